From an optimization exercise on the open Yosys and OpenROAD flow, aimed at small area and few clock cycles per item; shortcuts taken in it are not production practice.
RTL that was checked went through simulation tests only; none was proved equivalent to the original.
The runs stand in the order in which they began. Some may have run side by side, so a run need not build on the results above it, and the first need not be the original design.
Not every run is shown, and edits may drop behaviour that the tests do not exercise.
Function not checked in runs 2, 13, 17, 19 to 23 and 27: the RTL went through the layout flow alone.

[flow/design.v]
module dsp_mac_pipe #(
  parameter int AW      = 18,
  parameter int BW      = 18,
  parameter int PW      = 48,
  parameter int MREG    = 1,
  parameter int ACC_LEN = 16
) (
  input  logic                 CLK,
  input  logic                 RSTN,
  input  logic                 IN_VALID,
  output logic                 IN_READY,
  input  logic signed [AW-1:0] A,
  input  logic signed [BW-1:0] B,
  input  logic signed [BW-1:0] D,
  input  logic signed [PW-1:0] C,
  input  logic [3:0]           OPMODE,
  output logic                 OUT_VALID,
  input  logic                 OUT_READY,
  output logic signed [PW-1:0] P,
  output logic                 CARRYOUT,
  output logic                 OVERFLOW
);
  localparam int OW = BW + 1;
  localparam int MW = AW + BW + 1;
  localparam int CW = (ACC_LEN > 1) ? $clog2(ACC_LEN) : 1;
  logic out_vld_q;
  logic en;
  assign en           = !(out_vld_q && !OUT_READY);
  assign IN_READY     = en;
  logic                 vld_p1_q;
  logic signed [AW-1:0] a_p1_q;
  logic signed [BW-1:0] b_p1_q, d_p1_q;
  logic signed [PW-1:0] c_p1_q;
  logic [3:0]           op_p1_q;
  always_ff @(posedge CLK or negedge RSTN) begin
    if (!RSTN)   vld_p1_q <= 1'b0;
    else if (en) vld_p1_q <= IN_VALID;
  end
  always_ff @(posedge CLK) begin
    if (en) begin
      a_p1_q  <= A;
      b_p1_q  <= B;
      d_p1_q  <= D;
      c_p1_q  <= C;
      op_p1_q <= OPMODE;
    end
  end
  logic signed [OW-1:0] pre_d;
  logic                 vld_p2_q;
  logic signed [AW-1:0] a_p2_q;
  logic signed [OW-1:0] pre_p2_q;
  logic signed [PW-1:0] c_p2_q;
  logic [3:0]           op_p2_q;
  assign pre_d = op_p1_q[0] ? (op_p1_q[1] ? (OW'(d_p1_q) - OW'(b_p1_q))
                                          : (OW'(d_p1_q) + OW'(b_p1_q)))
                            : OW'(b_p1_q);
  always_ff @(posedge CLK or negedge RSTN) begin
    if (!RSTN)   vld_p2_q <= 1'b0;
    else if (en) vld_p2_q <= vld_p1_q;
  end
  always_ff @(posedge CLK) begin
    if (en) begin
      a_p2_q   <= a_p1_q;
      pre_p2_q <= pre_d;
      c_p2_q   <= c_p1_q;
      op_p2_q  <= op_p1_q;
    end
  end
  logic signed [MW-1:0] m_d;
  logic signed [MW-1:0] m_s4;
  logic signed [PW-1:0] c_s4;
  logic [3:0]           op_s4;
  logic                 vld_s4;
  assign m_d = MW'(a_p2_q) * MW'(pre_p2_q);
  if (MREG != 0) begin : g_mreg
    logic                 vld_p3_q;
    logic signed [MW-1:0] m_p3_q;
    logic signed [PW-1:0] c_p3_q;
    logic [3:0]           op_p3_q;
    always_ff @(posedge CLK or negedge RSTN) begin
      if (!RSTN)   vld_p3_q <= 1'b0;
      else if (en) vld_p3_q <= vld_p2_q;
    end
    always_ff @(posedge CLK) begin
      if (en) begin
        m_p3_q  <= m_d;
        c_p3_q  <= c_p2_q;
        op_p3_q <= op_p2_q;
      end
    end
    assign m_s4   = m_p3_q;
    assign c_s4   = c_p3_q;
    assign op_s4  = op_p3_q;
    assign vld_s4 = vld_p3_q;
  end else begin : g_nomreg
    assign m_s4   = m_d;
    assign c_s4   = c_p2_q;
    assign op_s4  = op_p2_q;
    assign vld_s4 = vld_p2_q;
  end
  logic signed [PW-1:0] acc_q;
  logic [CW-1:0]        cnt_q;
  logic signed [PW-1:0] p_q;
  logic                 co_q, ovf_q;
  logic signed [PW-1:0] m_ext, base, addend, wrap_d, res_d;
  logic [PW:0]          sum_u;
  logic                 ovf_d, last_d, emit_d;
  always_comb begin
    m_ext  = PW'(m_s4);
    base   = (op_s4[2] && (cnt_q != '0)) ? acc_q : c_s4;
    addend = op_s4[3] ? -m_ext : m_ext;
    sum_u  = op_s4[3] ? ({1'b0, base} - {1'b0, m_ext})
                      : ({1'b0, base} + {1'b0, m_ext});
    wrap_d = sum_u[PW-1:0];
    ovf_d  = (base[PW-1] == addend[PW-1]) && (wrap_d[PW-1] != base[PW-1]);
    res_d  = wrap_d;
    last_d = (cnt_q == CW'(ACC_LEN - 1));
    emit_d = vld_s4 && (!op_s4[2] || last_d);
  end
  always_ff @(posedge CLK or negedge RSTN) begin
    if (!RSTN) begin
      out_vld_q <= 1'b0;
      p_q       <= '0;
      co_q      <= 1'b0;
      ovf_q     <= 1'b0;
      acc_q     <= '0;
      cnt_q     <= '0;
    end else if (en) begin
      out_vld_q <= emit_d;
      if (emit_d) begin
        p_q   <= res_d;
        co_q  <= sum_u[PW];
        ovf_q <= ovf_d;
      end
      if (vld_s4) begin
        if (op_s4[2]) begin
          acc_q <= res_d;
          cnt_q <= last_d ? '0 : cnt_q + 1'b1;
        end else begin
          cnt_q <= '0;
        end
      end
    end
  end
  assign OUT_VALID = out_vld_q;
  assign P         = p_q;
  assign CARRYOUT  = co_q;
  assign OVERFLOW  = ovf_q;
endmodule
[flow/run.sh]
#!/bin/bash
# synth_recipe.tcl (not shown) runs the flow's synth.tcl, then flattens the netlist and writes it again
# the make line also repeats each setting of config.mk as NAME=value (left out here)
make -C /OpenROAD-flow-scripts/flow DESIGN_CONFIG=/design/flow/config.mk WORK_HOME=/design/flow/orfs CLKGATE_MAP_FILE= SYNTH_SCRIPT=/design/flow/synth_recipe.tcl finish
[flow/config.mk]
export PLATFORM = sky130hd
export DESIGN_NAME = dsp_mac_pipe
export DESIGN_NICKNAME = dsp_mac_pipe
export VERILOG_FILES = /design/flow/design.v
export SDC_FILE = /design/flow/constraint.sdc
export NUM_CORES = 4
export LEC_CHECK = 0
export CAP_MARGIN = 20
export CORE_MARGIN = 2
export CORE_UTILIZATION = 40
export SLEW_MARGIN = 20
[flow/constraint.sdc]
create_clock -name core_clock -period 7.0 [get_ports {CLK}]
set_input_delay 1.4000 -clock core_clock [delete_from_list [all_inputs] [get_ports {CLK}]]
set_output_delay 1.4000 -clock core_clock [all_outputs]
set_load 0.01 [all_outputs]
==> run_results.csv, run 1 <==
group,metric,value,unit
run_status,status,"complete, no violations",
yosys,seq_area_frac_synth,36.3,%
critical_path,crit_top_cell,"fa_1",
route,drt_iter0_markers,1083,
clock_network,clock_latency,0.62,ns
grt,grt_antenna_before_repair,0,
clock_network,clk_path_buf_depth,3,
timing,fin_crit,6.71,ns
grt,gr-total-overflow,0,
yosys,synth_edf_count,280,
timing,relSlewSlack,41.2,%
timing,fin_crit_sh,95.8,%
grt,first_global_vias,21738,
die,fp.dieW,280,µm
grt,grt_util_all_layers,18.4,%
critical_path,crit_path_top_delay_cell,"edfxtp_1",
timing,rsz0062_at_grt,"true",
yosys,ys_async_sr_fraction,27.5,%
yosys,synth_area_leaders,"edfxtp_1 28%, fa_1 23%, dfrtp_1 8.7%, ha_1 6.8%, inv_1 5.6%",
clock_network,cts_buffers,45,
critical_path,worstSetupPathType,"reg2reg",
worst_hold_path,hold_class,"reg2reg",
yosys,synth.avg_cell_area,10.7,µm²
timing,setup_viol,0,
timing,tightest_slew,0.882,ns
placement,place.gp.congestion,0.912,
critical_path,cp-end-kind,"flop",
yosys,synth_cell_types,69,
clock_network,htreeDepth,2,
yosys,synth_cells,2846,
clock_network,cts_num_sinks,386,
route,vias_per_cell,4.99,
finish,layout-drive-gt1-share,8.13,%
timing,finClkSkew,0.0304,ns
clock_network,cts_hold_buffers,0,
yosys,synthFlopType,"edfxtp_1",
timing,report.final.slew_viol_count,0,
grt,grt_max_degree,95,
route,wl,70700,µm
finish,syn2layout_area_growth,15.5,%
timing,worst_slack,0.291,ns
finish,fill_cells,7001,
critical_path,worstPathMaxFanout,9,
die,floorplan.initialDensity,40.3,%
route,post_drt_wl_per_cell,17.4,µm
critical_path,crit_arrival,7.07,ns
job,maxCapViolCount,0,
clock_network,root_buffer,"clkbuf_16",
clock_network,cts_tree,"done",
yosys,yosysWarningCount,1,
die,row_count,101,
route,num_vias,20274,
die,fp.dieH,280,µm
critical_path,slowest_delay,0.58,ns
route,drtAntennaViolNets,0,
yosys,synth_nets,3468,
die,boundaryPins,162,
critical_path,path_cells,"buf_4 > nand2_1 > fa_1 > inv_1 > fa_1 > fa_1 > fa_1 > fa_1 > inv_1 > fa_1 > inv_1 > ha_1 > nand3_1 > nor2_1 > nand2_1 > a2111o_1 > a21oi_1 > o31ai_2 > a2111oi_0 > nor2_1 > xnor2_1",
critical_path,startpoint_type,"flop",
finish,n_antenna_cell,0,
yosys,synth-seq-cells,386,
die,coreArea,0.0756,mm²
critical_path,crit_required,7.36,ns
placement,pre_cts_ws,0.0724,ns
clock_network,path_clk_slew,0.06,ns
placement,numPortBuffers,161,
route,dr.pass1.iters,7,
yosys,synth.cell_area,0.0304,mm²
placement,hpwl,56200,µm
route,drc,0,
timing,hold_violations,0,
yosys,synth_largest_type_area_fraction,27.6,%
timing,fmax,149,MHz
die,die_area,0.0783,mm²
finish,final_nets,3675,
yosys,yosys.area.top_type,"edfxtp_1",
grt,grt_pass1_wl,115000,µm
## synth_stat cells (4+ instances only)
library cell  instances
and2_1              173
a211o_1               5
nor2_1              103
or3_1                 6
o21ai_1              11
o2111ai_1             4
mux2_2               63
nand4_1              12
xor2_1               33
a31oi_1              13
o21bai_1             14
clkbuf_1             84
fa_1                347
buf_1                 7
dfrtp_1             106
o211ai_1              6
o21a_1               10
inv_1               458
a21o_1               44
o21ai_0             139
and3_1               14
ha_1                165
nand3_1              29
buf_2                 7
xnor2_1             114
nand2_1             327
a2111oi_0             4
nor2b_1              13
o31ai_1               7
edfxtp_1            280
nor3_1               29
nand2b_1             25
nor4_1                7
a21oi_1             124
mux2i_1              12
## timing repair
item	4_1_cts	5_1_grt
endpoints found under the setup margin	0	7
hold endpoints to repair	0	0
gates resized for setup	0	2
setup buffers	0	21
## routing by layer
layer,share of wire [%],vias up,routed length [µm],track usage [%]
met1,45,10156,31800,24.4
met3,4.0,72,2830,2.41
met2,49,381,34900,32.2
met5,0,-,0,0
li1,-,9665,-,-
met4,1.6,0,1140,3.89
## cell families (layout without fill, tap and decap cells)
group / Yosys count / count (layout) / share of synthesized area, %
multiplexers: 75 / 75 / 2.73
adder cells (fa/ha/maj): 512 / 512 / 29.6
buffers and inverters: 556 / 799 / 6.89
flip-flops: 386 / 386 / 36.3
XOR/XNOR: 147 / 147 / 4.23
AND/OR/NAND/NOR: 751 / 751 / 11.8
AO/OA/AOI/OAI: 419 / 419 / 8.41
## final timing paths
kind,from,to,slack [ns],cells past startpoint
worst min-delay path,c_p2_q[21]$_DFFE_PN_,g_mreg.c_p3_q[21]$_DFFE_PN_,0.40,0
worst max register to register,pre_p2_q[11]$_DFFE_PN_,g_mreg.m_p3_q[35]$_DFFE_PN_,0.29,21
max in group asynchronous,RSTN,p_q[35]$_DFFE_PN0P_,4.95,2
worst max-delay path,pre_p2_q[11]$_DFFE_PN_,g_mreg.m_p3_q[35]$_DFFE_PN_,0.29,21
min in group asynchronous,RSTN,acc_q[4]$_DFFE_PN0P_,0.93,1
worst min register to register,c_p2_q[21]$_DFFE_PN_,g_mreg.c_p3_q[21]$_DFFE_PN_,0.40,0
## sequential cells by signal, indices dropped and copies added, names as in the netlist, 19 cells and up
| register | count |
|---|---|
| acc_q | 48 |
| g_mreg.c_p3_q | 48 |
| c_p1_q | 48 |
| g_mreg.m_p3_q | 37 |
| c_p2_q | 48 |
| pre_p2_q | 19 |
| p_q | 48 |
## stage by stage
| stage | setup TNS [ns] | instances | area [µm²] | hold WS, ns | utilization, % |
|---|---|---|---|---|---|
| finish | 0 | 4067 | 35100 | 0.397 | 46.5 |
| detailed placement | 0 | 3963 | 33500 | 0.405 | 44.3 |
| global placement | 0 | 3963 | 33500 | 0.405 | 44.3 |
| global route | -0.0954 | 4067 | 35100 | 0.411 | 46.5 |
| CTS | 0 | 4046 | 34900 | 0.389 | 46.2 |
| floorplan | 0 | 2846 | 30400 | 0.400 | - |
## placed cells by master, fill, tap and decap left out, types with 44 or more instances in the layout
master,count
a21oi_1,124
buf_4,95
edfxtp_1,280
xnor2_1,114
ha_1,165
mux2_2,63
inv_1,457
clkdlybuf4s50_1,160
o21ai_0,139
dfrtp_1,106
a21o_1,44
clkbuf_16,45
fa_1,347
and2_1,173
nand2_1,326
nor2_1,103
## critical path, delay by kind of cell (launching register included)
kind,cells,cell delay [ns]
buffers and inverters,4,0.42
AOI/OAI and AO/OA,4,1.21
and+or+nand+nor,5,0.64
adders and majority gates,7,3.45
xor gates and xnor gates,1,0.14
DFF,1,0.58
## layout make-up
| type | instances | area, µm² | area share (%) |
|---|---|---|---|
| Clock inverter | 30 | 294 | 0.837 |
| Multi-Input combinational cell | 1904 | 17300 | 49.3 |
| Tap cell | 978 | 1220 | 3.48 |
| Clock buffer | 53 | 1170 | 3.32 |
| Inverter | 458 | 1720 | 4.90 |
| Sequential cell | 386 | 11100 | 31.5 |
| Timing Repair Buffer | 258 | 2360 | 6.72 |
Testbench counts, summed over its fixed seeds: cycles 32,078, items 32,046.
Power of run 1 is not shown: default switching activity piles up to over one toggle a cycle in this logic, so the estimate is an artifact.
==> run 2: changes to the inputs <==
==> flow/design.v (replaced) <==
module dsp_mac_pipe (
  input  logic               CLK,
  input  logic               RSTN,
  input  logic               IN_VALID,
  output logic               IN_READY,
  input  logic signed [17:0] A,
  input  logic signed [17:0] B,
  input  logic signed [17:0] D,
  input  logic signed [47:0] C,
  input  logic [3:0]         OPMODE,
  output logic               OUT_VALID,
  input  logic               OUT_READY,
  output logic signed [47:0] P,
  output logic               CARRYOUT,
  output logic               OVERFLOW
);
  logic        vld_q;
  logic [3:0]  cnt_q;
  logic [47:0] r_q;
  logic        co_q, ovf_q;
  logic take;
  assign IN_READY = !vld_q || OUT_READY;
  assign take     = IN_VALID && IN_READY;
  logic        sb;
  logic [18:0] dg, bx, pre;
  logic [19:0] pre_w;
  assign sb    = OPMODE[0] & OPMODE[1];
  assign dg    = OPMODE[0] ? {D[17], D} : 19'd0;
  assign bx    = {B[17], B} ^ {19{sb}};
  assign pre_w = {dg, 1'b1} + {bx, sb};
  assign pre   = pre_w[19:1];
  logic [18:0] a_ext;
  logic [8:0]  one, two, neg;
  assign a_ext = {A, 1'b0};
  always_comb begin
    for (int i = 0; i < 9; i++) begin
      one[i] = take & (a_ext[2*i+1] ^ a_ext[2*i]);
      two[i] = take & ((a_ext[2*i+2] & ~a_ext[2*i+1] & ~a_ext[2*i]) |
                       (~a_ext[2*i+2] & a_ext[2*i+1] & a_ext[2*i]));
      neg[i] = take & (a_ext[2*i+2] ^ OPMODE[3]);
    end
  end
  logic [19:0] pre2, pre1;
  assign pre1 = {pre[18], pre};
  assign pre2 = {pre, 1'b0};
  logic [19:0] y0, y1, y2, y3, y4, y5, y6, y7, y8;
  assign y0 = (({20{one[0]}} & pre1) | ({20{two[0]}} & pre2)) ^ {20{neg[0]}};
  assign y1 = (({20{one[1]}} & pre1) | ({20{two[1]}} & pre2)) ^ {20{neg[1]}};
  assign y2 = (({20{one[2]}} & pre1) | ({20{two[2]}} & pre2)) ^ {20{neg[2]}};
  assign y3 = (({20{one[3]}} & pre1) | ({20{two[3]}} & pre2)) ^ {20{neg[3]}};
  assign y4 = (({20{one[4]}} & pre1) | ({20{two[4]}} & pre2)) ^ {20{neg[4]}};
  assign y5 = (({20{one[5]}} & pre1) | ({20{two[5]}} & pre2)) ^ {20{neg[5]}};
  assign y6 = (({20{one[6]}} & pre1) | ({20{two[6]}} & pre2)) ^ {20{neg[6]}};
  assign y7 = (({20{one[7]}} & pre1) | ({20{two[7]}} & pre2)) ^ {20{neg[7]}};
  assign y8 = (({20{one[8]}} & pre1) | ({20{two[8]}} & pre2)) ^ {20{neg[8]}};
  logic        use_acc;
  logic [47:0] base;
  assign use_acc = !take || (OPMODE[2] && (cnt_q != 4'd0));
  assign base    = use_acc ? r_q : C;
  wire s1, c2;
  assign s1 = neg[0] ^ base[0] ^ 1'b0;
  assign c2 = (neg[0] & base[0]) | (1'b0 & (neg[0] ^ base[0]));
  wire s3, c4;
  assign s3 = base[1] ^ c2 ^ 1'b0;
  assign c4 = (base[1] & c2) | (1'b0 & (base[1] ^ c2));
  wire s5, c6;
  assign s5 = neg[1] ^ base[2] ^ c4;
  assign c6 = (neg[1] & base[2]) | (c4 & (neg[1] ^ base[2]));
  wire s7, c8;
  assign s7 = y0[2] ^ y1[0] ^ 1'b0;
  assign c8 = (y0[2] & y1[0]) | (1'b0 & (y0[2] ^ y1[0]));
  wire s9, c10;
  assign s9 = base[3] ^ c6 ^ y0[3];
  assign c10 = (base[3] & c6) | (y0[3] & (base[3] ^ c6));
  wire s11, c12;
  assign s11 = y1[1] ^ c8 ^ 1'b0;
  assign c12 = (y1[1] & c8) | (1'b0 & (y1[1] ^ c8));
  wire s13, c14;
  assign s13 = neg[2] ^ base[4] ^ y0[4];
  assign c14 = (neg[2] & base[4]) | (y0[4] & (neg[2] ^ base[4]));
  wire s15, c16;
  assign s15 = y1[2] ^ y2[0] ^ c10;
  assign c16 = (y1[2] & y2[0]) | (c10 & (y1[2] ^ y2[0]));
  wire s17, c18;
  assign s17 = s13 ^ c12 ^ 1'b0;
  assign c18 = (s13 & c12) | (1'b0 & (s13 ^ c12));
  wire s19, c20;
  assign s19 = base[5] ^ y0[5] ^ y1[3];
  assign c20 = (base[5] & y0[5]) | (y1[3] & (base[5] ^ y0[5]));
  wire s21, c22;
  assign s21 = y2[1] ^ c14 ^ s19;
  assign c22 = (y2[1] & c14) | (s19 & (y2[1] ^ c14));
  wire s23, c24;
  assign s23 = c16 ^ s21 ^ 1'b0;
  assign c24 = (c16 & s21) | (1'b0 & (c16 ^ s21));
  wire s25, c26;
  assign s25 = neg[3] ^ base[6] ^ y0[6];
  assign c26 = (neg[3] & base[6]) | (y0[6] & (neg[3] ^ base[6]));
  wire s27, c28;
  assign s27 = y1[4] ^ y2[2] ^ y3[0];
  assign c28 = (y1[4] & y2[2]) | (y3[0] & (y1[4] ^ y2[2]));
  wire s29, c30;
  assign s29 = c20 ^ s25 ^ s27;
  assign c30 = (c20 & s25) | (s27 & (c20 ^ s25));
  wire s31, c32;
  assign s31 = c22 ^ s29 ^ 1'b0;
  assign c32 = (c22 & s29) | (1'b0 & (c22 ^ s29));
  wire s33, c34;
  assign s33 = base[7] ^ y0[7] ^ y1[5];
  assign c34 = (base[7] & y0[7]) | (y1[5] & (base[7] ^ y0[7]));
  wire s35, c36;
  assign s35 = y2[3] ^ y3[1] ^ c26;
  assign c36 = (y2[3] & y3[1]) | (c26 & (y2[3] ^ y3[1]));
  wire s37, c38;
  assign s37 = c28 ^ s33 ^ c30;
  assign c38 = (c28 & s33) | (c30 & (c28 ^ s33));
  wire s39, c40;
  assign s39 = s35 ^ c32 ^ 1'b0;
  assign c40 = (s35 & c32) | (1'b0 & (s35 ^ c32));
  wire s41, c42;
  assign s41 = neg[4] ^ base[8] ^ y0[8];
  assign c42 = (neg[4] & base[8]) | (y0[8] & (neg[4] ^ base[8]));
  wire s43, c44;
  assign s43 = y1[6] ^ y2[4] ^ y3[2];
  assign c44 = (y1[6] & y2[4]) | (y3[2] & (y1[6] ^ y2[4]));
  wire s45, c46;
  assign s45 = y4[0] ^ c34 ^ s41;
  assign c46 = (y4[0] & c34) | (s41 & (y4[0] ^ c34));
  wire s47, c48;
  assign s47 = s43 ^ c36 ^ s45;
  assign c48 = (s43 & c36) | (s45 & (s43 ^ c36));
  wire s49, c50;
  assign s49 = c38 ^ s47 ^ 1'b0;
  assign c50 = (c38 & s47) | (1'b0 & (c38 ^ s47));
  wire s51, c52;
  assign s51 = base[9] ^ y0[9] ^ y1[7];
  assign c52 = (base[9] & y0[9]) | (y1[7] & (base[9] ^ y0[9]));
  wire s53, c54;
  assign s53 = y2[5] ^ y3[3] ^ y4[1];
  assign c54 = (y2[5] & y3[3]) | (y4[1] & (y2[5] ^ y3[3]));
  wire s55, c56;
  assign s55 = c42 ^ c44 ^ s51;
  assign c56 = (c42 & c44) | (s51 & (c42 ^ c44));
  wire s57, c58;
  assign s57 = s53 ^ c46 ^ s55;
  assign c58 = (s53 & c46) | (s55 & (s53 ^ c46));
  wire s59, c60;
  assign s59 = c48 ^ s57 ^ 1'b0;
  assign c60 = (c48 & s57) | (1'b0 & (c48 ^ s57));
  wire s61, c62;
  assign s61 = neg[5] ^ base[10] ^ y0[10];
  assign c62 = (neg[5] & base[10]) | (y0[10] & (neg[5] ^ base[10]));
  wire s63, c64;
  assign s63 = y1[8] ^ y2[6] ^ y3[4];
  assign c64 = (y1[8] & y2[6]) | (y3[4] & (y1[8] ^ y2[6]));
  wire s65, c66;
  assign s65 = y4[2] ^ y5[0] ^ c52;
  assign c66 = (y4[2] & y5[0]) | (c52 & (y4[2] ^ y5[0]));
  wire s67, c68;
  assign s67 = c54 ^ s61 ^ s63;
  assign c68 = (c54 & s61) | (s63 & (c54 ^ s61));
  wire s69, c70;
  assign s69 = c56 ^ s65 ^ s67;
  assign c70 = (c56 & s65) | (s67 & (c56 ^ s65));
  wire s71, c72;
  assign s71 = c58 ^ s69 ^ 1'b0;
  assign c72 = (c58 & s69) | (1'b0 & (c58 ^ s69));
  wire s73, c74;
  assign s73 = base[11] ^ y0[11] ^ y1[9];
  assign c74 = (base[11] & y0[11]) | (y1[9] & (base[11] ^ y0[11]));
  wire s75, c76;
  assign s75 = y2[7] ^ y3[5] ^ y4[3];
  assign c76 = (y2[7] & y3[5]) | (y4[3] & (y2[7] ^ y3[5]));
  wire s77, c78;
  assign s77 = y5[1] ^ c62 ^ c64;
  assign c78 = (y5[1] & c62) | (c64 & (y5[1] ^ c62));
  wire s79, c80;
  assign s79 = s73 ^ s75 ^ c66;
  assign c80 = (s73 & s75) | (c66 & (s73 ^ s75));
  wire s81, c82;
  assign s81 = c68 ^ s77 ^ s79;
  assign c82 = (c68 & s77) | (s79 & (c68 ^ s77));
  wire s83, c84;
  assign s83 = c70 ^ s81 ^ 1'b0;
  assign c84 = (c70 & s81) | (1'b0 & (c70 ^ s81));
  wire s85, c86;
  assign s85 = neg[6] ^ base[12] ^ y0[12];
  assign c86 = (neg[6] & base[12]) | (y0[12] & (neg[6] ^ base[12]));
  wire s87, c88;
  assign s87 = y1[10] ^ y2[8] ^ y3[6];
  assign c88 = (y1[10] & y2[8]) | (y3[6] & (y1[10] ^ y2[8]));
  wire s89, c90;
  assign s89 = y4[4] ^ y5[2] ^ y6[0];
  assign c90 = (y4[4] & y5[2]) | (y6[0] & (y4[4] ^ y5[2]));
  wire s91, c92;
  assign s91 = c74 ^ c76 ^ s85;
  assign c92 = (c74 & c76) | (s85 & (c74 ^ c76));
  wire s93, c94;
  assign s93 = s87 ^ s89 ^ c78;
  assign c94 = (s87 & s89) | (c78 & (s87 ^ s89));
  wire s95, c96;
  assign s95 = s91 ^ c80 ^ s93;
  assign c96 = (s91 & c80) | (s93 & (s91 ^ c80));
  wire s97, c98;
  assign s97 = c82 ^ s95 ^ 1'b0;
  assign c98 = (c82 & s95) | (1'b0 & (c82 ^ s95));
  wire s99, c100;
  assign s99 = base[13] ^ y0[13] ^ y1[11];
  assign c100 = (base[13] & y0[13]) | (y1[11] & (base[13] ^ y0[13]));
  wire s101, c102;
  assign s101 = y2[9] ^ y3[7] ^ y4[5];
  assign c102 = (y2[9] & y3[7]) | (y4[5] & (y2[9] ^ y3[7]));
  wire s103, c104;
  assign s103 = y5[3] ^ y6[1] ^ c86;
  assign c104 = (y5[3] & y6[1]) | (c86 & (y5[3] ^ y6[1]));
  wire s105, c106;
  assign s105 = c88 ^ c90 ^ s99;
  assign c106 = (c88 & c90) | (s99 & (c88 ^ c90));
  wire s107, c108;
  assign s107 = s101 ^ c92 ^ s103;
  assign c108 = (s101 & c92) | (s103 & (s101 ^ c92));
  wire s109, c110;
  assign s109 = s105 ^ c94 ^ s107;
  assign c110 = (s105 & c94) | (s107 & (s105 ^ c94));
  wire s111, c112;
  assign s111 = c96 ^ s109 ^ 1'b0;
  assign c112 = (c96 & s109) | (1'b0 & (c96 ^ s109));
  wire s113, c114;
  assign s113 = neg[7] ^ base[14] ^ y0[14];
  assign c114 = (neg[7] & base[14]) | (y0[14] & (neg[7] ^ base[14]));
  wire s115, c116;
  assign s115 = y1[12] ^ y2[10] ^ y3[8];
  assign c116 = (y1[12] & y2[10]) | (y3[8] & (y1[12] ^ y2[10]));
  wire s117, c118;
  assign s117 = y4[6] ^ y5[4] ^ y6[2];
  assign c118 = (y4[6] & y5[4]) | (y6[2] & (y4[6] ^ y5[4]));
  wire s119, c120;
  assign s119 = y7[0] ^ c100 ^ c102;
  assign c120 = (y7[0] & c100) | (c102 & (y7[0] ^ c100));
  wire s121, c122;
  assign s121 = s113 ^ s115 ^ s117;
  assign c122 = (s113 & s115) | (s117 & (s113 ^ s115));
  wire s123, c124;
  assign s123 = c104 ^ c106 ^ s119;
  assign c124 = (c104 & c106) | (s119 & (c104 ^ c106));
  wire s125, c126;
  assign s125 = s121 ^ c108 ^ s123;
  assign c126 = (s121 & c108) | (s123 & (s121 ^ c108));
  wire s127, c128;
  assign s127 = c110 ^ s125 ^ 1'b0;
  assign c128 = (c110 & s125) | (1'b0 & (c110 ^ s125));
  wire s129, c130;
  assign s129 = base[15] ^ y0[15] ^ y1[13];
  assign c130 = (base[15] & y0[15]) | (y1[13] & (base[15] ^ y0[15]));
  wire s131, c132;
  assign s131 = y2[11] ^ y3[9] ^ y4[7];
  assign c132 = (y2[11] & y3[9]) | (y4[7] & (y2[11] ^ y3[9]));
  wire s133, c134;
  assign s133 = y5[5] ^ y6[3] ^ y7[1];
  assign c134 = (y5[5] & y6[3]) | (y7[1] & (y5[5] ^ y6[3]));
  wire s135, c136;
  assign s135 = c114 ^ c116 ^ c118;
  assign c136 = (c114 & c116) | (c118 & (c114 ^ c116));
  wire s137, c138;
  assign s137 = s129 ^ s131 ^ s133;
  assign c138 = (s129 & s131) | (s133 & (s129 ^ s131));
  wire s139, c140;
  assign s139 = c120 ^ c122 ^ s135;
  assign c140 = (c120 & c122) | (s135 & (c120 ^ c122));
  wire s141, c142;
  assign s141 = s137 ^ c124 ^ s139;
  assign c142 = (s137 & c124) | (s139 & (s137 ^ c124));
  wire s143, c144;
  assign s143 = c126 ^ s141 ^ 1'b0;
  assign c144 = (c126 & s141) | (1'b0 & (c126 ^ s141));
  wire s145, c146;
  assign s145 = neg[8] ^ base[16] ^ y0[16];
  assign c146 = (neg[8] & base[16]) | (y0[16] & (neg[8] ^ base[16]));
  wire s147, c148;
  assign s147 = y1[14] ^ y2[12] ^ y3[10];
  assign c148 = (y1[14] & y2[12]) | (y3[10] & (y1[14] ^ y2[12]));
  wire s149, c150;
  assign s149 = y4[8] ^ y5[6] ^ y6[4];
  assign c150 = (y4[8] & y5[6]) | (y6[4] & (y4[8] ^ y5[6]));
  wire s151, c152;
  assign s151 = y7[2] ^ y8[0] ^ c130;
  assign c152 = (y7[2] & y8[0]) | (c130 & (y7[2] ^ y8[0]));
  wire s153, c154;
  assign s153 = c132 ^ c134 ^ s145;
  assign c154 = (c132 & c134) | (s145 & (c132 ^ c134));
  wire s155, c156;
  assign s155 = s147 ^ s149 ^ c136;
  assign c156 = (s147 & s149) | (c136 & (s147 ^ s149));
  wire s157, c158;
  assign s157 = c138 ^ s151 ^ s153;
  assign c158 = (c138 & s151) | (s153 & (c138 ^ s151));
  wire s159, c160;
  assign s159 = c140 ^ s155 ^ s157;
  assign c160 = (c140 & s155) | (s157 & (c140 ^ s155));
  wire s161, c162;
  assign s161 = c142 ^ s159 ^ 1'b0;
  assign c162 = (c142 & s159) | (1'b0 & (c142 ^ s159));
  wire s163, c164;
  assign s163 = base[17] ^ y0[17] ^ y1[15];
  assign c164 = (base[17] & y0[17]) | (y1[15] & (base[17] ^ y0[17]));
  wire s165, c166;
  assign s165 = y2[13] ^ y3[11] ^ y4[9];
  assign c166 = (y2[13] & y3[11]) | (y4[9] & (y2[13] ^ y3[11]));
  wire s167, c168;
  assign s167 = y5[7] ^ y6[5] ^ y7[3];
  assign c168 = (y5[7] & y6[5]) | (y7[3] & (y5[7] ^ y6[5]));
  wire s169, c170;
  assign s169 = y8[1] ^ c146 ^ c148;
  assign c170 = (y8[1] & c146) | (c148 & (y8[1] ^ c146));
  wire s171, c172;
  assign s171 = c150 ^ s163 ^ s165;
  assign c172 = (c150 & s163) | (s165 & (c150 ^ s163));
  wire s173, c174;
  assign s173 = s167 ^ c152 ^ c154;
  assign c174 = (s167 & c152) | (c154 & (s167 ^ c152));
  wire s175, c176;
  assign s175 = s169 ^ s171 ^ c156;
  assign c176 = (s169 & s171) | (c156 & (s169 ^ s171));
  wire s177, c178;
  assign s177 = c158 ^ s173 ^ s175;
  assign c178 = (c158 & s173) | (s175 & (c158 ^ s173));
  wire s179, c180;
  assign s179 = c160 ^ s177 ^ 1'b0;
  assign c180 = (c160 & s177) | (1'b0 & (c160 ^ s177));
  wire s181, c182;
  assign s181 = base[18] ^ y0[18] ^ y1[16];
  assign c182 = (base[18] & y0[18]) | (y1[16] & (base[18] ^ y0[18]));
  wire s183, c184;
  assign s183 = y2[14] ^ y3[12] ^ y4[10];
  assign c184 = (y2[14] & y3[12]) | (y4[10] & (y2[14] ^ y3[12]));
  wire s185, c186;
  assign s185 = y5[8] ^ y6[6] ^ y7[4];
  assign c186 = (y5[8] & y6[6]) | (y7[4] & (y5[8] ^ y6[6]));
  wire s187, c188;
  assign s187 = y8[2] ^ c164 ^ c166;
  assign c188 = (y8[2] & c164) | (c166 & (y8[2] ^ c164));
  wire s189, c190;
  assign s189 = c168 ^ s181 ^ s183;
  assign c190 = (c168 & s181) | (s183 & (c168 ^ s181));
  wire s191, c192;
  assign s191 = s185 ^ c170 ^ c172;
  assign c192 = (s185 & c170) | (c172 & (s185 ^ c170));
  wire s193, c194;
  assign s193 = s187 ^ s189 ^ c174;
  assign c194 = (s187 & s189) | (c174 & (s187 ^ s189));
  wire s195, c196;
  assign s195 = s191 ^ c176 ^ s193;
  assign c196 = (s191 & c176) | (s193 & (s191 ^ c176));
  wire s197, c198;
  assign s197 = c178 ^ s195 ^ 1'b0;
  assign c198 = (c178 & s195) | (1'b0 & (c178 ^ s195));
  wire s199, c200;
  assign s199 = 1'b1 ^ base[19] ^ ~y0[19];
  assign c200 = (1'b1 & base[19]) | (~y0[19] & (1'b1 ^ base[19]));
  wire s201, c202;
  assign s201 = y1[17] ^ y2[15] ^ y3[13];
  assign c202 = (y1[17] & y2[15]) | (y3[13] & (y1[17] ^ y2[15]));
  wire s203, c204;
  assign s203 = y4[11] ^ y5[9] ^ y6[7];
  assign c204 = (y4[11] & y5[9]) | (y6[7] & (y4[11] ^ y5[9]));
  wire s205, c206;
  assign s205 = y7[5] ^ y8[3] ^ c182;
  assign c206 = (y7[5] & y8[3]) | (c182 & (y7[5] ^ y8[3]));
  wire s207, c208;
  assign s207 = c184 ^ c186 ^ s199;
  assign c208 = (c184 & c186) | (s199 & (c184 ^ c186));
  wire s209, c210;
  assign s209 = s201 ^ s203 ^ c188;
  assign c210 = (s201 & s203) | (c188 & (s201 ^ s203));
  wire s211, c212;
  assign s211 = c190 ^ s205 ^ s207;
  assign c212 = (c190 & s205) | (s207 & (c190 ^ s205));
  wire s213, c214;
  assign s213 = c192 ^ s209 ^ s211;
  assign c214 = (c192 & s209) | (s211 & (c192 ^ s209));
  wire s215, c216;
  assign s215 = c194 ^ s213 ^ c196;
  assign c216 = (c194 & s213) | (c196 & (c194 ^ s213));
  wire s217, c218;
  assign s217 = 1'b1 ^ base[20] ^ y1[18];
  assign c218 = (1'b1 & base[20]) | (y1[18] & (1'b1 ^ base[20]));
  wire s219, c220;
  assign s219 = y2[16] ^ y3[14] ^ y4[12];
  assign c220 = (y2[16] & y3[14]) | (y4[12] & (y2[16] ^ y3[14]));
  wire s221, c222;
  assign s221 = y5[10] ^ y6[8] ^ y7[6];
  assign c222 = (y5[10] & y6[8]) | (y7[6] & (y5[10] ^ y6[8]));
  wire s223, c224;
  assign s223 = y8[4] ^ c200 ^ c202;
  assign c224 = (y8[4] & c200) | (c202 & (y8[4] ^ c200));
  wire s225, c226;
  assign s225 = c204 ^ s217 ^ s219;
  assign c226 = (c204 & s217) | (s219 & (c204 ^ s217));
  wire s227, c228;
  assign s227 = s221 ^ c206 ^ c208;
  assign c228 = (s221 & c206) | (c208 & (s221 ^ c206));
  wire s229, c230;
  assign s229 = s223 ^ s225 ^ c210;
  assign c230 = (s223 & s225) | (c210 & (s223 ^ s225));
  wire s231, c232;
  assign s231 = c212 ^ s227 ^ s229;
  assign c232 = (c212 & s227) | (s229 & (c212 ^ s227));
  wire s233, c234;
  assign s233 = c214 ^ s231 ^ 1'b0;
  assign c234 = (c214 & s231) | (1'b0 & (c214 ^ s231));
  wire s235, c236;
  assign s235 = base[21] ^ ~y1[19] ^ y2[17];
  assign c236 = (base[21] & ~y1[19]) | (y2[17] & (base[21] ^ ~y1[19]));
  wire s237, c238;
  assign s237 = y3[15] ^ y4[13] ^ y5[11];
  assign c238 = (y3[15] & y4[13]) | (y5[11] & (y3[15] ^ y4[13]));
  wire s239, c240;
  assign s239 = y6[9] ^ y7[7] ^ y8[5];
  assign c240 = (y6[9] & y7[7]) | (y8[5] & (y6[9] ^ y7[7]));
  wire s241, c242;
  assign s241 = c218 ^ c220 ^ c222;
  assign c242 = (c218 & c220) | (c222 & (c218 ^ c220));
  wire s243, c244;
  assign s243 = s235 ^ s237 ^ s239;
  assign c244 = (s235 & s237) | (s239 & (s235 ^ s237));
  wire s245, c246;
  assign s245 = c224 ^ c226 ^ s241;
  assign c246 = (c224 & c226) | (s241 & (c224 ^ c226));
  wire s247, c248;
  assign s247 = s243 ^ c228 ^ s245;
  assign c248 = (s243 & c228) | (s245 & (s243 ^ c228));
  wire s249, c250;
  assign s249 = c230 ^ s247 ^ c232;
  assign c250 = (c230 & s247) | (c232 & (c230 ^ s247));
  wire s251, c252;
  assign s251 = 1'b1 ^ base[22] ^ y2[18];
  assign c252 = (1'b1 & base[22]) | (y2[18] & (1'b1 ^ base[22]));
  wire s253, c254;
  assign s253 = y3[16] ^ y4[14] ^ y5[12];
  assign c254 = (y3[16] & y4[14]) | (y5[12] & (y3[16] ^ y4[14]));
  wire s255, c256;
  assign s255 = y6[10] ^ y7[8] ^ y8[6];
  assign c256 = (y6[10] & y7[8]) | (y8[6] & (y6[10] ^ y7[8]));
  wire s257, c258;
  assign s257 = c236 ^ c238 ^ c240;
  assign c258 = (c236 & c238) | (c240 & (c236 ^ c238));
  wire s259, c260;
  assign s259 = s251 ^ s253 ^ s255;
  assign c260 = (s251 & s253) | (s255 & (s251 ^ s253));
  wire s261, c262;
  assign s261 = c242 ^ c244 ^ s257;
  assign c262 = (c242 & c244) | (s257 & (c242 ^ c244));
  wire s263, c264;
  assign s263 = s259 ^ c246 ^ s261;
  assign c264 = (s259 & c246) | (s261 & (s259 ^ c246));
  wire s265, c266;
  assign s265 = c248 ^ s263 ^ 1'b0;
  assign c266 = (c248 & s263) | (1'b0 & (c248 ^ s263));
  wire s267, c268;
  assign s267 = base[23] ^ ~y2[19] ^ y3[17];
  assign c268 = (base[23] & ~y2[19]) | (y3[17] & (base[23] ^ ~y2[19]));
  wire s269, c270;
  assign s269 = y4[15] ^ y5[13] ^ y6[11];
  assign c270 = (y4[15] & y5[13]) | (y6[11] & (y4[15] ^ y5[13]));
  wire s271, c272;
  assign s271 = y7[9] ^ y8[7] ^ c252;
  assign c272 = (y7[9] & y8[7]) | (c252 & (y7[9] ^ y8[7]));
  wire s273, c274;
  assign s273 = c254 ^ c256 ^ s267;
  assign c274 = (c254 & c256) | (s267 & (c254 ^ c256));
  wire s275, c276;
  assign s275 = s269 ^ c258 ^ c260;
  assign c276 = (s269 & c258) | (c260 & (s269 ^ c258));
  wire s277, c278;
  assign s277 = s271 ^ s273 ^ c262;
  assign c278 = (s271 & s273) | (c262 & (s271 ^ s273));
  wire s279, c280;
  assign s279 = s275 ^ c264 ^ s277;
  assign c280 = (s275 & c264) | (s277 & (s275 ^ c264));
  wire s281, c282;
  assign s281 = 1'b1 ^ base[24] ^ y3[18];
  assign c282 = (1'b1 & base[24]) | (y3[18] & (1'b1 ^ base[24]));
  wire s283, c284;
  assign s283 = y4[16] ^ y5[14] ^ y6[12];
  assign c284 = (y4[16] & y5[14]) | (y6[12] & (y4[16] ^ y5[14]));
  wire s285, c286;
  assign s285 = y7[10] ^ y8[8] ^ c268;
  assign c286 = (y7[10] & y8[8]) | (c268 & (y7[10] ^ y8[8]));
  wire s287, c288;
  assign s287 = c270 ^ s281 ^ s283;
  assign c288 = (c270 & s281) | (s283 & (c270 ^ s281));
  wire s289, c290;
  assign s289 = c272 ^ c274 ^ s285;
  assign c290 = (c272 & c274) | (s285 & (c272 ^ c274));
  wire s291, c292;
  assign s291 = s287 ^ c276 ^ s289;
  assign c292 = (s287 & c276) | (s289 & (s287 ^ c276));
  wire s293, c294;
  assign s293 = c278 ^ s291 ^ 1'b0;
  assign c294 = (c278 & s291) | (1'b0 & (c278 ^ s291));
  wire s295, c296;
  assign s295 = base[25] ^ ~y3[19] ^ y4[17];
  assign c296 = (base[25] & ~y3[19]) | (y4[17] & (base[25] ^ ~y3[19]));
  wire s297, c298;
  assign s297 = y5[15] ^ y6[13] ^ y7[11];
  assign c298 = (y5[15] & y6[13]) | (y7[11] & (y5[15] ^ y6[13]));
  wire s299, c300;
  assign s299 = y8[9] ^ c282 ^ c284;
  assign c300 = (y8[9] & c282) | (c284 & (y8[9] ^ c282));
  wire s301, c302;
  assign s301 = s295 ^ s297 ^ c286;
  assign c302 = (s295 & s297) | (c286 & (s295 ^ s297));
  wire s303, c304;
  assign s303 = c288 ^ s299 ^ c290;
  assign c304 = (c288 & s299) | (c290 & (c288 ^ s299));
  wire s305, c306;
  assign s305 = s301 ^ c292 ^ s303;
  assign c306 = (s301 & c292) | (s303 & (s301 ^ c292));
  wire s307, c308;
  assign s307 = 1'b1 ^ base[26] ^ y4[18];
  assign c308 = (1'b1 & base[26]) | (y4[18] & (1'b1 ^ base[26]));
  wire s309, c310;
  assign s309 = y5[16] ^ y6[14] ^ y7[12];
  assign c310 = (y5[16] & y6[14]) | (y7[12] & (y5[16] ^ y6[14]));
  wire s311, c312;
  assign s311 = y8[10] ^ c296 ^ c298;
  assign c312 = (y8[10] & c296) | (c298 & (y8[10] ^ c296));
  wire s313, c314;
  assign s313 = s307 ^ s309 ^ c300;
  assign c314 = (s307 & s309) | (c300 & (s307 ^ s309));
  wire s315, c316;
  assign s315 = s311 ^ c302 ^ s313;
  assign c316 = (s311 & c302) | (s313 & (s311 ^ c302));
  wire s317, c318;
  assign s317 = c304 ^ s315 ^ 1'b0;
  assign c318 = (c304 & s315) | (1'b0 & (c304 ^ s315));
  wire s319, c320;
  assign s319 = base[27] ^ ~y4[19] ^ y5[17];
  assign c320 = (base[27] & ~y4[19]) | (y5[17] & (base[27] ^ ~y4[19]));
  wire s321, c322;
  assign s321 = y6[15] ^ y7[13] ^ y8[11];
  assign c322 = (y6[15] & y7[13]) | (y8[11] & (y6[15] ^ y7[13]));
  wire s323, c324;
  assign s323 = c308 ^ c310 ^ s319;
  assign c324 = (c308 & c310) | (s319 & (c308 ^ c310));
  wire s325, c326;
  assign s325 = s321 ^ c312 ^ s323;
  assign c326 = (s321 & c312) | (s323 & (s321 ^ c312));
  wire s327, c328;
  assign s327 = c314 ^ s325 ^ c316;
  assign c328 = (c314 & s325) | (c316 & (c314 ^ s325));
  wire s329, c330;
  assign s329 = 1'b1 ^ base[28] ^ y5[18];
  assign c330 = (1'b1 & base[28]) | (y5[18] & (1'b1 ^ base[28]));
  wire s331, c332;
  assign s331 = y6[16] ^ y7[14] ^ y8[12];
  assign c332 = (y6[16] & y7[14]) | (y8[12] & (y6[16] ^ y7[14]));
  wire s333, c334;
  assign s333 = c320 ^ c322 ^ s329;
  assign c334 = (c320 & c322) | (s329 & (c320 ^ c322));
  wire s335, c336;
  assign s335 = s331 ^ c324 ^ s333;
  assign c336 = (s331 & c324) | (s333 & (s331 ^ c324));
  wire s337, c338;
  assign s337 = c326 ^ s335 ^ 1'b0;
  assign c338 = (c326 & s335) | (1'b0 & (c326 ^ s335));
  wire s339, c340;
  assign s339 = base[29] ^ ~y5[19] ^ y6[17];
  assign c340 = (base[29] & ~y5[19]) | (y6[17] & (base[29] ^ ~y5[19]));
  wire s341, c342;
  assign s341 = y7[15] ^ y8[13] ^ c330;
  assign c342 = (y7[15] & y8[13]) | (c330 & (y7[15] ^ y8[13]));
  wire s343, c344;
  assign s343 = c332 ^ s339 ^ c334;
  assign c344 = (c332 & s339) | (c334 & (c332 ^ s339));
  wire s345, c346;
  assign s345 = s341 ^ c336 ^ s343;
  assign c346 = (s341 & c336) | (s343 & (s341 ^ c336));
  wire s347, c348;
  assign s347 = 1'b1 ^ base[30] ^ y6[18];
  assign c348 = (1'b1 & base[30]) | (y6[18] & (1'b1 ^ base[30]));
  wire s349, c350;
  assign s349 = y7[16] ^ y8[14] ^ c340;
  assign c350 = (y7[16] & y8[14]) | (c340 & (y7[16] ^ y8[14]));
  wire s351, c352;
  assign s351 = s347 ^ c342 ^ s349;
  assign c352 = (s347 & c342) | (s349 & (s347 ^ c342));
  wire s353, c354;
  assign s353 = c344 ^ s351 ^ 1'b0;
  assign c354 = (c344 & s351) | (1'b0 & (c344 ^ s351));
  wire s355, c356;
  assign s355 = base[31] ^ ~y6[19] ^ y7[17];
  assign c356 = (base[31] & ~y6[19]) | (y7[17] & (base[31] ^ ~y6[19]));
  wire s357, c358;
  assign s357 = y8[15] ^ c348 ^ s355;
  assign c358 = (y8[15] & c348) | (s355 & (y8[15] ^ c348));
  wire s359, c360;
  assign s359 = c350 ^ s357 ^ c352;
  assign c360 = (c350 & s357) | (c352 & (c350 ^ s357));
  wire s361, c362;
  assign s361 = 1'b1 ^ base[32] ^ y7[18];
  assign c362 = (1'b1 & base[32]) | (y7[18] & (1'b1 ^ base[32]));
  wire s363, c364;
  assign s363 = y8[16] ^ c356 ^ s361;
  assign c364 = (y8[16] & c356) | (s361 & (y8[16] ^ c356));
  wire s365, c366;
  assign s365 = c358 ^ s363 ^ 1'b0;
  assign c366 = (c358 & s363) | (1'b0 & (c358 ^ s363));
  wire s367, c368;
  assign s367 = base[33] ^ ~y7[19] ^ y8[17];
  assign c368 = (base[33] & ~y7[19]) | (y8[17] & (base[33] ^ ~y7[19]));
  wire s369, c370;
  assign s369 = c362 ^ s367 ^ c364;
  assign c370 = (c362 & s367) | (c364 & (c362 ^ s367));
  wire s371, c372;
  assign s371 = 1'b1 ^ base[34] ^ y8[18];
  assign c372 = (1'b1 & base[34]) | (y8[18] & (1'b1 ^ base[34]));
  wire s373, c374;
  assign s373 = c368 ^ s371 ^ 1'b0;
  assign c374 = (c368 & s371) | (1'b0 & (c368 ^ s371));
  wire s375, c376;
  assign s375 = base[35] ^ ~y8[19] ^ c372;
  assign c376 = (base[35] & ~y8[19]) | (c372 & (base[35] ^ ~y8[19]));
  wire s377, c378;
  assign s377 = 1'b1 ^ base[36] ^ 1'b0;
  assign c378 = (1'b1 & base[36]) | (1'b0 & (1'b1 ^ base[36]));
  wire [38:0] sx, sy;
  assign sx = {1'b1, 1'b1, s377, c374, s373, c366, s365, c354, c346, c338, s337, c318, c306, c294, c280, c266, s265, c234, c216, c198, c180, c162, c144, c128, c112, c98, c84, c72, c60, c50, c40, s37, c24, c18, s15, s9, s5, s3, s1};
  assign sy = {1'b0, c378, c376, s375, c370, s369, c360, s359, s353, s345, c328, s327, s317, s305, s293, s279, c250, s249, s233, s215, s197, s179, s161, s143, s127, s111, s97, s83, s71, s59, s49, s39, s31, s23, s17, s11, s7, y0[1], y0[0]};
  logic [38:0] wlo;
  assign wlo = sx + sy;
  logic [11:0] bh, bh_p, bh_m, uh;
  assign bh   = {base[47], base[47:37]};
  assign bh_p = bh + 12'd1;
  assign bh_m = bh - 12'd1;
  always_comb begin
    case (wlo[38:37])
      2'b01:   uh = bh_p;
      2'b11:   uh = bh_m;
      default: uh = bh;
    endcase
  end
  logic s_m;
  assign s_m = (A[17] ^ pre[18]) & (|A) & (|pre);
  logic [47:0] res;
  logic        ovf, co, last, emit;
  assign res  = {uh[10:0], wlo[36:0]};
  assign ovf  = uh[11] ^ uh[10];
  assign co   = uh[11] ^ base[47] ^ s_m;
  assign last = (cnt_q == 4'd15);
  assign emit = !OPMODE[2] || last;
  always_ff @(posedge CLK or negedge RSTN) begin
    if (!RSTN) begin
      vld_q <= 1'b0;
      cnt_q <= 4'd0;
    end else begin
      if (take) begin
        vld_q <= emit;
        cnt_q <= (OPMODE[2] && !last) ? cnt_q + 4'd1 : 4'd0;
      end else if (OUT_READY) begin
        vld_q <= 1'b0;
      end
    end
  end
  always_ff @(posedge CLK) begin
    r_q <= res;
  end
  always_ff @(posedge CLK) begin
    if (take) begin
      co_q  <= co;
      ovf_q <= ovf;
    end
  end
  assign OUT_VALID = vld_q;
  assign P         = r_q;
  assign CARRYOUT  = co_q;
  assign OVERFLOW  = ovf_q;
endmodule
==> run 2 against run 1 <==
The layout now fails its checks (setup timing). Worst setup slack got worse by 3.5 ns. Synthesized cell count decreased by 43%. Wire length decreased by 31%. Sequential share of layout area decreased by 26 points. Utilization increased by 15 points. Clock skew decreased by 0.023 ns. Global-route usage increased by 8.8 points. Via count decreased by 32%. Hold slack improved by 0.20 ns. Non-clock buffer count increased by 366. Cell count decreased by 36%. Highest routed layer unchanged.
==> run_results.csv, run 2 <==
group,metric,value,unit
clock_network,cts_tree,"done",
yosys,synth.avg_cell_area,8.47,µm²
timing,relSlewSlack,64.6,%
clock_network,htreeDepth,2,
grt,grt_pass1_wl,75500,µm
worst_hold_path,hold_class,"reg2reg",
timing,worst_slack,-3.25,ns
timing,rsz0062_at_grt,"true",
placement,hpwl,39500,µm
run_status,status,"complete, but fails checks",
timing,hold_violations,0,
grt,busiest_layer,"met2",
route,vias_per_cell,5.27,
clock_network,root_buffer,"clkbuf_16",
grt,gr-total-overflow,0,
finish,top_register,"r_q",
yosys,synth_nets,1983,
critical_path,cp-end-kind,"flop",
yosys,yosysWarningCount,1,
yosys,synth.cell_area,0.0137,mm²
run_status,failed_checks,"setup timing",
clock_network,clock_latency,0.34,ns
yosys,synth_area_leaders,"fa_1 23%, xnor2_1 12%, ha_1 9.6%, dfxtp_1 7.0%, xor2_1 5.4%",
finish,stdcell_area,0.0207,mm²
timing,fmax,97.6,MHz
grt,grt_use_met2,46.2,%
timing,finClkSkew,0.00722,ns
die,die_area,0.0357,mm²
route,drtAntennaViolNets,0,
finish,syn2layout_area_growth,51.6,%
critical_path,cp.depth,43,
grt,grt_antenna_before_repair,1,
critical_path,path_buf_inv,6,
critical_path,worstSetupPathType,"in2reg",
finish,final_nets,2520,
timing,fin_crit,10.25,ns
yosys,synthFlopType,"dfxtp_1",
grt,first_global_vias,14173,
die,floorplan.initialDensity,40.7,%
finish,reg.largest.list,"r_q (48), cnt_q (4)",
finish,layout-drive-gt1-share,33.5,%
finish,final_common_cell,"buf_4",
route,drc,0,
critical_path,r2r.worst_path.cells,39,
route,drt_iter0_markers,784,
clock_network,path_clk_slew,0.08,ns
placement,numPortBuffers,161,
finish,layout_common_cells,"431 x buf_4, 175 x inv_1, 163 x xnor2_1",
grt,met3_usage,3.76,%
route,num_vias,13700,
yosys,synth.most_common_cell,"inv_1",
die,coreArea,0.0336,mm²
critical_path,worstPathMaxFanout,6,
worst_hold_path,hold_depth,2,
critical_path,startpoint_type,"input port",
timing,tightest_slew,0.528,ns
critical_path,slowest_delay,0.49,ns
die,boundaryPins,162,
die,fp.dieW,189,µm
clock_network,clk_path_buf_depth,2,
clock_network,cts_buffers,5,
critical_path,reg2reg_from,"vld_q$_DFFE_PN0P_",
grt,met1_usage,34.8,%
route,wl,48600,µm
yosys,netlist_top_cells_count,"187 x inv_1, 185 x xnor2_1, 154 x fa_1",
critical_path,r2r_end,"ovf_q$_DFFE_PP_",
yosys,synth_cells,1614,
clock_network,cts_num_sinks,55,
timing,fin_crit_sh,146,%
route,dr.pass1.iters,7,
route,post_drt_wl_per_cell,18.7,µm
yosys,yosys.area.top_type,"fa_1",
timing,report.final.slew_viol_count,0,
worst_hold_path,hold_end,"cnt_q[0]$_DFFE_PN0P_",
critical_path,r2r_slack,-1.24,ns
finish,largest_reg_flops,48,
placement,place_area,0.0193,mm²
yosys,synth_edf_count,2,
critical_path,crit_path_top_delay_cell,"a2111o_1",
placement,place.gp.congestion,0.951,
yosys,ys_async_sr_fraction,9.09,%
yosys,synth_cell_types,76,
timing,setup_viol,38,
critical_path,crit_required,7.10,ns
job,maxCapViolCount,0,
yosys,seq_area_frac_synth,8.39,%
critical_path,crit_family,"adder cells",
grt,grt_util_all_layers,27.2,%
critical_path,crit_arrival,10.34,ns
finish,fill_cells,2854,
die,fp.dieH,189,µm
yosys,synth-seq-cells,55,
yosys,synth_largest_type_area_fraction,22.6,%
grt,grt_max_degree,27,
die,row_count,67,
worst_hold_path,hold_start,"cnt_q[0]$_DFFE_PN0P_",
run 2: changes by cell type in the layout (fill, tap and decap cells not counted), sizes merged, moves of 143 or more:
cell and change:
fa -193, inv -270, buf +364, edfxtp -278
and2 -143, nand2 -240
run 2: layer usage:
layer  share of wire, %  vias to the layer above
li1                   -                     6541
met1                 43                     6668
met2                 48                      407
met3                5.5                       84
met4                3.6                        0
met5                  0                        -
run 2: metrics by stage:
step / TNS [ns] / hold WS (ns) / util, % / setup slack [ns] / cells
2_1_floorplan: -49.60 / 0.469 / - / -3.35 / 1614
3_3_place_gp: -96.60 / 0.549 / 57.4 / -4.41 / 2559
3_5_place_dp: -101.55 / 0.584 / 57.4 / -4.56 / 2559
4_1_cts: -58.58 / 0.595 / 59.2 / -3.36 / 2579
5_1_grt: -63.35 / 0.619 / 61.6 / -3.60 / 2601
6_report: -53.59 / 0.593 / 61.6 / -3.25 / 2601
run 2: cells by family (layout without fill, tap and decap cells):
family | Yosys count | after routing | synth area share [%]
compound gates | 381 | 381 | 18.3
simple gates | 298 | 299 | 10.5
buf+inv | 286 | 823 | 8.20
xor+xnor | 272 | 272 | 17.6
fa+ha+maj | 259 | 259 | 32.2
mux | 63 | 63 | 4.84
flops | 55 | 55 | 8.39
other cells | 0 | 1 | 0
run 2: cell type report:
type / instances / area (µm²) / share of cell area (%)
Multi-Input combinational cell: 1274 / 12800 / 61.7
Timing Repair Buffer: 624 / 5380 / 26.0
Sequential cell: 55 / 1150 / 5.53
Inverter: 191 / 717 / 3.46
Tap cell: 448 / 561 / 2.71
Clock buffer: 6 / 129 / 0.622
Clock inverter: 2 / 7.51 / 0.0362
Antenna cell: 1 / 2.50 / 0.0121
run 2: worst max path at each step:
stage | start | to | slack, ns
after CTS | D[3] | ovf_q$_DFFE_PP_ | -3.36
after floorplan | OPMODE[1] | ovf_q$_DFFE_PP_ | -3.35
after global routing | OPMODE[0] | ovf_q$_DFFE_PP_ | -3.60
after detailed placement | OPMODE[0] | ovf_q$_DFFE_PP_ | -4.56
after global placement | OPMODE[0] | ovf_q$_DFFE_PP_ | -4.41
final | B[9] | ovf_q$_DFFE_PP_ | -3.25
run 2: worst min-delay path: stages, from the launching register on:
cell and delay, ns:
dfrtp_1 0.35, buf_4 0.13, o21ai_0 0.08
run 2: timing repair:
| item | CTS | global route |
|---|---|---|
| pin swaps | 74 | 116 |
| setup buffers | 12 | 21 |
| setup endpoints to repair | 40 | 40 |
| resized for setup | 88 | 136 |
| hold buffers | 0 | 0 |
| gates cloned | 1 | 3 |
Power of run 2 is left out for the same reason.
==> run 3: changes to the inputs <==
--- a/flow/design.v
+++ b/flow/design.v
@@ -18,26 +18,46 @@
   logic [3:0]  cnt_q;
   logic [47:0] r_q;
   logic        co_q, ovf_q;
-  logic take;
-  assign IN_READY = !vld_q || OUT_READY;
-  assign take     = IN_VALID && IN_READY;
+  logic        v1_q;
+  logic [17:0] a1_q;
+  logic [18:0] pre1_q;
+  logic [47:0] c1_q;
+  logic [1:0]  op1_q;      
+  logic fire, adv;
+  assign fire     = v1_q && (!vld_q || OUT_READY);
+  assign adv      = !v1_q || fire;
+  assign IN_READY = adv;
   logic        sb;
-  logic [18:0] dg, bx, pre;
+  logic [18:0] dg, bx, pre_d;
   logic [19:0] pre_w;
   assign sb    = OPMODE[0] & OPMODE[1];
   assign dg    = OPMODE[0] ? {D[17], D} : 19'd0;
   assign bx    = {B[17], B} ^ {19{sb}};
   assign pre_w = {dg, 1'b1} + {bx, sb};
-  assign pre   = pre_w[19:1];
+  assign pre_d = pre_w[19:1];
+  always_ff @(posedge CLK or negedge RSTN) begin
+    if (!RSTN)    v1_q <= 1'b0;
+    else if (adv) v1_q <= IN_VALID;
+  end
+  always_ff @(posedge CLK) begin
+    if (adv) begin
+      a1_q   <= A;
+      pre1_q <= pre_d;
+      c1_q   <= C;
+      op1_q  <= OPMODE[3:2];
+    end
+  end
+  logic [18:0] pre;
   logic [18:0] a_ext;
   logic [8:0]  one, two, neg;
-  assign a_ext = {A, 1'b0};
+  assign pre   = pre1_q;
+  assign a_ext = {a1_q, 1'b0};
   always_comb begin
     for (int i = 0; i < 9; i++) begin
-      one[i] = take & (a_ext[2*i+1] ^ a_ext[2*i]);
-      two[i] = take & ((a_ext[2*i+2] & ~a_ext[2*i+1] & ~a_ext[2*i]) |
+      one[i] = v1_q & (a_ext[2*i+1] ^ a_ext[2*i]);
+      two[i] = v1_q & ((a_ext[2*i+2] & ~a_ext[2*i+1] & ~a_ext[2*i]) |
                        (~a_ext[2*i+2] & a_ext[2*i+1] & a_ext[2*i]));
-      neg[i] = take & (a_ext[2*i+2] ^ OPMODE[3]);
+      neg[i] = v1_q & (a_ext[2*i+2] ^ op1_q[1]);
     end
   end
   logic [19:0] pre2, pre1;
@@ -55,8 +75,8 @@
   assign y8 = (({20{one[8]}} & pre1) | ({20{two[8]}} & pre2)) ^ {20{neg[8]}};
   logic        use_acc;
   logic [47:0] base;
-  assign use_acc = !take || (OPMODE[2] && (cnt_q != 4'd0));
-  assign base    = use_acc ? r_q : C;
+  assign use_acc = op1_q[0] && (cnt_q != 4'd0);
+  assign base    = use_acc ? r_q : c1_q;
   wire s1, c2;
   assign s1 = neg[0] ^ base[0] ^ 1'b0;
   assign c2 = (neg[0] & base[0]) | (1'b0 & (neg[0] ^ base[0]));
@@ -624,49 +644,72 @@
   wire s377, c378;
   assign s377 = 1'b1 ^ base[36] ^ 1'b0;
   assign c378 = (1'b1 & base[36]) | (1'b0 & (1'b1 ^ base[36]));
-  wire [38:0] sx, sy;
-  assign sx = {1'b1, 1'b1, s377, c374, s373, c366, s365, c354, c346, c338, s337, c318, c306, c294, c280, c266, s265, c234, c216, c198, c180, c162, c144, c128, c112, c98, c84, c72, c60, c50, c40, s37, c24, c18, s15, s9, s5, s3, s1};
-  assign sy = {1'b0, c378, c376, s375, c370, s369, c360, s359, s353, s345, c328, s327, s317, s305, s293, s279, c250, s249, s233, s215, s197, s179, s161, s143, s127, s111, s97, s83, s71, s59, s49, s39, s31, s23, s17, s11, s7, y0[1], y0[0]};
-  logic [38:0] wlo;
-  assign wlo = sx + sy;
-  logic [11:0] bh, bh_p, bh_m, uh;
-  assign bh   = {base[47], base[47:37]};
-  assign bh_p = bh + 12'd1;
-  assign bh_m = bh - 12'd1;
-  always_comb begin
-    case (wlo[38:37])
-      2'b01:   uh = bh_p;
-      2'b11:   uh = bh_m;
-      default: uh = bh;
-    endcase
-  end
+  wire s379, c380;
+  assign s379 = 1'b1 ^ base[37] ^ 1'b0;
+  assign c380 = (1'b1 & base[37]) | (1'b0 & (1'b1 ^ base[37]));
+  wire s381, c382;
+  assign s381 = 1'b1 ^ base[38] ^ 1'b0;
+  assign c382 = (1'b1 & base[38]) | (1'b0 & (1'b1 ^ base[38]));
+  wire s383, c384;
+  assign s383 = 1'b1 ^ base[39] ^ 1'b0;
+  assign c384 = (1'b1 & base[39]) | (1'b0 & (1'b1 ^ base[39]));
+  wire s385, c386;
+  assign s385 = 1'b1 ^ base[40] ^ 1'b0;
+  assign c386 = (1'b1 & base[40]) | (1'b0 & (1'b1 ^ base[40]));
+  wire s387, c388;
+  assign s387 = 1'b1 ^ base[41] ^ 1'b0;
+  assign c388 = (1'b1 & base[41]) | (1'b0 & (1'b1 ^ base[41]));
+  wire s389, c390;
+  assign s389 = 1'b1 ^ base[42] ^ 1'b0;
+  assign c390 = (1'b1 & base[42]) | (1'b0 & (1'b1 ^ base[42]));
+  wire s391, c392;
+  assign s391 = 1'b1 ^ base[43] ^ 1'b0;
+  assign c392 = (1'b1 & base[43]) | (1'b0 & (1'b1 ^ base[43]));
+  wire s393, c394;
+  assign s393 = 1'b1 ^ base[44] ^ 1'b0;
+  assign c394 = (1'b1 & base[44]) | (1'b0 & (1'b1 ^ base[44]));
+  wire s395, c396;
+  assign s395 = 1'b1 ^ base[45] ^ 1'b0;
+  assign c396 = (1'b1 & base[45]) | (1'b0 & (1'b1 ^ base[45]));
+  wire s397, c398;
+  assign s397 = 1'b1 ^ base[46] ^ 1'b0;
+  assign c398 = (1'b1 & base[46]) | (1'b0 & (1'b1 ^ base[46]));
+  wire s399, c400;
+  assign s399 = 1'b1 ^ base[47] ^ 1'b0;
+  assign c400 = (1'b1 & base[47]) | (1'b0 & (1'b1 ^ base[47]));
+  wire s401, c402;
+  assign s401 = 1'b1 ^ base[47] ^ 1'b0;
+  assign c402 = (1'b1 & base[47]) | (1'b0 & (1'b1 ^ base[47]));
+  wire [48:0] sx, sy;
+  assign sx = {c400, c398, c396, c394, c392, c390, c388, c386, c384, c382, c380, c378, s377, c374, s373, c366, s365, c354, c346, c338, s337, c318, c306, c294, c280, c266, s265, c234, c216, c198, c180, c162, c144, c128, c112, c98, c84, c72, c60, c50, c40, s37, c24, c18, s15, s9, s5, s3, s1};
+  assign sy = {s401, s399, s397, s395, s393, s391, s389, s387, s385, s383, s381, s379, c376, s375, c370, s369, c360, s359, s353, s345, c328, s327, s317, s305, s293, s279, c250, s249, s233, s215, s197, s179, s161, s143, s127, s111, s97, s83, s71, s59, s49, s39, s31, s23, s17, s11, s7, y0[1], y0[0]};
+  logic [48:0] u;
+  assign u = sx + sy;
   logic s_m;
-  assign s_m = (A[17] ^ pre[18]) & (|A) & (|pre);
+  assign s_m = (a1_q[17] ^ pre[18]) & (|a1_q) & (|pre);
   logic [47:0] res;
   logic        ovf, co, last, emit;
-  assign res  = {uh[10:0], wlo[36:0]};
-  assign ovf  = uh[11] ^ uh[10];
-  assign co   = uh[11] ^ base[47] ^ s_m;
+  assign res  = u[47:0];
+  assign ovf  = u[48] ^ u[47];
+  assign co   = u[48] ^ base[47] ^ s_m;
   assign last = (cnt_q == 4'd15);
-  assign emit = !OPMODE[2] || last;
+  assign emit = !op1_q[0] || last;
   always_ff @(posedge CLK or negedge RSTN) begin
     if (!RSTN) begin
       vld_q <= 1'b0;
       cnt_q <= 4'd0;
     end else begin
-      if (take) begin
+      if (fire) begin
         vld_q <= emit;
-        cnt_q <= (OPMODE[2] && !last) ? cnt_q + 4'd1 : 4'd0;
+        cnt_q <= (op1_q[0] && !last) ? cnt_q + 4'd1 : 4'd0;
       end else if (OUT_READY) begin
         vld_q <= 1'b0;
       end
     end
   end
   always_ff @(posedge CLK) begin
-    r_q <= res;
-  end
-  always_ff @(posedge CLK) begin
-    if (take) begin
+    if (fire) begin
+      r_q   <= res;
       co_q  <= co;
       ovf_q <= ovf;
     end
==> run 3 against run 2 <==
The run now finishes clean. Wire length is 2.7% higher. Die area is 24% higher. First-iteration DRC count is 16% higher. Non-clock buffer count is 317 lower. Synthesized cell count is 7.4% higher. Clock-buffer cell count is 12 higher. Utilization is 12 points lower. Hold slack worse by 0.080 ns. Final area is 0.33% lower. Critical path depth is 21 lower. Global-route usage is 3.9 points lower.
==> run_results.csv, run 3 <==
group,metric,value,unit
finish,final_nets,2298,
timing,fin_crit,6.75,ns
clock_network,cts_hold_buffers,0,
clock_network,clk_path_buf_depth,2,
finish,final_common_cell,"inv_1",
finish,fill_cells,3923,
timing,rsz0062_at_grt,"false",
timing,worst_slack,0.252,ns
grt,first_global_vias,13735,
grt,grt_antenna_before_repair,1,
placement,hpwl,39800,µm
finish,layout_common_cells,"180 x inv_1, 161 x clkdlybuf4s50_1, 160 x xnor2_1",
critical_path,startpoint_type,"flop",
critical_path,slowest_delay,0.52,ns
finish,n_antenna_cell,0,
critical_path,path_buf_inv,3,
finish,layout-drive-gt1-share,11.8,%
yosys,yosysWarningCount,1,
grt,gr-total-overflow,0,
die,fp.dieW,210,µm
timing,timing.setup.tns,0,ns
route,drt_iter0_markers,909,
critical_path,crit_family,"adder cells",
yosys,yosys.area.top_type,"edfxtp_1",
grt,grt_max_degree,54,
clock_network,cts_num_sinks,143,
grt,grt_util_all_layers,23.2,%
yosys,synth_edf_count,137,
timing,fin_crit_sh,96.4,%
job,maxCapViolCount,0,
timing,finClkSkew,0.0160,ns
clock_network,htreeDepth,4,
yosys,synth.avg_cell_area,9.82,µm²
critical_path,path_cells,"or3b_2 > a21boi_4 > a22oi_1 > xnor2_1 > fa_2 > fa_1 > fa_1 > fa_1 > fa_1 > fa_1 > ha_1 > buf_4 > a21oi_1 > o21bai_1 > a22o_1 > a31o_1 > o31ai_2 > buf_4 > o31a_2 > buf_4 > o2111ai_1 > or3b_1",
route,drc,0,
critical_path,crit_arrival,6.99,ns
critical_path,crit_required,7.24,ns
placement,pre_cts_ws,-0.00141,ns
yosys,synth.cell_area,0.0170,mm²
route,vias_per_cell,5.39,
route,drtAntennaViolNets,0,
clock_network,root_buffer,"clkbuf_16",
die,fp.dieH,210,µm
die,die_area,0.0442,mm²
finish,final_core_util,49.2,%
die,row_count,75,
timing,hold_violations,0,
route,dr.pass1.iters,5,
critical_path,cp-end-kind,"flop",
die,coreArea,0.0419,mm²
die,boundaryPins,162,
timing,tightest_slew,0.811,ns
route,wl,49900,µm
finish,syn2layout_area_growth,21.2,%
yosys,synthFlopType,"edfxtp_1",
finish,reg.largest.list,"c1_q (48), r_q (48), pre1_q (19)",
placement,place.gp.congestion,0.983,
yosys,synth_area_leaders,"edfxtp_1 24%, fa_1 18%, xnor2_1 8.2%, ha_1 7.6%, a22oi_1 6.4%",
timing,setup_viol,0,
worst_hold_path,hold_class,"reg2reg",
clock_network,clock_latency,0.49,ns
finish,stdcell_area,0.0206,mm²
yosys,synth_largest_type_area_fraction,24.2,%
yosys,netlist_top_cells_count,"181 x inv_1, 160 x xnor2_1, 153 x fa_1",
critical_path,crit_top_cell,"fa_1",
yosys,synth_cells,1734,
critical_path,worstPathMaxFanout,6,
placement,place_area,0.0199,mm²
run_status,status,"complete, no violations",
yosys,synth-seq-cells,143,
clock_network,path_clk_slew,0.07,ns
timing,report.final.slew_viol_count,0,
yosys,synth.most_common_cell,"inv_1",
timing,fmax,148,MHz
placement,numPortBuffers,161,
route,num_vias,13376,
yosys,synth_nets,2101,
die,floorplan.initialDensity,40.6,%
critical_path,crit_path_top_delay_cell,"or3b_2",
critical_path,worstSetupPathType,"reg2reg",
timing,relSlewSlack,45.9,%
clock_network,cts_buffers,17,
yosys,synth_cell_types,71,
clock_network,cts_tree,"done",
yosys,ys_async_sr_fraction,4.20,%
route,post_drt_wl_per_cell,20.1,µm
yosys,seq_area_frac_synth,25.0,%
critical_path,r2r_slack,0.25,ns
grt,grt_pass1_wl,77800,µm
run 3: cell count changes after synthesis, moves of 34 or more:
cell	delta
a22oi_1	+122
nor2_1	-48
edfxtp_1	+135
xor2_1	+37
clkbuf_1	+34
o22ai_1	-117
dfxtp_1	-48
run 3: final timing paths:
kind,endpoint,cells past startpoint,start
setup reg to reg,r_q[45]$_DFFE_PP_,22,a1_q[5]$_DFFE_PP_
min in group asynchronous,cnt_q[2]$_DFFE_PN0P_,1,RSTN
setup / recovery,r_q[45]$_DFFE_PP_,22,a1_q[5]$_DFFE_PP_
hold reg to reg,cnt_q[3]$_DFFE_PN0P_,1,cnt_q[3]$_DFFE_PN0P_
max in group asynchronous,v1_q$_DFFE_PN0P_,1,RSTN
hold / removal,cnt_q[3]$_DFFE_PN0P_,1,cnt_q[3]$_DFFE_PN0P_
run 3: kinds of logic after synthesis:
logic type / share of synthesized area, %
compound gates: 14.8
simple gates: 9.81
buf+inv: 7.07
xor+xnor: 14.6
fa+ha+maj: 25.6
flops: 25.0
mux: 3.10
run 3: worst register-to-register path: stages, from the launching register on:
cell and delay [ns]:
edfxtp_1 0.43, or3b_2 0.52, a21boi_4 0.19, a22oi_1 0.10, xnor2_1 0.18, fa_2 0.42, fa_1 0.48, fa_1 0.46
fa_1 0.52, fa_1 0.47, fa_1 0.44, ha_1 0.31, buf_4 0.15, a21oi_1 0.08, o21bai_1 0.20, a22o_1 0.16
a31o_1 0.15, o31ai_2 0.09, buf_4 0.19, o31a_2 0.30, buf_4 0.14, o2111ai_1 0.17, or3b_1 0.36
run 3: cell type report:
| class | count | area (µm²) | share of cell area [%] |
|---|---|---|---|
| Multi-Input combinational cell | 1280 | 11700 | 56.5 |
| Sequential cell | 143 | 4260 | 20.7 |
| Timing Repair Buffer | 307 | 2810 | 13.6 |
| Inverter | 182 | 683 | 3.31 |
| Tap cell | 539 | 674 | 3.27 |
| Clock buffer | 18 | 429 | 2.08 |
| Clock inverter | 14 | 131 | 0.636 |
run 3: through the flow:
step           instances  hold slack [ns]
2_1_floorplan       1734            0.469
6_report            2483            0.513
3_3_place_gp        2438            0.499
5_1_grt             2483            0.535
3_5_place_dp        2438            0.506
4_1_cts             2470            0.520
run 3: repair_timing:
item,in CTS,in global routing
pin swaps,0,5
setup buffers,0,13
gates resized for setup,1,20
endpoints found under the setup margin,1,17
run 3: metal layers:
metal	part of all wire [%]	up-vias	global-route usage [%]
li1	-	6343	-
met4	2.6	2	8.73
met3	5.6	62	4.95
met1	46	6603	31.3
met2	46	366	36.8
met5	0.024	-	0
Testbench counts for the RTL of run 3, summed over its fixed seeds: cycles 32,062, items 32,046.
Power of run 3 is left out for the same reason.
==> run 4: changes to the inputs <==
--- a/flow/design.v
+++ b/flow/design.v
@@ -54,10 +54,10 @@
   assign a_ext = {a1_q, 1'b0};
   always_comb begin
     for (int i = 0; i < 9; i++) begin
-      one[i] = v1_q & (a_ext[2*i+1] ^ a_ext[2*i]);
-      two[i] = v1_q & ((a_ext[2*i+2] & ~a_ext[2*i+1] & ~a_ext[2*i]) |
+      one[i] = fire & (a_ext[2*i+1] ^ a_ext[2*i]);
+      two[i] = fire & ((a_ext[2*i+2] & ~a_ext[2*i+1] & ~a_ext[2*i]) |
                        (~a_ext[2*i+2] & a_ext[2*i+1] & a_ext[2*i]));
-      neg[i] = v1_q & (a_ext[2*i+2] ^ op1_q[1]);
+      neg[i] = fire & (a_ext[2*i+2] ^ op1_q[1]);
     end
   end
   logic [19:0] pre2, pre1;
@@ -75,7 +75,7 @@
   assign y8 = (({20{one[8]}} & pre1) | ({20{two[8]}} & pre2)) ^ {20{neg[8]}};
   logic        use_acc;
   logic [47:0] base;
-  assign use_acc = op1_q[0] && (cnt_q != 4'd0);
+  assign use_acc = !fire || (op1_q[0] && (cnt_q != 4'd0));
   assign base    = use_acc ? r_q : c1_q;
   wire s1, c2;
   assign s1 = neg[0] ^ base[0] ^ 1'b0;
@@ -708,8 +708,10 @@
     end
   end
   always_ff @(posedge CLK) begin
+    r_q <= res;
+  end
+  always_ff @(posedge CLK) begin
     if (fire) begin
-      r_q   <= res;
       co_q  <= co;
       ovf_q <= ovf;
     end
==> run 4 against run 3 <==
Still clean. First-iteration DRC count is 5.0% lower. Register-to-register slack better by 0.44 ns. Die area is 3.1% lower. Utilization is 4.6 points higher. Global-route usage is 1.3 points higher. Flip-flop and latch count stayed put. Clock-buffer cell count is 1 higher. Highest routed layer unchanged.
==> run_results.csv, run 4 <==
group,metric,value,unit
run_status,status,"complete, no violations",
clock_network,clk_path_buf_depth,2,
critical_path,crit_family,"adder cells",
finish,syn2layout_area_growth,32.9,%
route,drt_iter0_markers,864,
yosys,synth_largest_type_area_fraction,18.6,%
critical_path,slowest_delay,0.55,ns
yosys,netlist_top_cells_count,"186 x inv_1, 172 x xnor2_1, 153 x fa_1",
finish,reg.largest.list,"c1_q (48), r_q (48), pre1_q (19)",
critical_path,r2r_end,"r_q[41]$_DFF_P_",
yosys,synth-seq-cells,143,
yosys,synth.avg_cell_area,9.51,µm²
grt,grt_pass1_wl,81400,µm
timing,timing.hold.ws,0.508,ns
route,vias_per_cell,5.28,
route,wl,51600,µm
timing,tightest_slew,0.974,ns
yosys,seq_area_frac_synth,22.9,%
critical_path,worstPathMaxFanout,7,
timing,fin_crit,6.85,ns
die,coreArea,0.0407,mm²
finish,n_antenna_cell,0,
critical_path,crit_path_top_delay_cell,"fa_1",
die,boundaryPins,162,
critical_path,startpoint_type,"input port",
yosys,synth_nets,2103,
finish,layout-drive-gt1-share,23.2,%
critical_path,crit_top_cell,"fa_2",
route,post_drt_wl_per_cell,19.7,µm
yosys,yosys.area.top_type,"fa_1",
grt,grt_util_all_layers,24.6,%
yosys,yosysWarningCount,1,
clock_network,cts_num_sinks,143,
critical_path,cp-end-kind,"flop",
finish,final_common_cell,"buf_4",
die,fp.dieW,207,µm
critical_path,path_buf_inv,5,
route,dr.pass1.iters,5,
route,drc,0,
die,floorplan.initialDensity,40.5,%
critical_path,crit_required,7.23,ns
finish,layout_common_cells,"263 x buf_4, 182 x inv_1, 166 x xnor2_1",
finish,multiInputGateArea,0.0123,mm²
grt,grt_max_degree,40,
critical_path,reg2reg_from,"op1_q[1]$_DFFE_PP_",
clock_network,clock_latency,0.51,ns
timing,report.final.slew_viol_count,0,
clock_network,cts_tree,"done",
critical_path,startpoint,"OUT_READY",
placement,place.gp.congestion,0.902,
timing,rsz0062_at_grt,"true",
critical_path,endpoint,"ovf_q$_DFFE_PN_",
worst_hold_path,hold_start,"cnt_q[3]$_DFFE_PN0N_",
yosys,ys_async_sr_fraction,4.20,%
timing,finClkSkew,0.0400,ns
clock_network,htreeDepth,4,
clock_network,path_clk_slew,0.07,ns
yosys,synth.most_common_cell,"inv_1",
clock_network,cts_hold_buffers,0,
timing,timing.setup.tns,0,ns
finish,final_nets,2443,
placement,numPortBuffers,161,
yosys,synth_cells,1736,
placement,hpwl,41300,µm
critical_path,r2r_slack,0.69,ns
yosys,synth.cell_area,0.0165,mm²
die,row_count,74,
timing,fin_crit_sh,97.9,%
clock_network,root_buffer,"clkbuf_16",
placement,place_area,0.0205,mm²
yosys,synthFlopType,"edfxtp_1",
yosys,synth_edf_count,89,
timing,setup_viol,0,
die,fp.dieH,207,µm
finish,stdcell_area,0.0219,mm²
timing,relSlewSlack,35.1,%
grt,grt_antenna_before_repair,1,
worst_hold_path,hold_class,"reg2reg",
route,drtAntennaViolNets,0,
critical_path,cp.depth,25,
yosys,synth_cell_types,72,
timing,worst_slack,0.147,ns
die,die_area,0.0429,mm²
timing,fmax,146,MHz
placement,pre_cts_ws,-0.933,ns
finish,fill_cells,3732,
yosys,synth_area_leaders,"fa_1 19%, edfxtp_1 16%, xnor2_1 9.1%, ha_1 7.9%, a22oi_1 6.6%",
route,num_vias,13842,
critical_path,r2r.worst_path.cells,19,
critical_path,crit_arrival,7.09,ns
clock_network,cts_buffers,17,
critical_path,worstSetupPathType,"in2reg",
grt,gr-total-overflow,0,
grt,first_global_vias,14578,
timing,hold_violations,0,
job,maxCapViolCount,0,
finish,seq_area,0.00378,mm²
[run 4: changes by cell type after synthesis, moves of 12 or more]
cell and delta:
xnor2_1 +12, dfxtp_1 +48, nor2_1 +41, and2_1 -20, edfxtp_1 -48, a21oi_1 +23, nand2_1 -16, nor3_1 +17
[run 4: layout make-up]
cell class                      instances  area share, %
Clock buffer                           19           1.97
Clock inverter                         13          0.708
Inverter                              188           3.27
Multi-Input combinational cell       1282           56.0
Sequential cell                       143           17.3
Tap cell                              532           3.04
Timing Repair Buffer                  444           17.8
[run 4: how the worst min path moves through the flow]
stage,endpoint,slack [ns],cells past startpoint
detailed placement,cnt_q[3]$_DFFE_PN0N_,0.49,1
floorplan,cnt_q[3]$_DFFE_PN0N_,0.47,1
finish,cnt_q[3]$_DFFE_PN0N_,0.51,1
global route,cnt_q[3]$_DFFE_PN0N_,0.54,1
global placement,cnt_q[3]$_DFFE_PN0N_,0.50,1
CTS,cnt_q[3]$_DFFE_PN0N_,0.51,1
[run 4: cell families after synthesis]
| family | synth area share (%) |
|---|---|
| AOI/OAI and AO/OA | 16.2 |
| buffers and inverters | 7.30 |
| and+or+nand+nor | 8.24 |
| xor gates and xnor gates | 15.2 |
| adders and majority gates | 26.4 |
| DFF | 22.9 |
| muxes | 3.66 |
[run 4: timing repair]
item                                    in CTS  in global routing
gates resized for setup                     64                 61
endpoints found under the setup margin      18                 16
setup buffers                               16                  7
pin swaps                                   26                 57
cloned                                       1                  0
[run 4: through the flow]
step | utilization [%] | cells
2_1_floorplan | - | 1736
3_3_place_gp | 50.4 | 2567
3_5_place_dp | 50.4 | 2567
4_1_cts | 53.1 | 2616
5_1_grt | 53.8 | 2621
6_report | 53.8 | 2621
[run 4: per-layer routing]
layer	wire, µm	share of wire (%)	track usage [%]
met5	11	0.021	0
met2	23800	46	40.1
met4	1520	2.9	8.50
met3	2850	5.5	4.37
met1	23400	45	32.9
Testbench counts for the RTL of run 4, summed over its fixed seeds: cycles 32,062, items 32,046.
Power of run 4 is left out for the same reason.
==> run 5: changes to the inputs <==
--- a/flow/design.v
+++ b/flow/design.v
@@ -54,10 +54,10 @@
   assign a_ext = {a1_q, 1'b0};
   always_comb begin
     for (int i = 0; i < 9; i++) begin
-      one[i] = fire & (a_ext[2*i+1] ^ a_ext[2*i]);
-      two[i] = fire & ((a_ext[2*i+2] & ~a_ext[2*i+1] & ~a_ext[2*i]) |
+      one[i] = v1_q & (a_ext[2*i+1] ^ a_ext[2*i]);
+      two[i] = v1_q & ((a_ext[2*i+2] & ~a_ext[2*i+1] & ~a_ext[2*i]) |
                        (~a_ext[2*i+2] & a_ext[2*i+1] & a_ext[2*i]));
-      neg[i] = fire & (a_ext[2*i+2] ^ op1_q[1]);
+      neg[i] = v1_q & (a_ext[2*i+2] ^ op1_q[1]);
     end
   end
   logic [19:0] pre2, pre1;
@@ -75,7 +75,7 @@
   assign y8 = (({20{one[8]}} & pre1) | ({20{two[8]}} & pre2)) ^ {20{neg[8]}};
   logic        use_acc;
   logic [47:0] base;
-  assign use_acc = !fire || (op1_q[0] && (cnt_q != 4'd0));
+  assign use_acc = op1_q[0] && (cnt_q != 4'd0);
   assign base    = use_acc ? r_q : c1_q;
   wire s1, c2;
   assign s1 = neg[0] ^ base[0] ^ 1'b0;
@@ -708,10 +708,8 @@
     end
   end
   always_ff @(posedge CLK) begin
-    r_q <= res;
-  end
-  always_ff @(posedge CLK) begin
     if (fire) begin
+      r_q   <= res;
       co_q  <= co;
       ovf_q <= ovf;
     end
==> flow/flow/run.sh (new file) <==
#!/bin/bash
# The standard ORFS layout (standard.sh), with one change: the port
# buffers that global placement inserts on every input and output are
# sky130_fd_sc_hd__buf_1 instead of the tool's default pick; timing repair
# still resizes any of them that need more drive.
set -euo pipefail
bash standard.sh "BUFFER_PORTS_ARGS=-buffer_cell sky130_fd_sc_hd__buf_1" finish > standard.log 2>&1
==> flow/standard.sh (new file) <==
#!/bin/bash
# synth_recipe.tcl (not shown) runs the flow's synth.tcl, then flattens the netlist and writes it again
# the make line also repeats each setting of config.mk as NAME=value (left out here)
make -C /OpenROAD-flow-scripts/flow DESIGN_CONFIG=/design/flow/config.mk WORK_HOME=/design/flow/orfs CLKGATE_MAP_FILE= SYNTH_SCRIPT=/design/flow/synth_recipe.tcl "${@:-finish}"
removed: flow/run.sh
==> run 5 against run 4 <==
Still clean. Non-clock buffer count fell by 153. Synthesized cell count fell by 0.12%. Clock skew fell by 0.024 ns. Via count fell by 4.5%. First-iteration DRC count rose by 0.93%. Fmax rose by 1.6%. Utilization fell by 7.3 points. Global-route usage fell by 1.0 points. Wire length fell by 3.0%. Critical path depth did not move. Worst setup slack improved by 0.11 ns. Sequential share of layout area rose by 4.6 points. Critical endpoint is now r_q[45]$_DFFE_PP_.
==> run_results.csv, run 5 <==
group,metric,value,unit
placement,place_inst,2432,
grt,first_global_vias,13617,
finish,syn2layout_area_growth,14.5,%
finish,final_cells,2467,
clock_network,clock_latency,0.49,ns
die,row_count,75,
run_status,status,"complete, no violations",
worst_hold_path,hold_depth,1,
yosys,yosys.area.top_type,"edfxtp_1",
clock_network,cts_buffers,17,
finish,reg.largest.list,"c1_q (48), r_q (48), pre1_q (19)",
critical_path,worstPathMaxFanout,6,
grt,grt_max_degree,33,
critical_path,crit_arrival,6.98,ns
critical_path,reg2reg_from,"a1_q[7]$_DFFE_PP_",
finish,n_antenna_cell,0,
finish,seq_area,0.00426,mm²
yosys,synth_cells,1734,
finish,layout_common_cells,"180 x inv_1, 161 x buf_1, 160 x xnor2_1",
worst_hold_path,hold_end,"cnt_q[3]$_DFFE_PN0P_",
finish,fill_cells,4075,
yosys,netlist_top_cells_count,"181 x inv_1, 160 x xnor2_1, 153 x fa_1",
critical_path,r2r_end,"r_q[45]$_DFFE_PP_",
route,wl,50100,µm
grt,grt_pass1_wl,78400,µm
critical_path,crit_required,7.23,ns
yosys,synth.most_common_cell,"inv_1",
clock_network,path_clk_slew,0.07,ns
yosys,synth.cell_area,0.0170,mm²
finish,multiInputGateArea,0.0116,mm²
placement,numPortBuffers,161,
placement,place_area,0.0188,mm²
yosys,synth_edf_count,137,
yosys,seq_area_frac_synth,25.0,%
clock_network,cts_tree,"done",
clock_network,htreeDepth,4,
timing,fin_crit_sh,96.4,%
die,boundaryPins,162,
route,drtAntennaViolNets,0,
yosys,synth_area_leaders,"edfxtp_1 24%, fa_1 18%, xnor2_1 8.2%, ha_1 7.6%, a22oi_1 6.4%",
worst_hold_path,hold_class,"reg2reg",
timing,relSlewSlack,52.7,%
timing,finClkSkew,0.0156,ns
critical_path,worstSetupPathType,"reg2reg",
die,floorplan.initialDensity,40.6,%
timing,fmax,148,MHz
clock_network,root_buffer,"clkbuf_16",
timing,fin_crit,6.74,ns
yosys,yosysWarningCount,1,
placement,place.gp.congestion,0.902,
worst_hold_path,hold_start,"cnt_q[3]$_DFFE_PN0P_",
grt,grt_util_all_layers,23.5,%
grt,gr-total-overflow,0,
yosys,synth_nets,2101,
timing,timing.hold.ws,0.541,ns
yosys,synth_largest_type_area_fraction,24.2,%
die,fp.dieH,210,µm
die,die_area,0.0442,mm²
job,maxCapViolCount,0,
timing,setup_viol,0,
route,vias_per_cell,5.36,
critical_path,startpoint_type,"flop",
clock_network,cts_num_sinks,143,
clock_network,cts_hold_buffers,0,
critical_path,r2r_slack,0.26,ns
route,num_vias,13214,
route,drt_iter0_markers,872,
yosys,synthFlopType,"edfxtp_1",
die,coreArea,0.0419,mm²
route,dr.pass1.iters,8,
finish,layout-drive-gt1-share,11.2,%
critical_path,r2r.worst_path.cells,25,
critical_path,cp-end-kind,"flop",
clock_network,clk_path_buf_depth,2,
yosys,ys_async_sr_fraction,4.20,%
timing,report.final.slew_viol_count,0,
timing,hold_violations,0,
finish,final_common_cell,"inv_1",
yosys,synth-seq-cells,143,
route,drc,0,
finish,stdcell_area,0.0195,mm²
finish,final_nets,2282,
die,fp.dieW,210,µm
placement,hpwl,40100,µm
yosys,synth.avg_cell_area,9.82,µm²
timing,tightest_slew,0.704,ns
grt,grt_antenna_before_repair,0,
timing,timing.setup.tns,0,ns
route,post_drt_wl_per_cell,20.3,µm
yosys,synth_cell_types,71,
[run 5: cell types whose count changed after synthesis, sizes merged, moves of 9 or more]
| cell | before | now |
|---|---|---|
| dfxtp | 48 | 0 |
| edfxtp | 89 | 137 |
| nor2 | 80 | 39 |
| a21oi | 89 | 66 |
| and2 | 24 | 44 |
| nor3 | 23 | 6 |
| nand2 | 90 | 106 |
| o21ai | 48 | 63 |
| xnor2 | 172 | 161 |
| a21o | 30 | 20 |
| nand3 | 23 | 33 |
| nand2b | 13 | 22 |
[run 5: worst max-delay path by stage]
| stage | endpoint | slack [ns] | cells after the start | from |
|---|---|---|---|---|
| 2_1_floorplan | r_q[45]$_DFFE_PP_ | 0.003 | 22 | a1_q[9]$_DFFE_PP_ |
| 3_3_place_gp | co_q$_DFFE_PP_ | 0.14 | 22 | a1_q[5]$_DFFE_PP_ |
| 3_5_place_dp | co_q$_DFFE_PP_ | 0.05 | 24 | a1_q[5]$_DFFE_PP_ |
| 4_1_cts | co_q$_DFFE_PP_ | 0.04 | 22 | a1_q[5]$_DFFE_PP_ |
| 5_1_grt | r_q[45]$_DFFE_PP_ | -0.007 | 25 | a1_q[7]$_DFFE_PP_ |
| 6_report | r_q[45]$_DFFE_PP_ | 0.26 | 25 | a1_q[7]$_DFFE_PP_ |
[run 5: area by class of cell]
type | instances | share of cell area [%]
Inverter | 182 | 3.50
Tap cell | 539 | 3.46
Sequential cell | 143 | 21.9
Timing Repair Buffer | 291 | 8.44
Clock buffer | 17 | 2.18
Multi-Input combinational cell | 1280 | 59.7
Clock inverter | 15 | 0.834
[run 5: layer usage]
metal  wire length, µm  track usage, %  up-vias
met5                 0               0        -
met4              1400            8.41        0
met3              2460            3.84       78
met2             23200            37.8      360
met1             23000            32.2     6464
li1                  -               -     6312
[run 5: cell families (layout without fill, tap and decap cells)]
group / Yosys count / in the layout / share of synthesized area, %
and+or+nand+nor: 321 / 321 / 9.81
buffers and inverters: 311 / 505 / 7.07
adders and majority gates: 257 / 257 / 25.6
DFF: 143 / 143 / 25.0
xor gates and xnor gates: 283 / 283 / 14.6
AOI/OAI and AO/OA: 368 / 368 / 14.8
muxes: 51 / 51 / 3.10
[run 5: worst max-delay path, cell delays in order (launching register included)]
cell,delay (ns)
edfxtp_1,0.41
or3b_2,0.51
a21boi_2,0.17
buf_4,0.16
a22oi_1,0.08
xnor2_1,0.18
fa_1,0.57
inv_1,0.06
fa_1,0.54
inv_1,0.06
fa_1,0.52
inv_1,0.06
fa_1,0.43
fa_1,0.48
ha_4,0.31
buf_4,0.11
inv_1,0.03
o21bai_1,0.20
or3_1,0.18
a31o_1,0.20
o31ai_2,0.08
buf_4,0.19
o31a_2,0.29
buf_4,0.14
o2111ai_1,0.17
or3b_1,0.35
[run 5: per-stage QoR]
step,utilization (%),setup slack (ns)
after floorplan,-,0.00275
after global placement,44.9,0.141
after detailed placement,44.9,0.0549
after CTS,46.3,0.0446
after global routing,46.5,-0.00738
final,46.5,0.255
[run 5: timing repair]
action | CTS | global route
setup buffers | 0 | 3
endpoints found under the setup margin | 0 | 16
gates resized for setup | 0 | 15
Testbench counts for the RTL of run 5, summed over its fixed seeds: cycles 32,062, items 32,046.
Power of run 5 is left out for the same reason.
==> run 6: changes to the inputs <==
==> flow/design.v (replaced) <==
module dsp_mac_pipe (
  input  logic               CLK,
  input  logic               RSTN,
  input  logic               IN_VALID,
  output logic               IN_READY,
  input  logic signed [17:0] A,
  input  logic signed [17:0] B,
  input  logic signed [17:0] D,
  input  logic signed [47:0] C,
  input  logic [3:0]         OPMODE,
  output logic               OUT_VALID,
  input  logic               OUT_READY,
  output logic signed [47:0] P,
  output logic               CARRYOUT,
  output logic               OVERFLOW
);
  logic        vld_q;
  logic [3:0]  cnt_q;
  logic [47:0] r_q;
  logic        co_q, ovf_q;
  logic        v1_q;
  logic [17:0] a1_q;
  logic [18:0] pre1_q;
  logic [47:0] c1_q;
  logic [1:0]  op1_q;      
  logic fire, adv;
  assign fire     = v1_q && (!vld_q || OUT_READY);
  assign adv      = !v1_q || fire;
  assign IN_READY = adv;
  logic        sb;
  logic [18:0] dg, bx, pre_d;
  logic [19:0] pre_w;
  assign sb    = OPMODE[0] & OPMODE[1];
  assign dg    = OPMODE[0] ? {D[17], D} : 19'd0;
  assign bx    = {B[17], B} ^ {19{sb}};
  assign pre_w = {dg, 1'b1} + {bx, sb};
  assign pre_d = pre_w[19:1];
  always_ff @(posedge CLK or negedge RSTN) begin
    if (!RSTN)    v1_q <= 1'b0;
    else if (adv) v1_q <= IN_VALID;
  end
  always_ff @(posedge CLK) begin
    if (adv) begin
      a1_q   <= A;
      pre1_q <= pre_d;
      c1_q   <= C;
      op1_q  <= OPMODE[3:2];
    end
  end
  logic [18:0] pre;
  logic [18:0] a_ext;
  logic [8:0]  one, two, neg;
  assign pre   = pre1_q;
  assign a_ext = {a1_q, 1'b0};
  always_comb begin
    for (int i = 0; i < 9; i++) begin
      one[i] = v1_q & (a_ext[2*i+1] ^ a_ext[2*i]);
      two[i] = v1_q & ((a_ext[2*i+2] & ~a_ext[2*i+1] & ~a_ext[2*i]) |
                       (~a_ext[2*i+2] & a_ext[2*i+1] & a_ext[2*i]));
      neg[i] = v1_q & (a_ext[2*i+2] ^ op1_q[1]);
    end
  end
  logic [19:0] pre2, pre1;
  assign pre1 = {pre[18], pre};
  assign pre2 = {pre, 1'b0};
  logic [19:0] y0, y1, y2, y3, y4, y5, y6, y7, y8;
  assign y0 = (({20{one[0]}} & pre1) | ({20{two[0]}} & pre2)) ^ {20{neg[0]}};
  assign y1 = (({20{one[1]}} & pre1) | ({20{two[1]}} & pre2)) ^ {20{neg[1]}};
  assign y2 = (({20{one[2]}} & pre1) | ({20{two[2]}} & pre2)) ^ {20{neg[2]}};
  assign y3 = (({20{one[3]}} & pre1) | ({20{two[3]}} & pre2)) ^ {20{neg[3]}};
  assign y4 = (({20{one[4]}} & pre1) | ({20{two[4]}} & pre2)) ^ {20{neg[4]}};
  assign y5 = (({20{one[5]}} & pre1) | ({20{two[5]}} & pre2)) ^ {20{neg[5]}};
  assign y6 = (({20{one[6]}} & pre1) | ({20{two[6]}} & pre2)) ^ {20{neg[6]}};
  assign y7 = (({20{one[7]}} & pre1) | ({20{two[7]}} & pre2)) ^ {20{neg[7]}};
  assign y8 = (({20{one[8]}} & pre1) | ({20{two[8]}} & pre2)) ^ {20{neg[8]}};
  logic        use_acc;
  logic [47:0] base;
  assign use_acc = op1_q[0] && (cnt_q != 4'd0);
  assign base    = use_acc ? r_q : c1_q;
  wire s1, c2;
  assign {c2, s1} = {1'b0, neg[0]} + {1'b0, base[0]} + {1'b0, 1'b0};
  wire s3, c4;
  assign {c4, s3} = {1'b0, base[1]} + {1'b0, c2} + {1'b0, 1'b0};
  wire s5, c6;
  assign {c6, s5} = {1'b0, neg[1]} + {1'b0, base[2]} + {1'b0, c4};
  wire s7, c8;
  assign {c8, s7} = {1'b0, y0[2]} + {1'b0, y1[0]} + {1'b0, 1'b0};
  wire s9, c10;
  assign {c10, s9} = {1'b0, base[3]} + {1'b0, c6} + {1'b0, y0[3]};
  wire s11, c12;
  assign {c12, s11} = {1'b0, y1[1]} + {1'b0, c8} + {1'b0, 1'b0};
  wire s13, c14;
  assign {c14, s13} = {1'b0, neg[2]} + {1'b0, base[4]} + {1'b0, y0[4]};
  wire s15, c16;
  assign {c16, s15} = {1'b0, y1[2]} + {1'b0, y2[0]} + {1'b0, c10};
  wire s17, c18;
  assign {c18, s17} = {1'b0, s13} + {1'b0, c12} + {1'b0, 1'b0};
  wire s19, c20;
  assign {c20, s19} = {1'b0, base[5]} + {1'b0, y0[5]} + {1'b0, y1[3]};
  wire s21, c22;
  assign {c22, s21} = {1'b0, y2[1]} + {1'b0, c14} + {1'b0, s19};
  wire s23, c24;
  assign {c24, s23} = {1'b0, c16} + {1'b0, s21} + {1'b0, 1'b0};
  wire s25, c26;
  assign {c26, s25} = {1'b0, neg[3]} + {1'b0, base[6]} + {1'b0, y0[6]};
  wire s27, c28;
  assign {c28, s27} = {1'b0, y1[4]} + {1'b0, y2[2]} + {1'b0, y3[0]};
  wire s29, c30;
  assign {c30, s29} = {1'b0, c20} + {1'b0, s25} + {1'b0, s27};
  wire s31, c32;
  assign {c32, s31} = {1'b0, c22} + {1'b0, s29} + {1'b0, 1'b0};
  wire s33, c34;
  assign {c34, s33} = {1'b0, base[7]} + {1'b0, y0[7]} + {1'b0, y1[5]};
  wire s35, c36;
  assign {c36, s35} = {1'b0, y2[3]} + {1'b0, y3[1]} + {1'b0, c26};
  wire s37, c38;
  assign {c38, s37} = {1'b0, c28} + {1'b0, s33} + {1'b0, c30};
  wire s39, c40;
  assign {c40, s39} = {1'b0, s35} + {1'b0, c32} + {1'b0, 1'b0};
  wire s41, c42;
  assign {c42, s41} = {1'b0, neg[4]} + {1'b0, base[8]} + {1'b0, y0[8]};
  wire s43, c44;
  assign {c44, s43} = {1'b0, y1[6]} + {1'b0, y2[4]} + {1'b0, y3[2]};
  wire s45, c46;
  assign {c46, s45} = {1'b0, y4[0]} + {1'b0, c34} + {1'b0, s41};
  wire s47, c48;
  assign {c48, s47} = {1'b0, s43} + {1'b0, c36} + {1'b0, s45};
  wire s49, c50;
  assign {c50, s49} = {1'b0, c38} + {1'b0, s47} + {1'b0, 1'b0};
  wire s51, c52;
  assign {c52, s51} = {1'b0, base[9]} + {1'b0, y0[9]} + {1'b0, y1[7]};
  wire s53, c54;
  assign {c54, s53} = {1'b0, y2[5]} + {1'b0, y3[3]} + {1'b0, y4[1]};
  wire s55, c56;
  assign {c56, s55} = {1'b0, c42} + {1'b0, c44} + {1'b0, s51};
  wire s57, c58;
  assign {c58, s57} = {1'b0, s53} + {1'b0, c46} + {1'b0, s55};
  wire s59, c60;
  assign {c60, s59} = {1'b0, c48} + {1'b0, s57} + {1'b0, 1'b0};
  wire s61, c62;
  assign {c62, s61} = {1'b0, neg[5]} + {1'b0, base[10]} + {1'b0, y0[10]};
  wire s63, c64;
  assign {c64, s63} = {1'b0, y1[8]} + {1'b0, y2[6]} + {1'b0, y3[4]};
  wire s65, c66;
  assign {c66, s65} = {1'b0, y4[2]} + {1'b0, y5[0]} + {1'b0, c52};
  wire s67, c68;
  assign {c68, s67} = {1'b0, c54} + {1'b0, s61} + {1'b0, s63};
  wire s69, c70;
  assign {c70, s69} = {1'b0, c56} + {1'b0, s65} + {1'b0, s67};
  wire s71, c72;
  assign {c72, s71} = {1'b0, c58} + {1'b0, s69} + {1'b0, 1'b0};
  wire s73, c74;
  assign {c74, s73} = {1'b0, base[11]} + {1'b0, y0[11]} + {1'b0, y1[9]};
  wire s75, c76;
  assign {c76, s75} = {1'b0, y2[7]} + {1'b0, y3[5]} + {1'b0, y4[3]};
  wire s77, c78;
  assign {c78, s77} = {1'b0, y5[1]} + {1'b0, c62} + {1'b0, c64};
  wire s79, c80;
  assign {c80, s79} = {1'b0, s73} + {1'b0, s75} + {1'b0, c66};
  wire s81, c82;
  assign {c82, s81} = {1'b0, c68} + {1'b0, s77} + {1'b0, s79};
  wire s83, c84;
  assign {c84, s83} = {1'b0, c70} + {1'b0, s81} + {1'b0, 1'b0};
  wire s85, c86;
  assign {c86, s85} = {1'b0, neg[6]} + {1'b0, base[12]} + {1'b0, y0[12]};
  wire s87, c88;
  assign {c88, s87} = {1'b0, y1[10]} + {1'b0, y2[8]} + {1'b0, y3[6]};
  wire s89, c90;
  assign {c90, s89} = {1'b0, y4[4]} + {1'b0, y5[2]} + {1'b0, y6[0]};
  wire s91, c92;
  assign {c92, s91} = {1'b0, c74} + {1'b0, c76} + {1'b0, s85};
  wire s93, c94;
  assign {c94, s93} = {1'b0, s87} + {1'b0, s89} + {1'b0, c78};
  wire s95, c96;
  assign {c96, s95} = {1'b0, s91} + {1'b0, c80} + {1'b0, s93};
  wire s97, c98;
  assign {c98, s97} = {1'b0, c82} + {1'b0, s95} + {1'b0, 1'b0};
  wire s99, c100;
  assign {c100, s99} = {1'b0, base[13]} + {1'b0, y0[13]} + {1'b0, y1[11]};
  wire s101, c102;
  assign {c102, s101} = {1'b0, y2[9]} + {1'b0, y3[7]} + {1'b0, y4[5]};
  wire s103, c104;
  assign {c104, s103} = {1'b0, y5[3]} + {1'b0, y6[1]} + {1'b0, c86};
  wire s105, c106;
  assign {c106, s105} = {1'b0, c88} + {1'b0, c90} + {1'b0, s99};
  wire s107, c108;
  assign {c108, s107} = {1'b0, s101} + {1'b0, c92} + {1'b0, s103};
  wire s109, c110;
  assign {c110, s109} = {1'b0, s105} + {1'b0, c94} + {1'b0, s107};
  wire s111, c112;
  assign {c112, s111} = {1'b0, c96} + {1'b0, s109} + {1'b0, 1'b0};
  wire s113, c114;
  assign {c114, s113} = {1'b0, neg[7]} + {1'b0, base[14]} + {1'b0, y0[14]};
  wire s115, c116;
  assign {c116, s115} = {1'b0, y1[12]} + {1'b0, y2[10]} + {1'b0, y3[8]};
  wire s117, c118;
  assign {c118, s117} = {1'b0, y4[6]} + {1'b0, y5[4]} + {1'b0, y6[2]};
  wire s119, c120;
  assign {c120, s119} = {1'b0, y7[0]} + {1'b0, c100} + {1'b0, c102};
  wire s121, c122;
  assign {c122, s121} = {1'b0, s113} + {1'b0, s115} + {1'b0, s117};
  wire s123, c124;
  assign {c124, s123} = {1'b0, c104} + {1'b0, c106} + {1'b0, s119};
  wire s125, c126;
  assign {c126, s125} = {1'b0, s121} + {1'b0, c108} + {1'b0, s123};
  wire s127, c128;
  assign {c128, s127} = {1'b0, c110} + {1'b0, s125} + {1'b0, 1'b0};
  wire s129, c130;
  assign {c130, s129} = {1'b0, base[15]} + {1'b0, y0[15]} + {1'b0, y1[13]};
  wire s131, c132;
  assign {c132, s131} = {1'b0, y2[11]} + {1'b0, y3[9]} + {1'b0, y4[7]};
  wire s133, c134;
  assign {c134, s133} = {1'b0, y5[5]} + {1'b0, y6[3]} + {1'b0, y7[1]};
  wire s135, c136;
  assign {c136, s135} = {1'b0, c114} + {1'b0, c116} + {1'b0, c118};
  wire s137, c138;
  assign {c138, s137} = {1'b0, s129} + {1'b0, s131} + {1'b0, s133};
  wire s139, c140;
  assign {c140, s139} = {1'b0, c120} + {1'b0, c122} + {1'b0, s135};
  wire s141, c142;
  assign {c142, s141} = {1'b0, s137} + {1'b0, c124} + {1'b0, s139};
  wire s143, c144;
  assign {c144, s143} = {1'b0, c126} + {1'b0, s141} + {1'b0, 1'b0};
  wire s145, c146;
  assign {c146, s145} = {1'b0, neg[8]} + {1'b0, base[16]} + {1'b0, y0[16]};
  wire s147, c148;
  assign {c148, s147} = {1'b0, y1[14]} + {1'b0, y2[12]} + {1'b0, y3[10]};
  wire s149, c150;
  assign {c150, s149} = {1'b0, y4[8]} + {1'b0, y5[6]} + {1'b0, y6[4]};
  wire s151, c152;
  assign {c152, s151} = {1'b0, y7[2]} + {1'b0, y8[0]} + {1'b0, c130};
  wire s153, c154;
  assign {c154, s153} = {1'b0, c132} + {1'b0, c134} + {1'b0, s145};
  wire s155, c156;
  assign {c156, s155} = {1'b0, s147} + {1'b0, s149} + {1'b0, c136};
  wire s157, c158;
  assign {c158, s157} = {1'b0, c138} + {1'b0, s151} + {1'b0, s153};
  wire s159, c160;
  assign {c160, s159} = {1'b0, c140} + {1'b0, s155} + {1'b0, s157};
  wire s161, c162;
  assign {c162, s161} = {1'b0, c142} + {1'b0, s159} + {1'b0, 1'b0};
  wire s163, c164;
  assign {c164, s163} = {1'b0, base[17]} + {1'b0, y0[17]} + {1'b0, y1[15]};
  wire s165, c166;
  assign {c166, s165} = {1'b0, y2[13]} + {1'b0, y3[11]} + {1'b0, y4[9]};
  wire s167, c168;
  assign {c168, s167} = {1'b0, y5[7]} + {1'b0, y6[5]} + {1'b0, y7[3]};
  wire s169, c170;
  assign {c170, s169} = {1'b0, y8[1]} + {1'b0, c146} + {1'b0, c148};
  wire s171, c172;
  assign {c172, s171} = {1'b0, c150} + {1'b0, s163} + {1'b0, s165};
  wire s173, c174;
  assign {c174, s173} = {1'b0, s167} + {1'b0, c152} + {1'b0, c154};
  wire s175, c176;
  assign {c176, s175} = {1'b0, s169} + {1'b0, s171} + {1'b0, c156};
  wire s177, c178;
  assign {c178, s177} = {1'b0, c158} + {1'b0, s173} + {1'b0, s175};
  wire s179, c180;
  assign {c180, s179} = {1'b0, c160} + {1'b0, s177} + {1'b0, 1'b0};
  wire s181, c182;
  assign {c182, s181} = {1'b0, base[18]} + {1'b0, y0[18]} + {1'b0, y1[16]};
  wire s183, c184;
  assign {c184, s183} = {1'b0, y2[14]} + {1'b0, y3[12]} + {1'b0, y4[10]};
  wire s185, c186;
  assign {c186, s185} = {1'b0, y5[8]} + {1'b0, y6[6]} + {1'b0, y7[4]};
  wire s187, c188;
  assign {c188, s187} = {1'b0, y8[2]} + {1'b0, c164} + {1'b0, c166};
  wire s189, c190;
  assign {c190, s189} = {1'b0, c168} + {1'b0, s181} + {1'b0, s183};
  wire s191, c192;
  assign {c192, s191} = {1'b0, s185} + {1'b0, c170} + {1'b0, c172};
  wire s193, c194;
  assign {c194, s193} = {1'b0, s187} + {1'b0, s189} + {1'b0, c174};
  wire s195, c196;
  assign {c196, s195} = {1'b0, s191} + {1'b0, c176} + {1'b0, s193};
  wire s197, c198;
  assign {c198, s197} = {1'b0, c178} + {1'b0, s195} + {1'b0, 1'b0};
  wire s199, c200;
  assign {c200, s199} = {1'b0, 1'b1} + {1'b0, base[19]} + {1'b0, ~y0[19]};
  wire s201, c202;
  assign {c202, s201} = {1'b0, y1[17]} + {1'b0, y2[15]} + {1'b0, y3[13]};
  wire s203, c204;
  assign {c204, s203} = {1'b0, y4[11]} + {1'b0, y5[9]} + {1'b0, y6[7]};
  wire s205, c206;
  assign {c206, s205} = {1'b0, y7[5]} + {1'b0, y8[3]} + {1'b0, c182};
  wire s207, c208;
  assign {c208, s207} = {1'b0, c184} + {1'b0, c186} + {1'b0, s199};
  wire s209, c210;
  assign {c210, s209} = {1'b0, s201} + {1'b0, s203} + {1'b0, c188};
  wire s211, c212;
  assign {c212, s211} = {1'b0, c190} + {1'b0, s205} + {1'b0, s207};
  wire s213, c214;
  assign {c214, s213} = {1'b0, c192} + {1'b0, s209} + {1'b0, s211};
  wire s215, c216;
  assign {c216, s215} = {1'b0, c194} + {1'b0, s213} + {1'b0, c196};
  wire s217, c218;
  assign {c218, s217} = {1'b0, 1'b1} + {1'b0, base[20]} + {1'b0, y1[18]};
  wire s219, c220;
  assign {c220, s219} = {1'b0, y2[16]} + {1'b0, y3[14]} + {1'b0, y4[12]};
  wire s221, c222;
  assign {c222, s221} = {1'b0, y5[10]} + {1'b0, y6[8]} + {1'b0, y7[6]};
  wire s223, c224;
  assign {c224, s223} = {1'b0, y8[4]} + {1'b0, c200} + {1'b0, c202};
  wire s225, c226;
  assign {c226, s225} = {1'b0, c204} + {1'b0, s217} + {1'b0, s219};
  wire s227, c228;
  assign {c228, s227} = {1'b0, s221} + {1'b0, c206} + {1'b0, c208};
  wire s229, c230;
  assign {c230, s229} = {1'b0, s223} + {1'b0, s225} + {1'b0, c210};
  wire s231, c232;
  assign {c232, s231} = {1'b0, c212} + {1'b0, s227} + {1'b0, s229};
  wire s233, c234;
  assign {c234, s233} = {1'b0, c214} + {1'b0, s231} + {1'b0, 1'b0};
  wire s235, c236;
  assign {c236, s235} = {1'b0, base[21]} + {1'b0, ~y1[19]} + {1'b0, y2[17]};
  wire s237, c238;
  assign {c238, s237} = {1'b0, y3[15]} + {1'b0, y4[13]} + {1'b0, y5[11]};
  wire s239, c240;
  assign {c240, s239} = {1'b0, y6[9]} + {1'b0, y7[7]} + {1'b0, y8[5]};
  wire s241, c242;
  assign {c242, s241} = {1'b0, c218} + {1'b0, c220} + {1'b0, c222};
  wire s243, c244;
  assign {c244, s243} = {1'b0, s235} + {1'b0, s237} + {1'b0, s239};
  wire s245, c246;
  assign {c246, s245} = {1'b0, c224} + {1'b0, c226} + {1'b0, s241};
  wire s247, c248;
  assign {c248, s247} = {1'b0, s243} + {1'b0, c228} + {1'b0, s245};
  wire s249, c250;
  assign {c250, s249} = {1'b0, c230} + {1'b0, s247} + {1'b0, c232};
  wire s251, c252;
  assign {c252, s251} = {1'b0, 1'b1} + {1'b0, base[22]} + {1'b0, y2[18]};
  wire s253, c254;
  assign {c254, s253} = {1'b0, y3[16]} + {1'b0, y4[14]} + {1'b0, y5[12]};
  wire s255, c256;
  assign {c256, s255} = {1'b0, y6[10]} + {1'b0, y7[8]} + {1'b0, y8[6]};
  wire s257, c258;
  assign {c258, s257} = {1'b0, c236} + {1'b0, c238} + {1'b0, c240};
  wire s259, c260;
  assign {c260, s259} = {1'b0, s251} + {1'b0, s253} + {1'b0, s255};
  wire s261, c262;
  assign {c262, s261} = {1'b0, c242} + {1'b0, c244} + {1'b0, s257};
  wire s263, c264;
  assign {c264, s263} = {1'b0, s259} + {1'b0, c246} + {1'b0, s261};
  wire s265, c266;
  assign {c266, s265} = {1'b0, c248} + {1'b0, s263} + {1'b0, 1'b0};
  wire s267, c268;
  assign {c268, s267} = {1'b0, base[23]} + {1'b0, ~y2[19]} + {1'b0, y3[17]};
  wire s269, c270;
  assign {c270, s269} = {1'b0, y4[15]} + {1'b0, y5[13]} + {1'b0, y6[11]};
  wire s271, c272;
  assign {c272, s271} = {1'b0, y7[9]} + {1'b0, y8[7]} + {1'b0, c252};
  wire s273, c274;
  assign {c274, s273} = {1'b0, c254} + {1'b0, c256} + {1'b0, s267};
  wire s275, c276;
  assign {c276, s275} = {1'b0, s269} + {1'b0, c258} + {1'b0, c260};
  wire s277, c278;
  assign {c278, s277} = {1'b0, s271} + {1'b0, s273} + {1'b0, c262};
  wire s279, c280;
  assign {c280, s279} = {1'b0, s275} + {1'b0, c264} + {1'b0, s277};
  wire s281, c282;
  assign {c282, s281} = {1'b0, 1'b1} + {1'b0, base[24]} + {1'b0, y3[18]};
  wire s283, c284;
  assign {c284, s283} = {1'b0, y4[16]} + {1'b0, y5[14]} + {1'b0, y6[12]};
  wire s285, c286;
  assign {c286, s285} = {1'b0, y7[10]} + {1'b0, y8[8]} + {1'b0, c268};
  wire s287, c288;
  assign {c288, s287} = {1'b0, c270} + {1'b0, s281} + {1'b0, s283};
  wire s289, c290;
  assign {c290, s289} = {1'b0, c272} + {1'b0, c274} + {1'b0, s285};
  wire s291, c292;
  assign {c292, s291} = {1'b0, s287} + {1'b0, c276} + {1'b0, s289};
  wire s293, c294;
  assign {c294, s293} = {1'b0, c278} + {1'b0, s291} + {1'b0, 1'b0};
  wire s295, c296;
  assign {c296, s295} = {1'b0, base[25]} + {1'b0, ~y3[19]} + {1'b0, y4[17]};
  wire s297, c298;
  assign {c298, s297} = {1'b0, y5[15]} + {1'b0, y6[13]} + {1'b0, y7[11]};
  wire s299, c300;
  assign {c300, s299} = {1'b0, y8[9]} + {1'b0, c282} + {1'b0, c284};
  wire s301, c302;
  assign {c302, s301} = {1'b0, s295} + {1'b0, s297} + {1'b0, c286};
  wire s303, c304;
  assign {c304, s303} = {1'b0, c288} + {1'b0, s299} + {1'b0, c290};
  wire s305, c306;
  assign {c306, s305} = {1'b0, s301} + {1'b0, c292} + {1'b0, s303};
  wire s307, c308;
  assign {c308, s307} = {1'b0, 1'b1} + {1'b0, base[26]} + {1'b0, y4[18]};
  wire s309, c310;
  assign {c310, s309} = {1'b0, y5[16]} + {1'b0, y6[14]} + {1'b0, y7[12]};
  wire s311, c312;
  assign {c312, s311} = {1'b0, y8[10]} + {1'b0, c296} + {1'b0, c298};
  wire s313, c314;
  assign {c314, s313} = {1'b0, s307} + {1'b0, s309} + {1'b0, c300};
  wire s315, c316;
  assign {c316, s315} = {1'b0, s311} + {1'b0, c302} + {1'b0, s313};
  wire s317, c318;
  assign {c318, s317} = {1'b0, c304} + {1'b0, s315} + {1'b0, 1'b0};
  wire s319, c320;
  assign {c320, s319} = {1'b0, base[27]} + {1'b0, ~y4[19]} + {1'b0, y5[17]};
  wire s321, c322;
  assign {c322, s321} = {1'b0, y6[15]} + {1'b0, y7[13]} + {1'b0, y8[11]};
  wire s323, c324;
  assign {c324, s323} = {1'b0, c308} + {1'b0, c310} + {1'b0, s319};
  wire s325, c326;
  assign {c326, s325} = {1'b0, s321} + {1'b0, c312} + {1'b0, s323};
  wire s327, c328;
  assign {c328, s327} = {1'b0, c314} + {1'b0, s325} + {1'b0, c316};
  wire s329, c330;
  assign {c330, s329} = {1'b0, 1'b1} + {1'b0, base[28]} + {1'b0, y5[18]};
  wire s331, c332;
  assign {c332, s331} = {1'b0, y6[16]} + {1'b0, y7[14]} + {1'b0, y8[12]};
  wire s333, c334;
  assign {c334, s333} = {1'b0, c320} + {1'b0, c322} + {1'b0, s329};
  wire s335, c336;
  assign {c336, s335} = {1'b0, s331} + {1'b0, c324} + {1'b0, s333};
  wire s337, c338;
  assign {c338, s337} = {1'b0, c326} + {1'b0, s335} + {1'b0, 1'b0};
  wire s339, c340;
  assign {c340, s339} = {1'b0, base[29]} + {1'b0, ~y5[19]} + {1'b0, y6[17]};
  wire s341, c342;
  assign {c342, s341} = {1'b0, y7[15]} + {1'b0, y8[13]} + {1'b0, c330};
  wire s343, c344;
  assign {c344, s343} = {1'b0, c332} + {1'b0, s339} + {1'b0, c334};
  wire s345, c346;
  assign {c346, s345} = {1'b0, s341} + {1'b0, c336} + {1'b0, s343};
  wire s347, c348;
  assign {c348, s347} = {1'b0, 1'b1} + {1'b0, base[30]} + {1'b0, y6[18]};
  wire s349, c350;
  assign {c350, s349} = {1'b0, y7[16]} + {1'b0, y8[14]} + {1'b0, c340};
  wire s351, c352;
  assign {c352, s351} = {1'b0, s347} + {1'b0, c342} + {1'b0, s349};
  wire s353, c354;
  assign {c354, s353} = {1'b0, c344} + {1'b0, s351} + {1'b0, 1'b0};
  wire s355, c356;
  assign {c356, s355} = {1'b0, base[31]} + {1'b0, ~y6[19]} + {1'b0, y7[17]};
  wire s357, c358;
  assign {c358, s357} = {1'b0, y8[15]} + {1'b0, c348} + {1'b0, s355};
  wire s359, c360;
  assign {c360, s359} = {1'b0, c350} + {1'b0, s357} + {1'b0, c352};
  wire s361, c362;
  assign {c362, s361} = {1'b0, 1'b1} + {1'b0, base[32]} + {1'b0, y7[18]};
  wire s363, c364;
  assign {c364, s363} = {1'b0, y8[16]} + {1'b0, c356} + {1'b0, s361};
  wire s365, c366;
  assign {c366, s365} = {1'b0, c358} + {1'b0, s363} + {1'b0, 1'b0};
  wire s367, c368;
  assign {c368, s367} = {1'b0, base[33]} + {1'b0, ~y7[19]} + {1'b0, y8[17]};
  wire s369, c370;
  assign {c370, s369} = {1'b0, c362} + {1'b0, s367} + {1'b0, c364};
  wire s371, c372;
  assign {c372, s371} = {1'b0, 1'b1} + {1'b0, base[34]} + {1'b0, y8[18]};
  wire s373, c374;
  assign {c374, s373} = {1'b0, c368} + {1'b0, s371} + {1'b0, 1'b0};
  wire s375, c376;
  assign {c376, s375} = {1'b0, base[35]} + {1'b0, ~y8[19]} + {1'b0, c372};
  wire s377, c378;
  assign {c378, s377} = {1'b0, 1'b1} + {1'b0, base[36]} + {1'b0, 1'b0};
  wire s379, c380;
  assign {c380, s379} = {1'b0, 1'b1} + {1'b0, base[37]} + {1'b0, 1'b0};
  wire s381, c382;
  assign {c382, s381} = {1'b0, 1'b1} + {1'b0, base[38]} + {1'b0, 1'b0};
  wire s383, c384;
  assign {c384, s383} = {1'b0, 1'b1} + {1'b0, base[39]} + {1'b0, 1'b0};
  wire s385, c386;
  assign {c386, s385} = {1'b0, 1'b1} + {1'b0, base[40]} + {1'b0, 1'b0};
  wire s387, c388;
  assign {c388, s387} = {1'b0, 1'b1} + {1'b0, base[41]} + {1'b0, 1'b0};
  wire s389, c390;
  assign {c390, s389} = {1'b0, 1'b1} + {1'b0, base[42]} + {1'b0, 1'b0};
  wire s391, c392;
  assign {c392, s391} = {1'b0, 1'b1} + {1'b0, base[43]} + {1'b0, 1'b0};
  wire s393, c394;
  assign {c394, s393} = {1'b0, 1'b1} + {1'b0, base[44]} + {1'b0, 1'b0};
  wire s395, c396;
  assign {c396, s395} = {1'b0, 1'b1} + {1'b0, base[45]} + {1'b0, 1'b0};
  wire s397, c398;
  assign {c398, s397} = {1'b0, 1'b1} + {1'b0, base[46]} + {1'b0, 1'b0};
  wire s399, c400;
  assign {c400, s399} = {1'b0, 1'b1} + {1'b0, base[47]} + {1'b0, 1'b0};
  wire s401, c402;
  assign {c402, s401} = {1'b0, 1'b1} + {1'b0, base[47]} + {1'b0, 1'b0};
  wire [48:0] sx, sy;
  assign sx = {c400, c398, c396, c394, c392, c390, c388, c386, c384, c382, c380, c378, s377, c374, s373, c366, s365, c354, c346, c338, s337, c318, c306, c294, c280, c266, s265, c234, c216, c198, c180, c162, c144, c128, c112, c98, c84, c72, c60, c50, c40, s37, c24, c18, s15, s9, s5, s3, s1};
  assign sy = {s401, s399, s397, s395, s393, s391, s389, s387, s385, s383, s381, s379, c376, s375, c370, s369, c360, s359, s353, s345, c328, s327, s317, s305, s293, s279, c250, s249, s233, s215, s197, s179, s161, s143, s127, s111, s97, s83, s71, s59, s49, s39, s31, s23, s17, s11, s7, y0[1], y0[0]};
  logic [48:0] u;
  assign u = sx + sy;
  logic s_m;
  assign s_m = (a1_q[17] ^ pre[18]) & (|a1_q) & (|pre);
  logic [47:0] res;
  logic        ovf, co, last, emit;
  assign res  = u[47:0];
  assign ovf  = u[48] ^ u[47];
  assign co   = u[48] ^ base[47] ^ s_m;
  assign last = (cnt_q == 4'd15);
  assign emit = !op1_q[0] || last;
  always_ff @(posedge CLK or negedge RSTN) begin
    if (!RSTN) begin
      vld_q <= 1'b0;
      cnt_q <= 4'd0;
    end else begin
      if (fire) begin
        vld_q <= emit;
        cnt_q <= (op1_q[0] && !last) ? cnt_q + 4'd1 : 4'd0;
      end else if (OUT_READY) begin
        vld_q <= 1'b0;
      end
    end
  end
  always_ff @(posedge CLK) begin
    if (fire) begin
      r_q   <= res;
      co_q  <= co;
      ovf_q <= ovf;
    end
  end
  assign OUT_VALID = vld_q;
  assign P         = r_q;
  assign CARRYOUT  = co_q;
  assign OVERFLOW  = ovf_q;
endmodule
==> flow/flow/run.sh (replaced) <==
#!/bin/bash
# The standard ORFS layout (standard.sh), with these changes:
# - the port buffers that global placement inserts on every input and output
#   are sky130_fd_sc_hd__buf_1 instead of the tool's default pick; timing
#   repair still resizes any of them that need more drive;
# - Yosys's synth runs without its early "abc -fast" pass, so the full adders
#   that ORFS extracts keep the polarity the RTL writes them in (the final ABC
#   mapping and everything else are unchanged).
set -euo pipefail
bash standard.sh "BUFFER_PORTS_ARGS=-buffer_cell sky130_fd_sc_hd__buf_1" "SYNTH_ARGS=-noabc" finish > standard.log 2>&1
==> run 6 against run 5 <==
Still clean. Fmax increased by 0.81%. First-iteration DRC count up 11%. Hold slack gained 0.012 ns. Wire length is 3.6% lower. Cell count shrank 8.1%. Final area is 5.3% lower. Register-to-register slack better by 0.05 ns. Highest routed layer unchanged. Worst setup slack improved by 0.054 ns. Utilization down 1.3 points. Critical endpoint is now co_q$_DFFE_PP_. Non-clock buffer count shrank 59. Die area fell by 2.8%.
==> run_results.csv, run 6 <==
group,metric,value,unit
run_status,status,"complete, no violations",
finish,syn2layout_area_growth,11.7,%
timing,setup_viol,0,
placement,place.gp.congestion,0.918,
yosys,yosys.area.top_type,"edfxtp_1",
route,wl_met1,21100,µm
critical_path,r2r_slack,0.31,ns
route,drt_iter0_markers,966,
yosys,netlist_top_cells_count,"232 x xnor2_1, 154 x fa_1, 144 x a22oi_1",
finish,layout-drive-gt1-share,8.93,%
die,fp.dieH,207,µm
route,top_layer,"met4",
finish,fill_cells,3929,
yosys,synth_area_leaders,"edfxtp_1 25%, fa_1 19%, xnor2_1 12%, ha_1 7.9%, a22oi_1 6.5%",
critical_path,cp-end-kind,"flop",
finish,layout_common_cells,"232 x xnor2_1, 161 x buf_1, 154 x fa_1",
clock_network,path_clk_slew,0.06,ns
clock_network,cts_post_setup_buffers_inserted,0,
die,floorplan.initialDensity,40.5,%
clock_network,cts_num_sinks,143,
die,row_count,74,
job,maxCapViolCount,0,
critical_path,crit_arrival,6.92,ns
die,die_area,0.0430,mm²
die,boundaryPins,162,
grt,gr-total-overflow,0,
grt,grt_pass1_wl,75800,µm
yosys,yosysWarningCount,1,
yosys,synth_cell_types,63,
placement,hpwl,37900,µm
route,wl,48300,µm
clock_network,cts_hold_buffers,0,
route,wl_met2,23200,µm
clock_network,root_buffer,"clkbuf_16",
timing,tightest_slew,0.847,ns
timing,fmax,149,MHz
timing,fin_crit,6.69,ns
timing,fin_crit_sh,95.6,%
timing,relSlewSlack,43.0,%
route,dr.pass1.iters,5,
yosys,synthFlopType,"edfxtp_1",
critical_path,endpoint,"co_q$_DFFE_PP_",
yosys,synth.most_common_cell,"xnor2_1",
yosys,synth.cell_area,0.0165,mm²
route,num_vias,12646,
timing,finClkSkew,0.00895,ns
placement,pre_cts_ws,0.203,ns
critical_path,reg2reg_from,"op1_q[1]$_DFFE_PP_",
yosys,seq_area_frac_synth,25.8,%
critical_path,startpoint,"op1_q[1]$_DFFE_PP_",
finish,final_common_cell,"xnor2_1",
critical_path,r2r_end,"co_q$_DFFE_PP_",
finish,final_nets,2092,
yosys,synth.avg_cell_area,10.4,µm²
grt,grt_antenna_before_repair,0,
yosys,synth-seq-cells,143,
placement,numPortBuffers,161,
die,coreArea,0.0408,mm²
yosys,synth_largest_type_area_fraction,24.9,%
finish,reg.largest.list,"c1_q (48), r_q (48), pre1_q (19)",
route,drc,0,
critical_path,slowest_delay,0.66,ns
yosys,synth_cells,1592,
timing,hold_violations,0,
clock_network,htreeDepth,4,
clock_network,cts_resized,0,
die,fp.dieW,207,µm
clock_network,clock_latency,0.47,ns
route,dr_wl_met3,2540,µm
timing,report.final.slew_viol_count,0,
yosys,synth_nets,1961,
timing,worst_slack,0.309,ns
critical_path,worstSetupPathType,"reg2reg",
critical_path,crit_top_cell,"fa_1",
grt,grt_max_degree,57,
finish,multiInputGateArea,0.0116,mm²
timing,rsz0062_at_grt,"false",
critical_path,worstPathMaxFanout,15,
critical_path,path_cells,"xor2_1 > nand2_1 > inv_2 > buf_4 > xnor2_1 > fa_1 > fa_1 > fa_1 > fa_1 > fa_1 > ha_1 > and3_1 > nand2_1 > a211o_1 > or3_4 > a2111oi_4 > o211ai_2 > a21oi_1 > and4bb_1",
grt,grt_util_all_layers,23.0,%
finish,n_antenna_cell,0,
critical_path,crit_path_top_delay_cell,"edfxtp_1",
timing,timing.setup.tns,0,ns
route,drtAntennaViolNets,0,
clock_network,cts_buffers,17,
clock_network,clk_path_buf_depth,2,
worst_hold_path,hold_start,"cnt_q[2]$_DFFE_PN0P_",
worst_hold_path,hold_class,"reg2reg",
route,post_drt_wl_per_cell,21.3,µm
critical_path,crit_required,7.23,ns
route,vias_per_cell,5.58,
critical_path,startpoint_type,"flop",
critical_path,r2r.worst_path.cells,19,
finish,seq_area,0.00427,mm²
grt,first_global_vias,13249,
yosys,ys_async_sr_fraction,4.20,%
yosys,synth_edf_count,137,
clock_network,cts_tree,"done",
## run 6: cell count changes in the layout (fill, tap and decap cells not counted), moves of 27 or more
cell	previous run	this run
xor2_1	122	56
inv_1	180	56
xnor2_1	160	232
buf_4	124	71
nand2_1	104	77
## run 6: worst min path at each step
stage	slack [ns]	to	depth (start not counted)
after floorplan	0.50	cnt_q[2]$_DFFE_PN0P_	1
after global placement	0.53	cnt_q[2]$_DFFE_PN0P_	1
after detailed placement	0.54	cnt_q[2]$_DFFE_PN0P_	1
after CTS	0.55	cnt_q[2]$_DFFE_PN0P_	1
after global routing	0.58	cnt_q[2]$_DFFE_PN0P_	1
final	0.55	cnt_q[2]$_DFFE_PN0P_	1
## run 6: per-stage QoR
stage / instances / hold slack [ns] / instance area [µm²] / util, %
2_1_floorplan: 1592 / 0.499 / 16500 / -
3_3_place_gp: 2236 / 0.535 / 17900 / 43.8
3_5_place_dp: 2236 / 0.544 / 17900 / 43.8
4_1_cts: 2267 / 0.553 / 18500 / 45.2
5_1_grt: 2267 / 0.580 / 18500 / 45.2
6_report: 2267 / 0.552 / 18500 / 45.2
## run 6: logic make-up (layout without fill, tap and decap cells)
family	Yosys count	count (layout)	share of synthesized area, %
adder cells (fa/ha/maj)	259	259	26.6
AND/OR/NAND/NOR	268	268	8.29
multiplexers	57	57	3.66
buffers and inverters	186	329	4.33
flip-flops	143	143	25.8
AO/OA/AOI/OAI	391	391	16.1
XOR/XNOR	288	288	15.3
## run 6: cell type report
| class | instances | share of cell area, % |
|---|---|---|
| Multi-Input combinational cell | 1263 | 62.7 |
| Timing Repair Buffer | 232 | 6.16 |
| Tap cell | 532 | 3.60 |
| Clock inverter | 12 | 0.779 |
| Sequential cell | 143 | 23.1 |
| Inverter | 66 | 1.34 |
| Clock buffer | 19 | 2.34 |
## run 6: worst max-delay path: cells and delay by family (launching register included)
kind | cells | cell delay (ns)
AO/OA/AOI/OAI | 4 | 1.10
XOR/XNOR | 2 | 0.40
adder cells (fa/ha/maj) | 6 | 2.76
buffers and inverters | 2 | 0.49
flip-flops | 1 | 0.66
AND/OR/NAND/NOR | 5 | 1.04
## run 6: layer usage
| layer | vias to the layer above | global-route usage [%] |
|---|---|---|
| met5 | - | 0 |
| met4 | 0 | 8.45 |
| met3 | 80 | 4.24 |
| met2 | 419 | 38.5 |
| met1 | 6238 | 29.8 |
| li1 | 5909 | - |
Testbench counts for the RTL of run 6, summed over its fixed seeds: cycles 32,062, items 32,046.
Power of run 6 is left out for the same reason.
==> run 7: changes to the inputs <==
==> flow/flow/run.sh (replaced) <==
#!/bin/bash
# The standard ORFS layout (standard.sh), with these changes:
# - the port buffers that global placement inserts on every input and output
#   are sky130_fd_sc_hd__buf_1 instead of the tool's default pick; timing
#   repair still resizes any of them that need more drive;
# - Yosys's synth runs without its early "abc -fast" pass, so the full adders
#   that ORFS extracts keep the polarity the RTL writes them in (the final ABC
#   mapping and everything else are unchanged);
# - global placement is not timing driven (later timing repair still runs).
set -euo pipefail
bash standard.sh "BUFFER_PORTS_ARGS=-buffer_cell sky130_fd_sc_hd__buf_1" "SYNTH_ARGS=-noabc" \
  "GPL_TIMING_DRIVEN=0" finish > standard.log 2>&1
==> run 7 against run 6 <==
Synthesized cell count did not move. Sequential share of layout area decreased by 0.45 points. Utilization is 0.90 points higher. Wire length up 4.8%. Hold slack got worse by 0.0073 ns. Global-route usage is 1.0 points higher. Fmax decreased by 1.7%. Register-to-register slack got worse by 0.12 ns. Final area increased by 2.0%. Area after synthesis stayed put. Critical path type unchanged. Highest routed layer unchanged.
==> run_results.csv, run 7 <==
group,metric,value,unit
yosys,synth_cells,1592,
finish,n_antenna_cell,0,
critical_path,worstPathMaxFanout,10,
worst_hold_path,hold_start,"cnt_q[2]$_DFFE_PN0P_",
critical_path,path_cells,"clkbuf_2 > a22oi_2 > xnor2_2 > fa_1 > fa_1 > fa_2 > fa_1 > fa_1 > fa_1 > ha_1 > buf_4 > and3_4 > nand2_1 > a211o_1 > or3_4 > a2111oi_4 > o211ai_2 > a21oi_2 > and4bb_1",
grt,grt_pass1_wl,79100,µm
timing,timing.setup.tns,0,ns
yosys,ys_async_sr_fraction,4.20,%
critical_path,reg2reg_from,"pre1_q[12]$_DFFE_PP_",
timing,hold_violations,0,
die,coreArea,0.0408,mm²
worst_hold_path,hold_depth,1,
yosys,synth_cell_types,63,
timing,finClkSkew,0.0140,ns
die,fp.dieH,207,µm
placement,numPortBuffers,161,
finish,final_common_cell,"xnor2_1",
grt,first_global_vias,13461,
grt,gr-total-overflow,0,
critical_path,startpoint_type,"flop",
die,boundaryPins,162,
placement,hpwl,40300,µm
critical_path,r2r_end,"co_q$_DFFE_PP_",
clock_network,clk_path_buf_depth,2,
finish,final_nets,2133,
finish,reg.largest.list,"c1_q (48), r_q (48), pre1_q (19)",
placement,place.gp.congestion,0.949,
critical_path,crit_path_top_delay_cell,"edfxtp_1",
route,drtAntennaViolNets,0,
timing,fin_crit_sh,97.2,%
clock_network,cts_buffers,17,
critical_path,slowest_delay,0.77,ns
clock_network,cts_tree,"done",
yosys,synth.most_common_cell,"xnor2_1",
yosys,netlist_top_cells_count,"232 x xnor2_1, 154 x fa_1, 144 x a22oi_1",
die,row_count,74,
timing,fin_crit,6.81,ns
clock_network,root_buffer,"clkbuf_16",
route,vias_per_cell,5.62,
yosys,synthFlopType,"edfxtp_1",
clock_network,path_clk_slew,0.07,ns
critical_path,crit_top_cell,"fa_1",
route,post_drt_wl_per_cell,21.9,µm
yosys,synth_edf_count,137,
timing,setup_viol,0,
grt,grt_util_all_layers,24.1,%
grt,grt_antenna_before_repair,0,
route,dr.pass1.iters,7,
route,wl,50600,µm
die,die_area,0.0430,mm²
worst_hold_path,hold_end,"cnt_q[2]$_DFFE_PN0P_",
critical_path,r2r.worst_path.cells,19,
die,fp.dieW,207,µm
yosys,seq_area_frac_synth,25.8,%
timing,report.final.slew_viol_count,0,
finish,fill_cells,3866,
placement,place_inst,2287,
run_status,status,"complete, no violations",
finish,layout_common_cells,"230 x xnor2_1, 163 x buf_1, 144 x fa_1",
timing,fmax,147,MHz
critical_path,cp-end-kind,"flop",
clock_network,clock_latency,0.48,ns
finish,seq_area,0.00427,mm²
job,maxCapViolCount,0,
timing,tightest_slew,0.776,ns
yosys,synth.cell_area,0.0165,mm²
yosys,synth.avg_cell_area,10.4,µm²
route,drc,0,
clock_network,cts_num_sinks,143,
die,floorplan.initialDensity,40.5,%
placement,place_area,0.0179,mm²
route,drt_iter0_markers,1024,
route,num_vias,12976,
yosys,synth-seq-cells,143,
finish,multiInputGateArea,0.0117,mm²
yosys,yosys.area.top_type,"edfxtp_1",
critical_path,worstSetupPathType,"reg2reg",
worst_hold_path,hold_class,"reg2reg",
yosys,synth_nets,1961,
clock_network,htreeDepth,4,
finish,stdcell_area,0.0188,mm²
finish,final_core_util,46.1,%
yosys,synth_area_leaders,"edfxtp_1 25%, fa_1 19%, xnor2_1 12%, ha_1 7.9%, a22oi_1 6.5%",
critical_path,crit_arrival,7.04,ns
finish,syn2layout_area_growth,13.9,%
timing,relSlewSlack,48.3,%
yosys,yosysWarningCount,1,
finish,layout-drive-gt1-share,11.9,%
finish,final_cells,2309,
critical_path,crit_required,7.23,ns
grt,grt_max_degree,57,
critical_path,r2r_slack,0.19,ns
yosys,synth_largest_type_area_fraction,24.9,%
[run 7: cell counts after synthesis]
No cell type changed its count.
[run 7: final cells by class]
cell class	count	area share, %
well taps	532	3.53
inverters	66	1.45
plain buffers	86	2.68
clock buffers	17	2.26
clock inverters	15	0.797
multi-input cells	1263	62.2
repair buffers	187	4.46
flip-flops and latches	143	22.6
[run 7: per-stage QoR]
step                hold slack [ns]  setup WS (ns)
CTS                           0.550        0.00122
global placement              0.518          -1.51
detailed placement            0.541          -1.58
finish                        0.545          0.193
floorplan                     0.499          0.153
global route                  0.580       -0.00858
[run 7: critical path, delay by kind of cell, from the launching register on]
family	cells	cell delay, ns
xor gates and xnor gates	1	0.19
adders and majority gates	7	2.85
AOI/OAI and AO/OA	5	1.31
DFF	1	0.77
buffers and inverters	2	0.58
and+or+nand+nor	4	0.86
[run 7: worst max-delay path by stage]
stage	start	endpoint	slack, ns	depth (start not counted)
CTS	pre1_q[7]$_DFFE_PP_	co_q$_DFFE_PP_	0.001	18
global placement	v1_q$_DFFE_PN0P_	r_q[36]$_DFFE_PP_	-1.51	20
detailed placement	v1_q$_DFFE_PN0P_	r_q[36]$_DFFE_PP_	-1.58	20
floorplan	v1_q$_DFFE_PN0P_	co_q$_DFFE_PP_	0.15	21
finish	pre1_q[12]$_DFFE_PP_	co_q$_DFFE_PP_	0.19	19
global route	cnt_q[0]$_DFFE_PN0P_	co_q$_DFFE_PP_	-0.009	21
[run 7: routing by layer]
layer | part of all wire (%) | routed length, µm | GRT usage [%] | up-vias
li1 | - | - | - | 6005
met1 | 44 | 22100 | 31.9 | 6451
met2 | 48 | 24100 | 39.9 | 435
met3 | 5.4 | 2740 | 3.56 | 85
met4 | 3.3 | 1670 | 9.11 | 0
met5 | 0 | 0 | 0 | -
[run 7: kinds of logic (layout without fill, tap and decap cells)]
| logic type | count (synthesis) | in the layout | share of synthesized area (%) |
|---|---|---|---|
| fa+ha+maj | 259 | 259 | 26.6 |
| compound gates | 391 | 391 | 16.1 |
| buf+inv | 186 | 371 | 4.33 |
| mux | 57 | 57 | 3.66 |
| xor+xnor | 288 | 288 | 15.3 |
| flops | 143 | 143 | 25.8 |
| simple gates | 268 | 268 | 8.29 |
[run 7: timing repair]
item                                   CTS  global route
endpoints found under the hold margin    0             0
hold buffers                             0             0
resized for setup                       97            76
setup endpoints to repair               34            11
setup buffers                            4            20
pin swaps                                3            11
Power of run 7 is left out for the same reason.
==> run 8: changes to the inputs <==
--- a/flow/flow/run.sh
+++ b/flow/flow/run.sh
@@ -6,7 +6,9 @@
 # - Yosys's synth runs without its early "abc -fast" pass, so the full adders
 #   that ORFS extracts keep the polarity the RTL writes them in (the final ABC
 #   mapping and everything else are unchanged);
-# - global placement is not timing driven (later timing repair still runs).
+# - clock tree synthesis uses smaller clock buffers, larger sink clusters and
+#   no dummy loads.
 set -euo pipefail
 bash standard.sh "BUFFER_PORTS_ARGS=-buffer_cell sky130_fd_sc_hd__buf_1" "SYNTH_ARGS=-noabc" \
-  "GPL_TIMING_DRIVEN=0" finish > standard.log 2>&1
+  "CTS_ARGS=-sink_clustering_enable -repair_clock_nets -buf_list {sky130_fd_sc_hd__clkbuf_4 sky130_fd_sc_hd__clkbuf_8} -sink_clustering_size 30 -sink_clustering_max_diameter 100 -dont_use_dummy_load" \
+  finish > standard.log 2>&1
==> run 8 against run 7 <==
Still clean on timing, DRC and antenna. Critical path depth increased by 2. Register-to-register slack gained 0.12 ns. Clock-buffer cell count unchanged. Area after synthesis stayed put. Critical path type unchanged. Critical endpoint unchanged. Largest cell class unchanged.
==> run_results.csv, run 8 <==
group,metric,value,unit
run_status,status,"complete, no violations",
grt,grt_pass1_wl,75400,µm
timing,timing.setup.tns,0,ns
timing,finClkSkew,0.0297,ns
route,wl,48000,µm
timing,report.final.slew_viol_count,0,
finish,final_cells,2253,
critical_path,worstPathMaxFanout,7,
grt,gr-total-overflow,0,
yosys,synth_comb_area_leader,"adder cells",
finish,fill_cells,3955,
route,num_vias,12655,
yosys,synth_edf_count,137,
timing,rsz0062_at_grt,"false",
critical_path,crit_arrival,6.95,ns
critical_path,path_buf_inv,0,
clock_network,cts_buffers,17,
yosys,synth.avg_cell_area,10.4,µm²
critical_path,crit_required,7.26,ns
finish,multiInputGateArea,0.0116,mm²
finish,layout-drive-gt1-share,8.48,%
yosys,synth.cell_area,0.0165,mm²
route,dr.pass1.iters,5,
die,coreArea,0.0408,mm²
die,boundaryPins,162,
yosys,netlist_top_cells_count,"232 x xnor2_1, 154 x fa_1, 144 x a22oi_1",
die,fp.dieH,207,µm
grt,first_global_vias,13206,
clock_network,path_clk_slew,0.07,ns
timing,fmax,149,MHz
die,row_count,74,
finish,reg.largest.list,"c1_q (48), r_q (48), pre1_q (19)",
critical_path,crit_family,"adder cells",
placement,hpwl,37900,µm
timing,relSlewSlack,44.0,%
placement,place.gp.congestion,0.918,
clock_network,cts_tree,"done",
grt,grt_util_all_layers,22.9,%
yosys,ys_async_sr_fraction,4.20,%
yosys,yosys.area.top_type,"edfxtp_1",
clock_network,clk_path_buf_depth,2,
yosys,synth_largest_type_area_fraction,24.9,%
critical_path,path_cells,"nor2_1 > nand2_1 > o21ai_0 > and2_1 > a22oi_1 > xnor2_1 > fa_1 > fa_1 > fa_1 > fa_1 > fa_1 > fa_1 > ha_1 > and3_1 > nand2_1 > a211o_1 > or3_4 > a2111oi_4 > o211ai_2 > a21oi_1 > and4bb_1",
finish,final_nets,2092,
yosys,synthAdderAreaFrac,26.6,%
grt,grt_antenna_before_repair,0,
yosys,synth_cell_types,63,
finish,final_common_cell,"xnor2_1",
clock_network,htreeDepth,4,
clock_network,cts_num_sinks,143,
clock_network,root_buffer,"clkbuf_8",
yosys,synthXorXnorAreaFrac,15.3,%
die,fp.dieW,207,µm
finish,seq_area,0.00427,mm²
timing,fin_crit_sh,95.6,%
placement,numPortBuffers,161,
worst_hold_path,hold_class,"reg2reg",
die,die_area,0.0430,mm²
yosys,synth_nets,1961,
finish,stdcell_area,0.0181,mm²
placement,place_inst,2236,
critical_path,crit_top_cell,"fa_1",
yosys,synth_cells,1592,
yosys,synthMuxAreaShare,3.66,%
route,vias_per_cell,5.62,
yosys,seq_area_frac_synth,25.8,%
grt,grt_max_degree,57,
critical_path,slowest_delay,0.50,ns
yosys,synthFlopType,"edfxtp_1",
finish,layout_common_cells,"232 x xnor2_1, 161 x buf_1, 154 x fa_1",
critical_path,worstSetupPathType,"reg2reg",
yosys,synth-simple-area-share,8.29,%
finish,syn2layout_area_growth,9.58,%
route,drtAntennaViolNets,0,
timing,tightest_slew,0.832,ns
critical_path,cp-end-kind,"flop",
yosys,synth-seq-cells,143,
job,maxCapViolCount,0,
critical_path,startpoint_type,"flop",
critical_path,crit_path_top_delay_cell,"fa_1",
timing,hold_violations,0,
yosys,yosysWarningCount,1,
route,post_drt_wl_per_cell,21.3,µm
yosys,synth_area_leaders,"edfxtp_1 25%, fa_1 19%, xnor2_1 12%, ha_1 7.9%, a22oi_1 6.5%",
route,drt_iter0_markers,894,
yosys,synth_compound_area_share,16.1,%
timing,setup_viol,0,
yosys,synth.most_common_cell,"xnor2_1",
finish,n_antenna_cell,0,
die,floorplan.initialDensity,40.5,%
placement,place_area,0.0179,mm²
route,drc,0,
clock_network,clock_latency,0.51,ns
timing,fin_crit,6.69,ns
clock_network,cts_post_setup_buffers_inserted,0,
==> run 8: kinds of logic (layout without fill, tap and decap cells) <==
group | count (synthesis) | in the layout
AO/OA/AOI/OAI | 391 | 391
AND/OR/NAND/NOR | 268 | 268
flip-flops | 143 | 143
buffers and inverters | 186 | 315
adder cells (fa/ha/maj) | 259 | 259
multiplexers | 57 | 57
XOR/XNOR | 288 | 288
==> run 8: area by class of cell <==
type	instances	share of cell area, %
timing repair buffer	232	6.28
multi-input combinational	1263	63.9
inverter	66	1.37
clock buffer	17	1.29
tap	532	3.67
sequential	143	23.5
==> run 8: path summary, 6_finish.rpt <==
| check | from | slack, ns | depth (start not counted) | to |
|---|---|---|---|---|
| max in group asynchronous | RSTN | 5.92 | 1 | v1_q$_DFFE_PN0P_ |
| max reg2reg | a1_q[7]$_DFFE_PP_ | 0.31 | 21 | co_q$_DFFE_PP_ |
| min | cnt_q[2]$_DFFE_PN0P_ | 0.56 | 1 | cnt_q[2]$_DFFE_PN0P_ |
| max | a1_q[7]$_DFFE_PP_ | 0.31 | 21 | co_q$_DFFE_PP_ |
| min in group asynchronous | RSTN | 0.78 | 1 | cnt_q[2]$_DFFE_PN0P_ |
| min reg2reg | cnt_q[2]$_DFFE_PN0P_ | 0.56 | 1 | cnt_q[2]$_DFFE_PN0P_ |
==> run 8: worst register-to-register path: cells and delay by family (launching register included) <==
kind	cells	cell delay (ns)
AOI/OAI and AO/OA	6	1.31
xor gates and xnor gates	1	0.18
adders and majority gates	7	3.14
DFF	1	0.49
and+or+nand+nor	7	1.33
==> run 8: what timing repair did <==
action / CTS / global route
resized for setup: 0 / 3
setup endpoints to repair: 0 / 4
hold buffers: 0 / 0
==> run 8: layer usage <==
metal	global-route usage, %	wire length [µm]	up-vias	share of wire [%]
met4	8.05	1460	0	3.0
met5	0	0	-	0
met2	38.3	23100	442	48
met3	4.33	2820	79	5.9
met1	29.6	20700	6243	43
li1	-	-	5891	-
==> run 8: metrics by stage <==
step           hold slack, ns  setup WS, ns  util [%]
6_report                0.557         0.310      44.4
5_1_grt                 0.582        0.0119      44.4
4_1_cts                 0.555         0.171      44.4
3_5_place_dp            0.544         0.203      43.8
3_3_place_gp            0.535        0.0930      43.8
2_1_floorplan           0.499         0.153         -
Power of run 8 is left out for the same reason.
==> run 9: changes to the inputs <==
--- a/flow/flow/run.sh
+++ b/flow/flow/run.sh
@@ -7,8 +7,10 @@
 #   that ORFS extracts keep the polarity the RTL writes them in (the final ABC
 #   mapping and everything else are unchanged);
 # - clock tree synthesis uses smaller clock buffers, larger sink clusters and
-#   no dummy loads.
+#   no dummy loads;
+# - global placement keeps none of the timing-driven resizer changes (later
+#   repair steps still run).
 set -euo pipefail
 bash standard.sh "BUFFER_PORTS_ARGS=-buffer_cell sky130_fd_sc_hd__buf_1" "SYNTH_ARGS=-noabc" \
   "CTS_ARGS=-sink_clustering_enable -repair_clock_nets -buf_list {sky130_fd_sc_hd__clkbuf_4 sky130_fd_sc_hd__clkbuf_8} -sink_clustering_size 30 -sink_clustering_max_diameter 100 -dont_use_dummy_load" \
-  finish > standard.log 2>&1
+  "GPL_KEEP_OVERFLOW=0" finish > standard.log 2>&1
==> run 9 against run 8 <==
Global-route usage decreased by 1.6 points. Still clean on timing, DRC and antenna. Final area increased by 0.34%. Non-clock buffer count decreased by 33. Clock skew about the same. Via count decreased by 0.80%. Register-to-register slack got worse by 0.09 ns. Critical endpoint is now r_q[36]$_DFFE_PP_. Sequential share of layout area decreased by 0.066 points. First-iteration DRC count increased by 11%. Highest routed layer unchanged. Synthesized cell count unchanged. Die area unchanged.
==> run_results.csv, run 9 <==
group,metric,value,unit
clock_network,cts_tree,"done",
yosys,seq_area_frac_synth,25.8,%
critical_path,worstPathMaxFanout,19,
critical_path,r2r.worst_path.cells,18,
finish,final_nets,2061,
grt,grt_util_all_layers,21.3,%
timing,tightest_slew,0.950,ns
grt,grt_use_met2,35.8,%
critical_path,r2r_end,"r_q[36]$_DFFE_PP_",
finish,layout_common_cells,"232 x xnor2_1, 161 x buf_1, 154 x fa_1",
yosys,synth_edf_count,137,
timing,fin_crit_sh,96.8,%
finish,final_common_cell,"xnor2_1",
die,die_area,0.0430,mm²
timing,fmax,148,MHz
timing,worst_slack,0.225,ns
critical_path,crit_required,7.24,ns
clock_network,path_clk_slew,0.07,ns
timing,report.final.slew_viol_count,0,
finish,layout-drive-gt1-share,8.22,%
yosys,synth_area_leaders,"edfxtp_1 25%, fa_1 19%, xnor2_1 12%, ha_1 7.9%, a22oi_1 6.5%",
timing,timing.hold.ws,0.566,ns
critical_path,crit_path_top_delay_cell,"edfxtp_1",
route,post_drt_wl_per_cell,20.5,µm
clock_network,root_buffer,"clkbuf_8",
critical_path,startpoint,"pre1_q[11]$_DFFE_PP_",
clock_network,cts_buffers,17,
critical_path,cp-end-kind,"flop",
yosys,synth_cells,1592,
yosys,synth_largest_type_area_fraction,24.9,%
critical_path,slowest_delay,0.96,ns
die,fp.dieH,207,µm
critical_path,r2r_slack,0.22,ns
critical_path,crit_arrival,7.02,ns
clock_network,clk_path_buf_depth,2,
grt,gr-total-overflow,0,
critical_path,worstSetupPathType,"reg2reg",
grt,busiest_layer,"met2",
placement,numPortBuffers,161,
worst_hold_path,hold_class,"reg2reg",
yosys,synth.cell_area,0.0165,mm²
placement,hpwl,34800,µm
timing,hold_violations,0,
route,vias_per_cell,5.65,
yosys,yosys.area.top_type,"edfxtp_1",
route,wl,45600,µm
finish,n_antenna_cell,0,
finish,syn2layout_area_growth,9.95,%
finish,stdcell_area,0.0182,mm²
timing,relSlewSlack,36.7,%
placement,place_area,0.0175,mm²
route,drc,0,
die,fp.dieW,207,µm
yosys,synth.avg_cell_area,10.4,µm²
yosys,synth-seq-cells,143,
critical_path,reg2reg_from,"pre1_q[11]$_DFFE_PP_",
clock_network,cts_num_sinks,143,
yosys,yosysWarningCount,1,
grt,grt_max_degree,58,
timing,finClkSkew,0.0296,ns
yosys,netlist_top_cells_count,"232 x xnor2_1, 154 x fa_1, 144 x a22oi_1",
yosys,synth_nets,1961,
placement,pre_cts_ws,-0.949,ns
route,drt_iter0_markers,992,
yosys,synth.most_common_cell,"xnor2_1",
die,row_count,74,
grt,grt_antenna_before_repair,0,
worst_hold_path,hold_depth,1,
critical_path,endpoint,"r_q[36]$_DFFE_PP_",
yosys,synth_cell_types,63,
clock_network,htreeDepth,4,
die,boundaryPins,162,
yosys,synthFlopType,"edfxtp_1",
critical_path,crit_top_cell,"fa_1",
yosys,ys_async_sr_fraction,4.20,%
job,maxCapViolCount,0,
timing,timing.setup.tns,0,ns
timing,fin_crit,6.78,ns
critical_path,path_cells,"xor2_1 > a21oi_1 > xnor2_1 > and2_1 > fa_1 > fa_1 > fa_1 > fa_1 > ha_1 > ha_1 > a21oi_2 > o21ai_0 > a211oi_2 > o211ai_1 > a21oi_1 > o21ai_0 > a21oi_1 > xnor2_1",
route,num_vias,12554,
run_status,status,"complete, no violations",
finish,reg.largest.list,"c1_q (48), r_q (48), pre1_q (19)",
grt,met3_usage,4.22,%
finish,fill_cells,3913,
clock_network,clock_latency,0.51,ns
die,floorplan.initialDensity,40.5,%
grt,first_global_vias,12820,
timing,setup_viol,0,
route,dr.pass1.iters,8,
route,drtAntennaViolNets,0,
die,coreArea,0.0408,mm²
placement,place.gp.congestion,0.916,
critical_path,startpoint_type,"flop",
grt,grt_pass1_wl,71300,µm
grt,met1_usage,26.3,%
run 9: cell counts after synthesis:
No cell type changed its count.
run 9: cell type report:
type	count	area [µm²]	share of cell area, %
Timing Repair inverter	1	5.00	0.0275
Inverter	66	298	1.64
Multi-Input combinational cell	1264	11700	64.3
Tap cell	532	666	3.66
Timing Repair Buffer	199	1020	5.62
Clock buffer	17	234	1.29
Sequential cell	143	4270	23.5
run 9: worst min-delay path by stage:
stage | slack, ns | endpoint | start
CTS | 0.57 | cnt_q[2]$_DFFE_PN0P_ | cnt_q[2]$_DFFE_PN0P_
finish | 0.57 | cnt_q[2]$_DFFE_PN0P_ | cnt_q[2]$_DFFE_PN0P_
floorplan | 0.50 | cnt_q[2]$_DFFE_PN0P_ | cnt_q[2]$_DFFE_PN0P_
detailed placement | 0.56 | cnt_q[2]$_DFFE_PN0P_ | cnt_q[2]$_DFFE_PN0P_
global route | 0.60 | cnt_q[2]$_DFFE_PN0P_ | cnt_q[2]$_DFFE_PN0P_
global placement | 0.53 | cnt_q[2]$_DFFE_PN0P_ | cnt_q[2]$_DFFE_PN0P_
run 9: worst max-delay path: cells and delay by family, from the launching register on:
family / cells / cell delay (ns)
AO/OA/AOI/OAI: 8 / 2.31
XOR/XNOR: 3 / 0.48
adder cells (fa/ha/maj): 6 / 2.54
flip-flops: 1 / 0.96
AND/OR/NAND/NOR: 1 / 0.21
run 9: timing repair:
action,in CTS,in global routing
setup buffers,7,25
endpoints found under the setup margin,28,9
cloned,0,3
hold buffers,0,0
hold endpoints to repair,0,0
pin swaps,1,4
gates resized for setup,20,42
run 9: cell families after synthesis:
family	share of synthesized area, %
compound gates	16.1
xor+xnor	15.3
fa+ha+maj	26.6
buf+inv	4.33
flops	25.8
mux	3.66
simple gates	8.29
run 9: routing by layer:
layer	wire length, µm	vias to the layer above
met3	2490	89
li1	-	5835
met5	0	-
met1	19000	6206
met4	1990	0
met2	22100	424
run 9: per-stage QoR:
stage,util (%),std cells
floorplan,-,1592
global placement,42.5,2165
detailed placement,42.8,2170
CTS,43.6,2194
global route,44.5,2222
finish,44.5,2222
Power of run 9 is left out for the same reason.
==> run 10: changes to the inputs <==
--- a/flow/flow/run.sh
+++ b/flow/flow/run.sh
@@ -8,9 +8,9 @@
 #   mapping and everything else are unchanged);
 # - clock tree synthesis uses smaller clock buffers, larger sink clusters and
 #   no dummy loads;
-# - global placement keeps none of the timing-driven resizer changes (later
-#   repair steps still run).
+# - after global routing, gates on paths with positive slack are downsized
+#   (ORFS RECOVER_POWER).
 set -euo pipefail
 bash standard.sh "BUFFER_PORTS_ARGS=-buffer_cell sky130_fd_sc_hd__buf_1" "SYNTH_ARGS=-noabc" \
   "CTS_ARGS=-sink_clustering_enable -repair_clock_nets -buf_list {sky130_fd_sc_hd__clkbuf_4 sky130_fd_sc_hd__clkbuf_8} -sink_clustering_size 30 -sink_clustering_max_diameter 100 -dont_use_dummy_load" \
-  "GPL_KEEP_OVERFLOW=0" finish > standard.log 2>&1
+  "RECOVER_POWER=100" finish > standard.log 2>&1
==> run 10 against run 9 <==
Now fails the layout checks on capacitance limit, slew limit. Sequential share of layout area rose by 0.12 points. Fmax rose by 1.3%. Utilization fell by 0.25 points. Cell count rose by 1.4%. Largest cell class unchanged.
==> run_results.csv, run 10 <==
group,metric,value,unit
yosys,synth_area_leaders,"edfxtp_1 25%, fa_1 19%, xnor2_1 12%, ha_1 7.9%, a22oi_1 6.5%",
die,fp.dieW,207,µm
clock_network,path_clk_slew,0.07,ns
timing,setup_viol,0,
route,wl,48000,µm
die,die_area,0.0430,mm²
critical_path,crit_required,7.26,ns
clock_network,clk_path_buf_depth,2,
timing,fin_crit,6.69,ns
yosys,synth-seq-cells,143,
clock_network,clock_latency,0.51,ns
die,fp.dieH,207,µm
finish,fill_cells,3966,
die,floorplan.initialDensity,40.5,%
timing,fmax,149,MHz
grt,grt_antenna_before_repair,0,
route,num_vias,12623,
critical_path,reg2reg_from,"op1_q[1]$_DFFE_PP_",
placement,numPortBuffers,161,
critical_path,startpoint_type,"flop",
die,boundaryPins,162,
clock_network,root_buffer,"clkbuf_8",
yosys,synth_largest_type_area_fraction,24.9,%
timing,tightest_slew,3.14,ns
route,drtAntennaViolNets,0,
yosys,synth_edf_count,137,
yosys,synthFlopType,"edfxtp_1",
timing,timing.setup.tns,0,ns
timing,hold_violations,0,
yosys,synth_cells,1592,
finish,layout-drive-gt1-share,7.90,%
yosys,ys_async_sr_fraction,4.20,%
clock_network,cts_tree,"done",
job,maxCapViolCount,3,
clock_network,cts_num_sinks,143,
grt,grt_util_all_layers,22.9,%
grt,grt_pass1_wl,75400,µm
placement,place.gp.congestion,0.918,
grt,first_global_vias,13206,
placement,hpwl,37900,µm
timing,report.final.slew_viol_count,143,
yosys,synth_cell_types,63,
yosys,yosysWarningCount,1,
timing,relSlewSlack,-109,%
critical_path,r2r_end,"co_q$_DFFE_PP_",
run_status,status,"complete, but fails checks",
clock_network,htreeDepth,4,
run_status,failed_checks,"capacitance limit, slew limit",
critical_path,r2r.worst_path.cells,18,
timing,finClkSkew,0.0299,ns
timing,rsz0062_at_grt,"false",
route,post_drt_wl_per_cell,21.3,µm
yosys,netlist_top_cells_count,"232 x xnor2_1, 154 x fa_1, 144 x a22oi_1",
yosys,synth_nets,1961,
yosys,synth.most_common_cell,"xnor2_1",
finish,final_common_cell,"xnor2_1",
critical_path,worstPathMaxFanout,20,
timing,fin_crit_sh,95.6,%
finish,reg.largest.list,"c1_q (48), r_q (48), pre1_q (19)",
route,drc,0,
route,dr.pass1.iters,6,
yosys,seq_area_frac_synth,25.8,%
route,vias_per_cell,5.60,
critical_path,r2r_slack,0.31,ns
critical_path,crit_arrival,6.95,ns
worst_hold_path,hold_depth,1,
critical_path,worstSetupPathType,"reg2reg",
finish,syn2layout_area_growth,9.33,%
worst_hold_path,hold_start,"cnt_q[2]$_DFFE_PN0P_",
critical_path,cp-end-kind,"flop",
grt,grt_max_degree,57,
die,coreArea,0.0408,mm²
yosys,yosys.area.top_type,"edfxtp_1",
clock_network,cts_buffers,17,
yosys,synth.avg_cell_area,10.4,µm²
grt,gr-total-overflow,0,
finish,layout_common_cells,"232 x xnor2_1, 159 x buf_1, 154 x fa_1",
finish,final_nets,2092,
route,drt_iter0_markers,953,
die,row_count,74,
yosys,synth.cell_area,0.0165,mm²
finish,n_antenna_cell,0,
worst_hold_path,hold_class,"reg2reg",
worst_hold_path,hold_end,"cnt_q[2]$_DFFE_PN0P_",
-- run 10: cells by family after synthesis --
logic type                 count (synthesis)  share of synthesized area (%)
AOI/OAI and AO/OA                        391                           16.1
xor gates and xnor gates                 288                           15.3
and+or+nand+nor                          268                           8.29
adders and majority gates                259                           26.6
buffers and inverters                    186                           4.33
DFF                                      143                           25.8
muxes                                     57                           3.66
-- run 10: layout make-up --
| class | count | area [µm²] | area share (%) |
|---|---|---|---|
| sequential | 143 | 4270 | 23.6 |
| multi-input combinational | 1263 | 11600 | 63.9 |
| clock buffer | 17 | 234 | 1.29 |
| inverter | 66 | 248 | 1.37 |
| tap | 532 | 666 | 3.68 |
| timing repair buffer | 232 | 1110 | 6.14 |
-- run 10: metrics by stage --
stage	instances	cell area (µm²)	setup WS, ns	util, %	hold WS (ns)
3_3_place_gp	2236	17900	0.0930	43.8	0.535
2_1_floorplan	1592	16500	0.153	-	0.499
3_5_place_dp	2236	17900	0.203	43.8	0.544
6_report	2253	18100	0.311	44.3	0.556
4_1_cts	2253	18100	0.171	44.4	0.555
5_1_grt	2253	18100	0.00852	44.3	0.582
-- run 10: critical path, stage by stage, from the launching register on --
cell and delay, ns:
edfxtp_1 0.66, buf_4 0.42, xnor2_1 0.13, and2_0 0.24
fa_1 0.47, fa_1 0.46, fa_1 0.48, fa_1 0.51
fa_1 0.40, fa_1 0.46, ha_1 0.30, and3_1 0.18
nand2_1 0.08, a211o_1 0.30, or3_4 0.37, a2111oi_4 0.44
o211ai_2 0.19, a21oi_1 0.17, and4bb_1 0.19
-- run 10: metal layers --
metal | GRT usage [%] | part of all wire (%)
met1 | 29.6 | 43
met2 | 38.3 | 48
met3 | 4.33 | 5.8
met4 | 8.05 | 3.3
met5 | 0 | 0
-- run 10: worst max-delay path by stage --
stage	startpoint	to	cells after the start
finish	op1_q[1]$_DFFE_PP_	co_q$_DFFE_PP_	18
global placement	v1_q$_DFFE_PN0P_	r_q[32]$_DFFE_PP_	21
floorplan	v1_q$_DFFE_PN0P_	co_q$_DFFE_PP_	21
global route	op1_q[1]$_DFFE_PP_	co_q$_DFFE_PP_	20
detailed placement	v1_q$_DFFE_PN0P_	co_q$_DFFE_PP_	19
CTS	v1_q$_DFFE_PN0P_	r_q[32]$_DFFE_PP_	21
-- run 10: repair_timing --
| action | in CTS | in global routing |
|---|---|---|
| hold buffers | 0 | 0 |
| endpoints found under the setup margin | 0 | 4 |
| setup buffers | 0 | 0 |
| gates resized for setup | 0 | 3 |
Power of run 10 is left out for the same reason.
==> run 11: changes to the inputs <==
==> flow/flow/run.sh (replaced) <==
#!/bin/bash
# The standard ORFS layout (standard.sh), with these changes:
# - the port buffers that global placement inserts on every input and output
#   are sky130_fd_sc_hd__buf_1 instead of the tool's default pick; timing
#   repair still resizes any of them that need more drive;
# - Yosys's synth runs without its early "abc -fast" pass, so the full adders
#   that ORFS extracts keep the polarity the RTL writes them in (the final ABC
#   mapping and everything else are unchanged);
# - clock tree synthesis uses smaller clock buffers, larger sink clusters and
#   no dummy loads.
set -euo pipefail
bash standard.sh "BUFFER_PORTS_ARGS=-buffer_cell sky130_fd_sc_hd__buf_1" "SYNTH_ARGS=-noabc" \
  "CTS_ARGS=-sink_clustering_enable -repair_clock_nets -buf_list {sky130_fd_sc_hd__clkbuf_4 sky130_fd_sc_hd__clkbuf_8} -sink_clustering_size 60 -sink_clustering_max_diameter 250 -dont_use_dummy_load" \
  finish > standard.log 2>&1
==> run 11 against run 10 <==
The run now finishes clean. Fmax about the same. Utilization increased by 0.10 points. First-iteration DRC count decreased by 6.2%. Wire length hardly changed. Critical endpoint unchanged. Largest cell class unchanged. Highest routed layer unchanged.
==> run_results.csv, run 11 <==
group,metric,value,unit
run_status,status,"complete, no violations",
yosys,yosysWarningCount,1,
clock_network,root_buffer,"clkbuf_8",
finish,fill_cells,3955,
timing,report.final.slew_viol_count,0,
route,drtAntennaViolNets,0,
placement,numPortBuffers,161,
timing,tightest_slew,0.832,ns
route,vias_per_cell,5.62,
route,dr.pass1.iters,5,
job,maxCapViolCount,0,
finish,final_core_util,44.4,%
clock_network,htreeDepth,4,
finish,final_nets,2092,
grt,grt_pass1_wl,75400,µm
die,boundaryPins,162,
yosys,synth.cell_area,0.0165,mm²
clock_network,path_clk_slew,0.07,ns
critical_path,cp-end-kind,"flop",
grt,gr-total-overflow,0,
route,post_drt_wl_per_cell,21.3,µm
die,coreArea,0.0408,mm²
yosys,synth.most_common_cell,"xnor2_1",
timing,hold_violations,0,
clock_network,cts_num_sinks,143,
critical_path,worstPathMaxFanout,7,
route,drt_iter0_markers,894,
yosys,synth_nets,1961,
timing,fin_crit,6.69,ns
grt,grt_antenna_before_repair,0,
yosys,synth.avg_cell_area,10.4,µm²
yosys,synth_edf_count,137,
finish,reg.largest.list,"c1_q (48), r_q (48), pre1_q (19)",
critical_path,crit_required,7.26,ns
yosys,ys_async_sr_fraction,4.20,%
grt,first_global_vias,13206,
critical_path,crit_arrival,6.95,ns
grt,grt_util_all_layers,22.9,%
placement,pre_cts_ws,0.203,ns
die,row_count,74,
route,wl,48000,µm
yosys,synth_cells,1592,
yosys,yosys.area.top_type,"edfxtp_1",
finish,final_common_cell,"xnor2_1",
yosys,synth_area_leaders,"edfxtp_1 25%, fa_1 19%, xnor2_1 12%, ha_1 7.9%, a22oi_1 6.5%",
timing,worst_slack,0.310,ns
timing,relSlewSlack,44.0,%
placement,place_inst,2236,
critical_path,path_cells,"nor2_1 > nand2_1 > o21ai_0 > and2_1 > a22oi_1 > xnor2_1 > fa_1 > fa_1 > fa_1 > fa_1 > fa_1 > fa_1 > ha_1 > and3_1 > nand2_1 > a211o_1 > or3_4 > a2111oi_4 > o211ai_2 > a21oi_1 > and4bb_1",
timing,rsz0062_at_grt,"false",
timing,fin_crit_sh,95.6,%
clock_network,clock_latency,0.51,ns
finish,syn2layout_area_growth,9.58,%
yosys,synth-seq-cells,143,
critical_path,crit_top_cell,"fa_1",
yosys,netlist_top_cells_count,"232 x xnor2_1, 154 x fa_1, 144 x a22oi_1",
placement,hpwl,37900,µm
die,fp.dieH,207,µm
timing,timing.setup.tns,0,ns
die,floorplan.initialDensity,40.5,%
clock_network,clk_path_buf_depth,2,
critical_path,crit_path_top_delay_cell,"fa_1",
timing,setup_viol,0,
critical_path,crit_family,"adder cells",
yosys,synth_largest_type_area_fraction,24.9,%
yosys,synth_cell_types,63,
finish,layout-drive-gt1-share,8.48,%
clock_network,cts_post_setup_buffers_inserted,0,
die,die_area,0.0430,mm²
clock_network,cts_buffers,17,
yosys,seq_area_frac_synth,25.8,%
finish,n_antenna_cell,0,
critical_path,worstSetupPathType,"reg2reg",
critical_path,slowest_delay,0.50,ns
placement,place.gp.congestion,0.918,
timing,fmax,149,MHz
yosys,synthFlopType,"edfxtp_1",
critical_path,path_buf_inv,0,
timing,finClkSkew,0.0297,ns
critical_path,startpoint_type,"flop",
clock_network,cts_tree,"done",
die,fp.dieW,207,µm
route,num_vias,12655,
finish,final_cells,2253,
finish,layout_common_cells,"232 x xnor2_1, 161 x buf_1, 154 x fa_1",
worst_hold_path,hold_class,"reg2reg",
grt,grt_max_degree,57,
route,drc,0,
run 11: cell types whose count changed in the layout (fill, tap and decap cells not counted), sizes merged:
cell and delta:
buf +9, clkbuf -9
run 11: logic make-up after synthesis:
group,Yosys count,synth area share [%]
AOI/OAI and AO/OA,391,16.1
xor gates and xnor gates,288,15.3
adders and majority gates,259,26.6
buffers and inverters,186,4.33
DFF,143,25.8
muxes,57,3.66
and+or+nand+nor,268,8.29
run 11: final timing paths:
path,cells past startpoint,slack [ns],end,start
worst max-delay path,21,0.31,co_q$_DFFE_PP_,a1_q[7]$_DFFE_PP_
max in group asynchronous,1,5.92,v1_q$_DFFE_PN0P_,RSTN
worst min-delay path,1,0.56,cnt_q[2]$_DFFE_PN0P_,cnt_q[2]$_DFFE_PN0P_
worst min register to register,1,0.56,cnt_q[2]$_DFFE_PN0P_,cnt_q[2]$_DFFE_PN0P_
min in group asynchronous,1,0.78,cnt_q[2]$_DFFE_PN0P_,RSTN
worst max register to register,21,0.31,co_q$_DFFE_PP_,a1_q[7]$_DFFE_PP_
run 11: area by class of cell:
class | count | area [µm²] | share of cell area [%]
flip-flops and latches | 143 | 4270 | 23.5
repair buffers | 232 | 1140 | 6.28
clock buffers | 17 | 234 | 1.29
well taps | 532 | 666 | 3.67
multi-input cells | 1263 | 11600 | 63.9
inverters | 66 | 248 | 1.37
run 11: layer usage:
metal / track usage (%) / vias up / share of wire, %
li1: - / 5891 / -
met1: 29.6 / 6243 / 43
met2: 38.3 / 442 / 48
met3: 4.33 / 79 / 5.9
met4: 8.05 / 0 / 3.0
met5: 0 / - / 0
run 11: what timing repair did:
item / in CTS / in global routing
setup endpoints to repair: 0 / 4
hold buffers: 0 / 0
resized for setup: 0 / 3
run 11: metrics by stage:
step	hold slack, ns	cell area [µm²]
floorplan	0.499	16500
global placement	0.535	17900
detailed placement	0.544	17900
CTS	0.555	18100
global route	0.582	18100
finish	0.557	18100
Power of run 11 is left out for the same reason.
==> run 12: changes to the inputs <==
--- a/flow/flow/run.sh
+++ b/flow/flow/run.sh
@@ -10,5 +10,5 @@
 #   no dummy loads.
 set -euo pipefail
 bash standard.sh "BUFFER_PORTS_ARGS=-buffer_cell sky130_fd_sc_hd__buf_1" "SYNTH_ARGS=-noabc" \
-  "CTS_ARGS=-sink_clustering_enable -repair_clock_nets -buf_list {sky130_fd_sc_hd__clkbuf_4 sky130_fd_sc_hd__clkbuf_8} -sink_clustering_size 60 -sink_clustering_max_diameter 250 -dont_use_dummy_load" \
+  "CTS_ARGS=-sink_clustering_enable -repair_clock_nets -buf_list {sky130_fd_sc_hd__clkbuf_4 sky130_fd_sc_hd__clkbuf_8} -sink_clustering_size 30 -sink_clustering_max_diameter 100 -dont_use_dummy_load" \
   finish > standard.log 2>&1
--- a/flow/config.mk
+++ b/flow/config.mk
@@ -7,5 +7,6 @@
 export LEC_CHECK = 0
 export CAP_MARGIN = 20
 export CORE_MARGIN = 2
-export CORE_UTILIZATION = 40
+export CORE_UTILIZATION = 55
+export PLACE_DENSITY = 0.7
 export SLEW_MARGIN = 20
==> run 12 against run 11 <==
Utilization increased by 17 points. Critical path depth decreased by 1. Synthesized cell count unchanged. Worst setup slack got worse by 0.036 ns. Still clean on timing, DRC and antenna. First-iteration DRC count increased by 26%. Clock-buffer cell count unchanged. Sequential share of layout area about the same. Final area about the same. Wire length decreased by 2.2%. Die area decreased by 27%. Via count increased by 1.4%.
==> run_results.csv, run 12 <==
group,metric,value,unit
clock_network,cts_num_sinks,143,
route,vias_per_cell,6.01,
finish,final_cells,2134,
placement,place_area,0.0179,mm²
yosys,synthXorXnorAreaFrac,15.3,%
yosys,synth_area_leaders,"edfxtp_1 25%, fa_1 19%, xnor2_1 12%, ha_1 7.9%, a22oi_1 6.5%",
yosys,synth-seq-cells,143,
yosys,synth-simple-area-share,8.29,%
yosys,yosysWarningCount,1,
timing,fin_crit,6.73,ns
job,maxCapViolCount,0,
die,floorplan.initialDensity,55.8,%
finish,final_common_cell,"xnor2_1",
critical_path,r2r.worst_path.cells,20,
yosys,synth_largest_type_area_fraction,24.9,%
grt,grt_util_all_layers,30.9,%
timing,timing.setup.tns,0,ns
die,row_count,63,
critical_path,worstPathMaxFanout,7,
route,post_drt_wl_per_cell,22.0,µm
yosys,synthMuxAreaShare,3.66,%
yosys,yosys.area.top_type,"edfxtp_1",
timing,report.final.slew_viol_count,0,
timing,setup_viol,0,
worst_hold_path,hold_class,"reg2reg",
yosys,synthFlopType,"edfxtp_1",
die,die_area,0.0315,mm²
timing,relSlewSlack,44.2,%
clock_network,htreeDepth,4,
critical_path,crit_arrival,7.01,ns
placement,place_inst,2112,
die,coreArea,0.0296,mm²
timing,tightest_slew,0.838,ns
yosys,synth_cells,1592,
yosys,synth_compound_area_share,16.1,%
placement,numPortBuffers,161,
clock_network,path_clk_slew,0.09,ns
grt,grt_max_degree,58,
grt,first_global_vias,13136,
clock_network,root_buffer,"clkbuf_8",
timing,finClkSkew,0.0441,ns
critical_path,r2r_slack,0.27,ns
route,dr.pass1.iters,6,
critical_path,slowest_delay,0.52,ns
critical_path,worstSetupPathType,"reg2reg",
yosys,synth_nets,1961,
finish,final_nets,2115,
placement,place.gp.congestion,0.972,
yosys,netlist_top_cells_count,"232 x xnor2_1, 154 x fa_1, 144 x a22oi_1",
timing,hold_violations,0,
worst_hold_path,hold_depth,1,
finish,reg.largest.list,"c1_q (48), r_q (48), pre1_q (19)",
run_status,status,"complete, no violations",
critical_path,crit_required,7.28,ns
yosys,synthAdderAreaFrac,26.6,%
yosys,ys_async_sr_fraction,4.20,%
yosys,synth.avg_cell_area,10.4,µm²
yosys,synth_comb_area_leader,"adder cells",
die,fp.dieH,177,µm
finish,layout-drive-gt1-share,9.58,%
finish,n_antenna_cell,0,
timing,fin_crit_sh,96.1,%
grt,grt_antenna_before_repair,0,
critical_path,startpoint_type,"flop",
placement,hpwl,37600,µm
finish,syn2layout_area_growth,9.62,%
clock_network,cts_hold_buffers,0,
critical_path,crit_path_top_delay_cell,"edfxtp_1",
yosys,seq_area_frac_synth,25.8,%
grt,gr-total-overflow,0,
yosys,synth.cell_area,0.0165,mm²
timing,worst_slack,0.273,ns
critical_path,cp-end-kind,"flop",
grt,grt_pass1_wl,72900,µm
clock_network,cts_buffers,17,
critical_path,crit_top_cell,"fa_1",
route,drt_iter0_markers,1125,
yosys,synth_edf_count,137,
clock_network,clk_path_buf_depth,2,
critical_path,path_cells,"buf_4 > xor2_1 > and2_1 > a22oi_1 > xnor2_1 > fa_1 > fa_1 > fa_1 > fa_1 > fa_1 > fa_1 > ha_1 > and3_1 > nand2_1 > a211o_1 > or3_4 > a2111oi_4 > o211ai_2 > a21oi_1 > and4bb_1",
die,boundaryPins,162,
placement,pre_cts_ws,0.193,ns
finish,layout_common_cells,"232 x xnor2_1, 161 x buf_1, 154 x fa_1",
finish,stdcell_area,0.0181,mm²
clock_network,cts_tree,"done",
yosys,synth.most_common_cell,"xnor2_1",
yosys,synth_cell_types,63,
clock_network,clock_latency,0.52,ns
timing,fmax,149,MHz
die,fp.dieW,177,µm
route,wl,47000,µm
timing,rsz0062_at_grt,"false",
route,num_vias,12835,
route,drc,0,
route,drtAntennaViolNets,0,
==> run 12: changes by cell type in the layout (fill, tap and decap cells not counted), sizes merged <==
cell / before / now
buf: 232 / 255
==> run 12: cell families (layout without fill, tap and decap cells) <==
| family | after synthesis | count (layout) |
|---|---|---|
| compound gates | 391 | 391 |
| xor+xnor | 288 | 288 |
| fa+ha+maj | 259 | 259 |
| buf+inv | 186 | 338 |
| flops | 143 | 143 |
| mux | 57 | 57 |
| simple gates | 268 | 268 |
==> run 12: per-stage QoR <==
| step | hold slack (ns) | util (%) |
|---|---|---|
| final | 0.556 | 61.2 |
| after global routing | 0.585 | 61.2 |
| after CTS | 0.549 | 61.0 |
| after detailed placement | 0.536 | 60.2 |
| after global placement | 0.534 | 60.2 |
| after floorplan | 0.499 | - |
==> run 12: per-layer routing <==
layer	GRT usage, %	vias to the layer above	wire, µm
li1	-	5939	-
met1	38.5	6305	19300
met2	53.1	506	23000
met3	6.53	85	3270
met4	10.6	0	1450
met5	0	-	0
==> run 12: worst paths after layout <==
path,startpoint,end
worst max-delay path,a1_q[7]$_DFFE_PP_,co_q$_DFFE_PP_
worst min-delay path,cnt_q[2]$_DFFE_PN0P_,cnt_q[2]$_DFFE_PN0P_
worst max register to register,a1_q[7]$_DFFE_PP_,co_q$_DFFE_PP_
worst min register to register,cnt_q[2]$_DFFE_PN0P_,cnt_q[2]$_DFFE_PN0P_
max in group asynchronous,RSTN,cnt_q[3]$_DFFE_PN0P_
min in group asynchronous,RSTN,v1_q$_DFFE_PN0P_
==> run 12: repair_timing <==
action	4_1_cts	5_1_grt
gates resized for setup	0	1
setup endpoints to repair	0	6
setup buffers	0	5
==> run 12: layout make-up <==
class	instances	area, µm²
sequential	143	4260
clock buffer	17	234
multi-input combinational	1263	11600
timing repair buffer	255	1320
inverter	66	248
tap	390	488
fill	2565	11500
==> run 12: worst max-delay path, delay by kind of cell (launching register included) <==
| kind | cells | cell delay, ns |
|---|---|---|
| and+or+nand+nor | 5 | 1.05 |
| buffers and inverters | 1 | 0.19 |
| adders and majority gates | 7 | 3.05 |
| xor gates and xnor gates | 2 | 0.33 |
| AOI/OAI and AO/OA | 5 | 1.35 |
| DFF | 1 | 0.52 |
Power of run 12 is left out for the same reason.
==> run 13: changes to the inputs <==
--- a/flow/design.v
+++ b/flow/design.v
@@ -29,11 +29,13 @@
   assign IN_READY = adv;
   logic        sb;
   logic [18:0] dg, bx, pre_d;
-  logic [19:0] pre_w;
+  logic [19:0] pre_w, pre_x, pre_y;
   assign sb    = OPMODE[0] & OPMODE[1];
   assign dg    = OPMODE[0] ? {D[17], D} : 19'd0;
   assign bx    = {B[17], B} ^ {19{sb}};
-  assign pre_w = {dg, 1'b1} + {bx, sb};
+  assign pre_x = {dg, 1'b1};
+  assign pre_y = {bx, sb};
+  assign pre_w = pre_x + pre_y;
   assign pre_d = pre_w[19:1];
   always_ff @(posedge CLK or negedge RSTN) begin
     if (!RSTN)    v1_q <= 1'b0;
@@ -78,23 +80,23 @@
   assign use_acc = op1_q[0] && (cnt_q != 4'd0);
   assign base    = use_acc ? r_q : c1_q;
   wire s1, c2;
-  assign {c2, s1} = {1'b0, neg[0]} + {1'b0, base[0]} + {1'b0, 1'b0};
+  assign {c2, s1} = {1'b0, neg[0]} + {1'b0, base[0]} + {1'b0, y0[0]};
   wire s3, c4;
-  assign {c4, s3} = {1'b0, base[1]} + {1'b0, c2} + {1'b0, 1'b0};
+  assign {c4, s3} = {1'b0, base[1]} + {1'b0, y0[1]} + {1'b0, c2};
   wire s5, c6;
-  assign {c6, s5} = {1'b0, neg[1]} + {1'b0, base[2]} + {1'b0, c4};
+  assign {c6, s5} = {1'b0, neg[1]} + {1'b0, base[2]} + {1'b0, y0[2]};
   wire s7, c8;
-  assign {c8, s7} = {1'b0, y0[2]} + {1'b0, y1[0]} + {1'b0, 1'b0};
+  assign {c8, s7} = {1'b0, y1[0]} + {1'b0, s5} + {1'b0, c4};
   wire s9, c10;
-  assign {c10, s9} = {1'b0, base[3]} + {1'b0, c6} + {1'b0, y0[3]};
+  assign {c10, s9} = {1'b0, base[3]} + {1'b0, y0[3]} + {1'b0, y1[1]};
   wire s11, c12;
-  assign {c12, s11} = {1'b0, y1[1]} + {1'b0, c8} + {1'b0, 1'b0};
+  assign {c12, s11} = {1'b0, c6} + {1'b0, s9} + {1'b0, 1'b0};
   wire s13, c14;
   assign {c14, s13} = {1'b0, neg[2]} + {1'b0, base[4]} + {1'b0, y0[4]};
   wire s15, c16;
   assign {c16, s15} = {1'b0, y1[2]} + {1'b0, y2[0]} + {1'b0, c10};
   wire s17, c18;
-  assign {c18, s17} = {1'b0, s13} + {1'b0, c12} + {1'b0, 1'b0};
+  assign {c18, s17} = {1'b0, s13} + {1'b0, c12} + {1'b0, s15};
   wire s19, c20;
   assign {c20, s19} = {1'b0, base[5]} + {1'b0, y0[5]} + {1'b0, y1[3]};
   wire s21, c22;
@@ -454,36 +456,433 @@
   wire s375, c376;
   assign {c376, s375} = {1'b0, base[35]} + {1'b0, ~y8[19]} + {1'b0, c372};
   wire s377, c378;
-  assign {c378, s377} = {1'b0, 1'b1} + {1'b0, base[36]} + {1'b0, 1'b0};
+  assign {c378, s377} = {1'b0, c374} + {1'b0, s375} + {1'b0, 1'b0};
   wire s379, c380;
-  assign {c380, s379} = {1'b0, 1'b1} + {1'b0, base[37]} + {1'b0, 1'b0};
+  assign {c380, s379} = {1'b0, 1'b1} + {1'b0, base[36]} + {1'b0, c376};
   wire s381, c382;
-  assign {c382, s381} = {1'b0, 1'b1} + {1'b0, base[38]} + {1'b0, 1'b0};
+  assign {c382, s381} = {1'b0, 1'b1} + {1'b0, base[37]} + {1'b0, 1'b0};
   wire s383, c384;
-  assign {c384, s383} = {1'b0, 1'b1} + {1'b0, base[39]} + {1'b0, 1'b0};
+  assign {c384, s383} = {1'b0, 1'b1} + {1'b0, base[38]} + {1'b0, c382};
   wire s385, c386;
-  assign {c386, s385} = {1'b0, 1'b1} + {1'b0, base[40]} + {1'b0, 1'b0};
+  assign {c386, s385} = {1'b0, 1'b1} + {1'b0, base[39]} + {1'b0, c384};
   wire s387, c388;
-  assign {c388, s387} = {1'b0, 1'b1} + {1'b0, base[41]} + {1'b0, 1'b0};
+  assign {c388, s387} = {1'b0, 1'b1} + {1'b0, base[40]} + {1'b0, c386};
   wire s389, c390;
-  assign {c390, s389} = {1'b0, 1'b1} + {1'b0, base[42]} + {1'b0, 1'b0};
+  assign {c390, s389} = {1'b0, 1'b1} + {1'b0, base[41]} + {1'b0, c388};
   wire s391, c392;
-  assign {c392, s391} = {1'b0, 1'b1} + {1'b0, base[43]} + {1'b0, 1'b0};
+  assign {c392, s391} = {1'b0, 1'b1} + {1'b0, base[42]} + {1'b0, c390};
   wire s393, c394;
-  assign {c394, s393} = {1'b0, 1'b1} + {1'b0, base[44]} + {1'b0, 1'b0};
+  assign {c394, s393} = {1'b0, 1'b1} + {1'b0, base[43]} + {1'b0, c392};
   wire s395, c396;
-  assign {c396, s395} = {1'b0, 1'b1} + {1'b0, base[45]} + {1'b0, 1'b0};
+  assign {c396, s395} = {1'b0, 1'b1} + {1'b0, base[44]} + {1'b0, 1'b0};
   wire s397, c398;
-  assign {c398, s397} = {1'b0, 1'b1} + {1'b0, base[46]} + {1'b0, 1'b0};
+  assign {c398, s397} = {1'b0, 1'b1} + {1'b0, base[45]} + {1'b0, c396};
   wire s399, c400;
-  assign {c400, s399} = {1'b0, 1'b1} + {1'b0, base[47]} + {1'b0, 1'b0};
+  assign {c400, s399} = {1'b0, 1'b1} + {1'b0, base[46]} + {1'b0, c398};
   wire s401, c402;
-  assign {c402, s401} = {1'b0, 1'b1} + {1'b0, base[47]} + {1'b0, 1'b0};
+  assign {c402, s401} = {1'b0, 1'b1} + {1'b0, base[47]} + {1'b0, c400};
+  wire s403, c404;
+  assign {c404, s403} = {1'b0, 1'b1} + {1'b0, base[47]} + {1'b0, c402};
   wire [48:0] sx, sy;
-  assign sx = {c400, c398, c396, c394, c392, c390, c388, c386, c384, c382, c380, c378, s377, c374, s373, c366, s365, c354, c346, c338, s337, c318, c306, c294, c280, c266, s265, c234, c216, c198, c180, c162, c144, c128, c112, c98, c84, c72, c60, c50, c40, s37, c24, c18, s15, s9, s5, s3, s1};
-  assign sy = {s401, s399, s397, s395, s393, s391, s389, s387, s385, s383, s381, s379, c376, s375, c370, s369, c360, s359, s353, s345, c328, s327, s317, s305, s293, s279, c250, s249, s233, s215, s197, s179, s161, s143, s127, s111, s97, s83, s71, s59, s49, s39, s31, s23, s17, s11, s7, y0[1], y0[0]};
+  assign sx = {s403, s401, s399, s397, s395, s393, s391, s389, s387, s385, s383, s381, c378, s377, s373, c366, s365, c354, c346, c338, s337, c318, c306, c294, c280, c266, s265, c234, c216, c198, c180, c162, c144, c128, c112, c98, c84, c72, c60, c50, c40, s37, c24, c18, s17, s11, s7, s3, s1};
+  assign sy = {1'b0, 1'b0, 1'b0, 1'b0, c394, 1'b0, 1'b0, 1'b0, 1'b0, 1'b0, 1'b0, c380, s379, 1'b0, c370, s369, c360, s359, s353, s345, c328, s327, s317, s305, s293, s279, c250, s249, s233, s215, s197, s179, s161, s143, s127, s111, s97, s83, s71, s59, s49, s39, s31, s23, 1'b0, c8, 1'b0, 1'b0, 1'b0};
+  wire [48:0] cpa_s;
+  wire [48:0] cp_g0, cp_p0;
+  assign cp_g0 = sx & sy;
+  assign cp_p0 = sx ^ sy;
+  wire cp_G1, cp_P1;
+  assign cp_G1 = cp_g0[1] | (cp_p0[1] & cp_g0[0]);
+  assign cp_P1 = cp_p0[1] & cp_p0[0];
+  wire cp_G2, cp_P2;
+  assign cp_G2 = cp_g0[3] | (cp_p0[3] & cp_g0[2]);
+  assign cp_P2 = cp_p0[3] & cp_p0[2];
+  wire cp_G3, cp_P3;
+  assign cp_G3 = cp_g0[5] | (cp_p0[5] & cp_g0[4]);
+  assign cp_P3 = cp_p0[5] & cp_p0[4];
+  wire cp_G4, cp_P4;
+  assign cp_G4 = cp_g0[7] | (cp_p0[7] & cp_g0[6]);
+  assign cp_P4 = cp_p0[7] & cp_p0[6];
+  wire cp_G5, cp_P5;
+  assign cp_G5 = cp_g0[9] | (cp_p0[9] & cp_g0[8]);
+  assign cp_P5 = cp_p0[9] & cp_p0[8];
+  wire cp_G6, cp_P6;
+  assign cp_G6 = cp_g0[11] | (cp_p0[11] & cp_g0[10]);
+  assign cp_P6 = cp_p0[11] & cp_p0[10];
+  wire cp_G7, cp_P7;
+  assign cp_G7 = cp_g0[13] | (cp_p0[13] & cp_g0[12]);
+  assign cp_P7 = cp_p0[13] & cp_p0[12];
+  wire cp_G8, cp_P8;
+  assign cp_G8 = cp_g0[15] | (cp_p0[15] & cp_g0[14]);
+  assign cp_P8 = cp_p0[15] & cp_p0[14];
+  wire cp_G9, cp_P9;
+  assign cp_G9 = cp_g0[17] | (cp_p0[17] & cp_g0[16]);
+  assign cp_P9 = cp_p0[17] & cp_p0[16];
+  wire cp_G10, cp_P10;
+  assign cp_G10 = cp_g0[19] | (cp_p0[19] & cp_g0[18]);
+  assign cp_P10 = cp_p0[19] & cp_p0[18];
+  wire cp_G11, cp_P11;
+  assign cp_G11 = cp_g0[21] | (cp_p0[21] & cp_g0[20]);
+  assign cp_P11 = cp_p0[21] & cp_p0[20];
+  wire cp_G12, cp_P12;
+  assign cp_G12 = cp_g0[23] | (cp_p0[23] & cp_g0[22]);
+  assign cp_P12 = cp_p0[23] & cp_p0[22];
+  wire cp_G13, cp_P13;
+  assign cp_G13 = cp_g0[25] | (cp_p0[25] & cp_g0[24]);
+  assign cp_P13 = cp_p0[25] & cp_p0[24];
+  wire cp_G14, cp_P14;
+  assign cp_G14 = cp_g0[27] | (cp_p0[27] & cp_g0[26]);
+  assign cp_P14 = cp_p0[27] & cp_p0[26];
+  wire cp_G15, cp_P15;
+  assign cp_G15 = cp_g0[29] | (cp_p0[29] & cp_g0[28]);
+  assign cp_P15 = cp_p0[29] & cp_p0[28];
+  wire cp_G16, cp_P16;
+  assign cp_G16 = cp_g0[31] | (cp_p0[31] & cp_g0[30]);
+  assign cp_P16 = cp_p0[31] & cp_p0[30];
+  wire cp_G17, cp_P17;
+  assign cp_G17 = cp_g0[33] | (cp_p0[33] & cp_g0[32]);
+  assign cp_P17 = cp_p0[33] & cp_p0[32];
+  wire cp_G18, cp_P18;
+  assign cp_G18 = cp_g0[35] | (cp_p0[35] & cp_g0[34]);
+  assign cp_P18 = cp_p0[35] & cp_p0[34];
+  wire cp_G19, cp_P19;
+  assign cp_G19 = cp_g0[37] | (cp_p0[37] & cp_g0[36]);
+  assign cp_P19 = cp_p0[37] & cp_p0[36];
+  wire cp_G20, cp_P20;
+  assign cp_G20 = cp_g0[39] | (cp_p0[39] & cp_g0[38]);
+  assign cp_P20 = cp_p0[39] & cp_p0[38];
+  wire cp_G21, cp_P21;
+  assign cp_G21 = cp_g0[41] | (cp_p0[41] & cp_g0[40]);
+  assign cp_P21 = cp_p0[41] & cp_p0[40];
+  wire cp_G22, cp_P22;
+  assign cp_G22 = cp_g0[43] | (cp_p0[43] & cp_g0[42]);
+  assign cp_P22 = cp_p0[43] & cp_p0[42];
+  wire cp_G23, cp_P23;
+  assign cp_G23 = cp_g0[45] | (cp_p0[45] & cp_g0[44]);
+  assign cp_P23 = cp_p0[45] & cp_p0[44];
+  wire cp_G24, cp_P24;
+  assign cp_G24 = cp_g0[47] | (cp_p0[47] & cp_g0[46]);
+  assign cp_P24 = cp_p0[47] & cp_p0[46];
+  wire cp_G25, cp_P25;
+  assign cp_G25 = cp_g0[2] | (cp_p0[2] & cp_G1);
+  assign cp_P25 = cp_p0[2] & cp_P1;
+  wire cp_G26, cp_P26;
+  assign cp_G26 = cp_G2 | (cp_P2 & cp_G1);
+  assign cp_P26 = cp_P2 & cp_P1;
+  wire cp_G27, cp_P27;
+  assign cp_G27 = cp_g0[6] | (cp_p0[6] & cp_G3);
+  assign cp_P27 = cp_p0[6] & cp_P3;
+  wire cp_G28, cp_P28;
+  assign cp_G28 = cp_G4 | (cp_P4 & cp_G3);
+  assign cp_P28 = cp_P4 & cp_P3;
+  wire cp_G29, cp_P29;
+  assign cp_G29 = cp_g0[10] | (cp_p0[10] & cp_G5);
+  assign cp_P29 = cp_p0[10] & cp_P5;
+  wire cp_G30, cp_P30;
+  assign cp_G30 = cp_G6 | (cp_P6 & cp_G5);
+  assign cp_P30 = cp_P6 & cp_P5;
+  wire cp_G31, cp_P31;
+  assign cp_G31 = cp_g0[14] | (cp_p0[14] & cp_G7);
+  assign cp_P31 = cp_p0[14] & cp_P7;
+  wire cp_G32, cp_P32;
+  assign cp_G32 = cp_G8 | (cp_P8 & cp_G7);
+  assign cp_P32 = cp_P8 & cp_P7;
+  wire cp_G33, cp_P33;
+  assign cp_G33 = cp_g0[18] | (cp_p0[18] & cp_G9);
+  assign cp_P33 = cp_p0[18] & cp_P9;
+  wire cp_G34, cp_P34;
+  assign cp_G34 = cp_G10 | (cp_P10 & cp_G9);
+  assign cp_P34 = cp_P10 & cp_P9;
+  wire cp_G35, cp_P35;
+  assign cp_G35 = cp_g0[22] | (cp_p0[22] & cp_G11);
+  assign cp_P35 = cp_p0[22] & cp_P11;
+  wire cp_G36, cp_P36;
+  assign cp_G36 = cp_G12 | (cp_P12 & cp_G11);
+  assign cp_P36 = cp_P12 & cp_P11;
+  wire cp_G37, cp_P37;
+  assign cp_G37 = cp_g0[26] | (cp_p0[26] & cp_G13);
+  assign cp_P37 = cp_p0[26] & cp_P13;
+  wire cp_G38, cp_P38;
+  assign cp_G38 = cp_G14 | (cp_P14 & cp_G13);
+  assign cp_P38 = cp_P14 & cp_P13;
+  wire cp_G39, cp_P39;
+  assign cp_G39 = cp_g0[30] | (cp_p0[30] & cp_G15);
+  assign cp_P39 = cp_p0[30] & cp_P15;
+  wire cp_G40, cp_P40;
+  assign cp_G40 = cp_G16 | (cp_P16 & cp_G15);
+  assign cp_P40 = cp_P16 & cp_P15;
+  wire cp_G41, cp_P41;
+  assign cp_G41 = cp_g0[34] | (cp_p0[34] & cp_G17);
+  assign cp_P41 = cp_p0[34] & cp_P17;
+  wire cp_G42, cp_P42;
+  assign cp_G42 = cp_G18 | (cp_P18 & cp_G17);
+  assign cp_P42 = cp_P18 & cp_P17;
+  wire cp_G43, cp_P43;
+  assign cp_G43 = cp_g0[38] | (cp_p0[38] & cp_G19);
+  assign cp_P43 = cp_p0[38] & cp_P19;
+  wire cp_G44, cp_P44;
+  assign cp_G44 = cp_G20 | (cp_P20 & cp_G19);
+  assign cp_P44 = cp_P20 & cp_P19;
+  wire cp_G45, cp_P45;
+  assign cp_G45 = cp_g0[42] | (cp_p0[42] & cp_G21);
+  assign cp_P45 = cp_p0[42] & cp_P21;
+  wire cp_G46, cp_P46;
+  assign cp_G46 = cp_G22 | (cp_P22 & cp_G21);
+  assign cp_P46 = cp_P22 & cp_P21;
+  wire cp_G47, cp_P47;
+  assign cp_G47 = cp_g0[46] | (cp_p0[46] & cp_G23);
+  assign cp_P47 = cp_p0[46] & cp_P23;
+  wire cp_G48, cp_P48;
+  assign cp_G48 = cp_G24 | (cp_P24 & cp_G23);
+  assign cp_P48 = cp_P24 & cp_P23;
+  wire cp_G49, cp_P49;
+  assign cp_G49 = cp_g0[4] | (cp_p0[4] & cp_G26);
+  assign cp_P49 = cp_p0[4] & cp_P26;
+  wire cp_G50, cp_P50;
+  assign cp_G50 = cp_G3 | (cp_P3 & cp_G26);
+  assign cp_P50 = cp_P3 & cp_P26;
+  wire cp_G51, cp_P51;
+  assign cp_G51 = cp_G27 | (cp_P27 & cp_G26);
+  assign cp_P51 = cp_P27 & cp_P26;
+  wire cp_G52, cp_P52;
+  assign cp_G52 = cp_G28 | (cp_P28 & cp_G26);
+  assign cp_P52 = cp_P28 & cp_P26;
+  wire cp_G53, cp_P53;
+  assign cp_G53 = cp_g0[12] | (cp_p0[12] & cp_G30);
+  assign cp_P53 = cp_p0[12] & cp_P30;
+  wire cp_G54, cp_P54;
+  assign cp_G54 = cp_G7 | (cp_P7 & cp_G30);
+  assign cp_P54 = cp_P7 & cp_P30;
+  wire cp_G55, cp_P55;
+  assign cp_G55 = cp_G31 | (cp_P31 & cp_G30);
+  assign cp_P55 = cp_P31 & cp_P30;
+  wire cp_G56, cp_P56;
+  assign cp_G56 = cp_G32 | (cp_P32 & cp_G30);
+  assign cp_P56 = cp_P32 & cp_P30;
+  wire cp_G57, cp_P57;
+  assign cp_G57 = cp_g0[20] | (cp_p0[20] & cp_G34);
+  assign cp_P57 = cp_p0[20] & cp_P34;
+  wire cp_G58, cp_P58;
+  assign cp_G58 = cp_G11 | (cp_P11 & cp_G34);
+  assign cp_P58 = cp_P11 & cp_P34;
+  wire cp_G59, cp_P59;
+  assign cp_G59 = cp_G35 | (cp_P35 & cp_G34);
+  assign cp_P59 = cp_P35 & cp_P34;
+  wire cp_G60, cp_P60;
+  assign cp_G60 = cp_G36 | (cp_P36 & cp_G34);
+  assign cp_P60 = cp_P36 & cp_P34;
+  wire cp_G61, cp_P61;
+  assign cp_G61 = cp_g0[28] | (cp_p0[28] & cp_G38);
+  assign cp_P61 = cp_p0[28] & cp_P38;
+  wire cp_G62, cp_P62;
+  assign cp_G62 = cp_G15 | (cp_P15 & cp_G38);
+  assign cp_P62 = cp_P15 & cp_P38;
+  wire cp_G63, cp_P63;
+  assign cp_G63 = cp_G39 | (cp_P39 & cp_G38);
+  assign cp_P63 = cp_P39 & cp_P38;
+  wire cp_G64, cp_P64;
+  assign cp_G64 = cp_G40 | (cp_P40 & cp_G38);
+  assign cp_P64 = cp_P40 & cp_P38;
+  wire cp_G65, cp_P65;
+  assign cp_G65 = cp_g0[36] | (cp_p0[36] & cp_G42);
+  assign cp_P65 = cp_p0[36] & cp_P42;
+  wire cp_G66, cp_P66;
+  assign cp_G66 = cp_G19 | (cp_P19 & cp_G42);
+  assign cp_P66 = cp_P19 & cp_P42;
+  wire cp_G67, cp_P67;
+  assign cp_G67 = cp_G43 | (cp_P43 & cp_G42);
+  assign cp_P67 = cp_P43 & cp_P42;
+  wire cp_G68, cp_P68;
+  assign cp_G68 = cp_G44 | (cp_P44 & cp_G42);
+  assign cp_P68 = cp_P44 & cp_P42;
+  wire cp_G69, cp_P69;
+  assign cp_G69 = cp_g0[44] | (cp_p0[44] & cp_G46);
+  assign cp_P69 = cp_p0[44] & cp_P46;
+  wire cp_G70, cp_P70;
+  assign cp_G70 = cp_G23 | (cp_P23 & cp_G46);
+  assign cp_P70 = cp_P23 & cp_P46;
+  wire cp_G71, cp_P71;
+  assign cp_G71 = cp_G47 | (cp_P47 & cp_G46);
+  assign cp_P71 = cp_P47 & cp_P46;
+  wire cp_G72, cp_P72;
+  assign cp_G72 = cp_G48 | (cp_P48 & cp_G46);
+  assign cp_P72 = cp_P48 & cp_P46;
+  wire cp_G73, cp_P73;
+  assign cp_G73 = cp_g0[8] | (cp_p0[8] & cp_G52);
+  assign cp_P73 = cp_p0[8] & cp_P52;
+  wire cp_G74, cp_P74;
+  assign cp_G74 = cp_G5 | (cp_P5 & cp_G52);
+  assign cp_P74 = cp_P5 & cp_P52;
+  wire cp_G75, cp_P75;
+  assign cp_G75 = cp_G29 | (cp_P29 & cp_G52);
+  assign cp_P75 = cp_P29 & cp_P52;
+  wire cp_G76, cp_P76;
+  assign cp_G76 = cp_G30 | (cp_P30 & cp_G52);
+  assign cp_P76 = cp_P30 & cp_P52;
+  wire cp_G77, cp_P77;
+  assign cp_G77 = cp_G53 | (cp_P53 & cp_G52);
+  assign cp_P77 = cp_P53 & cp_P52;
+  wire cp_G78, cp_P78;
+  assign cp_G78 = cp_G54 | (cp_P54 & cp_G52);
+  assign cp_P78 = cp_P54 & cp_P52;
+  wire cp_G79, cp_P79;
+  assign cp_G79 = cp_G55 | (cp_P55 & cp_G52);
+  assign cp_P79 = cp_P55 & cp_P52;
+  wire cp_G80, cp_P80;
+  assign cp_G80 = cp_G56 | (cp_P56 & cp_G52);
+  assign cp_P80 = cp_P56 & cp_P52;
+  wire cp_G81, cp_P81;
+  assign cp_G81 = cp_g0[24] | (cp_p0[24] & cp_G60);
+  assign cp_P81 = cp_p0[24] & cp_P60;
+  wire cp_G82, cp_P82;
+  assign cp_G82 = cp_G13 | (cp_P13 & cp_G60);
+  assign cp_P82 = cp_P13 & cp_P60;
+  wire cp_G83, cp_P83;
+  assign cp_G83 = cp_G37 | (cp_P37 & cp_G60);
+  assign cp_P83 = cp_P37 & cp_P60;
+  wire cp_G84, cp_P84;
+  assign cp_G84 = cp_G38 | (cp_P38 & cp_G60);
+  assign cp_P84 = cp_P38 & cp_P60;
+  wire cp_G85, cp_P85;
+  assign cp_G85 = cp_G61 | (cp_P61 & cp_G60);
+  assign cp_P85 = cp_P61 & cp_P60;
+  wire cp_G86, cp_P86;
+  assign cp_G86 = cp_G62 | (cp_P62 & cp_G60);
+  assign cp_P86 = cp_P62 & cp_P60;
+  wire cp_G87, cp_P87;
+  assign cp_G87 = cp_G63 | (cp_P63 & cp_G60);
+  assign cp_P87 = cp_P63 & cp_P60;
+  wire cp_G88, cp_P88;
+  assign cp_G88 = cp_G64 | (cp_P64 & cp_G60);
+  assign cp_P88 = cp_P64 & cp_P60;
+  wire cp_G89, cp_P89;
+  assign cp_G89 = cp_g0[40] | (cp_p0[40] & cp_G68);
+  assign cp_P89 = cp_p0[40] & cp_P68;
+  wire cp_G90, cp_P90;
+  assign cp_G90 = cp_G21 | (cp_P21 & cp_G68);
+  assign cp_P90 = cp_P21 & cp_P68;
+  wire cp_G91, cp_P91;
+  assign cp_G91 = cp_G45 | (cp_P45 & cp_G68);
+  assign cp_P91 = cp_P45 & cp_P68;
+  wire cp_G92, cp_P92;
+  assign cp_G92 = cp_G46 | (cp_P46 & cp_G68);
+  assign cp_P92 = cp_P46 & cp_P68;
+  wire cp_G93, cp_P93;
+  assign cp_G93 = cp_G69 | (cp_P69 & cp_G68);
+  assign cp_P93 = cp_P69 & cp_P68;
+  wire cp_G94, cp_P94;
+  assign cp_G94 = cp_G70 | (cp_P70 & cp_G68);
+  assign cp_P94 = cp_P70 & cp_P68;
+  wire cp_G95, cp_P95;
+  assign cp_G95 = cp_G71 | (cp_P71 & cp_G68);
+  assign cp_P95 = cp_P71 & cp_P68;
+  wire cp_G96, cp_P96;
+  assign cp_G96 = cp_G72 | (cp_P72 & cp_G68);
+  assign cp_P96 = cp_P72 & cp_P68;
+  wire cp_G97, cp_P97;
+  assign cp_G97 = cp_g0[16] | (cp_p0[16] & cp_G80);
+  assign cp_P97 = cp_p0[16] & cp_P80;
+  wire cp_G98, cp_P98;
+  assign cp_G98 = cp_G9 | (cp_P9 & cp_G80);
+  assign cp_P98 = cp_P9 & cp_P80;
+  wire cp_G99, cp_P99;
+  assign cp_G99 = cp_G33 | (cp_P33 & cp_G80);
+  assign cp_P99 = cp_P33 & cp_P80;
+  wire cp_G100, cp_P100;
+  assign cp_G100 = cp_G34 | (cp_P34 & cp_G80);
+  assign cp_P100 = cp_P34 & cp_P80;
+  wire cp_G101, cp_P101;
+  assign cp_G101 = cp_G57 | (cp_P57 & cp_G80);
+  assign cp_P101 = cp_P57 & cp_P80;
+  wire cp_G102, cp_P102;
+  assign cp_G102 = cp_G58 | (cp_P58 & cp_G80);
+  assign cp_P102 = cp_P58 & cp_P80;
+  wire cp_G103, cp_P103;
+  assign cp_G103 = cp_G59 | (cp_P59 & cp_G80);
+  assign cp_P103 = cp_P59 & cp_P80;
+  wire cp_G104, cp_P104;
+  assign cp_G104 = cp_G60 | (cp_P60 & cp_G80);
+  assign cp_P104 = cp_P60 & cp_P80;
+  wire cp_G105, cp_P105;
+  assign cp_G105 = cp_G81 | (cp_P81 & cp_G80);
+  assign cp_P105 = cp_P81 & cp_P80;
+  wire cp_G106, cp_P106;
+  assign cp_G106 = cp_G82 | (cp_P82 & cp_G80);
+  assign cp_P106 = cp_P82 & cp_P80;
+  wire cp_G107, cp_P107;
+  assign cp_G107 = cp_G83 | (cp_P83 & cp_G80);
+  assign cp_P107 = cp_P83 & cp_P80;
+  wire cp_G108, cp_P108;
+  assign cp_G108 = cp_G84 | (cp_P84 & cp_G80);
+  assign cp_P108 = cp_P84 & cp_P80;
+  wire cp_G109, cp_P109;
+  assign cp_G109 = cp_G85 | (cp_P85 & cp_G80);
+  assign cp_P109 = cp_P85 & cp_P80;
+  wire cp_G110, cp_P110;
+  assign cp_G110 = cp_G86 | (cp_P86 & cp_G80);
+  assign cp_P110 = cp_P86 & cp_P80;
+  wire cp_G111, cp_P111;
+  assign cp_G111 = cp_G87 | (cp_P87 & cp_G80);
+  assign cp_P111 = cp_P87 & cp_P80;
+  wire cp_G112, cp_P112;
+  assign cp_G112 = cp_G88 | (cp_P88 & cp_G80);
+  assign cp_P112 = cp_P88 & cp_P80;
+  wire cp_G113, cp_P113;
+  assign cp_G113 = cp_g0[48] | (cp_p0[48] & cp_G96);
+  assign cp_P113 = cp_p0[48] & cp_P96;
+  wire cp_G114, cp_P114;
+  assign cp_G114 = cp_g0[32] | (cp_p0[32] & cp_G112);
+  assign cp_P114 = cp_p0[32] & cp_P112;
+  wire cp_G115, cp_P115;
+  assign cp_G115 = cp_G17 | (cp_P17 & cp_G112);
+  assign cp_P115 = cp_P17 & cp_P112;
+  wire cp_G116, cp_P116;
+  assign cp_G116 = cp_G41 | (cp_P41 & cp_G112);
+  assign cp_P116 = cp_P41 & cp_P112;
+  wire cp_G117, cp_P117;
+  assign cp_G117 = cp_G42 | (cp_P42 & cp_G112);
+  assign cp_P117 = cp_P42 & cp_P112;
+  wire cp_G118, cp_P118;
+  assign cp_G118 = cp_G65 | (cp_P65 & cp_G112);
+  assign cp_P118 = cp_P65 & cp_P112;
+  wire cp_G119, cp_P119;
+  assign cp_G119 = cp_G66 | (cp_P66 & cp_G112);
+  assign cp_P119 = cp_P66 & cp_P112;
+  wire cp_G120, cp_P120;
+  assign cp_G120 = cp_G67 | (cp_P67 & cp_G112);
+  assign cp_P120 = cp_P67 & cp_P112;
+  wire cp_G121, cp_P121;
+  assign cp_G121 = cp_G68 | (cp_P68 & cp_G112);
+  assign cp_P121 = cp_P68 & cp_P112;
+  wire cp_G122, cp_P122;
+  assign cp_G122 = cp_G89 | (cp_P89 & cp_G112);
+  assign cp_P122 = cp_P89 & cp_P112;
+  wire cp_G123, cp_P123;
+  assign cp_G123 = cp_G90 | (cp_P90 & cp_G112);
+  assign cp_P123 = cp_P90 & cp_P112;
+  wire cp_G124, cp_P124;
+  assign cp_G124 = cp_G91 | (cp_P91 & cp_G112);
+  assign cp_P124 = cp_P91 & cp_P112;
+  wire cp_G125, cp_P125;
+  assign cp_G125 = cp_G92 | (cp_P92 & cp_G112);
+  assign cp_P125 = cp_P92 & cp_P112;
+  wire cp_G126, cp_P126;
+  assign cp_G126 = cp_G93 | (cp_P93 & cp_G112);
+  assign cp_P126 = cp_P93 & cp_P112;
+  wire cp_G127, cp_P127;
+  assign cp_G127 = cp_G94 | (cp_P94 & cp_G112);
+  assign cp_P127 = cp_P94 & cp_P112;
+  wire cp_G128, cp_P128;
+  assign cp_G128 = cp_G95 | (cp_P95 & cp_G112);
+  assign cp_P128 = cp_P95 & cp_P112;
+  wire cp_G129, cp_P129;
+  assign cp_G129 = cp_G96 | (cp_P96 & cp_G112);
+  assign cp_P129 = cp_P96 & cp_P112;
+  wire cp_G130, cp_P130;
+  assign cp_G130 = cp_G113 | (cp_P113 & cp_G112);
+  assign cp_P130 = cp_P113 & cp_P112;
+  assign cpa_s = {cp_p0[48] ^ cp_G129, cp_p0[47] ^ cp_G128, cp_p0[46] ^ cp_G127, cp_p0[45] ^ cp_G126, cp_p0[44] ^ cp_G125, cp_p0[43] ^ cp_G124, cp_p0[42] ^ cp_G123, cp_p0[41] ^ cp_G122, cp_p0[40] ^ cp_G121, cp_p0[39] ^ cp_G120, cp_p0[38] ^ cp_G119, cp_p0[37] ^ cp_G118, cp_p0[36] ^ cp_G117, cp_p0[35] ^ cp_G116, cp_p0[34] ^ cp_G115, cp_p0[33] ^ cp_G114, cp_p0[32] ^ cp_G112, cp_p0[31] ^ cp_G111, cp_p0[30] ^ cp_G110, cp_p0[29] ^ cp_G109, cp_p0[28] ^ cp_G108, cp_p0[27] ^ cp_G107, cp_p0[26] ^ cp_G106, cp_p0[25] ^ cp_G105, cp_p0[24] ^ cp_G104, cp_p0[23] ^ cp_G103, cp_p0[22] ^ cp_G102, cp_p0[21] ^ cp_G101, cp_p0[20] ^ cp_G100, cp_p0[19] ^ cp_G99, cp_p0[18] ^ cp_G98, cp_p0[17] ^ cp_G97, cp_p0[16] ^ cp_G80, cp_p0[15] ^ cp_G79, cp_p0[14] ^ cp_G78, cp_p0[13] ^ cp_G77, cp_p0[12] ^ cp_G76, cp_p0[11] ^ cp_G75, cp_p0[10] ^ cp_G74, cp_p0[9] ^ cp_G73, cp_p0[8] ^ cp_G52, cp_p0[7] ^ cp_G51, cp_p0[6] ^ cp_G50, cp_p0[5] ^ cp_G49, cp_p0[4] ^ cp_G26, cp_p0[3] ^ cp_G25, cp_p0[2] ^ cp_G1, cp_p0[1] ^ cp_g0[0], cp_p0[0]};
   logic [48:0] u;
-  assign u = sx + sy;
+  assign u = cpa_s;
   logic s_m;
   assign s_m = (a1_q[17] ^ pre[18]) & (|a1_q) & (|pre);
   logic [47:0] res;
--- a/flow/config.mk
+++ b/flow/config.mk
@@ -7,6 +7,5 @@
 export LEC_CHECK = 0
 export CAP_MARGIN = 20
 export CORE_MARGIN = 2
-export CORE_UTILIZATION = 55
-export PLACE_DENSITY = 0.7
+export CORE_UTILIZATION = 40
 export SLEW_MARGIN = 20
==> run 13 against run 12 <==
Synthesized cell count shrank 12%. First-iteration DRC count shrank 36%. Global-route usage shrank 8.9 points. Sequential share of layout area grew 1.1 points. Utilization shrank 16 points. Highest routed layer unchanged.
==> run_results.csv, run 13 <==
group,metric,value,unit
run_status,status,"complete, no violations",
grt,grt_max_degree,58,
yosys,synth_largest_type_area_fraction,26.6,%
timing,timing.setup.tns,0,ns
die,boundaryPins,162,
critical_path,r2r_end,"co_q$_DFFE_PP_",
timing,rsz0062_at_grt,"false",
clock_network,root_buffer,"clkbuf_8",
worst_hold_path,hold_class,"reg2reg",
critical_path,reg2reg_from,"a1_q[6]$_DFFE_PP_",
die,fp.dieW,201,µm
placement,numPortBuffers,161,
grt,grt_util_all_layers,22.0,%
yosys,synth.most_common_cell,"xnor2_1",
timing,fmax,149,MHz
yosys,yosys.area.top_type,"edfxtp_1",
route,drt_iter0_markers,718,
yosys,yosysWarningCount,1,
timing,report.final.slew_viol_count,0,
timing,finClkSkew,0.0340,ns
timing,relSlewSlack,47.0,%
worst_hold_path,hold_end,"cnt_q[2]$_DFFE_PN0P_",
die,row_count,72,
clock_network,htreeDepth,4,
critical_path,cp-end-kind,"flop",
finish,reg.largest.list,"c1_q (48), r_q (48), pre1_q (19)",
yosys,netlist_top_cells_count,"219 x xnor2_1, 160 x fa_1, 141 x a22oi_1",
die,fp.dieH,201,µm
yosys,synth_cell_types,60,
yosys,ys_async_sr_fraction,4.20,%
grt,gr-total-overflow,0,
timing,hold_violations,0,
critical_path,crit_required,7.30,ns
yosys,synth-seq-cells,143,
yosys,synth.avg_cell_area,11.1,µm²
placement,hpwl,34500,µm
route,drtAntennaViolNets,0,
route,vias_per_cell,5.38,
yosys,synth.cell_area,0.0155,mm²
clock_network,cts_tree,"done",
finish,syn2layout_area_growth,11.9,%
yosys,synth_cells,1397,
route,num_vias,11196,
timing,tightest_slew,0.795,ns
critical_path,r2r.worst_path.cells,21,
critical_path,crit_arrival,7.00,ns
route,dr.pass1.iters,6,
die,coreArea,0.0384,mm²
yosys,synth_nets,1768,
worst_hold_path,hold_depth,1,
route,wl,42700,µm
route,drc,0,
clock_network,path_clk_slew,0.09,ns
route,post_drt_wl_per_cell,20.5,µm
finish,n_antenna_cell,0,
finish,layout-drive-gt1-share,10.6,%
clock_network,clk_path_buf_depth,2,
grt,first_global_vias,11886,
critical_path,worstPathMaxFanout,12,
clock_network,clock_latency,0.54,ns
die,die_area,0.0402,mm²
finish,final_common_cell,"xnor2_1",
critical_path,worstSetupPathType,"reg2reg",
finish,final_nets,1937,
worst_hold_path,hold_start,"cnt_q[2]$_DFFE_PN0P_",
critical_path,r2r_slack,0.30,ns
grt,grt_pass1_wl,66800,µm
finish,layout_common_cells,"219 x xnor2_1, 161 x buf_1, 160 x fa_1",
timing,setup_viol,0,
grt,grt_antenna_before_repair,0,
clock_network,cts_buffers,17,
job,maxCapViolCount,0,
yosys,synthFlopType,"edfxtp_1",
yosys,synth_edf_count,137,
clock_network,cts_num_sinks,143,
critical_path,startpoint_type,"flop",
yosys,seq_area_frac_synth,27.6,%
timing,fin_crit,6.70,ns
placement,place.gp.congestion,0.924,
die,floorplan.initialDensity,40.3,%
timing,fin_crit_sh,95.7,%
yosys,synth_area_leaders,"edfxtp_1 27%, fa_1 21%, xnor2_1 12%, ha_1 8.2%, a22oi_1 6.8%",
==> run 13: cell count changes after synthesis, moves of 6 or more <==
cell      change
o21a_1        -9
a31oi_1       -9
o21ai_0      -22
nand2_1      -30
o21bai_1     -10
xnor2_1      -13
clkbuf_1      -6
a21o_1        -7
buf_2         -8
and2_1        -9
inv_1        -16
a21oi_1      -36
fa_1          +6
==> run 13: worst max-delay path, stage by stage (launching register included) <==
cell	delay (ns)
edfxtp_1	0.43
or3b_2	0.49
a21boi_1	0.21
buf_6	0.20
a22oi_1	0.12
xnor2_1	0.18
fa_1	0.41
fa_1	0.44
fa_1	0.47
fa_1	0.57
fa_1	0.41
ha_1	0.28
ha_1	0.29
a211oi_1	0.29
o21ai_0	0.18
nor2_1	0.20
nand3_1	0.15
a21o_1	0.25
o31a_1	0.30
o2111a_2	0.33
o21ai_1	0.20
xnor2_1	0.09
==> run 13: kinds of logic (layout without fill, tap and decap cells) <==
group / Yosys count / count (layout) / synth area share, %
XOR/XNOR: 280 / 280 / 15.9
buffers and inverters: 156 / 323 / 3.80
flip-flops: 143 / 143 / 27.6
AND/OR/NAND/NOR: 223 / 223 / 7.61
adder cells (fa/ha/maj): 261 / 261 / 28.9
AO/OA/AOI/OAI: 281 / 281 / 12.6
multiplexers: 53 / 53 / 3.66
==> run 13: through the flow <==
| step | hold slack, ns | cell area (µm²) | worst slack (ns) | utilization (%) | instances |
|---|---|---|---|---|---|
| 2_1_floorplan | 0.499 | 15500 | 0.283 | - | 1397 |
| 3_3_place_gp | 0.518 | 17000 | 0.324 | 44.4 | 2063 |
| 3_5_place_dp | 0.537 | 17000 | 0.209 | 44.4 | 2063 |
| 4_1_cts | 0.543 | 17300 | 0.182 | 45.0 | 2080 |
| 5_1_grt | 0.574 | 17300 | 0.00406 | 45.1 | 2082 |
| 6_report | 0.546 | 17300 | 0.298 | 45.1 | 2082 |
==> run 13: layer usage <==
metal / share of wire, % / GRT usage [%] / vias up
li1: - / - / 5243
met1: 43 / 28.0 / 5535
met2: 47 / 36.6 / 351
met3: 6.3 / 4.53 / 67
met4: 3.3 / 9.44 / 0
met5: 0 / 0 / -
==> run 13: worst max path at each step <==
stage | to | startpoint | slack (ns) | cells past startpoint
4_1_cts | co_q$_DFFE_PP_ | a1_q[7]$_DFFE_PP_ | 0.18 | 21
6_report | co_q$_DFFE_PP_ | a1_q[6]$_DFFE_PP_ | 0.30 | 21
2_1_floorplan | co_q$_DFFE_PP_ | a1_q[1]$_DFFE_PP_ | 0.28 | 23
3_3_place_gp | co_q$_DFFE_PP_ | a1_q[7]$_DFFE_PP_ | 0.32 | 21
3_5_place_dp | co_q$_DFFE_PP_ | a1_q[7]$_DFFE_PP_ | 0.21 | 21
5_1_grt | r_q[31]$_DFFE_PP_ | a1_q[7]$_DFFE_PP_ | 0.004 | 23
==> run 13: final cells by class <==
| type | instances | area [µm²] |
|---|---|---|
| tap | 518 | 648 |
| fill | 3670 | 21100 |
| timing repair buffer | 257 | 1340 |
| sequential | 143 | 4270 |
| inverter | 49 | 184 |
| multi-input combinational | 1098 | 10600 |
| clock buffer | 17 | 234 |
==> run 13: what timing repair did <==
action / CTS / global route
endpoints found under the hold margin: 0 / 0
hold buffers: 0 / 0
setup endpoints to repair: 0 / 14
setup buffers: 0 / 2
resized for setup: 0 / 5
Power of run 13 is left out for the same reason.
==> run 14: changes to the inputs <==
--- a/flow/design.v
+++ b/flow/design.v
@@ -35,7 +35,109 @@
   assign bx    = {B[17], B} ^ {19{sb}};
   assign pre_x = {dg, 1'b1};
   assign pre_y = {bx, sb};
-  assign pre_w = pre_x + pre_y;
+  wire [19:0] pp_g0, pp_p0;
+  assign pp_g0 = pre_x & pre_y;
+  assign pp_p0 = pre_x ^ pre_y;
+  wire pp_G1, pp_P1;
+  assign pp_G1 = pp_g0[1] | (pp_p0[1] & pp_g0[0]);
+  assign pp_P1 = pp_p0[1] & pp_p0[0];
+  wire pp_G2, pp_P2;
+  assign pp_G2 = pp_g0[3] | (pp_p0[3] & pp_g0[2]);
+  assign pp_P2 = pp_p0[3] & pp_p0[2];
+  wire pp_G3, pp_P3;
+  assign pp_G3 = pp_g0[5] | (pp_p0[5] & pp_g0[4]);
+  assign pp_P3 = pp_p0[5] & pp_p0[4];
+  wire pp_G4, pp_P4;
+  assign pp_G4 = pp_g0[7] | (pp_p0[7] & pp_g0[6]);
+  assign pp_P4 = pp_p0[7] & pp_p0[6];
+  wire pp_G5, pp_P5;
+  assign pp_G5 = pp_g0[9] | (pp_p0[9] & pp_g0[8]);
+  assign pp_P5 = pp_p0[9] & pp_p0[8];
+  wire pp_G6, pp_P6;
+  assign pp_G6 = pp_g0[11] | (pp_p0[11] & pp_g0[10]);
+  assign pp_P6 = pp_p0[11] & pp_p0[10];
+  wire pp_G7, pp_P7;
+  assign pp_G7 = pp_g0[13] | (pp_p0[13] & pp_g0[12]);
+  assign pp_P7 = pp_p0[13] & pp_p0[12];
+  wire pp_G8, pp_P8;
+  assign pp_G8 = pp_g0[15] | (pp_p0[15] & pp_g0[14]);
+  assign pp_P8 = pp_p0[15] & pp_p0[14];
+  wire pp_G9, pp_P9;
+  assign pp_G9 = pp_g0[17] | (pp_p0[17] & pp_g0[16]);
+  assign pp_P9 = pp_p0[17] & pp_p0[16];
+  wire pp_G10, pp_P10;
+  assign pp_G10 = pp_g0[19] | (pp_p0[19] & pp_g0[18]);
+  assign pp_P10 = pp_p0[19] & pp_p0[18];
+  wire pp_G11, pp_P11;
+  assign pp_G11 = pp_G2 | (pp_P2 & pp_G1);
+  assign pp_P11 = pp_P2 & pp_P1;
+  wire pp_G12, pp_P12;
+  assign pp_G12 = pp_G4 | (pp_P4 & pp_G3);
+  assign pp_P12 = pp_P4 & pp_P3;
+  wire pp_G13, pp_P13;
+  assign pp_G13 = pp_G6 | (pp_P6 & pp_G5);
+  assign pp_P13 = pp_P6 & pp_P5;
+  wire pp_G14, pp_P14;
+  assign pp_G14 = pp_G8 | (pp_P8 & pp_G7);
+  assign pp_P14 = pp_P8 & pp_P7;
+  wire pp_G15, pp_P15;
+  assign pp_G15 = pp_G10 | (pp_P10 & pp_G9);
+  assign pp_P15 = pp_P10 & pp_P9;
+  wire pp_G16, pp_P16;
+  assign pp_G16 = pp_G12 | (pp_P12 & pp_G11);
+  assign pp_P16 = pp_P12 & pp_P11;
+  wire pp_G17, pp_P17;
+  assign pp_G17 = pp_G14 | (pp_P14 & pp_G13);
+  assign pp_P17 = pp_P14 & pp_P13;
+  wire pp_G18, pp_P18;
+  assign pp_G18 = pp_G17 | (pp_P17 & pp_G16);
+  assign pp_P18 = pp_P17 & pp_P16;
+  wire pp_G19, pp_P19;
+  assign pp_G19 = pp_G13 | (pp_P13 & pp_G16);
+  assign pp_P19 = pp_P13 & pp_P16;
+  wire pp_G20, pp_P20;
+  assign pp_G20 = pp_G15 | (pp_P15 & pp_G18);
+  assign pp_P20 = pp_P15 & pp_P18;
+  wire pp_G21, pp_P21;
+  assign pp_G21 = pp_G3 | (pp_P3 & pp_G11);
+  assign pp_P21 = pp_P3 & pp_P11;
+  wire pp_G22, pp_P22;
+  assign pp_G22 = pp_G5 | (pp_P5 & pp_G16);
+  assign pp_P22 = pp_P5 & pp_P16;
+  wire pp_G23, pp_P23;
+  assign pp_G23 = pp_G7 | (pp_P7 & pp_G19);
+  assign pp_P23 = pp_P7 & pp_P19;
+  wire pp_G24, pp_P24;
+  assign pp_G24 = pp_G9 | (pp_P9 & pp_G18);
+  assign pp_P24 = pp_P9 & pp_P18;
+  wire pp_G25, pp_P25;
+  assign pp_G25 = pp_g0[2] | (pp_p0[2] & pp_G1);
+  assign pp_P25 = pp_p0[2] & pp_P1;
+  wire pp_G26, pp_P26;
+  assign pp_G26 = pp_g0[4] | (pp_p0[4] & pp_G11);
+  assign pp_P26 = pp_p0[4] & pp_P11;
+  wire pp_G27, pp_P27;
+  assign pp_G27 = pp_g0[6] | (pp_p0[6] & pp_G21);
+  assign pp_P27 = pp_p0[6] & pp_P21;
+  wire pp_G28, pp_P28;
+  assign pp_G28 = pp_g0[8] | (pp_p0[8] & pp_G16);
+  assign pp_P28 = pp_p0[8] & pp_P16;
+  wire pp_G29, pp_P29;
+  assign pp_G29 = pp_g0[10] | (pp_p0[10] & pp_G22);
+  assign pp_P29 = pp_p0[10] & pp_P22;
+  wire pp_G30, pp_P30;
+  assign pp_G30 = pp_g0[12] | (pp_p0[12] & pp_G19);
+  assign pp_P30 = pp_p0[12] & pp_P19;
+  wire pp_G31, pp_P31;
+  assign pp_G31 = pp_g0[14] | (pp_p0[14] & pp_G23);
+  assign pp_P31 = pp_p0[14] & pp_P23;
+  wire pp_G32, pp_P32;
+  assign pp_G32 = pp_g0[16] | (pp_p0[16] & pp_G18);
+  assign pp_P32 = pp_p0[16] & pp_P18;
+  wire pp_G33, pp_P33;
+  assign pp_G33 = pp_g0[18] | (pp_p0[18] & pp_G24);
+  assign pp_P33 = pp_p0[18] & pp_P24;
+  assign pre_w = {pp_p0[19] ^ pp_G33, pp_p0[18] ^ pp_G24, pp_p0[17] ^ pp_G32, pp_p0[16] ^ pp_G18, pp_p0[15] ^ pp_G31, pp_p0[14] ^ pp_G23, pp_p0[13] ^ pp_G30, pp_p0[12] ^ pp_G19, pp_p0[11] ^ pp_G29, pp_p0[10] ^ pp_G22, pp_p0[9] ^ pp_G28, pp_p0[8] ^ pp_G16, pp_p0[7] ^ pp_G27, pp_p0[6] ^ pp_G21, pp_p0[5] ^ pp_G26, pp_p0[4] ^ pp_G11, pp_p0[3] ^ pp_G25, pp_p0[2] ^ pp_G1, pp_p0[1] ^ pp_g0[0], pp_p0[0]};
   assign pre_d = pre_w[19:1];
   always_ff @(posedge CLK or negedge RSTN) begin
     if (!RSTN)    v1_q <= 1'b0;
@@ -456,36 +558,34 @@
   wire s375, c376;
   assign {c376, s375} = {1'b0, base[35]} + {1'b0, ~y8[19]} + {1'b0, c372};
   wire s377, c378;
-  assign {c378, s377} = {1'b0, c374} + {1'b0, s375} + {1'b0, 1'b0};
+  assign {c378, s377} = {1'b0, 1'b1} + {1'b0, base[36]} + {1'b0, 1'b0};
   wire s379, c380;
-  assign {c380, s379} = {1'b0, 1'b1} + {1'b0, base[36]} + {1'b0, c376};
+  assign {c380, s379} = {1'b0, 1'b1} + {1'b0, base[37]} + {1'b0, 1'b0};
   wire s381, c382;
-  assign {c382, s381} = {1'b0, 1'b1} + {1'b0, base[37]} + {1'b0, 1'b0};
+  assign {c382, s381} = {1'b0, 1'b1} + {1'b0, base[38]} + {1'b0, 1'b0};
   wire s383, c384;
-  assign {c384, s383} = {1'b0, 1'b1} + {1'b0, base[38]} + {1'b0, c382};
+  assign {c384, s383} = {1'b0, 1'b1} + {1'b0, base[39]} + {1'b0, 1'b0};
   wire s385, c386;
-  assign {c386, s385} = {1'b0, 1'b1} + {1'b0, base[39]} + {1'b0, c384};
+  assign {c386, s385} = {1'b0, 1'b1} + {1'b0, base[40]} + {1'b0, 1'b0};
   wire s387, c388;
-  assign {c388, s387} = {1'b0, 1'b1} + {1'b0, base[40]} + {1'b0, c386};
+  assign {c388, s387} = {1'b0, 1'b1} + {1'b0, base[41]} + {1'b0, 1'b0};
   wire s389, c390;
-  assign {c390, s389} = {1'b0, 1'b1} + {1'b0, base[41]} + {1'b0, c388};
+  assign {c390, s389} = {1'b0, 1'b1} + {1'b0, base[42]} + {1'b0, 1'b0};
   wire s391, c392;
-  assign {c392, s391} = {1'b0, 1'b1} + {1'b0, base[42]} + {1'b0, c390};
+  assign {c392, s391} = {1'b0, 1'b1} + {1'b0, base[43]} + {1'b0, 1'b0};
   wire s393, c394;
-  assign {c394, s393} = {1'b0, 1'b1} + {1'b0, base[43]} + {1'b0, c392};
+  assign {c394, s393} = {1'b0, 1'b1} + {1'b0, base[44]} + {1'b0, 1'b0};
   wire s395, c396;
-  assign {c396, s395} = {1'b0, 1'b1} + {1'b0, base[44]} + {1'b0, 1'b0};
+  assign {c396, s395} = {1'b0, 1'b1} + {1'b0, base[45]} + {1'b0, 1'b0};
   wire s397, c398;
-  assign {c398, s397} = {1'b0, 1'b1} + {1'b0, base[45]} + {1'b0, c396};
+  assign {c398, s397} = {1'b0, 1'b1} + {1'b0, base[46]} + {1'b0, 1'b0};
   wire s399, c400;
-  assign {c400, s399} = {1'b0, 1'b1} + {1'b0, base[46]} + {1'b0, c398};
+  assign {c400, s399} = {1'b0, 1'b1} + {1'b0, base[47]} + {1'b0, 1'b0};
   wire s401, c402;
-  assign {c402, s401} = {1'b0, 1'b1} + {1'b0, base[47]} + {1'b0, c400};
-  wire s403, c404;
-  assign {c404, s403} = {1'b0, 1'b1} + {1'b0, base[47]} + {1'b0, c402};
+  assign {c402, s401} = {1'b0, 1'b1} + {1'b0, base[47]} + {1'b0, 1'b0};
   wire [48:0] sx, sy;
-  assign sx = {s403, s401, s399, s397, s395, s393, s391, s389, s387, s385, s383, s381, c378, s377, s373, c366, s365, c354, c346, c338, s337, c318, c306, c294, c280, c266, s265, c234, c216, c198, c180, c162, c144, c128, c112, c98, c84, c72, c60, c50, c40, s37, c24, c18, s17, s11, s7, s3, s1};
-  assign sy = {1'b0, 1'b0, 1'b0, 1'b0, c394, 1'b0, 1'b0, 1'b0, 1'b0, 1'b0, 1'b0, c380, s379, 1'b0, c370, s369, c360, s359, s353, s345, c328, s327, s317, s305, s293, s279, c250, s249, s233, s215, s197, s179, s161, s143, s127, s111, s97, s83, s71, s59, s49, s39, s31, s23, 1'b0, c8, 1'b0, 1'b0, 1'b0};
+  assign sx = {c400, c398, c396, c394, c392, c390, c388, c386, c384, c382, c380, c378, s377, c374, s373, c366, s365, c354, c346, c338, s337, c318, c306, c294, c280, c266, s265, c234, c216, c198, c180, c162, c144, c128, c112, c98, c84, c72, c60, c50, c40, s37, c24, c18, s17, s11, s7, s3, s1};
+  assign sy = {s401, s399, s397, s395, s393, s391, s389, s387, s385, s383, s381, s379, c376, s375, c370, s369, c360, s359, s353, s345, c328, s327, s317, s305, s293, s279, c250, s249, s233, s215, s197, s179, s161, s143, s127, s111, s97, s83, s71, s59, s49, s39, s31, s23, 1'b0, c8, 1'b0, 1'b0, 1'b0};
   wire [48:0] cpa_s;
   wire [48:0] cp_g0, cp_p0;
   assign cp_g0 = sx & sy;
==> run 14 against run 13 <==
Still clean. Die area fell by 0.17%. Hold slack got worse by 0.016 ns. First-iteration DRC count fell by 7.9%. Wire length fell by 2.8%. Clock-buffer cell count did not move. Sequential share of layout area rose by 0.10 points. Worst setup slack got worse by 0.067 ns. Register-to-register slack got worse by 0.07 ns. Critical endpoint unchanged.
==> run_results.csv, run 14 <==
group,metric,value,unit
run_status,status,"complete, no violations",
yosys,synth_compound_area_share,12.2,%
yosys,netlist_top_cells_count,"208 x xnor2_1, 169 x fa_1, 145 x a22oi_1",
clock_network,cts_buffers,17,
grt,grt_antenna_before_repair,0,
yosys,synthMuxAreaShare,3.92,%
timing,report.final.slew_viol_count,0,
finish,fill_cells,3597,
yosys,synth-seq-cells,143,
yosys,yosysWarningCount,1,
die,boundaryPins,162,
route,post_drt_wl_per_cell,20.2,µm
timing,setup_viol,0,
yosys,synth_comb_area_leader,"adder cells",
worst_hold_path,hold_end,"cnt_q[3]$_DFFE_PN0P_",
critical_path,crit_path_top_delay_cell,"fa_1",
route,vias_per_cell,5.32,
route,wl,41600,µm
yosys,synthFlopType,"edfxtp_1",
critical_path,cp-end-kind,"flop",
yosys,synth_nets,1761,
route,drt_iter0_markers,661,
timing,fin_crit,6.77,ns
finish,seq_area,0.00427,mm²
die,die_area,0.0402,mm²
critical_path,crit_arrival,7.06,ns
critical_path,crit_top_cell,"fa_1",
timing,tightest_slew,0.815,ns
critical_path,r2r.worst_path.cells,21,
worst_hold_path,hold_depth,1,
grt,grt_max_degree,55,
route,drc,0,
yosys,synth_largest_type_area_fraction,26.7,%
clock_network,cts_hold_buffers,0,
timing,fin_crit_sh,96.7,%
clock_network,htreeDepth,4,
timing,hold_violations,0,
yosys,synthXorXnorAreaFrac,15.2,%
critical_path,slowest_delay,0.55,ns
finish,layout_common_cells,"208 x xnor2_1, 169 x fa_1, 161 x buf_1",
yosys,synth_cell_types,50,
finish,layout-drive-gt1-share,10.3,%
timing,relSlewSlack,45.7,%
clock_network,root_buffer,"clkbuf_8",
route,num_vias,10930,
grt,first_global_vias,11354,
finish,final_common_cell,"xnor2_1",
placement,hpwl,32800,µm
critical_path,r2r_slack,0.23,ns
critical_path,crit_family,"adder cells",
worst_hold_path,hold_class,"reg2reg",
worst_hold_path,hold_start,"cnt_q[3]$_DFFE_PN0P_",
critical_path,path_cells,"or3b_2 > a21boi_1 > buf_4 > a22oi_1 > xnor2_1 > fa_1 > fa_1 > fa_1 > fa_1 > ha_1 > ha_1 > nand4_1 > or2_2 > or3_4 > a2111oi_4 > buf_4 > o21ai_2 > a211oi_4 > nor3_1 > nor3_1 > xnor2_1",
critical_path,worstPathMaxFanout,5,
timing,fmax,148,MHz
critical_path,r2r_end,"co_q$_DFFE_PP_",
critical_path,worstSetupPathType,"reg2reg",
yosys,seq_area_frac_synth,27.6,%
grt,grt_pass1_wl,65400,µm
yosys,synthAdderAreaFrac,29.8,%
route,drtAntennaViolNets,0,
clock_network,clock_latency,0.53,ns
finish,n_antenna_cell,0,
critical_path,startpoint_type,"flop",
yosys,synth.most_common_cell,"xnor2_1",
die,floorplan.initialDensity,40.8,%
placement,place.gp.congestion,0.940,
yosys,yosys.area.top_type,"edfxtp_1",
yosys,synth_area_leaders,"edfxtp_1 27%, fa_1 22%, xnor2_1 12%, ha_1 7.9%, a22oi_1 7.1%",
critical_path,reg2reg_from,"a1_q[12]$_DFFE_PP_",
finish,final_nets,1921,
die,coreArea,0.0378,mm²
clock_network,path_clk_slew,0.08,ns
yosys,synth.cell_area,0.0154,mm²
finish,syn2layout_area_growth,11.7,%
finish,reg.largest.list,"c1_q (48), r_q (48), pre1_q (19)",
yosys,synth_edf_count,137,
timing,finClkSkew,0.0344,ns
die,fp.dieH,200,µm
die,row_count,71,
yosys,ys_async_sr_fraction,4.20,%
yosys,synth.avg_cell_area,11.1,µm²
clock_network,clk_path_buf_depth,2,
job,maxCapViolCount,0,
grt,grt_util_all_layers,21.2,%
yosys,synth_cells,1385,
critical_path,crit_required,7.29,ns
placement,numPortBuffers,161,
timing,timing.setup.tns,0,ns
die,fp.dieW,200,µm
clock_network,cts_num_sinks,143,
route,dr.pass1.iters,5,
clock_network,cts_tree,"done",
grt,gr-total-overflow,0,
yosys,synth-simple-area-share,7.44,%
critical_path,path_buf_inv,2,
finish,multiInputGateArea,0.0106,mm²
## run 14: cell types whose count changed after synthesis, sizes merged, moves of 5 or more
cell   previous run  this run
mux2i            25        30
a21oi            49        41
inv              49        54
nor2             29        52
fa              160       169
xnor2           219       208
nand3            16        10
nor3             29        14
## run 14: layout make-up
cell class                      instances  area share, %
Multi-Input combinational cell       1084           61.7
Sequential cell                       143           24.8
Timing Repair Buffer                  245           7.26
Tap cell                              511           3.71
Clock buffer                           17           1.36
Inverter                               54           1.18
## run 14: worst max path at each step
stage	startpoint	end	slack, ns	cells past startpoint
floorplan	a1_q[3]$_DFFE_PP_	r_q[47]$_DFFE_PP_	0.06	22
global placement	a1_q[3]$_DFFE_PP_	r_q[47]$_DFFE_PP_	0.17	21
detailed placement	a1_q[9]$_DFFE_PP_	r_q[47]$_DFFE_PP_	0.07	21
CTS	a1_q[9]$_DFFE_PP_	r_q[47]$_DFFE_PP_	0.08	21
global route	a1_q[3]$_DFFE_PP_	co_q$_DFFE_PP_	-0.01	22
finish	a1_q[12]$_DFFE_PP_	co_q$_DFFE_PP_	0.23	21
## run 14: timing repair
item                       in CTS  in global routing
gates resized for setup         0                 12
setup buffers                   0                  4
setup endpoints to repair       0                 17
## run 14: metrics by stage
| step | hold slack, ns | cell area, µm² | util, % | std cells | setup WS (ns) |
|---|---|---|---|---|---|
| detailed placement | 0.507 | 16900 | 44.7 | 2033 | 0.0699 |
| finish | 0.530 | 17200 | 45.5 | 2054 | 0.231 |
| CTS | 0.524 | 17100 | 45.3 | 2050 | 0.0795 |
| global route | 0.564 | 17200 | 45.5 | 2054 | -0.0114 |
| floorplan | 0.469 | 15400 | - | 1385 | 0.0592 |
| global placement | 0.493 | 16900 | 44.7 | 2033 | 0.175 |
## run 14: cells by family (layout without fill, tap and decap cells)
| group | after synthesis | after routing |
|---|---|---|
| AOI/OAI and AO/OA | 269 | 269 |
| xor gates and xnor gates | 267 | 267 |
| adders and majority gates | 266 | 266 |
| buffers and inverters | 158 | 316 |
| DFF | 143 | 143 |
| muxes | 57 | 57 |
| and+or+nand+nor | 225 | 225 |
## run 14: worst register-to-register path, cell delays in order, from the launching register on
cell and delay, ns:
edfxtp_1 0.45, or3b_2 0.49, a21boi_1 0.17, buf_4 0.16
a22oi_1 0.09, xnor2_1 0.38, fa_1 0.53, fa_1 0.41
fa_1 0.55, fa_1 0.42, ha_1 0.29, ha_1 0.35
nand4_1 0.15, or2_2 0.34, or3_4 0.39, a2111oi_4 0.35
buf_4 0.21, o21ai_2 0.11, a211oi_4 0.32, nor3_1 0.10
nor3_1 0.19, xnor2_1 0.09
## run 14: layer usage
layer	share of wire [%]	GRT usage, %	wire, µm	vias up
met5	0	0	0	-
met4	2.1	6.56	860	0
met3	5.3	3.57	2190	45
met2	46	33.8	19200	344
met1	46	29.6	19300	5402
li1	-	-	-	5139
Testbench counts for the RTL of run 14, summed over its fixed seeds: cycles 32,062, items 32,046.
Power of run 14 is left out for the same reason.
==> run 15: changes to the inputs <==
--- a/flow/flow/run.sh
+++ b/flow/flow/run.sh
@@ -7,8 +7,11 @@
 #   that ORFS extracts keep the polarity the RTL writes them in (the final ABC
 #   mapping and everything else are unchanged);
 # - clock tree synthesis uses smaller clock buffers, larger sink clusters and
-#   no dummy loads.
+#   no dummy loads;
+# - the platform's don't-use list, plus the buffers above 2x drive, so that
+#   repair buffers with small cells.
 set -euo pipefail
+DU="sky130_fd_sc_hd__probe_p_8 sky130_fd_sc_hd__probec_p_8 sky130_fd_sc_hd__lpflow_bleeder_1 sky130_fd_sc_hd__lpflow_clkbufkapwr_1 sky130_fd_sc_hd__lpflow_clkbufkapwr_16 sky130_fd_sc_hd__lpflow_clkbufkapwr_2 sky130_fd_sc_hd__lpflow_clkbufkapwr_4 sky130_fd_sc_hd__lpflow_clkbufkapwr_8 sky130_fd_sc_hd__lpflow_clkinvkapwr_1 sky130_fd_sc_hd__lpflow_clkinvkapwr_16 sky130_fd_sc_hd__lpflow_clkinvkapwr_2 sky130_fd_sc_hd__lpflow_clkinvkapwr_4 sky130_fd_sc_hd__lpflow_clkinvkapwr_8 sky130_fd_sc_hd__lpflow_decapkapwr_12 sky130_fd_sc_hd__lpflow_decapkapwr_3 sky130_fd_sc_hd__lpflow_decapkapwr_4 sky130_fd_sc_hd__lpflow_decapkapwr_6 sky130_fd_sc_hd__lpflow_decapkapwr_8 sky130_fd_sc_hd__lpflow_inputiso0n_1 sky130_fd_sc_hd__lpflow_inputiso0p_1 sky130_fd_sc_hd__lpflow_inputiso1n_1 sky130_fd_sc_hd__lpflow_inputiso1p_1 sky130_fd_sc_hd__lpflow_inputisolatch_1 sky130_fd_sc_hd__lpflow_isobufsrc_1 sky130_fd_sc_hd__lpflow_isobufsrc_16 sky130_fd_sc_hd__lpflow_isobufsrc_2 sky130_fd_sc_hd__lpflow_isobufsrc_4 sky130_fd_sc_hd__lpflow_isobufsrc_8 sky130_fd_sc_hd__lpflow_isobufsrckapwr_16 sky130_fd_sc_hd__lpflow_lsbuf_lh_hl_isowell_tap_1 sky130_fd_sc_hd__lpflow_lsbuf_lh_hl_isowell_tap_2 sky130_fd_sc_hd__lpflow_lsbuf_lh_hl_isowell_tap_4 sky130_fd_sc_hd__lpflow_lsbuf_lh_isowell_4 sky130_fd_sc_hd__lpflow_lsbuf_lh_isowell_tap_1 sky130_fd_sc_hd__lpflow_lsbuf_lh_isowell_tap_2 sky130_fd_sc_hd__lpflow_lsbuf_lh_isowell_tap_4 sky130_fd_sc_hd__buf_4 sky130_fd_sc_hd__buf_6 sky130_fd_sc_hd__buf_8 sky130_fd_sc_hd__buf_12 sky130_fd_sc_hd__buf_16"
 bash standard.sh "BUFFER_PORTS_ARGS=-buffer_cell sky130_fd_sc_hd__buf_1" "SYNTH_ARGS=-noabc" \
   "CTS_ARGS=-sink_clustering_enable -repair_clock_nets -buf_list {sky130_fd_sc_hd__clkbuf_4 sky130_fd_sc_hd__clkbuf_8} -sink_clustering_size 30 -sink_clustering_max_diameter 100 -dont_use_dummy_load" \
-  finish > standard.log 2>&1
+  "DONT_USE_CELLS=$DU" finish > standard.log 2>&1
==> run 15 against run 14 <==
Still clean on timing, DRC and antenna. Worst setup slack improved by 0.0042 ns. Non-clock buffer count increased by 47. Area after synthesis unchanged. Largest cell class unchanged.
==> run_results.csv, run 15 <==
group,metric,value,unit
run_status,status,"complete, no violations",
critical_path,crit_required,7.30,ns
clock_network,path_clk_slew,0.09,ns
yosys,synth_cell_types,50,
clock_network,cts_buffers,17,
critical_path,startpoint_type,"flop",
timing,tightest_slew,1.00,ns
yosys,synth_area_leaders,"edfxtp_1 27%, fa_1 22%, xnor2_1 12%, ha_1 7.9%, a22oi_1 7.1%",
die,die_area,0.0402,mm²
timing,fin_crit_sh,96.6,%
route,drtAntennaViolNets,0,
die,row_count,71,
yosys,synth_edf_count,137,
timing,hold_violations,0,
clock_network,clock_latency,0.54,ns
finish,final_nets,1968,
route,wl_met1,18700,µm
route,num_vias,11117,
finish,final_common_cell,"xnor2_1",
timing,finClkSkew,0.0361,ns
clock_network,cts_hold_buffers,0,
yosys,yosys.area.top_type,"edfxtp_1",
finish,fill_cells,3607,
yosys,synthXorXnorAreaFrac,15.2,%
timing,worst_slack,0.235,ns
yosys,synth_nets,1761,
yosys,synth-seq-cells,143,
placement,pre_cts_ws,-0.185,ns
yosys,synthFlopType,"edfxtp_1",
route,dr.pass1.iters,6,
critical_path,worstPathMaxFanout,19,
route,drt_iter0_markers,612,
die,fp.dieW,200,µm
critical_path,startpoint,"a1_q[13]$_DFFE_PP_",
placement,numPortBuffers,161,
finish,layout-drive-gt1-share,8.62,%
worst_hold_path,hold_class,"reg2reg",
timing,report.final.slew_viol_count,0,
critical_path,cp-end-kind,"flop",
grt,grt_pass1_wl,66000,µm
finish,final_cells,2101,
route,vias_per_cell,5.29,
placement,hpwl,33000,µm
yosys,yosysWarningCount,1,
yosys,synth_cells,1385,
critical_path,reg2reg_from,"a1_q[13]$_DFFE_PP_",
route,wl_met2,19300,µm
placement,place.gp.congestion,0.902,
grt,grt_antenna_before_repair,1,
critical_path,worstSetupPathType,"reg2reg",
worst_hold_path,hold_start,"cnt_q[3]$_DFFE_PN0P_",
finish,syn2layout_area_growth,16.3,%
job,maxCapViolCount,0,
die,floorplan.initialDensity,40.8,%
clock_network,htreeDepth,4,
finish,reg.largest.list,"c1_q (48), r_q (48), pre1_q (19)",
route,dr_wl_met3,2610,µm
yosys,netlist_top_cells_count,"208 x xnor2_1, 169 x fa_1, 145 x a22oi_1",
yosys,synth_comb_area_leader,"adder cells",
timing,fin_crit,6.76,ns
timing,timing.hold.ws,0.527,ns
yosys,synth.avg_cell_area,11.1,µm²
clock_network,clk_path_buf_depth,2,
yosys,seq_area_frac_synth,27.6,%
grt,grt_util_all_layers,21.4,%
grt,gr-total-overflow,0,
timing,relSlewSlack,33.2,%
yosys,synthAdderAreaFrac,29.8,%
die,fp.dieH,200,µm
yosys,synth-simple-area-share,7.44,%
yosys,synth_largest_type_area_fraction,26.7,%
timing,fmax,148,MHz
yosys,synthMuxAreaShare,3.92,%
die,coreArea,0.0378,mm²
route,post_drt_wl_per_cell,19.7,µm
route,top_layer,"met4",
clock_network,cts_num_sinks,143,
yosys,ys_async_sr_fraction,4.20,%
grt,grt_max_degree,63,
grt,first_global_vias,11710,
clock_network,cts_tree,"done",
route,drc,0,
finish,n_antenna_cell,0,
finish,layout_common_cells,"208 x xnor2_1, 169 x fa_1, 161 x buf_1",
placement,place_inst,2077,
critical_path,crit_arrival,7.07,ns
route,wl,41500,µm
yosys,synth_compound_area_share,12.2,%
clock_network,root_buffer,"clkbuf_8",
timing,rsz0062_at_grt,"true",
yosys,synth.cell_area,0.0154,mm²
die,boundaryPins,162,
yosys,synth.most_common_cell,"xnor2_1",
timing,setup_viol,0,
run 15: cell count changes in the layout (fill, tap and decap cells not counted), sizes merged:
cell           delta
clkbuf            +7
buf              -80
clkdlybuf4s18    +19
dlygate4sd1      +82
bufbuf           +16
clkdlybuf4s15     +3
run 15: final cells by class:
class	count	area, µm²	area share, %
inverters	54	203	1.13
flip-flops and latches	143	4270	23.8
multi-input cells	1084	10700	59.6
repair buffers	292	1920	10.7
clock buffers	17	234	1.30
well taps	511	639	3.56
run 15: worst paths after layout:
kind                                        end  slack [ns]  cells after the start
max                              co_q$_DFFE_PP_        0.24                     20
max in group asynchronous      v1_q$_DFFE_PN0P_        5.98                      1
min in group asynchronous  cnt_q[3]$_DFFE_PN0P_        0.74                      1
min                        cnt_q[3]$_DFFE_PN0P_        0.53                      1
max reg2reg                      co_q$_DFFE_PP_        0.24                     20
min reg2reg                cnt_q[3]$_DFFE_PN0P_        0.53                      1
run 15: what timing repair did:
item / 4_1_cts / 5_1_grt
gates cloned: 0 / 0
setup buffers: 0 / 7
pin swaps: 0 / 7
resized for setup: 1 / 42
endpoints found under the setup margin: 9 / 24
run 15: logic make-up after synthesis:
group,Yosys count
AOI/OAI and AO/OA,269
xor gates and xnor gates,267
adders and majority gates,266
buffers and inverters,158
DFF,143
muxes,57
and+or+nand+nor,225
run 15: worst max-delay path: stages (launching register included):
cell             delay, ns
edfxtp_1              0.42
dlygate4sd1_1         0.31
xor2_1                0.17
and2_1                0.18
clkdlybuf4s18_2       0.41
nand2_1               0.18
mux2i_1               0.51
fa_1                  0.51
fa_1                  0.52
fa_1                  0.42
ha_1                  0.29
ha_1                  0.31
nand4_1               0.15
or2_2                 0.33
or3_4                 0.38
a2111oi_4             0.54
o21ai_4               0.16
a211oi_4              0.33
nor3_1                0.09
nor3_1                0.22
xnor2_1               0.09
run 15: routing by layer:
layer  track usage [%]  up-vias
met5                 0        -
met1              28.8     5490
met2              34.4      347
met3              4.38       37
li1                  -     5243
met4              7.62        0
run 15: stage by stage:
step           TNS [ns]  instance area, µm²  util [%]
6_report              0               17900      47.4
4_1_cts               0               17800      47.0
5_1_grt         -0.0315               17900      47.4
3_5_place_dp      -1.09               17600      46.4
3_3_place_gp     -0.397               17600      46.4
2_1_floorplan         0               15400         -
Power of run 15 is left out for the same reason.
==> run 16: changes to the inputs <==
==> flow/flow/run.sh (replaced) <==
#!/bin/bash
# The standard ORFS layout (standard.sh), with these changes:
# - the port buffers that global placement inserts on every input and output
#   are sky130_fd_sc_hd__buf_1 instead of the tool's default pick; timing
#   repair still resizes any of them that need more drive;
# - Yosys's synth runs without its early "abc -fast" pass, so the full adders
#   that ORFS extracts keep the polarity the RTL writes them in (the final ABC
#   mapping and everything else are unchanged);
# - clock tree synthesis uses smaller clock buffers, larger sink clusters and
#   no dummy loads.
set -euo pipefail
bash standard.sh "BUFFER_PORTS_ARGS=-buffer_cell sky130_fd_sc_hd__buf_1" "SYNTH_ARGS=-noabc" \
  "CTS_ARGS=-sink_clustering_enable -repair_clock_nets -buf_list {sky130_fd_sc_hd__clkbuf_4 sky130_fd_sc_hd__clkbuf_8} -sink_clustering_size 30 -sink_clustering_max_diameter 100 -dont_use_dummy_load" \
  finish > standard.log 2>&1
--- a/flow/config.mk
+++ b/flow/config.mk
@@ -9,3 +9,4 @@
 export CORE_MARGIN = 2
 export CORE_UTILIZATION = 40
 export SLEW_MARGIN = 20
+export TNS_END_PERCENT = 0
==> run 16 against run 15 <==
Still clean on timing, DRC and antenna. Non-clock buffer count fell by 47. Via count fell by 1.4%. Final area fell by 4.1%. Synthesized cell count did not move. Clock skew fell by 0.0017 ns. Sequential share of layout area rose by 1.0 points. Register-to-register slack got worse by 0.02 ns. Cell count fell by 2.2%. Worst setup slack got worse by 0.019 ns. Critical path type unchanged.
==> run_results.csv, run 16 <==
group,metric,value,unit
grt,grt_max_degree,55,
placement,place.gp.congestion,0.940,
finish,final_core_util,45.5,%
placement,place_area,0.0169,mm²
grt,grt_util_all_layers,21.2,%
run_status,status,"complete, no violations",
route,vias_per_cell,5.34,
finish,n_antenna_cell,0,
yosys,synth_nets,1761,
clock_network,cts_num_sinks,143,
die,boundaryPins,162,
yosys,seq_area_frac_synth,27.6,%
timing,timing.setup.tns,0,ns
critical_path,crit_arrival,7.07,ns
yosys,synth.most_common_cell,"xnor2_1",
finish,layout_common_cells,"208 x xnor2_1, 169 x fa_1, 161 x buf_1",
worst_hold_path,hold_class,"reg2reg",
grt,grt_antenna_before_repair,0,
critical_path,r2r_slack,0.22,ns
yosys,synthFlopType,"edfxtp_1",
critical_path,r2r_end,"r_q[44]$_DFFE_PP_",
timing,rsz0062_at_grt,"true",
yosys,synth.avg_cell_area,11.1,µm²
timing,finClkSkew,0.0344,ns
die,floorplan.initialDensity,40.8,%
finish,final_common_cell,"xnor2_1",
timing,hold_violations,0,
clock_network,path_clk_slew,0.08,ns
die,fp.dieW,200,µm
yosys,yosys.area.top_type,"edfxtp_1",
yosys,yosysWarningCount,1,
yosys,synth-seq-cells,143,
timing,report.final.slew_viol_count,0,
clock_network,cts_buffers,17,
yosys,netlist_top_cells_count,"208 x xnor2_1, 169 x fa_1, 145 x a22oi_1",
clock_network,root_buffer,"clkbuf_8",
critical_path,crit_required,7.28,ns
critical_path,worstSetupPathType,"reg2reg",
clock_network,htreeDepth,4,
worst_hold_path,hold_depth,1,
yosys,synth.cell_area,0.0154,mm²
placement,numPortBuffers,161,
timing,timing.hold.ws,0.533,ns
die,fp.dieH,200,µm
route,drc,0,
route,num_vias,10963,
route,post_drt_wl_per_cell,20.2,µm
timing,relSlewSlack,45.6,%
die,row_count,71,
worst_hold_path,hold_end,"cnt_q[3]$_DFFE_PN0P_",
worst_hold_path,hold_start,"cnt_q[3]$_DFFE_PN0P_",
placement,hpwl,32800,µm
clock_network,cts_hold_buffers,0,
grt,gr-total-overflow,0,
yosys,synth_edf_count,137,
yosys,synth_area_leaders,"edfxtp_1 27%, fa_1 22%, xnor2_1 12%, ha_1 7.9%, a22oi_1 7.1%",
critical_path,reg2reg_from,"a1_q[12]$_DFFE_PP_",
route,dr.pass1.iters,5,
grt,grt_pass1_wl,65400,µm
critical_path,worstPathMaxFanout,5,
finish,syn2layout_area_growth,11.5,%
clock_network,clk_path_buf_depth,2,
die,die_area,0.0402,mm²
yosys,synth_cells,1385,
critical_path,startpoint_type,"flop",
finish,stdcell_area,0.0172,mm²
job,maxCapViolCount,0,
finish,reg.largest.list,"c1_q (48), r_q (48), pre1_q (19)",
clock_network,cts_tree,"done",
critical_path,r2r.worst_path.cells,21,
route,drt_iter0_markers,610,
yosys,synth_largest_type_area_fraction,26.7,%
route,wl,41500,µm
finish,final_nets,1921,
timing,fin_crit,6.78,ns
grt,first_global_vias,11354,
timing,setup_viol,0,
timing,fmax,147,MHz
critical_path,cp-end-kind,"flop",
finish,layout-drive-gt1-share,10.0,%
die,coreArea,0.0378,mm²
timing,tightest_slew,0.816,ns
clock_network,clock_latency,0.53,ns
yosys,ys_async_sr_fraction,4.20,%
timing,fin_crit_sh,96.9,%
route,drtAntennaViolNets,0,
yosys,synth_cell_types,50,
==> run 16: logic make-up (layout without fill, tap and decap cells) <==
family / Yosys count / after routing / synth area share [%]
AO/OA/AOI/OAI: 269 / 269 / 12.2
XOR/XNOR: 267 / 267 / 15.2
adder cells (fa/ha/maj): 266 / 266 / 29.8
buffers and inverters: 158 / 316 / 3.84
flip-flops: 143 / 143 / 27.6
multiplexers: 57 / 57 / 3.92
AND/OR/NAND/NOR: 225 / 225 / 7.44
==> run 16: metal layers <==
metal | wire [µm] | share of wire, % | GRT usage [%]
met1 | 19200 | 46 | 29.6
met2 | 19200 | 46 | 33.8
met3 | 2170 | 5.2 | 3.57
met4 | 833 | 2.0 | 6.56
met5 | 0 | 0 | 0
==> run 16: per-stage QoR <==
stage          instances  setup slack [ns]
2_1_floorplan       1385            0.0592
3_3_place_gp        2033             0.175
3_5_place_dp        2033            0.0699
4_1_cts             2050            0.0795
5_1_grt             2054           -0.0592
6_report            2054             0.216
==> run 16: layout make-up <==
cell class              count  area, µm²
well taps                 511        639
fillers                  3598      20600
multi-input cells        1084      10600
repair buffers            245       1250
flip-flops and latches    143       4270
clock buffers              17        234
inverters                  54        203
==> run 16: worst max path at each step <==
stage	startpoint	endpoint	slack, ns	depth (start not counted)
floorplan	a1_q[3]$_DFFE_PP_	r_q[47]$_DFFE_PP_	0.06	22
global placement	a1_q[3]$_DFFE_PP_	r_q[47]$_DFFE_PP_	0.17	21
detailed placement	a1_q[9]$_DFFE_PP_	r_q[47]$_DFFE_PP_	0.07	21
CTS	a1_q[9]$_DFFE_PP_	r_q[47]$_DFFE_PP_	0.08	21
global route	a1_q[3]$_DFFE_PP_	r_q[33]$_DFFE_PP_	-0.06	20
finish	a1_q[12]$_DFFE_PP_	r_q[44]$_DFFE_PP_	0.22	21
==> run 16: critical path: stages, from the launching register on <==
cell	delay [ns]
edfxtp_1	0.45
or3b_2	0.49
a21boi_1	0.17
buf_4	0.16
a22oi_1	0.09
xnor2_1	0.39
fa_1	0.53
fa_1	0.41
fa_1	0.55
fa_1	0.42
ha_1	0.29
ha_1	0.35
nand4_1	0.15
or2_2	0.34
or3_4	0.39
a2111oi_4	0.35
buf_4	0.20
o21ai_2	0.09
a21boi_1	0.32
a21o_1	0.19
a21oi_1	0.09
xnor2_1	0.13
==> run 16: repair_timing <==
action	CTS	global route
endpoints found under the setup margin	0	17
setup buffers	0	4
resized for setup	0	8
Power of run 16 is left out for the same reason.
==> run 17: too many edits to list; what changed since run 16 <==
flow/design.v: 1019 -> 896 lines; modules unchanged: 0
  dsp_mac_pipe: edited, 1019 -> 896 lines, not shown
--- a/flow/config.mk
+++ b/flow/config.mk
@@ -9,4 +9,3 @@
 export CORE_MARGIN = 2
 export CORE_UTILIZATION = 40
 export SLEW_MARGIN = 20
-export TNS_END_PERCENT = 0
==> run 17 against run 16 <==
Final area grew 4.3%. Critical path depth grew 4. Synthesized cell count shrank 2.2%. Flip-flop and latch count is the same. Clock-buffer cell count is the same. Fmax grew 1.3%. Clock skew grew 0.0023 ns. Worst setup slack gained 0.084 ns. Hold slack lost 0.014 ns. Cell count grew 1.2%. Area after synthesis grew 1.4%. Die area grew 1.4%. Critical path type unchanged. Largest cell class unchanged.
==> run_results.csv, run 17 <==
group,metric,value,unit
run_status,status,"complete, no violations",
grt,first_global_vias,11528,
critical_path,crit_arrival,7.05,ns
job,maxCapViolCount,0,
finish,reg.largest.list,"c1_q (48), r_q (48), pre1_q (19)",
yosys,synth.most_common_cell,"xnor2_1",
finish,final_cells,2079,
timing,fmax,149,MHz
finish,final_nets,1957,
clock_network,clock_latency,0.52,ns
clock_network,clk_path_buf_depth,2,
yosys,synth_nets,1748,
finish,final_common_cell,"xnor2_1",
critical_path,reg2reg_from,"a1_q[5]$_DFFE_PP_",
placement,place_inst,2051,
critical_path,worstSetupPathType,"reg2reg",
die,boundaryPins,162,
timing,timing.hold.ws,0.518,ns
die,row_count,72,
route,wl,42100,µm
grt,grt_util_all_layers,21.3,%
yosys,synth_area_leaders,"edfxtp_1 26%, fa_1 24%, xnor2_1 11%, a22oi_1 7.8%, ha_1 7.5%",
yosys,yosys.area.top_type,"edfxtp_1",
yosys,synth-seq-cells,143,
timing,setup_viol,0,
timing,report.final.slew_viol_count,0,
placement,hpwl,34100,µm
placement,numPortBuffers,161,
critical_path,r2r_end,"ovf_q$_DFFE_PP_",
timing,fin_crit_sh,95.7,%
clock_network,cts_tree,"done",
worst_hold_path,hold_class,"reg2reg",
route,num_vias,11024,
timing,worst_slack,0.300,ns
yosys,ys_async_sr_fraction,4.20,%
timing,fin_crit,6.70,ns
finish,layout-drive-gt1-share,14.3,%
critical_path,crit_required,7.35,ns
yosys,synth.avg_cell_area,11.6,µm²
yosys,yosysWarningCount,1,
grt,grt_antenna_before_repair,0,
route,drtAntennaViolNets,0,
critical_path,worstPathMaxFanout,9,
route,drc,0,
die,coreArea,0.0386,mm²
clock_network,cts_buffers,17,
clock_network,cts_num_sinks,143,
worst_hold_path,hold_depth,1,
die,fp.dieW,202,µm
route,dr.pass1.iters,5,
timing,hold_violations,0,
die,die_area,0.0407,mm²
yosys,synth_edf_count,137,
yosys,seq_area_frac_synth,27.3,%
yosys,synth.cell_area,0.0156,mm²
clock_network,root_buffer,"clkbuf_8",
finish,n_antenna_cell,0,
yosys,synth_cells,1354,
finish,layout_common_cells,"196 x xnor2_1, 181 x fa_1, 162 x a22oi_1",
route,drt_iter0_markers,743,
critical_path,r2r_slack,0.30,ns
yosys,netlist_top_cells_count,"196 x xnor2_1, 190 x fa_1, 162 x a22oi_1",
timing,finClkSkew,0.0367,ns
critical_path,startpoint_type,"flop",
placement,pre_cts_ws,-0.00786,ns
timing,relSlewSlack,49.1,%
timing,tightest_slew,0.764,ns
route,post_drt_wl_per_cell,20.3,µm
yosys,synth_cell_types,54,
critical_path,r2r.worst_path.cells,25,
worst_hold_path,hold_start,"cnt_q[3]$_DFFE_PN0P_",
placement,place.gp.congestion,0.895,
die,floorplan.initialDensity,40.5,%
critical_path,cp-end-kind,"flop",
finish,syn2layout_area_growth,14.7,%
clock_network,htreeDepth,4,
route,vias_per_cell,5.30,
finish,fill_cells,3603,
grt,grt_max_degree,62,
yosys,synthFlopType,"edfxtp_1",
grt,grt_pass1_wl,66200,µm
finish,final_core_util,46.4,%
clock_network,path_clk_slew,0.09,ns
clock_network,cts_hold_buffers,0,
grt,gr-total-overflow,0,
die,fp.dieH,202,µm
yosys,synth_largest_type_area_fraction,26.3,%
worst_hold_path,hold_end,"cnt_q[3]$_DFFE_PN0P_",
## run 17: cell families after synthesis
group	share of synthesized area (%)
fa+ha+maj	31.8
compound gates	12.7
xor+xnor	13.4
buf+inv	4.10
simple gates	5.73
flops	27.3
mux	4.98
## run 17: per-stage QoR
step | setup TNS (ns) | area (µm²)
2_1_floorplan | 0 | 15600
5_1_grt | -0.0839 | 17900
3_3_place_gp | 0 | 17500
6_report | 0 | 17900
3_5_place_dp | -0.00786 | 17500
4_1_cts | 0 | 17700
## run 17: layout make-up
cell class / count / area [µm²] / area share (%)
multi-input combinational: 1040 / 10900 / 60.7
sequential: 143 / 4270 / 23.8
timing repair buffer: 294 / 1660 / 9.23
tap: 518 / 648 / 3.61
inverter: 67 / 251 / 1.40
clock buffer: 17 / 234 / 1.30
## run 17: worst max-delay path by stage
stage                                   from              end  slack [ns]  cells after the start
after floorplan           op1_q[1]$_DFFE_PP_  ovf_q$_DFFE_PP_       0.004                     25
after global placement     a1_q[2]$_DFFE_PP_  ovf_q$_DFFE_PP_        0.12                     25
after detailed placement   a1_q[2]$_DFFE_PP_  ovf_q$_DFFE_PP_      -0.008                     24
after CTS                  a1_q[2]$_DFFE_PP_  ovf_q$_DFFE_PP_        0.04                     24
after global routing       a1_q[1]$_DFFE_PP_  ovf_q$_DFFE_PP_       -0.08                     25
final                      a1_q[5]$_DFFE_PP_  ovf_q$_DFFE_PP_        0.30                     25
## run 17: what timing repair did
item,in CTS,in global routing
gates resized for setup,0,32
endpoints found under the setup margin,0,3
setup buffers,0,11
## run 17: routing by layer
metal | global-route usage (%) | part of all wire [%]
met1 | 30.7 | 47
met2 | 32.4 | 45
met3 | 4.26 | 6.2
met4 | 6.46 | 1.9
met5 | 0 | 0
## run 17: critical path, cell delays in order (launching register included)
cell	delay, ns
edfxtp_1	0.52
xor2_1	0.21
and2_1	0.29
buf_4	0.22
buf_4	0.14
a22oi_1	0.27
xnor2_1	0.19
fa_1	0.48
fa_1	0.57
fa_1	0.45
fa_2	0.64
ha_4	0.22
a21oi_1	0.13
nand2_1	0.10
a221oi_2	0.30
o22ai_2	0.13
a31o_4	0.26
a21oi_4	0.15
o31a_1	0.16
o31a_1	0.15
o21bai_1	0.09
a21oi_2	0.16
fa_2	0.26
nand2_1	0.05
or3_1	0.32
o311ai_2	0.09
Power of run 17 is left out for the same reason.
==> run 18: changes to the inputs <==
--- a/flow/design.v
+++ b/flow/design.v
@@ -663,201 +663,324 @@
   assign cp_G24 = cp_g0[47] | (cp_p0[47] & cp_g0[46]);
   assign cp_P24 = cp_p0[47] & cp_p0[46];
   wire cp_G25, cp_P25;
-  assign cp_G25 = cp_G2 | (cp_P2 & cp_G1);
-  assign cp_P25 = cp_P2 & cp_P1;
+  assign cp_G25 = cp_g0[2] | (cp_p0[2] & cp_G1);
+  assign cp_P25 = cp_p0[2] & cp_P1;
   wire cp_G26, cp_P26;
-  assign cp_G26 = cp_G4 | (cp_P4 & cp_G3);
-  assign cp_P26 = cp_P4 & cp_P3;
+  assign cp_G26 = cp_G2 | (cp_P2 & cp_G1);
+  assign cp_P26 = cp_P2 & cp_P1;
   wire cp_G27, cp_P27;
-  assign cp_G27 = cp_G6 | (cp_P6 & cp_G5);
-  assign cp_P27 = cp_P6 & cp_P5;
+  assign cp_G27 = cp_g0[6] | (cp_p0[6] & cp_G3);
+  assign cp_P27 = cp_p0[6] & cp_P3;
   wire cp_G28, cp_P28;
-  assign cp_G28 = cp_G8 | (cp_P8 & cp_G7);
-  assign cp_P28 = cp_P8 & cp_P7;
+  assign cp_G28 = cp_G4 | (cp_P4 & cp_G3);
+  assign cp_P28 = cp_P4 & cp_P3;
   wire cp_G29, cp_P29;
-  assign cp_G29 = cp_G10 | (cp_P10 & cp_G9);
-  assign cp_P29 = cp_P10 & cp_P9;
+  assign cp_G29 = cp_g0[10] | (cp_p0[10] & cp_G5);
+  assign cp_P29 = cp_p0[10] & cp_P5;
   wire cp_G30, cp_P30;
-  assign cp_G30 = cp_G12 | (cp_P12 & cp_G11);
-  assign cp_P30 = cp_P12 & cp_P11;
+  assign cp_G30 = cp_G6 | (cp_P6 & cp_G5);
+  assign cp_P30 = cp_P6 & cp_P5;
   wire cp_G31, cp_P31;
-  assign cp_G31 = cp_G14 | (cp_P14 & cp_G13);
-  assign cp_P31 = cp_P14 & cp_P13;
+  assign cp_G31 = cp_g0[14] | (cp_p0[14] & cp_G7);
+  assign cp_P31 = cp_p0[14] & cp_P7;
   wire cp_G32, cp_P32;
-  assign cp_G32 = cp_G16 | (cp_P16 & cp_G15);
-  assign cp_P32 = cp_P16 & cp_P15;
+  assign cp_G32 = cp_G8 | (cp_P8 & cp_G7);
+  assign cp_P32 = cp_P8 & cp_P7;
   wire cp_G33, cp_P33;
-  assign cp_G33 = cp_G18 | (cp_P18 & cp_G17);
-  assign cp_P33 = cp_P18 & cp_P17;
+  assign cp_G33 = cp_g0[18] | (cp_p0[18] & cp_G9);
+  assign cp_P33 = cp_p0[18] & cp_P9;
   wire cp_G34, cp_P34;
-  assign cp_G34 = cp_G20 | (cp_P20 & cp_G19);
-  assign cp_P34 = cp_P20 & cp_P19;
+  assign cp_G34 = cp_G10 | (cp_P10 & cp_G9);
+  assign cp_P34 = cp_P10 & cp_P9;
   wire cp_G35, cp_P35;
-  assign cp_G35 = cp_G22 | (cp_P22 & cp_G21);
-  assign cp_P35 = cp_P22 & cp_P21;
+  assign cp_G35 = cp_g0[22] | (cp_p0[22] & cp_G11);
+  assign cp_P35 = cp_p0[22] & cp_P11;
   wire cp_G36, cp_P36;
-  assign cp_G36 = cp_G24 | (cp_P24 & cp_G23);
-  assign cp_P36 = cp_P24 & cp_P23;
+  assign cp_G36 = cp_G12 | (cp_P12 & cp_G11);
+  assign cp_P36 = cp_P12 & cp_P11;
   wire cp_G37, cp_P37;
-  assign cp_G37 = cp_G26 | (cp_P26 & cp_G25);
-  assign cp_P37 = cp_P26 & cp_P25;
+  assign cp_G37 = cp_g0[26] | (cp_p0[26] & cp_G13);
+  assign cp_P37 = cp_p0[26] & cp_P13;
   wire cp_G38, cp_P38;
-  assign cp_G38 = cp_G28 | (cp_P28 & cp_G27);
-  assign cp_P38 = cp_P28 & cp_P27;
+  assign cp_G38 = cp_G14 | (cp_P14 & cp_G13);
+  assign cp_P38 = cp_P14 & cp_P13;
   wire cp_G39, cp_P39;
-  assign cp_G39 = cp_G30 | (cp_P30 & cp_G29);
-  assign cp_P39 = cp_P30 & cp_P29;
+  assign cp_G39 = cp_g0[30] | (cp_p0[30] & cp_G15);
+  assign cp_P39 = cp_p0[30] & cp_P15;
   wire cp_G40, cp_P40;
-  assign cp_G40 = cp_G32 | (cp_P32 & cp_G31);
-  assign cp_P40 = cp_P32 & cp_P31;
+  assign cp_G40 = cp_G16 | (cp_P16 & cp_G15);
+  assign cp_P40 = cp_P16 & cp_P15;
   wire cp_G41, cp_P41;
-  assign cp_G41 = cp_G34 | (cp_P34 & cp_G33);
-  assign cp_P41 = cp_P34 & cp_P33;
+  assign cp_G41 = cp_g0[34] | (cp_p0[34] & cp_G17);
+  assign cp_P41 = cp_p0[34] & cp_P17;
   wire cp_G42, cp_P42;
-  assign cp_G42 = cp_G36 | (cp_P36 & cp_G35);
-  assign cp_P42 = cp_P36 & cp_P35;
+  assign cp_G42 = cp_G18 | (cp_P18 & cp_G17);
+  assign cp_P42 = cp_P18 & cp_P17;
   wire cp_G43, cp_P43;
-  assign cp_G43 = cp_G38 | (cp_P38 & cp_G37);
-  assign cp_P43 = cp_P38 & cp_P37;
+  assign cp_G43 = cp_g0[38] | (cp_p0[38] & cp_G19);
+  assign cp_P43 = cp_p0[38] & cp_P19;
   wire cp_G44, cp_P44;
-  assign cp_G44 = cp_G40 | (cp_P40 & cp_G39);
-  assign cp_P44 = cp_P40 & cp_P39;
+  assign cp_G44 = cp_G20 | (cp_P20 & cp_G19);
+  assign cp_P44 = cp_P20 & cp_P19;
   wire cp_G45, cp_P45;
-  assign cp_G45 = cp_G42 | (cp_P42 & cp_G41);
-  assign cp_P45 = cp_P42 & cp_P41;
+  assign cp_G45 = cp_g0[42] | (cp_p0[42] & cp_G21);
+  assign cp_P45 = cp_p0[42] & cp_P21;
   wire cp_G46, cp_P46;
-  assign cp_G46 = cp_G44 | (cp_P44 & cp_G43);
-  assign cp_P46 = cp_P44 & cp_P43;
+  assign cp_G46 = cp_G22 | (cp_P22 & cp_G21);
+  assign cp_P46 = cp_P22 & cp_P21;
   wire cp_G47, cp_P47;
-  assign cp_G47 = cp_G45 | (cp_P45 & cp_G46);
-  assign cp_P47 = cp_P45 & cp_P46;
+  assign cp_G47 = cp_g0[46] | (cp_p0[46] & cp_G23);
+  assign cp_P47 = cp_p0[46] & cp_P23;
   wire cp_G48, cp_P48;
-  assign cp_G48 = cp_G39 | (cp_P39 & cp_G43);
-  assign cp_P48 = cp_P39 & cp_P43;
+  assign cp_G48 = cp_G24 | (cp_P24 & cp_G23);
+  assign cp_P48 = cp_P24 & cp_P23;
   wire cp_G49, cp_P49;
-  assign cp_G49 = cp_G41 | (cp_P41 & cp_G46);
-  assign cp_P49 = cp_P41 & cp_P46;
+  assign cp_G49 = cp_g0[4] | (cp_p0[4] & cp_G26);
+  assign cp_P49 = cp_p0[4] & cp_P26;
   wire cp_G50, cp_P50;
-  assign cp_G50 = cp_G27 | (cp_P27 & cp_G37);
-  assign cp_P50 = cp_P27 & cp_P37;
+  assign cp_G50 = cp_G3 | (cp_P3 & cp_G26);
+  assign cp_P50 = cp_P3 & cp_P26;
   wire cp_G51, cp_P51;
-  assign cp_G51 = cp_G29 | (cp_P29 & cp_G43);
-  assign cp_P51 = cp_P29 & cp_P43;
+  assign cp_G51 = cp_G27 | (cp_P27 & cp_G26);
+  assign cp_P51 = cp_P27 & cp_P26;
   wire cp_G52, cp_P52;
-  assign cp_G52 = cp_G31 | (cp_P31 & cp_G48);
-  assign cp_P52 = cp_P31 & cp_P48;
+  assign cp_G52 = cp_G28 | (cp_P28 & cp_G26);
+  assign cp_P52 = cp_P28 & cp_P26;
   wire cp_G53, cp_P53;
-  assign cp_G53 = cp_G33 | (cp_P33 & cp_G46);
-  assign cp_P53 = cp_P33 & cp_P46;
+  assign cp_G53 = cp_g0[12] | (cp_p0[12] & cp_G30);
+  assign cp_P53 = cp_p0[12] & cp_P30;
   wire cp_G54, cp_P54;
-  assign cp_G54 = cp_G35 | (cp_P35 & cp_G49);
-  assign cp_P54 = cp_P35 & cp_P49;
+  assign cp_G54 = cp_G7 | (cp_P7 & cp_G30);
+  assign cp_P54 = cp_P7 & cp_P30;
   wire cp_G55, cp_P55;
-  assign cp_G55 = cp_G3 | (cp_P3 & cp_G25);
-  assign cp_P55 = cp_P3 & cp_P25;
+  assign cp_G55 = cp_G31 | (cp_P31 & cp_G30);
+  assign cp_P55 = cp_P31 & cp_P30;
   wire cp_G56, cp_P56;
-  assign cp_G56 = cp_G5 | (cp_P5 & cp_G37);
-  assign cp_P56 = cp_P5 & cp_P37;
+  assign cp_G56 = cp_G32 | (cp_P32 & cp_G30);
+  assign cp_P56 = cp_P32 & cp_P30;
   wire cp_G57, cp_P57;
-  assign cp_G57 = cp_G7 | (cp_P7 & cp_G50);
-  assign cp_P57 = cp_P7 & cp_P50;
+  assign cp_G57 = cp_g0[20] | (cp_p0[20] & cp_G34);
+  assign cp_P57 = cp_p0[20] & cp_P34;
   wire cp_G58, cp_P58;
-  assign cp_G58 = cp_G9 | (cp_P9 & cp_G43);
-  assign cp_P58 = cp_P9 & cp_P43;
+  assign cp_G58 = cp_G11 | (cp_P11 & cp_G34);
+  assign cp_P58 = cp_P11 & cp_P34;
   wire cp_G59, cp_P59;
-  assign cp_G59 = cp_G11 | (cp_P11 & cp_G51);
-  assign cp_P59 = cp_P11 & cp_P51;
+  assign cp_G59 = cp_G35 | (cp_P35 & cp_G34);
+  assign cp_P59 = cp_P35 & cp_P34;
   wire cp_G60, cp_P60;
-  assign cp_G60 = cp_G13 | (cp_P13 & cp_G48);
-  assign cp_P60 = cp_P13 & cp_P48;
+  assign cp_G60 = cp_G36 | (cp_P36 & cp_G34);
+  assign cp_P60 = cp_P36 & cp_P34;
   wire cp_G61, cp_P61;
-  assign cp_G61 = cp_G15 | (cp_P15 & cp_G52);
-  assign cp_P61 = cp_P15 & cp_P52;
+  assign cp_G61 = cp_g0[28] | (cp_p0[28] & cp_G38);
+  assign cp_P61 = cp_p0[28] & cp_P38;
   wire cp_G62, cp_P62;
-  assign cp_G62 = cp_G17 | (cp_P17 & cp_G46);
-  assign cp_P62 = cp_P17 & cp_P46;
+  assign cp_G62 = cp_G15 | (cp_P15 & cp_G38);
+  assign cp_P62 = cp_P15 & cp_P38;
   wire cp_G63, cp_P63;
-  assign cp_G63 = cp_G19 | (cp_P19 & cp_G53);
-  assign cp_P63 = cp_P19 & cp_P53;
+  assign cp_G63 = cp_G39 | (cp_P39 & cp_G38);
+  assign cp_P63 = cp_P39 & cp_P38;
   wire cp_G64, cp_P64;
-  assign cp_G64 = cp_G21 | (cp_P21 & cp_G49);
-  assign cp_P64 = cp_P21 & cp_P49;
+  assign cp_G64 = cp_G40 | (cp_P40 & cp_G38);
+  assign cp_P64 = cp_P40 & cp_P38;
   wire cp_G65, cp_P65;
-  assign cp_G65 = cp_G23 | (cp_P23 & cp_G54);
-  assign cp_P65 = cp_P23 & cp_P54;
+  assign cp_G65 = cp_g0[36] | (cp_p0[36] & cp_G42);
+  assign cp_P65 = cp_p0[36] & cp_P42;
   wire cp_G66, cp_P66;
-  assign cp_G66 = cp_g0[2] | (cp_p0[2] & cp_G1);
-  assign cp_P66 = cp_p0[2] & cp_P1;
+  assign cp_G66 = cp_G19 | (cp_P19 & cp_G42);
+  assign cp_P66 = cp_P19 & cp_P42;
   wire cp_G67, cp_P67;
-  assign cp_G67 = cp_g0[4] | (cp_p0[4] & cp_G25);
-  assign cp_P67 = cp_p0[4] & cp_P25;
+  assign cp_G67 = cp_G43 | (cp_P43 & cp_G42);
+  assign cp_P67 = cp_P43 & cp_P42;
   wire cp_G68, cp_P68;
-  assign cp_G68 = cp_g0[6] | (cp_p0[6] & cp_G55);
-  assign cp_P68 = cp_p0[6] & cp_P55;
+  assign cp_G68 = cp_G44 | (cp_P44 & cp_G42);
+  assign cp_P68 = cp_P44 & cp_P42;
   wire cp_G69, cp_P69;
-  assign cp_G69 = cp_g0[8] | (cp_p0[8] & cp_G37);
-  assign cp_P69 = cp_p0[8] & cp_P37;
+  assign cp_G69 = cp_g0[44] | (cp_p0[44] & cp_G46);
+  assign cp_P69 = cp_p0[44] & cp_P46;
   wire cp_G70, cp_P70;
-  assign cp_G70 = cp_g0[10] | (cp_p0[10] & cp_G56);
-  assign cp_P70 = cp_p0[10] & cp_P56;
+  assign cp_G70 = cp_G23 | (cp_P23 & cp_G46);
+  assign cp_P70 = cp_P23 & cp_P46;
   wire cp_G71, cp_P71;
-  assign cp_G71 = cp_g0[12] | (cp_p0[12] & cp_G50);
-  assign cp_P71 = cp_p0[12] & cp_P50;
+  assign cp_G71 = cp_G47 | (cp_P47 & cp_G46);
+  assign cp_P71 = cp_P47 & cp_P46;
   wire cp_G72, cp_P72;
-  assign cp_G72 = cp_g0[14] | (cp_p0[14] & cp_G57);
-  assign cp_P72 = cp_p0[14] & cp_P57;
+  assign cp_G72 = cp_G48 | (cp_P48 & cp_G46);
+  assign cp_P72 = cp_P48 & cp_P46;
   wire cp_G73, cp_P73;
-  assign cp_G73 = cp_g0[16] | (cp_p0[16] & cp_G43);
-  assign cp_P73 = cp_p0[16] & cp_P43;
+  assign cp_G73 = cp_g0[8] | (cp_p0[8] & cp_G52);
+  assign cp_P73 = cp_p0[8] & cp_P52;
   wire cp_G74, cp_P74;
-  assign cp_G74 = cp_g0[18] | (cp_p0[18] & cp_G58);
-  assign cp_P74 = cp_p0[18] & cp_P58;
+  assign cp_G74 = cp_G5 | (cp_P5 & cp_G52);
+  assign cp_P74 = cp_P5 & cp_P52;
   wire cp_G75, cp_P75;
-  assign cp_G75 = cp_g0[20] | (cp_p0[20] & cp_G51);
-  assign cp_P75 = cp_p0[20] & cp_P51;
+  assign cp_G75 = cp_G29 | (cp_P29 & cp_G52);
+  assign cp_P75 = cp_P29 & cp_P52;
   wire cp_G76, cp_P76;
-  assign cp_G76 = cp_g0[22] | (cp_p0[22] & cp_G59);
-  assign cp_P76 = cp_p0[22] & cp_P59;
+  assign cp_G76 = cp_G30 | (cp_P30 & cp_G52);
+  assign cp_P76 = cp_P30 & cp_P52;
   wire cp_G77, cp_P77;
-  assign cp_G77 = cp_g0[24] | (cp_p0[24] & cp_G48);
-  assign cp_P77 = cp_p0[24] & cp_P48;
+  assign cp_G77 = cp_G53 | (cp_P53 & cp_G52);
+  assign cp_P77 = cp_P53 & cp_P52;
   wire cp_G78, cp_P78;
-  assign cp_G78 = cp_g0[26] | (cp_p0[26] & cp_G60);
-  assign cp_P78 = cp_p0[26] & cp_P60;
+  assign cp_G78 = cp_G54 | (cp_P54 & cp_G52);
+  assign cp_P78 = cp_P54 & cp_P52;
   wire cp_G79, cp_P79;
-  assign cp_G79 = cp_g0[28] | (cp_p0[28] & cp_G52);
-  assign cp_P79 = cp_p0[28] & cp_P52;
+  assign cp_G79 = cp_G55 | (cp_P55 & cp_G52);
+  assign cp_P79 = cp_P55 & cp_P52;
   wire cp_G80, cp_P80;
-  assign cp_G80 = cp_g0[30] | (cp_p0[30] & cp_G61);
-  assign cp_P80 = cp_p0[30] & cp_P61;
+  assign cp_G80 = cp_G56 | (cp_P56 & cp_G52);
+  assign cp_P80 = cp_P56 & cp_P52;
   wire cp_G81, cp_P81;
-  assign cp_G81 = cp_g0[32] | (cp_p0[32] & cp_G46);
-  assign cp_P81 = cp_p0[32] & cp_P46;
+  assign cp_G81 = cp_g0[24] | (cp_p0[24] & cp_G60);
+  assign cp_P81 = cp_p0[24] & cp_P60;
   wire cp_G82, cp_P82;
-  assign cp_G82 = cp_g0[34] | (cp_p0[34] & cp_G62);
-  assign cp_P82 = cp_p0[34] & cp_P62;
+  assign cp_G82 = cp_G13 | (cp_P13 & cp_G60);
+  assign cp_P82 = cp_P13 & cp_P60;
   wire cp_G83, cp_P83;
-  assign cp_G83 = cp_g0[36] | (cp_p0[36] & cp_G53);
-  assign cp_P83 = cp_p0[36] & cp_P53;
+  assign cp_G83 = cp_G37 | (cp_P37 & cp_G60);
+  assign cp_P83 = cp_P37 & cp_P60;
   wire cp_G84, cp_P84;
-  assign cp_G84 = cp_g0[38] | (cp_p0[38] & cp_G63);
-  assign cp_P84 = cp_p0[38] & cp_P63;
+  assign cp_G84 = cp_G38 | (cp_P38 & cp_G60);
+  assign cp_P84 = cp_P38 & cp_P60;
   wire cp_G85, cp_P85;
-  assign cp_G85 = cp_g0[40] | (cp_p0[40] & cp_G49);
-  assign cp_P85 = cp_p0[40] & cp_P49;
+  assign cp_G85 = cp_G61 | (cp_P61 & cp_G60);
+  assign cp_P85 = cp_P61 & cp_P60;
   wire cp_G86, cp_P86;
-  assign cp_G86 = cp_g0[42] | (cp_p0[42] & cp_G64);
-  assign cp_P86 = cp_p0[42] & cp_P64;
+  assign cp_G86 = cp_G62 | (cp_P62 & cp_G60);
+  assign cp_P86 = cp_P62 & cp_P60;
   wire cp_G87, cp_P87;
-  assign cp_G87 = cp_g0[44] | (cp_p0[44] & cp_G54);
-  assign cp_P87 = cp_p0[44] & cp_P54;
+  assign cp_G87 = cp_G63 | (cp_P63 & cp_G60);
+  assign cp_P87 = cp_P63 & cp_P60;
   wire cp_G88, cp_P88;
-  assign cp_G88 = cp_g0[46] | (cp_p0[46] & cp_G65);
-  assign cp_P88 = cp_p0[46] & cp_P65;
+  assign cp_G88 = cp_G64 | (cp_P64 & cp_G60);
+  assign cp_P88 = cp_P64 & cp_P60;
   wire cp_G89, cp_P89;
-  assign cp_G89 = cp_g0[48] | (cp_p0[48] & cp_G47);
-  assign cp_P89 = cp_p0[48] & cp_P47;
-  assign cpa_s = {cp_p0[48] ^ cp_G47, cp_p0[47] ^ cp_G88, cp_p0[46] ^ cp_G65, cp_p0[45] ^ cp_G87, cp_p0[44] ^ cp_G54, cp_p0[43] ^ cp_G86, cp_p0[42] ^ cp_G64, cp_p0[41] ^ cp_G85, cp_p0[40] ^ cp_G49, cp_p0[39] ^ cp_G84, cp_p0[38] ^ cp_G63, cp_p0[37] ^ cp_G83, cp_p0[36] ^ cp_G53, cp_p0[35] ^ cp_G82, cp_p0[34] ^ cp_G62, cp_p0[33] ^ cp_G81, cp_p0[32] ^ cp_G46, cp_p0[31] ^ cp_G80, cp_p0[30] ^ cp_G61, cp_p0[29] ^ cp_G79, cp_p0[28] ^ cp_G52, cp_p0[27] ^ cp_G78, cp_p0[26] ^ cp_G60, cp_p0[25] ^ cp_G77, cp_p0[24] ^ cp_G48, cp_p0[23] ^ cp_G76, cp_p0[22] ^ cp_G59, cp_p0[21] ^ cp_G75, cp_p0[20] ^ cp_G51, cp_p0[19] ^ cp_G74, cp_p0[18] ^ cp_G58, cp_p0[17] ^ cp_G73, cp_p0[16] ^ cp_G43, cp_p0[15] ^ cp_G72, cp_p0[14] ^ cp_G57, cp_p0[13] ^ cp_G71, cp_p0[12] ^ cp_G50, cp_p0[11] ^ cp_G70, cp_p0[10] ^ cp_G56, cp_p0[9] ^ cp_G69, cp_p0[8] ^ cp_G37, cp_p0[7] ^ cp_G68, cp_p0[6] ^ cp_G55, cp_p0[5] ^ cp_G67, cp_p0[4] ^ cp_G25, cp_p0[3] ^ cp_G66, cp_p0[2] ^ cp_G1, cp_p0[1] ^ cp_g0[0], cp_p0[0]};
+  assign cp_G89 = cp_g0[40] | (cp_p0[40] & cp_G68);
+  assign cp_P89 = cp_p0[40] & cp_P68;
+  wire cp_G90, cp_P90;
+  assign cp_G90 = cp_G21 | (cp_P21 & cp_G68);
+  assign cp_P90 = cp_P21 & cp_P68;
+  wire cp_G91, cp_P91;
+  assign cp_G91 = cp_G45 | (cp_P45 & cp_G68);
+  assign cp_P91 = cp_P45 & cp_P68;
+  wire cp_G92, cp_P92;
+  assign cp_G92 = cp_G46 | (cp_P46 & cp_G68);
+  assign cp_P92 = cp_P46 & cp_P68;
+  wire cp_G93, cp_P93;
+  assign cp_G93 = cp_G69 | (cp_P69 & cp_G68);
+  assign cp_P93 = cp_P69 & cp_P68;
+  wire cp_G94, cp_P94;
+  assign cp_G94 = cp_G70 | (cp_P70 & cp_G68);
+  assign cp_P94 = cp_P70 & cp_P68;
+  wire cp_G95, cp_P95;
+  assign cp_G95 = cp_G71 | (cp_P71 & cp_G68);
+  assign cp_P95 = cp_P71 & cp_P68;
+  wire cp_G96, cp_P96;
+  assign cp_G96 = cp_G72 | (cp_P72 & cp_G68);
+  assign cp_P96 = cp_P72 & cp_P68;
+  wire cp_G97, cp_P97;
+  assign cp_G97 = cp_g0[16] | (cp_p0[16] & cp_G80);
+  assign cp_P97 = cp_p0[16] & cp_P80;
+  wire cp_G98, cp_P98;
+  assign cp_G98 = cp_G9 | (cp_P9 & cp_G80);
+  assign cp_P98 = cp_P9 & cp_P80;
+  wire cp_G99, cp_P99;
+  assign cp_G99 = cp_G33 | (cp_P33 & cp_G80);
+  assign cp_P99 = cp_P33 & cp_P80;
+  wire cp_G100, cp_P100;
+  assign cp_G100 = cp_G34 | (cp_P34 & cp_G80);
+  assign cp_P100 = cp_P34 & cp_P80;
+  wire cp_G101, cp_P101;
+  assign cp_G101 = cp_G57 | (cp_P57 & cp_G80);
+  assign cp_P101 = cp_P57 & cp_P80;
+  wire cp_G102, cp_P102;
+  assign cp_G102 = cp_G58 | (cp_P58 & cp_G80);
+  assign cp_P102 = cp_P58 & cp_P80;
+  wire cp_G103, cp_P103;
+  assign cp_G103 = cp_G59 | (cp_P59 & cp_G80);
+  assign cp_P103 = cp_P59 & cp_P80;
+  wire cp_G104, cp_P104;
+  assign cp_G104 = cp_G60 | (cp_P60 & cp_G80);
+  assign cp_P104 = cp_P60 & cp_P80;
+  wire cp_G105, cp_P105;
+  assign cp_G105 = cp_G81 | (cp_P81 & cp_G80);
+  assign cp_P105 = cp_P81 & cp_P80;
+  wire cp_G106, cp_P106;
+  assign cp_G106 = cp_G82 | (cp_P82 & cp_G80);
+  assign cp_P106 = cp_P82 & cp_P80;
+  wire cp_G107, cp_P107;
+  assign cp_G107 = cp_G83 | (cp_P83 & cp_G80);
+  assign cp_P107 = cp_P83 & cp_P80;
+  wire cp_G108, cp_P108;
+  assign cp_G108 = cp_G84 | (cp_P84 & cp_G80);
+  assign cp_P108 = cp_P84 & cp_P80;
+  wire cp_G109, cp_P109;
+  assign cp_G109 = cp_G85 | (cp_P85 & cp_G80);
+  assign cp_P109 = cp_P85 & cp_P80;
+  wire cp_G110, cp_P110;
+  assign cp_G110 = cp_G86 | (cp_P86 & cp_G80);
+  assign cp_P110 = cp_P86 & cp_P80;
+  wire cp_G111, cp_P111;
+  assign cp_G111 = cp_G87 | (cp_P87 & cp_G80);
+  assign cp_P111 = cp_P87 & cp_P80;
+  wire cp_G112, cp_P112;
+  assign cp_G112 = cp_G88 | (cp_P88 & cp_G80);
+  assign cp_P112 = cp_P88 & cp_P80;
+  wire cp_G113, cp_P113;
+  assign cp_G113 = cp_g0[48] | (cp_p0[48] & cp_G96);
+  assign cp_P113 = cp_p0[48] & cp_P96;
+  wire cp_G114, cp_P114;
+  assign cp_G114 = cp_g0[32] | (cp_p0[32] & cp_G112);
+  assign cp_P114 = cp_p0[32] & cp_P112;
+  wire cp_G115, cp_P115;
+  assign cp_G115 = cp_G17 | (cp_P17 & cp_G112);
+  assign cp_P115 = cp_P17 & cp_P112;
+  wire cp_G116, cp_P116;
+  assign cp_G116 = cp_G41 | (cp_P41 & cp_G112);
+  assign cp_P116 = cp_P41 & cp_P112;
+  wire cp_G117, cp_P117;
+  assign cp_G117 = cp_G42 | (cp_P42 & cp_G112);
+  assign cp_P117 = cp_P42 & cp_P112;
+  wire cp_G118, cp_P118;
+  assign cp_G118 = cp_G65 | (cp_P65 & cp_G112);
+  assign cp_P118 = cp_P65 & cp_P112;
+  wire cp_G119, cp_P119;
+  assign cp_G119 = cp_G66 | (cp_P66 & cp_G112);
+  assign cp_P119 = cp_P66 & cp_P112;
+  wire cp_G120, cp_P120;
+  assign cp_G120 = cp_G67 | (cp_P67 & cp_G112);
+  assign cp_P120 = cp_P67 & cp_P112;
+  wire cp_G121, cp_P121;
+  assign cp_G121 = cp_G68 | (cp_P68 & cp_G112);
+  assign cp_P121 = cp_P68 & cp_P112;
+  wire cp_G122, cp_P122;
+  assign cp_G122 = cp_G89 | (cp_P89 & cp_G112);
+  assign cp_P122 = cp_P89 & cp_P112;
+  wire cp_G123, cp_P123;
+  assign cp_G123 = cp_G90 | (cp_P90 & cp_G112);
+  assign cp_P123 = cp_P90 & cp_P112;
+  wire cp_G124, cp_P124;
+  assign cp_G124 = cp_G91 | (cp_P91 & cp_G112);
+  assign cp_P124 = cp_P91 & cp_P112;
+  wire cp_G125, cp_P125;
+  assign cp_G125 = cp_G92 | (cp_P92 & cp_G112);
+  assign cp_P125 = cp_P92 & cp_P112;
+  wire cp_G126, cp_P126;
+  assign cp_G126 = cp_G93 | (cp_P93 & cp_G112);
+  assign cp_P126 = cp_P93 & cp_P112;
+  wire cp_G127, cp_P127;
+  assign cp_G127 = cp_G94 | (cp_P94 & cp_G112);
+  assign cp_P127 = cp_P94 & cp_P112;
+  wire cp_G128, cp_P128;
+  assign cp_G128 = cp_G95 | (cp_P95 & cp_G112);
+  assign cp_P128 = cp_P95 & cp_P112;
+  wire cp_G129, cp_P129;
+  assign cp_G129 = cp_G96 | (cp_P96 & cp_G112);
+  assign cp_P129 = cp_P96 & cp_P112;
+  wire cp_G130, cp_P130;
+  assign cp_G130 = cp_G113 | (cp_P113 & cp_G112);
+  assign cp_P130 = cp_P113 & cp_P112;
+  assign cpa_s = {cp_p0[48] ^ cp_G129, cp_p0[47] ^ cp_G128, cp_p0[46] ^ cp_G127, cp_p0[45] ^ cp_G126, cp_p0[44] ^ cp_G125, cp_p0[43] ^ cp_G124, cp_p0[42] ^ cp_G123, cp_p0[41] ^ cp_G122, cp_p0[40] ^ cp_G121, cp_p0[39] ^ cp_G120, cp_p0[38] ^ cp_G119, cp_p0[37] ^ cp_G118, cp_p0[36] ^ cp_G117, cp_p0[35] ^ cp_G116, cp_p0[34] ^ cp_G115, cp_p0[33] ^ cp_G114, cp_p0[32] ^ cp_G112, cp_p0[31] ^ cp_G111, cp_p0[30] ^ cp_G110, cp_p0[29] ^ cp_G109, cp_p0[28] ^ cp_G108, cp_p0[27] ^ cp_G107, cp_p0[26] ^ cp_G106, cp_p0[25] ^ cp_G105, cp_p0[24] ^ cp_G104, cp_p0[23] ^ cp_G103, cp_p0[22] ^ cp_G102, cp_p0[21] ^ cp_G101, cp_p0[20] ^ cp_G100, cp_p0[19] ^ cp_G99, cp_p0[18] ^ cp_G98, cp_p0[17] ^ cp_G97, cp_p0[16] ^ cp_G80, cp_p0[15] ^ cp_G79, cp_p0[14] ^ cp_G78, cp_p0[13] ^ cp_G77, cp_p0[12] ^ cp_G76, cp_p0[11] ^ cp_G75, cp_p0[10] ^ cp_G74, cp_p0[9] ^ cp_G73, cp_p0[8] ^ cp_G52, cp_p0[7] ^ cp_G51, cp_p0[6] ^ cp_G50, cp_p0[5] ^ cp_G49, cp_p0[4] ^ cp_G26, cp_p0[3] ^ cp_G25, cp_p0[2] ^ cp_G1, cp_p0[1] ^ cp_g0[0], cp_p0[0]};
   logic [48:0] u;
   assign u = cpa_s;
   logic s_m;
==> run 18 against run 17 <==
Sequential share of layout area increased by 0.97 points. Via count is 0.68% higher. First-iteration DRC count fell by 4.6%. Synthesized cell count grew 1.5%. Critical path type unchanged. Largest cell class unchanged. Highest routed layer unchanged.
==> run_results.csv, run 18 <==
group,metric,value,unit
finish,fill_cells,3707,
route,drtAntennaViolNets,0,
grt,grt_pass1_wl,68000,µm
route,dr.pass1.iters,5,
yosys,ys_async_sr_fraction,4.20,%
timing,report.final.slew_viol_count,0,
critical_path,worstPathMaxFanout,12,
yosys,synth_cell_types,63,
job,maxCapViolCount,0,
yosys,yosys.area.top_type,"edfxtp_1",
finish,layout_common_cells,"208 x xnor2_1, 172 x fa_1, 162 x a22oi_1",
route,num_vias,11099,
die,die_area,0.0408,mm²
yosys,seq_area_frac_synth,27.2,%
grt,gr-total-overflow,0,
yosys,synth_area_leaders,"edfxtp_1 26%, fa_1 22%, xnor2_1 12%, a22oi_1 7.8%, ha_1 7.5%",
die,fp.dieW,202,µm
finish,stdcell_area,0.0172,mm²
route,drt_iter0_markers,709,
clock_network,cts_num_sinks,143,
critical_path,crit_top_cell,"fa_1",
clock_network,cts_resized,0,
critical_path,crit_required,7.29,ns
critical_path,crit_arrival,6.75,ns
die,row_count,72,
yosys,synth.most_common_cell,"xnor2_1",
die,fp.dieH,202,µm
worst_hold_path,hold_class,"reg2reg",
grt,grt_max_degree,68,
finish,seq_area,0.00426,mm²
timing,relSlewSlack,35.1,%
clock_network,cts_post_setup_buffers_inserted,0,
placement,hpwl,33500,µm
grt,grt_util_all_layers,21.9,%
critical_path,startpoint_type,"flop",
timing,timing.hold.ws,0.571,ns
yosys,synthFlopType,"edfxtp_1",
clock_network,cts_tree,"done",
yosys,netlist_top_cells_count,"208 x xnor2_1, 172 x fa_1, 162 x a22oi_1",
finish,n_antenna_cell,0,
yosys,yosysWarningCount,1,
timing,tightest_slew,0.974,ns
yosys,synth_edf_count,137,
timing,hold_violations,0,
critical_path,worstSetupPathType,"reg2reg",
critical_path,path_cells,"or3b_2 > a21boi_4 > a22oi_1 > xnor2_1 > fa_1 > fa_1 > fa_1 > fa_1 > fa_1 > ha_1 > a211o_1 > a21o_1 > nor3_2 > a2111oi_0 > buf_4 > nor3_2 > o21bai_2 > a21oi_1 > xnor2_1",
finish,multiInputGateArea,0.0108,mm²
clock_network,clk_path_buf_depth,2,
finish,final_common_cell,"xnor2_1",
run_status,status,"complete, no violations",
placement,place.gp.congestion,0.923,
grt,first_global_vias,11890,
critical_path,crit_family,"adder cells",
route,vias_per_cell,5.47,
critical_path,path_buf_inv,1,
route,wl,42600,µm
placement,pre_cts_ws,0.320,ns
clock_network,htreeDepth,4,
yosys,synth.cell_area,0.0157,mm²
critical_path,cp-end-kind,"flop",
timing,fin_crit_sh,92.4,%
clock_network,clock_latency,0.53,ns
placement,numPortBuffers,161,
yosys,synth_cells,1374,
finish,final_nets,1890,
route,drc,0,
yosys,synth_largest_type_area_fraction,26.3,%
timing,timing.setup.tns,0,ns
die,floorplan.initialDensity,40.5,%
clock_network,cts_hold_buffers,0,
yosys,synth.avg_cell_area,11.4,µm²
critical_path,slowest_delay,0.53,ns
clock_network,cts_buffers,17,
timing,fmax,155,MHz
yosys,synth_nets,1750,
placement,place_area,0.0170,mm²
timing,fin_crit,6.47,ns
critical_path,crit_path_top_delay_cell,"fa_1",
clock_network,root_buffer,"clkbuf_8",
timing,rsz0062_at_grt,"false",
grt,grt_antenna_before_repair,0,
timing,worst_slack,0.534,ns
finish,reg.largest.list,"c1_q (48), r_q (48), pre1_q (19)",
die,coreArea,0.0386,mm²
die,boundaryPins,162,
clock_network,path_clk_slew,0.08,ns
timing,setup_viol,0,
timing,finClkSkew,0.0266,ns
route,post_drt_wl_per_cell,21.0,µm
finish,layout-drive-gt1-share,9.06,%
yosys,synth-seq-cells,143,
finish,syn2layout_area_growth,10.1,%
[run 18: through the flow]
stage / utilization (%) / cells
after floorplan: - / 1374
after global placement: 44.0 / 2013
after detailed placement: 44.0 / 2013
after CTS: 44.6 / 2030
after global routing: 44.6 / 2030
final: 44.6 / 2030
[run 18: cell type report]
cell class	count	share of cell area (%)
multi-input cells	1063	62.5
clock buffers	17	1.36
flip-flops and latches	143	24.7
repair buffers	225	6.29
inverters	64	1.39
well taps	518	3.76
[run 18: path summary, 6_finish.rpt]
path,startpoint,end,slack (ns),depth (start not counted)
worst min register to register,cnt_q[2]$_DFFE_PN0P_,cnt_q[2]$_DFFE_PN0P_,0.57,1
worst min-delay path,cnt_q[2]$_DFFE_PN0P_,cnt_q[2]$_DFFE_PN0P_,0.57,1
worst max-delay path,a1_q[3]$_DFFE_PP_,r_q[38]$_DFFE_PP_,0.53,19
max in group asynchronous,RSTN,vld_q$_DFFE_PN0P_,5.99,1
min in group asynchronous,RSTN,cnt_q[0]$_DFFE_PN0P_,0.74,1
worst max register to register,a1_q[3]$_DFFE_PP_,r_q[38]$_DFFE_PP_,0.53,19
[run 18: layer usage]
metal / vias up / global-route usage, % / routed length [µm]
met5: - / 0 / 0
met4: 0 / 8.56 / 1200
met3: 60 / 3.87 / 2110
met2: 330 / 35.7 / 20300
met1: 5581 / 28.9 / 19000
li1: 5128 / - / -
[run 18: logic make-up (layout without fill, tap and decap cells)]
kind of cell,count (synthesis),after routing,synth area share (%)
AO/OA/AOI/OAI,289,289,13.7
XOR/XNOR,255,255,14.3
adder cells (fa/ha/maj),266,266,29.5
buffers and inverters,168,306,4.18
flip-flops,143,143,27.2
multiplexers,74,74,4.91
AND/OR/NAND/NOR,179,179,6.19
Testbench counts for the RTL of run 18, summed over its fixed seeds: cycles 32,062, items 32,046.
Power of run 18 is left out for the same reason.
==> run 19: changes to the inputs <==
--- a/flow/design.v
+++ b/flow/design.v
@@ -158,8 +158,8 @@
   assign a_ext = {a1_q, 1'b0};
   always_comb begin
     for (int i = 0; i < 9; i++) begin
-      one[i] = v1_q & (a_ext[2*i+1] ^ a_ext[2*i]);
-      two[i] = v1_q & ((a_ext[2*i+2] & ~a_ext[2*i+1] & ~a_ext[2*i]) |
+      one[i] = a_ext[2*i+1] ^ a_ext[2*i];
+      two[i] = ((a_ext[2*i+2] & ~a_ext[2*i+1] & ~a_ext[2*i]) |
                        (~a_ext[2*i+2] & a_ext[2*i+1] & a_ext[2*i]));
       neg[i] = v1_q & (a_ext[2*i+2] ^ op1_q[1]);
     end
==> run 19 against run 18 <==
Register-to-register slack got worse by 0.18 ns. Cell count decreased by 1.3%. Critical path depth increased by 1. Global-route usage decreased by 0.62 points. Non-clock buffer count decreased by 14. Wire length decreased by 5.2%.
==> run_results.csv, run 19 <==
group,metric,value,unit
run_status,status,"complete, no violations",
yosys,yosysWarningCount,1,
critical_path,path_buf_inv,1,
critical_path,startpoint_type,"flop",
grt,grt_max_degree,61,
yosys,synthFlopType,"edfxtp_1",
timing,tightest_slew,0.943,ns
placement,hpwl,31500,µm
timing,setup_viol,0,
route,num_vias,10834,
timing,fmax,150,MHz
critical_path,slowest_delay,0.56,ns
placement,place.gp.congestion,0.886,
die,boundaryPins,162,
yosys,synth_edf_count,137,
timing,timing.setup.tns,0,ns
yosys,synth_cells,1363,
route,post_drt_wl_per_cell,20.2,µm
route,drtAntennaViolNets,0,
critical_path,path_cells,"nand2b_1 > o21ai_1 > buf_4 > a22oi_1 > xnor2_1 > fa_1 > fa_1 > fa_1 > fa_1 > fa_1 > ha_1 > nand3_2 > or3_1 > nand4b_1 > nand3_2 > a211oi_4 > o22ai_2 > a311o_1 > nor4_1 > a311o_1",
timing,fin_crit_sh,95.0,%
grt,grt_antenna_before_repair,0,
yosys,synth_cell_types,55,
finish,multiInputGateArea,0.0105,mm²
clock_network,cts_resized,0,
finish,layout-drive-gt1-share,7.64,%
finish,n_antenna_cell,0,
route,drc,0,
yosys,synthXorXnorAreaFrac,15.3,%
die,row_count,71,
clock_network,clk_path_buf_depth,2,
worst_hold_path,hold_class,"reg2reg",
yosys,synth-seq-cells,143,
route,dr.pass1.iters,7,
yosys,synth.cell_area,0.0153,mm²
clock_network,path_clk_slew,0.09,ns
finish,final_nets,1871,
finish,layout_common_cells,"206 x xnor2_1, 172 x fa_1, 161 x buf_1",
finish,fill_cells,3549,
clock_network,cts_buffers,17,
clock_network,htreeDepth,4,
route,wl,40400,µm
grt,grt_util_all_layers,21.2,%
placement,numPortBuffers,161,
yosys,ys_async_sr_fraction,4.20,%
grt,grt_pass1_wl,63200,µm
yosys,synth_area_leaders,"edfxtp_1 27%, fa_1 22%, xnor2_1 12%, ha_1 7.7%, a22oi_1 7.1%",
critical_path,crit_top_cell,"fa_1",
clock_network,root_buffer,"clkbuf_8",
yosys,synth_nets,1739,
die,die_area,0.0399,mm²
clock_network,cts_tree,"done",
job,maxCapViolCount,0,
yosys,synth_compound_area_share,12.9,%
placement,pre_cts_ws,0.336,ns
yosys,synth-simple-area-share,6.48,%
timing,hold_violations,0,
yosys,synth_comb_area_leader,"adder cells",
grt,first_global_vias,11368,
die,fp.dieW,200,µm
critical_path,worstPathMaxFanout,18,
finish,seq_area,0.00426,mm²
timing,fin_crit,6.65,ns
yosys,synthAdderAreaFrac,30.1,%
timing,relSlewSlack,37.1,%
grt,gr-total-overflow,0,
clock_network,clock_latency,0.50,ns
yosys,synth.most_common_cell,"xnor2_1",
yosys,yosys.area.top_type,"edfxtp_1",
die,fp.dieH,200,µm
yosys,seq_area_frac_synth,27.8,%
finish,final_common_cell,"xnor2_1",
finish,syn2layout_area_growth,9.83,%
timing,rsz0062_at_grt,"false",
clock_network,cts_post_setup_buffers_inserted,0,
clock_network,cts_hold_buffers,0,
timing,report.final.slew_viol_count,0,
critical_path,worstSetupPathType,"reg2reg",
clock_network,cts_num_sinks,143,
critical_path,crit_required,7.24,ns
yosys,synthMuxAreaShare,3.32,%
timing,worst_slack,0.349,ns
die,coreArea,0.0377,mm²
critical_path,crit_path_top_delay_cell,"edfxtp_1",
yosys,synth_largest_type_area_fraction,26.8,%
die,floorplan.initialDensity,40.7,%
yosys,netlist_top_cells_count,"206 x xnor2_1, 172 x fa_1, 144 x a22oi_1",
route,drt_iter0_markers,698,
critical_path,crit_arrival,6.90,ns
yosys,synth.avg_cell_area,11.2,µm²
route,vias_per_cell,5.41,
finish,reg.largest.list,"c1_q (48), r_q (48), pre1_q (19)",
timing,finClkSkew,0.0380,ns
critical_path,cp-end-kind,"flop",
critical_path,crit_family,"adder cells",
==> run 19: changes by cell type after synthesis, sizes merged, moves of 6 or more <==
cell and delta:
xor2 +15, and2 -30, a21boi -7, nand2b +8, nor2 -8, mux2i -26, nand2 +36, buf -8
a22oi -18, a21oi +6, o21ai +20
==> run 19: path summary, 6_finish.rpt <==
path,cells after the start,startpoint,slack (ns),endpoint
max,20,a1_q[5]$_DFFE_PP_,0.35,ovf_q$_DFFE_PP_
min,1,cnt_q[2]$_DFFE_PN0P_,0.55,cnt_q[2]$_DFFE_PN0P_
max reg2reg,20,a1_q[5]$_DFFE_PP_,0.35,ovf_q$_DFFE_PP_
min reg2reg,1,cnt_q[2]$_DFFE_PN0P_,0.55,cnt_q[2]$_DFFE_PN0P_
max in group asynchronous,1,RSTN,5.96,cnt_q[1]$_DFFE_PN0P_
min in group asynchronous,1,RSTN,0.79,vld_q$_DFFE_PN0P_
==> run 19: cell families after synthesis <==
| kind of cell | count (synthesis) |
|---|---|
| AOI/OAI and AO/OA | 282 |
| xor gates and xnor gates | 267 |
| adders and majority gates | 266 |
| buffers and inverters | 166 |
| DFF | 143 |
| muxes | 48 |
| and+or+nand+nor | 191 |
==> run 19: through the flow <==
stage,cell area (µm²),utilization (%),std cells,hold slack [ns]
after CTS,16800,44.7,2004,0.555
after floorplan,15300,-,1363,0.501
after global routing,16800,44.7,2004,0.589
after detailed placement,16600,44.1,1987,0.541
after global placement,16600,44.1,1987,0.541
final,16800,44.7,2004,0.551
==> run 19: layout make-up <==
type	instances	area share, %
well taps	511	3.80
clock buffers	17	1.39
inverters	68	1.52
repair buffers	211	5.89
flip-flops and latches	143	25.3
multi-input cells	1054	62.1
==> run 19: per-layer routing <==
layer | up-vias | GRT usage [%] | wire length [µm]
met3 | 50 | 4.50 | 2290
li1 | 5035 | - | -
met4 | 0 | 7.27 | 964
met1 | 5428 | 27.9 | 17700
met2 | 321 | 35.0 | 19500
met5 | - | 0 | 0
Power of run 19 is left out for the same reason.
==> run 20: changes to the inputs <==
--- a/flow/design.v
+++ b/flow/design.v
@@ -182,381 +182,381 @@
   assign use_acc = op1_q[0] && (cnt_q != 4'd0);
   assign base    = use_acc ? r_q : c1_q;
   wire s1, c2;
-  assign {c2, s1} = {1'b0, neg[7]} + {1'b0, base[14]} + {1'b0, 1'b0};
+  assign {c2, s1} = {1'b0, neg[0]} + {1'b0, base[0]} + {1'b0, y0[0]};
   wire s3, c4;
-  assign {c4, s3} = {1'b0, base[15]} + {1'b0, y0[15]} + {1'b0, 1'b0};
+  assign {c4, s3} = {1'b0, base[1]} + {1'b0, y0[1]} + {1'b0, c2};
   wire s5, c6;
-  assign {c6, s5} = {1'b0, neg[8]} + {1'b0, base[16]} + {1'b0, y0[16]};
+  assign {c6, s5} = {1'b0, neg[1]} + {1'b0, base[2]} + {1'b0, y0[2]};
   wire s7, c8;
-  assign {c8, s7} = {1'b0, y1[14]} + {1'b0, y2[12]} + {1'b0, 1'b0};
+  assign {c8, s7} = {1'b0, y1[0]} + {1'b0, s5} + {1'b0, c4};
   wire s9, c10;
-  assign {c10, s9} = {1'b0, base[17]} + {1'b0, y0[17]} + {1'b0, y1[15]};
+  assign {c10, s9} = {1'b0, base[3]} + {1'b0, y0[3]} + {1'b0, y1[1]};
   wire s11, c12;
-  assign {c12, s11} = {1'b0, y2[13]} + {1'b0, y3[11]} + {1'b0, 1'b0};
+  assign {c12, s11} = {1'b0, c6} + {1'b0, s9} + {1'b0, 1'b0};
   wire s13, c14;
-  assign {c14, s13} = {1'b0, base[18]} + {1'b0, y0[18]} + {1'b0, y1[16]};
+  assign {c14, s13} = {1'b0, neg[2]} + {1'b0, base[4]} + {1'b0, y0[4]};
   wire s15, c16;
-  assign {c16, s15} = {1'b0, y2[14]} + {1'b0, y3[12]} + {1'b0, 1'b0};
+  assign {c16, s15} = {1'b0, y1[2]} + {1'b0, y2[0]} + {1'b0, c10};
   wire s17, c18;
-  assign {c18, s17} = {1'b0, 1'b1} + {1'b0, base[19]} + {1'b0, ~y0[19]};
+  assign {c18, s17} = {1'b0, s13} + {1'b0, c12} + {1'b0, s15};
   wire s19, c20;
-  assign {c20, s19} = {1'b0, y1[17]} + {1'b0, y2[15]} + {1'b0, y3[13]};
+  assign {c20, s19} = {1'b0, base[5]} + {1'b0, y0[5]} + {1'b0, y1[3]};
   wire s21, c22;
-  assign {c22, s21} = {1'b0, 1'b1} + {1'b0, base[20]} + {1'b0, y1[18]};
+  assign {c22, s21} = {1'b0, y2[1]} + {1'b0, c14} + {1'b0, s19};
   wire s23, c24;
-  assign {c24, s23} = {1'b0, y2[16]} + {1'b0, y3[14]} + {1'b0, 1'b0};
+  assign {c24, s23} = {1'b0, c16} + {1'b0, s21} + {1'b0, 1'b0};
   wire s25, c26;
-  assign {c26, s25} = {1'b0, base[21]} + {1'b0, ~y1[19]} + {1'b0, y2[17]};
+  assign {c26, s25} = {1'b0, neg[3]} + {1'b0, base[6]} + {1'b0, y0[6]};
   wire s27, c28;
-  assign {c28, s27} = {1'b0, 1'b1} + {1'b0, base[22]} + {1'b0, 1'b0};
+  assign {c28, s27} = {1'b0, y1[4]} + {1'b0, y2[2]} + {1'b0, y3[0]};
   wire s29, c30;
-  assign {c30, s29} = {1'b0, neg[4]} + {1'b0, base[8]} + {1'b0, 1'b0};
+  assign {c30, s29} = {1'b0, c20} + {1'b0, s25} + {1'b0, s27};
   wire s31, c32;
-  assign {c32, s31} = {1'b0, base[9]} + {1'b0, y0[9]} + {1'b0, 1'b0};
+  assign {c32, s31} = {1'b0, c22} + {1'b0, s29} + {1'b0, 1'b0};
   wire s33, c34;
-  assign {c34, s33} = {1'b0, neg[5]} + {1'b0, base[10]} + {1'b0, y0[10]};
+  assign {c34, s33} = {1'b0, base[7]} + {1'b0, y0[7]} + {1'b0, y1[5]};
   wire s35, c36;
-  assign {c36, s35} = {1'b0, y1[8]} + {1'b0, y2[6]} + {1'b0, 1'b0};
+  assign {c36, s35} = {1'b0, y2[3]} + {1'b0, y3[1]} + {1'b0, c26};
   wire s37, c38;
-  assign {c38, s37} = {1'b0, base[11]} + {1'b0, y0[11]} + {1'b0, y1[9]};
+  assign {c38, s37} = {1'b0, c28} + {1'b0, s33} + {1'b0, c30};
   wire s39, c40;
-  assign {c40, s39} = {1'b0, y2[7]} + {1'b0, y3[5]} + {1'b0, 1'b0};
+  assign {c40, s39} = {1'b0, s35} + {1'b0, c32} + {1'b0, 1'b0};
   wire s41, c42;
-  assign {c42, s41} = {1'b0, neg[6]} + {1'b0, base[12]} + {1'b0, y0[12]};
+  assign {c42, s41} = {1'b0, neg[4]} + {1'b0, base[8]} + {1'b0, y0[8]};
   wire s43, c44;
-  assign {c44, s43} = {1'b0, y1[10]} + {1'b0, y2[8]} + {1'b0, y3[6]};
+  assign {c44, s43} = {1'b0, y1[6]} + {1'b0, y2[4]} + {1'b0, y3[2]};
   wire s45, c46;
-  assign {c46, s45} = {1'b0, y4[4]} + {1'b0, y5[2]} + {1'b0, 1'b0};
+  assign {c46, s45} = {1'b0, y4[0]} + {1'b0, c34} + {1'b0, s41};
   wire s47, c48;
-  assign {c48, s47} = {1'b0, base[13]} + {1'b0, y0[13]} + {1'b0, y1[11]};
+  assign {c48, s47} = {1'b0, s43} + {1'b0, c36} + {1'b0, s45};
   wire s49, c50;
-  assign {c50, s49} = {1'b0, y2[9]} + {1'b0, y3[7]} + {1'b0, y4[5]};
+  assign {c50, s49} = {1'b0, c38} + {1'b0, s47} + {1'b0, 1'b0};
   wire s51, c52;
-  assign {c52, s51} = {1'b0, y5[3]} + {1'b0, y6[1]} + {1'b0, 1'b0};
+  assign {c52, s51} = {1'b0, base[9]} + {1'b0, y0[9]} + {1'b0, y1[7]};
   wire s53, c54;
-  assign {c54, s53} = {1'b0, s1} + {1'b0, y0[14]} + {1'b0, y1[12]};
+  assign {c54, s53} = {1'b0, y2[5]} + {1'b0, y3[3]} + {1'b0, y4[1]};
   wire s55, c56;
-  assign {c56, s55} = {1'b0, y2[10]} + {1'b0, y3[8]} + {1'b0, y4[6]};
+  assign {c56, s55} = {1'b0, c42} + {1'b0, c44} + {1'b0, s51};
   wire s57, c58;
-  assign {c58, s57} = {1'b0, y5[4]} + {1'b0, y6[2]} + {1'b0, y7[0]};
+  assign {c58, s57} = {1'b0, s53} + {1'b0, c46} + {1'b0, s55};
   wire s59, c60;
-  assign {c60, s59} = {1'b0, c2} + {1'b0, y1[13]} + {1'b0, y2[11]};
+  assign {c60, s59} = {1'b0, c48} + {1'b0, s57} + {1'b0, 1'b0};
   wire s61, c62;
-  assign {c62, s61} = {1'b0, y3[9]} + {1'b0, y4[7]} + {1'b0, y5[5]};
+  assign {c62, s61} = {1'b0, neg[5]} + {1'b0, base[10]} + {1'b0, y0[10]};
   wire s63, c64;
-  assign {c64, s63} = {1'b0, y6[3]} + {1'b0, y7[1]} + {1'b0, s3};
+  assign {c64, s63} = {1'b0, y1[8]} + {1'b0, y2[6]} + {1'b0, y3[4]};
   wire s65, c66;
-  assign {c66, s65} = {1'b0, y3[10]} + {1'b0, y4[8]} + {1'b0, y5[6]};
+  assign {c66, s65} = {1'b0, y4[2]} + {1'b0, y5[0]} + {1'b0, c52};
   wire s67, c68;
-  assign {c68, s67} = {1'b0, y6[4]} + {1'b0, y7[2]} + {1'b0, y8[0]};
+  assign {c68, s67} = {1'b0, c54} + {1'b0, s61} + {1'b0, s63};
   wire s69, c70;
-  assign {c70, s69} = {1'b0, c4} + {1'b0, s5} + {1'b0, s7};
+  assign {c70, s69} = {1'b0, c56} + {1'b0, s65} + {1'b0, s67};
   wire s71, c72;
-  assign {c72, s71} = {1'b0, y4[9]} + {1'b0, y5[7]} + {1'b0, y6[5]};
+  assign {c72, s71} = {1'b0, c58} + {1'b0, s69} + {1'b0, 1'b0};
   wire s73, c74;
-  assign {c74, s73} = {1'b0, y7[3]} + {1'b0, y8[1]} + {1'b0, c6};
+  assign {c74, s73} = {1'b0, base[11]} + {1'b0, y0[11]} + {1'b0, y1[9]};
   wire s75, c76;
-  assign {c76, s75} = {1'b0, c8} + {1'b0, s9} + {1'b0, s11};
+  assign {c76, s75} = {1'b0, y2[7]} + {1'b0, y3[5]} + {1'b0, y4[3]};
   wire s77, c78;
-  assign {c78, s77} = {1'b0, y4[10]} + {1'b0, y5[8]} + {1'b0, y6[6]};
+  assign {c78, s77} = {1'b0, y5[1]} + {1'b0, c62} + {1'b0, c64};
   wire s79, c80;
-  assign {c80, s79} = {1'b0, y7[4]} + {1'b0, y8[2]} + {1'b0, c10};
+  assign {c80, s79} = {1'b0, s73} + {1'b0, s75} + {1'b0, c66};
   wire s81, c82;
-  assign {c82, s81} = {1'b0, c12} + {1'b0, s13} + {1'b0, s15};
+  assign {c82, s81} = {1'b0, c68} + {1'b0, s77} + {1'b0, s79};
   wire s83, c84;
-  assign {c84, s83} = {1'b0, y4[11]} + {1'b0, y5[9]} + {1'b0, y6[7]};
+  assign {c84, s83} = {1'b0, c70} + {1'b0, s81} + {1'b0, 1'b0};
   wire s85, c86;
-  assign {c86, s85} = {1'b0, y7[5]} + {1'b0, y8[3]} + {1'b0, c14};
+  assign {c86, s85} = {1'b0, neg[6]} + {1'b0, base[12]} + {1'b0, y0[12]};
   wire s87, c88;
-  assign {c88, s87} = {1'b0, c16} + {1'b0, s17} + {1'b0, s19};
+  assign {c88, s87} = {1'b0, y1[10]} + {1'b0, y2[8]} + {1'b0, y3[6]};
   wire s89, c90;
-  assign {c90, s89} = {1'b0, y4[12]} + {1'b0, y5[10]} + {1'b0, y6[8]};
+  assign {c90, s89} = {1'b0, y4[4]} + {1'b0, y5[2]} + {1'b0, y6[0]};
   wire s91, c92;
-  assign {c92, s91} = {1'b0, y7[6]} + {1'b0, y8[4]} + {1'b0, c18};
+  assign {c92, s91} = {1'b0, c74} + {1'b0, c76} + {1'b0, s85};
   wire s93, c94;
-  assign {c94, s93} = {1'b0, c20} + {1'b0, s21} + {1'b0, s23};
+  assign {c94, s93} = {1'b0, s87} + {1'b0, s89} + {1'b0, c78};
   wire s95, c96;
-  assign {c96, s95} = {1'b0, y3[15]} + {1'b0, y4[13]} + {1'b0, y5[11]};
+  assign {c96, s95} = {1'b0, s91} + {1'b0, c80} + {1'b0, s93};
   wire s97, c98;
-  assign {c98, s97} = {1'b0, y6[9]} + {1'b0, y7[7]} + {1'b0, y8[5]};
+  assign {c98, s97} = {1'b0, c82} + {1'b0, s95} + {1'b0, 1'b0};
   wire s99, c100;
-  assign {c100, s99} = {1'b0, c22} + {1'b0, c24} + {1'b0, s25};
+  assign {c100, s99} = {1'b0, base[13]} + {1'b0, y0[13]} + {1'b0, y1[11]};
   wire s101, c102;
-  assign {c102, s101} = {1'b0, s27} + {1'b0, y2[18]} + {1'b0, y3[16]};
+  assign {c102, s101} = {1'b0, y2[9]} + {1'b0, y3[7]} + {1'b0, y4[5]};
   wire s103, c104;
-  assign {c104, s103} = {1'b0, y4[14]} + {1'b0, y5[12]} + {1'b0, y6[10]};
+  assign {c104, s103} = {1'b0, y5[3]} + {1'b0, y6[1]} + {1'b0, c86};
   wire s105, c106;
-  assign {c106, s105} = {1'b0, y7[8]} + {1'b0, y8[6]} + {1'b0, c26};
+  assign {c106, s105} = {1'b0, c88} + {1'b0, c90} + {1'b0, s99};
   wire s107, c108;
-  assign {c108, s107} = {1'b0, base[23]} + {1'b0, c28} + {1'b0, ~y2[19]};
+  assign {c108, s107} = {1'b0, s101} + {1'b0, c92} + {1'b0, s103};
   wire s109, c110;
-  assign {c110, s109} = {1'b0, y3[17]} + {1'b0, y4[15]} + {1'b0, y5[13]};
+  assign {c110, s109} = {1'b0, s105} + {1'b0, c94} + {1'b0, s107};
   wire s111, c112;
-  assign {c112, s111} = {1'b0, y6[11]} + {1'b0, y7[9]} + {1'b0, y8[7]};
+  assign {c112, s111} = {1'b0, c96} + {1'b0, s109} + {1'b0, 1'b0};
   wire s113, c114;
-  assign {c114, s113} = {1'b0, 1'b1} + {1'b0, base[24]} + {1'b0, y3[18]};
+  assign {c114, s113} = {1'b0, neg[7]} + {1'b0, base[14]} + {1'b0, y0[14]};
   wire s115, c116;
-  assign {c116, s115} = {1'b0, y4[16]} + {1'b0, y5[14]} + {1'b0, y6[12]};
+  assign {c116, s115} = {1'b0, y1[12]} + {1'b0, y2[10]} + {1'b0, y3[8]};
   wire s117, c118;
-  assign {c118, s117} = {1'b0, y7[10]} + {1'b0, y8[8]} + {1'b0, 1'b0};
+  assign {c118, s117} = {1'b0, y4[6]} + {1'b0, y5[4]} + {1'b0, y6[2]};
   wire s119, c120;
-  assign {c120, s119} = {1'b0, base[25]} + {1'b0, ~y3[19]} + {1'b0, y4[17]};
+  assign {c120, s119} = {1'b0, y7[0]} + {1'b0, c100} + {1'b0, c102};
   wire s121, c122;
-  assign {c122, s121} = {1'b0, y5[15]} + {1'b0, y6[13]} + {1'b0, y7[11]};
+  assign {c122, s121} = {1'b0, s113} + {1'b0, s115} + {1'b0, s117};
   wire s123, c124;
-  assign {c124, s123} = {1'b0, 1'b1} + {1'b0, base[26]} + {1'b0, y4[18]};
+  assign {c124, s123} = {1'b0, c104} + {1'b0, c106} + {1'b0, s119};
   wire s125, c126;
-  assign {c126, s125} = {1'b0, y5[16]} + {1'b0, y6[14]} + {1'b0, 1'b0};
+  assign {c126, s125} = {1'b0, s121} + {1'b0, c108} + {1'b0, s123};
   wire s127, c128;
-  assign {c128, s127} = {1'b0, base[27]} + {1'b0, ~y4[19]} + {1'b0, y5[17]};
+  assign {c128, s127} = {1'b0, c110} + {1'b0, s125} + {1'b0, 1'b0};
   wire s129, c130;
-  assign {c130, s129} = {1'b0, 1'b1} + {1'b0, base[28]} + {1'b0, 1'b0};
+  assign {c130, s129} = {1'b0, base[15]} + {1'b0, y0[15]} + {1'b0, y1[13]};
   wire s131, c132;
-  assign {c132, s131} = {1'b0, neg[2]} + {1'b0, base[4]} + {1'b0, 1'b0};
+  assign {c132, s131} = {1'b0, y2[11]} + {1'b0, y3[9]} + {1'b0, y4[7]};
   wire s133, c134;
-  assign {c134, s133} = {1'b0, base[5]} + {1'b0, y0[5]} + {1'b0, 1'b0};
+  assign {c134, s133} = {1'b0, y5[5]} + {1'b0, y6[3]} + {1'b0, y7[1]};
   wire s135, c136;
-  assign {c136, s135} = {1'b0, neg[3]} + {1'b0, base[6]} + {1'b0, y0[6]};
+  assign {c136, s135} = {1'b0, c114} + {1'b0, c116} + {1'b0, c118};
   wire s137, c138;
-  assign {c138, s137} = {1'b0, y1[4]} + {1'b0, y2[2]} + {1'b0, 1'b0};
+  assign {c138, s137} = {1'b0, s129} + {1'b0, s131} + {1'b0, s133};
   wire s139, c140;
-  assign {c140, s139} = {1'b0, base[7]} + {1'b0, y0[7]} + {1'b0, y1[5]};
+  assign {c140, s139} = {1'b0, c120} + {1'b0, c122} + {1'b0, s135};
   wire s141, c142;
-  assign {c142, s141} = {1'b0, y2[3]} + {1'b0, y3[1]} + {1'b0, 1'b0};
+  assign {c142, s141} = {1'b0, s137} + {1'b0, c124} + {1'b0, s139};
   wire s143, c144;
-  assign {c144, s143} = {1'b0, s29} + {1'b0, y0[8]} + {1'b0, y1[6]};
+  assign {c144, s143} = {1'b0, c126} + {1'b0, s141} + {1'b0, 1'b0};
   wire s145, c146;
-  assign {c146, s145} = {1'b0, y2[4]} + {1'b0, y3[2]} + {1'b0, y4[0]};
+  assign {c146, s145} = {1'b0, neg[8]} + {1'b0, base[16]} + {1'b0, y0[16]};
   wire s147, c148;
-  assign {c148, s147} = {1'b0, c30} + {1'b0, y1[7]} + {1'b0, y2[5]};
+  assign {c148, s147} = {1'b0, y1[14]} + {1'b0, y2[12]} + {1'b0, y3[10]};
   wire s149, c150;
-  assign {c150, s149} = {1'b0, y3[3]} + {1'b0, y4[1]} + {1'b0, s31};
+  assign {c150, s149} = {1'b0, y4[8]} + {1'b0, y5[6]} + {1'b0, y6[4]};
   wire s151, c152;
-  assign {c152, s151} = {1'b0, y3[4]} + {1'b0, y4[2]} + {1'b0, y5[0]};
+  assign {c152, s151} = {1'b0, y7[2]} + {1'b0, y8[0]} + {1'b0, c130};
   wire s153, c154;
-  assign {c154, s153} = {1'b0, c32} + {1'b0, s33} + {1'b0, s35};
+  assign {c154, s153} = {1'b0, c132} + {1'b0, c134} + {1'b0, s145};
   wire s155, c156;
-  assign {c156, s155} = {1'b0, y4[3]} + {1'b0, y5[1]} + {1'b0, c34};
+  assign {c156, s155} = {1'b0, s147} + {1'b0, s149} + {1'b0, c136};
   wire s157, c158;
-  assign {c158, s157} = {1'b0, c36} + {1'b0, s37} + {1'b0, s39};
+  assign {c158, s157} = {1'b0, c138} + {1'b0, s151} + {1'b0, s153};
   wire s159, c160;
-  assign {c160, s159} = {1'b0, y6[0]} + {1'b0, c38} + {1'b0, c40};
+  assign {c160, s159} = {1'b0, c140} + {1'b0, s155} + {1'b0, s157};
   wire s161, c162;
-  assign {c162, s161} = {1'b0, s41} + {1'b0, s43} + {1'b0, s45};
+  assign {c162, s161} = {1'b0, c142} + {1'b0, s159} + {1'b0, 1'b0};
   wire s163, c164;
-  assign {c164, s163} = {1'b0, c42} + {1'b0, c44} + {1'b0, c46};
+  assign {c164, s163} = {1'b0, base[17]} + {1'b0, y0[17]} + {1'b0, y1[15]};
   wire s165, c166;
-  assign {c166, s165} = {1'b0, s47} + {1'b0, s49} + {1'b0, s51};
+  assign {c166, s165} = {1'b0, y2[13]} + {1'b0, y3[11]} + {1'b0, y4[9]};
   wire s167, c168;
-  assign {c168, s167} = {1'b0, c48} + {1'b0, c50} + {1'b0, c52};
+  assign {c168, s167} = {1'b0, y5[7]} + {1'b0, y6[5]} + {1'b0, y7[3]};
   wire s169, c170;
-  assign {c170, s169} = {1'b0, s53} + {1'b0, s55} + {1'b0, s57};
+  assign {c170, s169} = {1'b0, y8[1]} + {1'b0, c146} + {1'b0, c148};
   wire s171, c172;
-  assign {c172, s171} = {1'b0, c54} + {1'b0, c56} + {1'b0, c58};
+  assign {c172, s171} = {1'b0, c150} + {1'b0, s163} + {1'b0, s165};
   wire s173, c174;
-  assign {c174, s173} = {1'b0, s59} + {1'b0, s61} + {1'b0, s63};
+  assign {c174, s173} = {1'b0, s167} + {1'b0, c152} + {1'b0, c154};
   wire s175, c176;
-  assign {c176, s175} = {1'b0, c60} + {1'b0, c62} + {1'b0, s65};
+  assign {c176, s175} = {1'b0, s169} + {1'b0, s171} + {1'b0, c156};
   wire s177, c178;
-  assign {c178, s177} = {1'b0, s67} + {1'b0, c64} + {1'b0, s69};
+  assign {c178, s177} = {1'b0, c158} + {1'b0, s173} + {1'b0, s175};
   wire s179, c180;
-  assign {c180, s179} = {1'b0, c66} + {1'b0, c68} + {1'b0, s71};
+  assign {c180, s179} = {1'b0, c160} + {1'b0, s177} + {1'b0, 1'b0};
   wire s181, c182;
-  assign {c182, s181} = {1'b0, c70} + {1'b0, s73} + {1'b0, s75};
+  assign {c182, s181} = {1'b0, base[18]} + {1'b0, y0[18]} + {1'b0, y1[16]};
   wire s183, c184;
-  assign {c184, s183} = {1'b0, c72} + {1'b0, s77} + {1'b0, c74};
+  assign {c184, s183} = {1'b0, y2[14]} + {1'b0, y3[12]} + {1'b0, y4[10]};
   wire s185, c186;
-  assign {c186, s185} = {1'b0, c76} + {1'b0, s79} + {1'b0, s81};
+  assign {c186, s185} = {1'b0, y5[8]} + {1'b0, y6[6]} + {1'b0, y7[4]};
   wire s187, c188;
-  assign {c188, s187} = {1'b0, c78} + {1'b0, s83} + {1'b0, c80};
+  assign {c188, s187} = {1'b0, y8[2]} + {1'b0, c164} + {1'b0, c166};
   wire s189, c190;
-  assign {c190, s189} = {1'b0, c82} + {1'b0, s85} + {1'b0, s87};
+  assign {c190, s189} = {1'b0, c168} + {1'b0, s181} + {1'b0, s183};
   wire s191, c192;
-  assign {c192, s191} = {1'b0, c84} + {1'b0, s89} + {1'b0, c86};
+  assign {c192, s191} = {1'b0, s185} + {1'b0, c170} + {1'b0, c172};
   wire s193, c194;
-  assign {c194, s193} = {1'b0, c88} + {1'b0, s91} + {1'b0, s93};
+  assign {c194, s193} = {1'b0, s187} + {1'b0, s189} + {1'b0, c174};
   wire s195, c196;
-  assign {c196, s195} = {1'b0, c90} + {1'b0, s95} + {1'b0, s97};
+  assign {c196, s195} = {1'b0, s191} + {1'b0, c176} + {1'b0, s193};
   wire s197, c198;
-  assign {c198, s197} = {1'b0, c92} + {1'b0, c94} + {1'b0, s99};
+  assign {c198, s197} = {1'b0, c178} + {1'b0, s195} + {1'b0, 1'b0};
   wire s199, c200;
-  assign {c200, s199} = {1'b0, c96} + {1'b0, c98} + {1'b0, s101};
+  assign {c200, s199} = {1'b0, 1'b1} + {1'b0, base[19]} + {1'b0, ~y0[19]};
   wire s201, c202;
-  assign {c202, s201} = {1'b0, s103} + {1'b0, c100} + {1'b0, s105};
+  assign {c202, s201} = {1'b0, y1[17]} + {1'b0, y2[15]} + {1'b0, y3[13]};
   wire s203, c204;
-  assign {c204, s203} = {1'b0, c102} + {1'b0, c104} + {1'b0, s107};
+  assign {c204, s203} = {1'b0, y4[11]} + {1'b0, y5[9]} + {1'b0, y6[7]};
   wire s205, c206;
-  assign {c206, s205} = {1'b0, s109} + {1'b0, s111} + {1'b0, c106};
+  assign {c206, s205} = {1'b0, y7[5]} + {1'b0, y8[3]} + {1'b0, c182};
   wire s207, c208;
-  assign {c208, s207} = {1'b0, c108} + {1'b0, c110} + {1'b0, c112};
+  assign {c208, s207} = {1'b0, c184} + {1'b0, c186} + {1'b0, s199};
   wire s209, c210;
-  assign {c210, s209} = {1'b0, s113} + {1'b0, s115} + {1'b0, s117};
+  assign {c210, s209} = {1'b0, s201} + {1'b0, s203} + {1'b0, c188};
   wire s211, c212;
-  assign {c212, s211} = {1'b0, y8[9]} + {1'b0, c114} + {1'b0, c116};
+  assign {c212, s211} = {1'b0, c190} + {1'b0, s205} + {1'b0, s207};
   wire s213, c214;
-  assign {c214, s213} = {1'b0, c118} + {1'b0, s119} + {1'b0, s121};
+  assign {c214, s213} = {1'b0, c192} + {1'b0, s209} + {1'b0, s211};
   wire s215, c216;
-  assign {c216, s215} = {1'b0, y7[12]} + {1'b0, y8[10]} + {1'b0, c120};
+  assign {c216, s215} = {1'b0, c194} + {1'b0, s213} + {1'b0, c196};
   wire s217, c218;
-  assign {c218, s217} = {1'b0, c122} + {1'b0, s123} + {1'b0, s125};
+  assign {c218, s217} = {1'b0, 1'b1} + {1'b0, base[20]} + {1'b0, y1[18]};
   wire s219, c220;
-  assign {c220, s219} = {1'b0, y6[15]} + {1'b0, y7[13]} + {1'b0, y8[11]};
+  assign {c220, s219} = {1'b0, y2[16]} + {1'b0, y3[14]} + {1'b0, y4[12]};
   wire s221, c222;
-  assign {c222, s221} = {1'b0, c124} + {1'b0, c126} + {1'b0, s127};
+  assign {c222, s221} = {1'b0, y5[10]} + {1'b0, y6[8]} + {1'b0, y7[6]};
   wire s223, c224;
-  assign {c224, s223} = {1'b0, s129} + {1'b0, y5[18]} + {1'b0, y6[16]};
+  assign {c224, s223} = {1'b0, y8[4]} + {1'b0, c200} + {1'b0, c202};
   wire s225, c226;
-  assign {c226, s225} = {1'b0, y7[14]} + {1'b0, y8[12]} + {1'b0, c128};
+  assign {c226, s225} = {1'b0, c204} + {1'b0, s217} + {1'b0, s219};
   wire s227, c228;
-  assign {c228, s227} = {1'b0, base[29]} + {1'b0, c130} + {1'b0, ~y5[19]};
+  assign {c228, s227} = {1'b0, s221} + {1'b0, c206} + {1'b0, c208};
   wire s229, c230;
-  assign {c230, s229} = {1'b0, y6[17]} + {1'b0, y7[15]} + {1'b0, y8[13]};
+  assign {c230, s229} = {1'b0, s223} + {1'b0, s225} + {1'b0, c210};
   wire s231, c232;
-  assign {c232, s231} = {1'b0, 1'b1} + {1'b0, base[30]} + {1'b0, y6[18]};
+  assign {c232, s231} = {1'b0, c212} + {1'b0, s227} + {1'b0, s229};
   wire s233, c234;
-  assign {c234, s233} = {1'b0, y7[16]} + {1'b0, y8[14]} + {1'b0, 1'b0};
+  assign {c234, s233} = {1'b0, c214} + {1'b0, s231} + {1'b0, 1'b0};
   wire s235, c236;
-  assign {c236, s235} = {1'b0, base[31]} + {1'b0, ~y6[19]} + {1'b0, y7[17]};
+  assign {c236, s235} = {1'b0, base[21]} + {1'b0, ~y1[19]} + {1'b0, y2[17]};
   wire s237, c238;
-  assign {c238, s237} = {1'b0, 1'b1} + {1'b0, base[32]} + {1'b0, 1'b0};
+  assign {c238, s237} = {1'b0, y3[15]} + {1'b0, y4[13]} + {1'b0, y5[11]};
   wire s239, c240;
-  assign {c240, s239} = {1'b0, neg[1]} + {1'b0, base[2]} + {1'b0, 1'b0};
+  assign {c240, s239} = {1'b0, y6[9]} + {1'b0, y7[7]} + {1'b0, y8[5]};
   wire s241, c242;
-  assign {c242, s241} = {1'b0, base[3]} + {1'b0, y0[3]} + {1'b0, 1'b0};
+  assign {c242, s241} = {1'b0, c218} + {1'b0, c220} + {1'b0, c222};
   wire s243, c244;
-  assign {c244, s243} = {1'b0, s131} + {1'b0, y0[4]} + {1'b0, y1[2]};
+  assign {c244, s243} = {1'b0, s235} + {1'b0, s237} + {1'b0, s239};
   wire s245, c246;
-  assign {c246, s245} = {1'b0, c132} + {1'b0, y1[3]} + {1'b0, y2[1]};
+  assign {c246, s245} = {1'b0, c224} + {1'b0, c226} + {1'b0, s241};
   wire s247, c248;
-  assign {c248, s247} = {1'b0, y3[0]} + {1'b0, c134} + {1'b0, s135};
+  assign {c248, s247} = {1'b0, s243} + {1'b0, c228} + {1'b0, s245};
   wire s249, c250;
-  assign {c250, s249} = {1'b0, c136} + {1'b0, c138} + {1'b0, s139};
+  assign {c250, s249} = {1'b0, c230} + {1'b0, s247} + {1'b0, c232};
   wire s251, c252;
-  assign {c252, s251} = {1'b0, c140} + {1'b0, c142} + {1'b0, s143};
+  assign {c252, s251} = {1'b0, 1'b1} + {1'b0, base[22]} + {1'b0, y2[18]};
   wire s253, c254;
-  assign {c254, s253} = {1'b0, c144} + {1'b0, c146} + {1'b0, s147};
+  assign {c254, s253} = {1'b0, y3[16]} + {1'b0, y4[14]} + {1'b0, y5[12]};
   wire s255, c256;
-  assign {c256, s255} = {1'b0, c148} + {1'b0, s151} + {1'b0, c150};
+  assign {c256, s255} = {1'b0, y6[10]} + {1'b0, y7[8]} + {1'b0, y8[6]};
   wire s257, c258;
-  assign {c258, s257} = {1'b0, c152} + {1'b0, c154} + {1'b0, s155};
+  assign {c258, s257} = {1'b0, c236} + {1'b0, c238} + {1'b0, c240};
   wire s259, c260;
-  assign {c260, s259} = {1'b0, c156} + {1'b0, c158} + {1'b0, s159};
+  assign {c260, s259} = {1'b0, s251} + {1'b0, s253} + {1'b0, s255};
   wire s261, c262;
-  assign {c262, s261} = {1'b0, c160} + {1'b0, c162} + {1'b0, s163};
+  assign {c262, s261} = {1'b0, c242} + {1'b0, c244} + {1'b0, s257};
   wire s263, c264;
-  assign {c264, s263} = {1'b0, c164} + {1'b0, c166} + {1'b0, s167};
+  assign {c264, s263} = {1'b0, s259} + {1'b0, c246} + {1'b0, s261};
   wire s265, c266;
-  assign {c266, s265} = {1'b0, c168} + {1'b0, c170} + {1'b0, s171};
+  assign {c266, s265} = {1'b0, c248} + {1'b0, s263} + {1'b0, 1'b0};
   wire s267, c268;
-  assign {c268, s267} = {1'b0, c172} + {1'b0, s175} + {1'b0, c174};
+  assign {c268, s267} = {1'b0, base[23]} + {1'b0, ~y2[19]} + {1'b0, y3[17]};
   wire s269, c270;
-  assign {c270, s269} = {1'b0, c176} + {1'b0, s179} + {1'b0, c178};
+  assign {c270, s269} = {1'b0, y4[15]} + {1'b0, y5[13]} + {1'b0, y6[11]};
   wire s271, c272;
-  assign {c272, s271} = {1'b0, c180} + {1'b0, s183} + {1'b0, c182};
+  assign {c272, s271} = {1'b0, y7[9]} + {1'b0, y8[7]} + {1'b0, c252};
   wire s273, c274;
-  assign {c274, s273} = {1'b0, c184} + {1'b0, s187} + {1'b0, c186};
+  assign {c274, s273} = {1'b0, c254} + {1'b0, c256} + {1'b0, s267};
   wire s275, c276;
-  assign {c276, s275} = {1'b0, c188} + {1'b0, s191} + {1'b0, c190};
+  assign {c276, s275} = {1'b0, s269} + {1'b0, c258} + {1'b0, c260};
   wire s277, c278;
-  assign {c278, s277} = {1'b0, s195} + {1'b0, c192} + {1'b0, c194};
+  assign {c278, s277} = {1'b0, s271} + {1'b0, s273} + {1'b0, c262};
   wire s279, c280;
-  assign {c280, s279} = {1'b0, c196} + {1'b0, s199} + {1'b0, c198};
+  assign {c280, s279} = {1'b0, s275} + {1'b0, c264} + {1'b0, s277};
   wire s281, c282;
-  assign {c282, s281} = {1'b0, c200} + {1'b0, s203} + {1'b0, c202};
+  assign {c282, s281} = {1'b0, 1'b1} + {1'b0, base[24]} + {1'b0, y3[18]};
   wire s283, c284;
-  assign {c284, s283} = {1'b0, c204} + {1'b0, s207} + {1'b0, s209};
+  assign {c284, s283} = {1'b0, y4[16]} + {1'b0, y5[14]} + {1'b0, y6[12]};
   wire s285, c286;
-  assign {c286, s285} = {1'b0, c208} + {1'b0, c210} + {1'b0, s211};
+  assign {c286, s285} = {1'b0, y7[10]} + {1'b0, y8[8]} + {1'b0, c268};
   wire s287, c288;
-  assign {c288, s287} = {1'b0, c212} + {1'b0, c214} + {1'b0, s215};
+  assign {c288, s287} = {1'b0, c270} + {1'b0, s281} + {1'b0, s283};
   wire s289, c290;
-  assign {c290, s289} = {1'b0, s219} + {1'b0, c216} + {1'b0, c218};
+  assign {c290, s289} = {1'b0, c272} + {1'b0, c274} + {1'b0, s285};
   wire s291, c292;
-  assign {c292, s291} = {1'b0, c220} + {1'b0, s223} + {1'b0, c222};
+  assign {c292, s291} = {1'b0, s287} + {1'b0, c276} + {1'b0, s289};
   wire s293, c294;
-  assign {c294, s293} = {1'b0, c224} + {1'b0, s227} + {1'b0, s229};
+  assign {c294, s293} = {1'b0, c278} + {1'b0, s291} + {1'b0, 1'b0};
   wire s295, c296;
-  assign {c296, s295} = {1'b0, c228} + {1'b0, c230} + {1'b0, s231};
+  assign {c296, s295} = {1'b0, base[25]} + {1'b0, ~y3[19]} + {1'b0, y4[17]};
   wire s297, c298;
-  assign {c298, s297} = {1'b0, y8[15]} + {1'b0, c232} + {1'b0, c234};
+  assign {c298, s297} = {1'b0, y5[15]} + {1'b0, y6[13]} + {1'b0, y7[11]};
   wire s299, c300;
-  assign {c300, s299} = {1'b0, s237} + {1'b0, y7[18]} + {1'b0, y8[16]};
+  assign {c300, s299} = {1'b0, y8[9]} + {1'b0, c282} + {1'b0, c284};
   wire s301, c302;
-  assign {c302, s301} = {1'b0, base[33]} + {1'b0, c238} + {1'b0, ~y7[19]};
+  assign {c302, s301} = {1'b0, s295} + {1'b0, s297} + {1'b0, c286};
   wire s303, c304;
-  assign {c304, s303} = {1'b0, 1'b1} + {1'b0, base[34]} + {1'b0, 1'b0};
+  assign {c304, s303} = {1'b0, c288} + {1'b0, s299} + {1'b0, c290};
   wire s305, c306;
-  assign {c306, s305} = {1'b0, neg[0]} + {1'b0, base[0]} + {1'b0, 1'b0};
+  assign {c306, s305} = {1'b0, s301} + {1'b0, c292} + {1'b0, s303};
   wire s307, c308;
-  assign {c308, s307} = {1'b0, base[1]} + {1'b0, y0[1]} + {1'b0, 1'b0};
+  assign {c308, s307} = {1'b0, 1'b1} + {1'b0, base[26]} + {1'b0, y4[18]};
   wire s309, c310;
-  assign {c310, s309} = {1'b0, s239} + {1'b0, y0[2]} + {1'b0, y1[0]};
+  assign {c310, s309} = {1'b0, y5[16]} + {1'b0, y6[14]} + {1'b0, y7[12]};
   wire s311, c312;
-  assign {c312, s311} = {1'b0, c240} + {1'b0, y1[1]} + {1'b0, s241};
+  assign {c312, s311} = {1'b0, y8[10]} + {1'b0, c296} + {1'b0, c298};
   wire s313, c314;
-  assign {c314, s313} = {1'b0, y2[0]} + {1'b0, c242} + {1'b0, s243};
+  assign {c314, s313} = {1'b0, s307} + {1'b0, s309} + {1'b0, c300};
   wire s315, c316;
-  assign {c316, s315} = {1'b0, c244} + {1'b0, s133} + {1'b0, s245};
+  assign {c316, s315} = {1'b0, s311} + {1'b0, c302} + {1'b0, s313};
   wire s317, c318;
-  assign {c318, s317} = {1'b0, c246} + {1'b0, s137} + {1'b0, s247};
+  assign {c318, s317} = {1'b0, c304} + {1'b0, s315} + {1'b0, 1'b0};
   wire s319, c320;
-  assign {c320, s319} = {1'b0, s141} + {1'b0, c248} + {1'b0, s249};
+  assign {c320, s319} = {1'b0, base[27]} + {1'b0, ~y4[19]} + {1'b0, y5[17]};
   wire s321, c322;
-  assign {c322, s321} = {1'b0, s145} + {1'b0, c250} + {1'b0, s251};
+  assign {c322, s321} = {1'b0, y6[15]} + {1'b0, y7[13]} + {1'b0, y8[11]};
   wire s323, c324;
-  assign {c324, s323} = {1'b0, c252} + {1'b0, s149} + {1'b0, s253};
+  assign {c324, s323} = {1'b0, c308} + {1'b0, c310} + {1'b0, s319};
   wire s325, c326;
-  assign {c326, s325} = {1'b0, c254} + {1'b0, s153} + {1'b0, s255};
+  assign {c326, s325} = {1'b0, s321} + {1'b0, c312} + {1'b0, s323};
   wire s327, c328;
-  assign {c328, s327} = {1'b0, s157} + {1'b0, c256} + {1'b0, s257};
+  assign {c328, s327} = {1'b0, c314} + {1'b0, s325} + {1'b0, c316};
   wire s329, c330;
-  assign {c330, s329} = {1'b0, s161} + {1'b0, c258} + {1'b0, s259};
+  assign {c330, s329} = {1'b0, 1'b1} + {1'b0, base[28]} + {1'b0, y5[18]};
   wire s331, c332;
-  assign {c332, s331} = {1'b0, s165} + {1'b0, c260} + {1'b0, s261};
+  assign {c332, s331} = {1'b0, y6[16]} + {1'b0, y7[14]} + {1'b0, y8[12]};
   wire s333, c334;
-  assign {c334, s333} = {1'b0, s169} + {1'b0, c262} + {1'b0, s263};
+  assign {c334, s333} = {1'b0, c320} + {1'b0, c322} + {1'b0, s329};
   wire s335, c336;
-  assign {c336, s335} = {1'b0, c264} + {1'b0, s265} + {1'b0, s173};
+  assign {c336, s335} = {1'b0, s331} + {1'b0, c324} + {1'b0, s333};
   wire s337, c338;
-  assign {c338, s337} = {1'b0, c266} + {1'b0, s177} + {1'b0, s267};
+  assign {c338, s337} = {1'b0, c326} + {1'b0, s335} + {1'b0, 1'b0};
   wire s339, c340;
-  assign {c340, s339} = {1'b0, s181} + {1'b0, c268} + {1'b0, s269};
+  assign {c340, s339} = {1'b0, base[29]} + {1'b0, ~y5[19]} + {1'b0, y6[17]};
   wire s341, c342;
-  assign {c342, s341} = {1'b0, s185} + {1'b0, c270} + {1'b0, s271};
+  assign {c342, s341} = {1'b0, y7[15]} + {1'b0, y8[13]} + {1'b0, c330};
   wire s343, c344;
-  assign {c344, s343} = {1'b0, s189} + {1'b0, c272} + {1'b0, s273};
+  assign {c344, s343} = {1'b0, c332} + {1'b0, s339} + {1'b0, c334};
   wire s345, c346;
-  assign {c346, s345} = {1'b0, s193} + {1'b0, c274} + {1'b0, s275};
+  assign {c346, s345} = {1'b0, s341} + {1'b0, c336} + {1'b0, s343};
   wire s347, c348;
-  assign {c348, s347} = {1'b0, s197} + {1'b0, c276} + {1'b0, s277};
+  assign {c348, s347} = {1'b0, 1'b1} + {1'b0, base[30]} + {1'b0, y6[18]};
   wire s349, c350;
-  assign {c350, s349} = {1'b0, s201} + {1'b0, c278} + {1'b0, s279};
+  assign {c350, s349} = {1'b0, y7[16]} + {1'b0, y8[14]} + {1'b0, c340};
   wire s351, c352;
-  assign {c352, s351} = {1'b0, s205} + {1'b0, c280} + {1'b0, s281};
+  assign {c352, s351} = {1'b0, s347} + {1'b0, c342} + {1'b0, s349};
   wire s353, c354;
-  assign {c354, s353} = {1'b0, c206} + {1'b0, s283} + {1'b0, c282};
+  assign {c354, s353} = {1'b0, c344} + {1'b0, s351} + {1'b0, 1'b0};
   wire s355, c356;
-  assign {c356, s355} = {1'b0, s213} + {1'b0, c284} + {1'b0, s285};
+  assign {c356, s355} = {1'b0, base[31]} + {1'b0, ~y6[19]} + {1'b0, y7[17]};
   wire s357, c358;
-  assign {c358, s357} = {1'b0, s217} + {1'b0, c286} + {1'b0, s287};
+  assign {c358, s357} = {1'b0, y8[15]} + {1'b0, c348} + {1'b0, s355};
   wire s359, c360;
-  assign {c360, s359} = {1'b0, s221} + {1'b0, c288} + {1'b0, s289};
+  assign {c360, s359} = {1'b0, c350} + {1'b0, s357} + {1'b0, c352};
   wire s361, c362;
-  assign {c362, s361} = {1'b0, s225} + {1'b0, c290} + {1'b0, s291};
+  assign {c362, s361} = {1'b0, 1'b1} + {1'b0, base[32]} + {1'b0, y7[18]};
   wire s363, c364;
-  assign {c364, s363} = {1'b0, c226} + {1'b0, s293} + {1'b0, c292};
+  assign {c364, s363} = {1'b0, y8[16]} + {1'b0, c356} + {1'b0, s361};
   wire s365, c366;
-  assign {c366, s365} = {1'b0, s233} + {1'b0, c294} + {1'b0, s295};
+  assign {c366, s365} = {1'b0, c358} + {1'b0, s363} + {1'b0, 1'b0};
   wire s367, c368;
-  assign {c368, s367} = {1'b0, s235} + {1'b0, c296} + {1'b0, s297};
+  assign {c368, s367} = {1'b0, base[33]} + {1'b0, ~y7[19]} + {1'b0, y8[17]};
   wire s369, c370;
-  assign {c370, s369} = {1'b0, c236} + {1'b0, s299} + {1'b0, c298};
+  assign {c370, s369} = {1'b0, c362} + {1'b0, s367} + {1'b0, c364};
   wire s371, c372;
-  assign {c372, s371} = {1'b0, y8[17]} + {1'b0, c300} + {1'b0, s301};
+  assign {c372, s371} = {1'b0, 1'b1} + {1'b0, base[34]} + {1'b0, y8[18]};
   wire s373, c374;
-  assign {c374, s373} = {1'b0, s303} + {1'b0, y8[18]} + {1'b0, c302};
+  assign {c374, s373} = {1'b0, c368} + {1'b0, s371} + {1'b0, 1'b0};
   wire s375, c376;
-  assign {c376, s375} = {1'b0, base[35]} + {1'b0, c304} + {1'b0, ~y8[19]};
+  assign {c376, s375} = {1'b0, base[35]} + {1'b0, ~y8[19]} + {1'b0, c372};
   wire s377, c378;
   assign {c378, s377} = {1'b0, 1'b1} + {1'b0, base[36]} + {1'b0, 1'b0};
   wire s379, c380;
@@ -584,8 +584,8 @@
   wire s401, c402;
   assign {c402, s401} = {1'b0, 1'b1} + {1'b0, base[47]} + {1'b0, 1'b0};
   wire [48:0] sx, sy;
-  assign sx = {c400, c398, c396, c394, c392, c390, c388, c386, c384, c382, c380, c378, s377, s375, c372, s371, c368, c366, s365, c362, c360, c358, c356, s355, c352, c350, c348, c346, c344, c342, c340, c338, c336, c334, c332, c330, c328, c326, c324, c322, c320, c318, c316, c314, c312, c310, c308, c306, s305};
-  assign sy = {s401, s399, s397, s395, s393, s391, s389, s387, s385, s383, s381, s379, c376, c374, s373, c370, s369, s367, c364, s363, s361, s359, s357, c354, s353, s351, s349, s347, s345, s343, s341, s339, s337, s335, s333, s331, s329, s327, s325, s323, s321, s319, s317, s315, s313, s311, s309, s307, y0[0]};
+  assign sx = {c400, c398, c396, c394, c392, c390, c388, c386, c384, c382, c380, c378, s377, c374, s373, c366, s365, c354, c346, c338, s337, c318, c306, c294, c280, c266, s265, c234, c216, c198, c180, c162, c144, c128, c112, c98, c84, c72, c60, c50, c40, s37, c24, c18, s17, s11, s7, s3, s1};
+  assign sy = {s401, s399, s397, s395, s393, s391, s389, s387, s385, s383, s381, s379, c376, s375, c370, s369, c360, s359, s353, s345, c328, s327, s317, s305, s293, s279, c250, s249, s233, s215, s197, s179, s161, s143, s127, s111, s97, s83, s71, s59, s49, s39, s31, s23, 1'b0, c8, 1'b0, 1'b0, 1'b0};
   wire [48:0] cpa_s;
   wire [48:0] cp_g0, cp_p0;
   assign cp_g0 = sx & sy;
==> run 20 against run 19 <==
Critical path depth increased by 1. Flip-flop and latch count unchanged. Utilization increased by 0.25 points. Global-route usage increased by 0.17 points. Hold slack improved by 0.020 ns. Critical path type unchanged. Largest cell class unchanged.
==> run_results.csv, run 20 <==
group,metric,value,unit
run_status,status,"complete, no violations",
finish,fill_cells,3583,
die,die_area,0.0395,mm²
timing,fin_crit,6.61,ns
yosys,yosysWarningCount,1,
placement,place.gp.congestion,0.931,
route,drc,0,
finish,syn2layout_area_growth,11.2,%
route,num_vias,10965,
critical_path,crit_arrival,6.97,ns
timing,hold_violations,0,
clock_network,htreeDepth,4,
die,coreArea,0.0375,mm²
yosys,synth.avg_cell_area,11.3,µm²
die,row_count,71,
yosys,synth-simple-area-share,5.76,%
yosys,synth_largest_type_area_fraction,27.2,%
critical_path,worstSetupPathType,"reg2reg",
placement,place_inst,1986,
critical_path,cp-end-kind,"flop",
yosys,synth_comb_area_leader,"adder cells",
yosys,synth_nets,1719,
die,boundaryPins,162,
yosys,synthMuxAreaShare,3.39,%
clock_network,cts_hold_buffers,0,
finish,final_nets,1872,
clock_network,cts_num_sinks,143,
finish,layout-drive-gt1-share,9.04,%
grt,grt_antenna_before_repair,0,
grt,gr-total-overflow,0,
critical_path,crit_required,7.36,ns
yosys,synthXorXnorAreaFrac,15.3,%
yosys,synth.most_common_cell,"xnor2_1",
die,floorplan.initialDensity,40.4,%
yosys,synth_edf_count,137,
job,maxCapViolCount,0,
finish,n_antenna_cell,0,
die,fp.dieH,199,µm
worst_hold_path,hold_class,"reg2reg",
timing,fmax,151,MHz
route,post_drt_wl_per_cell,20.2,µm
yosys,synth_cells,1343,
route,dr.pass1.iters,5,
yosys,synthFlopType,"edfxtp_1",
grt,grt_util_all_layers,21.4,%
finish,reg.largest.list,"c1_q (48), r_q (48), pre1_q (19)",
grt,grt_pass1_wl,63600,µm
finish,multiInputGateArea,0.0103,mm²
yosys,ys_async_sr_fraction,4.20,%
yosys,yosys.area.top_type,"edfxtp_1",
timing,relSlewSlack,44.5,%
yosys,synthAdderAreaFrac,30.3,%
yosys,synth.cell_area,0.0152,mm²
timing,fin_crit_sh,94.5,%
yosys,synth_compound_area_share,13.2,%
route,drt_iter0_markers,813,
critical_path,worstPathMaxFanout,18,
route,wl,40500,µm
finish,final_cells,2005,
grt,first_global_vias,11252,
clock_network,cts_tree,"done",
grt,grt_max_degree,56,
yosys,seq_area_frac_synth,28.1,%
clock_network,clk_path_buf_depth,2,
placement,numPortBuffers,161,
critical_path,startpoint_type,"flop",
placement,hpwl,32200,µm
clock_network,root_buffer,"clkbuf_8",
timing,setup_viol,0,
clock_network,cts_buffers,17,
timing,timing.setup.tns,0,ns
finish,seq_area,0.00426,mm²
timing,report.final.slew_viol_count,0,
yosys,synth_area_leaders,"edfxtp_1 27%, fa_1 22%, xnor2_1 12%, ha_1 8.0%, a22oi_1 7.2%",
finish,final_common_cell,"xnor2_1",
clock_network,clock_latency,0.50,ns
timing,tightest_slew,0.832,ns
finish,layout_common_cells,"206 x xnor2_1, 169 x fa_1, 161 x buf_1",
yosys,netlist_top_cells_count,"206 x xnor2_1, 169 x fa_1, 145 x a22oi_1",
yosys,synth-seq-cells,143,
timing,finClkSkew,0.0318,ns
route,drtAntennaViolNets,0,
die,fp.dieW,199,µm
clock_network,path_clk_slew,0.08,ns
route,vias_per_cell,5.47,
yosys,synth_cell_types,56,
==> run 20: final timing paths <==
kind / start / to / slack [ns] / depth (start not counted)
max: a1_q[11]$_DFFE_PP_ / r_q[44]$_DFFE_PP_ / 0.39 / 21
max reg2reg: a1_q[11]$_DFFE_PP_ / r_q[44]$_DFFE_PP_ / 0.39 / 21
min reg2reg: cnt_q[2]$_DFFE_PN0P_ / cnt_q[2]$_DFFE_PN0P_ / 0.57 / 1
min in group asynchronous: RSTN / v1_q$_DFFE_PN0P_ / 0.78 / 1
min: cnt_q[2]$_DFFE_PN0P_ / cnt_q[2]$_DFFE_PN0P_ / 0.57 / 1
max in group asynchronous: RSTN / cnt_q[2]$_DFFE_PN0P_ / 5.97 / 1
==> run 20: worst max-delay path: stages, from the launching register on <==
cell	delay, ns
edfxtp_1	0.54
nand2b_1	0.21
o21ai_1	0.21
buf_12	0.19
a22oi_1	0.13
xnor2_1	0.18
fa_1	0.43
fa_1	0.44
fa_1	0.43
fa_1	0.51
fa_1	0.41
fa_1	0.47
ha_1	0.37
nand2_1	0.06
o21ai_0	0.33
a221oi_2	0.13
nor2b_1	0.32
nor2_1	0.14
o21bai_4	0.26
a21oi_4	0.12
or4b_1	0.51
nand3_1	0.09
==> run 20: timing repair <==
action	CTS	global route
setup buffers	0	2
setup endpoints to repair	0	9
gates resized for setup	0	3
==> run 20: cell type report <==
| cell class | instances | share of cell area [%] |
|---|---|---|
| Multi-Input combinational cell | 1046 | 61.3 |
| Clock buffer | 17 | 1.39 |
| Inverter | 58 | 1.29 |
| Timing Repair Buffer | 230 | 6.96 |
| Tap cell | 511 | 3.79 |
| Sequential cell | 143 | 25.3 |
==> run 20: through the flow <==
stage                     setup slack [ns]  util [%]  cell area, µm²  hold slack (ns)
after floorplan                      0.542         -           15200            0.500
after global placement               0.379      44.2           16600            0.526
after detailed placement             0.267      44.2           16600            0.555
after CTS                            0.229      44.9           16800            0.571
after global routing              -0.00297      45.0           16900            0.601
final                                0.388      45.0           16900            0.572
==> run 20: routing by layer <==
layer	track usage [%]	vias up	routed length [µm]
li1	-	5001	-
met1	28.2	5525	17500
met2	36.6	396	20000
met3	2.98	43	2240
met4	6.30	0	800
met5	0	-	0
==> run 20: logic make-up after synthesis <==
logic type / Yosys count
compound gates: 285
fa+ha+maj: 266
buf+inv: 154
simple gates: 183
xor+xnor: 264
mux: 48
flops: 143
Power of run 20 is left out for the same reason.
==> run 21: changes to the inputs <==
--- a/flow/design.v
+++ b/flow/design.v
@@ -164,9 +164,11 @@
       neg[i] = v1_q & (a_ext[2*i+2] ^ op1_q[1]);
     end
   end
+  logic [18:0] pre_v;
   logic [19:0] pre2, pre1;
-  assign pre1 = {pre[18], pre};
-  assign pre2 = {pre, 1'b0};
+  assign pre_v = pre & {19{v1_q}};
+  assign pre1 = {pre_v[18], pre_v};
+  assign pre2 = {pre_v, 1'b0};
   logic [19:0] y0, y1, y2, y3, y4, y5, y6, y7, y8;
   assign y0 = (({20{one[0]}} & pre1) | ({20{two[0]}} & pre2)) ^ {20{neg[0]}};
   assign y1 = (({20{one[1]}} & pre1) | ({20{two[1]}} & pre2)) ^ {20{neg[1]}};
==> run 21 against run 20 <==
Critical path depth is 1 lower. Global-route usage is 1.3 points higher. Sequential share of layout area is 0.62 points lower. Critical path type unchanged. Critical endpoint is now r_q[32]$_DFFE_PP_.
==> run_results.csv, run 21 <==
group,metric,value,unit
finish,reg.largest.list,"c1_q (48), r_q (48), pre1_q (19)",
yosys,synth_largest_type_area_fraction,26.9,%
worst_hold_path,hold_class,"reg2reg",
finish,final_nets,1922,
route,wl,43300,µm
grt,gr-total-overflow,0,
finish,fill_cells,3616,
timing,timing.setup.tns,0,ns
route,drtAntennaViolNets,0,
job,maxCapViolCount,0,
yosys,synth-seq-cells,143,
critical_path,crit_arrival,6.96,ns
clock_network,cts_resized,0,
grt,first_global_vias,11261,
finish,final_common_cell,"xnor2_1",
clock_network,cts_hold_buffers,0,
yosys,yosysWarningCount,1,
placement,hpwl,35400,µm
yosys,ys_async_sr_fraction,4.20,%
finish,syn2layout_area_growth,12.8,%
yosys,seq_area_frac_synth,27.9,%
die,floorplan.initialDensity,40.6,%
yosys,synth_area_leaders,"edfxtp_1 27%, fa_1 22%, xnor2_1 11%, ha_1 7.9%, a22oi_1 5.3%",
placement,numPortBuffers,161,
clock_network,cts_tree,"done",
timing,fin_crit,6.71,ns
timing,report.final.slew_viol_count,0,
critical_path,cp-end-kind,"flop",
yosys,synth_nets,1726,
clock_network,cts_buffers,17,
clock_network,clk_path_buf_depth,2,
yosys,synthFlopType,"edfxtp_1",
yosys,synth_cells,1350,
route,drt_iter0_markers,676,
critical_path,startpoint_type,"flop",
clock_network,root_buffer,"clkbuf_8",
finish,multiInputGateArea,0.0105,mm²
timing,finClkSkew,0.0519,ns
die,boundaryPins,162,
clock_network,htreeDepth,4,
timing,fin_crit_sh,95.8,%
timing,hold_violations,0,
grt,grt_max_degree,64,
yosys,synth_edf_count,137,
route,num_vias,11082,
clock_network,path_clk_slew,0.10,ns
timing,setup_viol,0,
yosys,synth.most_common_cell,"xnor2_1",
grt,grt_antenna_before_repair,0,
route,drc,0,
clock_network,clock_latency,0.53,ns
critical_path,r2r.worst_path.cells,20,
die,coreArea,0.0377,mm²
placement,place.gp.congestion,0.911,
grt,grt_util_all_layers,22.7,%
timing,rsz0062_at_grt,"false",
clock_network,cts_num_sinks,143,
finish,n_antenna_cell,0,
critical_path,crit_required,7.26,ns
finish,seq_area,0.00426,mm²
clock_network,cts_post_setup_buffers_inserted,0,
yosys,synth_cell_types,64,
die,row_count,71,
die,fp.dieH,200,µm
die,fp.dieW,200,µm
finish,layout-drive-gt1-share,10.8,%
timing,fmax,149,MHz
timing,relSlewSlack,40.3,%
yosys,yosys.area.top_type,"edfxtp_1",
route,vias_per_cell,5.39,
finish,layout_common_cells,"199 x xnor2_1, 169 x fa_1, 161 x buf_1",
worst_hold_path,hold_depth,1,
timing,tightest_slew,0.893,ns
critical_path,worstSetupPathType,"reg2reg",
route,dr.pass1.iters,5,
route,post_drt_wl_per_cell,21.1,µm
run_status,status,"complete, no violations",
die,die_area,0.0399,mm²
yosys,synth.avg_cell_area,11.3,µm²
critical_path,worstPathMaxFanout,8,
grt,grt_pass1_wl,66600,µm
yosys,netlist_top_cells_count,"199 x xnor2_1, 169 x fa_1, 137 x edfxtp_1",
yosys,synth.cell_area,0.0153,mm²
## run 21: cell types whose count changed after synthesis, sizes merged, moves of 13 or more
cell,delta
o21ai,-25
nand2,-21
a21oi,+13
clkbuf,-15
o22ai,+55
and2,+20
a22oi,-37
## run 21: metal layers
layer / GRT usage, % / up-vias / share of wire, %
met5: 0 / - / 0
met4: 7.63 / 0 / 2.4
met3: 3.90 / 44 / 5.9
met2: 34.2 / 372 / 44
met1: 32.9 / 5493 / 48
li1: - / 5173 / -
## run 21: layout make-up
| type | count | share of cell area [%] |
|---|---|---|
| clock buffer | 17 | 1.35 |
| inverter | 56 | 1.22 |
| multi-input combinational | 1071 | 61.0 |
| sequential | 143 | 24.7 |
| tap | 511 | 3.70 |
| timing repair buffer | 257 | 8.03 |
## run 21: logic make-up after synthesis
group,after synthesis,synth area share (%)
compound gates,280,13.0
fa+ha+maj,266,30.0
xor+xnor,262,15.0
simple gates,215,7.36
flops,143,27.9
buf+inv,136,3.38
mux,48,3.36
## run 21: through the flow
step                      utilization [%]  setup WS [ns]  hold slack (ns)  std cells  area [µm²]
final                                45.9          0.292            0.559       2055       17300
after global routing                 45.9         0.0266            0.631       2055       17300
after CTS                            45.9          0.319            0.572       2055       17300
after detailed placement             45.2          0.353            0.562       2038       17000
after global placement               45.2          0.418            0.525       2038       17000
after floorplan                         -          0.479            0.500       1350       15300
## run 21: final timing paths
path	start	to	slack, ns
max in group asynchronous	RSTN	cnt_q[2]$_DFFE_PN0P_	5.98
min in group asynchronous	RSTN	v1_q$_DFFE_PN0P_	0.75
hold reg to reg	cnt_q[2]$_DFFE_PN0P_	cnt_q[2]$_DFFE_PN0P_	0.56
setup / recovery	a1_q[3]$_DFFE_PP_	r_q[32]$_DFFE_PP_	0.29
setup reg to reg	a1_q[3]$_DFFE_PP_	r_q[32]$_DFFE_PP_	0.29
hold / removal	cnt_q[2]$_DFFE_PN0P_	cnt_q[2]$_DFFE_PN0P_	0.56
## run 21: worst max-delay path, cell delays in order, from the launching register on
cell,delay (ns)
edfxtp_1,0.52
nor2b_1,0.19
nand2_1,0.07
o21ai_1,0.33
buf_4,0.24
a22oi_1,0.09
xnor2_1,0.17
fa_1,0.42
fa_1,0.44
fa_1,0.49
fa_1,0.51
fa_1,0.40
fa_1,0.43
ha_1,0.33
and4_1,0.22
and4_1,0.25
nand2_1,0.08
a21oi_2,0.19
o21ai_4,0.08
o21ai_0,0.46
fa_1,0.51
Power of run 21 is left out for the same reason.
==> run 22: changes to the inputs <==
--- a/flow/design.v
+++ b/flow/design.v
@@ -184,381 +184,381 @@
   assign use_acc = op1_q[0] && (cnt_q != 4'd0);
   assign base    = use_acc ? r_q : c1_q;
   wire s1, c2;
-  assign {c2, s1} = {1'b0, neg[0]} + {1'b0, base[0]} + {1'b0, y0[0]};
+  assign {c2, s1} = {1'b0, neg[7]} + {1'b0, base[14]} + {1'b0, 1'b0};
   wire s3, c4;
-  assign {c4, s3} = {1'b0, base[1]} + {1'b0, y0[1]} + {1'b0, c2};
+  assign {c4, s3} = {1'b0, base[15]} + {1'b0, y0[15]} + {1'b0, 1'b0};
   wire s5, c6;
-  assign {c6, s5} = {1'b0, neg[1]} + {1'b0, base[2]} + {1'b0, y0[2]};
+  assign {c6, s5} = {1'b0, neg[8]} + {1'b0, base[16]} + {1'b0, y0[16]};
   wire s7, c8;
-  assign {c8, s7} = {1'b0, y1[0]} + {1'b0, s5} + {1'b0, c4};
+  assign {c8, s7} = {1'b0, y1[14]} + {1'b0, y2[12]} + {1'b0, 1'b0};
   wire s9, c10;
-  assign {c10, s9} = {1'b0, base[3]} + {1'b0, y0[3]} + {1'b0, y1[1]};
+  assign {c10, s9} = {1'b0, base[17]} + {1'b0, y0[17]} + {1'b0, y1[15]};
   wire s11, c12;
-  assign {c12, s11} = {1'b0, c6} + {1'b0, s9} + {1'b0, 1'b0};
+  assign {c12, s11} = {1'b0, y2[13]} + {1'b0, y3[11]} + {1'b0, 1'b0};
   wire s13, c14;
-  assign {c14, s13} = {1'b0, neg[2]} + {1'b0, base[4]} + {1'b0, y0[4]};
+  assign {c14, s13} = {1'b0, base[18]} + {1'b0, y0[18]} + {1'b0, y1[16]};
   wire s15, c16;
-  assign {c16, s15} = {1'b0, y1[2]} + {1'b0, y2[0]} + {1'b0, c10};
+  assign {c16, s15} = {1'b0, y2[14]} + {1'b0, y3[12]} + {1'b0, 1'b0};
   wire s17, c18;
-  assign {c18, s17} = {1'b0, s13} + {1'b0, c12} + {1'b0, s15};
+  assign {c18, s17} = {1'b0, 1'b1} + {1'b0, base[19]} + {1'b0, ~y0[19]};
   wire s19, c20;
-  assign {c20, s19} = {1'b0, base[5]} + {1'b0, y0[5]} + {1'b0, y1[3]};
+  assign {c20, s19} = {1'b0, y1[17]} + {1'b0, y2[15]} + {1'b0, y3[13]};
   wire s21, c22;
-  assign {c22, s21} = {1'b0, y2[1]} + {1'b0, c14} + {1'b0, s19};
+  assign {c22, s21} = {1'b0, 1'b1} + {1'b0, base[20]} + {1'b0, y1[18]};
   wire s23, c24;
-  assign {c24, s23} = {1'b0, c16} + {1'b0, s21} + {1'b0, 1'b0};
+  assign {c24, s23} = {1'b0, y2[16]} + {1'b0, y3[14]} + {1'b0, 1'b0};
   wire s25, c26;
-  assign {c26, s25} = {1'b0, neg[3]} + {1'b0, base[6]} + {1'b0, y0[6]};
+  assign {c26, s25} = {1'b0, base[21]} + {1'b0, ~y1[19]} + {1'b0, y2[17]};
   wire s27, c28;
-  assign {c28, s27} = {1'b0, y1[4]} + {1'b0, y2[2]} + {1'b0, y3[0]};
+  assign {c28, s27} = {1'b0, 1'b1} + {1'b0, base[22]} + {1'b0, 1'b0};
   wire s29, c30;
-  assign {c30, s29} = {1'b0, c20} + {1'b0, s25} + {1'b0, s27};
+  assign {c30, s29} = {1'b0, neg[4]} + {1'b0, base[8]} + {1'b0, 1'b0};
   wire s31, c32;
-  assign {c32, s31} = {1'b0, c22} + {1'b0, s29} + {1'b0, 1'b0};
+  assign {c32, s31} = {1'b0, base[9]} + {1'b0, y0[9]} + {1'b0, 1'b0};
   wire s33, c34;
-  assign {c34, s33} = {1'b0, base[7]} + {1'b0, y0[7]} + {1'b0, y1[5]};
+  assign {c34, s33} = {1'b0, neg[5]} + {1'b0, base[10]} + {1'b0, y0[10]};
   wire s35, c36;
-  assign {c36, s35} = {1'b0, y2[3]} + {1'b0, y3[1]} + {1'b0, c26};
+  assign {c36, s35} = {1'b0, y1[8]} + {1'b0, y2[6]} + {1'b0, 1'b0};
   wire s37, c38;
-  assign {c38, s37} = {1'b0, c28} + {1'b0, s33} + {1'b0, c30};
+  assign {c38, s37} = {1'b0, base[11]} + {1'b0, y0[11]} + {1'b0, y1[9]};
   wire s39, c40;
-  assign {c40, s39} = {1'b0, s35} + {1'b0, c32} + {1'b0, 1'b0};
+  assign {c40, s39} = {1'b0, y2[7]} + {1'b0, y3[5]} + {1'b0, 1'b0};
   wire s41, c42;
-  assign {c42, s41} = {1'b0, neg[4]} + {1'b0, base[8]} + {1'b0, y0[8]};
+  assign {c42, s41} = {1'b0, neg[6]} + {1'b0, base[12]} + {1'b0, y0[12]};
   wire s43, c44;
-  assign {c44, s43} = {1'b0, y1[6]} + {1'b0, y2[4]} + {1'b0, y3[2]};
+  assign {c44, s43} = {1'b0, y1[10]} + {1'b0, y2[8]} + {1'b0, y3[6]};
   wire s45, c46;
-  assign {c46, s45} = {1'b0, y4[0]} + {1'b0, c34} + {1'b0, s41};
+  assign {c46, s45} = {1'b0, y4[4]} + {1'b0, y5[2]} + {1'b0, 1'b0};
   wire s47, c48;
-  assign {c48, s47} = {1'b0, s43} + {1'b0, c36} + {1'b0, s45};
+  assign {c48, s47} = {1'b0, base[13]} + {1'b0, y0[13]} + {1'b0, y1[11]};
   wire s49, c50;
-  assign {c50, s49} = {1'b0, c38} + {1'b0, s47} + {1'b0, 1'b0};
+  assign {c50, s49} = {1'b0, y2[9]} + {1'b0, y3[7]} + {1'b0, y4[5]};
   wire s51, c52;
-  assign {c52, s51} = {1'b0, base[9]} + {1'b0, y0[9]} + {1'b0, y1[7]};
+  assign {c52, s51} = {1'b0, y5[3]} + {1'b0, y6[1]} + {1'b0, 1'b0};
   wire s53, c54;
-  assign {c54, s53} = {1'b0, y2[5]} + {1'b0, y3[3]} + {1'b0, y4[1]};
+  assign {c54, s53} = {1'b0, s1} + {1'b0, y0[14]} + {1'b0, y1[12]};
   wire s55, c56;
-  assign {c56, s55} = {1'b0, c42} + {1'b0, c44} + {1'b0, s51};
+  assign {c56, s55} = {1'b0, y2[10]} + {1'b0, y3[8]} + {1'b0, y4[6]};
   wire s57, c58;
-  assign {c58, s57} = {1'b0, s53} + {1'b0, c46} + {1'b0, s55};
+  assign {c58, s57} = {1'b0, y5[4]} + {1'b0, y6[2]} + {1'b0, y7[0]};
   wire s59, c60;
-  assign {c60, s59} = {1'b0, c48} + {1'b0, s57} + {1'b0, 1'b0};
+  assign {c60, s59} = {1'b0, c2} + {1'b0, y1[13]} + {1'b0, y2[11]};
   wire s61, c62;
-  assign {c62, s61} = {1'b0, neg[5]} + {1'b0, base[10]} + {1'b0, y0[10]};
+  assign {c62, s61} = {1'b0, y3[9]} + {1'b0, y4[7]} + {1'b0, y5[5]};
   wire s63, c64;
-  assign {c64, s63} = {1'b0, y1[8]} + {1'b0, y2[6]} + {1'b0, y3[4]};
+  assign {c64, s63} = {1'b0, y6[3]} + {1'b0, y7[1]} + {1'b0, s3};
   wire s65, c66;
-  assign {c66, s65} = {1'b0, y4[2]} + {1'b0, y5[0]} + {1'b0, c52};
+  assign {c66, s65} = {1'b0, y3[10]} + {1'b0, y4[8]} + {1'b0, y5[6]};
   wire s67, c68;
-  assign {c68, s67} = {1'b0, c54} + {1'b0, s61} + {1'b0, s63};
+  assign {c68, s67} = {1'b0, y6[4]} + {1'b0, y7[2]} + {1'b0, y8[0]};
   wire s69, c70;
-  assign {c70, s69} = {1'b0, c56} + {1'b0, s65} + {1'b0, s67};
+  assign {c70, s69} = {1'b0, c4} + {1'b0, s5} + {1'b0, s7};
   wire s71, c72;
-  assign {c72, s71} = {1'b0, c58} + {1'b0, s69} + {1'b0, 1'b0};
+  assign {c72, s71} = {1'b0, y4[9]} + {1'b0, y5[7]} + {1'b0, y6[5]};
   wire s73, c74;
-  assign {c74, s73} = {1'b0, base[11]} + {1'b0, y0[11]} + {1'b0, y1[9]};
+  assign {c74, s73} = {1'b0, y7[3]} + {1'b0, y8[1]} + {1'b0, c6};
   wire s75, c76;
-  assign {c76, s75} = {1'b0, y2[7]} + {1'b0, y3[5]} + {1'b0, y4[3]};
+  assign {c76, s75} = {1'b0, c8} + {1'b0, s9} + {1'b0, s11};
   wire s77, c78;
-  assign {c78, s77} = {1'b0, y5[1]} + {1'b0, c62} + {1'b0, c64};
+  assign {c78, s77} = {1'b0, y4[10]} + {1'b0, y5[8]} + {1'b0, y6[6]};
   wire s79, c80;
-  assign {c80, s79} = {1'b0, s73} + {1'b0, s75} + {1'b0, c66};
+  assign {c80, s79} = {1'b0, y7[4]} + {1'b0, y8[2]} + {1'b0, c10};
   wire s81, c82;
-  assign {c82, s81} = {1'b0, c68} + {1'b0, s77} + {1'b0, s79};
+  assign {c82, s81} = {1'b0, c12} + {1'b0, s13} + {1'b0, s15};
   wire s83, c84;
-  assign {c84, s83} = {1'b0, c70} + {1'b0, s81} + {1'b0, 1'b0};
+  assign {c84, s83} = {1'b0, y4[11]} + {1'b0, y5[9]} + {1'b0, y6[7]};
   wire s85, c86;
-  assign {c86, s85} = {1'b0, neg[6]} + {1'b0, base[12]} + {1'b0, y0[12]};
+  assign {c86, s85} = {1'b0, y7[5]} + {1'b0, y8[3]} + {1'b0, c14};
   wire s87, c88;
-  assign {c88, s87} = {1'b0, y1[10]} + {1'b0, y2[8]} + {1'b0, y3[6]};
+  assign {c88, s87} = {1'b0, c16} + {1'b0, s17} + {1'b0, s19};
   wire s89, c90;
-  assign {c90, s89} = {1'b0, y4[4]} + {1'b0, y5[2]} + {1'b0, y6[0]};
+  assign {c90, s89} = {1'b0, y4[12]} + {1'b0, y5[10]} + {1'b0, y6[8]};
   wire s91, c92;
-  assign {c92, s91} = {1'b0, c74} + {1'b0, c76} + {1'b0, s85};
+  assign {c92, s91} = {1'b0, y7[6]} + {1'b0, y8[4]} + {1'b0, c18};
   wire s93, c94;
-  assign {c94, s93} = {1'b0, s87} + {1'b0, s89} + {1'b0, c78};
+  assign {c94, s93} = {1'b0, c20} + {1'b0, s21} + {1'b0, s23};
   wire s95, c96;
-  assign {c96, s95} = {1'b0, s91} + {1'b0, c80} + {1'b0, s93};
+  assign {c96, s95} = {1'b0, y3[15]} + {1'b0, y4[13]} + {1'b0, y5[11]};
   wire s97, c98;
-  assign {c98, s97} = {1'b0, c82} + {1'b0, s95} + {1'b0, 1'b0};
+  assign {c98, s97} = {1'b0, y6[9]} + {1'b0, y7[7]} + {1'b0, y8[5]};
   wire s99, c100;
-  assign {c100, s99} = {1'b0, base[13]} + {1'b0, y0[13]} + {1'b0, y1[11]};
+  assign {c100, s99} = {1'b0, c22} + {1'b0, c24} + {1'b0, s25};
   wire s101, c102;
-  assign {c102, s101} = {1'b0, y2[9]} + {1'b0, y3[7]} + {1'b0, y4[5]};
+  assign {c102, s101} = {1'b0, s27} + {1'b0, y2[18]} + {1'b0, y3[16]};
   wire s103, c104;
-  assign {c104, s103} = {1'b0, y5[3]} + {1'b0, y6[1]} + {1'b0, c86};
+  assign {c104, s103} = {1'b0, y4[14]} + {1'b0, y5[12]} + {1'b0, y6[10]};
   wire s105, c106;
-  assign {c106, s105} = {1'b0, c88} + {1'b0, c90} + {1'b0, s99};
+  assign {c106, s105} = {1'b0, y7[8]} + {1'b0, y8[6]} + {1'b0, c26};
   wire s107, c108;
-  assign {c108, s107} = {1'b0, s101} + {1'b0, c92} + {1'b0, s103};
+  assign {c108, s107} = {1'b0, base[23]} + {1'b0, c28} + {1'b0, ~y2[19]};
   wire s109, c110;
-  assign {c110, s109} = {1'b0, s105} + {1'b0, c94} + {1'b0, s107};
+  assign {c110, s109} = {1'b0, y3[17]} + {1'b0, y4[15]} + {1'b0, y5[13]};
   wire s111, c112;
-  assign {c112, s111} = {1'b0, c96} + {1'b0, s109} + {1'b0, 1'b0};
+  assign {c112, s111} = {1'b0, y6[11]} + {1'b0, y7[9]} + {1'b0, y8[7]};
   wire s113, c114;
-  assign {c114, s113} = {1'b0, neg[7]} + {1'b0, base[14]} + {1'b0, y0[14]};
+  assign {c114, s113} = {1'b0, 1'b1} + {1'b0, base[24]} + {1'b0, y3[18]};
   wire s115, c116;
-  assign {c116, s115} = {1'b0, y1[12]} + {1'b0, y2[10]} + {1'b0, y3[8]};
+  assign {c116, s115} = {1'b0, y4[16]} + {1'b0, y5[14]} + {1'b0, y6[12]};
   wire s117, c118;
-  assign {c118, s117} = {1'b0, y4[6]} + {1'b0, y5[4]} + {1'b0, y6[2]};
+  assign {c118, s117} = {1'b0, y7[10]} + {1'b0, y8[8]} + {1'b0, 1'b0};
   wire s119, c120;
-  assign {c120, s119} = {1'b0, y7[0]} + {1'b0, c100} + {1'b0, c102};
+  assign {c120, s119} = {1'b0, base[25]} + {1'b0, ~y3[19]} + {1'b0, y4[17]};
   wire s121, c122;
-  assign {c122, s121} = {1'b0, s113} + {1'b0, s115} + {1'b0, s117};
+  assign {c122, s121} = {1'b0, y5[15]} + {1'b0, y6[13]} + {1'b0, y7[11]};
   wire s123, c124;
-  assign {c124, s123} = {1'b0, c104} + {1'b0, c106} + {1'b0, s119};
+  assign {c124, s123} = {1'b0, 1'b1} + {1'b0, base[26]} + {1'b0, y4[18]};
   wire s125, c126;
-  assign {c126, s125} = {1'b0, s121} + {1'b0, c108} + {1'b0, s123};
+  assign {c126, s125} = {1'b0, y5[16]} + {1'b0, y6[14]} + {1'b0, 1'b0};
   wire s127, c128;
-  assign {c128, s127} = {1'b0, c110} + {1'b0, s125} + {1'b0, 1'b0};
+  assign {c128, s127} = {1'b0, base[27]} + {1'b0, ~y4[19]} + {1'b0, y5[17]};
   wire s129, c130;
-  assign {c130, s129} = {1'b0, base[15]} + {1'b0, y0[15]} + {1'b0, y1[13]};
+  assign {c130, s129} = {1'b0, 1'b1} + {1'b0, base[28]} + {1'b0, 1'b0};
   wire s131, c132;
-  assign {c132, s131} = {1'b0, y2[11]} + {1'b0, y3[9]} + {1'b0, y4[7]};
+  assign {c132, s131} = {1'b0, neg[2]} + {1'b0, base[4]} + {1'b0, 1'b0};
   wire s133, c134;
-  assign {c134, s133} = {1'b0, y5[5]} + {1'b0, y6[3]} + {1'b0, y7[1]};
+  assign {c134, s133} = {1'b0, base[5]} + {1'b0, y0[5]} + {1'b0, 1'b0};
   wire s135, c136;
-  assign {c136, s135} = {1'b0, c114} + {1'b0, c116} + {1'b0, c118};
+  assign {c136, s135} = {1'b0, neg[3]} + {1'b0, base[6]} + {1'b0, y0[6]};
   wire s137, c138;
-  assign {c138, s137} = {1'b0, s129} + {1'b0, s131} + {1'b0, s133};
+  assign {c138, s137} = {1'b0, y1[4]} + {1'b0, y2[2]} + {1'b0, 1'b0};
   wire s139, c140;
-  assign {c140, s139} = {1'b0, c120} + {1'b0, c122} + {1'b0, s135};
+  assign {c140, s139} = {1'b0, base[7]} + {1'b0, y0[7]} + {1'b0, y1[5]};
   wire s141, c142;
-  assign {c142, s141} = {1'b0, s137} + {1'b0, c124} + {1'b0, s139};
+  assign {c142, s141} = {1'b0, y2[3]} + {1'b0, y3[1]} + {1'b0, 1'b0};
   wire s143, c144;
-  assign {c144, s143} = {1'b0, c126} + {1'b0, s141} + {1'b0, 1'b0};
+  assign {c144, s143} = {1'b0, s29} + {1'b0, y0[8]} + {1'b0, y1[6]};
   wire s145, c146;
-  assign {c146, s145} = {1'b0, neg[8]} + {1'b0, base[16]} + {1'b0, y0[16]};
+  assign {c146, s145} = {1'b0, y2[4]} + {1'b0, y3[2]} + {1'b0, y4[0]};
   wire s147, c148;
-  assign {c148, s147} = {1'b0, y1[14]} + {1'b0, y2[12]} + {1'b0, y3[10]};
+  assign {c148, s147} = {1'b0, c30} + {1'b0, y1[7]} + {1'b0, y2[5]};
   wire s149, c150;
-  assign {c150, s149} = {1'b0, y4[8]} + {1'b0, y5[6]} + {1'b0, y6[4]};
+  assign {c150, s149} = {1'b0, y3[3]} + {1'b0, y4[1]} + {1'b0, s31};
   wire s151, c152;
-  assign {c152, s151} = {1'b0, y7[2]} + {1'b0, y8[0]} + {1'b0, c130};
+  assign {c152, s151} = {1'b0, y3[4]} + {1'b0, y4[2]} + {1'b0, y5[0]};
   wire s153, c154;
-  assign {c154, s153} = {1'b0, c132} + {1'b0, c134} + {1'b0, s145};
+  assign {c154, s153} = {1'b0, c32} + {1'b0, s33} + {1'b0, s35};
   wire s155, c156;
-  assign {c156, s155} = {1'b0, s147} + {1'b0, s149} + {1'b0, c136};
+  assign {c156, s155} = {1'b0, y4[3]} + {1'b0, y5[1]} + {1'b0, c34};
   wire s157, c158;
-  assign {c158, s157} = {1'b0, c138} + {1'b0, s151} + {1'b0, s153};
+  assign {c158, s157} = {1'b0, c36} + {1'b0, s37} + {1'b0, s39};
   wire s159, c160;
-  assign {c160, s159} = {1'b0, c140} + {1'b0, s155} + {1'b0, s157};
+  assign {c160, s159} = {1'b0, y6[0]} + {1'b0, c38} + {1'b0, c40};
   wire s161, c162;
-  assign {c162, s161} = {1'b0, c142} + {1'b0, s159} + {1'b0, 1'b0};
+  assign {c162, s161} = {1'b0, s41} + {1'b0, s43} + {1'b0, s45};
   wire s163, c164;
-  assign {c164, s163} = {1'b0, base[17]} + {1'b0, y0[17]} + {1'b0, y1[15]};
+  assign {c164, s163} = {1'b0, c42} + {1'b0, c44} + {1'b0, c46};
   wire s165, c166;
-  assign {c166, s165} = {1'b0, y2[13]} + {1'b0, y3[11]} + {1'b0, y4[9]};
+  assign {c166, s165} = {1'b0, s47} + {1'b0, s49} + {1'b0, s51};
   wire s167, c168;
-  assign {c168, s167} = {1'b0, y5[7]} + {1'b0, y6[5]} + {1'b0, y7[3]};
+  assign {c168, s167} = {1'b0, c48} + {1'b0, c50} + {1'b0, c52};
   wire s169, c170;
-  assign {c170, s169} = {1'b0, y8[1]} + {1'b0, c146} + {1'b0, c148};
+  assign {c170, s169} = {1'b0, s53} + {1'b0, s55} + {1'b0, s57};
   wire s171, c172;
-  assign {c172, s171} = {1'b0, c150} + {1'b0, s163} + {1'b0, s165};
+  assign {c172, s171} = {1'b0, c54} + {1'b0, c56} + {1'b0, c58};
   wire s173, c174;
-  assign {c174, s173} = {1'b0, s167} + {1'b0, c152} + {1'b0, c154};
+  assign {c174, s173} = {1'b0, s59} + {1'b0, s61} + {1'b0, s63};
   wire s175, c176;
-  assign {c176, s175} = {1'b0, s169} + {1'b0, s171} + {1'b0, c156};
+  assign {c176, s175} = {1'b0, c60} + {1'b0, c62} + {1'b0, s65};
   wire s177, c178;
-  assign {c178, s177} = {1'b0, c158} + {1'b0, s173} + {1'b0, s175};
+  assign {c178, s177} = {1'b0, s67} + {1'b0, c64} + {1'b0, s69};
   wire s179, c180;
-  assign {c180, s179} = {1'b0, c160} + {1'b0, s177} + {1'b0, 1'b0};
+  assign {c180, s179} = {1'b0, c66} + {1'b0, c68} + {1'b0, s71};
   wire s181, c182;
-  assign {c182, s181} = {1'b0, base[18]} + {1'b0, y0[18]} + {1'b0, y1[16]};
+  assign {c182, s181} = {1'b0, c70} + {1'b0, s73} + {1'b0, s75};
   wire s183, c184;
-  assign {c184, s183} = {1'b0, y2[14]} + {1'b0, y3[12]} + {1'b0, y4[10]};
+  assign {c184, s183} = {1'b0, c72} + {1'b0, s77} + {1'b0, c74};
   wire s185, c186;
-  assign {c186, s185} = {1'b0, y5[8]} + {1'b0, y6[6]} + {1'b0, y7[4]};
+  assign {c186, s185} = {1'b0, c76} + {1'b0, s79} + {1'b0, s81};
   wire s187, c188;
-  assign {c188, s187} = {1'b0, y8[2]} + {1'b0, c164} + {1'b0, c166};
+  assign {c188, s187} = {1'b0, c78} + {1'b0, s83} + {1'b0, c80};
   wire s189, c190;
-  assign {c190, s189} = {1'b0, c168} + {1'b0, s181} + {1'b0, s183};
+  assign {c190, s189} = {1'b0, c82} + {1'b0, s85} + {1'b0, s87};
   wire s191, c192;
-  assign {c192, s191} = {1'b0, s185} + {1'b0, c170} + {1'b0, c172};
+  assign {c192, s191} = {1'b0, c84} + {1'b0, s89} + {1'b0, c86};
   wire s193, c194;
-  assign {c194, s193} = {1'b0, s187} + {1'b0, s189} + {1'b0, c174};
+  assign {c194, s193} = {1'b0, c88} + {1'b0, s91} + {1'b0, s93};
   wire s195, c196;
-  assign {c196, s195} = {1'b0, s191} + {1'b0, c176} + {1'b0, s193};
+  assign {c196, s195} = {1'b0, c90} + {1'b0, s95} + {1'b0, s97};
   wire s197, c198;
-  assign {c198, s197} = {1'b0, c178} + {1'b0, s195} + {1'b0, 1'b0};
+  assign {c198, s197} = {1'b0, c92} + {1'b0, c94} + {1'b0, s99};
   wire s199, c200;
-  assign {c200, s199} = {1'b0, 1'b1} + {1'b0, base[19]} + {1'b0, ~y0[19]};
+  assign {c200, s199} = {1'b0, c96} + {1'b0, c98} + {1'b0, s101};
   wire s201, c202;
-  assign {c202, s201} = {1'b0, y1[17]} + {1'b0, y2[15]} + {1'b0, y3[13]};
+  assign {c202, s201} = {1'b0, s103} + {1'b0, c100} + {1'b0, s105};
   wire s203, c204;
-  assign {c204, s203} = {1'b0, y4[11]} + {1'b0, y5[9]} + {1'b0, y6[7]};
+  assign {c204, s203} = {1'b0, c102} + {1'b0, c104} + {1'b0, s107};
   wire s205, c206;
-  assign {c206, s205} = {1'b0, y7[5]} + {1'b0, y8[3]} + {1'b0, c182};
+  assign {c206, s205} = {1'b0, s109} + {1'b0, s111} + {1'b0, c106};
   wire s207, c208;
-  assign {c208, s207} = {1'b0, c184} + {1'b0, c186} + {1'b0, s199};
+  assign {c208, s207} = {1'b0, c108} + {1'b0, c110} + {1'b0, c112};
   wire s209, c210;
-  assign {c210, s209} = {1'b0, s201} + {1'b0, s203} + {1'b0, c188};
+  assign {c210, s209} = {1'b0, s113} + {1'b0, s115} + {1'b0, s117};
   wire s211, c212;
-  assign {c212, s211} = {1'b0, c190} + {1'b0, s205} + {1'b0, s207};
+  assign {c212, s211} = {1'b0, y8[9]} + {1'b0, c114} + {1'b0, c116};
   wire s213, c214;
-  assign {c214, s213} = {1'b0, c192} + {1'b0, s209} + {1'b0, s211};
+  assign {c214, s213} = {1'b0, c118} + {1'b0, s119} + {1'b0, s121};
   wire s215, c216;
-  assign {c216, s215} = {1'b0, c194} + {1'b0, s213} + {1'b0, c196};
+  assign {c216, s215} = {1'b0, y7[12]} + {1'b0, y8[10]} + {1'b0, c120};
   wire s217, c218;
-  assign {c218, s217} = {1'b0, 1'b1} + {1'b0, base[20]} + {1'b0, y1[18]};
+  assign {c218, s217} = {1'b0, c122} + {1'b0, s123} + {1'b0, s125};
   wire s219, c220;
-  assign {c220, s219} = {1'b0, y2[16]} + {1'b0, y3[14]} + {1'b0, y4[12]};
+  assign {c220, s219} = {1'b0, y6[15]} + {1'b0, y7[13]} + {1'b0, y8[11]};
   wire s221, c222;
-  assign {c222, s221} = {1'b0, y5[10]} + {1'b0, y6[8]} + {1'b0, y7[6]};
+  assign {c222, s221} = {1'b0, c124} + {1'b0, c126} + {1'b0, s127};
   wire s223, c224;
-  assign {c224, s223} = {1'b0, y8[4]} + {1'b0, c200} + {1'b0, c202};
+  assign {c224, s223} = {1'b0, s129} + {1'b0, y5[18]} + {1'b0, y6[16]};
   wire s225, c226;
-  assign {c226, s225} = {1'b0, c204} + {1'b0, s217} + {1'b0, s219};
+  assign {c226, s225} = {1'b0, y7[14]} + {1'b0, y8[12]} + {1'b0, c128};
   wire s227, c228;
-  assign {c228, s227} = {1'b0, s221} + {1'b0, c206} + {1'b0, c208};
+  assign {c228, s227} = {1'b0, base[29]} + {1'b0, c130} + {1'b0, ~y5[19]};
   wire s229, c230;
-  assign {c230, s229} = {1'b0, s223} + {1'b0, s225} + {1'b0, c210};
+  assign {c230, s229} = {1'b0, y6[17]} + {1'b0, y7[15]} + {1'b0, y8[13]};
   wire s231, c232;
-  assign {c232, s231} = {1'b0, c212} + {1'b0, s227} + {1'b0, s229};
+  assign {c232, s231} = {1'b0, 1'b1} + {1'b0, base[30]} + {1'b0, y6[18]};
   wire s233, c234;
-  assign {c234, s233} = {1'b0, c214} + {1'b0, s231} + {1'b0, 1'b0};
+  assign {c234, s233} = {1'b0, y7[16]} + {1'b0, y8[14]} + {1'b0, 1'b0};
   wire s235, c236;
-  assign {c236, s235} = {1'b0, base[21]} + {1'b0, ~y1[19]} + {1'b0, y2[17]};
+  assign {c236, s235} = {1'b0, base[31]} + {1'b0, ~y6[19]} + {1'b0, y7[17]};
   wire s237, c238;
-  assign {c238, s237} = {1'b0, y3[15]} + {1'b0, y4[13]} + {1'b0, y5[11]};
+  assign {c238, s237} = {1'b0, 1'b1} + {1'b0, base[32]} + {1'b0, 1'b0};
   wire s239, c240;
-  assign {c240, s239} = {1'b0, y6[9]} + {1'b0, y7[7]} + {1'b0, y8[5]};
+  assign {c240, s239} = {1'b0, neg[1]} + {1'b0, base[2]} + {1'b0, 1'b0};
   wire s241, c242;
-  assign {c242, s241} = {1'b0, c218} + {1'b0, c220} + {1'b0, c222};
+  assign {c242, s241} = {1'b0, base[3]} + {1'b0, y0[3]} + {1'b0, 1'b0};
   wire s243, c244;
-  assign {c244, s243} = {1'b0, s235} + {1'b0, s237} + {1'b0, s239};
+  assign {c244, s243} = {1'b0, s131} + {1'b0, y0[4]} + {1'b0, y1[2]};
   wire s245, c246;
-  assign {c246, s245} = {1'b0, c224} + {1'b0, c226} + {1'b0, s241};
+  assign {c246, s245} = {1'b0, c132} + {1'b0, y1[3]} + {1'b0, y2[1]};
   wire s247, c248;
-  assign {c248, s247} = {1'b0, s243} + {1'b0, c228} + {1'b0, s245};
+  assign {c248, s247} = {1'b0, y3[0]} + {1'b0, c134} + {1'b0, s135};
   wire s249, c250;
-  assign {c250, s249} = {1'b0, c230} + {1'b0, s247} + {1'b0, c232};
+  assign {c250, s249} = {1'b0, c136} + {1'b0, c138} + {1'b0, s139};
   wire s251, c252;
-  assign {c252, s251} = {1'b0, 1'b1} + {1'b0, base[22]} + {1'b0, y2[18]};
+  assign {c252, s251} = {1'b0, c140} + {1'b0, c142} + {1'b0, s143};
   wire s253, c254;
-  assign {c254, s253} = {1'b0, y3[16]} + {1'b0, y4[14]} + {1'b0, y5[12]};
+  assign {c254, s253} = {1'b0, c144} + {1'b0, c146} + {1'b0, s147};
   wire s255, c256;
-  assign {c256, s255} = {1'b0, y6[10]} + {1'b0, y7[8]} + {1'b0, y8[6]};
+  assign {c256, s255} = {1'b0, c148} + {1'b0, s151} + {1'b0, c150};
   wire s257, c258;
-  assign {c258, s257} = {1'b0, c236} + {1'b0, c238} + {1'b0, c240};
+  assign {c258, s257} = {1'b0, c152} + {1'b0, c154} + {1'b0, s155};
   wire s259, c260;
-  assign {c260, s259} = {1'b0, s251} + {1'b0, s253} + {1'b0, s255};
+  assign {c260, s259} = {1'b0, c156} + {1'b0, c158} + {1'b0, s159};
   wire s261, c262;
-  assign {c262, s261} = {1'b0, c242} + {1'b0, c244} + {1'b0, s257};
+  assign {c262, s261} = {1'b0, c160} + {1'b0, c162} + {1'b0, s163};
   wire s263, c264;
-  assign {c264, s263} = {1'b0, s259} + {1'b0, c246} + {1'b0, s261};
+  assign {c264, s263} = {1'b0, c164} + {1'b0, c166} + {1'b0, s167};
   wire s265, c266;
-  assign {c266, s265} = {1'b0, c248} + {1'b0, s263} + {1'b0, 1'b0};
+  assign {c266, s265} = {1'b0, c168} + {1'b0, c170} + {1'b0, s171};
   wire s267, c268;
-  assign {c268, s267} = {1'b0, base[23]} + {1'b0, ~y2[19]} + {1'b0, y3[17]};
+  assign {c268, s267} = {1'b0, c172} + {1'b0, s175} + {1'b0, c174};
   wire s269, c270;
-  assign {c270, s269} = {1'b0, y4[15]} + {1'b0, y5[13]} + {1'b0, y6[11]};
+  assign {c270, s269} = {1'b0, c176} + {1'b0, s179} + {1'b0, c178};
   wire s271, c272;
-  assign {c272, s271} = {1'b0, y7[9]} + {1'b0, y8[7]} + {1'b0, c252};
+  assign {c272, s271} = {1'b0, c180} + {1'b0, s183} + {1'b0, c182};
   wire s273, c274;
-  assign {c274, s273} = {1'b0, c254} + {1'b0, c256} + {1'b0, s267};
+  assign {c274, s273} = {1'b0, c184} + {1'b0, s187} + {1'b0, c186};
   wire s275, c276;
-  assign {c276, s275} = {1'b0, s269} + {1'b0, c258} + {1'b0, c260};
+  assign {c276, s275} = {1'b0, c188} + {1'b0, s191} + {1'b0, c190};
   wire s277, c278;
-  assign {c278, s277} = {1'b0, s271} + {1'b0, s273} + {1'b0, c262};
+  assign {c278, s277} = {1'b0, s195} + {1'b0, c192} + {1'b0, c194};
   wire s279, c280;
-  assign {c280, s279} = {1'b0, s275} + {1'b0, c264} + {1'b0, s277};
+  assign {c280, s279} = {1'b0, c196} + {1'b0, s199} + {1'b0, c198};
   wire s281, c282;
-  assign {c282, s281} = {1'b0, 1'b1} + {1'b0, base[24]} + {1'b0, y3[18]};
+  assign {c282, s281} = {1'b0, c200} + {1'b0, s203} + {1'b0, c202};
   wire s283, c284;
-  assign {c284, s283} = {1'b0, y4[16]} + {1'b0, y5[14]} + {1'b0, y6[12]};
+  assign {c284, s283} = {1'b0, c204} + {1'b0, s207} + {1'b0, s209};
   wire s285, c286;
-  assign {c286, s285} = {1'b0, y7[10]} + {1'b0, y8[8]} + {1'b0, c268};
+  assign {c286, s285} = {1'b0, c208} + {1'b0, c210} + {1'b0, s211};
   wire s287, c288;
-  assign {c288, s287} = {1'b0, c270} + {1'b0, s281} + {1'b0, s283};
+  assign {c288, s287} = {1'b0, c212} + {1'b0, c214} + {1'b0, s215};
   wire s289, c290;
-  assign {c290, s289} = {1'b0, c272} + {1'b0, c274} + {1'b0, s285};
+  assign {c290, s289} = {1'b0, s219} + {1'b0, c216} + {1'b0, c218};
   wire s291, c292;
-  assign {c292, s291} = {1'b0, s287} + {1'b0, c276} + {1'b0, s289};
+  assign {c292, s291} = {1'b0, c220} + {1'b0, s223} + {1'b0, c222};
   wire s293, c294;
-  assign {c294, s293} = {1'b0, c278} + {1'b0, s291} + {1'b0, 1'b0};
+  assign {c294, s293} = {1'b0, c224} + {1'b0, s227} + {1'b0, s229};
   wire s295, c296;
-  assign {c296, s295} = {1'b0, base[25]} + {1'b0, ~y3[19]} + {1'b0, y4[17]};
+  assign {c296, s295} = {1'b0, c228} + {1'b0, c230} + {1'b0, s231};
   wire s297, c298;
-  assign {c298, s297} = {1'b0, y5[15]} + {1'b0, y6[13]} + {1'b0, y7[11]};
+  assign {c298, s297} = {1'b0, y8[15]} + {1'b0, c232} + {1'b0, c234};
   wire s299, c300;
-  assign {c300, s299} = {1'b0, y8[9]} + {1'b0, c282} + {1'b0, c284};
+  assign {c300, s299} = {1'b0, s237} + {1'b0, y7[18]} + {1'b0, y8[16]};
   wire s301, c302;
-  assign {c302, s301} = {1'b0, s295} + {1'b0, s297} + {1'b0, c286};
+  assign {c302, s301} = {1'b0, base[33]} + {1'b0, c238} + {1'b0, ~y7[19]};
   wire s303, c304;
-  assign {c304, s303} = {1'b0, c288} + {1'b0, s299} + {1'b0, c290};
+  assign {c304, s303} = {1'b0, 1'b1} + {1'b0, base[34]} + {1'b0, 1'b0};
   wire s305, c306;
-  assign {c306, s305} = {1'b0, s301} + {1'b0, c292} + {1'b0, s303};
+  assign {c306, s305} = {1'b0, neg[0]} + {1'b0, base[0]} + {1'b0, 1'b0};
   wire s307, c308;
-  assign {c308, s307} = {1'b0, 1'b1} + {1'b0, base[26]} + {1'b0, y4[18]};
+  assign {c308, s307} = {1'b0, base[1]} + {1'b0, y0[1]} + {1'b0, 1'b0};
   wire s309, c310;
-  assign {c310, s309} = {1'b0, y5[16]} + {1'b0, y6[14]} + {1'b0, y7[12]};
+  assign {c310, s309} = {1'b0, s239} + {1'b0, y0[2]} + {1'b0, y1[0]};
   wire s311, c312;
-  assign {c312, s311} = {1'b0, y8[10]} + {1'b0, c296} + {1'b0, c298};
+  assign {c312, s311} = {1'b0, c240} + {1'b0, y1[1]} + {1'b0, s241};
   wire s313, c314;
-  assign {c314, s313} = {1'b0, s307} + {1'b0, s309} + {1'b0, c300};
+  assign {c314, s313} = {1'b0, y2[0]} + {1'b0, c242} + {1'b0, s243};
   wire s315, c316;
-  assign {c316, s315} = {1'b0, s311} + {1'b0, c302} + {1'b0, s313};
+  assign {c316, s315} = {1'b0, c244} + {1'b0, s133} + {1'b0, s245};
   wire s317, c318;
-  assign {c318, s317} = {1'b0, c304} + {1'b0, s315} + {1'b0, 1'b0};
+  assign {c318, s317} = {1'b0, c246} + {1'b0, s137} + {1'b0, s247};
   wire s319, c320;
-  assign {c320, s319} = {1'b0, base[27]} + {1'b0, ~y4[19]} + {1'b0, y5[17]};
+  assign {c320, s319} = {1'b0, s141} + {1'b0, c248} + {1'b0, s249};
   wire s321, c322;
-  assign {c322, s321} = {1'b0, y6[15]} + {1'b0, y7[13]} + {1'b0, y8[11]};
+  assign {c322, s321} = {1'b0, s145} + {1'b0, c250} + {1'b0, s251};
   wire s323, c324;
-  assign {c324, s323} = {1'b0, c308} + {1'b0, c310} + {1'b0, s319};
+  assign {c324, s323} = {1'b0, c252} + {1'b0, s149} + {1'b0, s253};
   wire s325, c326;
-  assign {c326, s325} = {1'b0, s321} + {1'b0, c312} + {1'b0, s323};
+  assign {c326, s325} = {1'b0, c254} + {1'b0, s153} + {1'b0, s255};
   wire s327, c328;
-  assign {c328, s327} = {1'b0, c314} + {1'b0, s325} + {1'b0, c316};
+  assign {c328, s327} = {1'b0, s157} + {1'b0, c256} + {1'b0, s257};
   wire s329, c330;
-  assign {c330, s329} = {1'b0, 1'b1} + {1'b0, base[28]} + {1'b0, y5[18]};
+  assign {c330, s329} = {1'b0, s161} + {1'b0, c258} + {1'b0, s259};
   wire s331, c332;
-  assign {c332, s331} = {1'b0, y6[16]} + {1'b0, y7[14]} + {1'b0, y8[12]};
+  assign {c332, s331} = {1'b0, s165} + {1'b0, c260} + {1'b0, s261};
   wire s333, c334;
-  assign {c334, s333} = {1'b0, c320} + {1'b0, c322} + {1'b0, s329};
+  assign {c334, s333} = {1'b0, s169} + {1'b0, c262} + {1'b0, s263};
   wire s335, c336;
-  assign {c336, s335} = {1'b0, s331} + {1'b0, c324} + {1'b0, s333};
+  assign {c336, s335} = {1'b0, c264} + {1'b0, s265} + {1'b0, s173};
   wire s337, c338;
-  assign {c338, s337} = {1'b0, c326} + {1'b0, s335} + {1'b0, 1'b0};
+  assign {c338, s337} = {1'b0, c266} + {1'b0, s177} + {1'b0, s267};
   wire s339, c340;
-  assign {c340, s339} = {1'b0, base[29]} + {1'b0, ~y5[19]} + {1'b0, y6[17]};
+  assign {c340, s339} = {1'b0, s181} + {1'b0, c268} + {1'b0, s269};
   wire s341, c342;
-  assign {c342, s341} = {1'b0, y7[15]} + {1'b0, y8[13]} + {1'b0, c330};
+  assign {c342, s341} = {1'b0, s185} + {1'b0, c270} + {1'b0, s271};
   wire s343, c344;
-  assign {c344, s343} = {1'b0, c332} + {1'b0, s339} + {1'b0, c334};
+  assign {c344, s343} = {1'b0, s189} + {1'b0, c272} + {1'b0, s273};
   wire s345, c346;
-  assign {c346, s345} = {1'b0, s341} + {1'b0, c336} + {1'b0, s343};
+  assign {c346, s345} = {1'b0, s193} + {1'b0, c274} + {1'b0, s275};
   wire s347, c348;
-  assign {c348, s347} = {1'b0, 1'b1} + {1'b0, base[30]} + {1'b0, y6[18]};
+  assign {c348, s347} = {1'b0, s197} + {1'b0, c276} + {1'b0, s277};
   wire s349, c350;
-  assign {c350, s349} = {1'b0, y7[16]} + {1'b0, y8[14]} + {1'b0, c340};
+  assign {c350, s349} = {1'b0, s201} + {1'b0, c278} + {1'b0, s279};
   wire s351, c352;
-  assign {c352, s351} = {1'b0, s347} + {1'b0, c342} + {1'b0, s349};
+  assign {c352, s351} = {1'b0, s205} + {1'b0, c280} + {1'b0, s281};
   wire s353, c354;
-  assign {c354, s353} = {1'b0, c344} + {1'b0, s351} + {1'b0, 1'b0};
+  assign {c354, s353} = {1'b0, c206} + {1'b0, s283} + {1'b0, c282};
   wire s355, c356;
-  assign {c356, s355} = {1'b0, base[31]} + {1'b0, ~y6[19]} + {1'b0, y7[17]};
+  assign {c356, s355} = {1'b0, s213} + {1'b0, c284} + {1'b0, s285};
   wire s357, c358;
-  assign {c358, s357} = {1'b0, y8[15]} + {1'b0, c348} + {1'b0, s355};
+  assign {c358, s357} = {1'b0, s217} + {1'b0, c286} + {1'b0, s287};
   wire s359, c360;
-  assign {c360, s359} = {1'b0, c350} + {1'b0, s357} + {1'b0, c352};
+  assign {c360, s359} = {1'b0, s221} + {1'b0, c288} + {1'b0, s289};
   wire s361, c362;
-  assign {c362, s361} = {1'b0, 1'b1} + {1'b0, base[32]} + {1'b0, y7[18]};
+  assign {c362, s361} = {1'b0, s225} + {1'b0, c290} + {1'b0, s291};
   wire s363, c364;
-  assign {c364, s363} = {1'b0, y8[16]} + {1'b0, c356} + {1'b0, s361};
+  assign {c364, s363} = {1'b0, c226} + {1'b0, s293} + {1'b0, c292};
   wire s365, c366;
-  assign {c366, s365} = {1'b0, c358} + {1'b0, s363} + {1'b0, 1'b0};
+  assign {c366, s365} = {1'b0, s233} + {1'b0, c294} + {1'b0, s295};
   wire s367, c368;
-  assign {c368, s367} = {1'b0, base[33]} + {1'b0, ~y7[19]} + {1'b0, y8[17]};
+  assign {c368, s367} = {1'b0, s235} + {1'b0, c296} + {1'b0, s297};
   wire s369, c370;
-  assign {c370, s369} = {1'b0, c362} + {1'b0, s367} + {1'b0, c364};
+  assign {c370, s369} = {1'b0, c236} + {1'b0, s299} + {1'b0, c298};
   wire s371, c372;
-  assign {c372, s371} = {1'b0, 1'b1} + {1'b0, base[34]} + {1'b0, y8[18]};
+  assign {c372, s371} = {1'b0, y8[17]} + {1'b0, c300} + {1'b0, s301};
   wire s373, c374;
-  assign {c374, s373} = {1'b0, c368} + {1'b0, s371} + {1'b0, 1'b0};
+  assign {c374, s373} = {1'b0, s303} + {1'b0, y8[18]} + {1'b0, c302};
   wire s375, c376;
-  assign {c376, s375} = {1'b0, base[35]} + {1'b0, ~y8[19]} + {1'b0, c372};
+  assign {c376, s375} = {1'b0, base[35]} + {1'b0, c304} + {1'b0, ~y8[19]};
   wire s377, c378;
   assign {c378, s377} = {1'b0, 1'b1} + {1'b0, base[36]} + {1'b0, 1'b0};
   wire s379, c380;
@@ -586,8 +586,8 @@
   wire s401, c402;
   assign {c402, s401} = {1'b0, 1'b1} + {1'b0, base[47]} + {1'b0, 1'b0};
   wire [48:0] sx, sy;
-  assign sx = {c400, c398, c396, c394, c392, c390, c388, c386, c384, c382, c380, c378, s377, c374, s373, c366, s365, c354, c346, c338, s337, c318, c306, c294, c280, c266, s265, c234, c216, c198, c180, c162, c144, c128, c112, c98, c84, c72, c60, c50, c40, s37, c24, c18, s17, s11, s7, s3, s1};
-  assign sy = {s401, s399, s397, s395, s393, s391, s389, s387, s385, s383, s381, s379, c376, s375, c370, s369, c360, s359, s353, s345, c328, s327, s317, s305, s293, s279, c250, s249, s233, s215, s197, s179, s161, s143, s127, s111, s97, s83, s71, s59, s49, s39, s31, s23, 1'b0, c8, 1'b0, 1'b0, 1'b0};
+  assign sx = {c400, c398, c396, c394, c392, c390, c388, c386, c384, c382, c380, c378, s377, s375, c372, s371, c368, c366, s365, c362, c360, c358, c356, s355, c352, c350, c348, c346, c344, c342, c340, c338, c336, c334, c332, c330, c328, c326, c324, c322, c320, c318, c316, c314, c312, c310, c308, c306, s305};
+  assign sy = {s401, s399, s397, s395, s393, s391, s389, s387, s385, s383, s381, s379, c376, c374, s373, c370, s369, s367, c364, s363, s361, s359, s357, c354, s353, s351, s349, s347, s345, s343, s341, s339, s337, s335, s333, s331, s329, s327, s325, s323, s321, s319, s317, s315, s313, s311, s309, s307, y0[0]};
   wire [48:0] cpa_s;
   wire [48:0] cp_g0, cp_p0;
   assign cp_g0 = sx & sy;
==> run 22 against run 21 <==
Still clean on timing, DRC and antenna. Clock skew down 0.019 ns. Critical path depth unchanged. Hold slack worse by 0.013 ns. Die area up 1.2%. Cell count down 0.63%. Sequential share of layout area up 0.39 points. Register-to-register slack better by 0.28 ns. Final area down 1.5%. Worst setup slack better by 0.28 ns. Flip-flop and latch count unchanged. Highest routed layer is now met5.
==> run_results.csv, run 22 <==
group,metric,value,unit
yosys,synth_area_leaders,"edfxtp_1 27%, fa_1 22%, xnor2_1 13%, ha_1 7.6%, o22ai_1 4.4%",
finish,layout-drive-gt1-share,8.01,%
critical_path,startpoint_type,"flop",
grt,gr-total-overflow,0,
grt,grt_antenna_before_repair,1,
worst_hold_path,hold_end,"cnt_q[2]$_DFFE_PN0P_",
timing,timing.setup.tns,0,ns
yosys,seq_area_frac_synth,27.5,%
critical_path,worstPathMaxFanout,16,
clock_network,root_buffer,"clkbuf_8",
route,post_drt_wl_per_cell,20.4,µm
yosys,synth_edf_count,137,
yosys,ys_async_sr_fraction,4.20,%
critical_path,crit_path_top_delay_cell,"edfxtp_1",
yosys,synth_cell_types,72,
yosys,yosys.area.top_type,"edfxtp_1",
critical_path,crit_top_cell,"fa_1",
die,coreArea,0.0385,mm²
route,vias_per_cell,5.43,
placement,place.gp.congestion,0.929,
clock_network,clock_latency,0.52,ns
route,drtAntennaViolNets,0,
clock_network,htreeDepth,4,
critical_path,startpoint,"op1_q[1]$_DFFE_PP_",
yosys,synth_nets,1767,
yosys,synthFlopType,"edfxtp_1",
yosys,synth-seq-cells,143,
critical_path,crit_arrival,6.71,ns
timing,report.final.slew_viol_count,0,
critical_path,r2r_end,"ovf_q$_DFFE_PP_",
grt,grt_pass1_wl,65800,µm
critical_path,cp-end-kind,"flop",
critical_path,r2r_slack,0.57,ns
timing,fin_crit,6.43,ns
critical_path,crit_required,7.28,ns
worst_hold_path,hold_start,"cnt_q[2]$_DFFE_PN0P_",
clock_network,cts_buffers,17,
yosys,synth.cell_area,0.0155,mm²
placement,hpwl,33300,µm
yosys,yosysWarningCount,1,
yosys,netlist_top_cells_count,"222 x xnor2_1, 172 x fa_1, 137 x edfxtp_1",
yosys,synth_largest_type_area_fraction,26.6,%
route,drc,0,
finish,final_common_cell,"xnor2_1",
finish,final_nets,1902,
clock_network,clk_path_buf_depth,2,
timing,finClkSkew,0.0327,ns
timing,fmax,155,MHz
worst_hold_path,hold_depth,1,
yosys,synth_cells,1391,
finish,reg.largest.list,"c1_q (48), r_q (48), pre1_q (19)",
timing,rsz0062_at_grt,"false",
route,num_vias,11085,
die,boundaryPins,162,
route,dr.pass1.iters,6,
clock_network,cts_tree,"done",
grt,first_global_vias,11433,
worst_hold_path,hold_class,"reg2reg",
die,fp.dieW,201,µm
finish,fill_cells,3676,
route,drt_iter0_markers,831,
critical_path,path_cells,"xor2_1 > nand2_1 > inv_2 > buf_4 > xnor2_1 > ha_1 > fa_1 > fa_1 > fa_1 > fa_1 > ha_1 > a21oi_4 > o21ai_1 > a221oi_2 > o211ai_1 > buf_4 > nand4_2 > a21oi_4 > o31a_1 > o31a_1",
clock_network,cts_num_sinks,143,
finish,n_antenna_cell,0,
yosys,synth.avg_cell_area,11.1,µm²
critical_path,reg2reg_from,"op1_q[1]$_DFFE_PP_",
critical_path,worstSetupPathType,"reg2reg",
critical_path,slowest_delay,0.71,ns
grt,grt_util_all_layers,21.3,%
route,wl,41600,µm
finish,syn2layout_area_growth,9.80,%
timing,tightest_slew,0.947,ns
die,floorplan.initialDensity,40.3,%
die,row_count,72,
grt,grt_max_degree,66,
timing,relSlewSlack,36.8,%
run_status,status,"complete, no violations",
timing,hold_violations,0,
timing,setup_viol,0,
clock_network,path_clk_slew,0.09,ns
die,die_area,0.0403,mm²
job,maxCapViolCount,0,
critical_path,r2r.worst_path.cells,20,
die,fp.dieH,201,µm
placement,numPortBuffers,161,
finish,layout_common_cells,"222 x xnor2_1, 172 x fa_1, 161 x buf_1",
timing,fin_crit_sh,91.9,%
yosys,synth.most_common_cell,"xnor2_1",
==> run 22: cell types whose count changed after synthesis, moves of 9 or more <==
| cell | delta |
|---|---|
| a22oi_1 | -57 |
| xnor2_1 | +23 |
| nand2_1 | -9 |
| o22ai_1 | +53 |
| inv_1 | +12 |
| clkbuf_1 | +18 |
| xor2_1 | -22 |
==> run 22: layout make-up <==
cell class	count	area [µm²]	area share (%)
Clock buffer	17	234	1.38
Inverter	66	248	1.46
Multi-Input combinational cell	1082	10600	62.3
Timing Repair Buffer	216	1020	5.98
Sequential cell	143	4270	25.1
Tap cell	518	648	3.81
==> run 22: cells by family (layout without fill, tap and decap cells) <==
logic type               after synthesis  in the layout  share of synthesized area [%]
AO/OA/AOI/OAI                        289            289                           12.9
XOR/XNOR                             263            263                           14.9
multiplexers                          48             48                           3.29
AND/OR/NAND/NOR                      215            215                           7.40
flip-flops                           143            143                           27.5
buffers and inverters                166            299                           4.14
adder cells (fa/ha/maj)              267            267                           29.9
==> run 22: timing repair <==
item	CTS	global route
endpoints found under the setup margin	0	8
setup buffers	0	1
gates resized for setup	0	1
hold buffers	0	0
hold endpoints to repair	0	0
==> run 22: metrics by stage <==
stage                     cells  area (µm²)  utilization [%]  setup WS (ns)  hold slack (ns)
after global placement     2024       16800             43.6          0.281            0.531
after CTS                  2041       17000             44.2          0.178            0.549
final                      2042       17000             44.2          0.568            0.546
after global routing       2042       17000             44.2          0.229            0.585
after detailed placement   2024       16800             43.6          0.166            0.541
after floorplan            1391       15500                -          0.739            0.500
==> run 22: worst max path at each step <==
stage	to	slack, ns	depth (start not counted)
after floorplan	ovf_q$_DFFE_PP_	0.74	22
after global placement	ovf_q$_DFFE_PP_	0.28	17
after detailed placement	ovf_q$_DFFE_PP_	0.17	17
after CTS	ovf_q$_DFFE_PP_	0.18	17
after global routing	r_q[42]$_DFFE_PP_	0.23	18
final	ovf_q$_DFFE_PP_	0.57	20
==> run 22: worst max-delay path, delay by kind of cell, from the launching register on <==
kind	cells	cell delay, ns
xor gates and xnor gates	2	0.61
AOI/OAI and AO/OA	7	1.42
buffers and inverters	3	0.61
adders and majority gates	6	2.59
and+or+nand+nor	2	0.24
DFF	1	0.71
==> run 22: metal layers <==
metal	global-route usage, %	share of wire (%)	up-vias
met5	0	0.043	-
met4	8.31	3.2	2
met3	3.73	6.6	62
met2	32.4	44	397
met1	30.4	46	5447
li1	-	-	5177
Power of run 22 is left out for the same reason.
==> run 23: changes to the inputs <==
--- a/flow/config.mk
+++ b/flow/config.mk
@@ -8,4 +8,5 @@
 export CAP_MARGIN = 20
 export CORE_MARGIN = 2
 export CORE_UTILIZATION = 40
+export GPL_TIMING_DRIVEN = 0
 export SLEW_MARGIN = 20
==> run 23 against run 22 <==
Die area unchanged. Sequential share of layout area decreased by 0.21 points. Worst setup slack got worse by 0.23 ns. Highest routed layer is now met4.
==> run_results.csv, run 23 <==
group,metric,value,unit
run_status,status,"complete, no violations",
finish,reg.largest.list,"c1_q (48), r_q (48), pre1_q (19)",
clock_network,cts_tree,"done",
finish,n_antenna_cell,0,
critical_path,r2r_slack,0.34,ns
finish,layout_common_cells,"219 x xnor2_1, 172 x fa_1, 160 x buf_1",
critical_path,worstPathMaxFanout,10,
timing,finClkSkew,0.0306,ns
critical_path,crit_arrival,6.92,ns
yosys,ys_async_sr_fraction,4.20,%
timing,fin_crit,6.66,ns
die,fp.dieW,201,µm
grt,busiest_layer,"met2",
yosys,synth_largest_type_area_fraction,26.6,%
yosys,synthFlopType,"edfxtp_1",
die,floorplan.initialDensity,40.3,%
yosys,synth_nets,1767,
die,row_count,72,
finish,syn2layout_area_growth,10.7,%
grt,first_global_vias,11673,
yosys,synth_cells,1391,
clock_network,cts_hold_buffers,0,
clock_network,htreeDepth,4,
clock_network,clk_path_buf_depth,2,
timing,hold_violations,0,
finish,final_common_cell,"xnor2_1",
clock_network,root_buffer,"clkbuf_8",
clock_network,clock_latency,0.51,ns
grt,grt_pass1_wl,70000,µm
critical_path,crit_required,7.26,ns
route,num_vias,11262,
clock_network,cts_buffers,17,
grt,met3_usage,4.43,%
route,post_drt_wl_per_cell,21.7,µm
die,coreArea,0.0385,mm²
critical_path,startpoint_type,"flop",
yosys,synth_cell_types,72,
route,wl,45400,µm
grt,met1_usage,33.2,%
critical_path,cp-end-kind,"flop",
route,vias_per_cell,5.40,
critical_path,startpoint,"a1_q[9]$_DFFE_PP_",
critical_path,reg2reg_from,"a1_q[9]$_DFFE_PP_",
worst_hold_path,hold_start,"cnt_q[2]$_DFFE_PN0P_",
timing,fin_crit_sh,95.1,%
placement,numPortBuffers,160,
yosys,synth.avg_cell_area,11.1,µm²
timing,relSlewSlack,39.6,%
timing,setup_viol,0,
die,fp.dieH,201,µm
yosys,netlist_top_cells_count,"222 x xnor2_1, 172 x fa_1, 137 x edfxtp_1",
yosys,synth_edf_count,137,
worst_hold_path,hold_class,"reg2reg",
die,boundaryPins,162,
grt,grt_max_degree,35,
placement,place.gp.congestion,0.934,
clock_network,path_clk_slew,0.09,ns
job,maxCapViolCount,0,
yosys,synth.most_common_cell,"xnor2_1",
clock_network,cts_num_sinks,143,
yosys,yosysWarningCount,1,
finish,final_nets,1947,
timing,tightest_slew,0.907,ns
route,drt_iter0_markers,778,
yosys,seq_area_frac_synth,27.5,%
yosys,synth_area_leaders,"edfxtp_1 27%, fa_1 22%, xnor2_1 13%, ha_1 7.6%, o22ai_1 4.4%",
timing,fmax,150,MHz
yosys,synth-seq-cells,143,
timing,report.final.slew_viol_count,0,
grt,gr-total-overflow,0,
grt,grt_util_all_layers,23.2,%
yosys,yosys.area.top_type,"edfxtp_1",
finish,final_core_util,44.6,%
placement,hpwl,37800,µm
grt,grt_use_met2,36.2,%
route,dr.pass1.iters,5,
die,die_area,0.0403,mm²
critical_path,worstSetupPathType,"reg2reg",
grt,grt_antenna_before_repair,0,
yosys,synth.cell_area,0.0155,mm²
route,drc,0,
finish,layout-drive-gt1-share,6.50,%
route,drtAntennaViolNets,0,
run 23: cell counts after synthesis:
No cell type changed its count.
run 23: cells by family (layout without fill, tap and decap cells):
group,Yosys count,count (layout),synth area share [%]
buffers and inverters,166,344,4.14
adder cells (fa/ha/maj),267,267,29.9
AO/OA/AOI/OAI,289,289,12.9
XOR/XNOR,263,263,14.9
AND/OR/NAND/NOR,215,215,7.40
flip-flops,143,143,27.5
multiplexers,48,48,3.29
run 23: stage by stage:
stage | instances | setup TNS, ns | hold WS (ns) | cell area [µm²] | setup slack, ns
after floorplan | 1391 | 0 | 0.500 | 15500 | 0.739
after global placement | 2069 | -31.01 | 0.528 | 16700 | -1.57
after detailed placement | 2072 | -17.87 | 0.540 | 16800 | -1.14
after CTS | 2090 | 0 | 0.552 | 17100 | 0.0575
after global routing | 2087 | -0.0288 | 0.582 | 17100 | -0.0288
final | 2087 | 0 | 0.550 | 17100 | 0.341
run 23: final timing paths:
path,end,cells past startpoint
setup / recovery,ovf_q$_DFFE_PP_,21
hold / removal,cnt_q[2]$_DFFE_PN0P_,1
setup reg to reg,ovf_q$_DFFE_PP_,21
hold reg to reg,cnt_q[2]$_DFFE_PN0P_,1
max in group asynchronous,cnt_q[0]$_DFFE_PN0P_,1
min in group asynchronous,cnt_q[3]$_DFFE_PN0P_,1
run 23: final cells by class:
cell class / instances / area (µm²)
clock buffer: 17 / 234
multi-input combinational: 1082 / 10700
timing repair buffer: 164 / 668
sequential: 143 / 4260
inverter: 66 / 250
buffer: 97 / 408
fill: 3741 / 21300
tap: 518 / 648
run 23: worst max-delay path, cell delays in order, from the launching register on:
cell	delay [ns]
edfxtp_1	0.33
clkbuf_1	0.38
nor2b_1	0.13
a21oi_2	0.56
clkbuf_1	0.50
o22ai_1	0.17
xnor2_1	0.19
fa_1	0.58
fa_1	0.43
fa_1	0.51
fa_1	0.41
ha_1	0.29
buf_6	0.14
a21oi_4	0.13
o21ai_1	0.13
a221oi_2	0.37
o211ai_1	0.13
buf_4	0.19
nand4_2	0.14
a21oi_4	0.10
o31a_1	0.28
o31a_1	0.27
run 23: layer usage:
| metal | part of all wire, % | up-vias | wire length, µm |
|---|---|---|---|
| met5 | 0 | - | 0 |
| met3 | 6.3 | 43 | 2880 |
| li1 | - | 5272 | - |
| met1 | 47 | 5559 | 21200 |
| met2 | 45 | 388 | 20600 |
| met4 | 1.5 | 0 | 689 |
run 23: repair_timing:
| action | in CTS | in global routing |
|---|---|---|
| endpoints found under the setup margin | 29 | 26 |
| pin swaps | 1 | 0 |
| setup buffers | 1 | 0 |
| resized for setup | 9 | 33 |
Power of run 23 is left out for the same reason.
==> run 24: changes to the inputs <==
--- a/flow/design.v
+++ b/flow/design.v
@@ -594,395 +594,407 @@
   assign cp_p0 = sx ^ sy;
   wire cp_G1, cp_P1;
   assign cp_G1 = cp_g0[1] | (cp_p0[1] & cp_g0[0]);
-  assign cp_P1 = cp_p0[1] & cp_p0[0];
   wire cp_G2, cp_P2;
-  assign cp_G2 = cp_g0[3] | (cp_p0[3] & cp_g0[2]);
-  assign cp_P2 = cp_p0[3] & cp_p0[2];
+  assign cp_G2 = cp_g0[2] | (cp_p0[2] & cp_G1);
   wire cp_G3, cp_P3;
-  assign cp_G3 = cp_g0[5] | (cp_p0[5] & cp_g0[4]);
-  assign cp_P3 = cp_p0[5] & cp_p0[4];
+  assign cp_G3 = cp_g0[3] | (cp_p0[3] & cp_G2);
   wire cp_G4, cp_P4;
-  assign cp_G4 = cp_g0[7] | (cp_p0[7] & cp_g0[6]);
-  assign cp_P4 = cp_p0[7] & cp_p0[6];
+  assign cp_G4 = cp_g0[4] | (cp_p0[4] & cp_G3);
   wire cp_G5, cp_P5;
-  assign cp_G5 = cp_g0[9] | (cp_p0[9] & cp_g0[8]);
-  assign cp_P5 = cp_p0[9] & cp_p0[8];
+  assign cp_G5 = cp_g0[5] | (cp_p0[5] & cp_G4);
   wire cp_G6, cp_P6;
-  assign cp_G6 = cp_g0[11] | (cp_p0[11] & cp_g0[10]);
-  assign cp_P6 = cp_p0[11] & cp_p0[10];
+  assign cp_G6 = cp_g0[6] | (cp_p0[6] & cp_G5);
   wire cp_G7, cp_P7;
-  assign cp_G7 = cp_g0[13] | (cp_p0[13] & cp_g0[12]);
-  assign cp_P7 = cp_p0[13] & cp_p0[12];
+  assign cp_G7 = cp_g0[7] | (cp_p0[7] & cp_G6);
   wire cp_G8, cp_P8;
-  assign cp_G8 = cp_g0[15] | (cp_p0[15] & cp_g0[14]);
-  assign cp_P8 = cp_p0[15] & cp_p0[14];
+  assign cp_G8 = cp_g0[9] | (cp_p0[9] & cp_g0[8]);
+  assign cp_P8 = cp_p0[9] & cp_p0[8];
   wire cp_G9, cp_P9;
-  assign cp_G9 = cp_g0[17] | (cp_p0[17] & cp_g0[16]);
-  assign cp_P9 = cp_p0[17] & cp_p0[16];
+  assign cp_G9 = cp_g0[11] | (cp_p0[11] & cp_g0[10]);
+  assign cp_P9 = cp_p0[11] & cp_p0[10];
   wire cp_G10, cp_P10;
-  assign cp_G10 = cp_g0[19] | (cp_p0[19] & cp_g0[18]);
-  assign cp_P10 = cp_p0[19] & cp_p0[18];
+  assign cp_G10 = cp_g0[13] | (cp_p0[13] & cp_g0[12]);
+  assign cp_P10 = cp_p0[13] & cp_p0[12];
   wire cp_G11, cp_P11;
-  assign cp_G11 = cp_g0[21] | (cp_p0[21] & cp_g0[20]);
-  assign cp_P11 = cp_p0[21] & cp_p0[20];
+  assign cp_G11 = cp_g0[15] | (cp_p0[15] & cp_g0[14]);
+  assign cp_P11 = cp_p0[15] & cp_p0[14];
   wire cp_G12, cp_P12;
-  assign cp_G12 = cp_g0[23] | (cp_p0[23] & cp_g0[22]);
-  assign cp_P12 = cp_p0[23] & cp_p0[22];
+  assign cp_G12 = cp_g0[17] | (cp_p0[17] & cp_g0[16]);
+  assign cp_P12 = cp_p0[17] & cp_p0[16];
   wire cp_G13, cp_P13;
-  assign cp_G13 = cp_g0[25] | (cp_p0[25] & cp_g0[24]);
-  assign cp_P13 = cp_p0[25] & cp_p0[24];
+  assign cp_G13 = cp_g0[19] | (cp_p0[19] & cp_g0[18]);
+  assign cp_P13 = cp_p0[19] & cp_p0[18];
   wire cp_G14, cp_P14;
-  assign cp_G14 = cp_g0[27] | (cp_p0[27] & cp_g0[26]);
-  assign cp_P14 = cp_p0[27] & cp_p0[26];
+  assign cp_G14 = cp_g0[21] | (cp_p0[21] & cp_g0[20]);
+  assign cp_P14 = cp_p0[21] & cp_p0[20];
   wire cp_G15, cp_P15;
-  assign cp_G15 = cp_g0[29] | (cp_p0[29] & cp_g0[28]);
-  assign cp_P15 = cp_p0[29] & cp_p0[28];
+  assign cp_G15 = cp_g0[23] | (cp_p0[23] & cp_g0[22]);
+  assign cp_P15 = cp_p0[23] & cp_p0[22];
   wire cp_G16, cp_P16;
-  assign cp_G16 = cp_g0[31] | (cp_p0[31] & cp_g0[30]);
-  assign cp_P16 = cp_p0[31] & cp_p0[30];
+  assign cp_G16 = cp_g0[25] | (cp_p0[25] & cp_g0[24]);
+  assign cp_P16 = cp_p0[25] & cp_p0[24];
   wire cp_G17, cp_P17;
-  assign cp_G17 = cp_g0[33] | (cp_p0[33] & cp_g0[32]);
-  assign cp_P17 = cp_p0[33] & cp_p0[32];
+  assign cp_G17 = cp_g0[27] | (cp_p0[27] & cp_g0[26]);
+  assign cp_P17 = cp_p0[27] & cp_p0[26];
   wire cp_G18, cp_P18;
-  assign cp_G18 = cp_g0[35] | (cp_p0[35] & cp_g0[34]);
-  assign cp_P18 = cp_p0[35] & cp_p0[34];
+  assign cp_G18 = cp_g0[29] | (cp_p0[29] & cp_g0[28]);
+  assign cp_P18 = cp_p0[29] & cp_p0[28];
   wire cp_G19, cp_P19;
-  assign cp_G19 = cp_g0[37] | (cp_p0[37] & cp_g0[36]);
-  assign cp_P19 = cp_p0[37] & cp_p0[36];
+  assign cp_G19 = cp_g0[31] | (cp_p0[31] & cp_g0[30]);
+  assign cp_P19 = cp_p0[31] & cp_p0[30];
   wire cp_G20, cp_P20;
-  assign cp_G20 = cp_g0[39] | (cp_p0[39] & cp_g0[38]);
-  assign cp_P20 = cp_p0[39] & cp_p0[38];
+  assign cp_G20 = cp_g0[33] | (cp_p0[33] & cp_g0[32]);
+  assign cp_P20 = cp_p0[33] & cp_p0[32];
   wire cp_G21, cp_P21;
-  assign cp_G21 = cp_g0[41] | (cp_p0[41] & cp_g0[40]);
-  assign cp_P21 = cp_p0[41] & cp_p0[40];
+  assign cp_G21 = cp_g0[35] | (cp_p0[35] & cp_g0[34]);
+  assign cp_P21 = cp_p0[35] & cp_p0[34];
   wire cp_G22, cp_P22;
-  assign cp_G22 = cp_g0[43] | (cp_p0[43] & cp_g0[42]);
-  assign cp_P22 = cp_p0[43] & cp_p0[42];
+  assign cp_G22 = cp_g0[37] | (cp_p0[37] & cp_g0[36]);
+  assign cp_P22 = cp_p0[37] & cp_p0[36];
   wire cp_G23, cp_P23;
-  assign cp_G23 = cp_g0[45] | (cp_p0[45] & cp_g0[44]);
-  assign cp_P23 = cp_p0[45] & cp_p0[44];
+  assign cp_G23 = cp_g0[39] | (cp_p0[39] & cp_g0[38]);
+  assign cp_P23 = cp_p0[39] & cp_p0[38];
   wire cp_G24, cp_P24;
-  assign cp_G24 = cp_g0[47] | (cp_p0[47] & cp_g0[46]);
-  assign cp_P24 = cp_p0[47] & cp_p0[46];
+  assign cp_G24 = cp_g0[41] | (cp_p0[41] & cp_g0[40]);
+  assign cp_P24 = cp_p0[41] & cp_p0[40];
   wire cp_G25, cp_P25;
-  assign cp_G25 = cp_g0[2] | (cp_p0[2] & cp_G1);
-  assign cp_P25 = cp_p0[2] & cp_P1;
+  assign cp_G25 = cp_g0[43] | (cp_p0[43] & cp_g0[42]);
+  assign cp_P25 = cp_p0[43] & cp_p0[42];
   wire cp_G26, cp_P26;
-  assign cp_G26 = cp_G2 | (cp_P2 & cp_G1);
-  assign cp_P26 = cp_P2 & cp_P1;
+  assign cp_G26 = cp_g0[45] | (cp_p0[45] & cp_g0[44]);
+  assign cp_P26 = cp_p0[45] & cp_p0[44];
   wire cp_G27, cp_P27;
-  assign cp_G27 = cp_g0[6] | (cp_p0[6] & cp_G3);
-  assign cp_P27 = cp_p0[6] & cp_P3;
+  assign cp_G27 = cp_g0[47] | (cp_p0[47] & cp_g0[46]);
+  assign cp_P27 = cp_p0[47] & cp_p0[46];
   wire cp_G28, cp_P28;
-  assign cp_G28 = cp_G4 | (cp_P4 & cp_G3);
-  assign cp_P28 = cp_P4 & cp_P3;
+  assign cp_G28 = cp_g0[10] | (cp_p0[10] & cp_G8);
+  assign cp_P28 = cp_p0[10] & cp_P8;
   wire cp_G29, cp_P29;
-  assign cp_G29 = cp_g0[10] | (cp_p0[10] & cp_G5);
-  assign cp_P29 = cp_p0[10] & cp_P5;
+  assign cp_G29 = cp_G9 | (cp_P9 & cp_G8);
+  assign cp_P29 = cp_P9 & cp_P8;
   wire cp_G30, cp_P30;
-  assign cp_G30 = cp_G6 | (cp_P6 & cp_G5);
-  assign cp_P30 = cp_P6 & cp_P5;
+  assign cp_G30 = cp_g0[14] | (cp_p0[14] & cp_G10);
+  assign cp_P30 = cp_p0[14] & cp_P10;
   wire cp_G31, cp_P31;
-  assign cp_G31 = cp_g0[14] | (cp_p0[14] & cp_G7);
-  assign cp_P31 = cp_p0[14] & cp_P7;
+  assign cp_G31 = cp_G11 | (cp_P11 & cp_G10);
+  assign cp_P31 = cp_P11 & cp_P10;
   wire cp_G32, cp_P32;
-  assign cp_G32 = cp_G8 | (cp_P8 & cp_G7);
-  assign cp_P32 = cp_P8 & cp_P7;
+  assign cp_G32 = cp_g0[18] | (cp_p0[18] & cp_G12);
+  assign cp_P32 = cp_p0[18] & cp_P12;
   wire cp_G33, cp_P33;
-  assign cp_G33 = cp_g0[18] | (cp_p0[18] & cp_G9);
-  assign cp_P33 = cp_p0[18] & cp_P9;
+  assign cp_G33 = cp_G13 | (cp_P13 & cp_G12);
+  assign cp_P33 = cp_P13 & cp_P12;
   wire cp_G34, cp_P34;
-  assign cp_G34 = cp_G10 | (cp_P10 & cp_G9);
-  assign cp_P34 = cp_P10 & cp_P9;
+  assign cp_G34 = cp_g0[22] | (cp_p0[22] & cp_G14);
+  assign cp_P34 = cp_p0[22] & cp_P14;
   wire cp_G35, cp_P35;
-  assign cp_G35 = cp_g0[22] | (cp_p0[22] & cp_G11);
-  assign cp_P35 = cp_p0[22] & cp_P11;
+  assign cp_G35 = cp_G15 | (cp_P15 & cp_G14);
+  assign cp_P35 = cp_P15 & cp_P14;
   wire cp_G36, cp_P36;
-  assign cp_G36 = cp_G12 | (cp_P12 & cp_G11);
-  assign cp_P36 = cp_P12 & cp_P11;
+  assign cp_G36 = cp_g0[26] | (cp_p0[26] & cp_G16);
+  assign cp_P36 = cp_p0[26] & cp_P16;
   wire cp_G37, cp_P37;
-  assign cp_G37 = cp_g0[26] | (cp_p0[26] & cp_G13);
-  assign cp_P37 = cp_p0[26] & cp_P13;
+  assign cp_G37 = cp_G17 | (cp_P17 & cp_G16);
+  assign cp_P37 = cp_P17 & cp_P16;
   wire cp_G38, cp_P38;
-  assign cp_G38 = cp_G14 | (cp_P14 & cp_G13);
-  assign cp_P38 = cp_P14 & cp_P13;
+  assign cp_G38 = cp_g0[30] | (cp_p0[30] & cp_G18);
+  assign cp_P38 = cp_p0[30] & cp_P18;
   wire cp_G39, cp_P39;
-  assign cp_G39 = cp_g0[30] | (cp_p0[30] & cp_G15);
-  assign cp_P39 = cp_p0[30] & cp_P15;
+  assign cp_G39 = cp_G19 | (cp_P19 & cp_G18);
+  assign cp_P39 = cp_P19 & cp_P18;
   wire cp_G40, cp_P40;
-  assign cp_G40 = cp_G16 | (cp_P16 & cp_G15);
-  assign cp_P40 = cp_P16 & cp_P15;
+  assign cp_G40 = cp_g0[34] | (cp_p0[34] & cp_G20);
+  assign cp_P40 = cp_p0[34] & cp_P20;
   wire cp_G41, cp_P41;
-  assign cp_G41 = cp_g0[34] | (cp_p0[34] & cp_G17);
-  assign cp_P41 = cp_p0[34] & cp_P17;
+  assign cp_G41 = cp_G21 | (cp_P21 & cp_G20);
+  assign cp_P41 = cp_P21 & cp_P20;
   wire cp_G42, cp_P42;
-  assign cp_G42 = cp_G18 | (cp_P18 & cp_G17);
-  assign cp_P42 = cp_P18 & cp_P17;
+  assign cp_G42 = cp_g0[38] | (cp_p0[38] & cp_G22);
+  assign cp_P42 = cp_p0[38] & cp_P22;
   wire cp_G43, cp_P43;
-  assign cp_G43 = cp_g0[38] | (cp_p0[38] & cp_G19);
-  assign cp_P43 = cp_p0[38] & cp_P19;
+  assign cp_G43 = cp_G23 | (cp_P23 & cp_G22);
+  assign cp_P43 = cp_P23 & cp_P22;
   wire cp_G44, cp_P44;
-  assign cp_G44 = cp_G20 | (cp_P20 & cp_G19);
-  assign cp_P44 = cp_P20 & cp_P19;
+  assign cp_G44 = cp_g0[42] | (cp_p0[42] & cp_G24);
+  assign cp_P44 = cp_p0[42] & cp_P24;
   wire cp_G45, cp_P45;
-  assign cp_G45 = cp_g0[42] | (cp_p0[42] & cp_G21);
-  assign cp_P45 = cp_p0[42] & cp_P21;
+  assign cp_G45 = cp_G25 | (cp_P25 & cp_G24);
+  assign cp_P45 = cp_P25 & cp_P24;
   wire cp_G46, cp_P46;
-  assign cp_G46 = cp_G22 | (cp_P22 & cp_G21);
-  assign cp_P46 = cp_P22 & cp_P21;
+  assign cp_G46 = cp_g0[46] | (cp_p0[46] & cp_G26);
+  assign cp_P46 = cp_p0[46] & cp_P26;
   wire cp_G47, cp_P47;
-  assign cp_G47 = cp_g0[46] | (cp_p0[46] & cp_G23);
-  assign cp_P47 = cp_p0[46] & cp_P23;
+  assign cp_G47 = cp_G27 | (cp_P27 & cp_G26);
+  assign cp_P47 = cp_P27 & cp_P26;
   wire cp_G48, cp_P48;
-  assign cp_G48 = cp_G24 | (cp_P24 & cp_G23);
-  assign cp_P48 = cp_P24 & cp_P23;
+  assign cp_G48 = cp_g0[12] | (cp_p0[12] & cp_G29);
+  assign cp_P48 = cp_p0[12] & cp_P29;
   wire cp_G49, cp_P49;
-  assign cp_G49 = cp_g0[4] | (cp_p0[4] & cp_G26);
-  assign cp_P49 = cp_p0[4] & cp_P26;
+  assign cp_G49 = cp_G10 | (cp_P10 & cp_G29);
+  assign cp_P49 = cp_P10 & cp_P29;
   wire cp_G50, cp_P50;
-  assign cp_G50 = cp_G3 | (cp_P3 & cp_G26);
-  assign cp_P50 = cp_P3 & cp_P26;
+  assign cp_G50 = cp_G30 | (cp_P30 & cp_G29);
+  assign cp_P50 = cp_P30 & cp_P29;
   wire cp_G51, cp_P51;
-  assign cp_G51 = cp_G27 | (cp_P27 & cp_G26);
-  assign cp_P51 = cp_P27 & cp_P26;
+  assign cp_G51 = cp_G31 | (cp_P31 & cp_G29);
+  assign cp_P51 = cp_P31 & cp_P29;
   wire cp_G52, cp_P52;
-  assign cp_G52 = cp_G28 | (cp_P28 & cp_G26);
-  assign cp_P52 = cp_P28 & cp_P26;
+  assign cp_G52 = cp_g0[20] | (cp_p0[20] & cp_G33);
+  assign cp_P52 = cp_p0[20] & cp_P33;
   wire cp_G53, cp_P53;
-  assign cp_G53 = cp_g0[12] | (cp_p0[12] & cp_G30);
-  assign cp_P53 = cp_p0[12] & cp_P30;
+  assign cp_G53 = cp_G14 | (cp_P14 & cp_G33);
+  assign cp_P53 = cp_P14 & cp_P33;
   wire cp_G54, cp_P54;
-  assign cp_G54 = cp_G7 | (cp_P7 & cp_G30);
-  assign cp_P54 = cp_P7 & cp_P30;
+  assign cp_G54 = cp_G34 | (cp_P34 & cp_G33);
+  assign cp_P54 = cp_P34 & cp_P33;
   wire cp_G55, cp_P55;
-  assign cp_G55 = cp_G31 | (cp_P31 & cp_G30);
-  assign cp_P55 = cp_P31 & cp_P30;
+  assign cp_G55 = cp_G35 | (cp_P35 & cp_G33);
+  assign cp_P55 = cp_P35 & cp_P33;
   wire cp_G56, cp_P56;
-  assign cp_G56 = cp_G32 | (cp_P32 & cp_G30);
-  assign cp_P56 = cp_P32 & cp_P30;
+  assign cp_G56 = cp_g0[28] | (cp_p0[28] & cp_G37);
+  assign cp_P56 = cp_p0[28] & cp_P37;
   wire cp_G57, cp_P57;
-  assign cp_G57 = cp_g0[20] | (cp_p0[20] & cp_G34);
-  assign cp_P57 = cp_p0[20] & cp_P34;
+  assign cp_G57 = cp_G18 | (cp_P18 & cp_G37);
+  assign cp_P57 = cp_P18 & cp_P37;
   wire cp_G58, cp_P58;
-  assign cp_G58 = cp_G11 | (cp_P11 & cp_G34);
-  assign cp_P58 = cp_P11 & cp_P34;
+  assign cp_G58 = cp_G38 | (cp_P38 & cp_G37);
+  assign cp_P58 = cp_P38 & cp_P37;
   wire cp_G59, cp_P59;
-  assign cp_G59 = cp_G35 | (cp_P35 & cp_G34);
-  assign cp_P59 = cp_P35 & cp_P34;
+  assign cp_G59 = cp_G39 | (cp_P39 & cp_G37);
+  assign cp_P59 = cp_P39 & cp_P37;
   wire cp_G60, cp_P60;
-  assign cp_G60 = cp_G36 | (cp_P36 & cp_G34);
-  assign cp_P60 = cp_P36 & cp_P34;
+  assign cp_G60 = cp_g0[36] | (cp_p0[36] & cp_G41);
+  assign cp_P60 = cp_p0[36] & cp_P41;
   wire cp_G61, cp_P61;
-  assign cp_G61 = cp_g0[28] | (cp_p0[28] & cp_G38);
-  assign cp_P61 = cp_p0[28] & cp_P38;
+  assign cp_G61 = cp_G22 | (cp_P22 & cp_G41);
+  assign cp_P61 = cp_P22 & cp_P41;
   wire cp_G62, cp_P62;
-  assign cp_G62 = cp_G15 | (cp_P15 & cp_G38);
-  assign cp_P62 = cp_P15 & cp_P38;
+  assign cp_G62 = cp_G42 | (cp_P42 & cp_G41);
+  assign cp_P62 = cp_P42 & cp_P41;
   wire cp_G63, cp_P63;
-  assign cp_G63 = cp_G39 | (cp_P39 & cp_G38);
-  assign cp_P63 = cp_P39 & cp_P38;
+  assign cp_G63 = cp_G43 | (cp_P43 & cp_G41);
+  assign cp_P63 = cp_P43 & cp_P41;
   wire cp_G64, cp_P64;
-  assign cp_G64 = cp_G40 | (cp_P40 & cp_G38);
-  assign cp_P64 = cp_P40 & cp_P38;
+  assign cp_G64 = cp_g0[44] | (cp_p0[44] & cp_G45);
+  assign cp_P64 = cp_p0[44] & cp_P45;
   wire cp_G65, cp_P65;
-  assign cp_G65 = cp_g0[36] | (cp_p0[36] & cp_G42);
-  assign cp_P65 = cp_p0[36] & cp_P42;
+  assign cp_G65 = cp_G26 | (cp_P26 & cp_G45);
+  assign cp_P65 = cp_P26 & cp_P45;
   wire cp_G66, cp_P66;
-  assign cp_G66 = cp_G19 | (cp_P19 & cp_G42);
-  assign cp_P66 = cp_P19 & cp_P42;
+  assign cp_G66 = cp_G46 | (cp_P46 & cp_G45);
+  assign cp_P66 = cp_P46 & cp_P45;
   wire cp_G67, cp_P67;
-  assign cp_G67 = cp_G43 | (cp_P43 & cp_G42);
-  assign cp_P67 = cp_P43 & cp_P42;
+  assign cp_G67 = cp_G47 | (cp_P47 & cp_G45);
+  assign cp_P67 = cp_P47 & cp_P45;
   wire cp_G68, cp_P68;
-  assign cp_G68 = cp_G44 | (cp_P44 & cp_G42);
-  assign cp_P68 = cp_P44 & cp_P42;
+  assign cp_G68 = cp_g0[16] | (cp_p0[16] & cp_G51);
+  assign cp_P68 = cp_p0[16] & cp_P51;
   wire cp_G69, cp_P69;
-  assign cp_G69 = cp_g0[44] | (cp_p0[44] & cp_G46);
-  assign cp_P69 = cp_p0[44] & cp_P46;
+  assign cp_G69 = cp_G12 | (cp_P12 & cp_G51);
+  assign cp_P69 = cp_P12 & cp_P51;
   wire cp_G70, cp_P70;
-  assign cp_G70 = cp_G23 | (cp_P23 & cp_G46);
-  assign cp_P70 = cp_P23 & cp_P46;
+  assign cp_G70 = cp_G32 | (cp_P32 & cp_G51);
+  assign cp_P70 = cp_P32 & cp_P51;
   wire cp_G71, cp_P71;
-  assign cp_G71 = cp_G47 | (cp_P47 & cp_G46);
-  assign cp_P71 = cp_P47 & cp_P46;
+  assign cp_G71 = cp_G33 | (cp_P33 & cp_G51);
+  assign cp_P71 = cp_P33 & cp_P51;
   wire cp_G72, cp_P72;
-  assign cp_G72 = cp_G48 | (cp_P48 & cp_G46);
-  assign cp_P72 = cp_P48 & cp_P46;
+  assign cp_G72 = cp_G52 | (cp_P52 & cp_G51);
+  assign cp_P72 = cp_P52 & cp_P51;
   wire cp_G73, cp_P73;
-  assign cp_G73 = cp_g0[8] | (cp_p0[8] & cp_G52);
-  assign cp_P73 = cp_p0[8] & cp_P52;
+  assign cp_G73 = cp_G53 | (cp_P53 & cp_G51);
+  assign cp_P73 = cp_P53 & cp_P51;
   wire cp_G74, cp_P74;
-  assign cp_G74 = cp_G5 | (cp_P5 & cp_G52);
-  assign cp_P74 = cp_P5 & cp_P52;
+  assign cp_G74 = cp_G54 | (cp_P54 & cp_G51);
+  assign cp_P74 = cp_P54 & cp_P51;
   wire cp_G75, cp_P75;
-  assign cp_G75 = cp_G29 | (cp_P29 & cp_G52);
-  assign cp_P75 = cp_P29 & cp_P52;
+  assign cp_G75 = cp_G55 | (cp_P55 & cp_G51);
+  assign cp_P75 = cp_P55 & cp_P51;
   wire cp_G76, cp_P76;
-  assign cp_G76 = cp_G30 | (cp_P30 & cp_G52);
-  assign cp_P76 = cp_P30 & cp_P52;
+  assign cp_G76 = cp_g0[32] | (cp_p0[32] & cp_G59);
+  assign cp_P76 = cp_p0[32] & cp_P59;
   wire cp_G77, cp_P77;
-  assign cp_G77 = cp_G53 | (cp_P53 & cp_G52);
-  assign cp_P77 = cp_P53 & cp_P52;
+  assign cp_G77 = cp_G20 | (cp_P20 & cp_G59);
+  assign cp_P77 = cp_P20 & cp_P59;
   wire cp_G78, cp_P78;
-  assign cp_G78 = cp_G54 | (cp_P54 & cp_G52);
-  assign cp_P78 = cp_P54 & cp_P52;
+  assign cp_G78 = cp_G40 | (cp_P40 & cp_G59);
+  assign cp_P78 = cp_P40 & cp_P59;
   wire cp_G79, cp_P79;
-  assign cp_G79 = cp_G55 | (cp_P55 & cp_G52);
-  assign cp_P79 = cp_P55 & cp_P52;
+  assign cp_G79 = cp_G41 | (cp_P41 & cp_G59);
+  assign cp_P79 = cp_P41 & cp_P59;
   wire cp_G80, cp_P80;
-  assign cp_G80 = cp_G56 | (cp_P56 & cp_G52);
-  assign cp_P80 = cp_P56 & cp_P52;
+  assign cp_G80 = cp_G60 | (cp_P60 & cp_G59);
+  assign cp_P80 = cp_P60 & cp_P59;
   wire cp_G81, cp_P81;
-  assign cp_G81 = cp_g0[24] | (cp_p0[24] & cp_G60);
-  assign cp_P81 = cp_p0[24] & cp_P60;
+  assign cp_G81 = cp_G61 | (cp_P61 & cp_G59);
+  assign cp_P81 = cp_P61 & cp_P59;
   wire cp_G82, cp_P82;
-  assign cp_G82 = cp_G13 | (cp_P13 & cp_G60);
-  assign cp_P82 = cp_P13 & cp_P60;
+  assign cp_G82 = cp_G62 | (cp_P62 & cp_G59);
+  assign cp_P82 = cp_P62 & cp_P59;
   wire cp_G83, cp_P83;
-  assign cp_G83 = cp_G37 | (cp_P37 & cp_G60);
-  assign cp_P83 = cp_P37 & cp_P60;
+  assign cp_G83 = cp_G63 | (cp_P63 & cp_G59);
+  assign cp_P83 = cp_P63 & cp_P59;
   wire cp_G84, cp_P84;
-  assign cp_G84 = cp_G38 | (cp_P38 & cp_G60);
-  assign cp_P84 = cp_P38 & cp_P60;
+  assign cp_G84 = cp_g0[48] | (cp_p0[48] & cp_G67);
+  assign cp_P84 = cp_p0[48] & cp_P67;
   wire cp_G85, cp_P85;
-  assign cp_G85 = cp_G61 | (cp_P61 & cp_G60);
-  assign cp_P85 = cp_P61 & cp_P60;
+  assign cp_G85 = cp_g0[24] | (cp_p0[24] & cp_G75);
+  assign cp_P85 = cp_p0[24] & cp_P75;
   wire cp_G86, cp_P86;
-  assign cp_G86 = cp_G62 | (cp_P62 & cp_G60);
-  assign cp_P86 = cp_P62 & cp_P60;
+  assign cp_G86 = cp_G16 | (cp_P16 & cp_G75);
+  assign cp_P86 = cp_P16 & cp_P75;
   wire cp_G87, cp_P87;
-  assign cp_G87 = cp_G63 | (cp_P63 & cp_G60);
-  assign cp_P87 = cp_P63 & cp_P60;
+  assign cp_G87 = cp_G36 | (cp_P36 & cp_G75);
+  assign cp_P87 = cp_P36 & cp_P75;
   wire cp_G88, cp_P88;
-  assign cp_G88 = cp_G64 | (cp_P64 & cp_G60);
-  assign cp_P88 = cp_P64 & cp_P60;
+  assign cp_G88 = cp_G37 | (cp_P37 & cp_G75);
+  assign cp_P88 = cp_P37 & cp_P75;
   wire cp_G89, cp_P89;
-  assign cp_G89 = cp_g0[40] | (cp_p0[40] & cp_G68);
-  assign cp_P89 = cp_p0[40] & cp_P68;
+  assign cp_G89 = cp_G56 | (cp_P56 & cp_G75);
+  assign cp_P89 = cp_P56 & cp_P75;
   wire cp_G90, cp_P90;
-  assign cp_G90 = cp_G21 | (cp_P21 & cp_G68);
-  assign cp_P90 = cp_P21 & cp_P68;
+  assign cp_G90 = cp_G57 | (cp_P57 & cp_G75);
+  assign cp_P90 = cp_P57 & cp_P75;
   wire cp_G91, cp_P91;
-  assign cp_G91 = cp_G45 | (cp_P45 & cp_G68);
-  assign cp_P91 = cp_P45 & cp_P68;
+  assign cp_G91 = cp_G58 | (cp_P58 & cp_G75);
+  assign cp_P91 = cp_P58 & cp_P75;
   wire cp_G92, cp_P92;
-  assign cp_G92 = cp_G46 | (cp_P46 & cp_G68);
-  assign cp_P92 = cp_P46 & cp_P68;
+  assign cp_G92 = cp_G59 | (cp_P59 & cp_G75);
+  assign cp_P92 = cp_P59 & cp_P75;
   wire cp_G93, cp_P93;
-  assign cp_G93 = cp_G69 | (cp_P69 & cp_G68);
-  assign cp_P93 = cp_P69 & cp_P68;
+  assign cp_G93 = cp_G76 | (cp_P76 & cp_G75);
+  assign cp_P93 = cp_P76 & cp_P75;
   wire cp_G94, cp_P94;
-  assign cp_G94 = cp_G70 | (cp_P70 & cp_G68);
-  assign cp_P94 = cp_P70 & cp_P68;
+  assign cp_G94 = cp_G77 | (cp_P77 & cp_G75);
+  assign cp_P94 = cp_P77 & cp_P75;
   wire cp_G95, cp_P95;
-  assign cp_G95 = cp_G71 | (cp_P71 & cp_G68);
-  assign cp_P95 = cp_P71 & cp_P68;
+  assign cp_G95 = cp_G78 | (cp_P78 & cp_G75);
+  assign cp_P95 = cp_P78 & cp_P75;
   wire cp_G96, cp_P96;
-  assign cp_G96 = cp_G72 | (cp_P72 & cp_G68);
-  assign cp_P96 = cp_P72 & cp_P68;
+  assign cp_G96 = cp_G79 | (cp_P79 & cp_G75);
+  assign cp_P96 = cp_P79 & cp_P75;
   wire cp_G97, cp_P97;
-  assign cp_G97 = cp_g0[16] | (cp_p0[16] & cp_G80);
-  assign cp_P97 = cp_p0[16] & cp_P80;
+  assign cp_G97 = cp_G80 | (cp_P80 & cp_G75);
+  assign cp_P97 = cp_P80 & cp_P75;
   wire cp_G98, cp_P98;
-  assign cp_G98 = cp_G9 | (cp_P9 & cp_G80);
-  assign cp_P98 = cp_P9 & cp_P80;
+  assign cp_G98 = cp_G81 | (cp_P81 & cp_G75);
+  assign cp_P98 = cp_P81 & cp_P75;
   wire cp_G99, cp_P99;
-  assign cp_G99 = cp_G33 | (cp_P33 & cp_G80);
-  assign cp_P99 = cp_P33 & cp_P80;
+  assign cp_G99 = cp_G82 | (cp_P82 & cp_G75);
+  assign cp_P99 = cp_P82 & cp_P75;
   wire cp_G100, cp_P100;
-  assign cp_G100 = cp_G34 | (cp_P34 & cp_G80);
-  assign cp_P100 = cp_P34 & cp_P80;
+  assign cp_G100 = cp_G83 | (cp_P83 & cp_G75);
+  assign cp_P100 = cp_P83 & cp_P75;
   wire cp_G101, cp_P101;
-  assign cp_G101 = cp_G57 | (cp_P57 & cp_G80);
-  assign cp_P101 = cp_P57 & cp_P80;
+  assign cp_G101 = cp_g0[40] | (cp_p0[40] & cp_G100);
+  assign cp_P101 = cp_p0[40] & cp_P100;
   wire cp_G102, cp_P102;
-  assign cp_G102 = cp_G58 | (cp_P58 & cp_G80);
-  assign cp_P102 = cp_P58 & cp_P80;
+  assign cp_G102 = cp_G24 | (cp_P24 & cp_G100);
+  assign cp_P102 = cp_P24 & cp_P100;
   wire cp_G103, cp_P103;
-  assign cp_G103 = cp_G59 | (cp_P59 & cp_G80);
-  assign cp_P103 = cp_P59 & cp_P80;
+  assign cp_G103 = cp_G44 | (cp_P44 & cp_G100);
+  assign cp_P103 = cp_P44 & cp_P100;
   wire cp_G104, cp_P104;
-  assign cp_G104 = cp_G60 | (cp_P60 & cp_G80);
-  assign cp_P104 = cp_P60 & cp_P80;
+  assign cp_G104 = cp_G45 | (cp_P45 & cp_G100);
+  assign cp_P104 = cp_P45 & cp_P100;
   wire cp_G105, cp_P105;
-  assign cp_G105 = cp_G81 | (cp_P81 & cp_G80);
-  assign cp_P105 = cp_P81 & cp_P80;
+  assign cp_G105 = cp_G64 | (cp_P64 & cp_G100);
+  assign cp_P105 = cp_P64 & cp_P100;
   wire cp_G106, cp_P106;
-  assign cp_G106 = cp_G82 | (cp_P82 & cp_G80);
-  assign cp_P106 = cp_P82 & cp_P80;
+  assign cp_G106 = cp_G65 | (cp_P65 & cp_G100);
+  assign cp_P106 = cp_P65 & cp_P100;
   wire cp_G107, cp_P107;
-  assign cp_G107 = cp_G83 | (cp_P83 & cp_G80);
-  assign cp_P107 = cp_P83 & cp_P80;
+  assign cp_G107 = cp_G66 | (cp_P66 & cp_G100);
+  assign cp_P107 = cp_P66 & cp_P100;
   wire cp_G108, cp_P108;
-  assign cp_G108 = cp_G84 | (cp_P84 & cp_G80);
-  assign cp_P108 = cp_P84 & cp_P80;
+  assign cp_G108 = cp_G67 | (cp_P67 & cp_G100);
+  assign cp_P108 = cp_P67 & cp_P100;
   wire cp_G109, cp_P109;
-  assign cp_G109 = cp_G85 | (cp_P85 & cp_G80);
-  assign cp_P109 = cp_P85 & cp_P80;
+  assign cp_G109 = cp_G84 | (cp_P84 & cp_G100);
+  assign cp_P109 = cp_P84 & cp_P100;
   wire cp_G110, cp_P110;
-  assign cp_G110 = cp_G86 | (cp_P86 & cp_G80);
-  assign cp_P110 = cp_P86 & cp_P80;
+  assign cp_G110 = cp_g0[8] | (cp_p0[8] & cp_G7);
   wire cp_G111, cp_P111;
-  assign cp_G111 = cp_G87 | (cp_P87 & cp_G80);
-  assign cp_P111 = cp_P87 & cp_P80;
+  assign cp_G111 = cp_G8 | (cp_P8 & cp_G7);
   wire cp_G112, cp_P112;
-  assign cp_G112 = cp_G88 | (cp_P88 & cp_G80);
-  assign cp_P112 = cp_P88 & cp_P80;
+  assign cp_G112 = cp_G28 | (cp_P28 & cp_G7);
   wire cp_G113, cp_P113;
-  assign cp_G113 = cp_g0[48] | (cp_p0[48] & cp_G96);
-  assign cp_P113 = cp_p0[48] & cp_P96;
+  assign cp_G113 = cp_G29 | (cp_P29 & cp_G7);
   wire cp_G114, cp_P114;
-  assign cp_G114 = cp_g0[32] | (cp_p0[32] & cp_G112);
-  assign cp_P114 = cp_p0[32] & cp_P112;
+  assign cp_G114 = cp_G48 | (cp_P48 & cp_G7);
   wire cp_G115, cp_P115;
-  assign cp_G115 = cp_G17 | (cp_P17 & cp_G112);
-  assign cp_P115 = cp_P17 & cp_P112;
+  assign cp_G115 = cp_G49 | (cp_P49 & cp_G7);
   wire cp_G116, cp_P116;
-  assign cp_G116 = cp_G41 | (cp_P41 & cp_G112);
-  assign cp_P116 = cp_P41 & cp_P112;
+  assign cp_G116 = cp_G50 | (cp_P50 & cp_G7);
   wire cp_G117, cp_P117;
-  assign cp_G117 = cp_G42 | (cp_P42 & cp_G112);
-  assign cp_P117 = cp_P42 & cp_P112;
+  assign cp_G117 = cp_G51 | (cp_P51 & cp_G7);
   wire cp_G118, cp_P118;
-  assign cp_G118 = cp_G65 | (cp_P65 & cp_G112);
-  assign cp_P118 = cp_P65 & cp_P112;
+  assign cp_G118 = cp_G68 | (cp_P68 & cp_G7);
   wire cp_G119, cp_P119;
-  assign cp_G119 = cp_G66 | (cp_P66 & cp_G112);
-  assign cp_P119 = cp_P66 & cp_P112;
+  assign cp_G119 = cp_G69 | (cp_P69 & cp_G7);
   wire cp_G120, cp_P120;
-  assign cp_G120 = cp_G67 | (cp_P67 & cp_G112);
-  assign cp_P120 = cp_P67 & cp_P112;
+  assign cp_G120 = cp_G70 | (cp_P70 & cp_G7);
   wire cp_G121, cp_P121;
-  assign cp_G121 = cp_G68 | (cp_P68 & cp_G112);
-  assign cp_P121 = cp_P68 & cp_P112;
+  assign cp_G121 = cp_G71 | (cp_P71 & cp_G7);
   wire cp_G122, cp_P122;
-  assign cp_G122 = cp_G89 | (cp_P89 & cp_G112);
-  assign cp_P122 = cp_P89 & cp_P112;
+  assign cp_G122 = cp_G72 | (cp_P72 & cp_G7);
   wire cp_G123, cp_P123;
-  assign cp_G123 = cp_G90 | (cp_P90 & cp_G112);
-  assign cp_P123 = cp_P90 & cp_P112;
+  assign cp_G123 = cp_G73 | (cp_P73 & cp_G7);
   wire cp_G124, cp_P124;
-  assign cp_G124 = cp_G91 | (cp_P91 & cp_G112);
-  assign cp_P124 = cp_P91 & cp_P112;
+  assign cp_G124 = cp_G74 | (cp_P74 & cp_G7);
   wire cp_G125, cp_P125;
-  assign cp_G125 = cp_G92 | (cp_P92 & cp_G112);
-  assign cp_P125 = cp_P92 & cp_P112;
+  assign cp_G125 = cp_G75 | (cp_P75 & cp_G7);
   wire cp_G126, cp_P126;
-  assign cp_G126 = cp_G93 | (cp_P93 & cp_G112);
-  assign cp_P126 = cp_P93 & cp_P112;
+  assign cp_G126 = cp_G85 | (cp_P85 & cp_G7);
   wire cp_G127, cp_P127;
-  assign cp_G127 = cp_G94 | (cp_P94 & cp_G112);
-  assign cp_P127 = cp_P94 & cp_P112;
+  assign cp_G127 = cp_G86 | (cp_P86 & cp_G7);
   wire cp_G128, cp_P128;
-  assign cp_G128 = cp_G95 | (cp_P95 & cp_G112);
-  assign cp_P128 = cp_P95 & cp_P112;
+  assign cp_G128 = cp_G87 | (cp_P87 & cp_G7);
   wire cp_G129, cp_P129;
-  assign cp_G129 = cp_G96 | (cp_P96 & cp_G112);
-  assign cp_P129 = cp_P96 & cp_P112;
+  assign cp_G129 = cp_G88 | (cp_P88 & cp_G7);
   wire cp_G130, cp_P130;
-  assign cp_G130 = cp_G113 | (cp_P113 & cp_G112);
-  assign cp_P130 = cp_P113 & cp_P112;
-  assign cpa_s = {cp_p0[48] ^ cp_G129, cp_p0[47] ^ cp_G128, cp_p0[46] ^ cp_G127, cp_p0[45] ^ cp_G126, cp_p0[44] ^ cp_G125, cp_p0[43] ^ cp_G124, cp_p0[42] ^ cp_G123, cp_p0[41] ^ cp_G122, cp_p0[40] ^ cp_G121, cp_p0[39] ^ cp_G120, cp_p0[38] ^ cp_G119, cp_p0[37] ^ cp_G118, cp_p0[36] ^ cp_G117, cp_p0[35] ^ cp_G116, cp_p0[34] ^ cp_G115, cp_p0[33] ^ cp_G114, cp_p0[32] ^ cp_G112, cp_p0[31] ^ cp_G111, cp_p0[30] ^ cp_G110, cp_p0[29] ^ cp_G109, cp_p0[28] ^ cp_G108, cp_p0[27] ^ cp_G107, cp_p0[26] ^ cp_G106, cp_p0[25] ^ cp_G105, cp_p0[24] ^ cp_G104, cp_p0[23] ^ cp_G103, cp_p0[22] ^ cp_G102, cp_p0[21] ^ cp_G101, cp_p0[20] ^ cp_G100, cp_p0[19] ^ cp_G99, cp_p0[18] ^ cp_G98, cp_p0[17] ^ cp_G97, cp_p0[16] ^ cp_G80, cp_p0[15] ^ cp_G79, cp_p0[14] ^ cp_G78, cp_p0[13] ^ cp_G77, cp_p0[12] ^ cp_G76, cp_p0[11] ^ cp_G75, cp_p0[10] ^ cp_G74, cp_p0[9] ^ cp_G73, cp_p0[8] ^ cp_G52, cp_p0[7] ^ cp_G51, cp_p0[6] ^ cp_G50, cp_p0[5] ^ cp_G49, cp_p0[4] ^ cp_G26, cp_p0[3] ^ cp_G25, cp_p0[2] ^ cp_G1, cp_p0[1] ^ cp_g0[0], cp_p0[0]};
+  assign cp_G130 = cp_G89 | (cp_P89 & cp_G7);
+  wire cp_G131, cp_P131;
+  assign cp_G131 = cp_G90 | (cp_P90 & cp_G7);
+  wire cp_G132, cp_P132;
+  assign cp_G132 = cp_G91 | (cp_P91 & cp_G7);
+  wire cp_G133, cp_P133;
+  assign cp_G133 = cp_G92 | (cp_P92 & cp_G7);
+  wire cp_G134, cp_P134;
+  assign cp_G134 = cp_G93 | (cp_P93 & cp_G7);
+  wire cp_G135, cp_P135;
+  assign cp_G135 = cp_G94 | (cp_P94 & cp_G7);
+  wire cp_G136, cp_P136;
+  assign cp_G136 = cp_G95 | (cp_P95 & cp_G7);
+  wire cp_G137, cp_P137;
+  assign cp_G137 = cp_G96 | (cp_P96 & cp_G7);
+  wire cp_G138, cp_P138;
+  assign cp_G138 = cp_G97 | (cp_P97 & cp_G7);
+  wire cp_G139, cp_P139;
+  assign cp_G139 = cp_G98 | (cp_P98 & cp_G7);
+  wire cp_G140, cp_P140;
+  assign cp_G140 = cp_G99 | (cp_P99 & cp_G7);
+  wire cp_G141, cp_P141;
+  assign cp_G141 = cp_G100 | (cp_P100 & cp_G7);
+  wire cp_G142, cp_P142;
+  assign cp_G142 = cp_G101 | (cp_P101 & cp_G7);
+  wire cp_G143, cp_P143;
+  assign cp_G143 = cp_G102 | (cp_P102 & cp_G7);
+  wire cp_G144, cp_P144;
+  assign cp_G144 = cp_G103 | (cp_P103 & cp_G7);
+  wire cp_G145, cp_P145;
+  assign cp_G145 = cp_G104 | (cp_P104 & cp_G7);
+  wire cp_G146, cp_P146;
+  assign cp_G146 = cp_G105 | (cp_P105 & cp_G7);
+  wire cp_G147, cp_P147;
+  assign cp_G147 = cp_G106 | (cp_P106 & cp_G7);
+  wire cp_G148, cp_P148;
+  assign cp_G148 = cp_G107 | (cp_P107 & cp_G7);
+  wire cp_G149, cp_P149;
+  assign cp_G149 = cp_G108 | (cp_P108 & cp_G7);
+  wire cp_G150, cp_P150;
+  assign cp_G150 = cp_G109 | (cp_P109 & cp_G7);
+  assign cpa_s = {cp_p0[48] ^ cp_G149, cp_p0[47] ^ cp_G148, cp_p0[46] ^ cp_G147, cp_p0[45] ^ cp_G146, cp_p0[44] ^ cp_G145, cp_p0[43] ^ cp_G144, cp_p0[42] ^ cp_G143, cp_p0[41] ^ cp_G142, cp_p0[40] ^ cp_G141, cp_p0[39] ^ cp_G140, cp_p0[38] ^ cp_G139, cp_p0[37] ^ cp_G138, cp_p0[36] ^ cp_G137, cp_p0[35] ^ cp_G136, cp_p0[34] ^ cp_G135, cp_p0[33] ^ cp_G134, cp_p0[32] ^ cp_G133, cp_p0[31] ^ cp_G132, cp_p0[30] ^ cp_G131, cp_p0[29] ^ cp_G130, cp_p0[28] ^ cp_G129, cp_p0[27] ^ cp_G128, cp_p0[26] ^ cp_G127, cp_p0[25] ^ cp_G126, cp_p0[24] ^ cp_G125, cp_p0[23] ^ cp_G124, cp_p0[22] ^ cp_G123, cp_p0[21] ^ cp_G122, cp_p0[20] ^ cp_G121, cp_p0[19] ^ cp_G120, cp_p0[18] ^ cp_G119, cp_p0[17] ^ cp_G118, cp_p0[16] ^ cp_G117, cp_p0[15] ^ cp_G116, cp_p0[14] ^ cp_G115, cp_p0[13] ^ cp_G114, cp_p0[12] ^ cp_G113, cp_p0[11] ^ cp_G112, cp_p0[10] ^ cp_G111, cp_p0[9] ^ cp_G110, cp_p0[8] ^ cp_G7, cp_p0[7] ^ cp_G6, cp_p0[6] ^ cp_G5, cp_p0[5] ^ cp_G4, cp_p0[4] ^ cp_G3, cp_p0[3] ^ cp_G2, cp_p0[2] ^ cp_G1, cp_p0[1] ^ cp_g0[0], cp_p0[0]};
   logic [48:0] u;
   assign u = cpa_s;
   logic s_m;
--- a/flow/config.mk
+++ b/flow/config.mk
@@ -8,5 +8,4 @@
 export CAP_MARGIN = 20
 export CORE_MARGIN = 2
 export CORE_UTILIZATION = 40
-export GPL_TIMING_DRIVEN = 0
 export SLEW_MARGIN = 20
==> run 24 against run 23 <==
Wire length down 14%. Global-route usage down 2.0 points. Largest cell class unchanged. Synthesized cell count down 4.0%. Area after synthesis down 2.9%.
==> run_results.csv, run 24 <==
group,metric,value,unit
run_status,status,"complete, no violations",
finish,layout-drive-gt1-share,7.51,%
job,maxCapViolCount,0,
die,row_count,71,
finish,fill_cells,3561,
critical_path,crit_family,"adder cells",
finish,layout_common_cells,"209 x xnor2_1, 174 x fa_1, 161 x buf_1",
yosys,synth-seq-cells,143,
yosys,yosysWarningCount,1,
finish,syn2layout_area_growth,10.1,%
timing,tightest_slew,0.833,ns
timing,fmax,149,MHz
clock_network,root_buffer,"clkbuf_8",
route,num_vias,10717,
yosys,synth_cells,1335,
critical_path,reg2reg_from,"cnt_q[0]$_DFFE_PN0P_",
clock_network,cts_post_setup_buffers_inserted,0,
route,drt_iter0_markers,808,
timing,rsz0062_at_grt,"false",
yosys,seq_area_frac_synth,28.3,%
yosys,synth_cell_types,63,
finish,final_core_util,44.4,%
route,vias_per_cell,5.49,
placement,hpwl,31300,µm
critical_path,worstPathMaxFanout,6,
yosys,synth.most_common_cell,"xnor2_1",
timing,finClkSkew,0.0414,ns
die,boundaryPins,162,
clock_network,cts_buffers,17,
clock_network,cts_tree,"done",
critical_path,path_cells,"inv_1 > ha_1 > nand2_1 > nand2_2 > mux2_2 > ha_1 > ha_1 > fa_1 > fa_1 > fa_1 > fa_1 > fa_1 > fa_1 > fa_1 > nand2_1 > nor2_2 > a311o_1 > a31o_1 > o2111a_2 > o211ai_2 > nand2_1 > nor4_2 > and4bb_1",
timing,report.final.slew_viol_count,0,
clock_network,clock_latency,0.51,ns
grt,grt_max_degree,65,
critical_path,crit_top_cell,"fa_1",
timing,fin_crit,6.70,ns
timing,relSlewSlack,44.1,%
grt,grt_pass1_wl,63100,µm
yosys,synth_edf_count,137,
die,floorplan.initialDensity,40.3,%
die,fp.dieW,198,µm
clock_network,path_clk_slew,0.10,ns
route,drc,0,
yosys,synth.avg_cell_area,11.3,µm²
worst_hold_path,hold_class,"reg2reg",
worst_hold_path,hold_start,"cnt_q[3]$_DFFE_PN0P_",
critical_path,crit_required,7.28,ns
critical_path,path_buf_inv,1,
critical_path,crit_arrival,6.98,ns
die,coreArea,0.0373,mm²
route,wl,39200,µm
critical_path,startpoint_type,"flop",
route,drtAntennaViolNets,0,
timing,hold_violations,0,
yosys,synth_largest_type_area_fraction,27.3,%
finish,final_common_cell,"xnor2_1",
yosys,netlist_top_cells_count,"209 x xnor2_1, 174 x fa_1, 137 x edfxtp_1",
grt,first_global_vias,11265,
grt,grt_util_all_layers,21.2,%
yosys,ys_async_sr_fraction,4.20,%
critical_path,crit_path_top_delay_cell,"dfrtp_1",
die,die_area,0.0392,mm²
critical_path,worstSetupPathType,"reg2reg",
yosys,synthFlopType,"edfxtp_1",
critical_path,slowest_delay,0.44,ns
route,dr.pass1.iters,5,
yosys,synth_area_leaders,"edfxtp_1 27%, fa_1 23%, xnor2_1 12%, ha_1 7.3%, o22ai_1 5.3%",
critical_path,cp-end-kind,"flop",
die,fp.dieH,198,µm
timing,timing.hold.ws,0.508,ns
timing,fin_crit_sh,95.7,%
grt,gr-total-overflow,0,
clock_network,cts_num_sinks,143,
finish,n_antenna_cell,0,
finish,seq_area,0.00426,mm²
finish,multiInputGateArea,0.0103,mm²
timing,timing.setup.tns,0,ns
grt,grt_antenna_before_repair,0,
yosys,yosys.area.top_type,"edfxtp_1",
finish,reg.largest.list,"c1_q (48), r_q (48), pre1_q (19)",
yosys,synth.cell_area,0.0150,mm²
placement,numPortBuffers,161,
route,post_drt_wl_per_cell,20.1,µm
timing,setup_viol,0,
placement,place.gp.congestion,0.885,
finish,final_nets,1853,
clock_network,htreeDepth,4,
clock_network,clk_path_buf_depth,2,
yosys,synth_nets,1707,
critical_path,startpoint,"cnt_q[0]$_DFFE_PN0P_",
[run 24: logic make-up (layout without fill, tap and decap cells)]
logic type	after synthesis	count (layout)	synth area share (%)
AO/OA/AOI/OAI	272	272	11.9
XOR/XNOR	260	260	15.1
adder cells (fa/ha/maj)	262	262	30.5
buffers and inverters	147	291	3.68
flip-flops	143	143	28.3
multiplexers	49	49	3.45
AND/OR/NAND/NOR	202	202	7.06
[run 24: area by class of cell]
class,count,share of cell area [%]
well taps,474,3.58
repair buffers,211,5.91
multi-input cells,1045,61.9
flip-flops and latches,143,25.7
inverters,63,1.44
clock buffers,17,1.41
[run 24: path summary, 6_finish.rpt]
path | to | slack [ns] | cells after the start
min in group asynchronous | vld_q$_DFFE_PN0P_ | 0.79 | 1
worst max register to register | co_q$_DFFE_PP_ | 0.30 | 23
max in group asynchronous | cnt_q[2]$_DFFE_PN0P_ | 5.93 | 1
worst min-delay path | cnt_q[3]$_DFFE_PN0P_ | 0.51 | 1
worst min register to register | cnt_q[3]$_DFFE_PN0P_ | 0.51 | 1
worst max-delay path | co_q$_DFFE_PP_ | 0.30 | 23
[run 24: per-stage QoR]
step	cell area [µm²]	cells	worst slack [ns]
floorplan	15000	1335	0.414
global placement	16300	1936	0.270
detailed placement	16300	1936	0.122
CTS	16500	1953	0.167
global route	16600	1953	0.0212
finish	16600	1953	0.299
[run 24: layer usage]
metal | track usage (%) | wire (µm) | share of wire (%)
met2 | 34.0 | 18300 | 47
met4 | 5.85 | 815 | 2.1
met3 | 3.88 | 2470 | 6.3
met5 | 0 | 0 | 0
met1 | 29.4 | 17600 | 45
[run 24: timing repair]
item | in CTS | in global routing
hold buffers | 0 | 0
gates resized for setup | 0 | 6
endpoints found under the setup margin | 0 | 8
Testbench counts for the RTL of run 24, summed over its fixed seeds: cycles 32,062, items 32,046.
Power of run 24 is left out for the same reason.
==> run 25: changes to the inputs <==
--- a/flow/config.mk
+++ b/flow/config.mk
@@ -8,4 +8,5 @@
 export CAP_MARGIN = 20
 export CORE_MARGIN = 2
 export CORE_UTILIZATION = 40
+export GPL_ROUTABILITY_DRIVEN = 0
 export SLEW_MARGIN = 20
==> run 25 against run 24 <==
Final area rose by 0.14%. Synthesized cell count did not move. Highest routed layer unchanged. Critical path depth did not move.
==> run_results.csv, run 25 <==
group,metric,value,unit
run_status,status,"complete, no violations",
timing,fmax,150,MHz
yosys,synth.most_common_cell,"xnor2_1",
yosys,synth_area_leaders,"edfxtp_1 27%, fa_1 23%, xnor2_1 12%, ha_1 7.3%, o22ai_1 5.3%",
timing,fin_crit,6.67,ns
die,fp.dieH,198,µm
clock_network,cts_num_sinks,143,
die,floorplan.initialDensity,40.3,%
timing,finClkSkew,0.0458,ns
route,post_drt_wl_per_cell,19.9,µm
placement,pre_cts_ws,0.156,ns
timing,relSlewSlack,44.3,%
timing,fin_crit_sh,95.3,%
grt,grt_antenna_before_repair,0,
job,maxCapViolCount,0,
yosys,synth_largest_type_area_fraction,27.3,%
clock_network,root_buffer,"clkbuf_8",
finish,final_nets,1851,
placement,place_area,0.0163,mm²
die,row_count,71,
clock_network,cts_post_setup_buffers_inserted,0,
worst_hold_path,hold_class,"reg2reg",
yosys,ys_async_sr_fraction,4.20,%
timing,worst_slack,0.328,ns
critical_path,cp-end-kind,"flop",
placement,numPortBuffers,161,
yosys,synth-seq-cells,143,
clock_network,htreeDepth,4,
yosys,synth_nets,1707,
timing,hold_violations,0,
yosys,synthFlopType,"edfxtp_1",
placement,hpwl,30900,µm
critical_path,slowest_delay,0.43,ns
grt,first_global_vias,11111,
route,drtAntennaViolNets,0,
clock_network,path_clk_slew,0.10,ns
grt,grt_pass1_wl,62000,µm
yosys,yosys.area.top_type,"edfxtp_1",
yosys,synth.avg_cell_area,11.3,µm²
die,coreArea,0.0373,mm²
route,vias_per_cell,5.50,
finish,final_common_cell,"xnor2_1",
yosys,synth_edf_count,137,
critical_path,crit_family,"adder cells",
yosys,netlist_top_cells_count,"209 x xnor2_1, 174 x fa_1, 137 x edfxtp_1",
finish,reg.largest.list,"c1_q (48), r_q (48), pre1_q (19)",
grt,grt_max_degree,63,
clock_network,cts_tree,"done",
clock_network,cts_resized,0,
critical_path,path_buf_inv,1,
yosys,synth_cell_types,63,
critical_path,crit_top_cell,"fa_1",
critical_path,worstSetupPathType,"reg2reg",
yosys,yosysWarningCount,1,
die,boundaryPins,162,
critical_path,crit_arrival,6.95,ns
critical_path,crit_path_top_delay_cell,"dfrtp_1",
finish,layout-drive-gt1-share,7.38,%
critical_path,path_cells,"inv_1 > ha_1 > nand2_1 > nand2_2 > mux2_2 > ha_1 > ha_1 > fa_1 > fa_1 > fa_1 > fa_1 > fa_1 > fa_1 > fa_1 > nand2_1 > nor2_1 > a311o_1 > a31o_1 > o2111a_2 > o211ai_2 > nand2_2 > nor4_2 > and4bb_1",
yosys,seq_area_frac_synth,28.3,%
die,fp.dieW,198,µm
route,num_vias,10739,
route,wl,38900,µm
route,drc,0,
finish,layout_common_cells,"209 x xnor2_1, 174 x fa_1, 161 x buf_1",
finish,syn2layout_area_growth,10.3,%
timing,report.final.slew_viol_count,0,
critical_path,worstPathMaxFanout,6,
clock_network,cts_hold_buffers,0,
clock_network,clock_latency,0.51,ns
critical_path,startpoint_type,"flop",
yosys,synth.cell_area,0.0150,mm²
route,dr.pass1.iters,5,
clock_network,clk_path_buf_depth,2,
yosys,synth_cells,1335,
grt,gr-total-overflow,0,
grt,grt_util_all_layers,20.8,%
clock_network,cts_buffers,17,
timing,tightest_slew,0.836,ns
die,die_area,0.0392,mm²
finish,n_antenna_cell,0,
critical_path,crit_required,7.28,ns
finish,stdcell_area,0.0166,mm²
timing,setup_viol,0,
route,drt_iter0_markers,771,
-- run 25: through the flow --
stage | hold slack (ns) | TNS (ns) | utilization [%] | std cells
after floorplan | 0.469 | 0 | - | 1335
after global placement | 0.494 | 0 | 43.8 | 1934
after detailed placement | 0.499 | 0 | 43.8 | 1934
after CTS | 0.507 | 0 | 44.4 | 1951
after global routing | 0.565 | -0.00671 | 44.5 | 1951
final | 0.503 | 0 | 44.5 | 1951
-- run 25: path summary, 6_finish.rpt --
kind                                           start                    to  slack (ns)  depth (start not counted)
min in group asynchronous                       RSTN      v1_q$_DFFE_PN0P_        0.80                          1
worst min-delay path            cnt_q[3]$_DFFE_PN0P_  cnt_q[3]$_DFFE_PN0P_        0.50                          1
worst max-delay path            cnt_q[0]$_DFFE_PN0P_        co_q$_DFFE_PP_        0.33                         23
worst max register to register  cnt_q[0]$_DFFE_PN0P_        co_q$_DFFE_PP_        0.33                         23
max in group asynchronous                       RSTN  cnt_q[2]$_DFFE_PN0P_        5.93                          1
worst min register to register  cnt_q[3]$_DFFE_PN0P_  cnt_q[3]$_DFFE_PN0P_        0.50                          1
-- run 25: layout make-up --
class                      instances  area, µm²
fill                            3581      20700
clock buffer                      17        234
inverter                          63        241
multi-input combinational       1045      10300
tap                              474        593
sequential                       143       4260
timing repair buffer             209       1000
-- run 25: routing by layer --
layer  vias up  track usage [%]  routed length (µm)
li1       4994                -                   -
met1      5307             28.5               17300
met2       390             33.6               18200
met3        48             3.58                2540
met4         0             6.82                 903
met5         -                0                   0
-- run 25: kinds of logic after synthesis --
group,after synthesis,share of synthesized area (%)
flops,143,28.3
xor+xnor,260,15.1
buf+inv,147,3.68
compound gates,272,11.9
mux,49,3.45
fa+ha+maj,262,30.5
simple gates,202,7.06
Power of run 25 is left out for the same reason.
==> run 26: changes to the inputs <==
--- a/flow/config.mk
+++ b/flow/config.mk
@@ -8,5 +8,5 @@
 export CAP_MARGIN = 20
 export CORE_MARGIN = 2
 export CORE_UTILIZATION = 40
-export GPL_ROUTABILITY_DRIVEN = 0
+export PLACE_DENSITY = 0.72
 export SLEW_MARGIN = 20
==> run 26 against run 25 <==
Area after synthesis stayed put. Flip-flop and latch count is the same. Critical path depth is the same. Via count grew 2.2%. Critical path type unchanged. Register-to-register slack worse by 0.09 ns. Highest routed layer unchanged. Hold slack better by 0.031 ns. Fmax down 1.3%. Sequential share of layout area barely moved. Worst setup slack worse by 0.086 ns. Global-route usage rose by 0.59 points.
==> run_results.csv, run 26 <==
group,metric,value,unit
run_status,status,"complete, no violations",
yosys,synth.most_common_cell,"xnor2_1",
clock_network,cts_tree,"done",
yosys,synthAdderAreaFrac,30.5,%
grt,grt_util_all_layers,21.4,%
grt,grt_pass1_wl,63900,µm
yosys,yosysWarningCount,1,
critical_path,crit_required,7.24,ns
route,post_drt_wl_per_cell,20.9,µm
critical_path,startpoint_type,"flop",
critical_path,worstSetupPathType,"reg2reg",
route,drtAntennaViolNets,0,
clock_network,root_buffer,"clkbuf_8",
yosys,synthFlopType,"edfxtp_1",
worst_hold_path,hold_end,"cnt_q[3]$_DFFE_PN0P_",
yosys,seq_area_frac_synth,28.3,%
finish,fill_cells,3557,
yosys,netlist_top_cells_count,"209 x xnor2_1, 174 x fa_1, 137 x edfxtp_1",
critical_path,r2r_end,"co_q$_DFFE_PP_",
grt,gr-total-overflow,0,
grt,grt_max_degree,50,
timing,fin_crit,6.76,ns
critical_path,crit_top_cell,"fa_1",
finish,syn2layout_area_growth,10.3,%
die,die_area,0.0392,mm²
die,boundaryPins,162,
route,vias_per_cell,5.61,
yosys,synth_edf_count,137,
placement,numPortBuffers,161,
yosys,synth_cells,1335,
worst_hold_path,hold_start,"cnt_q[3]$_DFFE_PN0P_",
timing,relSlewSlack,47.5,%
finish,reg.largest.list,"c1_q (48), r_q (48), pre1_q (19)",
clock_network,clk_path_buf_depth,2,
finish,n_antenna_cell,0,
job,maxCapViolCount,0,
placement,hpwl,31600,µm
yosys,synth-seq-cells,143,
yosys,synth.avg_cell_area,11.3,µm²
placement,place.gp.congestion,0.915,
route,drc,0,
finish,layout-drive-gt1-share,7.56,%
yosys,synth.cell_area,0.0150,mm²
finish,seq_area,0.00426,mm²
clock_network,cts_buffers,17,
yosys,synth_largest_type_area_fraction,27.3,%
clock_network,cts_hold_buffers,0,
route,drt_iter0_markers,870,
route,wl,40800,µm
timing,fmax,148,MHz
grt,grt_antenna_before_repair,0,
yosys,yosys.area.top_type,"edfxtp_1",
critical_path,reg2reg_from,"cnt_q[1]$_DFFE_PN0P_",
yosys,synthXorXnorAreaFrac,15.1,%
clock_network,htreeDepth,4,
timing,fin_crit_sh,96.6,%
die,row_count,71,
timing,setup_viol,0,
finish,final_nets,1855,
finish,layout_common_cells,"209 x xnor2_1, 174 x fa_1, 161 x buf_1",
timing,report.final.slew_viol_count,0,
clock_network,cts_resized,0,
finish,multiInputGateArea,0.0103,mm²
clock_network,cts_num_sinks,143,
critical_path,r2r_slack,0.24,ns
yosys,synth_comb_area_leader,"adder cells",
worst_hold_path,hold_class,"reg2reg",
yosys,synth_nets,1707,
yosys,synth_compound_area_share,11.9,%
clock_network,cts_post_setup_buffers_inserted,0,
timing,finClkSkew,0.0309,ns
critical_path,worstPathMaxFanout,4,
yosys,synthMuxAreaShare,3.45,%
die,fp.dieW,198,µm
yosys,ys_async_sr_fraction,4.20,%
critical_path,r2r.worst_path.cells,23,
worst_hold_path,hold_depth,1,
route,dr.pass1.iters,5,
critical_path,slowest_delay,0.42,ns
die,floorplan.initialDensity,40.3,%
clock_network,clock_latency,0.48,ns
critical_path,path_cells,"inv_1 > ha_1 > nand2_1 > nand2_2 > mux2_2 > ha_1 > ha_1 > fa_1 > fa_1 > fa_1 > fa_1 > fa_1 > fa_1 > fa_1 > nand2_1 > nor2_1 > a311o_1 > a31o_1 > o2111a_2 > o211ai_2 > nand2_1 > nor4_1 > and4bb_1",
yosys,synth_cell_types,63,
yosys,synth_area_leaders,"edfxtp_1 27%, fa_1 23%, xnor2_1 12%, ha_1 7.3%, o22ai_1 5.3%",
timing,rsz0062_at_grt,"false",
die,coreArea,0.0373,mm²
die,fp.dieH,198,µm
critical_path,crit_path_top_delay_cell,"dfrtp_1",
yosys,synth-simple-area-share,7.06,%
finish,final_common_cell,"xnor2_1",
timing,timing.setup.tns,0,ns
critical_path,crit_arrival,7.00,ns
route,num_vias,10972,
critical_path,cp-end-kind,"flop",
clock_network,path_clk_slew,0.09,ns
grt,first_global_vias,11618,
timing,tightest_slew,0.786,ns
timing,hold_violations,0,
==> run 26: per-stage QoR <==
stage	hold WS (ns)	std cells	setup slack, ns	area, µm²	utilization [%]
finish	0.534	1955	0.241	16600	44.5
global route	0.558	1955	0.0117	16600	44.5
CTS	0.527	1955	0.205	16600	44.5
detailed placement	0.520	1938	0.207	16400	43.8
global placement	0.494	1938	0.332	16400	43.8
floorplan	0.469	1335	0.414	15000	-
==> run 26: area by class of cell <==
class                   count  share of cell area, %
repair buffers            213                   6.14
well taps                 474                   3.57
inverters                  63                   1.42
flip-flops and latches    143                   25.7
multi-input cells        1045                   61.8
clock buffers              17                   1.41
==> run 26: logic make-up after synthesis <==
group | after synthesis
compound gates | 272
fa+ha+maj | 262
xor+xnor | 260
simple gates | 202
buf+inv | 147
flops | 143
mux | 49
==> run 26: worst max path at each step <==
stage	from	endpoint	slack (ns)	cells past startpoint
2_1_floorplan	v1_q$_DFFE_PN0P_	co_q$_DFFE_PP_	0.41	21
3_3_place_gp	cnt_q[0]$_DFFE_PN0P_	co_q$_DFFE_PP_	0.33	23
3_5_place_dp	cnt_q[1]$_DFFE_PN0P_	co_q$_DFFE_PP_	0.21	22
4_1_cts	cnt_q[1]$_DFFE_PN0P_	co_q$_DFFE_PP_	0.21	23
5_1_grt	cnt_q[0]$_DFFE_PN0P_	co_q$_DFFE_PP_	0.01	23
6_report	cnt_q[1]$_DFFE_PN0P_	co_q$_DFFE_PP_	0.24	23
==> run 26: layer usage <==
layer | wire length, µm | global-route usage [%]
met5 | 0 | 0
met4 | 1030 | 7.35
met3 | 2530 | 3.63
met2 | 19000 | 35.0
met1 | 18200 | 28.9
==> run 26: worst max-delay path, delay by kind of cell, from the launching register on <==
family / cells / cell delay [ns]
simple gates: 7 / 1.06
compound gates: 4 / 1.12
buf+inv: 1 / 0.10
fa+ha+maj: 10 / 3.46
flops: 1 / 0.42
mux: 1 / 0.36
Power of run 26 is left out for the same reason.
--- run 27: outline of the changes from run 26 ---
flow/design.v: 1033 -> 1033 lines; modules unchanged: 0
  dsp_mac_pipe: edited, 1033 -> 1033 lines, not shown
--- a/flow/config.mk
+++ b/flow/config.mk
@@ -8,5 +8,4 @@
 export CAP_MARGIN = 20
 export CORE_MARGIN = 2
 export CORE_UTILIZATION = 40
-export PLACE_DENSITY = 0.72
 export SLEW_MARGIN = 20
==> run 27 against run 26 <==
Fmax rose by 1.7%. Clock skew grew 0.0046 ns. Clock-buffer cell count did not move. First-iteration DRC count shrank 10%. Non-clock buffer count grew 66. Cell count rose by 3.0%. Worst setup slack improved by 0.11 ns. Synthesized cell count fell by 0.75%. Area after synthesis shrank 0.11%. Flip-flop and latch count unchanged. Via count decreased by 0.72%. Die area decreased by 0.11%. Highest routed layer unchanged.
==> run_results.csv, run 27 <==
group,metric,value,unit
finish,n_antenna_cell,0,
yosys,yosysWarningCount,1,
critical_path,path_buf_inv,3,
die,die_area,0.0391,mm²
job,maxCapViolCount,0,
clock_network,root_buffer,"clkbuf_8",
timing,tightest_slew,0.741,ns
yosys,synth_edf_count,137,
run_status,status,"complete, no violations",
yosys,synth_cell_types,52,
critical_path,cp-end-kind,"flop",
critical_path,cp.depth,23,
yosys,netlist_top_cells_count,"221 x xnor2_1, 170 x fa_1, 137 x edfxtp_1",
critical_path,r2r_end,"co_q$_DFFE_PP_",
yosys,synth_largest_type_area_fraction,27.4,%
yosys,synth.most_common_cell,"xnor2_1",
die,fp.dieW,198,µm
critical_path,startpoint,"v1_q$_DFFE_PN0P_",
finish,final_nets,1917,
clock_network,path_clk_slew,0.09,ns
yosys,synth-seq-cells,143,
timing,report.final.slew_viol_count,0,
clock_network,cts_hold_buffers,0,
clock_network,clk_path_buf_depth,2,
grt,first_global_vias,11361,
yosys,synthMuxAreaShare,3.42,%
die,boundaryPins,162,
critical_path,reg2reg_from,"v1_q$_DFFE_PN0P_",
yosys,synth.cell_area,0.0150,mm²
finish,layout-drive-gt1-share,11.9,%
yosys,synth_nets,1700,
timing,finClkSkew,0.0355,ns
clock_network,htreeDepth,4,
route,vias_per_cell,5.41,
yosys,synth_area_leaders,"edfxtp_1 27%, fa_1 23%, xnor2_1 13%, ha_1 7.9%, a22oi_1 4.5%",
die,row_count,71,
route,wl,42600,µm
placement,numPortBuffers,161,
critical_path,r2r.worst_path.cells,23,
finish,syn2layout_area_growth,13.9,%
critical_path,crit_arrival,6.91,ns
yosys,synthFlopType,"edfxtp_1",
clock_network,cts_num_sinks,143,
yosys,synth-simple-area-share,7.18,%
critical_path,slowest_delay,0.52,ns
critical_path,crit_required,7.27,ns
route,dr.pass1.iters,5,
yosys,synth_compound_area_share,12.0,%
grt,grt_util_all_layers,22.9,%
finish,fill_cells,3551,
clock_network,clock_latency,0.51,ns
critical_path,crit_top_cell,"fa_1",
die,floorplan.initialDensity,40.3,%
critical_path,crit_path_top_delay_cell,"fa_1",
route,drt_iter0_markers,783,
route,num_vias,10893,
grt,grt_pass1_wl,66200,µm
critical_path,worstSetupPathType,"reg2reg",
finish,layout_common_cells,"221 x xnor2_1, 168 x fa_1, 161 x buf_1",
clock_network,cts_buffers,17,
clock_network,cts_tree,"done",
grt,grt_antenna_before_repair,0,
critical_path,endpoint,"co_q$_DFFE_PP_",
die,coreArea,0.0373,mm²
worst_hold_path,hold_class,"reg2reg",
critical_path,worstPathMaxFanout,39,
route,drc,0,
critical_path,path_cells,"buf_12 > buf_4 > and2_1 > a22oi_1 > xnor2_1 > fa_1 > fa_1 > fa_1 > fa_1 > fa_1 > fa_1 > ha_1 > and3_1 > and3_1 > a22oi_1 > a21oi_2 > o211ai_1 > buf_4 > a21oi_4 > a31oi_4 > nor2_1 > a2111oi_2 > xnor2_1",
yosys,synthAdderAreaFrac,30.6,%
finish,final_core_util,45.9,%
timing,fin_crit_sh,95.0,%
route,post_drt_wl_per_cell,21.2,µm
yosys,ys_async_sr_fraction,4.20,%
placement,hpwl,35100,µm
yosys,synth.avg_cell_area,11.3,µm²
worst_hold_path,hold_start,"cnt_q[3]$_DFFE_PN0P_",
timing,relSlewSlack,50.6,%
timing,setup_viol,0,
timing,fmax,150,MHz
grt,grt_max_degree,58,
yosys,synth_comb_area_leader,"adder cells",
finish,reg.largest.list,"c1_q (48), r_q (48), pre1_q (19)",
critical_path,crit_family,"adder cells",
route,drtAntennaViolNets,0,
timing,fin_crit,6.65,ns
timing,hold_violations,0,
yosys,synthXorXnorAreaFrac,15.2,%
yosys,yosys.area.top_type,"edfxtp_1",
placement,place.gp.congestion,0.969,
yosys,synth_cells,1325,
critical_path,r2r_slack,0.35,ns
finish,final_common_cell,"xnor2_1",
critical_path,startpoint_type,"flop",
yosys,seq_area_frac_synth,28.4,%
die,fp.dieH,198,µm
grt,gr-total-overflow,0,
[run 27: cell types whose count changed in the layout (fill, tap and decap cells not counted), moves of 12 or more]
cell	delta
a22oi_1	+59
buf_4	+65
inv_1	-17
o22ai_1	-53
xnor2_1	+12
xor2_1	-12
[run 27: cell families (layout without fill, tap and decap cells)]
family | Yosys count | in the layout
XOR/XNOR | 260 | 260
flip-flops | 143 | 143
buffers and inverters | 131 | 346
AO/OA/AOI/OAI | 266 | 266
AND/OR/NAND/NOR | 212 | 212
adder cells (fa/ha/maj) | 265 | 265
multiplexers | 48 | 48
[run 27: how the worst min path moves through the flow]
stage | endpoint | slack [ns] | cells past startpoint
2_1_floorplan | cnt_q[3]$_DFFE_PN0P_ | 0.47 | 1
3_3_place_gp | cnt_q[3]$_DFFE_PN0P_ | 0.49 | 1
3_5_place_dp | cnt_q[3]$_DFFE_PN0P_ | 0.51 | 1
4_1_cts | cnt_q[3]$_DFFE_PN0P_ | 0.53 | 1
5_1_grt | cnt_q[3]$_DFFE_PN0P_ | 0.55 | 1
6_report | cnt_q[3]$_DFFE_PN0P_ | 0.52 | 1
[run 27: what timing repair did]
action | in CTS | in global routing
hold endpoints to repair | 0 | 0
resized for setup | 0 | 9
endpoints found under the setup margin | 0 | 19
setup buffers | 0 | 1
[run 27: area by class of cell]
| type | instances | area, µm² | area share, % |
|---|---|---|---|
| inverter | 50 | 188 | 1.10 |
| multi-input combinational | 1051 | 10300 | 60.2 |
| sequential | 143 | 4260 | 24.9 |
| timing repair buffer | 279 | 1530 | 8.93 |
| clock buffer | 17 | 234 | 1.37 |
| tap | 474 | 593 | 3.47 |
[run 27: metrics by stage]
step | TNS (ns) | hold slack (ns) | setup WS [ns] | instance area (µm²) | std cells
final | 0 | 0.521 | 0.353 | 17100 | 2014
after detailed placement | 0 | 0.513 | 0.191 | 16800 | 1996
after CTS | 0 | 0.526 | 0.181 | 17100 | 2013
after global routing | -0.00382 | 0.554 | -0.00382 | 17100 | 2014
after global placement | 0 | 0.490 | 0.274 | 16800 | 1996
after floorplan | 0 | 0.467 | 0.313 | 15000 | 1325
[run 27: per-layer routing]
metal	part of all wire [%]	track usage, %	up-vias
li1	-	-	5103
met1	46	31.7	5407
met2	47	37.3	331
met3	5.2	3.41	52
met4	2.0	6.57	0
met5	0	0	-
Power of run 27 is left out for the same reason.
==> run 28: changes to the inputs <==
==> flow/design.v: back to that of run 24 <==
==> flow/flow/run.sh (replaced) <==
#!/bin/bash
# The standard ORFS layout (standard.sh), with these changes:
# - the port buffers that global placement inserts on every input and output
#   are sky130_fd_sc_hd__buf_1 instead of the tool's default pick; timing
#   repair still resizes any of them that need more drive;
# - Yosys's synth runs without its early "abc -fast" pass, so the full adders
#   that ORFS extracts keep the polarity the RTL writes them in (the final ABC
#   mapping and everything else are unchanged);
# - clock tree synthesis uses smaller clock buffers, larger sink clusters and
#   no dummy loads;
# - after synthesis, the steps that insert buffers may not use the plain
#   buffers above 2x drive (the platform's don't-use list is kept).
set -euo pipefail
ARGS=("BUFFER_PORTS_ARGS=-buffer_cell sky130_fd_sc_hd__buf_1" "SYNTH_ARGS=-noabc"
  "CTS_ARGS=-sink_clustering_enable -repair_clock_nets -buf_list {sky130_fd_sc_hd__clkbuf_4 sky130_fd_sc_hd__clkbuf_8} -sink_clustering_size 30 -sink_clustering_max_diameter 100 -dont_use_dummy_load")
bash standard.sh "${ARGS[@]}" synth > standard_synth.log 2>&1
DU="sky130_fd_sc_hd__probe_p_8 sky130_fd_sc_hd__probec_p_8 sky130_fd_sc_hd__lpflow_bleeder_1 sky130_fd_sc_hd__lpflow_clkbufkapwr_1 sky130_fd_sc_hd__lpflow_clkbufkapwr_16 sky130_fd_sc_hd__lpflow_clkbufkapwr_2 sky130_fd_sc_hd__lpflow_clkbufkapwr_4 sky130_fd_sc_hd__lpflow_clkbufkapwr_8 sky130_fd_sc_hd__lpflow_clkinvkapwr_1 sky130_fd_sc_hd__lpflow_clkinvkapwr_16 sky130_fd_sc_hd__lpflow_clkinvkapwr_2 sky130_fd_sc_hd__lpflow_clkinvkapwr_4 sky130_fd_sc_hd__lpflow_clkinvkapwr_8 sky130_fd_sc_hd__lpflow_decapkapwr_12 sky130_fd_sc_hd__lpflow_decapkapwr_3 sky130_fd_sc_hd__lpflow_decapkapwr_4 sky130_fd_sc_hd__lpflow_decapkapwr_6 sky130_fd_sc_hd__lpflow_decapkapwr_8 sky130_fd_sc_hd__lpflow_inputiso0n_1 sky130_fd_sc_hd__lpflow_inputiso0p_1 sky130_fd_sc_hd__lpflow_inputiso1n_1 sky130_fd_sc_hd__lpflow_inputiso1p_1 sky130_fd_sc_hd__lpflow_inputisolatch_1 sky130_fd_sc_hd__lpflow_isobufsrc_1 sky130_fd_sc_hd__lpflow_isobufsrc_16 sky130_fd_sc_hd__lpflow_isobufsrc_2 sky130_fd_sc_hd__lpflow_isobufsrc_4 sky130_fd_sc_hd__lpflow_isobufsrc_8 sky130_fd_sc_hd__lpflow_isobufsrckapwr_16 sky130_fd_sc_hd__lpflow_lsbuf_lh_hl_isowell_tap_1 sky130_fd_sc_hd__lpflow_lsbuf_lh_hl_isowell_tap_2 sky130_fd_sc_hd__lpflow_lsbuf_lh_hl_isowell_tap_4 sky130_fd_sc_hd__lpflow_lsbuf_lh_isowell_4 sky130_fd_sc_hd__lpflow_lsbuf_lh_isowell_tap_1 sky130_fd_sc_hd__lpflow_lsbuf_lh_isowell_tap_2 sky130_fd_sc_hd__lpflow_lsbuf_lh_isowell_tap_4 sky130_fd_sc_hd__buf_4 sky130_fd_sc_hd__buf_6 sky130_fd_sc_hd__buf_8 sky130_fd_sc_hd__buf_12 sky130_fd_sc_hd__buf_16"
bash standard.sh "${ARGS[@]}" "DONT_USE_CELLS=$DU" finish > standard.log 2>&1
==> run 28 against run 27 <==
Global-route usage is 0.81 points lower. Final area is 0.12% lower. First-iteration DRC count is 13% lower. Critical endpoint unchanged.
==> run_results.csv, run 28 <==
group,metric,value,unit
yosys,synth_cell_types,63,
clock_network,cts_buffers,17,
yosys,synth.most_common_cell,"xnor2_1",
timing,rsz0062_at_grt,"false",
finish,layout_common_cells,"207 x xnor2_1, 173 x fa_1, 161 x buf_1",
yosys,synth-seq-cells,143,
yosys,yosys.area.top_type,"edfxtp_1",
critical_path,endpoint,"co_q$_DFFE_PP_",
die,fp.dieH,198,µm
clock_network,cts_tree,"done",
route,vias_per_cell,5.52,
grt,gr-total-overflow,0,
clock_network,root_buffer,"clkbuf_8",
clock_network,clock_latency,0.50,ns
critical_path,worstPathMaxFanout,6,
timing,tightest_slew,0.977,ns
run_status,status,"complete, no violations",
critical_path,r2r_slack,0.30,ns
yosys,ys_async_sr_fraction,4.20,%
critical_path,crit_required,7.27,ns
timing,setup_viol,0,
clock_network,cts_hold_buffers,0,
finish,n_antenna_cell,0,
route,drt_iter0_markers,684,
critical_path,reg2reg_from,"cnt_q[0]$_DFFE_PN0P_",
yosys,yosysWarningCount,1,
yosys,netlist_top_cells_count,"209 x xnor2_1, 174 x fa_1, 137 x edfxtp_1",
timing,finClkSkew,0.0380,ns
placement,hpwl,32500,µm
yosys,synth_nets,1707,
yosys,synth_cells,1335,
yosys,synth.avg_cell_area,11.3,µm²
grt,grt_pass1_wl,65500,µm
placement,numPortBuffers,161,
finish,reg.largest.list,"c1_q (48), r_q (48), pre1_q (19)",
clock_network,cts_num_sinks,143,
timing,relSlewSlack,34.9,%
critical_path,startpoint,"cnt_q[0]$_DFFE_PN0P_",
die,row_count,71,
critical_path,r2r_end,"co_q$_DFFE_PP_",
grt,grt_antenna_before_repair,0,
clock_network,clk_path_buf_depth,2,
route,dr.pass1.iters,7,
die,boundaryPins,162,
critical_path,cp-end-kind,"flop",
route,post_drt_wl_per_cell,21.0,µm
clock_network,htreeDepth,4,
yosys,synth_largest_type_area_fraction,27.3,%
grt,first_global_vias,11465,
timing,fin_crit_sh,95.7,%
yosys,seq_area_frac_synth,28.3,%
critical_path,worstSetupPathType,"reg2reg",
clock_network,path_clk_slew,0.10,ns
timing,hold_violations,0,
worst_hold_path,hold_start,"cnt_q[3]$_DFFE_PN0P_",
route,wl,41600,µm
die,die_area,0.0392,mm²
route,drtAntennaViolNets,0,
critical_path,crit_arrival,6.97,ns
die,floorplan.initialDensity,40.3,%
timing,timing.setup.tns,0,ns
yosys,synth.cell_area,0.0150,mm²
die,fp.dieW,198,µm
finish,final_common_cell,"xnor2_1",
critical_path,startpoint_type,"flop",
placement,place.gp.congestion,0.922,
finish,layout-drive-gt1-share,6.90,%
finish,final_nets,1882,
route,drc,0,
finish,syn2layout_area_growth,13.6,%
yosys,synthFlopType,"edfxtp_1",
timing,fin_crit,6.70,ns
route,num_vias,10940,
yosys,synth_edf_count,137,
die,coreArea,0.0373,mm²
yosys,synth_area_leaders,"edfxtp_1 27%, fa_1 23%, xnor2_1 12%, ha_1 7.3%, o22ai_1 5.3%",
critical_path,r2r.worst_path.cells,23,
timing,report.final.slew_viol_count,0,
grt,grt_util_all_layers,22.1,%
worst_hold_path,hold_class,"reg2reg",
job,maxCapViolCount,0,
grt,grt_max_degree,67,
timing,fmax,149,MHz
run 28: cell types whose count changed in the layout (fill, tap and decap cells not counted), moves of 14 or more:
| cell | delta |
|---|---|
| bufbuf_8 | +16 |
| dlygate4sd1_1 | +40 |
| buf_4 | -115 |
| xnor2_1 | -14 |
| a22oi_1 | -59 |
| inv_1 | +17 |
| clkdlybuf4s18_2 | +16 |
| o22ai_1 | +53 |
run 28: metal layers:
metal	global-route usage [%]	part of all wire, %
met3	4.21	5.5
met2	36.1	47
met4	7.10	2.5
met5	0	0
met1	29.6	45
run 28: final cells by class:
cell class | instances | area, µm²
Fill cell | 3540 | 20200
Multi-Input combinational cell | 1046 | 10300
Sequential cell | 143 | 4270
Timing Repair Buffer | 239 | 1460
Tap cell | 474 | 593
Inverter | 63 | 236
Clock buffer | 17 | 234
run 28: kinds of logic after synthesis:
family | Yosys count | synth area share [%]
fa+ha+maj | 262 | 30.5
buf+inv | 147 | 3.68
xor+xnor | 260 | 15.1
simple gates | 202 | 7.06
compound gates | 272 | 11.9
flops | 143 | 28.3
mux | 49 | 3.45
run 28: what timing repair did:
| item | CTS | global route |
|---|---|---|
| resized for setup | 0 | 18 |
| setup buffers | 0 | 6 |
| setup endpoints to repair | 0 | 15 |
run 28: worst max-delay path, cell delays in order (launching register included):
cell and delay, ns:
dfrtp_2 0.44, inv_1 0.08, ha_1 0.19, nand2_4 0.10, nand2_4 0.15, mux2_2 0.36
ha_1 0.28, ha_1 0.21, fa_1 0.39, fa_1 0.41, fa_1 0.40, fa_1 0.40
fa_2 0.36, fa_1 0.40, fa_1 0.40, nand2_1 0.10, nor2_1 0.11, a311o_1 0.35
a31o_1 0.29, o2111a_2 0.30, o211ai_4 0.21, nand2_2 0.10, nor4_2 0.22, and4bb_1 0.24
run 28: worst min-delay path by stage:
stage	slack, ns	endpoint	cells after the start
5_1_grt	0.55	cnt_q[3]$_DFFE_PN0P_	1
2_1_floorplan	0.47	cnt_q[3]$_DFFE_PN0P_	1
3_3_place_gp	0.50	cnt_q[3]$_DFFE_PN0P_	1
3_5_place_dp	0.52	cnt_q[3]$_DFFE_PN0P_	1
4_1_cts	0.53	cnt_q[3]$_DFFE_PN0P_	1
6_report	0.55	cnt_q[3]$_DFFE_PN0P_	1
run 28: stage by stage:
step | std cells | hold slack [ns] | utilization (%) | setup WS [ns] | area (µm²)
final | 1982 | 0.548 | 45.8 | 0.300 | 17100
after global routing | 1982 | 0.547 | 45.8 | 0.00605 | 17100
after CTS | 1975 | 0.530 | 45.5 | 0.0462 | 17000
after detailed placement | 1958 | 0.520 | 44.9 | 0.0216 | 16800
after global placement | 1958 | 0.498 | 44.9 | 0.154 | 16800
after floorplan | 1335 | 0.469 | - | 0.414 | 15000
Testbench counts for the RTL of run 28, summed over its fixed seeds: cycles 32,062, items 32,046.
Power of run 28 is left out for the same reason.

-- what the ideal ports hide --
In the flow no input, the clock included, has a driving cell. The finished layouts below were timed again as built, in two steps.
Step 1: set_driving_cell puts a clkbuf_16 on CLK and a buf_2 on each other input, an assumption about the parent block.
Step 2 adds t to the input delays and takes it off the output delays; t is the mean of the earliest and latest rising clock arrival at the registers after step 1. Input paths then give back, and output paths get back, about the clock's delay inside the block.
Slacks: ideal ports / drivers / drivers and shift; pairs: ideal ports / drivers.
| run | shift t [ns] | setup slack, ns | worst register clock-pin slew, ns |
|---|---|---|---|
| run 1 | 0.665 | 0.291 / 0.291 / 0.291 | 0.06 / 0.06 |
| run 2 | 0.389 | -3.245 / -3.243 / -3.632 | 0.08 / 0.08 |
| run 3 | 0.538 | 0.252 / 0.252 / 0.252 | 0.07 / 0.07 |
| run 4 | 0.548 | 0.147 / 0.186 / -0.362 | 0.09 / 0.09 |
| run 5 | 0.534 | 0.255 / 0.255 / 0.255 | 0.08 / 0.08 |
| run 6 | 0.521 | 0.309 / 0.309 / 0.309 | 0.06 / 0.06 |
| run 7 | 0.529 | 0.193 / 0.193 / 0.193 | 0.07 / 0.07 |
| run 8 | 0.544 | 0.310 / 0.310 / 0.310 | 0.08 / 0.08 |
| run 9 | 0.545 | 0.225 / 0.225 / 0.225 | 0.08 / 0.08 |
| run 10 | 0.546 | 0.311 / 0.311 / 0.311 | 0.08 / 0.08 |
| run 11 | 0.544 | 0.310 / 0.310 / 0.310 | 0.08 / 0.08 |
| run 12 | 0.551 | 0.273 / 0.273 / 0.273 | 0.10 / 0.10 |
| run 13 | 0.569 | 0.298 / 0.298 / 0.298 | 0.09 / 0.09 |
| run 14 | 0.564 | 0.231 / 0.231 / 0.231 | 0.08 / 0.08 |
| run 15 | 0.572 | 0.235 / 0.235 / 0.235 | 0.09 / 0.09 |
| run 16 | 0.559 | 0.216 / 0.216 / 0.216 | 0.08 / 0.08 |
| run 17 | 0.549 | 0.300 / 0.300 / 0.300 | 0.09 / 0.09 |
| run 18 | 0.566 | 0.534 / 0.534 / 0.534 | 0.08 / 0.08 |
| run 19 | 0.537 | 0.349 / 0.349 / 0.349 | 0.09 / 0.09 |
| run 20 | 0.529 | 0.388 / 0.388 / 0.388 | 0.09 / 0.09 |
| run 21 | 0.552 | 0.292 / 0.292 / 0.292 | 0.10 / 0.10 |
| run 22 | 0.551 | 0.568 / 0.568 / 0.568 | 0.09 / 0.09 |
| run 23 | 0.548 | 0.341 / 0.341 / 0.341 | 0.09 / 0.09 |
| run 24 | 0.534 | 0.299 / 0.299 / 0.299 | 0.10 / 0.10 |
| run 25 | 0.537 | 0.328 / 0.328 / 0.328 | 0.10 / 0.10 |
| run 26 | 0.510 | 0.241 / 0.241 / 0.241 | 0.09 / 0.09 |
| run 27 | 0.545 | 0.353 / 0.353 / 0.353 | 0.09 / 0.09 |
| run 28 | 0.534 | 0.300 / 0.300 / 0.300 | 0.10 / 0.10 |
Met with ideal ports but missed after step 2: setup timing in run 4. For run 4, which loses most, drivers alone change the setup slack by +0.039 ns; drivers and shift together by -0.509 ns.
